What follows belongs to an exercise in optimizing a design on an open flow for small area, a short achievable clock period and few clock cycles per item; a production flow would make more cautious choices.
RTL that was checked went through simulation tests only; none was proved equivalent to the original.
Runs are listed by start time; runs that overlapped did not see each other's results, and the first one shown may already differ from the original design.
Some runs may be left out. An edit can pass the tests and still lose a function that they never use.
The RTL of runs 2 to 8, 10 and 14 to 21 was laid out without a check of its function.
Power and IR drop assume default switching activity.

===== flow/config.mk =====
export PLATFORM = sky130hd
export DESIGN_NAME = line_follow_steering_core
export DESIGN_NICKNAME = line_follow_steering_core
export VERILOG_FILES = /design/flow/design.v
export SDC_FILE = /design/flow/constraint.sdc
export NUM_CORES = 4
export LEC_CHECK = 0
export CAP_MARGIN = 20
export CORE_MARGIN = 2
export CORE_UTILIZATION = 40
export SLEW_MARGIN = 20

===== flow/constraint.sdc =====
create_clock -name core_clock -period 11.0 [get_ports {clock}]
set_input_delay 2.2000 -clock core_clock [delete_from_list [all_inputs] [get_ports {clock}]]
set_output_delay 2.2000 -clock core_clock [all_outputs]
set_load 0.01 [all_outputs]

===== flow/design.v =====
`timescale 1ns / 1ps
package lfs_pkg;
   localparam int CSR_IDX_W = 3;
   localparam int CSR_W     = 16;
   localparam logic [CSR_IDX_W-1:0] CSR_MODE        = 3'd0;
   localparam logic [CSR_IDX_W-1:0] CSR_BASE_SPEED  = 3'd1;
   localparam logic [CSR_IDX_W-1:0] CSR_SHARP_GAIN  = 3'd2;
   localparam logic [CSR_IDX_W-1:0] CSR_SMOOTH_GAIN = 3'd3;
   localparam logic [CSR_IDX_W-1:0] CSR_PROP_GAIN   = 3'd4;
   localparam logic [CSR_IDX_W-1:0] CSR_DERIV_GAIN  = 3'd5;
   typedef enum logic [1:0] {
      MODE_DIG3 = 2'd0,
      MODE_DIG2 = 2'd1,
      MODE_PD   = 2'd2,
      MODE_ONE  = 2'd3
   } mode_type;
   localparam int LEVEL_W = 10;
   localparam int ERR_W   = 11;
   localparam int DIFF_W  = 12;
   localparam int GAIN_W  = 16;
   localparam int PROP_W  = GAIN_W + ERR_W;
   localparam int DER_W   = GAIN_W + DIFF_W;
   localparam int ACC_W   = 28;
   localparam int SPD_W   = ACC_W - 8;
   localparam int OFF_W   = 13;
   localparam int AMT_W   = 12;
   typedef struct packed {
      logic [2:0]         line_bits;
      logic [LEVEL_W-1:0] left_level;
      logic [LEVEL_W-1:0] right_level;
   } req_word_type;
   typedef struct packed {
      logic       left_forward;
      logic [7:0] left_duty;
      logic       right_forward;
      logic [7:0] right_duty;
   } rsp_word_type;
   typedef struct packed {
      mode_type                  mode;
      logic [7:0]                base_speed;
      logic [3:0]                sharp_gain;
      logic [3:0]                smooth_gain;
      logic signed [GAIN_W-1:0]  prop_gain;
      logic signed [GAIN_W-1:0]  deriv_gain;
   } cfg_type;
   typedef struct packed {
      logic                     pd;
      logic signed [OFF_W-1:0]  offset;
      logic signed [ERR_W-1:0]  err;
      logic signed [DIFF_W-1:0] diff;
   } front_word_type;
   typedef struct packed {
      logic                     pd;
      logic signed [OFF_W-1:0]  offset;
      logic signed [PROP_W-1:0] prop_term;
      logic signed [DER_W-1:0]  deriv_term;
   } mult_word_type;
endpackage
`timescale 1ns / 1ps
module lfs_csr (
   input  logic                          clock,
   input  logic                          reset,
   input  logic                          csr_write_en,
   input  logic [lfs_pkg::CSR_IDX_W-1:0] csr_index,
   input  logic [lfs_pkg::CSR_W-1:0]     csr_data,
   output lfs_pkg::cfg_type              cfg
);
   lfs_pkg::cfg_type cfg_ff;
   lfs_pkg::cfg_type cfg_in;
   always_comb begin
      cfg_in = cfg_ff;
      if (csr_write_en) begin
         case (csr_index)
            lfs_pkg::CSR_MODE:        cfg_in.mode = lfs_pkg::mode_type'(csr_data[1:0]);
            lfs_pkg::CSR_BASE_SPEED:  cfg_in.base_speed = csr_data[7:0];
            lfs_pkg::CSR_SHARP_GAIN:  cfg_in.sharp_gain = csr_data[3:0];
            lfs_pkg::CSR_SMOOTH_GAIN: cfg_in.smooth_gain = csr_data[3:0];
            lfs_pkg::CSR_PROP_GAIN:   cfg_in.prop_gain = $signed(csr_data);
            lfs_pkg::CSR_DERIV_GAIN:  cfg_in.deriv_gain = $signed(csr_data);
            default: ;
         endcase
      end
   end
   always_ff @(posedge clock) begin
      if (reset) begin
         cfg_ff.mode        <= lfs_pkg::MODE_DIG3;
         cfg_ff.base_speed  <= 8'd120;
         cfg_ff.sharp_gain  <= 4'd1;
         cfg_ff.smooth_gain <= 4'd1;
         cfg_ff.prop_gain   <= '0;
         cfg_ff.deriv_gain  <= '0;
      end else begin
         cfg_ff <= cfg_in;
      end
   end
   assign cfg = cfg_ff;
endmodule
`timescale 1ns / 1ps
module lfs_front (
   input  logic                    clock,
   input  logic                    reset,
   input  lfs_pkg::cfg_type        cfg,
   input  logic                    in_valid,
   output logic                    in_stall,
   input  lfs_pkg::req_word_type   in_word,
   output logic                    out_valid,
   input  logic                    out_stall,
   output lfs_pkg::front_word_type out_word
);
   localparam int AMT_W_L = lfs_pkg::AMT_W;
   localparam int DIFF_W_L = lfs_pkg::DIFF_W;
   localparam logic [2:0] PAT_RIGHT     = 3'b001;
   localparam logic [2:0] PAT_RIGHT_CTR = 3'b011;
   localparam logic [2:0] PAT_LEFT      = 3'b100;
   localparam logic [2:0] PAT_SPLIT     = 3'b101;
   localparam logic [2:0] PAT_LEFT_CTR  = 3'b110;
   localparam logic [1:0] PAT2_RIGHT    = 2'b01;
   localparam logic [1:0] PAT2_LEFT     = 2'b10;
   localparam logic [7:0] SHARP_STEP  = 8'd160;
   localparam logic [7:0] SMOOTH_STEP = 8'd70;
   localparam logic [lfs_pkg::LEVEL_W-1:0] ONE_LOW  = 10'd400;
   localparam logic [lfs_pkg::LEVEL_W-1:0] ONE_HIGH = 10'd800;
   localparam logic signed [lfs_pkg::OFF_W-1:0] ONE_STEER = 13'sd100;
   logic                                  valid_ff;
   logic                                  valid_in;
   lfs_pkg::front_word_type               word_ff;
   lfs_pkg::front_word_type               word_in;
   logic signed [lfs_pkg::ERR_W-1:0]      prev_ff;
   logic signed [lfs_pkg::ERR_W-1:0]      prev_in;
   logic                                  hold;
   logic                                  accept;
   logic                                  emit;
   logic [lfs_pkg::AMT_W-1:0]             sharp_amt;
   logic [lfs_pkg::AMT_W-1:0]             smooth_amt;
   logic signed [lfs_pkg::OFF_W-1:0]      sharp_off;
   logic signed [lfs_pkg::OFF_W-1:0]      smooth_off;
   assign hold     = valid_ff && out_stall;
   assign accept   = in_valid && !hold;
   assign in_stall = hold;
   assign sharp_amt  = AMT_W_L'(cfg.sharp_gain) * AMT_W_L'(SHARP_STEP);
   assign smooth_amt = AMT_W_L'(cfg.smooth_gain) * AMT_W_L'(SMOOTH_STEP);
   assign sharp_off  = $signed({1'b0, sharp_amt});
   assign smooth_off = $signed({1'b0, smooth_amt});
   always_comb begin
      emit           = 1'b1;
      word_in.pd     = 1'b0;
      word_in.offset = '0;
      word_in.err    = $signed({1'b0, in_word.left_level})
                       - $signed({1'b0, in_word.right_level});
      word_in.diff   = DIFF_W_L'(word_in.err) - DIFF_W_L'(prev_ff);
      case (cfg.mode)
         lfs_pkg::MODE_DIG3: begin
            case (in_word.line_bits)
               PAT_RIGHT:     word_in.offset = sharp_off;
               PAT_RIGHT_CTR: word_in.offset = smooth_off;
               PAT_LEFT:      word_in.offset = -sharp_off;
               PAT_LEFT_CTR:  word_in.offset = -smooth_off;
               PAT_SPLIT:     emit = 1'b0;
               default:       word_in.offset = '0;
            endcase
         end
         lfs_pkg::MODE_DIG2: begin
            case (in_word.line_bits[1:0])
               PAT2_RIGHT: word_in.offset = sharp_off;
               PAT2_LEFT:  word_in.offset = -sharp_off;
               default:    word_in.offset = '0;
            endcase
         end
         lfs_pkg::MODE_PD: begin
            word_in.pd = 1'b1;
         end
         default: begin
            if (in_word.left_level == '0) begin
               emit = 1'b0;
            end else if (in_word.left_level <= ONE_LOW) begin
               word_in.offset = -ONE_STEER;
            end else if (in_word.left_level < ONE_HIGH) begin
               word_in.offset = '0;
            end else begin
               word_in.offset = ONE_STEER;
            end
         end
      endcase
   end
   assign valid_in = hold ? valid_ff : (in_valid && emit);
   assign prev_in  = (accept && word_in.pd) ? word_in.err : prev_ff;
   always_ff @(posedge clock) begin
      if (reset) begin
         valid_ff <= 1'b0;
         prev_ff  <= '0;
      end else begin
         valid_ff <= valid_in;
         prev_ff  <= prev_in;
      end
   end
   always_ff @(posedge clock) begin
      if (accept) begin
         word_ff <= word_in;
      end
   end
   assign out_valid = valid_ff;
   assign out_word  = word_ff;
endmodule
`timescale 1ns / 1ps
module lfs_mult (
   input  logic                    clock,
   input  logic                    reset,
   input  lfs_pkg::cfg_type        cfg,
   input  logic                    in_valid,
   output logic                    in_stall,
   input  lfs_pkg::front_word_type in_word,
   output logic                    out_valid,
   input  logic                    out_stall,
   output lfs_pkg::mult_word_type  out_word
);
   localparam int PROP_W_L = lfs_pkg::PROP_W;
   localparam int DER_W_L = lfs_pkg::DER_W;
   logic                   valid_ff;
   logic                   valid_in;
   lfs_pkg::mult_word_type word_ff;
   lfs_pkg::mult_word_type word_in;
   logic                   hold;
   logic                   accept;
   assign hold     = valid_ff && out_stall;
   assign accept   = in_valid && !hold;
   assign in_stall = hold;
   always_comb begin
      word_in.pd         = in_word.pd;
      word_in.offset     = in_word.offset;
      word_in.prop_term  = PROP_W_L'(cfg.prop_gain) * PROP_W_L'(in_word.err);
      word_in.deriv_term = DER_W_L'(cfg.deriv_gain) * DER_W_L'(in_word.diff);
   end
   assign valid_in = hold ? valid_ff : in_valid;
   always_ff @(posedge clock) begin
      if (reset) begin
         valid_ff <= 1'b0;
      end else begin
         valid_ff <= valid_in;
      end
   end
   always_ff @(posedge clock) begin
      if (accept) begin
         word_ff <= word_in;
      end
   end
   assign out_valid = valid_ff;
   assign out_word  = word_ff;
endmodule
`timescale 1ns / 1ps
module lfs_drive (
   input  logic                   clock,
   input  logic                   reset,
   input  lfs_pkg::cfg_type       cfg,
   input  logic                   in_valid,
   output logic                   in_stall,
   input  lfs_pkg::mult_word_type in_word,
   output logic                   out_valid,
   input  logic                   out_stall,
   output lfs_pkg::rsp_word_type  out_word
);
   localparam int ACC_W_L = lfs_pkg::ACC_W;
   localparam int SPD_W_L = lfs_pkg::SPD_W;
   typedef struct packed {
      logic       forward;
      logic [7:0] duty;
   } motor_type;
   function automatic logic signed [lfs_pkg::SPD_W-1:0] trunc_div256(
      input logic signed [lfs_pkg::ACC_W-1:0] x
   );
      logic signed [lfs_pkg::ACC_W-1:0] adj;
      adj = x + (x[lfs_pkg::ACC_W-1] ? 28'sd255 : '0);
      trunc_div256 = adj[lfs_pkg::ACC_W-1:8];
   endfunction
   function automatic motor_type motor_drive(input logic signed [lfs_pkg::SPD_W-1:0] speed);
      motor_type                 m;
      logic [lfs_pkg::SPD_W-1:0] mag;
      mag       = speed[lfs_pkg::SPD_W-1] ? -speed : speed;
      m.forward = !speed[lfs_pkg::SPD_W-1] && (speed != '0);
      m.duty    = (mag > 20'd255) ? 8'hFF : mag[7:0];
      motor_drive = m;
   endfunction
   logic                                valid_ff;
   logic                                valid_in;
   lfs_pkg::rsp_word_type               word_ff;
   lfs_pkg::rsp_word_type               word_in;
   logic                                hold;
   logic                                accept;
   logic signed [lfs_pkg::ACC_W-1:0]    steer;
   logic signed [lfs_pkg::ACC_W-1:0]    base_acc;
   logic signed [lfs_pkg::SPD_W-1:0]    base_spd;
   logic signed [lfs_pkg::SPD_W-1:0]    left_speed;
   logic signed [lfs_pkg::SPD_W-1:0]    right_speed;
   motor_type                           left_motor;
   motor_type                           right_motor;
   assign hold     = valid_ff && out_stall;
   assign accept   = in_valid && !hold;
   assign in_stall = hold;
   assign steer    = ACC_W_L'(in_word.prop_term) + ACC_W_L'(in_word.deriv_term);
   assign base_acc = ACC_W_L'($signed({1'b0, cfg.base_speed, 8'h00}));
   assign base_spd = SPD_W_L'($signed({1'b0, cfg.base_speed}));
   always_comb begin
      if (in_word.pd) begin
         left_speed  = trunc_div256(base_acc + steer);
         right_speed = trunc_div256(base_acc - steer);
      end else begin
         left_speed  = base_spd + SPD_W_L'(in_word.offset);
         right_speed = base_spd - SPD_W_L'(in_word.offset);
      end
      left_motor             = motor_drive(left_speed);
      right_motor            = motor_drive(right_speed);
      word_in.left_forward   = left_motor.forward;
      word_in.left_duty      = left_motor.duty;
      word_in.right_forward  = right_motor.forward;
      word_in.right_duty     = right_motor.duty;
   end
   assign valid_in = hold ? valid_ff : in_valid;
   always_ff @(posedge clock) begin
      if (reset) begin
         valid_ff <= 1'b0;
      end else begin
         valid_ff <= valid_in;
      end
   end
   always_ff @(posedge clock) begin
      if (accept) begin
         word_ff <= word_in;
      end
   end
   assign out_valid = valid_ff;
   assign out_word  = word_ff;
endmodule
`timescale 1ns / 1ps
module line_follow_steering_core (
   input  logic                          clock,
   input  logic                          reset,
   input  logic                          req_valid,
   output logic                          req_stall,
   input  logic [22:0]                   req_word,
   output logic                          rsp_valid,
   input  logic                          rsp_stall,
   output logic [17:0]                   rsp_word,
   input  logic                          csr_write_en,
   input  logic [lfs_pkg::CSR_IDX_W-1:0] csr_index,
   input  logic [lfs_pkg::CSR_W-1:0]     csr_data
);
   lfs_pkg::cfg_type        cfg;
   logic                    front_valid;
   logic                    front_stall;
   lfs_pkg::front_word_type front_word;
   logic                    mult_valid;
   logic                    mult_stall;
   lfs_pkg::mult_word_type  mult_word;
   lfs_pkg::req_word_type   req_word_s;
   lfs_pkg::rsp_word_type   rsp_word_s;
   assign req_word_s = lfs_pkg::req_word_type'(req_word);
   assign rsp_word   = 18'(rsp_word_s);
   lfs_csr u_csr (
      .clock        (clock),
      .reset        (reset),
      .csr_write_en (csr_write_en),
      .csr_index    (csr_index),
      .csr_data     (csr_data),
      .cfg          (cfg)
   );
   lfs_front u_front (
      .clock     (clock),
      .reset     (reset),
      .cfg       (cfg),
      .in_valid  (req_valid),
      .in_stall  (req_stall),
      .in_word   (req_word_s),
      .out_valid (front_valid),
      .out_stall (front_stall),
      .out_word  (front_word)
   );
   lfs_mult u_mult (
      .clock     (clock),
      .reset     (reset),
      .cfg       (cfg),
      .in_valid  (front_valid),
      .in_stall  (front_stall),
      .in_word   (front_word),
      .out_valid (mult_valid),
      .out_stall (mult_stall),
      .out_word  (mult_word)
   );
   lfs_drive u_drive (
      .clock     (clock),
      .reset     (reset),
      .cfg       (cfg),
      .in_valid  (mult_valid),
      .in_stall  (mult_stall),
      .in_word   (mult_word),
      .out_valid (rsp_valid),
      .out_stall (rsp_stall),
      .out_word  (rsp_word_s)
   );
endmodule

===== flow/run.sh =====
#!/bin/bash
# synth_recipe.tcl (not shown) runs the flow's synth.tcl, then flattens the netlist and writes it again
# the make line also repeats each setting of config.mk as NAME=value (left out here)
make -C /OpenROAD-flow-scripts/flow DESIGN_CONFIG=/design/flow/config.mk WORK_HOME=/design/flow/orfs CLKGATE_MAP_FILE= SYNTH_SCRIPT=/design/flow/synth_recipe.tcl finish

==> flow_summary.json, run 1 <==
{
  "wl_met1_mm": 36.3,
  "final_common_cell": "inv_1",
  "yosys.cell_types.count": 100,
  "synth_top_area_share_pct": 24.2,
  "clock-skew-final_ps": 12.4,
  "top_layer_used": "met4",
  "fin_nets": 3946,
  "power_switching_uw": 2110,
  "wire_per_inst_um": 18.1,
  "path_class": "flip-flop to flip-flop",
  "period_needed_ps": 9950,
  "routed-wl-met3_mm": 4.45,
  "syn2layout_area_growth_pct": 7.76,
  "netlist_instances": 3331,
  "gp_congestion": 0.918,
  "drive_gt1_share_pct": 3.69,
  "path_clk_slew_ps": 80,
  "setup_tns_ps": 0,
  "fin_crit_sh_pct": 90.5,
  "postRouteAntennaNets": 0,
  "die-area_mm2": 0.0737,
  "final-max-slew-violation-count": 0,
  "grt_max_degree": 69,
  "hpwl_mm": 63.4,
  "start_kind": "flip-flop",
  "slowest_delay_ps": 750,
  "hold_viol": 0,
  "ys_async_sr_fraction_pct": 0,
  "powerDensity_mw_per_mm2": 138,
  "root_buffer": "clkbuf_16",
  "yosysSeqAreaShare_pct": 17.3,
  "setup_violations": 0,
  "io_buffers": 66,
  "routed_via_density": 5.38,
  "synth_flop_cell": "edfxtp_1",
  "start_util_pct": 40.2,
  "worst_pin_slew_ps": 948,
  "drt_first_pass_iters": 8,
  "sw_frac_of_total_pct": 49.7,
  "hold_class": "flip-flop to flip-flop",
  "synth_edf_count": 122,
  "clk_latency_ps": 470,
  "cp-end-kind": "flip-flop",
  "critPathRequiredTime_ps": 11200,
  "cp_common_cell": "nand2_1",
  "clkSinkCount": 186,
  "post_cts_resized": 0,
  "h-tree-depth": 4,
  "syn_area_mm2": 0.0286,
  "crit_fanout": 10,
  "drc": 0,
  "fin_cells": 4285,
  "antenna_found_initial": 1,
  "met2WireLength_mm": 34.4,
  "wl_mm": 77.7,
  "ctsHoldBuffers": 0,
  "intPower_uw": 2130,
  "layout_common_cells": "inv_1 (481), nand2_1 (431), fa_1 (346), ha_1 (232), nor2_1 (183)",
  "power.leakage_uw": 0.0134,
  "n_fill_cell": 7120,
  "peakVddDrop_mv": 0.109,
  "overflow": 0,
  "post_cts_buffers": 0,
  "dp_cells": 4252,
  "rsz0062_at_grt": "false",
  "num_vias": 23000,
  "fp.dieW_um": 271,
  "tritoncts": "done",
  "coreArea_mm2": 0.0711,
  "yosys_register_bits": 186,
  "drv_cap": 0,
  "clock_path_buffers": 2,
  "slowest_stage": "xnor2_1",
  "die-height_um": 271,
  "cts_buffers": 17,
  "first_global_vias": 22800,
  "cp.arrival_ps": 10160,
  "pwr-share-seq_pct": 21.5,
  "synth_largest_area_cell": "fa_1",
  "ys.warnings.count": 4,
  "max_freq_ghz": 0.100,
  "fp-row-count": 98,
  "clockPowerShare_pct": 15.5,
  "grt_first_pass_wirelength_mm": 126,
  "relSlewSlack_pct": 36.2,
  "yosys-top-cells-area": "fa_1 (24%), edfxtp_1 (13%), ha_1 (10%)",
  "avgSynthCellArea_um2": 8.59,
  "grt_use_total_pct": 21.6,
  "drtIter0Drc": 1783,
  "outcome": "no timing/DRC/antenna violations",
  "pwr-share-comb_pct": 63.0,
  "io_pins": 67
}
power by group through the flow:
stage	clock [µW]	sequential (µW)	combinational, µW
after floorplan	0	874	1950
after global placement	0	927	2630
after detailed placement	0	929	2630
after CTS	673	913	2640
after global routing	698	920	2960
final	660	913	2670
layer usage:
metal  GRT usage, %  vias to the layer above
met5              0                        -
met4           7.35                        0
met3           3.18                      103
met2           33.8                      657
met1           30.6                    11200
li1               -                    11100
layout make-up:
| cell class | count | area, µm² | area share, % |
|---|---|---|---|
| multi-input cells | 2540 | 21400 | 69.4 |
| well taps | 950 | 1190 | 3.86 |
| clock buffers | 19 | 454 | 1.47 |
| inverters | 482 | 1810 | 5.87 |
| clock inverters | 13 | 168 | 0.544 |
| repair buffers | 94 | 866 | 2.81 |
| diodes | 1 | 2.50 | 0.00812 |
| flip-flops and latches | 186 | 4940 | 16.0 |
synthesized netlist by cell type, drive strengths merged, types with 17 or more instances:
| cell | count |
|---|---|
| a31oi | 21 |
| nor3 | 69 |
| xor2 | 52 |
| nand2 | 431 |
| clkbuf | 108 |
| nor4 | 18 |
| o21a | 17 |
| nor2 | 183 |
| ha | 232 |
| and2 | 175 |
| a21o | 31 |
| nand2b | 56 |
| nor2b | 30 |
| edfxtp | 122 |
| nand4 | 21 |
| a211oi | 36 |
| nand3 | 51 |
| a21oi | 181 |
| o21bai | 21 |
| dfxtp | 64 |
| and3 | 20 |
| xnor2 | 128 |
| o21ai | 134 |
| or3 | 19 |
| inv | 481 |
| fa | 346 |
state kept, by name, summed over array words and instances, names as in the netlist:
signal            cells
u_csr.cfg_ff         50
u_drive.valid_ff      1
u_drive.word_ff      18
u_front.prev_ff      11
u_front.valid_ff      1
u_front.word_ff      36
u_mult.valid_ff       1
u_mult.word_ff       68
cell families after synthesis:
kind of cell,after synthesis,share of synthesized area (%)
AOI/OAI and AO/OA,617,14.4
xor gates and xnor gates,180,5.51
adders and majority gates,578,34.4
buffers and inverters,605,8.03
DFF,186,17.3
muxes,20,0.717
and+or+nand+nor,1145,19.7
per-stage QoR:
step	worst slack [ps]	area (µm²)	power (µW)	hold slack, ps	util (%)
4_1_cts	1150	30800	4230	423	43.3
5_1_grt	408	30800	4580	434	43.4
3_3_place_gp	1220	30200	3550	405	42.5
6_report	1050	30800	4250	424	43.4
3_5_place_dp	1200	30200	3550	405	42.5
2_1_floorplan	2280	28600	2820	400	-
final timing paths:
path	depth (start not counted)	start	end	slack, ps
worst max-delay path	36	u_mult.word_ff[0]	u_drive.word_ff[10]	1050
worst min-delay path	0	u_front.word_ff[26]	u_mult.word_ff[58]	420
worst max register to register	36	u_mult.word_ff[0]	u_drive.word_ff[10]	1050
worst min register to register	0	u_front.word_ff[26]	u_mult.word_ff[58]	420
worst max-delay path, delay by kind of cell, from the launching register on:
family                     cells  cell delay, ps
AOI/OAI and AO/OA              9            1990
xor gates and xnor gates       3            1070
adders and majority gates      5            1650
DFF                            1             380
and+or+nand+nor               19            4590
Testbench counts, summed over its fixed seeds: cycles 19,776, items 19,200.
==> run 2: changes to the inputs <==
==> flow/design.v (replaced) <==
`timescale 1ns / 1ps
package lfs_pkg;
   localparam int CSR_IDX_W = 3;
   localparam int CSR_W     = 16;
   localparam logic [CSR_IDX_W-1:0] CSR_MODE        = 3'd0;
   localparam logic [CSR_IDX_W-1:0] CSR_BASE_SPEED  = 3'd1;
   localparam logic [CSR_IDX_W-1:0] CSR_SHARP_GAIN  = 3'd2;
   localparam logic [CSR_IDX_W-1:0] CSR_SMOOTH_GAIN = 3'd3;
   localparam logic [CSR_IDX_W-1:0] CSR_PROP_GAIN   = 3'd4;
   localparam logic [CSR_IDX_W-1:0] CSR_DERIV_GAIN  = 3'd5;
   typedef enum logic [1:0] {
      MODE_DIG3 = 2'd0,
      MODE_DIG2 = 2'd1,
      MODE_PD   = 2'd2,
      MODE_ONE  = 2'd3
   } mode_type;
   localparam int LEVEL_W = 10;
   localparam int ERR_W   = 11;
   localparam int DIFF_W  = 12;
   localparam int GAIN_W  = 16;
   localparam int PROP_W  = GAIN_W + ERR_W;
   localparam int DER_W   = GAIN_W + DIFF_W;
   localparam int ACC_W   = 28;
   localparam int SPD_W   = ACC_W - 8;
   localparam int OFF_W   = 13;
   localparam int AMT_W   = 12;
   typedef struct packed {
      logic [2:0]         line_bits;
      logic [LEVEL_W-1:0] left_level;
      logic [LEVEL_W-1:0] right_level;
   } req_word_type;
   typedef struct packed {
      logic       left_forward;
      logic [7:0] left_duty;
      logic       right_forward;
      logic [7:0] right_duty;
   } rsp_word_type;
   typedef struct packed {
      mode_type                  mode;
      logic [7:0]                base_speed;
      logic [3:0]                sharp_gain;
      logic [3:0]                smooth_gain;
      logic signed [GAIN_W-1:0]  prop_gain;
      logic signed [GAIN_W-1:0]  deriv_gain;
   } cfg_type;
   typedef struct packed {
      logic                     pd;
      logic signed [OFF_W-1:0]  offset;
      logic signed [ERR_W-1:0]  err;
      logic signed [DIFF_W-1:0] diff;
   } front_word_type;
   typedef struct packed {
      logic                     pd;
      logic signed [OFF_W-1:0]  offset;
      logic signed [PROP_W-1:0] prop_term;
      logic signed [DER_W-1:0]  deriv_term;
   } mult_word_type;
endpackage
`timescale 1ns / 1ps
module line_follow_steering_core (
   input  logic        clock,
   input  logic        reset,
   input  logic        req_valid,
   output logic        req_stall,
   input  logic [22:0] req_word,
   output logic        rsp_valid,
   input  logic        rsp_stall,
   output logic [17:0] rsp_word,
   input  logic        csr_write_en,
   input  logic [2:0]  csr_index,
   input  logic [15:0] csr_data
);
   logic [1:0]         mode;
   logic [7:0]         base;
   logic [3:0]         sharp;
   logic [3:0]         smooth;
   logic signed [15:0] gp;
   logic signed [15:0] gd;
   always_ff @(posedge clock) begin
      if (reset) begin
         mode   <= 2'd0;
         base   <= 8'd120;
         sharp  <= 4'd1;
         smooth <= 4'd1;
         gp     <= '0;
         gd     <= '0;
      end else if (csr_write_en) begin
         case (csr_index)
            3'd0: mode   <= csr_data[1:0];
            3'd1: base   <= csr_data[7:0];
            3'd2: sharp  <= csr_data[3:0];
            3'd3: smooth <= csr_data[3:0];
            3'd4: gp     <= csr_data;
            3'd5: gd     <= csr_data;
            default: ;
         endcase
      end
   end
   wire pd = (mode == 2'd2);
   wire [2:0] bits = req_word[22:20];
   wire [9:0] lvl_l = req_word[19:10];
   wire [9:0] lvl_r = req_word[9:0];
   wire signed [10:0] sh16 = $signed({3'b000, sharp, 4'b0000});
   wire signed [10:0] sm7  = $signed({4'b0000, smooth, 3'b000}) - $signed({7'b0000000, smooth});
   logic signed [10:0] m0;
   logic               emit0;
   always_comb begin
      emit0 = 1'b1;
      m0    = '0;
      case (mode)
         2'd0: begin
            case (bits)
               3'b001:  m0 = sh16;
               3'b011:  m0 = sm7;
               3'b100:  m0 = -sh16;
               3'b110:  m0 = -sm7;
               3'b101:  emit0 = 1'b0;
               default: m0 = '0;
            endcase
         end
         2'd1: begin
            case (bits[1:0])
               2'b01:   m0 = sh16;
               2'b10:   m0 = -sh16;
               default: m0 = '0;
            endcase
         end
         2'd2: begin
            m0 = $signed({1'b0, lvl_l}) - $signed({1'b0, lvl_r});
         end
         default: begin
            if (lvl_l == 10'd0)        emit0 = 1'b0;
            else if (lvl_l <= 10'd400) m0 = -11'sd10;
            else if (lvl_l < 10'd800)  m0 = '0;
            else                       m0 = 11'sd10;
         end
      endcase
   end
   logic               sk_v, a_v, b_v, o_v;
   logic signed [10:0] sk_m, a_m;
   wire                stall  = o_v & rsp_stall;
   wire                accept = req_valid & ~sk_v;
   wire                new_v  = accept & emit0;
   assign req_stall = sk_v;
   assign rsp_valid = o_v;
   always_ff @(posedge clock) begin
      if (reset) begin
         sk_v <= 1'b0;
      end else if (stall) begin
         if (new_v) sk_v <= 1'b1;
      end else begin
         sk_v <= 1'b0;
      end
   end
   always_ff @(posedge clock) begin
      if (stall && new_v) sk_m <= m0;
   end
   always_ff @(posedge clock) begin
      if (reset) begin
         a_v <= 1'b0;
         b_v <= 1'b0;
         o_v <= 1'b0;
      end else if (!stall) begin
         a_v <= sk_v | new_v;
         b_v <= a_v;
         o_v <= b_v;
      end
   end
   always_ff @(posedge clock) begin
      if (!stall) a_m <= sk_v ? sk_m : m0;
   end
   logic signed [10:0] prev;
   always_ff @(posedge clock) begin
      if (reset)                   prev <= '0;
      else if (!stall && a_v && pd) prev <= a_m;
   end
   wire signed [11:0] diff = a_m - prev;
   wire signed [15:0] a1   = pd ? gp : 16'sd2560;
   wire signed [15:0] a2   = pd ? gd : 16'sd0;
   wire signed [27:0] steer = a1 * a_m + a2 * diff;
   wire signed [19:0] q     = steer[27:8];
   wire               nz    = |steer[7:0];
   logic signed [10:0] qc;
   always_comb begin
      if (q > 20'sd1023)       qc = 11'sd1023;
      else if (q < -20'sd1024) qc = -11'sd1024;
      else                     qc = q[10:0];
   end
   logic signed [10:0] b_q;
   logic               b_nz;
   always_ff @(posedge clock) begin
      if (!stall) begin
         b_q  <= qc;
         b_nz <= nz;
      end
   end
   wire signed [11:0] t = b_q + $signed({1'b0, base});
   wire signed [11:0] w = b_q - $signed({1'b0, base});
   wire signed [12:0] sl = t + $signed({1'b0, b_nz & t[11]});
   wire signed [12:0] sr = w + $signed({1'b0, b_nz & w[11]});
   wire [12:0] ml = sl[12] ? -sl : sl;
   wire [12:0] mr = sr[12] ? -sr : sr;
   wire fl = ~sl[12] & (sl != 0);
   wire fr = sr[12];
   wire [7:0] dl = (ml > 13'd255) ? 8'hFF : ml[7:0];
   wire [7:0] dr = (mr > 13'd255) ? 8'hFF : mr[7:0];
   logic [17:0] o_w;
   always_ff @(posedge clock) begin
      if (!stall) o_w <= {fl, dl, fr, dr};
   end
   assign rsp_word = o_w;
endmodule
==> run 2 against run 1 <==
Net effect: flip-flop and latch count is 69 lower; sequential share of layout area fell by 4.1 points; maximum frequency fell by 2.7%; die area decreased by 23%; count of clock-buffer cells in the layout did not move; clock skew down 0.58 ps; core utilization rose by 0.86 points; routed wire length shrank 25%; critical endpoint is now b_q[3]; highest routed layer unchanged.
==> flow_summary.json, run 2 <==
{
  "outcome": "no timing/DRC/antenna violations",
  "largestRegisters": "o_w: 18 flops, gd: 16 flops, gp: 16 flops",
  "ff_latch_area_mm2": 0.00286,
  "final_util_pct": 44.2,
  "critPathRequiredTime_ps": 11310,
  "wire_per_inst_um": 18.0,
  "hpwl_mm": 49.1,
  "wl_mm": 58.5,
  "coreArea_mm2": 0.0540,
  "netlist_instances": 2545,
  "clkSinkCount": 117,
  "yosysMostFrequentCell": "inv_1",
  "grt_use_total_pct": 21.5,
  "relSlewSlack_pct": 28.1,
  "hold_viol": 0,
  "n_antenna_cell": 0,
  "hold_class": "flip-flop to flip-flop",
  "period_needed_ps": 10230,
  "crit_start": "a_m[2]",
  "syn2layout_area_growth_pct": 8.79,
  "cp-end-kind": "flip-flop",
  "power.leakage_uw": 0.0113,
  "grt_max_degree": 70,
  "synthXorXnorAreaFrac_pct": 3.82,
  "io_pins": 67,
  "hold_depth": 2,
  "max_freq_ghz": 0.0977,
  "synthMuxAreaShare_pct": 1.42,
  "ys.warnings.count": 1,
  "yosysSeqAreaShare_pct": 13.0,
  "ctsHoldBuffers": 0,
  "clock_path_buffers": 2,
  "drt_first_pass_iters": 5,
  "yosys.area_share.simple_pct": 17.7,
  "start_kind": "flip-flop",
  "first_global_vias": 17700,
  "h-tree-depth": 4,
  "antenna_found_initial": 0,
  "largest_reg_flops": 18,
  "layout_common_cells": "inv_1 (514), nand2_1 (414), fa_1 (395), ha_1 (141), nor2_1 (139)",
  "die-height_um": 238,
  "synth_comb_area_leader": "adder cells",
  "synthAdderAreaFrac_pct": 44.2,
  "grt_first_pass_wirelength_mm": 95.7,
  "yosys.cell_types.count": 94,
  "multi_input_area_mm2": 0.0168,
  "dp_cells": 3218,
  "peakVddDrop_mv": 0.0980,
  "cp_common_cell": "fa_1",
  "fp.dieW_um": 238,
  "reg2reg_from": "a_m[2]",
  "ys_async_sr_fraction_pct": 0,
  "syn_area_mm2": 0.0220,
  "n_fill_cell": 5297,
  "die-area_mm2": 0.0568,
  "final-max-slew-violation-count": 0,
  "rrSetupSlack_ps": 770,
  "top_register": "o_w",
  "synth_common_cells": "inv_1 (514), nand2_1 (415), fa_1 (395)",
  "slowest_stage": "edfxtp_1",
  "drtIter0Drc": 1045,
  "root_buffer": "clkbuf_16",
  "yosys_register_bits": 117,
  "fin_cells": 3251,
  "path_clk_slew_ps": 60,
  "avgSynthCellArea_um2": 8.63,
  "postRouteAntennaNets": 0,
  "num_vias": 16900,
  "io_buffers": 66,
  "wl_met1_mm": 26.1,
  "min_to": "gd[8]",
  "drv_cap": 0,
  "met2WireLength_mm": 27.5,
  "synth_top_area_share_pct": 36.0,
  "drc": 0,
  "final_common_cell": "inv_1",
  "routed-wl-met3_mm": 3.25,
  "fin_nets": 3126,
  "tritoncts": "done",
  "worstRegToRegCells": 31,
  "setup_violations": 0,
  "setup_tns_ps": 0,
  "drive_gt1_share_pct": 4.31,
  "synth_edf_count": 52,
  "rsz0062_at_grt": "false",
  "cp.arrival_ps": 10540,
  "fin_crit_sh_pct": 93.0,
  "gp_congestion": 0.906,
  "pre_cts_slack_ps": 623,
  "overflow": 0,
  "synth_largest_area_cell": "fa_1",
  "worst_pin_slew_ps": 1060,
  "fp-row-count": 85,
  "fin_ws_ps": 769,
  "crit_fanout": 18,
  "regToRegEndpoint": "b_q[3]",
  "synth_compound_area_share_pct": 9.12,
  "clk_latency_ps": 450,
  "post_cts_buffers": 0,
  "hold_start": "gd[8]",
  "routed_via_density": 5.19,
  "path_class": "flip-flop to flip-flop",
  "cts_buffers": 17,
  "start_util_pct": 40.6,
  "powerDensity_mw_per_mm2": 124,
  "slowest_delay_ps": 690,
  "top_layer_used": "met4",
  "yosys-top-cells-area": "fa_1 (36%), inv_1 (8.8%), ha_1 (8.1%)",
  "synth_flop_cell": "dfxtp_1",
  "clock-skew-final_ps": 11.8
}
## run 2: changes by cell type in the layout (fill, tap and decap cells not counted), sizes merged, moves of 21 or more
cell and change:
a211oi -21, a21oi -69, ha -90, xnor2 -58, nand3 -26, and3 +40, inv +32, edfxtp -70
nor2 -42, fa +49, and2 -129, xor2 -28, nor3 -38, o21ai -76
## run 2: layout make-up
cell class / count / share of cell area, %
multi-input cells: 1805 / 70.2
inverters: 515 / 8.09
clock inverters: 13 / 0.655
repair buffers: 86 / 3.43
clock buffers: 19 / 1.99
flip-flops and latches: 117 / 12.0
well taps: 696 / 3.65
## run 2: repair_timing
item / CTS / global route
gates resized for setup: 0 / 1
endpoints found under the hold margin: 0 / 0
setup endpoints to repair: 0 / 10
## run 2: power by group
| group | total [µW] | internal [µW] | switching (µW) |
|---|---|---|---|
| clock | 598 | 366 | 232 |
| combinational | 1780 | 713 | 1070 |
| sequential | 592 | 525 | 66.8 |
| total | 2970 | 1600 | 1370 |
## run 2: worst max-delay path by stage
stage,end,slack (ps),depth (start not counted)
after global routing,b_q[3],30,31
after global placement,b_q[3],820,33
after CTS,b_q[2],610,30
after floorplan,b_q[3],1900,37
final,b_q[3],770,31
after detailed placement,b_q[2],620,30
## run 2: cell families (layout without fill, tap and decap cells)
| family | count (synthesis) | in the layout |
|---|---|---|
| and+or+nand+nor | 841 | 841 |
| muxes | 30 | 30 |
| buffers and inverters | 623 | 633 |
| adders and majority gates | 538 | 538 |
| DFF | 117 | 117 |
| AOI/OAI and AO/OA | 302 | 302 |
| xor gates and xnor gates | 94 | 94 |
## run 2: per-stage QoR
step / total power, µW / instance area, µm² / hold WS, ps
after global placement: 2350 / 23200 / 439
after global routing: 3240 / 23900 / 487
final: 2970 / 23900 / 450
after CTS: 2990 / 23900 / 455
after detailed placement: 2380 / 23200 / 447
after floorplan: 1930 / 22000 / 431
## run 2: worst max-delay path, delay by kind of cell (launching register included)
kind                       cells  cell delay (ps)
adders and majority gates      9             4380
buffers and inverters          3              320
AOI/OAI and AO/OA             14             3420
DFF                            1              690
muxes                          1              630
and+or+nand+nor                4              610
## run 2: metal layers
| metal | track usage (%) | vias to the layer above |
|---|---|---|
| met1 | 29.0 | 8418 |
| met2 | 35.6 | 473 |
| li1 | - | 7876 |
| met3 | 3.63 | 103 |
| met4 | 6.40 | 0 |
| met5 | 0 | - |
==> run 3: changes to the inputs <==
--- a/flow/design.v
+++ b/flow/design.v
@@ -57,4 +57,1195 @@
    } mult_word_type;
 endpackage
+module lfs_steer_tree (
+   input  logic [8:0] ek_one,
+   input  logic [8:0] ek_two,
+   input  logic [8:0] ek_neg,
+   input  logic [7:0] eg_one,
+   input  logic [7:0] eg_two,
+   input  logic [7:0] eg_neg,
+   input  logic [10:0] m,
+   input  logic [10:0] p,
+   output logic [27:0] sum0,
+   output logic [27:0] sum1
+);
+   logic pp1;
+   logic pp2;
+   logic pp3;
+   logic pp4;
+   logic pp5;
+   logic pp6;
+   logic pp7;
+   logic pp8;
+   logic pp9;
+   logic pp10;
+   logic pp11;
+   logic pp12;
+   logic pp13;
+   logic pp14;
+   logic pp15;
+   logic pp16;
+   logic pp17;
+   logic pp18;
+   logic pp19;
+   logic pp20;
+   logic pp21;
+   logic pp22;
+   logic pp23;
+   logic pp24;
+   logic pp25;
+   logic pp26;
+   logic pp27;
+   logic pp28;
+   logic pp29;
+   logic pp30;
+   logic pp31;
+   logic pp32;
+   logic pp33;
+   logic pp34;
+   logic pp35;
+   logic pp36;
+   logic pp37;
+   logic pp38;
+   logic pp39;
+   logic pp40;
+   logic pp41;
+   logic pp42;
+   logic pp43;
+   logic pp44;
+   logic pp45;
+   logic pp46;
+   logic pp47;
+   logic pp48;
+   logic pp49;
+   logic pp50;
+   logic pp51;
+   logic pp52;
+   logic pp53;
+   logic pp54;
+   logic pp55;
+   logic pp56;
+   logic pp57;
+   logic pp58;
+   logic pp59;
+   logic pp60;
+   logic pp61;
+   logic pp62;
+   logic pp63;
+   logic pp64;
+   logic pp65;
+   logic pp66;
+   logic pp67;
+   logic pp68;
+   logic pp69;
+   logic pp70;
+   logic pp71;
+   logic pp72;
+   logic pp73;
+   logic pp74;
+   logic pp75;
+   logic pp76;
+   logic pp77;
+   logic pp78;
+   logic pp79;
+   logic pp80;
+   logic pp81;
+   logic pp82;
+   logic pp83;
+   logic pp84;
+   logic pp85;
+   logic pp86;
+   logic pp87;
+   logic pp88;
+   logic pp89;
+   logic pp90;
+   logic pp91;
+   logic pp92;
+   logic pp93;
+   logic pp94;
+   logic pp95;
+   logic pp96;
+   logic pp97;
+   logic pp98;
+   logic pp99;
+   logic pp100;
+   logic pp101;
+   logic pp102;
+   logic pp103;
+   logic pp104;
+   logic pp105;
+   logic pp106;
+   logic pp107;
+   logic pp108;
+   logic pp109;
+   logic pp110;
+   logic pp111;
+   logic pp112;
+   logic pp113;
+   logic pp114;
+   logic pp115;
+   logic pp116;
+   logic pp117;
+   logic pp118;
+   logic pp119;
+   logic pp120;
+   logic pp121;
+   logic pp122;
+   logic pp123;
+   logic pp124;
+   logic pp125;
+   logic pp126;
+   logic pp127;
+   logic pp128;
+   logic pp129;
+   logic pp130;
+   logic pp131;
+   logic pp132;
+   logic pp133;
+   logic pp134;
+   logic pp135;
+   logic pp136;
+   logic pp137;
+   logic pp138;
+   logic pp139;
+   logic pp140;
+   logic pp141;
+   logic pp142;
+   logic pp143;
+   logic pp144;
+   logic pp145;
+   logic pp146;
+   logic pp147;
+   logic pp148;
+   logic pp149;
+   logic pp150;
+   logic pp151;
+   logic pp152;
+   logic pp153;
+   logic pp154;
+   logic pp155;
+   logic pp156;
+   logic pp157;
+   logic pp158;
+   logic pp159;
+   logic pp160;
+   logic pp161;
+   logic pp162;
+   logic pp163;
+   logic pp164;
+   logic pp165;
+   logic pp166;
+   logic pp167;
+   logic pp168;
+   logic pp169;
+   logic pp170;
+   logic pp171;
+   logic pp172;
+   logic pp173;
+   logic pp174;
+   logic pp175;
+   logic pp176;
+   logic pp177;
+   logic pp178;
+   logic pp179;
+   logic pp180;
+   logic pp181;
+   logic pp182;
+   logic pp183;
+   logic pp184;
+   logic pp185;
+   logic pp186;
+   logic pp187;
+   logic pp188;
+   logic pp189;
+   logic pp190;
+   logic pp191;
+   logic pp192;
+   logic pp193;
+   logic pp194;
+   logic pp195;
+   logic pp196;
+   logic pp197;
+   logic pp198;
+   logic pp199;
+   logic pp200;
+   logic pp201;
+   logic pp202;
+   logic pp203;
+   logic pp204;
+   logic s205;
+   logic c206;
+   logic s207;
+   logic c208;
+   logic s209;
+   logic c210;
+   logic s211;
+   logic c212;
+   logic s213;
+   logic c214;
+   logic s215;
+   logic c216;
+   logic s217;
+   logic c218;
+   logic s219;
+   logic c220;
+   logic s221;
+   logic c222;
+   logic s223;
+   logic c224;
+   logic s225;
+   logic c226;
+   logic s227;
+   logic c228;
+   logic s229;
+   logic c230;
+   logic s231;
+   logic c232;
+   logic s233;
+   logic c234;
+   logic s235;
+   logic c236;
+   logic s237;
+   logic c238;
+   logic s239;
+   logic c240;
+   logic s241;
+   logic c242;
+   logic s243;
+   logic c244;
+   logic s245;
+   logic c246;
+   logic s247;
+   logic c248;
+   logic s249;
+   logic c250;
+   logic s251;
+   logic c252;
+   logic s253;
+   logic c254;
+   logic s255;
+   logic c256;
+   logic s257;
+   logic c258;
+   logic s259;
+   logic c260;
+   logic s261;
+   logic c262;
+   logic s263;
+   logic c264;
+   logic s265;
+   logic c266;
+   logic s267;
+   logic c268;
+   logic s269;
+   logic c270;
+   logic s271;
+   logic c272;
+   logic s273;
+   logic c274;
+   logic s275;
+   logic c276;
+   logic s277;
+   logic c278;
+   logic s279;
+   logic c280;
+   logic s281;
+   logic c282;
+   logic s283;
+   logic c284;
+   logic s285;
+   logic c286;
+   logic s287;
+   logic c288;
+   logic s289;
+   logic c290;
+   logic s291;
+   logic c292;
+   logic s293;
+   logic c294;
+   logic s295;
+   logic c296;
+   logic s297;
+   logic c298;
+   logic s299;
+   logic c300;
+   logic s301;
+   logic c302;
+   logic s303;
+   logic c304;
+   logic s305;
+   logic c306;
+   logic s307;
+   logic c308;
+   logic s309;
+   logic c310;
+   logic s311;
+   logic c312;
+   logic s313;
+   logic c314;
+   logic s315;
+   logic c316;
+   logic s317;
+   logic c318;
+   logic s319;
+   logic c320;
+   logic s321;
+   logic c322;
+   logic s323;
+   logic c324;
+   logic s325;
+   logic c326;
+   logic s327;
+   logic c328;
+   logic s329;
+   logic c330;
+   logic s331;
+   logic c332;
+   logic s333;
+   logic c334;
+   logic s335;
+   logic c336;
+   logic s337;
+   logic c338;
+   logic s339;
+   logic c340;
+   logic s341;
+   logic c342;
+   logic s343;
+   logic c344;
+   logic s345;
+   logic c346;
+   logic s347;
+   logic c348;
+   logic s349;
+   logic c350;
+   logic s351;
+   logic c352;
+   logic s353;
+   logic c354;
+   logic s355;
+   logic c356;
+   logic s357;
+   logic c358;
+   logic s359;
+   logic c360;
+   logic s361;
+   logic c362;
+   logic s363;
+   logic c364;
+   logic s365;
+   logic c366;
+   logic s367;
+   logic c368;
+   logic s369;
+   logic c370;
+   logic s371;
+   logic c372;
+   logic s373;
+   logic c374;
+   logic s375;
+   logic c376;
+   logic s377;
+   logic c378;
+   logic s379;
+   logic c380;
+   logic s381;
+   logic c382;
+   logic s383;
+   logic c384;
+   logic s385;
+   logic c386;
+   logic s387;
+   logic c388;
+   logic s389;
+   logic c390;
+   logic s391;
+   logic c392;
+   logic s393;
+   logic c394;
+   logic s395;
+   logic c396;
+   logic s397;
+   logic c398;
+   logic s399;
+   logic c400;
+   logic s401;
+   logic c402;
+   logic s403;
+   logic c404;
+   logic s405;
+   logic c406;
+   logic s407;
+   logic c408;
+   logic s409;
+   logic c410;
+   logic s411;
+   logic c412;
+   logic s413;
+   logic c414;
+   logic s415;
+   logic c416;
+   logic s417;
+   logic c418;
+   logic s419;
+   logic c420;
+   logic s421;
+   logic c422;
+   logic s423;
+   logic c424;
+   logic s425;
+   logic c426;
+   logic s427;
+   logic c428;
+   logic s429;
+   logic c430;
+   logic s431;
+   logic c432;
+   logic s433;
+   logic c434;
+   logic s435;
+   logic c436;
+   logic s437;
+   logic c438;
+   logic s439;
+   logic c440;
+   logic s441;
+   logic c442;
+   logic s443;
+   logic c444;
+   logic s445;
+   logic c446;
+   logic s447;
+   logic c448;
+   logic s449;
+   logic c450;
+   logic s451;
+   logic c452;
+   logic s453;
+   logic c454;
+   logic s455;
+   logic c456;
+   logic s457;
+   logic c458;
+   logic s459;
+   logic c460;
+   logic s461;
+   logic c462;
+   logic s463;
+   logic c464;
+   logic s465;
+   logic c466;
+   logic s467;
+   logic c468;
+   logic s469;
+   logic c470;
+   logic s471;
+   logic c472;
+   logic s473;
+   logic c474;
+   logic s475;
+   logic c476;
+   logic s477;
+   logic c478;
+   logic s479;
+   logic c480;
+   logic s481;
+   logic c482;
+   logic s483;
+   logic c484;
+   logic s485;
+   logic c486;
+   logic s487;
+   logic c488;
+   logic s489;
+   logic c490;
+   logic s491;
+   logic c492;
+   logic s493;
+   logic c494;
+   logic s495;
+   logic c496;
+   logic s497;
+   logic c498;
+   logic s499;
+   logic c500;
+   logic s501;
+   logic c502;
+   logic s503;
+   logic c504;
+   logic s505;
+   logic c506;
+   logic s507;
+   logic c508;
+   logic s509;
+   logic c510;
+   logic s511;
+   logic c512;
+   logic s513;
+   logic c514;
+   logic s515;
+   logic c516;
+   logic s517;
+   logic c518;
+   logic s519;
+   logic c520;
+   logic s521;
+   logic c522;
+   logic s523;
+   logic c524;
+   logic s525;
+   logic c526;
+   logic s527;
+   logic c528;
+   logic s529;
+   logic c530;
+   logic s531;
+   logic c532;
+   logic s533;
+   logic c534;
+   logic s535;
+   logic c536;
+   logic s537;
+   logic c538;
+   logic s539;
+   logic c540;
+   logic s541;
+   logic c542;
+   logic s543;
+   logic c544;
+   logic s545;
+   logic c546;
+   logic s547;
+   logic c548;
+   logic s549;
+   logic c550;
+   logic s551;
+   logic c552;
+   logic s553;
+   logic c554;
+   logic s555;
+   logic c556;
+   logic s557;
+   logic c558;
+   logic s559;
+   logic c560;
+   logic s561;
+   logic c562;
+   logic s563;
+   logic c564;
+   logic s565;
+   logic c566;
+   logic s567;
+   logic c568;
+   logic s569;
+   logic c570;
+   logic s571;
+   logic c572;
+   logic s573;
+   logic c574;
+   logic s575;
+   logic c576;
+   logic s577;
+   logic c578;
+   logic s579;
+   logic c580;
+   logic s581;
+   logic c582;
+   logic s583;
+   logic c584;
+   logic s585;
+   logic c586;
+   logic s587;
+   logic c588;
+   assign pp1 = (ek_one[0] & m[0]) ^ ek_neg[0];
+   assign pp2 = ((ek_one[0] & m[1]) | (ek_two[0] & m[0])) ^ ek_neg[0];
+   assign pp3 = ((ek_one[0] & m[2]) | (ek_two[0] & m[1])) ^ ek_neg[0];
+   assign pp4 = ((ek_one[0] & m[3]) | (ek_two[0] & m[2])) ^ ek_neg[0];
+   assign pp5 = ((ek_one[0] & m[4]) | (ek_two[0] & m[3])) ^ ek_neg[0];
+   assign pp6 = ((ek_one[0] & m[5]) | (ek_two[0] & m[4])) ^ ek_neg[0];
+   assign pp7 = ((ek_one[0] & m[6]) | (ek_two[0] & m[5])) ^ ek_neg[0];
+   assign pp8 = ((ek_one[0] & m[7]) | (ek_two[0] & m[6])) ^ ek_neg[0];
+   assign pp9 = ((ek_one[0] & m[8]) | (ek_two[0] & m[7])) ^ ek_neg[0];
+   assign pp10 = ((ek_one[0] & m[9]) | (ek_two[0] & m[8])) ^ ek_neg[0];
+   assign pp11 = ((ek_one[0] & m[10]) | (ek_two[0] & m[9])) ^ ek_neg[0];
+   assign pp12 = ~(((ek_one[0] & m[10]) | (ek_two[0] & m[10])) ^ ek_neg[0]);
+   assign pp13 = (ek_one[1] & m[0]) ^ ek_neg[1];
+   assign pp14 = ((ek_one[1] & m[1]) | (ek_two[1] & m[0])) ^ ek_neg[1];
+   assign pp15 = ((ek_one[1] & m[2]) | (ek_two[1] & m[1])) ^ ek_neg[1];
+   assign pp16 = ((ek_one[1] & m[3]) | (ek_two[1] & m[2])) ^ ek_neg[1];
+   assign pp17 = ((ek_one[1] & m[4]) | (ek_two[1] & m[3])) ^ ek_neg[1];
+   assign pp18 = ((ek_one[1] & m[5]) | (ek_two[1] & m[4])) ^ ek_neg[1];
+   assign pp19 = ((ek_one[1] & m[6]) | (ek_two[1] & m[5])) ^ ek_neg[1];
+   assign pp20 = ((ek_one[1] & m[7]) | (ek_two[1] & m[6])) ^ ek_neg[1];
+   assign pp21 = ((ek_one[1] & m[8]) | (ek_two[1] & m[7])) ^ ek_neg[1];
+   assign pp22 = ((ek_one[1] & m[9]) | (ek_two[1] & m[8])) ^ ek_neg[1];
+   assign pp23 = ((ek_one[1] & m[10]) | (ek_two[1] & m[9])) ^ ek_neg[1];
+   assign pp24 = ~(((ek_one[1] & m[10]) | (ek_two[1] & m[10])) ^ ek_neg[1]);
+   assign pp25 = (ek_one[2] & m[0]) ^ ek_neg[2];
+   assign pp26 = ((ek_one[2] & m[1]) | (ek_two[2] & m[0])) ^ ek_neg[2];
+   assign pp27 = ((ek_one[2] & m[2]) | (ek_two[2] & m[1])) ^ ek_neg[2];
+   assign pp28 = ((ek_one[2] & m[3]) | (ek_two[2] & m[2])) ^ ek_neg[2];
+   assign pp29 = ((ek_one[2] & m[4]) | (ek_two[2] & m[3])) ^ ek_neg[2];
+   assign pp30 = ((ek_one[2] & m[5]) | (ek_two[2] & m[4])) ^ ek_neg[2];
+   assign pp31 = ((ek_one[2] & m[6]) | (ek_two[2] & m[5])) ^ ek_neg[2];
+   assign pp32 = ((ek_one[2] & m[7]) | (ek_two[2] & m[6])) ^ ek_neg[2];
+   assign pp33 = ((ek_one[2] & m[8]) | (ek_two[2] & m[7])) ^ ek_neg[2];
+   assign pp34 = ((ek_one[2] & m[9]) | (ek_two[2] & m[8])) ^ ek_neg[2];
+   assign pp35 = ((ek_one[2] & m[10]) | (ek_two[2] & m[9])) ^ ek_neg[2];
+   assign pp36 = ~(((ek_one[2] & m[10]) | (ek_two[2] & m[10])) ^ ek_neg[2]);
+   assign pp37 = (ek_one[3] & m[0]) ^ ek_neg[3];
+   assign pp38 = ((ek_one[3] & m[1]) | (ek_two[3] & m[0])) ^ ek_neg[3];
+   assign pp39 = ((ek_one[3] & m[2]) | (ek_two[3] & m[1])) ^ ek_neg[3];
+   assign pp40 = ((ek_one[3] & m[3]) | (ek_two[3] & m[2])) ^ ek_neg[3];
+   assign pp41 = ((ek_one[3] & m[4]) | (ek_two[3] & m[3])) ^ ek_neg[3];
+   assign pp42 = ((ek_one[3] & m[5]) | (ek_two[3] & m[4])) ^ ek_neg[3];
+   assign pp43 = ((ek_one[3] & m[6]) | (ek_two[3] & m[5])) ^ ek_neg[3];
+   assign pp44 = ((ek_one[3] & m[7]) | (ek_two[3] & m[6])) ^ ek_neg[3];
+   assign pp45 = ((ek_one[3] & m[8]) | (ek_two[3] & m[7])) ^ ek_neg[3];
+   assign pp46 = ((ek_one[3] & m[9]) | (ek_two[3] & m[8])) ^ ek_neg[3];
+   assign pp47 = ((ek_one[3] & m[10]) | (ek_two[3] & m[9])) ^ ek_neg[3];
+   assign pp48 = ~(((ek_one[3] & m[10]) | (ek_two[3] & m[10])) ^ ek_neg[3]);
+   assign pp49 = (ek_one[4] & m[0]) ^ ek_neg[4];
+   assign pp50 = ((ek_one[4] & m[1]) | (ek_two[4] & m[0])) ^ ek_neg[4];
+   assign pp51 = ((ek_one[4] & m[2]) | (ek_two[4] & m[1])) ^ ek_neg[4];
+   assign pp52 = ((ek_one[4] & m[3]) | (ek_two[4] & m[2])) ^ ek_neg[4];
+   assign pp53 = ((ek_one[4] & m[4]) | (ek_two[4] & m[3])) ^ ek_neg[4];
+   assign pp54 = ((ek_one[4] & m[5]) | (ek_two[4] & m[4])) ^ ek_neg[4];
+   assign pp55 = ((ek_one[4] & m[6]) | (ek_two[4] & m[5])) ^ ek_neg[4];
+   assign pp56 = ((ek_one[4] & m[7]) | (ek_two[4] & m[6])) ^ ek_neg[4];
+   assign pp57 = ((ek_one[4] & m[8]) | (ek_two[4] & m[7])) ^ ek_neg[4];
+   assign pp58 = ((ek_one[4] & m[9]) | (ek_two[4] & m[8])) ^ ek_neg[4];
+   assign pp59 = ((ek_one[4] & m[10]) | (ek_two[4] & m[9])) ^ ek_neg[4];
+   assign pp60 = ~(((ek_one[4] & m[10]) | (ek_two[4] & m[10])) ^ ek_neg[4]);
+   assign pp61 = (ek_one[5] & m[0]) ^ ek_neg[5];
+   assign pp62 = ((ek_one[5] & m[1]) | (ek_two[5] & m[0])) ^ ek_neg[5];
+   assign pp63 = ((ek_one[5] & m[2]) | (ek_two[5] & m[1])) ^ ek_neg[5];
+   assign pp64 = ((ek_one[5] & m[3]) | (ek_two[5] & m[2])) ^ ek_neg[5];
+   assign pp65 = ((ek_one[5] & m[4]) | (ek_two[5] & m[3])) ^ ek_neg[5];
+   assign pp66 = ((ek_one[5] & m[5]) | (ek_two[5] & m[4])) ^ ek_neg[5];
+   assign pp67 = ((ek_one[5] & m[6]) | (ek_two[5] & m[5])) ^ ek_neg[5];
+   assign pp68 = ((ek_one[5] & m[7]) | (ek_two[5] & m[6])) ^ ek_neg[5];
+   assign pp69 = ((ek_one[5] & m[8]) | (ek_two[5] & m[7])) ^ ek_neg[5];
+   assign pp70 = ((ek_one[5] & m[9]) | (ek_two[5] & m[8])) ^ ek_neg[5];
+   assign pp71 = ((ek_one[5] & m[10]) | (ek_two[5] & m[9])) ^ ek_neg[5];
+   assign pp72 = ~(((ek_one[5] & m[10]) | (ek_two[5] & m[10])) ^ ek_neg[5]);
+   assign pp73 = (ek_one[6] & m[0]) ^ ek_neg[6];
+   assign pp74 = ((ek_one[6] & m[1]) | (ek_two[6] & m[0])) ^ ek_neg[6];
+   assign pp75 = ((ek_one[6] & m[2]) | (ek_two[6] & m[1])) ^ ek_neg[6];
+   assign pp76 = ((ek_one[6] & m[3]) | (ek_two[6] & m[2])) ^ ek_neg[6];
+   assign pp77 = ((ek_one[6] & m[4]) | (ek_two[6] & m[3])) ^ ek_neg[6];
+   assign pp78 = ((ek_one[6] & m[5]) | (ek_two[6] & m[4])) ^ ek_neg[6];
+   assign pp79 = ((ek_one[6] & m[6]) | (ek_two[6] & m[5])) ^ ek_neg[6];
+   assign pp80 = ((ek_one[6] & m[7]) | (ek_two[6] & m[6])) ^ ek_neg[6];
+   assign pp81 = ((ek_one[6] & m[8]) | (ek_two[6] & m[7])) ^ ek_neg[6];
+   assign pp82 = ((ek_one[6] & m[9]) | (ek_two[6] & m[8])) ^ ek_neg[6];
+   assign pp83 = ((ek_one[6] & m[10]) | (ek_two[6] & m[9])) ^ ek_neg[6];
+   assign pp84 = ~(((ek_one[6] & m[10]) | (ek_two[6] & m[10])) ^ ek_neg[6]);
+   assign pp85 = (ek_one[7] & m[0]) ^ ek_neg[7];
+   assign pp86 = ((ek_one[7] & m[1]) | (ek_two[7] & m[0])) ^ ek_neg[7];
+   assign pp87 = ((ek_one[7] & m[2]) | (ek_two[7] & m[1])) ^ ek_neg[7];
+   assign pp88 = ((ek_one[7] & m[3]) | (ek_two[7] & m[2])) ^ ek_neg[7];
+   assign pp89 = ((ek_one[7] & m[4]) | (ek_two[7] & m[3])) ^ ek_neg[7];
+   assign pp90 = ((ek_one[7] & m[5]) | (ek_two[7] & m[4])) ^ ek_neg[7];
+   assign pp91 = ((ek_one[7] & m[6]) | (ek_two[7] & m[5])) ^ ek_neg[7];
+   assign pp92 = ((ek_one[7] & m[7]) | (ek_two[7] & m[6])) ^ ek_neg[7];
+   assign pp93 = ((ek_one[7] & m[8]) | (ek_two[7] & m[7])) ^ ek_neg[7];
+   assign pp94 = ((ek_one[7] & m[9]) | (ek_two[7] & m[8])) ^ ek_neg[7];
+   assign pp95 = ((ek_one[7] & m[10]) | (ek_two[7] & m[9])) ^ ek_neg[7];
+   assign pp96 = ~(((ek_one[7] & m[10]) | (ek_two[7] & m[10])) ^ ek_neg[7]);
+   assign pp97 = (ek_one[8] & m[0]) ^ ek_neg[8];
+   assign pp98 = ((ek_one[8] & m[1]) | (ek_two[8] & m[0])) ^ ek_neg[8];
+   assign pp99 = ((ek_one[8] & m[2]) | (ek_two[8] & m[1])) ^ ek_neg[8];
+   assign pp100 = ((ek_one[8] & m[3]) | (ek_two[8] & m[2])) ^ ek_neg[8];
+   assign pp101 = ((ek_one[8] & m[4]) | (ek_two[8] & m[3])) ^ ek_neg[8];
+   assign pp102 = ((ek_one[8] & m[5]) | (ek_two[8] & m[4])) ^ ek_neg[8];
+   assign pp103 = ((ek_one[8] & m[6]) | (ek_two[8] & m[5])) ^ ek_neg[8];
+   assign pp104 = ((ek_one[8] & m[7]) | (ek_two[8] & m[6])) ^ ek_neg[8];
+   assign pp105 = ((ek_one[8] & m[8]) | (ek_two[8] & m[7])) ^ ek_neg[8];
+   assign pp106 = ((ek_one[8] & m[9]) | (ek_two[8] & m[8])) ^ ek_neg[8];
+   assign pp107 = ((ek_one[8] & m[10]) | (ek_two[8] & m[9])) ^ ek_neg[8];
+   assign pp108 = ~(((ek_one[8] & m[10]) | (ek_two[8] & m[10])) ^ ek_neg[8]);
+   assign pp109 = (eg_one[0] & p[0]) ^ eg_neg[0];
+   assign pp110 = ((eg_one[0] & p[1]) | (eg_two[0] & p[0])) ^ eg_neg[0];
+   assign pp111 = ((eg_one[0] & p[2]) | (eg_two[0] & p[1])) ^ eg_neg[0];
+   assign pp112 = ((eg_one[0] & p[3]) | (eg_two[0] & p[2])) ^ eg_neg[0];
+   assign pp113 = ((eg_one[0] & p[4]) | (eg_two[0] & p[3])) ^ eg_neg[0];
+   assign pp114 = ((eg_one[0] & p[5]) | (eg_two[0] & p[4])) ^ eg_neg[0];
+   assign pp115 = ((eg_one[0] & p[6]) | (eg_two[0] & p[5])) ^ eg_neg[0];
+   assign pp116 = ((eg_one[0] & p[7]) | (eg_two[0] & p[6])) ^ eg_neg[0];
+   assign pp117 = ((eg_one[0] & p[8]) | (eg_two[0] & p[7])) ^ eg_neg[0];
+   assign pp118 = ((eg_one[0] & p[9]) | (eg_two[0] & p[8])) ^ eg_neg[0];
+   assign pp119 = ((eg_one[0] & p[10]) | (eg_two[0] & p[9])) ^ eg_neg[0];
+   assign pp120 = ~(((eg_one[0] & p[10]) | (eg_two[0] & p[10])) ^ eg_neg[0]);
+   assign pp121 = (eg_one[1] & p[0]) ^ eg_neg[1];
+   assign pp122 = ((eg_one[1] & p[1]) | (eg_two[1] & p[0])) ^ eg_neg[1];
+   assign pp123 = ((eg_one[1] & p[2]) | (eg_two[1] & p[1])) ^ eg_neg[1];
+   assign pp124 = ((eg_one[1] & p[3]) | (eg_two[1] & p[2])) ^ eg_neg[1];
+   assign pp125 = ((eg_one[1] & p[4]) | (eg_two[1] & p[3])) ^ eg_neg[1];
+   assign pp126 = ((eg_one[1] & p[5]) | (eg_two[1] & p[4])) ^ eg_neg[1];
+   assign pp127 = ((eg_one[1] & p[6]) | (eg_two[1] & p[5])) ^ eg_neg[1];
+   assign pp128 = ((eg_one[1] & p[7]) | (eg_two[1] & p[6])) ^ eg_neg[1];
+   assign pp129 = ((eg_one[1] & p[8]) | (eg_two[1] & p[7])) ^ eg_neg[1];
+   assign pp130 = ((eg_one[1] & p[9]) | (eg_two[1] & p[8])) ^ eg_neg[1];
+   assign pp131 = ((eg_one[1] & p[10]) | (eg_two[1] & p[9])) ^ eg_neg[1];
+   assign pp132 = ~(((eg_one[1] & p[10]) | (eg_two[1] & p[10])) ^ eg_neg[1]);
+   assign pp133 = (eg_one[2] & p[0]) ^ eg_neg[2];
+   assign pp134 = ((eg_one[2] & p[1]) | (eg_two[2] & p[0])) ^ eg_neg[2];
+   assign pp135 = ((eg_one[2] & p[2]) | (eg_two[2] & p[1])) ^ eg_neg[2];
+   assign pp136 = ((eg_one[2] & p[3]) | (eg_two[2] & p[2])) ^ eg_neg[2];
+   assign pp137 = ((eg_one[2] & p[4]) | (eg_two[2] & p[3])) ^ eg_neg[2];
+   assign pp138 = ((eg_one[2] & p[5]) | (eg_two[2] & p[4])) ^ eg_neg[2];
+   assign pp139 = ((eg_one[2] & p[6]) | (eg_two[2] & p[5])) ^ eg_neg[2];
+   assign pp140 = ((eg_one[2] & p[7]) | (eg_two[2] & p[6])) ^ eg_neg[2];
+   assign pp141 = ((eg_one[2] & p[8]) | (eg_two[2] & p[7])) ^ eg_neg[2];
+   assign pp142 = ((eg_one[2] & p[9]) | (eg_two[2] & p[8])) ^ eg_neg[2];
+   assign pp143 = ((eg_one[2] & p[10]) | (eg_two[2] & p[9])) ^ eg_neg[2];
+   assign pp144 = ~(((eg_one[2] & p[10]) | (eg_two[2] & p[10])) ^ eg_neg[2]);
+   assign pp145 = (eg_one[3] & p[0]) ^ eg_neg[3];
+   assign pp146 = ((eg_one[3] & p[1]) | (eg_two[3] & p[0])) ^ eg_neg[3];
+   assign pp147 = ((eg_one[3] & p[2]) | (eg_two[3] & p[1])) ^ eg_neg[3];
+   assign pp148 = ((eg_one[3] & p[3]) | (eg_two[3] & p[2])) ^ eg_neg[3];
+   assign pp149 = ((eg_one[3] & p[4]) | (eg_two[3] & p[3])) ^ eg_neg[3];
+   assign pp150 = ((eg_one[3] & p[5]) | (eg_two[3] & p[4])) ^ eg_neg[3];
+   assign pp151 = ((eg_one[3] & p[6]) | (eg_two[3] & p[5])) ^ eg_neg[3];
+   assign pp152 = ((eg_one[3] & p[7]) | (eg_two[3] & p[6])) ^ eg_neg[3];
+   assign pp153 = ((eg_one[3] & p[8]) | (eg_two[3] & p[7])) ^ eg_neg[3];
+   assign pp154 = ((eg_one[3] & p[9]) | (eg_two[3] & p[8])) ^ eg_neg[3];
+   assign pp155 = ((eg_one[3] & p[10]) | (eg_two[3] & p[9])) ^ eg_neg[3];
+   assign pp156 = ~(((eg_one[3] & p[10]) | (eg_two[3] & p[10])) ^ eg_neg[3]);
+   assign pp157 = (eg_one[4] & p[0]) ^ eg_neg[4];
+   assign pp158 = ((eg_one[4] & p[1]) | (eg_two[4] & p[0])) ^ eg_neg[4];
+   assign pp159 = ((eg_one[4] & p[2]) | (eg_two[4] & p[1])) ^ eg_neg[4];
+   assign pp160 = ((eg_one[4] & p[3]) | (eg_two[4] & p[2])) ^ eg_neg[4];
+   assign pp161 = ((eg_one[4] & p[4]) | (eg_two[4] & p[3])) ^ eg_neg[4];
+   assign pp162 = ((eg_one[4] & p[5]) | (eg_two[4] & p[4])) ^ eg_neg[4];
+   assign pp163 = ((eg_one[4] & p[6]) | (eg_two[4] & p[5])) ^ eg_neg[4];
+   assign pp164 = ((eg_one[4] & p[7]) | (eg_two[4] & p[6])) ^ eg_neg[4];
+   assign pp165 = ((eg_one[4] & p[8]) | (eg_two[4] & p[7])) ^ eg_neg[4];
+   assign pp166 = ((eg_one[4] & p[9]) | (eg_two[4] & p[8])) ^ eg_neg[4];
+   assign pp167 = ((eg_one[4] & p[10]) | (eg_two[4] & p[9])) ^ eg_neg[4];
+   assign pp168 = ~(((eg_one[4] & p[10]) | (eg_two[4] & p[10])) ^ eg_neg[4]);
+   assign pp169 = (eg_one[5] & p[0]) ^ eg_neg[5];
+   assign pp170 = ((eg_one[5] & p[1]) | (eg_two[5] & p[0])) ^ eg_neg[5];
+   assign pp171 = ((eg_one[5] & p[2]) | (eg_two[5] & p[1])) ^ eg_neg[5];
+   assign pp172 = ((eg_one[5] & p[3]) | (eg_two[5] & p[2])) ^ eg_neg[5];
+   assign pp173 = ((eg_one[5] & p[4]) | (eg_two[5] & p[3])) ^ eg_neg[5];
+   assign pp174 = ((eg_one[5] & p[5]) | (eg_two[5] & p[4])) ^ eg_neg[5];
+   assign pp175 = ((eg_one[5] & p[6]) | (eg_two[5] & p[5])) ^ eg_neg[5];
+   assign pp176 = ((eg_one[5] & p[7]) | (eg_two[5] & p[6])) ^ eg_neg[5];
+   assign pp177 = ((eg_one[5] & p[8]) | (eg_two[5] & p[7])) ^ eg_neg[5];
+   assign pp178 = ((eg_one[5] & p[9]) | (eg_two[5] & p[8])) ^ eg_neg[5];
+   assign pp179 = ((eg_one[5] & p[10]) | (eg_two[5] & p[9])) ^ eg_neg[5];
+   assign pp180 = ~(((eg_one[5] & p[10]) | (eg_two[5] & p[10])) ^ eg_neg[5]);
+   assign pp181 = (eg_one[6] & p[0]) ^ eg_neg[6];
+   assign pp182 = ((eg_one[6] & p[1]) | (eg_two[6] & p[0])) ^ eg_neg[6];
+   assign pp183 = ((eg_one[6] & p[2]) | (eg_two[6] & p[1])) ^ eg_neg[6];
+   assign pp184 = ((eg_one[6] & p[3]) | (eg_two[6] & p[2])) ^ eg_neg[6];
+   assign pp185 = ((eg_one[6] & p[4]) | (eg_two[6] & p[3])) ^ eg_neg[6];
+   assign pp186 = ((eg_one[6] & p[5]) | (eg_two[6] & p[4])) ^ eg_neg[6];
+   assign pp187 = ((eg_one[6] & p[6]) | (eg_two[6] & p[5])) ^ eg_neg[6];
+   assign pp188 = ((eg_one[6] & p[7]) | (eg_two[6] & p[6])) ^ eg_neg[6];
+   assign pp189 = ((eg_one[6] & p[8]) | (eg_two[6] & p[7])) ^ eg_neg[6];
+   assign pp190 = ((eg_one[6] & p[9]) | (eg_two[6] & p[8])) ^ eg_neg[6];
+   assign pp191 = ((eg_one[6] & p[10]) | (eg_two[6] & p[9])) ^ eg_neg[6];
+   assign pp192 = ~(((eg_one[6] & p[10]) | (eg_two[6] & p[10])) ^ eg_neg[6]);
+   assign pp193 = (eg_one[7] & p[0]) ^ eg_neg[7];
+   assign pp194 = ((eg_one[7] & p[1]) | (eg_two[7] & p[0])) ^ eg_neg[7];
+   assign pp195 = ((eg_one[7] & p[2]) | (eg_two[7] & p[1])) ^ eg_neg[7];
+   assign pp196 = ((eg_one[7] & p[3]) | (eg_two[7] & p[2])) ^ eg_neg[7];
+   assign pp197 = ((eg_one[7] & p[4]) | (eg_two[7] & p[3])) ^ eg_neg[7];
+   assign pp198 = ((eg_one[7] & p[5]) | (eg_two[7] & p[4])) ^ eg_neg[7];
+   assign pp199 = ((eg_one[7] & p[6]) | (eg_two[7] & p[5])) ^ eg_neg[7];
+   assign pp200 = ((eg_one[7] & p[7]) | (eg_two[7] & p[6])) ^ eg_neg[7];
+   assign pp201 = ((eg_one[7] & p[8]) | (eg_two[7] & p[7])) ^ eg_neg[7];
+   assign pp202 = ((eg_one[7] & p[9]) | (eg_two[7] & p[8])) ^ eg_neg[7];
+   assign pp203 = ((eg_one[7] & p[10]) | (eg_two[7] & p[9])) ^ eg_neg[7];
+   assign pp204 = ~(((eg_one[7] & p[10]) | (eg_two[7] & p[10])) ^ eg_neg[7]);
+   assign s205 = ek_neg[5] ^ eg_neg[5];
+   assign c206 = ek_neg[5] & eg_neg[5];
+   assign s207 = 1'b1 ^ ek_neg[6] ^ eg_neg[6];
+   assign c208 = (1'b1 & ek_neg[6]) | (1'b1 & eg_neg[6]) | (ek_neg[6] & eg_neg[6]);
+   assign s209 = 1'b1 ^ pp24;
+   assign c210 = 1'b1 & pp24;
+   assign s211 = ek_neg[7] ^ eg_neg[7] ^ pp35;
+   assign c212 = (ek_neg[7] & eg_neg[7]) | (ek_neg[7] & pp35) | (eg_neg[7] & pp35);
+   assign s213 = 1'b1 ^ pp36;
+   assign c214 = 1'b1 & pp36;
+   assign s215 = ek_neg[3] ^ eg_neg[3];
+   assign c216 = ek_neg[3] & eg_neg[3];
+   assign s217 = ek_neg[4] ^ eg_neg[4] ^ pp9;
+   assign c218 = (ek_neg[4] & eg_neg[4]) | (ek_neg[4] & pp9) | (eg_neg[4] & pp9);
+   assign s219 = pp19 ^ pp29;
+   assign c220 = pp19 & pp29;
+   assign s221 = pp10 ^ pp20 ^ pp30;
+   assign c222 = (pp10 & pp20) | (pp10 & pp30) | (pp20 & pp30);
+   assign s223 = pp40 ^ pp50;
+   assign c224 = pp40 & pp50;
+   assign s225 = s205 ^ pp11 ^ pp21;
+   assign c226 = (s205 & pp11) | (s205 & pp21) | (pp11 & pp21);
+   assign s227 = pp31 ^ pp41 ^ pp51;
+   assign c228 = (pp31 & pp41) | (pp31 & pp51) | (pp41 & pp51);
+   assign s229 = pp61 ^ pp119 ^ pp129;
+   assign c230 = (pp61 & pp119) | (pp61 & pp129) | (pp119 & pp129);
+   assign s231 = c206 ^ pp12 ^ pp22;
+   assign c232 = (c206 & pp12) | (c206 & pp22) | (pp12 & pp22);
+   assign s233 = pp32 ^ pp42 ^ pp52;
+   assign c234 = (pp32 & pp42) | (pp32 & pp52) | (pp42 & pp52);
+   assign s235 = pp62 ^ pp120 ^ pp130;
+   assign c236 = (pp62 & pp120) | (pp62 & pp130) | (pp120 & pp130);
+   assign s237 = pp140 ^ pp150;
+   assign c238 = pp140 & pp150;
+   assign s239 = pp23 ^ pp33 ^ pp43;
+   assign c240 = (pp23 & pp33) | (pp23 & pp43) | (pp33 & pp43);
+   assign s241 = pp53 ^ pp63 ^ pp73;
+   assign c242 = (pp53 & pp63) | (pp53 & pp73) | (pp63 & pp73);
+   assign s243 = pp131 ^ pp141 ^ pp151;
+   assign c244 = (pp131 & pp141) | (pp131 & pp151) | (pp141 & pp151);
+   assign s245 = pp161 ^ pp171 ^ pp181;
+   assign c246 = (pp161 & pp171) | (pp161 & pp181) | (pp171 & pp181);
+   assign s247 = pp34 ^ pp44 ^ pp54;
+   assign c248 = (pp34 & pp44) | (pp34 & pp54) | (pp44 & pp54);
+   assign s249 = pp64 ^ pp74 ^ pp132;
+   assign c250 = (pp64 & pp74) | (pp64 & pp132) | (pp74 & pp132);
+   assign s251 = pp142 ^ pp152 ^ pp162;
+   assign c252 = (pp142 & pp152) | (pp142 & pp162) | (pp152 & pp162);
+   assign s253 = pp172 ^ pp182 ^ c208;
+   assign c254 = (pp172 & pp182) | (pp172 & c208) | (pp182 & c208);
+   assign s255 = pp45 ^ pp55 ^ pp65;
+   assign c256 = (pp45 & pp55) | (pp45 & pp65) | (pp55 & pp65);
+   assign s257 = pp75 ^ pp85 ^ pp143;
+   assign c258 = (pp75 & pp85) | (pp75 & pp143) | (pp85 & pp143);
+   assign s259 = pp153 ^ pp163 ^ pp173;
+   assign c260 = (pp153 & pp163) | (pp153 & pp173) | (pp163 & pp173);
+   assign s261 = pp183 ^ pp193 ^ c210;
+   assign c262 = (pp183 & pp193) | (pp183 & c210) | (pp193 & c210);
+   assign s263 = pp46 ^ pp56 ^ pp66;
+   assign c264 = (pp46 & pp56) | (pp46 & pp66) | (pp56 & pp66);
+   assign s265 = pp76 ^ pp86 ^ pp144;
+   assign c266 = (pp76 & pp86) | (pp76 & pp144) | (pp86 & pp144);
+   assign s267 = pp154 ^ pp164 ^ pp174;
+   assign c268 = (pp154 & pp164) | (pp154 & pp174) | (pp164 & pp174);
+   assign s269 = pp184 ^ pp194 ^ s213;
+   assign c270 = (pp184 & pp194) | (pp184 & s213) | (pp194 & s213);
+   assign s271 = ek_neg[8] ^ pp47 ^ pp57;
+   assign c272 = (ek_neg[8] & pp47) | (ek_neg[8] & pp57) | (pp47 & pp57);
+   assign s273 = pp67 ^ pp77 ^ pp87;
+   assign c274 = (pp67 & pp77) | (pp67 & pp87) | (pp77 & pp87);
+   assign s275 = pp97 ^ pp155 ^ pp165;
+   assign c276 = (pp97 & pp155) | (pp97 & pp165) | (pp155 & pp165);
+   assign s277 = pp175 ^ pp185 ^ pp195;
+   assign c278 = (pp175 & pp185) | (pp175 & pp195) | (pp185 & pp195);
+   assign s279 = 1'b1 ^ pp48 ^ pp58;
+   assign c280 = (1'b1 & pp48) | (1'b1 & pp58) | (pp48 & pp58);
+   assign s281 = pp68 ^ pp78 ^ pp88;
+   assign c282 = (pp68 & pp78) | (pp68 & pp88) | (pp78 & pp88);
+   assign s283 = pp98 ^ pp156 ^ pp166;
+   assign c284 = (pp98 & pp156) | (pp98 & pp166) | (pp156 & pp166);
+   assign s285 = pp176 ^ pp186;
+   assign c286 = pp176 & pp186;
+   assign s287 = pp59 ^ pp69 ^ pp79;
+   assign c288 = (pp59 & pp69) | (pp59 & pp79) | (pp69 & pp79);
+   assign s289 = pp89 ^ pp99 ^ pp167;
+   assign c290 = (pp89 & pp99) | (pp89 & pp167) | (pp99 & pp167);
+   assign s291 = 1'b1 ^ pp60 ^ pp70;
+   assign c292 = (1'b1 & pp60) | (1'b1 & pp70) | (pp60 & pp70);
+   assign s293 = pp80 ^ pp90;
+   assign c294 = pp80 & pp90;
+   assign s295 = ek_neg[2] ^ eg_neg[2] ^ pp5;
+   assign c296 = (ek_neg[2] & eg_neg[2]) | (ek_neg[2] & pp5) | (eg_neg[2] & pp5);
+   assign s297 = pp6 ^ pp16;
+   assign c298 = pp6 & pp16;
+   assign s299 = s215 ^ pp7 ^ pp17;
+   assign c300 = (s215 & pp7) | (s215 & pp17) | (pp7 & pp17);
+   assign s301 = pp27 ^ pp37 ^ pp115;
+   assign c302 = (pp27 & pp37) | (pp27 & pp115) | (pp37 & pp115);
+   assign s303 = c216 ^ pp8 ^ pp18;
+   assign c304 = (c216 & pp8) | (c216 & pp18) | (pp8 & pp18);
+   assign s305 = pp28 ^ pp38 ^ pp116;
+   assign c306 = (pp28 & pp38) | (pp28 & pp116) | (pp38 & pp116);
+   assign s307 = pp126 ^ pp136;
+   assign c308 = pp126 & pp136;
+   assign s309 = pp39 ^ pp49 ^ pp117;
+   assign c310 = (pp39 & pp49) | (pp39 & pp117) | (pp49 & pp117);
+   assign s311 = pp127 ^ pp137 ^ pp147;
+   assign c312 = (pp127 & pp137) | (pp127 & pp147) | (pp137 & pp147);
+   assign s313 = pp157 ^ s219 ^ s217;
+   assign c314 = (pp157 & s219) | (pp157 & s217) | (s219 & s217);
+   assign s315 = pp118 ^ pp128 ^ pp138;
+   assign c316 = (pp118 & pp128) | (pp118 & pp138) | (pp128 & pp138);
+   assign s317 = pp148 ^ pp158 ^ c220;
+   assign c318 = (pp148 & pp158) | (pp148 & c220) | (pp158 & c220);
+   assign s319 = s223 ^ c218 ^ s221;
+   assign c320 = (s223 & c218) | (s223 & s221) | (c218 & s221);
+   assign s321 = pp139 ^ pp149 ^ pp159;
+   assign c322 = (pp139 & pp149) | (pp139 & pp159) | (pp149 & pp159);
+   assign s323 = pp169 ^ c224 ^ c222;
+   assign c324 = (pp169 & c224) | (pp169 & c222) | (c224 & c222);
+   assign s325 = s225 ^ s227 ^ s229;
+   assign c326 = (s225 & s227) | (s225 & s229) | (s227 & s229);
+   assign s327 = pp160 ^ pp170 ^ s237;
+   assign c328 = (pp160 & pp170) | (pp160 & s237) | (pp170 & s237);
+   assign s329 = c226 ^ c228 ^ c230;
+   assign c330 = (c226 & c228) | (c226 & c230) | (c228 & c230);
+   assign s331 = s231 ^ s233 ^ s235;
+   assign c332 = (s231 & s233) | (s231 & s235) | (s233 & s235);
+   assign s333 = s207 ^ c238 ^ c232;
+   assign c334 = (s207 & c238) | (s207 & c232) | (c238 & c232);
+   assign s335 = c234 ^ c236 ^ s239;
+   assign c336 = (c234 & c236) | (c234 & s239) | (c236 & s239);
+   assign s337 = s241 ^ s243 ^ s245;
+   assign c338 = (s241 & s243) | (s241 & s245) | (s243 & s245);
+   assign s339 = s209 ^ c240 ^ c242;
+   assign c340 = (s209 & c240) | (s209 & c242) | (c240 & c242);
+   assign s341 = c244 ^ c246 ^ s247;
+   assign c342 = (c244 & c246) | (c244 & s247) | (c246 & s247);
+   assign s343 = s249 ^ s251 ^ s253;
+   assign c344 = (s249 & s251) | (s249 & s253) | (s251 & s253);
+   assign s345 = c248 ^ c250 ^ c252;
+   assign c346 = (c248 & c250) | (c248 & c252) | (c250 & c252);
+   assign s347 = c254 ^ s255 ^ s257;
+   assign c348 = (c254 & s255) | (c254 & s257) | (s255 & s257);
+   assign s349 = s259 ^ s211 ^ s261;
+   assign c350 = (s259 & s211) | (s259 & s261) | (s211 & s261);
+   assign s351 = c256 ^ c258 ^ c260;
+   assign c352 = (c256 & c258) | (c256 & c260) | (c258 & c260);
+   assign s353 = c212 ^ s263 ^ s265;
+   assign c354 = (c212 & s263) | (c212 & s265) | (s263 & s265);
+   assign s355 = s267 ^ c262 ^ s269;
+   assign c356 = (s267 & c262) | (s267 & s269) | (c262 & s269);
+   assign s357 = c214 ^ c264 ^ c266;
+   assign c358 = (c214 & c264) | (c214 & c266) | (c264 & c266);
+   assign s359 = c268 ^ s271 ^ s273;
+   assign c360 = (c268 & s271) | (c268 & s273) | (s271 & s273);
+   assign s361 = s275 ^ s277 ^ c270;
+   assign c362 = (s275 & s277) | (s275 & c270) | (s277 & c270);
+   assign s363 = pp196 ^ s285 ^ c272;
+   assign c364 = (pp196 & s285) | (pp196 & c272) | (s285 & c272);
+   assign s365 = c274 ^ c276 ^ c278;
+   assign c366 = (c274 & c276) | (c274 & c278) | (c276 & c278);
+   assign s367 = s279 ^ s281 ^ s283;
+   assign c368 = (s279 & s281) | (s279 & s283) | (s281 & s283);
+   assign s369 = pp177 ^ pp187 ^ pp197;
+   assign c370 = (pp177 & pp187) | (pp177 & pp197) | (pp187 & pp197);
+   assign s371 = c286 ^ c280 ^ c282;
+   assign c372 = (c286 & c280) | (c286 & c282) | (c280 & c282);
+   assign s373 = c284 ^ s287 ^ s289;
+   assign c374 = (c284 & s287) | (c284 & s289) | (s287 & s289);
+   assign s375 = pp100 ^ pp168 ^ pp178;
+   assign c376 = (pp100 & pp168) | (pp100 & pp178) | (pp168 & pp178);
+   assign s377 = pp188 ^ pp198 ^ s293;
+   assign c378 = (pp188 & pp198) | (pp188 & s293) | (pp198 & s293);
+   assign s379 = c288 ^ c290 ^ s291;
+   assign c380 = (c288 & c290) | (c288 & s291) | (c290 & s291);
+   assign s381 = pp71 ^ pp81 ^ pp91;
+   assign c382 = (pp71 & pp81) | (pp71 & pp91) | (pp81 & pp91);
+   assign s383 = pp101 ^ pp179 ^ pp189;
+   assign c384 = (pp101 & pp179) | (pp101 & pp189) | (pp179 & pp189);
+   assign s385 = pp199 ^ c294 ^ c292;
+   assign c386 = (pp199 & c294) | (pp199 & c292) | (c294 & c292);
+   assign s387 = 1'b1 ^ pp72 ^ pp82;
+   assign c388 = (1'b1 & pp72) | (1'b1 & pp82) | (pp72 & pp82);
+   assign s389 = pp92 ^ pp102 ^ pp180;
+   assign c390 = (pp92 & pp102) | (pp92 & pp180) | (pp102 & pp180);
+   assign s391 = pp190 ^ pp200;
+   assign c392 = pp190 & pp200;
+   assign s393 = pp83 ^ pp93 ^ pp103;
+   assign c394 = (pp83 & pp93) | (pp83 & pp103) | (pp93 & pp103);
+   assign s395 = 1'b1 ^ pp84;
+   assign c396 = 1'b1 & pp84;
+   assign s397 = ek_neg[1] ^ eg_neg[1] ^ pp3;
+   assign c398 = (ek_neg[1] & eg_neg[1]) | (ek_neg[1] & pp3) | (eg_neg[1] & pp3);
+   assign s399 = pp4 ^ pp14;
+   assign c400 = pp4 & pp14;
+   assign s401 = pp15 ^ pp25 ^ pp113;
+   assign c402 = (pp15 & pp25) | (pp15 & pp113) | (pp25 & pp113);
+   assign s403 = pp123 ^ pp133;
+   assign c404 = pp123 & pp133;
+   assign s405 = pp26 ^ pp114 ^ pp124;
+   assign c406 = (pp26 & pp114) | (pp26 & pp124) | (pp114 & pp124);
+   assign s407 = pp134 ^ s297 ^ c296;
+   assign c408 = (pp134 & s297) | (pp134 & c296) | (s297 & c296);
+   assign s409 = pp125 ^ pp135 ^ pp145;
+   assign c410 = (pp125 & pp135) | (pp125 & pp145) | (pp135 & pp145);
+   assign s411 = c298 ^ s299 ^ s301;
+   assign c412 = (c298 & s299) | (c298 & s301) | (s299 & s301);
+   assign s413 = pp146 ^ s307 ^ c300;
+   assign c414 = (pp146 & s307) | (pp146 & c300) | (s307 & c300);
+   assign s415 = c302 ^ s303 ^ s305;
+   assign c416 = (c302 & s303) | (c302 & s305) | (s303 & s305);
+   assign s417 = c308 ^ c304 ^ c306;
+   assign c418 = (c308 & c304) | (c308 & c306) | (c304 & c306);
+   assign s419 = s309 ^ s311 ^ s313;
+   assign c420 = (s309 & s311) | (s309 & s313) | (s311 & s313);
+   assign s421 = c310 ^ c312 ^ s315;
+   assign c422 = (c310 & c312) | (c310 & s315) | (c312 & s315);
+   assign s423 = s317 ^ c314 ^ s319;
+   assign c424 = (s317 & c314) | (s317 & s319) | (c314 & s319);
+   assign s425 = c316 ^ s321 ^ c318;
+   assign c426 = (c316 & s321) | (c316 & c318) | (s321 & c318);
+   assign s427 = c320 ^ s323 ^ s325;
+   assign c428 = (c320 & s323) | (c320 & s325) | (s323 & s325);
+   assign s429 = c322 ^ s327 ^ c324;
+   assign c430 = (c322 & s327) | (c322 & c324) | (s327 & c324);
+   assign s431 = c326 ^ s329 ^ s331;
+   assign c432 = (c326 & s329) | (c326 & s331) | (s329 & s331);
+   assign s433 = c328 ^ c330 ^ c332;
+   assign c434 = (c328 & c330) | (c328 & c332) | (c330 & c332);
+   assign s435 = s333 ^ s335 ^ s337;
+   assign c436 = (s333 & s335) | (s333 & s337) | (s335 & s337);
+   assign s437 = c334 ^ c336 ^ c338;
+   assign c438 = (c334 & c336) | (c334 & c338) | (c336 & c338);
+   assign s439 = s339 ^ s341 ^ s343;
+   assign c440 = (s339 & s341) | (s339 & s343) | (s341 & s343);
+   assign s441 = c340 ^ c342 ^ s345;
+   assign c442 = (c340 & c342) | (c340 & s345) | (c342 & s345);
+   assign s443 = c344 ^ s347 ^ s349;
+   assign c444 = (c344 & s347) | (c344 & s349) | (s347 & s349);
+   assign s445 = c346 ^ c348 ^ s351;
+   assign c446 = (c346 & c348) | (c346 & s351) | (c348 & s351);
+   assign s447 = s353 ^ c350 ^ s355;
+   assign c448 = (s353 & c350) | (s353 & s355) | (c350 & s355);
+   assign s449 = c352 ^ c354 ^ s357;
+   assign c450 = (c352 & c354) | (c352 & s357) | (c354 & s357);
+   assign s451 = s359 ^ s361 ^ c356;
+   assign c452 = (s359 & s361) | (s359 & c356) | (s361 & c356);
+   assign s453 = c358 ^ c360 ^ s363;
+   assign c454 = (c358 & c360) | (c358 & s363) | (c360 & s363);
+   assign s455 = s365 ^ s367 ^ c362;
+   assign c456 = (s365 & s367) | (s365 & c362) | (s367 & c362);
+   assign s457 = s369 ^ c364 ^ c366;
+   assign c458 = (s369 & c364) | (s369 & c366) | (c364 & c366);
+   assign s459 = c368 ^ s371 ^ s373;
+   assign c460 = (c368 & s371) | (c368 & s373) | (s371 & s373);
+   assign s461 = c370 ^ s375 ^ s377;
+   assign c462 = (c370 & s375) | (c370 & s377) | (s375 & s377);
+   assign s463 = c372 ^ c374 ^ s379;
+   assign c464 = (c372 & c374) | (c372 & s379) | (c374 & s379);
+   assign s465 = c376 ^ s381 ^ s383;
+   assign c466 = (c376 & s381) | (c376 & s383) | (s381 & s383);
+   assign s467 = c378 ^ c380 ^ s385;
+   assign c468 = (c378 & c380) | (c378 & s385) | (c380 & s385);
+   assign s469 = s391 ^ c382 ^ c384;
+   assign c470 = (s391 & c382) | (s391 & c384) | (c382 & c384);
+   assign s471 = s387 ^ s389 ^ c386;
+   assign c472 = (s387 & s389) | (s387 & c386) | (s389 & c386);
+   assign s473 = pp191 ^ pp201 ^ c392;
+   assign c474 = (pp191 & pp201) | (pp191 & c392) | (pp201 & c392);
+   assign s475 = c388 ^ c390 ^ s393;
+   assign c476 = (c388 & c390) | (c388 & s393) | (c390 & s393);
+   assign s477 = pp94 ^ pp104 ^ pp192;
+   assign c478 = (pp94 & pp104) | (pp94 & pp192) | (pp104 & pp192);
+   assign s479 = pp202 ^ s395 ^ c394;
+   assign c480 = (pp202 & s395) | (pp202 & c394) | (s395 & c394);
+   assign s481 = pp95 ^ pp105 ^ pp203;
+   assign c482 = (pp95 & pp105) | (pp95 & pp203) | (pp105 & pp203);
+   assign s483 = 1'b1 ^ pp96;
+   assign c484 = 1'b1 & pp96;
+   assign s485 = ek_neg[0] ^ eg_neg[0];
+   assign c486 = ek_neg[0] & eg_neg[0];
+   assign s487 = pp13 ^ pp111;
+   assign c488 = pp13 & pp111;
+   assign s489 = pp112 ^ pp122 ^ s399;
+   assign c490 = (pp112 & pp122) | (pp112 & s399) | (pp122 & s399);
+   assign s491 = c400 ^ s403 ^ s401;
+   assign c492 = (c400 & s403) | (c400 & s401) | (s403 & s401);
+   assign s493 = c404 ^ c402 ^ s405;
+   assign c494 = (c404 & c402) | (c404 & s405) | (c402 & s405);
+   assign s495 = c406 ^ s409 ^ c408;
+   assign c496 = (c406 & s409) | (c406 & c408) | (s409 & c408);
+   assign s497 = c410 ^ c412 ^ s413;
+   assign c498 = (c410 & c412) | (c410 & s413) | (c412 & s413);
+   assign s499 = c414 ^ c416 ^ s417;
+   assign c500 = (c414 & c416) | (c414 & s417) | (c416 & s417);
+   assign s501 = c418 ^ s421 ^ c420;
+   assign c502 = (c418 & s421) | (c418 & c420) | (s421 & c420);
+   assign s503 = c422 ^ s425 ^ c424;
+   assign c504 = (c422 & s425) | (c422 & c424) | (s425 & c424);
+   assign s505 = c426 ^ s429 ^ c428;
+   assign c506 = (c426 & s429) | (c426 & c428) | (s429 & c428);
+   assign s507 = c430 ^ c432 ^ s433;
+   assign c508 = (c430 & c432) | (c430 & s433) | (c432 & s433);
+   assign s509 = c434 ^ c436 ^ s437;
+   assign c510 = (c434 & c436) | (c434 & s437) | (c436 & s437);
+   assign s511 = c438 ^ s441 ^ c440;
+   assign c512 = (c438 & s441) | (c438 & c440) | (s441 & c440);
+   assign s513 = c442 ^ s445 ^ c444;
+   assign c514 = (c442 & s445) | (c442 & c444) | (s445 & c444);
+   assign s515 = c446 ^ s449 ^ c448;
+   assign c516 = (c446 & s449) | (c446 & c448) | (s449 & c448);
+   assign s517 = c450 ^ s453 ^ s455;
+   assign c518 = (c450 & s453) | (c450 & s455) | (s453 & s455);
+   assign s519 = s457 ^ c454 ^ s459;
+   assign c520 = (s457 & c454) | (s457 & s459) | (c454 & s459);
+   assign s521 = c458 ^ s461 ^ c460;
+   assign c522 = (c458 & s461) | (c458 & c460) | (s461 & c460);
+   assign s523 = s465 ^ c462 ^ c464;
+   assign c524 = (s465 & c462) | (s465 & c464) | (c462 & c464);
+   assign s525 = c466 ^ s469 ^ s471;
+   assign c526 = (c466 & s469) | (c466 & s471) | (s469 & s471);
+   assign s527 = s473 ^ c470 ^ s475;
+   assign c528 = (s473 & c470) | (s473 & s475) | (c470 & s475);
+   assign s529 = s477 ^ c474 ^ c476;
+   assign c530 = (s477 & c474) | (s477 & c476) | (c474 & c476);
+   assign s531 = c396 ^ c478 ^ s481;
+   assign c532 = (c396 & c478) | (c396 & s481) | (c478 & s481);
+   assign s533 = pp106 ^ pp204 ^ s483;
+   assign c534 = (pp106 & pp204) | (pp106 & s483) | (pp204 & s483);
+   assign s535 = s485 ^ pp1;
+   assign c536 = s485 & pp1;
+   assign s537 = c486 ^ pp2 ^ pp110;
+   assign c538 = (c486 & pp2) | (c486 & pp110) | (pp2 & pp110);
+   assign s539 = pp121 ^ s487 ^ s397;
+   assign c540 = (pp121 & s487) | (pp121 & s397) | (s487 & s397);
+   assign s541 = c488 ^ c398 ^ s489;
+   assign c542 = (c488 & c398) | (c488 & s489) | (c398 & s489);
+   assign s543 = s295 ^ c490 ^ s491;
+   assign c544 = (s295 & c490) | (s295 & s491) | (c490 & s491);
+   assign s545 = c492 ^ s407 ^ s493;
+   assign c546 = (c492 & s407) | (c492 & s493) | (s407 & s493);
+   assign s547 = c494 ^ s411 ^ s495;
+   assign c548 = (c494 & s411) | (c494 & s495) | (s411 & s495);
+   assign s549 = s415 ^ c496 ^ s497;
+   assign c550 = (s415 & c496) | (s415 & s497) | (c496 & s497);
+   assign s551 = c498 ^ s499 ^ s419;
+   assign c552 = (c498 & s499) | (c498 & s419) | (s499 & s419);
+   assign s553 = c500 ^ s423 ^ s501;
+   assign c554 = (c500 & s423) | (c500 & s501) | (s423 & s501);
+   assign s555 = s427 ^ c502 ^ s503;
+   assign c556 = (s427 & c502) | (s427 & s503) | (c502 & s503);
+   assign s557 = s431 ^ c504 ^ s505;
+   assign c558 = (s431 & c504) | (s431 & s505) | (c504 & s505);
+   assign s559 = s435 ^ c506 ^ s507;
+   assign c560 = (s435 & c506) | (s435 & s507) | (c506 & s507);
+   assign s561 = s439 ^ c508 ^ s509;
+   assign c562 = (s439 & c508) | (s439 & s509) | (c508 & s509);
+   assign s563 = s443 ^ c510 ^ s511;
+   assign c564 = (s443 & c510) | (s443 & s511) | (c510 & s511);
+   assign s565 = s447 ^ c512 ^ s513;
+   assign c566 = (s447 & c512) | (s447 & s513) | (c512 & s513);
+   assign s567 = s451 ^ c514 ^ s515;
+   assign c568 = (s451 & c514) | (s451 & s515) | (c514 & s515);
+   assign s569 = c452 ^ c516 ^ s517;
+   assign c570 = (c452 & c516) | (c452 & s517) | (c516 & s517);
+   assign s571 = c456 ^ s519 ^ c518;
+   assign c572 = (c456 & s519) | (c456 & c518) | (s519 & c518);
+   assign s573 = s463 ^ c520 ^ s521;
+   assign c574 = (s463 & c520) | (s463 & s521) | (c520 & s521);
+   assign s575 = s467 ^ c522 ^ s523;
+   assign c576 = (s467 & c522) | (s467 & s523) | (c522 & s523);
+   assign s577 = c468 ^ c524 ^ s525;
+   assign c578 = (c468 & c524) | (c468 & s525) | (c524 & s525);
+   assign s579 = c472 ^ s527 ^ c526;
+   assign c580 = (c472 & s527) | (c472 & c526) | (s527 & c526);
+   assign s581 = s479 ^ c528 ^ s529;
+   assign c582 = (s479 & c528) | (s479 & s529) | (c528 & s529);
+   assign s583 = c480 ^ s531 ^ c530;
+   assign c584 = (c480 & s531) | (c480 & c530) | (s531 & c530);
+   assign s585 = c482 ^ s533 ^ c532;
+   assign c586 = (c482 & s533) | (c482 & c532) | (s533 & c532);
+   assign s587 = pp107 ^ c484 ^ c534;
+   assign c588 = (pp107 & c484) | (pp107 & c534) | (c484 & c534);
+   assign sum0 = {c588, c586, c584, c582, c580, c578, c576, c574, c572, c570, c568, c566, c564, c562, c560, c558, c556, c554, c552, c550, c548, c546, c544, c542, c540, c538, c536, s535};
+   assign sum1 = {pp108, s587, s585, s583, s581, s579, s577, s575, s573, s571, s569, s567, s565, s563, s561, s559, s557, s555, s553, s551, s549, s547, s545, s543, s541, s539, s537, pp109};
+endmodule
 `timescale 1ns / 1ps
 module line_follow_steering_core (
@@ -172,11 +1363,44 @@
    logic signed [10:0] prev;
    always_ff @(posedge clock) begin
-      if (reset)                   prev <= '0;
+      if (reset)                    prev <= '0;
       else if (!stall && a_v && pd) prev <= a_m;
    end
-   wire signed [11:0] diff = a_m - prev;
-   wire signed [15:0] a1   = pd ? gp : 16'sd2560;
-   wire signed [15:0] a2   = pd ? gd : 16'sd0;
-   wire signed [27:0] steer = a1 * a_m + a2 * diff;
+   logic signed [16:0] kg;
+   always_ff @(posedge clock) begin
+      kg <= pd ? (17'(gp) + 17'(gd)) : 17'sd2560;
+   end
+   wire [15:0] ge = pd ? gd : 16'd0;
+   wire [17:0] kx = {kg[16], kg};
+   wire [16:0] gx = {ge, 1'b0};
+   logic [8:0] ek_one, ek_two, ek_neg;
+   logic [7:0] eg_one, eg_two, eg_neg;
+   always_comb begin
+      for (int j = 0; j < 9; j++) begin
+         logic x2, x1, x0;
+         x2 = kx[2*j+1];
+         x1 = kx[2*j];
+         x0 = (j == 0) ? 1'b0 : kx[2*j-1];
+         ek_one[j] = x1 ^ x0;
+         ek_two[j] = (x2 & ~x1 & ~x0) | (~x2 & x1 & x0);
+         ek_neg[j] = x2 & ~(x1 & x0);
+      end
+      for (int j = 0; j < 8; j++) begin
+         logic x2, x1, x0;
+         x2 = gx[2*j+2];
+         x1 = gx[2*j+1];
+         x0 = gx[2*j];
+         eg_one[j] = x1 ^ x0;
+         eg_two[j] = (x2 & ~x1 & ~x0) | (~x2 & x1 & x0);
+         eg_neg[j] = ~x2 & (x1 | x0);
+      end
+   end
+   logic [27:0] sum0, sum1;
+   lfs_steer_tree u_tree (
+      .ek_one (ek_one), .ek_two (ek_two), .ek_neg (ek_neg),
+      .eg_one (eg_one), .eg_two (eg_two), .eg_neg (eg_neg),
+      .m      (a_m),    .p      (prev),
+      .sum0   (sum0),   .sum1   (sum1)
+   );
+   wire signed [27:0] steer = sum0 + sum1;
    wire signed [19:0] q     = steer[27:8];
    wire               nz    = |steer[7:0];
==> run 3 against run 2 <==
Net effect: maximum frequency is 19% higher; final area shrank 15%; power up 9.4%; synthesized cell count decreased by 13%; register-to-register slack better by 1600 ps; largest cell class unchanged.
==> flow_summary.json, run 3 <==
{
  "outcome": "no timing/DRC/antenna violations",
  "synth_compound_area_share_pct": 19.4,
  "drive_gt1_share_pct": 5.04,
  "routed_via_density": 5.67,
  "n_antenna_cell": 0,
  "post_cts_resized": 0,
  "synth_edf_count": 52,
  "first_global_vias": 15800,
  "yosys.cell_types.count": 96,
  "final_common_cell": "inv_1",
  "setup_tns_ps": 0,
  "peakVddDrop_mv": 0.108,
  "drt_first_pass_iters": 6,
  "yosysSeqAreaShare_pct": 17.2,
  "clock_path_buffers": 2,
  "wire_per_inst_um": 19.7,
  "start_kind": "flip-flop",
  "synth_common_cells": "inv_1 (226), nand2_1 (212), fa_1 (174)",
  "fp-row-count": 79,
  "largest_reg_flops": 18,
  "tritoncts": "done",
  "grt_max_degree": 66,
  "root_buffer": "clkbuf_16",
  "period_needed_ps": 8630,
  "cts_buffers": 17,
  "ctsHoldBuffers": 0,
  "gp_congestion": 0.932,
  "critPathRequiredTime_ps": 11160,
  "num_vias": 15800,
  "synthAdderAreaFrac_pct": 26.7,
  "wl_mm": 54.9,
  "path_class": "flip-flop to flip-flop",
  "ys.warnings.count": 1,
  "coreArea_mm2": 0.0464,
  "top_register": "o_w",
  "yosys-top-cells-area": "fa_1 (19%), dfxtp_1 (8.8%), edfxtp_1 (8.4%)",
  "rsz0062_at_grt": "false",
  "hold_class": "flip-flop to flip-flop",
  "die-area_mm2": 0.0484,
  "worst_pin_slew_ps": 1200,
  "die-height_um": 220,
  "synth_top_area_share_pct": 18.7,
  "overflow": 0,
  "syn2layout_area_growth_pct": 8.58,
  "synth_flop_cell": "dfxtp_1",
  "synth_comb_area_leader": "adder cells",
  "setup_violations": 0,
  "synthXorXnorAreaFrac_pct": 11.9,
  "fin_crit_sh_pct": 78.4,
  "power.total_uw": 3250,
  "grt_first_pass_wirelength_mm": 87.6,
  "layout_common_cells": "inv_1 (226), nand2_1 (211), fa_1 (174), xnor2_1 (149), a22oi_1 (148)",
  "h-tree-depth": 4,
  "netlist_instances": 2212,
  "n_fill_cell": 4585,
  "fin_nets": 2510,
  "synth_largest_area_cell": "fa_1",
  "multi_input_area_mm2": 0.0140,
  "clk_latency_ps": 460,
  "yosysMostFrequentCell": "inv_1",
  "cp-end-kind": "flip-flop",
  "max_freq_ghz": 0.116,
  "clock-skew-final_ps": 22.8,
  "yosys_register_bits": 134,
  "dp_cells": 2757,
  "postRouteAntennaNets": 0,
  "hold_viol": 0,
  "post_cts_buffers": 0,
  "powerDensity_mw_per_mm2": 160,
  "antenna_found_initial": 0,
  "ys_async_sr_fraction_pct": 0,
  "avgSynthCellArea_um2": 8.44,
  "crit_fanout": 33,
  "clkSinkCount": 134,
  "start_util_pct": 40.3,
  "drc": 0,
  "fp.dieW_um": 220,
  "yosys.area_share.simple_pct": 14.0,
  "largestRegisters": "o_w: 18 flops, kg: 17 flops",
  "ff_latch_area_mm2": 0.00320,
  "final-max-slew-violation-count": 0,
  "path_clk_slew_ps": 70,
  "final_util_pct": 43.7,
  "fin_cells": 2789,
  "cp.arrival_ps": 8780,
  "power.leakage_uw": 0.00798,
  "io_buffers": 66,
  "hpwl_mm": 42.4,
  "drv_cap": 0,
  "relSlewSlack_pct": 19.3,
  "grt_use_total_pct": 23.2,
  "syn_area_mm2": 0.0187,
  "drtIter0Drc": 1407,
  "io_pins": 67,
  "synthMuxAreaShare_pct": 2.77
}
run 3: cell types whose count changed after synthesis, sizes merged, moves of 32 or more:
cell / previous run / this run
clkbuf: 101 / 133
and3: 60 / 10
o21ai: 58 / 91
a22oi: 3 / 148
xnor2: 70 / 149
fa: 395 / 174
nand2: 416 / 213
and2: 46 / 7
xor2: 24 / 102
inv: 515 / 230
run 3: final timing paths:
check / startpoint / endpoint / slack (ps) / cells past startpoint
max: mode[0] / b_q[1] / 2370 / 24
min: gp[12] / gp[12] / 460 / 2
max reg2reg: mode[0] / b_q[1] / 2370 / 24
min reg2reg: gp[12] / gp[12] / 460 / 2
run 3: worst max-delay path, cell delays in order (launching register included):
cell     delay (ps)
dfxtp_1         350
inv_1            90
ha_1            480
buf_4           440
nand2_1         110
ha_1            210
a21oi_1         840
inv_2           340
fa_1            640
fa_1            430
fa_1            370
inv_1            70
fa_1            420
fa_1            440
ha_1            400
o21ai_0         170
o21ai_0         240
o22a_1          220
or3b_2          500
o21a_1          220
o31ai_1         310
mux2i_1         260
nand2_1          80
a41oi_1         480
o21ai_0         210
run 3: metrics by stage:
step           instance area (µm²)  hold slack [ps]  setup WS, ps
2_1_floorplan                18700              436          2690
5_1_grt                      20300              486          1910
6_report                     20300              463          2370
4_1_cts                      20300              466          2410
3_3_place_gp                 19700              441          2620
3_5_place_dp                 19700              455          2420
run 3: logic make-up (layout without fill, tap and decap cells):
logic type                 count (synthesis)  count (layout)
adders and majority gates                294             294
AOI/OAI and AO/OA                        543             543
muxes                                     50              50
xor gates and xnor gates                 252             252
DFF                                      134             134
and+or+nand+nor                          555             555
buffers and inverters                    384             354
run 3: layout make-up:
| type | instances | share of cell area (%) |
|---|---|---|
| clock buffer | 17 | 2.10 |
| inverter | 231 | 4.28 |
| clock inverter | 15 | 0.901 |
| sequential | 134 | 15.8 |
| multi-input combinational | 1694 | 69.0 |
| tap | 607 | 3.75 |
| timing repair buffer | 91 | 4.16 |
run 3: metal layers:
layer,GRT usage [%],up-vias,wire [µm]
li1,-,7435,-
met1,32.3,7722,25100
met2,37.4,564,25000
met3,3.89,87,3700
met4,5.93,0,1060
met5,0,-,0
run 3: report_power, final:
| group | switching, µW | internal, µW |
|---|---|---|
| Clock | 277 | 327 |
| Combinational | 1140 | 819 |
| Sequential | 81.0 | 609 |
| Total | 1500 | 1760 |
==> run 4: changes to the inputs <==
--- a/flow/config.mk
+++ b/flow/config.mk
@@ -9,3 +9,4 @@
 export CORE_MARGIN = 2
 export CORE_UTILIZATION = 40
+export SETUP_SLACK_MARGIN = 5
 export SLEW_MARGIN = 20
==> run 4 against run 3 <==
Net effect: flip-flop and latch count unchanged; hold slack worse by 3.2 ps; critical path depth up 1; critical endpoint is now b_q[2]; largest cell class unchanged.
==> flow_summary.json, run 4 <==
{
  "coreArea_mm2": 0.0464,
  "synth_edf_count": 52,
  "wire_per_inst_um": 19.9,
  "worst_pin_slew_ps": 1020,
  "syn_area_mm2": 0.0187,
  "top_register": "o_w",
  "outcome": "no timing/DRC/antenna violations",
  "path_clk_slew_ps": 60,
  "ys.warnings.count": 1,
  "ys_async_sr_fraction_pct": 0,
  "yosys_register_bits": 134,
  "drive_gt1_share_pct": 14.8,
  "drc": 0,
  "antenna_found_initial": 0,
  "root_buffer": "clkbuf_16",
  "synthXorXnorAreaFrac_pct": 11.9,
  "cts_buffers": 17,
  "reg2reg_from": "mode[0]",
  "routed-wl-met3_mm": 4.43,
  "fp.dieW_um": 220,
  "ctsHoldBuffers": 0,
  "intPower_uw": 2010,
  "critPathRequiredTime_ps": 11170,
  "clk_latency_ps": 460,
  "dp_cells": 2758,
  "final_common_cell": "inv_1",
  "pwr-share-comb_pct": 65.2,
  "yosysSeqAreaShare_pct": 17.2,
  "die-height_um": 220,
  "n_fill_cell": 4386,
  "start_kind": "flip-flop",
  "layout_common_cells": "inv_1 (218), nand2_1 (204), fa_1 (152), xnor2_1 (139), a22oi_1 (136)",
  "final_util_pct": 47.3,
  "wl_met1_mm": 24.2,
  "cp.arrival_ps": 6800,
  "synth_flop_cell": "dfxtp_1",
  "n_antenna_cell": 0,
  "h-tree-depth": 4,
  "io_pins": 67,
  "drtIter0Drc": 1319,
  "synth_comb_area_leader": "adder cells",
  "hold_viol": 0,
  "period_needed_ps": 6630,
  "clkSinkCount": 134,
  "peakVddDrop_mv": 0.148,
  "sw_frac_of_total_pct": 45.4,
  "clock_path_buffers": 2,
  "slowest_delay_ps": 540,
  "overflow": 0,
  "crit_family": "adder cells",
  "crit_path_end": "b_q[2]",
  "synth_top_area_share_pct": 18.7,
  "top_layer_used": "met4",
  "hpwl_mm": 41.7,
  "powerDensity_mw_per_mm2": 168,
  "pwr-share-seq_pct": 18.2,
  "fin_crit_sh_pct": 60.2,
  "slowest_stage": "fa_2",
  "num_vias": 16200,
  "io_buffers": 66,
  "fin_cells": 2865,
  "wl_mm": 57.0,
  "netlist_instances": 2212,
  "grt_max_degree": 66,
  "crit_start": "mode[0]",
  "start_util_pct": 40.3,
  "syn2layout_area_growth_pct": 17.5,
  "fp-row-count": 79,
  "drv_cap": 0,
  "power.leakage_uw": 0.00857,
  "relSlewSlack_pct": 30.3,
  "hold_class": "flip-flop to flip-flop",
  "synth_common_cells": "inv_1 (226), nand2_1 (212), fa_1 (174)",
  "yosys-top-cells-area": "fa_1 (19%), dfxtp_1 (8.8%), edfxtp_1 (8.4%)",
  "postRouteAntennaNets": 0,
  "drt_first_pass_iters": 6,
  "grt_use_total_pct": 23.9,
  "setup_tns_ps": 0,
  "synthMuxAreaShare_pct": 2.77,
  "gp_congestion": 0.946,
  "yosysMostFrequentCell": "inv_1",
  "met2WireLength_mm": 27.0,
  "yosys.cell_types.count": 96,
  "tritoncts": "done",
  "routed_via_density": 5.67,
  "crit_fanout": 6,
  "rsz0062_at_grt": "true",
  "regToRegEndpoint": "b_q[2]",
  "max_freq_ghz": 0.151,
  "clock-skew-final_ps": 27.6,
  "cp.depth": 25,
  "final-max-slew-violation-count": 0,
  "path_buf_inv": 5,
  "largestRegisters": "o_w: 18 flops, kg: 17 flops",
  "clockPowerShare_pct": 16.6,
  "power_switching_uw": 1670,
  "cp-end-kind": "flip-flop",
  "worstRegToRegCells": 25,
  "path_class": "flip-flop to flip-flop",
  "synth_compound_area_share_pct": 19.4,
  "fin_nets": 2586,
  "avgSynthCellArea_um2": 8.44,
  "synthAdderAreaFrac_pct": 26.7,
  "die-area_mm2": 0.0484,
  "setup_violations": 0,
  "synth_largest_area_cell": "fa_1",
  "first_global_vias": 16300,
  "grt_first_pass_wirelength_mm": 89.7,
  "yosys.area_share.simple_pct": 14.0,
  "rrSetupSlack_ps": 4370,
  "largest_reg_flops": 18
}
run 4: worst min-delay path by stage:
stage / from / endpoint / slack [ps] / cells past startpoint
2_1_floorplan: b_v / o_v / 440 / 2
3_3_place_gp: b_v / o_v / 440 / 2
3_5_place_dp: gp[11] / gp[11] / 450 / 2
4_1_cts: gp[11] / gp[11] / 460 / 2
5_1_grt: gp[2] / gp[2] / 480 / 2
6_report: gp[11] / gp[11] / 460 / 2
run 4: timing repair:
item,CTS,global route
endpoints found under the setup margin,12,11
pin swaps,53,58
resized for setup,127,60
setup buffers,64,9
cloned,2,0
run 4: power by group through the flow:
stage,clock network (µW),registers (µW),logic (µW)
after floorplan,0,650,1560
after global placement,0,687,1960
after detailed placement,0,688,1990
after CTS,620,671,2250
after global routing,642,675,2640
final,609,669,2400
run 4: cells by family (layout without fill, tap and decap cells):
kind of cell / count (synthesis) / in the layout
AND/OR/NAND/NOR: 555 / 555
AO/OA/AOI/OAI: 543 / 545
buffers and inverters: 384 / 428
adder cells (fa/ha/maj): 294 / 294
XOR/XNOR: 252 / 252
flip-flops: 134 / 134
multiplexers: 50 / 50
run 4: worst reg2reg max path: stages, from the launching register on:
cell      delay (ps)
dfxtp_2          330
inv_2             70
ha_4             160
buf_8            140
nand2_1          110
ha_4             360
buf_4            180
a22oi_1          120
xnor2_1          300
fa_2             540
fa_2             410
fa_1             490
fa_1             530
ha_4             320
o21ai_4           70
o211ai_1         290
a21oi_2          100
or3b_4           430
buf_4            140
o31a_1           300
o21ai_2          150
a21oi_2           80
xor2_2           160
buf_4            170
a41oi_4          280
o21ai_1          120
run 4: area by class of cell:
| type | count | area (µm²) | share of cell area [%] |
|---|---|---|---|
| tap | 607 | 759 | 3.46 |
| sequential | 134 | 3220 | 14.7 |
| timing repair buffer | 165 | 1550 | 7.06 |
| multi-input combinational | 1696 | 14900 | 67.9 |
| clock buffer | 17 | 425 | 1.94 |
| clock inverter | 15 | 190 | 0.867 |
| inverter | 231 | 887 | 4.04 |
run 4: layer usage:
metal  up-vias  GRT usage (%)
met5         -              0
met4         0           7.18
met3        89           4.51
met2       607           40.4
met1      7934           30.9
li1       7606              -
run 4: metrics by stage:
step           area, µm²  setup slack (ps)  hold WS [ps]  power [µW]
4_1_cts            21600              4360           462        3550
3_5_place_dp       19800              2780           451        2680
6_report           21900              4370           460        3680
2_1_floorplan      18900              4140           436        2210
5_1_grt            21900              4110           484        3960
3_3_place_gp       19800              2930           443        2650
==> run 5: changes to the inputs <==
--- a/flow/design.v
+++ b/flow/design.v
@@ -1289,5 +1289,5 @@
    end
    wire pd = (mode == 2'd2);
-   wire [2:0] bits = req_word[22:20];
+   wire [2:0] bits  = req_word[22:20];
    wire [9:0] lvl_l = req_word[19:10];
    wire [9:0] lvl_r = req_word[9:0];
@@ -1328,5 +1328,5 @@
       endcase
    end
-   logic               sk_v, a_v, b_v, o_v;
+   logic               sk_v, a_v, c_v, o_v;
    logic signed [10:0] sk_m, a_m;
    wire                stall  = o_v & rsp_stall;
@@ -1350,10 +1350,10 @@
       if (reset) begin
          a_v <= 1'b0;
-         b_v <= 1'b0;
+         c_v <= 1'b0;
          o_v <= 1'b0;
       end else if (!stall) begin
          a_v <= sk_v | new_v;
-         b_v <= a_v;
-         o_v <= b_v;
+         c_v <= a_v;
+         o_v <= c_v;
       end
    end
@@ -1402,31 +1402,30 @@
       .sum0   (sum0),   .sum1   (sum1)
    );
-   wire signed [27:0] steer = sum0 + sum1;
-   wire signed [19:0] q     = steer[27:8];
-   wire               nz    = |steer[7:0];
-   logic signed [10:0] qc;
-   always_comb begin
-      if (q > 20'sd1023)       qc = 11'sd1023;
-      else if (q < -20'sd1024) qc = -11'sd1024;
-      else                     qc = q[10:0];
-   end
-   logic signed [10:0] b_q;
-   logic               b_nz;
+   wire [8:0] lo = {1'b0, sum0[7:0]} + {1'b0, sum1[7:0]};
+   logic [19:0] c_x, c_y;
+   logic        c_ci, c_nz;
    always_ff @(posedge clock) begin
       if (!stall) begin
-         b_q  <= qc;
-         b_nz <= nz;
+         c_x  <= sum0[27:8];
+         c_y  <= sum1[27:8];
+         c_ci <= lo[8];
+         c_nz <= |lo[7:0];
       end
    end
-   wire signed [11:0] t = b_q + $signed({1'b0, base});
-   wire signed [11:0] w = b_q - $signed({1'b0, base});
-   wire signed [12:0] sl = t + $signed({1'b0, b_nz & t[11]});
-   wire signed [12:0] sr = w + $signed({1'b0, b_nz & w[11]});
-   wire [12:0] ml = sl[12] ? -sl : sl;
-   wire [12:0] mr = sr[12] ? -sr : sr;
-   wire fl = ~sl[12] & (sl != 0);
-   wire fr = sr[12];
-   wire [7:0] dl = (ml > 13'd255) ? 8'hFF : ml[7:0];
-   wire [7:0] dr = (mr > 13'd255) ? 8'hFF : mr[7:0];
+   wire signed [19:0] q = c_x + c_y + {19'd0, c_ci};
+   logic signed [9:0] qc;
+   always_comb begin
+      if (q > 20'sd511)       qc = 10'sd511;
+      else if (q < -20'sd512) qc = -10'sd512;
+      else                    qc = q[9:0];
+   end
+   wire signed [10:0] t = qc + $signed({1'b0, base});
+   wire signed [10:0] w = qc - $signed({1'b0, base});
+   wire [10:0] ml = (t ^ {11{t[10]}}) + {10'd0, t[10] & ~c_nz};
+   wire [10:0] mr = (w ^ {11{w[10]}}) + {10'd0, w[10] & ~c_nz};
+   wire fl = ~t[10] & (ml != 11'd0);
+   wire fr = w[10] & (mr != 11'd0);
+   wire [7:0] dl = (ml > 11'd255) ? 8'hFF : ml[7:0];
+   wire [7:0] dr = (mr > 11'd255) ? 8'hFF : mr[7:0];
    logic [17:0] o_w;
    always_ff @(posedge clock) begin
==> run 5 against run 4 <==
Net effect: via count decreased by 5.3%; cell count decreased by 1.5%; first-iteration DRC count decreased by 6.7%; routed wire length decreased by 7.6%; flip-flop and latch count increased by 30; sequential share of layout area increased by 4.2 points; area after synthesis increased by 2.2%; global-route usage decreased by 2.3 points; critical path type unchanged; highest routed layer unchanged.
==> flow_summary.json, run 5 <==
{
  "wire_per_inst_um": 18.6,
  "drive_gt1_share_pct": 11.0,
  "final-max-slew-violation-count": 0,
  "hold_slack_ps": 461,
  "netlist_instances": 2168,
  "wl_mm": 52.6,
  "first_global_vias": 15400,
  "sw_frac_of_total_pct": 44.9,
  "routed_via_density": 5.45,
  "power.total_uw": 4410,
  "start_util_pct": 40.2,
  "avgSynthCellArea_um2": 8.80,
  "clkSinkCount": 164,
  "final_common_cell": "inv_1",
  "grt_use_total_pct": 21.6,
  "ys.warnings.count": 1,
  "peakVddDrop_mv": 0.152,
  "ys_async_sr_fraction_pct": 0,
  "gr-usage-met2_pct": 36.8,
  "io_buffers": 66,
  "final_util_pct": 45.9,
  "ff_latch_area_mm2": 0.00410,
  "cp.arrival_ps": 6410,
  "slowest_delay_ps": 430,
  "drc": 0,
  "clk_latency_ps": 490,
  "antenna_found_initial": 0,
  "cp-end-kind": "flip-flop",
  "path_clk_slew_ps": 70,
  "fin_nets": 2535,
  "fp.dieW_um": 222,
  "fin_crit_sh_pct": 56.1,
  "setup_violations": 0,
  "layout_common_cells": "inv_1 (256), nand2_1 (194), xnor2_1 (184), fa_1 (172), a22oi_1 (162)",
  "pwr-share-comb_pct": 66.5,
  "gp_congestion": 0.907,
  "synth_edf_count": 82,
  "drv_cap": 0,
  "grt-busiest-layer": "met2",
  "grt_first_pass_wirelength_mm": 84.1,
  "synth_flop_cell": "edfxtp_1",
  "relSlewSlack_pct": 27.7,
  "setup_tns_ps": 0,
  "hpwl_mm": 39.8,
  "rsz0062_at_grt": "true",
  "synth_largest_area_cell": "fa_1",
  "power.leakage_uw": 0.00855,
  "clockPowerShare_pct": 14.0,
  "period_needed_ps": 6170,
  "multi_input_area_mm2": 0.0140,
  "grt_max_degree": 67,
  "worst_pin_slew_ps": 1080,
  "drt_first_pass_iters": 5,
  "clock_path_buffers": 2,
  "use_met1_pct": 27.2,
  "io_pins": 67,
  "tritoncts": "done",
  "num_vias": 15400,
  "grtUsageMet3_pct": 3.39,
  "slowest_stage": "or3_4",
  "intPower_uw": 2430,
  "hold_class": "flip-flop to flip-flop",
  "synth_common_cells": "inv_1 (261), nand2_1 (199), xnor2_1 (189)",
  "powerDensity_mw_per_mm2": 202,
  "hold_viol": 0,
  "power_switching_uw": 1980,
  "n_fill_cell": 4684,
  "overflow": 0,
  "postRouteAntennaNets": 0,
  "cts_buffers": 17,
  "yosys.cell_types.count": 87,
  "outcome": "no timing/DRC/antenna violations",
  "largestRegisters": "c_x: 20 flops, c_y: 20 flops, o_w: 18 flops",
  "h-tree-depth": 4,
  "syn_area_mm2": 0.0191,
  "yosysSeqAreaShare_pct": 21.5,
  "fp-row-count": 80,
  "coreArea_mm2": 0.0474,
  "yosysMostFrequentCell": "inv_1",
  "clock-skew-final_ps": 15.3,
  "critPathRequiredTime_ps": 11240,
  "die-area_mm2": 0.0495,
  "max_freq_ghz": 0.162,
  "pwr-share-seq_pct": 19.4,
  "drtIter0Drc": 1231,
  "path_class": "flip-flop to flip-flop",
  "crit_fanout": 6,
  "yosys-top-cells-area": "fa_1 (18%), edfxtp_1 (13%), xnor2_1 (8.7%)",
  "start_kind": "flip-flop",
  "yosys_register_bits": 164,
  "cp_common_cell": "nand2_1",
  "die-height_um": 222,
  "synth_top_area_share_pct": 18.5,
  "syn2layout_area_growth_pct": 14.0,
  "root_buffer": "clkbuf_16"
}
[run 5: cell count changes in the layout (fill, tap and decap cells not counted), moves of 20 or more]
cell,before,now
xor2_1,93,68
xnor2_1,139,184
fa_1,152,172
a22oi_1,136,162
edfxtp_1,52,82
inv_1,218,256
[run 5: worst max-delay path: cells and delay by family, from the launching register on]
family                   cells  cell delay, ps
XOR/XNOR                     1             130
buffers and inverters        2             270
AND/OR/NAND/NOR             14            2510
adder cells (fa/ha/maj)      4            1050
flip-flops                   1             370
AO/OA/AOI/OAI               10            1570
[run 5: what timing repair did]
action / CTS / global route
endpoints found under the setup margin: 18 / 20
pin swaps: 48 / 23
hold buffers: 0 / 0
setup buffers: 38 / 8
gates cloned: 2 / 0
resized for setup: 59 / 29
[run 5: stage by stage]
stage                     cell area, µm²  worst slack (ps)  std cells
final                              21800              4830       2823
after global routing               21800              4510       2822
after CTS                          21600              4850       2814
after detailed placement           20400              3800       2742
after global placement             20400              3910       2742
after floorplan                    19200              4800       2168
[run 5: cell type report]
cell class	instances	share of cell area [%]
Timing Repair Buffer	144	5.76
Sequential cell	164	18.9
Multi-Input combinational cell	1598	64.4
Antenna cell	1	0.0115
Tap cell	615	3.54
Clock inverter	12	0.592
Inverter	269	4.64
Clock buffer	20	2.20
[run 5: worst paths after layout]
| check | startpoint | to | slack, ps | cells after the start |
|---|---|---|---|---|
| hold reg to reg | gp[11] | gp[11] | 460 | 2 |
| setup / recovery | c_x[12] | o_w[3] | 4830 | 31 |
| hold / removal | gp[11] | gp[11] | 460 | 2 |
| setup reg to reg | c_x[12] | o_w[3] | 4830 | 31 |
[run 5: cells by family after synthesis]
kind of cell,share of synthesized area (%)
AOI/OAI and AO/OA,17.5
and+or+nand+nor,12.5
buffers and inverters,8.08
adders and majority gates,26.2
xor gates and xnor gates,11.8
DFF,21.5
muxes,2.39
[run 5: layer usage]
metal	part of all wire, %	wire, µm	vias up
li1	-	-	7344
met1	43	22600	7445
met2	48	25500	477
met3	5.4	2830	106
met4	3.2	1670	0
met5	0	0	-
[run 5: power groups by stage]
stage	Combinational, µW	Clock, µW	Sequential [µW]
finish	2930	618	856
detailed placement	2360	0	862
floorplan	1870	0	836
global placement	2340	0	859
CTS	2770	634	853
global route	3210	659	862
==> run 6: too many edits to list; what changed since run 5 <==
flow/design.v: 1435 -> 2121 lines; modules unchanged: 0
  lfs_steer_tree: edited, 1191 -> 1167 lines, shown in part
  lfs_add_10: new, 132 lines
  lfs_add_17: new, 246 lines
  lfs_add_20: new, 292 lines
  line_follow_steering_core: edited, 185 -> 224 lines
  code outside the modules changed too, not shown
==> module lfs_steer_tree as of run 6, first 110 of 1167 lines <==
module lfs_steer_tree (
   input  logic [8:0] ek_one,
   input  logic [8:0] ek_two,
   input  logic [8:0] ek_neg,
   input  logic [7:0] eg_one,
   input  logic [7:0] eg_two,
   input  logic [7:0] eg_neg,
   input  logic [8:0] nb,
   input  logic [8:0] nc,
   input  logic [10:0] m,
   input  logic [10:0] p,
   output logic [27:0] sum0,
   output logic [27:0] sum1
);
   logic pp1;
   logic pp2;
   logic pp3;
   logic pp4;
   logic pp5;
   logic pp6;
   logic pp7;
   logic pp8;
   logic pp9;
   logic pp10;
   logic pp11;
   logic pp12;
   logic pp13;
   logic pp14;
   logic pp15;
   logic pp16;
   logic pp17;
   logic pp18;
   logic pp19;
   logic pp20;
   logic pp21;
   logic pp22;
   logic pp23;
   logic pp24;
   logic pp25;
   logic pp26;
   logic pp27;
   logic pp28;
   logic pp29;
   logic pp30;
   logic pp31;
   logic pp32;
   logic pp33;
   logic pp34;
   logic pp35;
   logic pp36;
   logic pp37;
   logic pp38;
   logic pp39;
   logic pp40;
   logic pp41;
   logic pp42;
   logic pp43;
   logic pp44;
   logic pp45;
   logic pp46;
   logic pp47;
   logic pp48;
   logic pp49;
   logic pp50;
   logic pp51;
   logic pp52;
   logic pp53;
   logic pp54;
   logic pp55;
   logic pp56;
   logic pp57;
   logic pp58;
   logic pp59;
   logic pp60;
   logic pp61;
   logic pp62;
   logic pp63;
   logic pp64;
   logic pp65;
   logic pp66;
   logic pp67;
   logic pp68;
   logic pp69;
   logic pp70;
   logic pp71;
   logic pp72;
   logic pp73;
   logic pp74;
   logic pp75;
   logic pp76;
   logic pp77;
   logic pp78;
   logic pp79;
   logic pp80;
   logic pp81;
   logic pp82;
   logic pp83;
   logic pp84;
   logic pp85;
   logic pp86;
   logic pp87;
   logic pp88;
   logic pp89;
   logic pp90;
   logic pp91;
   logic pp92;
   logic pp93;
   logic pp94;
   logic pp95;
   logic pp96;
==> module lfs_add_10 as of run 6 <==
module lfs_add_10 (
   input  logic [9:0] a,
   input  logic [9:0] b,
   input  logic ci,
   output logic [9:0] s,
   output logic co
);
   logic g1;
   logic g2;
   logic g3;
   logic g4;
   logic g5;
   logic g6;
   logic g7;
   logic g8;
   logic g9;
   logic g10;
   logic p11;
   logic p12;
   logic p13;
   logic p14;
   logic p15;
   logic p16;
   logic p17;
   logic p18;
   logic p19;
   logic p20;
   logic G21;
   logic G22;
   logic P23;
   logic G24;
   logic P25;
   logic G26;
   logic P27;
   logic G28;
   logic P29;
   logic G30;
   logic P31;
   logic G32;
   logic P33;
   logic G34;
   logic P35;
   logic G36;
   logic P37;
   logic G38;
   logic P39;
   logic G40;
   logic P41;
   logic G42;
   logic P43;
   logic G44;
   logic P45;
   logic G46;
   logic P47;
   logic G48;
   logic P49;
   logic G50;
   logic P51;
   logic s52;
   logic s53;
   logic s54;
   logic s55;
   logic s56;
   logic s57;
   logic s58;
   logic s59;
   logic s60;
   logic s61;
   assign g1 = a[0] & b[0];
   assign g2 = a[1] & b[1];
   assign g3 = a[2] & b[2];
   assign g4 = a[3] & b[3];
   assign g5 = a[4] & b[4];
   assign g6 = a[5] & b[5];
   assign g7 = a[6] & b[6];
   assign g8 = a[7] & b[7];
   assign g9 = a[8] & b[8];
   assign g10 = a[9] & b[9];
   assign p11 = a[0] ^ b[0];
   assign p12 = a[1] ^ b[1];
   assign p13 = a[2] ^ b[2];
   assign p14 = a[3] ^ b[3];
   assign p15 = a[4] ^ b[4];
   assign p16 = a[5] ^ b[5];
   assign p17 = a[6] ^ b[6];
   assign p18 = a[7] ^ b[7];
   assign p19 = a[8] ^ b[8];
   assign p20 = a[9] ^ b[9];
   assign G21 = g1 | (p11 & ci);
   assign G22 = g2 | (p12 & G21);
   assign P23 = p12 & p11;
   assign G24 = g4 | (p14 & g3);
   assign P25 = p14 & p13;
   assign G26 = g6 | (p16 & g5);
   assign P27 = p16 & p15;
   assign G28 = g8 | (p18 & g7);
   assign P29 = p18 & p17;
   assign G30 = g10 | (p20 & g9);
   assign P31 = p20 & p19;
   assign G32 = g3 | (p13 & G22);
   assign P33 = p13 & P23;
   assign G34 = G24 | (P25 & G22);
   assign P35 = P25 & P23;
   assign G36 = g7 | (p17 & G26);
   assign P37 = p17 & P27;
   assign G38 = G28 | (P29 & G26);
   assign P39 = P29 & P27;
   assign G40 = g5 | (p15 & G34);
   assign P41 = p15 & P35;
   assign G42 = G26 | (P27 & G34);
   assign P43 = P27 & P35;
   assign G44 = G36 | (P37 & G34);
   assign P45 = P37 & P35;
   assign G46 = G38 | (P39 & G34);
   assign P47 = P39 & P35;
   assign G48 = g9 | (p19 & G46);
   assign P49 = p19 & P47;
   assign G50 = G30 | (P31 & G46);
   assign P51 = P31 & P47;
   assign s52 = p11 ^ ci;
   assign s53 = p12 ^ G21;
   assign s54 = p13 ^ G22;
   assign s55 = p14 ^ G32;
   assign s56 = p15 ^ G34;
   assign s57 = p16 ^ G40;
   assign s58 = p17 ^ G42;
   assign s59 = p18 ^ G44;
   assign s60 = p19 ^ G46;
   assign s61 = p20 ^ G48;
   assign s = {s61, s60, s59, s58, s57, s56, s55, s54, s53, s52};
   assign co = G50;
endmodule
==> module lfs_add_17 as of run 6 <==
module lfs_add_17 (
   input  logic [16:0] a,
   input  logic [16:0] b,
   input  logic ci,
   output logic [16:0] s,
   output logic co
);
   logic g1;
   logic g2;
   logic g3;
   logic g4;
   logic g5;
   logic g6;
   logic g7;
   logic g8;
   logic g9;
   logic g10;
   logic g11;
   logic g12;
   logic g13;
   logic g14;
   logic g15;
   logic g16;
   logic g17;
   logic p18;
   logic p19;
   logic p20;
   logic p21;
   logic p22;
   logic p23;
   logic p24;
   logic p25;
   logic p26;
   logic p27;
   logic p28;
   logic p29;
   logic p30;
   logic p31;
   logic p32;
   logic p33;
   logic p34;
   logic G35;
   logic G36;
   logic P37;
   logic G38;
   logic P39;
   logic G40;
   logic P41;
   logic G42;
   logic P43;
   logic G44;
   logic P45;
   logic G46;
   logic P47;
   logic G48;
   logic P49;
   logic G50;
   logic P51;
   logic G52;
   logic P53;
   logic G54;
   logic P55;
   logic G56;
   logic P57;
   logic G58;
   logic P59;
   logic G60;
   logic P61;
   logic G62;
   logic P63;
   logic G64;
   logic P65;
   logic G66;
   logic P67;
   logic G68;
   logic P69;
   logic G70;
   logic P71;
   logic G72;
   logic P73;
   logic G74;
   logic P75;
   logic G76;
   logic P77;
   logic G78;
   logic P79;
   logic G80;
   logic P81;
   logic G82;
   logic P83;
   logic G84;
   logic P85;
   logic G86;
   logic P87;
   logic G88;
   logic P89;
   logic G90;
   logic P91;
   logic G92;
   logic P93;
   logic G94;
   logic P95;
   logic G96;
   logic P97;
   logic G98;
   logic P99;
   logic G100;
   logic P101;
   logic s102;
   logic s103;
   logic s104;
   logic s105;
   logic s106;
   logic s107;
   logic s108;
   logic s109;
   logic s110;
   logic s111;
   logic s112;
   logic s113;
   logic s114;
   logic s115;
   logic s116;
   logic s117;
   logic s118;
   assign g1 = a[0] & b[0];
   assign g2 = a[1] & b[1];
   assign g3 = a[2] & b[2];
   assign g4 = a[3] & b[3];
   assign g5 = a[4] & b[4];
   assign g6 = a[5] & b[5];
   assign g7 = a[6] & b[6];
   assign g8 = a[7] & b[7];
   assign g9 = a[8] & b[8];
   assign g10 = a[9] & b[9];
   assign g11 = a[10] & b[10];
   assign g12 = a[11] & b[11];
   assign g13 = a[12] & b[12];
   assign g14 = a[13] & b[13];
   assign g15 = a[14] & b[14];
   assign g16 = a[15] & b[15];
   assign g17 = a[16] & b[16];
   assign p18 = a[0] ^ b[0];
   assign p19 = a[1] ^ b[1];
   assign p20 = a[2] ^ b[2];
   assign p21 = a[3] ^ b[3];
   assign p22 = a[4] ^ b[4];
   assign p23 = a[5] ^ b[5];
   assign p24 = a[6] ^ b[6];
   assign p25 = a[7] ^ b[7];
   assign p26 = a[8] ^ b[8];
   assign p27 = a[9] ^ b[9];
   assign p28 = a[10] ^ b[10];
   assign p29 = a[11] ^ b[11];
   assign p30 = a[12] ^ b[12];
   assign p31 = a[13] ^ b[13];
   assign p32 = a[14] ^ b[14];
   assign p33 = a[15] ^ b[15];
   assign p34 = a[16] ^ b[16];
   assign G35 = g1 | (p18 & ci);
   assign G36 = g2 | (p19 & G35);
   assign P37 = p19 & p18;
   assign G38 = g4 | (p21 & g3);
   assign P39 = p21 & p20;
   assign G40 = g6 | (p23 & g5);
   assign P41 = p23 & p22;
   assign G42 = g8 | (p25 & g7);
   assign P43 = p25 & p24;
   assign G44 = g10 | (p27 & g9);
   assign P45 = p27 & p26;
   assign G46 = g12 | (p29 & g11);
   assign P47 = p29 & p28;
   assign G48 = g14 | (p31 & g13);
   assign P49 = p31 & p30;
   assign G50 = g16 | (p33 & g15);
   assign P51 = p33 & p32;
   assign G52 = g3 | (p20 & G36);
   assign P53 = p20 & P37;
   assign G54 = G38 | (P39 & G36);
   assign P55 = P39 & P37;
   assign G56 = g7 | (p24 & G40);
   assign P57 = p24 & P41;
   assign G58 = G42 | (P43 & G40);
   assign P59 = P43 & P41;
   assign G60 = g11 | (p28 & G44);
   assign P61 = p28 & P45;
   assign G62 = G46 | (P47 & G44);
   assign P63 = P47 & P45;
   assign G64 = g15 | (p32 & G48);
   assign P65 = p32 & P49;
   assign G66 = G50 | (P51 & G48);
   assign P67 = P51 & P49;
   assign G68 = g5 | (p22 & G54);
   assign P69 = p22 & P55;
   assign G70 = G40 | (P41 & G54);
   assign P71 = P41 & P55;
   assign G72 = G56 | (P57 & G54);
   assign P73 = P57 & P55;
   assign G74 = G58 | (P59 & G54);
   assign P75 = P59 & P55;
   assign G76 = g13 | (p30 & G62);
   assign P77 = p30 & P63;
   assign G78 = G48 | (P49 & G62);
   assign P79 = P49 & P63;
   assign G80 = G64 | (P65 & G62);
   assign P81 = P65 & P63;
   assign G82 = G66 | (P67 & G62);
   assign P83 = P67 & P63;
   assign G84 = g9 | (p26 & G74);
   assign P85 = p26 & P75;
   assign G86 = G44 | (P45 & G74);
   assign P87 = P45 & P75;
   assign G88 = G60 | (P61 & G74);
   assign P89 = P61 & P75;
   assign G90 = G62 | (P63 & G74);
   assign P91 = P63 & P75;
   assign G92 = G76 | (P77 & G74);
   assign P93 = P77 & P75;
   assign G94 = G78 | (P79 & G74);
   assign P95 = P79 & P75;
   assign G96 = G80 | (P81 & G74);
   assign P97 = P81 & P75;
   assign G98 = G82 | (P83 & G74);
   assign P99 = P83 & P75;
   assign G100 = g17 | (p34 & G98);
   assign P101 = p34 & P99;
   assign s102 = p18 ^ ci;
   assign s103 = p19 ^ G35;
   assign s104 = p20 ^ G36;
   assign s105 = p21 ^ G52;
   assign s106 = p22 ^ G54;
   assign s107 = p23 ^ G68;
   assign s108 = p24 ^ G70;
   assign s109 = p25 ^ G72;
   assign s110 = p26 ^ G74;
   assign s111 = p27 ^ G84;
   assign s112 = p28 ^ G86;
   assign s113 = p29 ^ G88;
   assign s114 = p30 ^ G90;
   assign s115 = p31 ^ G92;
   assign s116 = p32 ^ G94;
   assign s117 = p33 ^ G96;
   assign s118 = p34 ^ G98;
   assign s = {s118, s117, s116, s115, s114, s113, s112, s111, s110, s109, s108, s107, s106, s105, s104, s103, s102};
   assign co = G100;
endmodule
==> module lfs_add_20 as of run 6 <==
module lfs_add_20 (
   input  logic [19:0] a,
   input  logic [19:0] b,
   input  logic ci,
   output logic [19:0] s,
   output logic co
);
   logic g1;
   logic g2;
   logic g3;
   logic g4;
   logic g5;
   logic g6;
   logic g7;
   logic g8;
   logic g9;
   logic g10;
   logic g11;
   logic g12;
   logic g13;
   logic g14;
   logic g15;
   logic g16;
   logic g17;
   logic g18;
   logic g19;
   logic g20;
   logic p21;
   logic p22;
   logic p23;
   logic p24;
   logic p25;
   logic p26;
   logic p27;
   logic p28;
   logic p29;
   logic p30;
   logic p31;
   logic p32;
   logic p33;
   logic p34;
   logic p35;
   logic p36;
   logic p37;
   logic p38;
   logic p39;
   logic p40;
   logic G41;
   logic G42;
   logic P43;
   logic G44;
   logic P45;
   logic G46;
   logic P47;
   logic G48;
   logic P49;
   logic G50;
   logic P51;
   logic G52;
   logic P53;
   logic G54;
   logic P55;
   logic G56;
   logic P57;
   logic G58;
   logic P59;
   logic G60;
   logic P61;
   logic G62;
   logic P63;
   logic G64;
   logic P65;
   logic G66;
   logic P67;
   logic G68;
   logic P69;
   logic G70;
   logic P71;
   logic G72;
   logic P73;
   logic G74;
   logic P75;
   logic G76;
   logic P77;
   logic G78;
   logic P79;
   logic G80;
   logic P81;
   logic G82;
   logic P83;
   logic G84;
   logic P85;
   logic G86;
   logic P87;
   logic G88;
   logic P89;
   logic G90;
   logic P91;
   logic G92;
   logic P93;
   logic G94;
   logic P95;
   logic G96;
   logic P97;
   logic G98;
   logic P99;
   logic G100;
   logic P101;
   logic G102;
   logic P103;
   logic G104;
   logic P105;
   logic G106;
   logic P107;
   logic G108;
   logic P109;
   logic G110;
   logic P111;
   logic G112;
   logic P113;
   logic G114;
   logic P115;
   logic G116;
   logic P117;
   logic G118;
   logic P119;
   logic G120;
   logic P121;
   logic s122;
   logic s123;
   logic s124;
   logic s125;
   logic s126;
   logic s127;
   logic s128;
   logic s129;
   logic s130;
   logic s131;
   logic s132;
   logic s133;
   logic s134;
   logic s135;
   logic s136;
   logic s137;
   logic s138;
   logic s139;
   logic s140;
   logic s141;
   assign g1 = a[0] & b[0];
   assign g2 = a[1] & b[1];
   assign g3 = a[2] & b[2];
   assign g4 = a[3] & b[3];
   assign g5 = a[4] & b[4];
   assign g6 = a[5] & b[5];
   assign g7 = a[6] & b[6];
   assign g8 = a[7] & b[7];
   assign g9 = a[8] & b[8];
   assign g10 = a[9] & b[9];
   assign g11 = a[10] & b[10];
   assign g12 = a[11] & b[11];
   assign g13 = a[12] & b[12];
   assign g14 = a[13] & b[13];
   assign g15 = a[14] & b[14];
   assign g16 = a[15] & b[15];
   assign g17 = a[16] & b[16];
   assign g18 = a[17] & b[17];
   assign g19 = a[18] & b[18];
   assign g20 = a[19] & b[19];
   assign p21 = a[0] ^ b[0];
   assign p22 = a[1] ^ b[1];
   assign p23 = a[2] ^ b[2];
   assign p24 = a[3] ^ b[3];
   assign p25 = a[4] ^ b[4];
   assign p26 = a[5] ^ b[5];
   assign p27 = a[6] ^ b[6];
   assign p28 = a[7] ^ b[7];
   assign p29 = a[8] ^ b[8];
   assign p30 = a[9] ^ b[9];
   assign p31 = a[10] ^ b[10];
   assign p32 = a[11] ^ b[11];
   assign p33 = a[12] ^ b[12];
   assign p34 = a[13] ^ b[13];
   assign p35 = a[14] ^ b[14];
   assign p36 = a[15] ^ b[15];
   assign p37 = a[16] ^ b[16];
   assign p38 = a[17] ^ b[17];
   assign p39 = a[18] ^ b[18];
   assign p40 = a[19] ^ b[19];
   assign G41 = g1 | (p21 & ci);
   assign G42 = g2 | (p22 & G41);
   assign P43 = p22 & p21;
   assign G44 = g4 | (p24 & g3);
   assign P45 = p24 & p23;
   assign G46 = g6 | (p26 & g5);
   assign P47 = p26 & p25;
   assign G48 = g8 | (p28 & g7);
   assign P49 = p28 & p27;
   assign G50 = g10 | (p30 & g9);
   assign P51 = p30 & p29;
   assign G52 = g12 | (p32 & g11);
   assign P53 = p32 & p31;
   assign G54 = g14 | (p34 & g13);
   assign P55 = p34 & p33;
   assign G56 = g16 | (p36 & g15);
   assign P57 = p36 & p35;
   assign G58 = g18 | (p38 & g17);
   assign P59 = p38 & p37;
   assign G60 = g20 | (p40 & g19);
   assign P61 = p40 & p39;
   assign G62 = g3 | (p23 & G42);
   assign P63 = p23 & P43;
   assign G64 = G44 | (P45 & G42);
   assign P65 = P45 & P43;
   assign G66 = g7 | (p27 & G46);
   assign P67 = p27 & P47;
   assign G68 = G48 | (P49 & G46);
   assign P69 = P49 & P47;
   assign G70 = g11 | (p31 & G50);
   assign P71 = p31 & P51;
   assign G72 = G52 | (P53 & G50);
   assign P73 = P53 & P51;
   assign G74 = g15 | (p35 & G54);
   assign P75 = p35 & P55;
   assign G76 = G56 | (P57 & G54);
   assign P77 = P57 & P55;
   assign G78 = g19 | (p39 & G58);
   assign P79 = p39 & P59;
   assign G80 = G60 | (P61 & G58);
   assign P81 = P61 & P59;
   assign G82 = g5 | (p25 & G64);
   assign P83 = p25 & P65;
   assign G84 = G46 | (P47 & G64);
   assign P85 = P47 & P65;
   assign G86 = G66 | (P67 & G64);
   assign P87 = P67 & P65;
   assign G88 = G68 | (P69 & G64);
   assign P89 = P69 & P65;
   assign G90 = g13 | (p33 & G72);
   assign P91 = p33 & P73;
   assign G92 = G54 | (P55 & G72);
   assign P93 = P55 & P73;
   assign G94 = G74 | (P75 & G72);
   assign P95 = P75 & P73;
   assign G96 = G76 | (P77 & G72);
   assign P97 = P77 & P73;
   assign G98 = g9 | (p29 & G88);
   assign P99 = p29 & P89;
   assign G100 = G50 | (P51 & G88);
   assign P101 = P51 & P89;
   assign G102 = G70 | (P71 & G88);
   assign P103 = P71 & P89;
   assign G104 = G72 | (P73 & G88);
   assign P105 = P73 & P89;
   assign G106 = G90 | (P91 & G88);
   assign P107 = P91 & P89;
   assign G108 = G92 | (P93 & G88);
   assign P109 = P93 & P89;
   assign G110 = G94 | (P95 & G88);
   assign P111 = P95 & P89;
   assign G112 = G96 | (P97 & G88);
   assign P113 = P97 & P89;
   assign G114 = g17 | (p37 & G112);
   assign P115 = p37 & P113;
   assign G116 = G58 | (P59 & G112);
   assign P117 = P59 & P113;
   assign G118 = G78 | (P79 & G112);
   assign P119 = P79 & P113;
   assign G120 = G80 | (P81 & G112);
   assign P121 = P81 & P113;
   assign s122 = p21 ^ ci;
   assign s123 = p22 ^ G41;
   assign s124 = p23 ^ G42;
   assign s125 = p24 ^ G62;
   assign s126 = p25 ^ G64;
   assign s127 = p26 ^ G82;
   assign s128 = p27 ^ G84;
   assign s129 = p28 ^ G86;
   assign s130 = p29 ^ G88;
   assign s131 = p30 ^ G98;
   assign s132 = p31 ^ G100;
   assign s133 = p32 ^ G102;
   assign s134 = p33 ^ G104;
   assign s135 = p34 ^ G106;
   assign s136 = p35 ^ G108;
   assign s137 = p36 ^ G110;
   assign s138 = p37 ^ G112;
   assign s139 = p38 ^ G114;
   assign s140 = p39 ^ G116;
   assign s141 = p40 ^ G118;
   assign s = {s141, s140, s139, s138, s137, s136, s135, s134, s133, s132, s131, s130, s129, s128, s127, s126, s125, s124, s123, s122};
   assign co = G120;
endmodule
==> module line_follow_steering_core as of run 6 <==
module line_follow_steering_core (
   input  logic        clock,
   input  logic        reset,
   input  logic        req_valid,
   output logic        req_stall,
   input  logic [22:0] req_word,
   output logic        rsp_valid,
   input  logic        rsp_stall,
   output logic [17:0] rsp_word,
   input  logic        csr_write_en,
   input  logic [2:0]  csr_index,
   input  logic [15:0] csr_data
);
   logic [1:0]         mode;
   logic [7:0]         base;
   logic [3:0]         sharp;
   logic [3:0]         smooth;
   logic signed [15:0] gp;
   logic signed [15:0] gd;
   always_ff @(posedge clock) begin
      if (reset) begin
         mode   <= 2'd0;
         base   <= 8'd120;
         sharp  <= 4'd1;
         smooth <= 4'd1;
         gp     <= '0;
         gd     <= '0;
      end else if (csr_write_en) begin
         case (csr_index)
            3'd0: mode   <= csr_data[1:0];
            3'd1: base   <= csr_data[7:0];
            3'd2: sharp  <= csr_data[3:0];
            3'd3: smooth <= csr_data[3:0];
            3'd4: gp     <= csr_data;
            3'd5: gd     <= csr_data;
            default: ;
         endcase
      end
   end
   wire pd = (mode == 2'd2);
   wire [2:0] bits  = req_word[22:20];
   wire [9:0] lvl_l = req_word[19:10];
   wire [9:0] lvl_r = req_word[9:0];
   logic [9:0] lr_s;
   logic       lr_c;
   lfs_add_10 u_lr (.a(lvl_l), .b(~lvl_r), .ci(1'b1), .s(lr_s), .co(lr_c));
   wire signed [10:0] err0 = {~lr_c, lr_s};
   wire signed [10:0] sh16 = $signed({3'b000, sharp, 4'b0000});
   wire signed [10:0] sm7  = $signed({4'b0000, smooth, 3'b000}) - $signed({7'b0000000, smooth});
   logic signed [10:0] off0;
   logic               emit0;
   always_comb begin
      emit0 = 1'b1;
      off0  = '0;
      case (mode)
         2'd0: begin
            case (bits)
               3'b001:  off0 = sh16;
               3'b011:  off0 = sm7;
               3'b100:  off0 = -sh16;
               3'b110:  off0 = -sm7;
               3'b101:  emit0 = 1'b0;
               default: off0 = '0;
            endcase
         end
         2'd1: begin
            case (bits[1:0])
               2'b01:   off0 = sh16;
               2'b10:   off0 = -sh16;
               default: off0 = '0;
            endcase
         end
         2'd3: begin
            if (lvl_l == 10'd0)        emit0 = 1'b0;
            else if (lvl_l <= 10'd400) off0 = -11'sd10;
            else if (lvl_l < 10'd800)  off0 = '0;
            else                       off0 = 11'sd10;
         end
         default: ;
      endcase
   end
   wire signed [10:0] m0 = pd ? err0 : off0;
   logic               sk_v, sk_vo, a_v, c_v, o_v, o_vo;
   logic signed [10:0] sk_m, a_m;
   wire                stall  = o_v & rsp_stall;
   wire                accept = req_valid & ~sk_v;
   wire                new_v  = accept & emit0;
   assign req_stall = sk_vo;
   assign rsp_valid = o_vo;
   always_ff @(posedge clock) begin
      if (reset) begin
         sk_v  <= 1'b0;
         sk_vo <= 1'b0;
      end else if (stall) begin
         if (new_v) begin
            sk_v  <= 1'b1;
            sk_vo <= 1'b1;
         end
      end else begin
         sk_v  <= 1'b0;
         sk_vo <= 1'b0;
      end
   end
   always_ff @(posedge clock) begin
      if (stall && new_v) sk_m <= m0;
   end
   always_ff @(posedge clock) begin
      if (reset) begin
         a_v  <= 1'b0;
         c_v  <= 1'b0;
         o_v  <= 1'b0;
         o_vo <= 1'b0;
      end else if (!stall) begin
         a_v  <= sk_v | new_v;
         c_v  <= a_v;
         o_v  <= c_v;
         o_vo <= c_v;
      end
   end
   always_ff @(posedge clock) begin
      if (!stall) a_m <= sk_v ? sk_m : m0;
   end
   logic signed [10:0] prev;
   always_ff @(posedge clock) begin
      if (reset)                    prev <= '0;
      else if (!stall && a_v && pd) prev <= a_m;
   end
   wire [10:0] p1 = prev & {11{pd}};
   logic [16:0] k_s;
   logic        k_c;
   lfs_add_17 u_k (.a({gp[15], gp}), .b({gd[15], gd}), .ci(1'b0), .s(k_s), .co(k_c));
   logic signed [16:0] kg;
   always_ff @(posedge clock) begin
      kg <= pd ? k_s : 17'sd2560;
   end
   wire [17:0] kx = {kg[16], kg};
   wire [16:0] gx = {gd, 1'b0};
   logic [8:0] ek_one, ek_two, ek_neg;
   logic [7:0] eg_one, eg_two, eg_neg;
   logic [8:0] nb, nc;
   always_comb begin
      for (int j = 0; j < 9; j++) begin
         logic x2, x1, x0;
         x2 = kx[2*j+1];
         x1 = kx[2*j];
         x0 = (j == 0) ? 1'b0 : kx[2*j-1];
         ek_one[j] = x1 ^ x0;
         ek_two[j] = (x2 & ~x1 & ~x0) | (~x2 & x1 & x0);
         ek_neg[j] = x2 & ~(x1 & x0);
      end
      for (int j = 0; j < 8; j++) begin
         logic x2, x1, x0;
         x2 = gx[2*j+2];
         x1 = gx[2*j+1];
         x0 = gx[2*j];
         eg_one[j] = x1 ^ x0;
         eg_two[j] = (x2 & ~x1 & ~x0) | (~x2 & x1 & x0);
         eg_neg[j] = ~x2 & (x1 | x0);
      end
      for (int j = 0; j < 8; j++) begin
         nb[j] = ek_neg[j] ^ eg_neg[j];
         nc[j] = ek_neg[j] & eg_neg[j];
      end
      nb[8] = ek_neg[8];
      nc[8] = 1'b0;
   end
   logic [27:0] sum0, sum1;
   lfs_steer_tree u_tree (
      .ek_one (ek_one), .ek_two (ek_two), .ek_neg (ek_neg),
      .eg_one (eg_one), .eg_two (eg_two), .eg_neg (eg_neg),
      .nb     (nb),     .nc     (nc),
      .m      (a_m),    .p      (p1),
      .sum0   (sum0),   .sum1   (sum1)
   );
   wire [8:0] lo = {1'b0, sum0[7:0]} + {1'b0, sum1[7:0]};
   logic [19:0] c_x, c_y;
   logic        c_ci, c_nz;
   always_ff @(posedge clock) begin
      if (!stall) begin
         c_x  <= sum0[27:8];
         c_y  <= sum1[27:8];
         c_ci <= lo[8];
         c_nz <= |lo[7:0];
      end
   end
   logic [19:0] tl_s, tl_c, wr_s, wr_c, t, w;
   logic        t_co, w_co;
   always_comb begin
      for (int i = 0; i < 20; i++) begin
         logic bb;
         bb = (i < 8) ? base[i] : 1'b0;
         tl_s[i] = c_x[i] ^ c_y[i] ^ bb;
         wr_s[i] = c_x[i] ^ c_y[i] ^ ~bb;
         if (i < 19) begin
            tl_c[i+1] = (c_x[i] & c_y[i]) | (c_x[i] & bb) | (c_y[i] & bb);
            wr_c[i+1] = (c_x[i] & c_y[i]) | (c_x[i] & ~bb) | (c_y[i] & ~bb);
         end
      end
      tl_c[0] = c_ci;
      wr_c[0] = c_ci;
   end
   lfs_add_20 u_t (.a(tl_s), .b(tl_c), .ci(1'b0), .s(t), .co(t_co));
   lfs_add_20 u_w (.a(wr_s), .b(wr_c), .ci(1'b1), .s(w), .co(w_co));
   function automatic logic [7:0] motor_duty(input logic [19:0] x, input logic nz);
      logic       neg, hi0, hi1, lo0, sat;
      logic [7:0] mag;
      neg = x[19];
      hi0 = ~|x[19:8];
      hi1 = &x[19:8];
      lo0 = ~|x[7:0];
      sat = neg ? (~hi1 | (lo0 & ~nz)) : ~hi0;
      mag = neg ? (~x[7:0] + {7'd0, ~nz}) : x[7:0];
      motor_duty = sat ? 8'hFF : mag;
   endfunction
   wire [7:0] dl = motor_duty(t, c_nz);
   wire [7:0] dr = motor_duty(w, c_nz);
   wire fl = ~t[19] & ~((~|t[19:8]) & (~|t[7:0]));
   wire fr = w[19] & ~((&w[19:0]) & c_nz);
   logic [17:0] o_w;
   always_ff @(posedge clock) begin
      if (!stall) o_w <= {fl, dl, fr, dr};
   end
   assign rsp_word = o_w;
endmodule
==> run 6 against run 5 <==
Net effect: count of clock-buffer cells in the layout shrank 3; global-route usage shrank 0.30 points; combinational power shrank 23%; cell count decreased by 2.0%; first-iteration DRC count is 19% lower; routed wire length down 1.3%; critical path depth fell by 14; worst setup slack gained 880 ps; sequential share of layout area increased by 0.58 points; hold slack worse by 3.3 ps; maximum frequency increased by 17%.
==> flow_summary.json, run 6 <==
{
  "first_global_vias": 15100,
  "ys.warnings.count": 1,
  "syn2layout_area_growth_pct": 8.81,
  "drtIter0Drc": 998,
  "hold_viol": 0,
  "grt_first_pass_wirelength_mm": 82.5,
  "gp_congestion": 0.955,
  "max_freq_ghz": 0.189,
  "clock_path_buffers": 2,
  "drc": 0,
  "layout_common_cells": "inv_1 (330), fa_1 (205), nand2_1 (196), xnor2_1 (194), ha_1 (146)",
  "critPathRequiredTime_ps": 11230,
  "rsz0062_at_grt": "false",
  "yosys_register_bits": 164,
  "overflow": 0,
  "yosys-top-cells-area": "fa_1 (21%), edfxtp_1 (13%), ha_1 (9.4%)",
  "crit_path_end": "c_nz",
  "yosysMostFrequentCell": "inv_1",
  "io_buffers": 66,
  "coreArea_mm2": 0.0478,
  "h-tree-depth": 4,
  "synth_flop_cell": "edfxtp_1",
  "fin_crit_sh_pct": 48.0,
  "fin_nets": 2536,
  "die-height_um": 224,
  "start_kind": "flip-flop",
  "yosysSeqAreaShare_pct": 21.2,
  "synth_largest_area_cell": "fa_1",
  "n_antenna_cell": 0,
  "ys_async_sr_fraction_pct": 0,
  "worstRegToRegCells": 17,
  "power.leakage_uw": 0.00855,
  "root_buffer": "clkbuf_16",
  "post_cts_buffers": 0,
  "crit_fanout": 34,
  "fp-row-count": 80,
  "antenna_found_initial": 0,
  "synth_edf_count": 82,
  "grt_use_total_pct": 21.3,
  "avgSynthCellArea_um2": 9.05,
  "ctsHoldBuffers": 0,
  "clock-skew-final_ps": 10.5,
  "synth_top_area_share_pct": 21.2,
  "final-max-slew-violation-count": 0,
  "period_needed_ps": 5280,
  "syn_area_mm2": 0.0194,
  "drive_gt1_share_pct": 4.83,
  "wl_mm": 52.0,
  "setup_violations": 0,
  "io_pins": 67,
  "outcome": "no timing/DRC/antenna violations",
  "path_clk_slew_ps": 70,
  "wire_per_inst_um": 18.8,
  "drt_first_pass_iters": 6,
  "clk_latency_ps": 500,
  "synth_common_cells": "inv_1 (330), fa_1 (205), nand2_1 (197)",
  "hold_class": "flip-flop to flip-flop",
  "postRouteAntennaNets": 0,
  "relSlewSlack_pct": 24.4,
  "path_class": "flip-flop to flip-flop",
  "powerDensity_mw_per_mm2": 173,
  "die-area_mm2": 0.0503,
  "yosys.cell_types.count": 80,
  "peakVddDrop_mv": 0.102,
  "reg2reg_from": "mode[0]",
  "crit_start": "mode[0]",
  "routed_via_density": 5.38,
  "cp-end-kind": "flip-flop",
  "largestRegisters": "c_x: 20 flops, c_y: 20 flops, o_w: 18 flops",
  "drv_cap": 0,
  "worst_pin_slew_ps": 1130,
  "post_cts_resized": 0,
  "rrSetupSlack_ps": 5720,
  "start_util_pct": 40.6,
  "final_util_pct": 44.1,
  "setup_tns_ps": 0,
  "final_common_cell": "inv_1",
  "netlist_instances": 2143,
  "regToRegEndpoint": "c_nz",
  "clkSinkCount": 164,
  "num_vias": 14900,
  "cts_buffers": 17,
  "grt_max_degree": 78,
  "fp.dieW_um": 224,
  "hpwl_mm": 40.7,
  "cp.arrival_ps": 5510,
  "tritoncts": "done"
}
==> run 6: kinds of logic after synthesis <==
| family | Yosys count | share of synthesized area, % |
|---|---|---|
| compound gates | 423 | 14.7 |
| xor+xnor | 250 | 11.4 |
| fa+ha+maj | 351 | 30.6 |
| buf+inv | 448 | 8.78 |
| flops | 164 | 21.2 |
| mux | 38 | 2.03 |
| simple gates | 469 | 11.4 |
==> run 6: how the worst min path moves through the flow <==
stage	startpoint	endpoint	slack, ps	depth (start not counted)
4_1_cts	prev[10]	prev[10]	460	2
3_3_place_gp	gp[5]	gp[5]	450	2
2_1_floorplan	prev[10]	prev[10]	430	2
6_report	gp[1]	gp[1]	460	2
5_1_grt	prev[10]	prev[10]	480	2
3_5_place_dp	prev[10]	prev[10]	450	2
==> run 6: stage by stage <==
step           hold slack, ps  cells  worst slack [ps]  power, µW  instance area [µm²]
5_1_grt                   479   2766              5330       4000                21100
6_report                  458   2766              5720       3650                21100
4_1_cts                   460   2766              5750       3670                21100
3_5_place_dp              450   2734              5560       3090                20600
3_3_place_gp              447   2734              5640       3030                20600
2_1_floorplan             432   2143              6320       2570                19400
==> run 6: worst max-delay path, cell delays in order, from the launching register on <==
cell,delay (ps)
dfxtp_1,340
inv_1,80
ha_1,570
buf_4,430
and2_1,540
a22oi_1,210
xnor2_1,180
fa_1,490
inv_1,50
fa_1,480
inv_1,50
fa_1,450
ha_1,330
a21oi_1,180
nor2b_1,190
a21oi_1,60
o31ai_1,230
nand4_1,140
==> run 6: report_power, final <==
group          internal (µW)  total, µW  switching [µW]
Clock                    286        556             269
Combinational            951       2260            1310
Sequential               760        830            70.3
==> run 6: per-layer routing <==
layer	vias to the layer above	wire length [µm]	global-route usage, %
met5	-	0	0
met4	0	1760	8.72
met3	111	3640	5.06
met2	553	24600	35.4
met1	7165	22000	26.7
li1	7041	-	-
==> run 6: cell type report <==
class / instances / area (µm²)
inverters: 333 / 1250
clock inverters: 15 / 108
multi-input cells: 1531 / 13600
repair buffers: 91 / 843
clock buffers: 17 / 425
flip-flops and latches: 164 / 4100
well taps: 615 / 769
fillers: 4673 / 26700
==> run 7: changes to the inputs <==
--- a/flow/config.mk
+++ b/flow/config.mk
@@ -9,4 +9,3 @@
 export CORE_MARGIN = 2
 export CORE_UTILIZATION = 40
-export SETUP_SLACK_MARGIN = 5
 export SLEW_MARGIN = 20
==> run 7 against run 6 <==
Net effect: routed wire length stayed put; maximum frequency stayed put; hold slack stayed put; synthesized cell count stayed put; global-route usage stayed put; clock power hardly changed; clock skew stayed put; first-iteration DRC count stayed put; area after synthesis stayed put; die area stayed put; final area stayed put; core utilization stayed put; critical path type unchanged; largest cell class unchanged.
==> flow_summary.json, run 7 <==
{
  "hold_viol": 0,
  "n_antenna_cell": 0,
  "final_common_cell": "inv_1",
  "fin_cells": 2766,
  "path_class": "flip-flop to flip-flop",
  "outcome": "no timing/DRC/antenna violations",
  "drt_first_pass_iters": 6,
  "yosys_register_bits": 164,
  "start_util_pct": 40.6,
  "gp_congestion": 0.955,
  "fin_ws_ps": 5720,
  "path_cells": "inv_1 -> ha_1 -> buf_4 -> and2_1 -> a22oi_1 -> xnor2_1 -> fa_1 -> inv_1 -> fa_1 -> inv_1 -> fa_1 -> ha_1 -> a21oi_1 -> nor2b_1 -> a21oi_1 -> o31ai_1 -> nand4_1",
  "hold_class": "flip-flop to flip-flop",
  "clk_latency_ps": 500,
  "h-tree-depth": 4,
  "grt_max_degree": 78,
  "clkSinkCount": 164,
  "cp-end-kind": "flip-flop",
  "start_kind": "flip-flop",
  "cts_buffers": 17,
  "antenna_found_initial": 0,
  "critPathRequiredTime_ps": 11230,
  "yosys.cell_types.count": 80,
  "yosysSeqAreaShare_pct": 21.2,
  "avgSynthCellArea_um2": 9.05,
  "relSlewSlack_pct": 24.4,
  "dp_cells": 2734,
  "final_util_pct": 44.1,
  "ys_async_sr_fraction_pct": 0,
  "yosys-top-cells-area": "fa_1 (21%), edfxtp_1 (13%), ha_1 (9.4%)",
  "pre_cts_slack_ps": 5560,
  "coreArea_mm2": 0.0478,
  "fin_nets": 2536,
  "drv_cap": 0,
  "synth_flop_cell": "edfxtp_1",
  "synth_edf_count": 82,
  "grt_use_total_pct": 21.3,
  "syn2layout_area_growth_pct": 8.81,
  "syn_area_mm2": 0.0194,
  "postRouteAntennaNets": 0,
  "ctsHoldBuffers": 0,
  "final-max-slew-violation-count": 0,
  "path_clk_slew_ps": 70,
  "die-area_mm2": 0.0503,
  "num_vias": 14900,
  "ys.warnings.count": 1,
  "post_cts_buffers": 0,
  "synth_largest_area_cell": "fa_1",
  "powerDensity_mw_per_mm2": 173,
  "hpwl_mm": 40.7,
  "worst_pin_slew_ps": 1130,
  "max_freq_ghz": 0.189,
  "yosysMostFrequentCell": "inv_1",
  "crit_fanout": 34,
  "fin_crit_sh_pct": 48.0,
  "slowest_delay_ps": 570,
  "drc": 0,
  "slowest_stage": "ha_1",
  "fin_area_mm2": 0.0211,
  "period_needed_ps": 5280,
  "fp.dieW_um": 224,
  "wl_mm": 52.0,
  "overflow": 0,
  "setup_violations": 0,
  "clock_path_buffers": 2,
  "netlist_instances": 2143,
  "die-height_um": 224,
  "setup_tns_ps": 0,
  "post_cts_resized": 0,
  "fp-row-count": 80,
  "root_buffer": "clkbuf_16",
  "cp.arrival_ps": 5510,
  "first_global_vias": 15100,
  "tritoncts": "done",
  "synth_common_cells": "inv_1 (330), fa_1 (205), nand2_1 (197)",
  "rsz0062_at_grt": "false",
  "grt_first_pass_wirelength_mm": 82.5,
  "largestRegisters": "c_x: 20 flops, c_y: 20 flops, o_w: 18 flops",
  "peakVddDrop_mv": 0.102,
  "layout_common_cells": "inv_1 (330), fa_1 (205), nand2_1 (196), xnor2_1 (194), ha_1 (146)",
  "drtIter0Drc": 998,
  "crit_family": "adder cells",
  "routed_via_density": 5.38,
  "path_buf_inv": 4,
  "dpl-instance-area_mm2": 0.0206,
  "power.leakage_uw": 0.00855,
  "clock-skew-final_ps": 10.5,
  "wire_per_inst_um": 18.8,
  "drive_gt1_share_pct": 4.83,
  "io_pins": 67,
  "synth_top_area_share_pct": 21.2,
  "io_buffers": 66
}
[run 7: cell counts after synthesis]
No cell type changed its count.
[run 7: power by group]
part           internal, µW  total (µW)  switching (µW)
Clock                   286         556             269
Combinational           951        2260            1310
Sequential              760         830            70.3
[run 7: logic make-up after synthesis]
logic type      share of synthesized area (%)
simple gates                             11.4
buf+inv                                  8.78
compound gates                           14.7
fa+ha+maj                                30.6
xor+xnor                                 11.4
flops                                    21.2
mux                                      2.03
[run 7: metrics by stage]
step / total power [µW] / hold slack, ps
final: 3650 / 458
after global routing: 4000 / 479
after global placement: 3030 / 447
after CTS: 3670 / 460
after detailed placement: 3090 / 450
after floorplan: 2570 / 432
[run 7: worst paths after layout]
kind	start	endpoint	slack (ps)	depth (start not counted)
worst min register to register	gp[1]	gp[1]	460	2
worst max register to register	mode[0]	c_nz	5720	17
worst min-delay path	gp[1]	gp[1]	460	2
worst max-delay path	mode[0]	c_nz	5720	17
[run 7: worst reg2reg max path, cell delays in order (launching register included)]
cell and delay (ps):
dfxtp_1 340, inv_1 80, ha_1 570, buf_4 430
and2_1 550, a22oi_1 210, xnor2_1 180, fa_1 490
inv_1 50, fa_1 480, inv_1 50, fa_1 450
ha_1 330, a21oi_1 180, nor2b_1 190, a21oi_1 60
o31ai_1 230, nand4_1 140
[run 7: final cells by class]
class	count	area (µm²)
fillers	4673	26700
multi-input cells	1531	13600
flip-flops and latches	164	4100
inverters	333	1250
repair buffers	91	843
well taps	615	769
clock buffers	17	425
clock inverters	15	108
[run 7: layer usage]
layer,routed length [µm],global-route usage (%)
met1,22000,26.7
met2,24600,35.4
met3,3640,5.06
met4,1760,8.72
met5,0,0
==> run 8: changes to the inputs <==
==> flow/flow/run.sh (new file) <==
#!/bin/bash
set -euo pipefail
MARGIN=$(cat flow/margin.txt)
bash standard.sh SETUP_SLACK_MARGIN="$MARGIN" TNS_END_PERCENT=100 finish > flow_make.log 2>&1
==> flow/flow/margin.txt (new file) <==
7
==> flow/standard.sh (new file) <==
#!/bin/bash
# synth_recipe.tcl (not shown) runs the flow's synth.tcl, then flattens the netlist and writes it again
# the make line also repeats each setting of config.mk as NAME=value (left out here)
make -C /OpenROAD-flow-scripts/flow DESIGN_CONFIG=/design/flow/config.mk WORK_HOME=/design/flow/orfs CLKGATE_MAP_FILE= SYNTH_SCRIPT=/design/flow/synth_recipe.tcl "${@:-finish}"
removed: flow/run.sh
==> run 8 against run 7 <==
Net effect: cell count up 6.4%; clock skew up 8.8 ps; critical path type unchanged; clock power up 9.9%; count of clock-buffer cells in the layout unchanged.
==> flow_summary.json, run 8 <==
{
  "outcome": "no timing/DRC/antenna violations",
  "postRouteAntennaNets": 0,
  "peakVddDrop_mv": 0.132,
  "hold_viol": 0,
  "wl_mm": 55.6,
  "power.leakage_uw": 0.00986,
  "avgSynthCellArea_um2": 9.05,
  "rrSetupSlack_ps": 6440,
  "max_freq_ghz": 0.219,
  "root_buffer": "clkbuf_16",
  "synthMuxAreaShare_pct": 2.03,
  "fp-row-count": 80,
  "die-height_um": 224,
  "setup_violations": 0,
  "pwr-share-seq_pct": 19.7,
  "period_needed_ps": 4560,
  "crit_start": "c_y[2]",
  "powerDensity_mw_per_mm2": 166,
  "synth_top_area_share_pct": 21.2,
  "yosys_register_bits": 164,
  "largestRegisters": "c_x: 20 flops, c_y: 20 flops, o_w: 18 flops",
  "intPower_uw": 2230,
  "crit_path_end": "o_w[16]",
  "netlist_instances": 2143,
  "fp.dieW_um": 224,
  "clock-skew-final_ps": 19.3,
  "h-tree-depth": 4,
  "yosysSeqAreaShare_pct": 21.2,
  "die-area_mm2": 0.0503,
  "path_class": "flip-flop to flip-flop",
  "io_pins": 67,
  "reg2reg_from": "c_y[2]",
  "clock_path_buffers": 2,
  "grt_max_degree": 78,
  "path_clk_slew_ps": 70,
  "final_common_cell": "inv_1",
  "cts_buffers": 17,
  "grt_first_pass_wirelength_mm": 86.0,
  "critPathRequiredTime_ps": 11240,
  "clk_latency_ps": 500,
  "worstRegToRegCells": 18,
  "overflow": 0,
  "ys.warnings.count": 1,
  "hpwl_mm": 40.2,
  "hold_class": "flip-flop to flip-flop",
  "setup_tns_ps": 0,
  "clkSinkCount": 164,
  "drc": 0,
  "drv_cap": 0,
  "synth_largest_area_cell": "fa_1",
  "pwr-share-comb_pct": 65.2,
  "synthXorXnorAreaFrac_pct": 11.4,
  "crit_fanout": 8,
  "relSlewSlack_pct": 45.8,
  "io_buffers": 66,
  "synth_compound_area_share_pct": 14.7,
  "ctsHoldBuffers": 0,
  "grt_use_total_pct": 22.0,
  "drt_first_pass_iters": 5,
  "cp.arrival_ps": 4790,
  "dpl-instance-area_mm2": 0.0208,
  "final-max-slew-violation-count": 0,
  "start_kind": "flip-flop",
  "yosysMostFrequentCell": "inv_1",
  "power_switching_uw": 1810,
  "drtIter0Drc": 906,
  "clockPowerShare_pct": 15.1,
  "regToRegEndpoint": "o_w[16]",
  "worst_pin_slew_ps": 811,
  "layout_common_cells": "inv_1 (290), xnor2_1 (180), nand2_1 (180), fa_1 (160), buf_4 (156)",
  "syn_area_mm2": 0.0194,
  "routed_via_density": 5.39,
  "synth_comb_area_leader": "adder cells",
  "dp_cells": 2725,
  "antenna_found_initial": 0,
  "synth_flop_cell": "edfxtp_1",
  "yosys-top-cells-area": "fa_1 (21%), edfxtp_1 (13%), ha_1 (9.4%)",
  "wire_per_inst_um": 18.9,
  "fin_area_mm2": 0.0243,
  "yosys.cell_types.count": 80,
  "hold_start": "gp[11]",
  "fin_crit_sh_pct": 41.4,
  "drive_gt1_share_pct": 25.7,
  "rsz0062_at_grt": "true",
  "first_global_vias": 15900,
  "fin_cells": 2944,
  "syn2layout_area_growth_pct": 25.5,
  "num_vias": 15900,
  "synth_edf_count": 82,
  "fin_nets": 2713,
  "ys_async_sr_fraction_pct": 0,
  "sw_frac_of_total_pct": 44.8,
  "synth_common_cells": "inv_1 (330), fa_1 (205), nand2_1 (197)",
  "coreArea_mm2": 0.0478,
  "gp_congestion": 0.895,
  "cp-end-kind": "flip-flop",
  "start_util_pct": 40.6,
  "tritoncts": "done",
  "synthAdderAreaFrac_pct": 30.6,
  "yosys.area_share.simple_pct": 11.4
}
==> run 8: cell counts after synthesis <==
No cell type changed its count.
==> run 8: metal layers <==
metal	GRT usage, %	part of all wire [%]	vias to the layer above
li1	-	-	7416
met1	27.4	40	7651
met2	37.3	47	654
met3	3.96	7.5	151
met4	9.74	4.6	0
met5	0	0	-
==> run 8: final cells by class <==
type                            count  area, µm²
Fill cell                        4329      23500
Multi-Input combinational cell   1536      15100
Sequential cell                   164       4170
Timing Repair Buffer              263       2470
Inverter                          333       1270
Tap cell                          615        769
Clock buffer                       17        425
Clock inverter                     15        151
Antenna cell                        1       2.50
==> run 8: per-stage QoR <==
stage                     utilization, %  power [µW]  hold slack (ps)  setup WS [ps]
after floorplan                        -        2610              432           6490
final                               50.9        4040              466           6440
after global routing                50.9        4400              485           6300
after global placement              43.4        3060              440           5740
after detailed placement            43.4        3130              446           5700
after CTS                           48.1        3970              460           6480
==> run 8: worst min-delay path by stage <==
| stage | to | depth (start not counted) |
|---|---|---|
| floorplan | prev[10] | 2 |
| global placement | prev[10] | 2 |
| detailed placement | prev[10] | 2 |
| CTS | prev[10] | 2 |
| global route | gp[10] | 2 |
| finish | gp[11] | 2 |
==> run 8: cell families (layout without fill, tap and decap cells) <==
| group | after synthesis | count (layout) |
|---|---|---|
| xor+xnor | 250 | 250 |
| other cells | 0 | 1 |
| compound gates | 423 | 423 |
| fa+ha+maj | 351 | 351 |
| simple gates | 469 | 474 |
| buf+inv | 448 | 628 |
| mux | 38 | 38 |
| flops | 164 | 164 |
==> run 8: power groups by stage <==
stage | logic, µW | registers, µW | clock network [µW]
global placement | 2220 | 841 | 0
CTS | 2540 | 800 | 628
global route | 2950 | 807 | 648
floorplan | 1810 | 801 | 0
finish | 2630 | 797 | 611
detailed placement | 2290 | 842 | 0
==> run 8: timing repair <==
item / 4_1_cts / 5_1_grt
pin swaps: 61 / 83
endpoints found under the setup margin: 70 / 65
resized for setup: 228 / 192
cloned: 0 / 8
setup buffers: 110 / 68
==> run 8: critical path, stage by stage (launching register included) <==
cell	delay, ps
edfxtp_1	320
inv_1	80
fa_2	620
inv_1	90
ha_1	340
nand2b_4	90
a21oi_4	60
nor4_4	440
nor4_2	100
o21ai_1	200
nand2b_1	100
fa_1	410
xor2_2	180
or4_4	500
a211oi_4	230
nand4_1	170
o31ai_4	130
buf_12	170
o21ai_2	70
==> run 9: changes to the inputs <==
--- a/flow/design.v
+++ b/flow/design.v
@@ -1225,4 +1225,112 @@
    assign sum1 = {pp108, s573, s571, s569, s567, s565, s563, s561, s559, s557, s555, s553, s551, s549, s547, s545, s543, s541, s539, s537, s535, s533, s531, s529, s527, s525, s523, pp109};
 endmodule
+module lfs_add_8 (
+   input  logic [7:0] a,
+   input  logic [7:0] b,
+   input  logic ci,
+   output logic [7:0] s,
+   output logic co
+);
+   logic g1;
+   logic g2;
+   logic g3;
+   logic g4;
+   logic g5;
+   logic g6;
+   logic g7;
+   logic g8;
+   logic p9;
+   logic p10;
+   logic p11;
+   logic p12;
+   logic p13;
+   logic p14;
+   logic p15;
+   logic p16;
+   logic G17;
+   logic G18;
+   logic P19;
+   logic G20;
+   logic P21;
+   logic G22;
+   logic P23;
+   logic G24;
+   logic P25;
+   logic G26;
+   logic P27;
+   logic G28;
+   logic P29;
+   logic G30;
+   logic P31;
+   logic G32;
+   logic P33;
+   logic G34;
+   logic P35;
+   logic G36;
+   logic P37;
+   logic G38;
+   logic P39;
+   logic G40;
+   logic P41;
+   logic s42;
+   logic s43;
+   logic s44;
+   logic s45;
+   logic s46;
+   logic s47;
+   logic s48;
+   logic s49;
+   assign g1 = a[0] & b[0];
+   assign g2 = a[1] & b[1];
+   assign g3 = a[2] & b[2];
+   assign g4 = a[3] & b[3];
+   assign g5 = a[4] & b[4];
+   assign g6 = a[5] & b[5];
+   assign g7 = a[6] & b[6];
+   assign g8 = a[7] & b[7];
+   assign p9 = a[0] ^ b[0];
+   assign p10 = a[1] ^ b[1];
+   assign p11 = a[2] ^ b[2];
+   assign p12 = a[3] ^ b[3];
+   assign p13 = a[4] ^ b[4];
+   assign p14 = a[5] ^ b[5];
+   assign p15 = a[6] ^ b[6];
+   assign p16 = a[7] ^ b[7];
+   assign G17 = g1 | (p9 & ci);
+   assign G18 = g2 | (p10 & G17);
+   assign P19 = p10 & p9;
+   assign G20 = g4 | (p12 & g3);
+   assign P21 = p12 & p11;
+   assign G22 = g6 | (p14 & g5);
+   assign P23 = p14 & p13;
+   assign G24 = g8 | (p16 & g7);
+   assign P25 = p16 & p15;
+   assign G26 = g3 | (p11 & G18);
+   assign P27 = p11 & P19;
+   assign G28 = G20 | (P21 & G18);
+   assign P29 = P21 & P19;
+   assign G30 = g7 | (p15 & G22);
+   assign P31 = p15 & P23;
+   assign G32 = G24 | (P25 & G22);
+   assign P33 = P25 & P23;
+   assign G34 = g5 | (p13 & G28);
+   assign P35 = p13 & P29;
+   assign G36 = G22 | (P23 & G28);
+   assign P37 = P23 & P29;
+   assign G38 = G30 | (P31 & G28);
+   assign P39 = P31 & P29;
+   assign G40 = G32 | (P33 & G28);
+   assign P41 = P33 & P29;
+   assign s42 = p9 ^ ci;
+   assign s43 = p10 ^ G17;
+   assign s44 = p11 ^ G18;
+   assign s45 = p12 ^ G26;
+   assign s46 = p13 ^ G28;
+   assign s47 = p14 ^ G34;
+   assign s48 = p15 ^ G36;
+   assign s49 = p16 ^ G38;
+   assign s = {s49, s48, s47, s46, s45, s44, s43, s42};
+   assign co = G40;
+endmodule
 module lfs_add_10 (
    input  logic [9:0] a,
@@ -1935,5 +2043,9 @@
       end
    end
-   wire pd = (mode == 2'd2);
+   logic pd;
+   always_ff @(posedge clock) begin
+      if (reset)                               pd <= 1'b0;
+      else if (csr_write_en && csr_index == 3'd0) pd <= (csr_data[1:0] == 2'd2);
+   end
    wire [2:0] bits  = req_word[22:20];
    wire [9:0] lvl_l = req_word[19:10];
@@ -2023,5 +2135,4 @@
       else if (!stall && a_v && pd) prev <= a_m;
    end
-   wire [10:0] p1 = prev & {11{pd}};
    logic [16:0] k_s;
    logic        k_c;
@@ -2051,7 +2162,7 @@
          x1 = gx[2*j+1];
          x0 = gx[2*j];
-         eg_one[j] = x1 ^ x0;
-         eg_two[j] = (x2 & ~x1 & ~x0) | (~x2 & x1 & x0);
-         eg_neg[j] = ~x2 & (x1 | x0);
+         eg_one[j] = pd & (x1 ^ x0);
+         eg_two[j] = pd & ((x2 & ~x1 & ~x0) | (~x2 & x1 & x0));
+         eg_neg[j] = pd & ~x2 & (x1 | x0);
       end
       for (int j = 0; j < 8; j++) begin
@@ -2067,8 +2178,13 @@
       .eg_one (eg_one), .eg_two (eg_two), .eg_neg (eg_neg),
       .nb     (nb),     .nc     (nc),
-      .m      (a_m),    .p      (p1),
+      .m      (a_m),    .p      (prev),
       .sum0   (sum0),   .sum1   (sum1)
    );
-   wire [8:0] lo = {1'b0, sum0[7:0]} + {1'b0, sum1[7:0]};
+   logic [7:0] lo_s;
+   logic       lo_c;
+   lfs_add_8 u_lo (.a(sum0[7:0]), .b(sum1[7:0]), .ci(1'b0), .s(lo_s), .co(lo_c));
+   wire [7:0] lo_x = sum0[7:0] ^ sum1[7:0];
+   wire [7:0] lo_k = {sum0[6:0] | sum1[6:0], 1'b0};
+   wire       lo_z = (lo_x == lo_k);
    logic [19:0] c_x, c_y;
    logic        c_ci, c_nz;
@@ -2077,6 +2193,6 @@
          c_x  <= sum0[27:8];
          c_y  <= sum1[27:8];
-         c_ci <= lo[8];
-         c_nz <= |lo[7:0];
+         c_ci <= lo_c;
+         c_nz <= ~lo_z;
       end
    end
==> flow/run.sh (new file) <==
#!/bin/bash
# synth_recipe.tcl (not shown) runs the flow's synth.tcl, then flattens the netlist and writes it again
# the make line also repeats each setting of config.mk as NAME=value (left out here)
make -C /OpenROAD-flow-scripts/flow DESIGN_CONFIG=/design/flow/config.mk WORK_HOME=/design/flow/orfs CLKGATE_MAP_FILE= SYNTH_SCRIPT=/design/flow/synth_recipe.tcl finish
removed: flow/flow/run.sh
removed: flow/flow/margin.txt
removed: flow/standard.sh
==> run 9 against run 8 <==
Net effect: still clean on timing, DRC and antenna; first-iteration DRC count increased by 4.9%; core utilization decreased by 6.6 points; critical path depth rose by 1; routed wire length down 7.5%; non-clock buffer count is 171 lower; count of clock-buffer cells in the layout is 5 higher; maximum frequency down 12%; global-route usage is 0.95 points lower; hold slack barely moved; highest routed layer unchanged.
==> flow_summary.json, run 9 <==
{
  "outcome": "no timing/DRC/antenna violations",
  "syn_area_mm2": 0.0195,
  "drc": 0,
  "final_common_cell": "inv_1",
  "yosysSeqAreaShare_pct": 21.1,
  "critPathRequiredTime_ps": 11240,
  "postRouteAntennaNets": 0,
  "first_global_vias": 15000,
  "clkSinkCount": 165,
  "ys_async_sr_fraction_pct": 0,
  "drv_cap": 0,
  "power.total_uw": 3130,
  "period_needed_ps": 5190,
  "io_pins": 67,
  "syn2layout_area_growth_pct": 8.84,
  "post_cts_buffers": 0,
  "largestRegisters": "c_x: 20 flops, c_y: 20 flops, o_w: 18 flops",
  "cts_buffers": 17,
  "final_util_pct": 44.3,
  "synth_edf_count": 82,
  "die-area_mm2": 0.0506,
  "yosys_register_bits": 165,
  "wl_mm": 51.4,
  "crit_start": "c_x[0]",
  "root_buffer": "clkbuf_16",
  "cp.arrival_ps": 5430,
  "grt_max_degree": 69,
  "final-max-slew-violation-count": 0,
  "yosys-top-cells-area": "fa_1 (21%), edfxtp_1 (13%), ha_1 (9.8%)",
  "power.leakage_uw": 0.00869,
  "synth_common_cells": "inv_1 (337), fa_1 (204), nand2_1 (184)",
  "routed_via_density": 5.33,
  "netlist_instances": 2146,
  "setup_violations": 0,
  "wire_per_inst_um": 18.7,
  "relSlewSlack_pct": 22.9,
  "fp-row-count": 80,
  "layout_common_cells": "inv_1 (337), fa_1 (204), nand2_1 (183), xnor2_1 (162), ha_1 (153)",
  "hpwl_mm": 39.5,
  "clk_latency_ps": 500,
  "hold_class": "flip-flop to flip-flop",
  "path_class": "flip-flop to flip-flop",
  "post_cts_resized": 0,
  "n_fill_cell": 4673,
  "clock-skew-final_ps": 16.6,
  "gp_congestion": 0.888,
  "synth_top_area_share_pct": 20.9,
  "drive_gt1_share_pct": 5.05,
  "rsz0062_at_grt": "false",
  "n_antenna_cell": 0,
  "grt_use_total_pct": 21.0,
  "yosysMostFrequentCell": "inv_1",
  "cp-end-kind": "flip-flop",
  "yosys.cell_types.count": 82,
  "coreArea_mm2": 0.0479,
  "antenna_found_initial": 0,
  "die-height_um": 225,
  "hold_viol": 0,
  "max_freq_ghz": 0.193,
  "ctsHoldBuffers": 0,
  "clock_path_buffers": 2,
  "reg2reg_from": "c_x[0]",
  "drtIter0Drc": 950,
  "overflow": 0,
  "synth_flop_cell": "dfxtp_1",
  "fp.dieW_um": 225,
  "ys.warnings.count": 1,
  "path_clk_slew_ps": 70,
  "worst_pin_slew_ps": 1160,
  "tritoncts": "done",
  "drt_first_pass_iters": 5,
  "powerDensity_mw_per_mm2": 147,
  "synth_largest_area_cell": "fa_1",
  "hold_start": "gp[5]",
  "setup_tns_ps": 0,
  "fin_crit_sh_pct": 47.2,
  "num_vias": 14700,
  "avgSynthCellArea_um2": 9.10,
  "start_util_pct": 40.7,
  "start_kind": "flip-flop",
  "fin_nets": 2528,
  "peakVddDrop_mv": 0.103,
  "h-tree-depth": 4,
  "io_buffers": 66,
  "grt_first_pass_wirelength_mm": 82.4,
  "crit_fanout": 8
}
run 9: cell types whose count changed in the layout (fill, tap and decap cells not counted), moves of 36 or more:
cell     before  now
xor2_1       51  104
buf_4       156   26
inv_2        40    2
a22oi_1      85  146
inv_1       290  337
ha_1        114  153
a22oi_2      36    0
fa_1        160  204
fa_2         45    0
run 9: report_power, final:
part / internal [µW] / switching (µW) / leakage [µW]
Sequential: 732 / 57.8 / 0.00150
Combinational: 755 / 992 / 0.00690
Clock: 321 / 274 / 0.000283
run 9: worst max-delay path, cell delays in order (launching register included):
cell and delay (ps):
edfxtp_1 440, fa_1 580, ha_1 160, inv_1 50, fa_1 390, nand2b_1 170, a21oi_1 310, or2_1 220
and2_1 180, nor2_1 60, nor2_1 90, nor2_1 60, fa_1 380, xnor2_1 200, nand4_1 110, or4b_2 620
a2111o_1 360, nor3b_1 180, mux2_2 280, o21ai_1 90
run 9: routing by layer:
metal  vias up  global-route usage [%]  wire length [µm]
met2       528                    33.8             23600
li1       6993                       -                 -
met3        84                    5.16              3760
met4         0                    7.63              1260
met1      7076                    27.5             22700
met5         -                       0                 0
run 9: final cells by class:
class	instances	area [µm²]	share of cell area, %
sequential	165	4130	19.4
inverter	340	1280	6.00
clock buffer	22	497	2.34
timing repair buffer	92	851	4.00
tap	615	769	3.62
clock inverter	10	66.3	0.312
multi-input combinational	1508	13700	64.3
run 9: cell families (layout without fill, tap and decap cells):
family,count (synthesis),in the layout,share of synthesized area (%)
AOI/OAI and AO/OA,405,405,14.2
muxes,30,30,1.68
xor gates and xnor gates,267,267,12.0
buffers and inverters,473,464,9.16
and+or+nand+nor,449,449,11.1
DFF,165,165,21.1
adders and majority gates,357,357,30.7
run 9: per-stage QoR:
| step | instance area, µm² | std cells | setup WS [ps] | hold slack (ps) |
|---|---|---|---|---|
| 2_1_floorplan | 19500 | 2146 | 6290 | 436 |
| 3_5_place_dp | 20700 | 2719 | 5790 | 454 |
| 6_report | 21300 | 2752 | 5810 | 466 |
| 5_1_grt | 21300 | 2752 | 5430 | 482 |
| 4_1_cts | 21200 | 2751 | 5760 | 465 |
| 3_3_place_gp | 20700 | 2719 | 5830 | 447 |
run 9: worst paths after layout:
kind              cells after the start  slack (ps)  endpoint
setup / recovery                     19        5810   o_w[16]
hold / removal                        2         470     gp[5]
setup reg to reg                     19        5810   o_w[16]
hold reg to reg                       2         470     gp[5]
Testbench counts for the RTL of run 9, summed over its fixed seeds: cycles 19,776, items 19,200.
==> run 10: changes to the inputs <==
--- a/flow/design.v
+++ b/flow/design.v
@@ -58,4 +58,12 @@
 endpackage
 `timescale 1ns / 1ps
+module lfs_fa (input logic a, input logic b, input logic c, output logic s, output logic co);
+   assign s  = a ^ b ^ c;
+   assign co = (a & b) | (a & c) | (b & c);
+endmodule
+module lfs_ha (input logic a, input logic b, output logic s, output logic co);
+   assign s  = a ^ b;
+   assign co = a & b;
+endmodule
 module lfs_steer_tree (
    input  logic [8:0] ek_one,
@@ -852,374 +860,189 @@
    logic [6:0] hx;
    assign hx = {1'b0, nc[8], nb[8], nc[7], nb[7], nc[6], nb[6]} + 7'd43;
-   assign s205 = nb[4] ^ pp9 ^ pp19;
-   assign c206 = (nb[4] & pp9) | (nb[4] & pp19) | (pp9 & pp19);
-   assign s207 = nc[4] ^ pp10 ^ pp20;
-   assign c208 = (nc[4] & pp10) | (nc[4] & pp20) | (pp10 & pp20);
-   assign s209 = pp30 ^ pp40;
-   assign c210 = pp30 & pp40;
-   assign s211 = nb[5] ^ pp11 ^ pp21;
-   assign c212 = (nb[5] & pp11) | (nb[5] & pp21) | (pp11 & pp21);
-   assign s213 = pp31 ^ pp41 ^ pp51;
-   assign c214 = (pp31 & pp41) | (pp31 & pp51) | (pp41 & pp51);
-   assign s215 = pp61 ^ pp119 ^ pp129;
-   assign c216 = (pp61 & pp119) | (pp61 & pp129) | (pp119 & pp129);
-   assign s217 = nc[5] ^ pp12 ^ pp22;
-   assign c218 = (nc[5] & pp12) | (nc[5] & pp22) | (pp12 & pp22);
-   assign s219 = pp32 ^ pp42 ^ pp52;
-   assign c220 = (pp32 & pp42) | (pp32 & pp52) | (pp42 & pp52);
-   assign s221 = pp62 ^ pp120 ^ pp130;
-   assign c222 = (pp62 & pp120) | (pp62 & pp130) | (pp120 & pp130);
-   assign s223 = pp140 ^ pp150;
-   assign c224 = pp140 & pp150;
-   assign s225 = pp23 ^ pp33 ^ pp43;
-   assign c226 = (pp23 & pp33) | (pp23 & pp43) | (pp33 & pp43);
-   assign s227 = pp53 ^ pp63 ^ pp73;
-   assign c228 = (pp53 & pp63) | (pp53 & pp73) | (pp63 & pp73);
-   assign s229 = pp131 ^ pp141 ^ pp151;
-   assign c230 = (pp131 & pp141) | (pp131 & pp151) | (pp141 & pp151);
-   assign s231 = pp161 ^ pp171 ^ pp181;
-   assign c232 = (pp161 & pp171) | (pp161 & pp181) | (pp171 & pp181);
-   assign s233 = pp24 ^ pp34 ^ pp44;
-   assign c234 = (pp24 & pp34) | (pp24 & pp44) | (pp34 & pp44);
-   assign s235 = pp54 ^ pp64 ^ pp74;
-   assign c236 = (pp54 & pp64) | (pp54 & pp74) | (pp64 & pp74);
-   assign s237 = pp132 ^ pp142 ^ pp152;
-   assign c238 = (pp132 & pp142) | (pp132 & pp152) | (pp142 & pp152);
-   assign s239 = pp162 ^ pp172 ^ pp182;
-   assign c240 = (pp162 & pp172) | (pp162 & pp182) | (pp172 & pp182);
-   assign s241 = pp35 ^ pp45 ^ pp55;
-   assign c242 = (pp35 & pp45) | (pp35 & pp55) | (pp45 & pp55);
-   assign s243 = pp65 ^ pp75 ^ pp85;
-   assign c244 = (pp65 & pp75) | (pp65 & pp85) | (pp75 & pp85);
-   assign s245 = pp143 ^ pp153 ^ pp163;
-   assign c246 = (pp143 & pp153) | (pp143 & pp163) | (pp153 & pp163);
-   assign s247 = pp173 ^ pp183 ^ pp193;
-   assign c248 = (pp173 & pp183) | (pp173 & pp193) | (pp183 & pp193);
-   assign s249 = pp36 ^ pp46 ^ pp56;
-   assign c250 = (pp36 & pp46) | (pp36 & pp56) | (pp46 & pp56);
-   assign s251 = pp66 ^ pp76 ^ pp86;
-   assign c252 = (pp66 & pp76) | (pp66 & pp86) | (pp76 & pp86);
-   assign s253 = pp144 ^ pp154 ^ pp164;
-   assign c254 = (pp144 & pp154) | (pp144 & pp164) | (pp154 & pp164);
-   assign s255 = pp174 ^ pp184 ^ pp194;
-   assign c256 = (pp174 & pp184) | (pp174 & pp194) | (pp184 & pp194);
-   assign s257 = pp47 ^ pp57 ^ pp67;
-   assign c258 = (pp47 & pp57) | (pp47 & pp67) | (pp57 & pp67);
-   assign s259 = pp77 ^ pp87 ^ pp97;
-   assign c260 = (pp77 & pp87) | (pp77 & pp97) | (pp87 & pp97);
-   assign s261 = pp155 ^ pp165 ^ pp175;
-   assign c262 = (pp155 & pp165) | (pp155 & pp175) | (pp165 & pp175);
-   assign s263 = pp185 ^ pp195;
-   assign c264 = pp185 & pp195;
-   assign s265 = pp48 ^ pp58 ^ pp68;
-   assign c266 = (pp48 & pp58) | (pp48 & pp68) | (pp58 & pp68);
-   assign s267 = pp78 ^ pp88 ^ pp98;
-   assign c268 = (pp78 & pp88) | (pp78 & pp98) | (pp88 & pp98);
-   assign s269 = pp156 ^ pp166 ^ pp176;
-   assign c270 = (pp156 & pp166) | (pp156 & pp176) | (pp166 & pp176);
-   assign s271 = pp186 ^ pp196;
-   assign c272 = pp186 & pp196;
-   assign s273 = pp59 ^ pp69 ^ pp79;
-   assign c274 = (pp59 & pp69) | (pp59 & pp79) | (pp69 & pp79);
-   assign s275 = pp89 ^ pp99 ^ pp167;
-   assign c276 = (pp89 & pp99) | (pp89 & pp167) | (pp99 & pp167);
-   assign s277 = pp177 ^ pp187;
-   assign c278 = pp177 & pp187;
-   assign s279 = 1'b1 ^ pp60 ^ pp70;
-   assign c280 = (1'b1 & pp60) | (1'b1 & pp70) | (pp60 & pp70);
-   assign s281 = pp80 ^ pp90 ^ pp100;
-   assign c282 = (pp80 & pp90) | (pp80 & pp100) | (pp90 & pp100);
-   assign s283 = nb[2] ^ pp5;
-   assign c284 = nb[2] & pp5;
-   assign s285 = nc[2] ^ pp6 ^ pp16;
-   assign c286 = (nc[2] & pp6) | (nc[2] & pp16) | (pp6 & pp16);
-   assign s287 = nb[3] ^ pp7 ^ pp17;
-   assign c288 = (nb[3] & pp7) | (nb[3] & pp17) | (pp7 & pp17);
-   assign s289 = pp27 ^ pp37 ^ pp115;
-   assign c290 = (pp27 & pp37) | (pp27 & pp115) | (pp37 & pp115);
-   assign s291 = nc[3] ^ pp8 ^ pp18;
-   assign c292 = (nc[3] & pp8) | (nc[3] & pp18) | (pp8 & pp18);
-   assign s293 = pp28 ^ pp38 ^ pp116;
-   assign c294 = (pp28 & pp38) | (pp28 & pp116) | (pp38 & pp116);
-   assign s295 = pp126 ^ pp136;
-   assign c296 = pp126 & pp136;
-   assign s297 = pp29 ^ pp39 ^ pp49;
-   assign c298 = (pp29 & pp39) | (pp29 & pp49) | (pp39 & pp49);
-   assign s299 = pp117 ^ pp127 ^ pp137;
-   assign c300 = (pp117 & pp127) | (pp117 & pp137) | (pp127 & pp137);
-   assign s301 = pp147 ^ pp157 ^ s205;
-   assign c302 = (pp147 & pp157) | (pp147 & s205) | (pp157 & s205);
-   assign s303 = pp50 ^ pp118 ^ pp128;
-   assign c304 = (pp50 & pp118) | (pp50 & pp128) | (pp118 & pp128);
-   assign s305 = pp138 ^ pp148 ^ pp158;
-   assign c306 = (pp138 & pp148) | (pp138 & pp158) | (pp148 & pp158);
-   assign s307 = s209 ^ c206 ^ s207;
-   assign c308 = (s209 & c206) | (s209 & s207) | (c206 & s207);
-   assign s309 = pp139 ^ pp149 ^ pp159;
-   assign c310 = (pp139 & pp149) | (pp139 & pp159) | (pp149 & pp159);
-   assign s311 = pp169 ^ c210 ^ c208;
-   assign c312 = (pp169 & c210) | (pp169 & c208) | (c210 & c208);
-   assign s313 = s211 ^ s213 ^ s215;
-   assign c314 = (s211 & s213) | (s211 & s215) | (s213 & s215);
-   assign s315 = pp160 ^ pp170 ^ s223;
-   assign c316 = (pp160 & pp170) | (pp160 & s223) | (pp170 & s223);
-   assign s317 = c212 ^ c214 ^ c216;
-   assign c318 = (c212 & c214) | (c212 & c216) | (c214 & c216);
-   assign s319 = s217 ^ s219 ^ s221;
-   assign c320 = (s217 & s219) | (s217 & s221) | (s219 & s221);
-   assign s321 = c224 ^ c218 ^ c220;
-   assign c322 = (c224 & c218) | (c224 & c220) | (c218 & c220);
-   assign s323 = c222 ^ s225 ^ s227;
-   assign c324 = (c222 & s225) | (c222 & s227) | (s225 & s227);
-   assign s325 = s229 ^ s231 ^ hx[0];
-   assign c326 = (s229 & s231) | (s229 & hx[0]) | (s231 & hx[0]);
-   assign s327 = c226 ^ c228 ^ c230;
-   assign c328 = (c226 & c228) | (c226 & c230) | (c228 & c230);
-   assign s329 = c232 ^ s233 ^ s235;
-   assign c330 = (c232 & s233) | (c232 & s235) | (s233 & s235);
-   assign s331 = s237 ^ s239 ^ hx[1];
-   assign c332 = (s237 & s239) | (s237 & hx[1]) | (s239 & hx[1]);
-   assign s333 = c234 ^ c236 ^ c238;
-   assign c334 = (c234 & c236) | (c234 & c238) | (c236 & c238);
-   assign s335 = c240 ^ s241 ^ s243;
-   assign c336 = (c240 & s241) | (c240 & s243) | (s241 & s243);
-   assign s337 = s245 ^ s247 ^ hx[2];
-   assign c338 = (s245 & s247) | (s245 & hx[2]) | (s247 & hx[2]);
-   assign s339 = c242 ^ c244 ^ c246;
-   assign c340 = (c242 & c244) | (c242 & c246) | (c244 & c246);
-   assign s341 = c248 ^ s249 ^ s251;
-   assign c342 = (c248 & s249) | (c248 & s251) | (s249 & s251);
-   assign s343 = s253 ^ s255 ^ hx[3];
-   assign c344 = (s253 & s255) | (s253 & hx[3]) | (s255 & hx[3]);
-   assign s345 = s263 ^ c250 ^ c252;
-   assign c346 = (s263 & c250) | (s263 & c252) | (c250 & c252);
-   assign s347 = c254 ^ c256 ^ s257;
-   assign c348 = (c254 & c256) | (c254 & s257) | (c256 & s257);
-   assign s349 = s259 ^ s261 ^ hx[4];
-   assign c350 = (s259 & s261) | (s259 & hx[4]) | (s261 & hx[4]);
-   assign s351 = c264 ^ s271 ^ c258;
-   assign c352 = (c264 & s271) | (c264 & c258) | (s271 & c258);
-   assign s353 = c260 ^ c262 ^ s265;
-   assign c354 = (c260 & c262) | (c260 & s265) | (c262 & s265);
-   assign s355 = s267 ^ s269 ^ hx[5];
-   assign c356 = (s267 & s269) | (s267 & hx[5]) | (s269 & hx[5]);
-   assign s357 = pp197 ^ c272 ^ s277;
-   assign c358 = (pp197 & c272) | (pp197 & s277) | (c272 & s277);
-   assign s359 = c266 ^ c268 ^ c270;
-   assign c360 = (c266 & c268) | (c266 & c270) | (c268 & c270);
-   assign s361 = s273 ^ s275 ^ hx[6];
-   assign c362 = (s273 & s275) | (s273 & hx[6]) | (s275 & hx[6]);
-   assign s363 = pp168 ^ pp178 ^ pp188;
-   assign c364 = (pp168 & pp178) | (pp168 & pp188) | (pp178 & pp188);
-   assign s365 = pp198 ^ c278 ^ c274;
-   assign c366 = (pp198 & c278) | (pp198 & c274) | (c278 & c274);
-   assign s367 = c276 ^ s279 ^ s281;
-   assign c368 = (c276 & s279) | (c276 & s281) | (s279 & s281);
-   assign s369 = pp71 ^ pp81 ^ pp91;
-   assign c370 = (pp71 & pp81) | (pp71 & pp91) | (pp81 & pp91);
-   assign s371 = pp101 ^ pp179 ^ pp189;
-   assign c372 = (pp101 & pp179) | (pp101 & pp189) | (pp179 & pp189);
-   assign s373 = pp199 ^ c280 ^ c282;
-   assign c374 = (pp199 & c280) | (pp199 & c282) | (c280 & c282);
-   assign s375 = 1'b1 ^ pp72 ^ pp82;
-   assign c376 = (1'b1 & pp72) | (1'b1 & pp82) | (pp72 & pp82);
-   assign s377 = pp92 ^ pp102 ^ pp180;
-   assign c378 = (pp92 & pp102) | (pp92 & pp180) | (pp102 & pp180);
-   assign s379 = pp190 ^ pp200;
-   assign c380 = pp190 & pp200;
-   assign s381 = pp83 ^ pp93 ^ pp103;
-   assign c382 = (pp83 & pp93) | (pp83 & pp103) | (pp93 & pp103);
-   assign s383 = 1'b1 ^ pp84;
-   assign c384 = 1'b1 & pp84;
-   assign s385 = nb[1] ^ pp3;
-   assign c386 = nb[1] & pp3;
-   assign s387 = nc[1] ^ pp4 ^ pp14;
-   assign c388 = (nc[1] & pp4) | (nc[1] & pp14) | (pp4 & pp14);
-   assign s389 = pp15 ^ pp25 ^ pp113;
-   assign c390 = (pp15 & pp25) | (pp15 & pp113) | (pp25 & pp113);
-   assign s391 = pp123 ^ pp133;
-   assign c392 = pp123 & pp133;
-   assign s393 = pp26 ^ pp114 ^ pp124;
-   assign c394 = (pp26 & pp114) | (pp26 & pp124) | (pp114 & pp124);
-   assign s395 = pp134 ^ c284 ^ s285;
-   assign c396 = (pp134 & c284) | (pp134 & s285) | (c284 & s285);
-   assign s397 = pp125 ^ pp135 ^ pp145;
-   assign c398 = (pp125 & pp135) | (pp125 & pp145) | (pp135 & pp145);
-   assign s399 = c286 ^ s287 ^ s289;
-   assign c400 = (c286 & s287) | (c286 & s289) | (s287 & s289);
-   assign s401 = pp146 ^ s295 ^ c288;
-   assign c402 = (pp146 & s295) | (pp146 & c288) | (s295 & c288);
-   assign s403 = c290 ^ s291 ^ s293;
-   assign c404 = (c290 & s291) | (c290 & s293) | (s291 & s293);
-   assign s405 = c296 ^ c292 ^ c294;
-   assign c406 = (c296 & c292) | (c296 & c294) | (c292 & c294);
-   assign s407 = s297 ^ s299 ^ s301;
-   assign c408 = (s297 & s299) | (s297 & s301) | (s299 & s301);
-   assign s409 = c298 ^ c300 ^ s303;
-   assign c410 = (c298 & c300) | (c298 & s303) | (c300 & s303);
-   assign s411 = s305 ^ c302 ^ s307;
-   assign c412 = (s305 & c302) | (s305 & s307) | (c302 & s307);
-   assign s413 = c304 ^ c306 ^ s309;
-   assign c414 = (c304 & c306) | (c304 & s309) | (c306 & s309);
-   assign s415 = c308 ^ s311 ^ s313;
-   assign c416 = (c308 & s311) | (c308 & s313) | (s311 & s313);
-   assign s417 = c310 ^ s315 ^ c312;
-   assign c418 = (c310 & s315) | (c310 & c312) | (s315 & c312);
-   assign s419 = c314 ^ s317 ^ s319;
-   assign c420 = (c314 & s317) | (c314 & s319) | (s317 & s319);
-   assign s421 = c316 ^ c318 ^ c320;
-   assign c422 = (c316 & c318) | (c316 & c320) | (c318 & c320);
-   assign s423 = s321 ^ s323 ^ s325;
-   assign c424 = (s321 & s323) | (s321 & s325) | (s323 & s325);
-   assign s425 = c322 ^ c324 ^ s327;
-   assign c426 = (c322 & c324) | (c322 & s327) | (c324 & s327);
-   assign s427 = s329 ^ c326 ^ s331;
-   assign c428 = (s329 & c326) | (s329 & s331) | (c326 & s331);
-   assign s429 = c328 ^ c330 ^ s333;
-   assign c430 = (c328 & c330) | (c328 & s333) | (c330 & s333);
-   assign s431 = s335 ^ c332 ^ s337;
-   assign c432 = (s335 & c332) | (s335 & s337) | (c332 & s337);
-   assign s433 = c334 ^ c336 ^ s339;
-   assign c434 = (c334 & c336) | (c334 & s339) | (c336 & s339);
-   assign s435 = s341 ^ c338 ^ s343;
-   assign c436 = (s341 & c338) | (s341 & s343) | (c338 & s343);
-   assign s437 = c340 ^ c342 ^ s345;
-   assign c438 = (c340 & c342) | (c340 & s345) | (c342 & s345);
-   assign s439 = s347 ^ c344 ^ s349;
-   assign c440 = (s347 & c344) | (s347 & s349) | (c344 & s349);
-   assign s441 = c346 ^ c348 ^ s351;
-   assign c442 = (c346 & c348) | (c346 & s351) | (c348 & s351);
-   assign s443 = s353 ^ c350 ^ s355;
-   assign c444 = (s353 & c350) | (s353 & s355) | (c350 & s355);
-   assign s445 = s357 ^ c352 ^ c354;
-   assign c446 = (s357 & c352) | (s357 & c354) | (c352 & c354);
-   assign s447 = s359 ^ c356 ^ s361;
-   assign c448 = (s359 & c356) | (s359 & s361) | (c356 & s361);
-   assign s449 = s363 ^ c358 ^ c360;
-   assign c450 = (s363 & c358) | (s363 & c360) | (c358 & c360);
-   assign s451 = s365 ^ s367 ^ c362;
-   assign c452 = (s365 & s367) | (s365 & c362) | (s367 & c362);
-   assign s453 = c364 ^ s369 ^ s371;
-   assign c454 = (c364 & s369) | (c364 & s371) | (s369 & s371);
-   assign s455 = c366 ^ c368 ^ s373;
-   assign c456 = (c366 & c368) | (c366 & s373) | (c368 & s373);
-   assign s457 = s379 ^ c370 ^ c372;
-   assign c458 = (s379 & c370) | (s379 & c372) | (c370 & c372);
-   assign s459 = s375 ^ s377 ^ c374;
-   assign c460 = (s375 & s377) | (s375 & c374) | (s377 & c374);
-   assign s461 = pp191 ^ pp201 ^ c380;
-   assign c462 = (pp191 & pp201) | (pp191 & c380) | (pp201 & c380);
-   assign s463 = c376 ^ c378 ^ s381;
-   assign c464 = (c376 & c378) | (c376 & s381) | (c378 & s381);
-   assign s465 = pp94 ^ pp104 ^ pp192;
-   assign c466 = (pp94 & pp104) | (pp94 & pp192) | (pp104 & pp192);
-   assign s467 = pp202 ^ s383 ^ c382;
-   assign c468 = (pp202 & s383) | (pp202 & c382) | (s383 & c382);
-   assign s469 = pp95 ^ pp105 ^ pp203;
-   assign c470 = (pp95 & pp105) | (pp95 & pp203) | (pp105 & pp203);
-   assign s471 = 1'b1 ^ pp96;
-   assign c472 = 1'b1 & pp96;
-   assign s473 = pp13 ^ pp111;
-   assign c474 = pp13 & pp111;
-   assign s475 = pp112 ^ pp122 ^ c386;
-   assign c476 = (pp112 & pp122) | (pp112 & c386) | (pp122 & c386);
-   assign s477 = s391 ^ s283 ^ c388;
-   assign c478 = (s391 & s283) | (s391 & c388) | (s283 & c388);
-   assign s479 = c392 ^ c390 ^ s393;
-   assign c480 = (c392 & c390) | (c392 & s393) | (c390 & s393);
-   assign s481 = c394 ^ s397 ^ c396;
-   assign c482 = (c394 & s397) | (c394 & c396) | (s397 & c396);
-   assign s483 = c398 ^ c400 ^ s401;
-   assign c484 = (c398 & c400) | (c398 & s401) | (c400 & s401);
-   assign s485 = c402 ^ c404 ^ s405;
-   assign c486 = (c402 & c404) | (c402 & s405) | (c404 & s405);
-   assign s487 = c406 ^ s409 ^ c408;
-   assign c488 = (c406 & s409) | (c406 & c408) | (s409 & c408);
-   assign s489 = c410 ^ s413 ^ c412;
-   assign c490 = (c410 & s413) | (c410 & c412) | (s413 & c412);
-   assign s491 = c414 ^ s417 ^ c416;
-   assign c492 = (c414 & s417) | (c414 & c416) | (s417 & c416);
-   assign s493 = c418 ^ c420 ^ s421;
-   assign c494 = (c418 & c420) | (c418 & s421) | (c420 & s421);
-   assign s495 = c422 ^ s425 ^ c424;
-   assign c496 = (c422 & s425) | (c422 & c424) | (s425 & c424);
-   assign s497 = c426 ^ s429 ^ c428;
-   assign c498 = (c426 & s429) | (c426 & c428) | (s429 & c428);
-   assign s499 = c430 ^ s433 ^ c432;
-   assign c500 = (c430 & s433) | (c430 & c432) | (s433 & c432);
-   assign s501 = c434 ^ s437 ^ c436;
-   assign c502 = (c434 & s437) | (c434 & c436) | (s437 & c436);
-   assign s503 = c438 ^ s441 ^ c440;
-   assign c504 = (c438 & s441) | (c438 & c440) | (s441 & c440);
-   assign s505 = c442 ^ s445 ^ c444;
-   assign c506 = (c442 & s445) | (c442 & c444) | (s445 & c444);
-   assign s507 = s449 ^ c446 ^ s451;
-   assign c508 = (s449 & c446) | (s449 & s451) | (c446 & s451);
-   assign s509 = s453 ^ c450 ^ s455;
-   assign c510 = (s453 & c450) | (s453 & s455) | (c450 & s455);
-   assign s511 = c454 ^ s457 ^ s459;
-   assign c512 = (c454 & s457) | (c454 & s459) | (s457 & s459);
-   assign s513 = s461 ^ c458 ^ s463;
-   assign c514 = (s461 & c458) | (s461 & s463) | (c458 & s463);
-   assign s515 = s465 ^ c462 ^ c464;
-   assign c516 = (s465 & c462) | (s465 & c464) | (c462 & c464);
-   assign s517 = c384 ^ c466 ^ s469;
-   assign c518 = (c384 & c466) | (c384 & s469) | (c466 & s469);
-   assign s519 = pp106 ^ pp204 ^ s471;
-   assign c520 = (pp106 & pp204) | (pp106 & s471) | (pp204 & s471);
-   assign s521 = nb[0] ^ pp1;
-   assign c522 = nb[0] & pp1;
-   assign s523 = nc[0] ^ pp2 ^ pp110;
-   assign c524 = (nc[0] & pp2) | (nc[0] & pp110) | (pp2 & pp110);
-   assign s525 = pp121 ^ s473 ^ s385;
-   assign c526 = (pp121 & s473) | (pp121 & s385) | (s473 & s385);
-   assign s527 = c474 ^ s387 ^ s475;
-   assign c528 = (c474 & s387) | (c474 & s475) | (s387 & s475);
-   assign s529 = s389 ^ c476 ^ s477;
-   assign c530 = (s389 & c476) | (s389 & s477) | (c476 & s477);
-   assign s531 = c478 ^ s479 ^ s395;
-   assign c532 = (c478 & s479) | (c478 & s395) | (s479 & s395);
-   assign s533 = c480 ^ s399 ^ s481;
-   assign c534 = (c480 & s399) | (c480 & s481) | (s399 & s481);
-   assign s535 = s403 ^ c482 ^ s483;
-   assign c536 = (s403 & c482) | (s403 & s483) | (c482 & s483);
-   assign s537 = c484 ^ s485 ^ s407;
-   assign c538 = (c484 & s485) | (c484 & s407) | (s485 & s407);
-   assign s539 = c486 ^ s411 ^ s487;
-   assign c540 = (c486 & s411) | (c486 & s487) | (s411 & s487);
-   assign s541 = s415 ^ c488 ^ s489;
-   assign c542 = (s415 & c488) | (s415 & s489) | (c488 & s489);
-   assign s543 = s419 ^ c490 ^ s491;
-   assign c544 = (s419 & c490) | (s419 & s491) | (c490 & s491);
-   assign s545 = s423 ^ c492 ^ s493;
-   assign c546 = (s423 & c492) | (s423 & s493) | (c492 & s493);
-   assign s547 = s427 ^ c494 ^ s495;
-   assign c548 = (s427 & c494) | (s427 & s495) | (c494 & s495);
-   assign s549 = s431 ^ c496 ^ s497;
-   assign c550 = (s431 & c496) | (s431 & s497) | (c496 & s497);
-   assign s551 = s435 ^ c498 ^ s499;
-   assign c552 = (s435 & c498) | (s435 & s499) | (c498 & s499);
-   assign s553 = s439 ^ c500 ^ s501;
-   assign c554 = (s439 & c500) | (s439 & s501) | (c500 & s501);
-   assign s555 = s443 ^ c502 ^ s503;
-   assign c556 = (s443 & c502) | (s443 & s503) | (c502 & s503);
-   assign s557 = s447 ^ c504 ^ s505;
-   assign c558 = (s447 & c504) | (s447 & s505) | (c504 & s505);
-   assign s559 = c448 ^ c506 ^ s507;
-   assign c560 = (c448 & c506) | (c448 & s507) | (c506 & s507);
-   assign s561 = c452 ^ s509 ^ c508;
-   assign c562 = (c452 & s509) | (c452 & c508) | (s509 & c508);
-   assign s563 = c456 ^ c510 ^ s511;
-   assign c564 = (c456 & c510) | (c456 & s511) | (c510 & s511);
-   assign s565 = c460 ^ s513 ^ c512;
-   assign c566 = (c460 & s513) | (c460 & c512) | (s513 & c512);
-   assign s567 = s467 ^ c514 ^ s515;
-   assign c568 = (s467 & c514) | (s467 & s515) | (c514 & s515);
-   assign s569 = c468 ^ s517 ^ c516;
-   assign c570 = (c468 & s517) | (c468 & c516) | (s517 & c516);
-   assign s571 = c470 ^ s519 ^ c518;
-   assign c572 = (c470 & s519) | (c470 & c518) | (s519 & c518);
-   assign s573 = pp107 ^ c472 ^ c520;
-   assign c574 = (pp107 & c472) | (pp107 & c520) | (c472 & c520);
+   lfs_fa u_s205 (.a(nb[4]), .b(pp9), .c(pp19), .s(s205), .co(c206));
+   lfs_fa u_s207 (.a(nc[4]), .b(pp10), .c(pp20), .s(s207), .co(c208));
+   lfs_ha u_s209 (.a(pp30), .b(pp40), .s(s209), .co(c210));
+   lfs_fa u_s211 (.a(nb[5]), .b(pp11), .c(pp21), .s(s211), .co(c212));
+   lfs_fa u_s213 (.a(pp31), .b(pp41), .c(pp51), .s(s213), .co(c214));
+   lfs_fa u_s215 (.a(pp61), .b(pp119), .c(pp129), .s(s215), .co(c216));
+   lfs_fa u_s217 (.a(nc[5]), .b(pp12), .c(pp22), .s(s217), .co(c218));
+   lfs_fa u_s219 (.a(pp32), .b(pp42), .c(pp52), .s(s219), .co(c220));
+   lfs_fa u_s221 (.a(pp62), .b(pp120), .c(pp130), .s(s221), .co(c222));
+   lfs_ha u_s223 (.a(pp140), .b(pp150), .s(s223), .co(c224));
+   lfs_fa u_s225 (.a(pp23), .b(pp33), .c(pp43), .s(s225), .co(c226));
+   lfs_fa u_s227 (.a(pp53), .b(pp63), .c(pp73), .s(s227), .co(c228));
+   lfs_fa u_s229 (.a(pp131), .b(pp141), .c(pp151), .s(s229), .co(c230));
+   lfs_fa u_s231 (.a(pp161), .b(pp171), .c(pp181), .s(s231), .co(c232));
+   lfs_fa u_s233 (.a(pp24), .b(pp34), .c(pp44), .s(s233), .co(c234));
+   lfs_fa u_s235 (.a(pp54), .b(pp64), .c(pp74), .s(s235), .co(c236));
+   lfs_fa u_s237 (.a(pp132), .b(pp142), .c(pp152), .s(s237), .co(c238));
+   lfs_fa u_s239 (.a(pp162), .b(pp172), .c(pp182), .s(s239), .co(c240));
+   lfs_fa u_s241 (.a(pp35), .b(pp45), .c(pp55), .s(s241), .co(c242));
+   lfs_fa u_s243 (.a(pp65), .b(pp75), .c(pp85), .s(s243), .co(c244));
+   lfs_fa u_s245 (.a(pp143), .b(pp153), .c(pp163), .s(s245), .co(c246));
+   lfs_fa u_s247 (.a(pp173), .b(pp183), .c(pp193), .s(s247), .co(c248));
+   lfs_fa u_s249 (.a(pp36), .b(pp46), .c(pp56), .s(s249), .co(c250));
+   lfs_fa u_s251 (.a(pp66), .b(pp76), .c(pp86), .s(s251), .co(c252));
+   lfs_fa u_s253 (.a(pp144), .b(pp154), .c(pp164), .s(s253), .co(c254));
+   lfs_fa u_s255 (.a(pp174), .b(pp184), .c(pp194), .s(s255), .co(c256));
+   lfs_fa u_s257 (.a(pp47), .b(pp57), .c(pp67), .s(s257), .co(c258));
+   lfs_fa u_s259 (.a(pp77), .b(pp87), .c(pp97), .s(s259), .co(c260));
+   lfs_fa u_s261 (.a(pp155), .b(pp165), .c(pp175), .s(s261), .co(c262));
+   lfs_ha u_s263 (.a(pp185), .b(pp195), .s(s263), .co(c264));
+   lfs_fa u_s265 (.a(pp48), .b(pp58), .c(pp68), .s(s265), .co(c266));
+   lfs_fa u_s267 (.a(pp78), .b(pp88), .c(pp98), .s(s267), .co(c268));
+   lfs_fa u_s269 (.a(pp156), .b(pp166), .c(pp176), .s(s269), .co(c270));
+   lfs_ha u_s271 (.a(pp186), .b(pp196), .s(s271), .co(c272));
+   lfs_fa u_s273 (.a(pp59), .b(pp69), .c(pp79), .s(s273), .co(c274));
+   lfs_fa u_s275 (.a(pp89), .b(pp99), .c(pp167), .s(s275), .co(c276));
+   lfs_ha u_s277 (.a(pp177), .b(pp187), .s(s277), .co(c278));
+   lfs_fa u_s279 (.a(1'b1), .b(pp60), .c(pp70), .s(s279), .co(c280));
+   lfs_fa u_s281 (.a(pp80), .b(pp90), .c(pp100), .s(s281), .co(c282));
+   lfs_ha u_s283 (.a(nb[2]), .b(pp5), .s(s283), .co(c284));
+   lfs_fa u_s285 (.a(nc[2]), .b(pp6), .c(pp16), .s(s285), .co(c286));
+   lfs_fa u_s287 (.a(nb[3]), .b(pp7), .c(pp17), .s(s287), .co(c288));
+   lfs_fa u_s289 (.a(pp27), .b(pp37), .c(pp115), .s(s289), .co(c290));
+   lfs_fa u_s291 (.a(nc[3]), .b(pp8), .c(pp18), .s(s291), .co(c292));
+   lfs_fa u_s293 (.a(pp28), .b(pp38), .c(pp116), .s(s293), .co(c294));
+   lfs_ha u_s295 (.a(pp126), .b(pp136), .s(s295), .co(c296));
+   lfs_fa u_s297 (.a(pp29), .b(pp39), .c(pp49), .s(s297), .co(c298));
+   lfs_fa u_s299 (.a(pp117), .b(pp127), .c(pp137), .s(s299), .co(c300));
+   lfs_fa u_s301 (.a(pp147), .b(pp157), .c(s205), .s(s301), .co(c302));
+   lfs_fa u_s303 (.a(pp50), .b(pp118), .c(pp128), .s(s303), .co(c304));
+   lfs_fa u_s305 (.a(pp138), .b(pp148), .c(pp158), .s(s305), .co(c306));
+   lfs_fa u_s307 (.a(s209), .b(c206), .c(s207), .s(s307), .co(c308));
+   lfs_fa u_s309 (.a(pp139), .b(pp149), .c(pp159), .s(s309), .co(c310));
+   lfs_fa u_s311 (.a(pp169), .b(c210), .c(c208), .s(s311), .co(c312));
+   lfs_fa u_s313 (.a(s211), .b(s213), .c(s215), .s(s313), .co(c314));
+   lfs_fa u_s315 (.a(pp160), .b(pp170), .c(s223), .s(s315), .co(c316));
+   lfs_fa u_s317 (.a(c212), .b(c214), .c(c216), .s(s317), .co(c318));
+   lfs_fa u_s319 (.a(s217), .b(s219), .c(s221), .s(s319), .co(c320));
+   lfs_fa u_s321 (.a(c224), .b(c218), .c(c220), .s(s321), .co(c322));
+   lfs_fa u_s323 (.a(c222), .b(s225), .c(s227), .s(s323), .co(c324));
+   lfs_fa u_s325 (.a(s229), .b(s231), .c(hx[0]), .s(s325), .co(c326));
+   lfs_fa u_s327 (.a(c226), .b(c228), .c(c230), .s(s327), .co(c328));
+   lfs_fa u_s329 (.a(c232), .b(s233), .c(s235), .s(s329), .co(c330));
+   lfs_fa u_s331 (.a(s237), .b(s239), .c(hx[1]), .s(s331), .co(c332));
+   lfs_fa u_s333 (.a(c234), .b(c236), .c(c238), .s(s333), .co(c334));
+   lfs_fa u_s335 (.a(c240), .b(s241), .c(s243), .s(s335), .co(c336));
+   lfs_fa u_s337 (.a(s245), .b(s247), .c(hx[2]), .s(s337), .co(c338));
+   lfs_fa u_s339 (.a(c242), .b(c244), .c(c246), .s(s339), .co(c340));
+   lfs_fa u_s341 (.a(c248), .b(s249), .c(s251), .s(s341), .co(c342));
+   lfs_fa u_s343 (.a(s253), .b(s255), .c(hx[3]), .s(s343), .co(c344));
+   lfs_fa u_s345 (.a(s263), .b(c250), .c(c252), .s(s345), .co(c346));
+   lfs_fa u_s347 (.a(c254), .b(c256), .c(s257), .s(s347), .co(c348));
+   lfs_fa u_s349 (.a(s259), .b(s261), .c(hx[4]), .s(s349), .co(c350));
+   lfs_fa u_s351 (.a(c264), .b(s271), .c(c258), .s(s351), .co(c352));
+   lfs_fa u_s353 (.a(c260), .b(c262), .c(s265), .s(s353), .co(c354));
+   lfs_fa u_s355 (.a(s267), .b(s269), .c(hx[5]), .s(s355), .co(c356));
+   lfs_fa u_s357 (.a(pp197), .b(c272), .c(s277), .s(s357), .co(c358));
+   lfs_fa u_s359 (.a(c266), .b(c268), .c(c270), .s(s359), .co(c360));
+   lfs_fa u_s361 (.a(s273), .b(s275), .c(hx[6]), .s(s361), .co(c362));
+   lfs_fa u_s363 (.a(pp168), .b(pp178), .c(pp188), .s(s363), .co(c364));
+   lfs_fa u_s365 (.a(pp198), .b(c278), .c(c274), .s(s365), .co(c366));
+   lfs_fa u_s367 (.a(c276), .b(s279), .c(s281), .s(s367), .co(c368));
+   lfs_fa u_s369 (.a(pp71), .b(pp81), .c(pp91), .s(s369), .co(c370));
+   lfs_fa u_s371 (.a(pp101), .b(pp179), .c(pp189), .s(s371), .co(c372));
+   lfs_fa u_s373 (.a(pp199), .b(c280), .c(c282), .s(s373), .co(c374));
+   lfs_fa u_s375 (.a(1'b1), .b(pp72), .c(pp82), .s(s375), .co(c376));
+   lfs_fa u_s377 (.a(pp92), .b(pp102), .c(pp180), .s(s377), .co(c378));
+   lfs_ha u_s379 (.a(pp190), .b(pp200), .s(s379), .co(c380));
+   lfs_fa u_s381 (.a(pp83), .b(pp93), .c(pp103), .s(s381), .co(c382));
+   lfs_ha u_s383 (.a(1'b1), .b(pp84), .s(s383), .co(c384));
+   lfs_ha u_s385 (.a(nb[1]), .b(pp3), .s(s385), .co(c386));
+   lfs_fa u_s387 (.a(nc[1]), .b(pp4), .c(pp14), .s(s387), .co(c388));
+   lfs_fa u_s389 (.a(pp15), .b(pp25), .c(pp113), .s(s389), .co(c390));
+   lfs_ha u_s391 (.a(pp123), .b(pp133), .s(s391), .co(c392));
+   lfs_fa u_s393 (.a(pp26), .b(pp114), .c(pp124), .s(s393), .co(c394));
+   lfs_fa u_s395 (.a(pp134), .b(c284), .c(s285), .s(s395), .co(c396));
+   lfs_fa u_s397 (.a(pp125), .b(pp135), .c(pp145), .s(s397), .co(c398));
+   lfs_fa u_s399 (.a(c286), .b(s287), .c(s289), .s(s399), .co(c400));
+   lfs_fa u_s401 (.a(pp146), .b(s295), .c(c288), .s(s401), .co(c402));
+   lfs_fa u_s403 (.a(c290), .b(s291), .c(s293), .s(s403), .co(c404));
+   lfs_fa u_s405 (.a(c296), .b(c292), .c(c294), .s(s405), .co(c406));
+   lfs_fa u_s407 (.a(s297), .b(s299), .c(s301), .s(s407), .co(c408));
+   lfs_fa u_s409 (.a(c298), .b(c300), .c(s303), .s(s409), .co(c410));
+   lfs_fa u_s411 (.a(s305), .b(c302), .c(s307), .s(s411), .co(c412));
+   lfs_fa u_s413 (.a(c304), .b(c306), .c(s309), .s(s413), .co(c414));
+   lfs_fa u_s415 (.a(c308), .b(s311), .c(s313), .s(s415), .co(c416));
+   lfs_fa u_s417 (.a(c310), .b(s315), .c(c312), .s(s417), .co(c418));
+   lfs_fa u_s419 (.a(c314), .b(s317), .c(s319), .s(s419), .co(c420));
+   lfs_fa u_s421 (.a(c316), .b(c318), .c(c320), .s(s421), .co(c422));
+   lfs_fa u_s423 (.a(s321), .b(s323), .c(s325), .s(s423), .co(c424));
+   lfs_fa u_s425 (.a(c322), .b(c324), .c(s327), .s(s425), .co(c426));
+   lfs_fa u_s427 (.a(s329), .b(c326), .c(s331), .s(s427), .co(c428));
+   lfs_fa u_s429 (.a(c328), .b(c330), .c(s333), .s(s429), .co(c430));
+   lfs_fa u_s431 (.a(s335), .b(c332), .c(s337), .s(s431), .co(c432));
+   lfs_fa u_s433 (.a(c334), .b(c336), .c(s339), .s(s433), .co(c434));
+   lfs_fa u_s435 (.a(s341), .b(c338), .c(s343), .s(s435), .co(c436));
+   lfs_fa u_s437 (.a(c340), .b(c342), .c(s345), .s(s437), .co(c438));
+   lfs_fa u_s439 (.a(s347), .b(c344), .c(s349), .s(s439), .co(c440));
+   lfs_fa u_s441 (.a(c346), .b(c348), .c(s351), .s(s441), .co(c442));
+   lfs_fa u_s443 (.a(s353), .b(c350), .c(s355), .s(s443), .co(c444));
+   lfs_fa u_s445 (.a(s357), .b(c352), .c(c354), .s(s445), .co(c446));
+   lfs_fa u_s447 (.a(s359), .b(c356), .c(s361), .s(s447), .co(c448));
+   lfs_fa u_s449 (.a(s363), .b(c358), .c(c360), .s(s449), .co(c450));
+   lfs_fa u_s451 (.a(s365), .b(s367), .c(c362), .s(s451), .co(c452));
+   lfs_fa u_s453 (.a(c364), .b(s369), .c(s371), .s(s453), .co(c454));
+   lfs_fa u_s455 (.a(c366), .b(c368), .c(s373), .s(s455), .co(c456));
+   lfs_fa u_s457 (.a(s379), .b(c370), .c(c372), .s(s457), .co(c458));
+   lfs_fa u_s459 (.a(s375), .b(s377), .c(c374), .s(s459), .co(c460));
+   lfs_fa u_s461 (.a(pp191), .b(pp201), .c(c380), .s(s461), .co(c462));
+   lfs_fa u_s463 (.a(c376), .b(c378), .c(s381), .s(s463), .co(c464));
+   lfs_fa u_s465 (.a(pp94), .b(pp104), .c(pp192), .s(s465), .co(c466));
+   lfs_fa u_s467 (.a(pp202), .b(s383), .c(c382), .s(s467), .co(c468));
+   lfs_fa u_s469 (.a(pp95), .b(pp105), .c(pp203), .s(s469), .co(c470));
+   lfs_ha u_s471 (.a(1'b1), .b(pp96), .s(s471), .co(c472));
+   lfs_ha u_s473 (.a(pp13), .b(pp111), .s(s473), .co(c474));
+   lfs_fa u_s475 (.a(pp112), .b(pp122), .c(c386), .s(s475), .co(c476));
+   lfs_fa u_s477 (.a(s391), .b(s283), .c(c388), .s(s477), .co(c478));
+   lfs_fa u_s479 (.a(c392), .b(c390), .c(s393), .s(s479), .co(c480));
+   lfs_fa u_s481 (.a(c394), .b(s397), .c(c396), .s(s481), .co(c482));
+   lfs_fa u_s483 (.a(c398), .b(c400), .c(s401), .s(s483), .co(c484));
+   lfs_fa u_s485 (.a(c402), .b(c404), .c(s405), .s(s485), .co(c486));
+   lfs_fa u_s487 (.a(c406), .b(s409), .c(c408), .s(s487), .co(c488));
+   lfs_fa u_s489 (.a(c410), .b(s413), .c(c412), .s(s489), .co(c490));
+   lfs_fa u_s491 (.a(c414), .b(s417), .c(c416), .s(s491), .co(c492));
+   lfs_fa u_s493 (.a(c418), .b(c420), .c(s421), .s(s493), .co(c494));
+   lfs_fa u_s495 (.a(c422), .b(s425), .c(c424), .s(s495), .co(c496));
+   lfs_fa u_s497 (.a(c426), .b(s429), .c(c428), .s(s497), .co(c498));
+   lfs_fa u_s499 (.a(c430), .b(s433), .c(c432), .s(s499), .co(c500));
+   lfs_fa u_s501 (.a(c434), .b(s437), .c(c436), .s(s501), .co(c502));
+   lfs_fa u_s503 (.a(c438), .b(s441), .c(c440), .s(s503), .co(c504));
+   lfs_fa u_s505 (.a(c442), .b(s445), .c(c444), .s(s505), .co(c506));
+   lfs_fa u_s507 (.a(s449), .b(c446), .c(s451), .s(s507), .co(c508));
+   lfs_fa u_s509 (.a(s453), .b(c450), .c(s455), .s(s509), .co(c510));
+   lfs_fa u_s511 (.a(c454), .b(s457), .c(s459), .s(s511), .co(c512));
+   lfs_fa u_s513 (.a(s461), .b(c458), .c(s463), .s(s513), .co(c514));
+   lfs_fa u_s515 (.a(s465), .b(c462), .c(c464), .s(s515), .co(c516));
+   lfs_fa u_s517 (.a(c384), .b(c466), .c(s469), .s(s517), .co(c518));
+   lfs_fa u_s519 (.a(pp106), .b(pp204), .c(s471), .s(s519), .co(c520));
+   lfs_ha u_s521 (.a(nb[0]), .b(pp1), .s(s521), .co(c522));
+   lfs_fa u_s523 (.a(nc[0]), .b(pp2), .c(pp110), .s(s523), .co(c524));
+   lfs_fa u_s525 (.a(pp121), .b(s473), .c(s385), .s(s525), .co(c526));
+   lfs_fa u_s527 (.a(c474), .b(s387), .c(s475), .s(s527), .co(c528));
+   lfs_fa u_s529 (.a(s389), .b(c476), .c(s477), .s(s529), .co(c530));
+   lfs_fa u_s531 (.a(c478), .b(s479), .c(s395), .s(s531), .co(c532));
+   lfs_fa u_s533 (.a(c480), .b(s399), .c(s481), .s(s533), .co(c534));
+   lfs_fa u_s535 (.a(s403), .b(c482), .c(s483), .s(s535), .co(c536));
+   lfs_fa u_s537 (.a(c484), .b(s485), .c(s407), .s(s537), .co(c538));
+   lfs_fa u_s539 (.a(c486), .b(s411), .c(s487), .s(s539), .co(c540));
+   lfs_fa u_s541 (.a(s415), .b(c488), .c(s489), .s(s541), .co(c542));
+   lfs_fa u_s543 (.a(s419), .b(c490), .c(s491), .s(s543), .co(c544));
+   lfs_fa u_s545 (.a(s423), .b(c492), .c(s493), .s(s545), .co(c546));
+   lfs_fa u_s547 (.a(s427), .b(c494), .c(s495), .s(s547), .co(c548));
+   lfs_fa u_s549 (.a(s431), .b(c496), .c(s497), .s(s549), .co(c550));
+   lfs_fa u_s551 (.a(s435), .b(c498), .c(s499), .s(s551), .co(c552));
+   lfs_fa u_s553 (.a(s439), .b(c500), .c(s501), .s(s553), .co(c554));
+   lfs_fa u_s555 (.a(s443), .b(c502), .c(s503), .s(s555), .co(c556));
+   lfs_fa u_s557 (.a(s447), .b(c504), .c(s505), .s(s557), .co(c558));
+   lfs_fa u_s559 (.a(c448), .b(c506), .c(s507), .s(s559), .co(c560));
+   lfs_fa u_s561 (.a(c452), .b(s509), .c(c508), .s(s561), .co(c562));
+   lfs_fa u_s563 (.a(c456), .b(c510), .c(s511), .s(s563), .co(c564));
+   lfs_fa u_s565 (.a(c460), .b(s513), .c(c512), .s(s565), .co(c566));
+   lfs_fa u_s567 (.a(s467), .b(c514), .c(s515), .s(s567), .co(c568));
+   lfs_fa u_s569 (.a(c468), .b(s517), .c(c516), .s(s569), .co(c570));
+   lfs_fa u_s571 (.a(c470), .b(s519), .c(c518), .s(s571), .co(c572));
+   lfs_fa u_s573 (.a(pp107), .b(c472), .c(c520), .s(s573), .co(c574));
    assign sum0 = {c574, c572, c570, c568, c566, c564, c562, c560, c558, c556, c554, c552, c550, c548, c546, c544, c542, c540, c538, c536, c534, c532, c530, c528, c526, c524, c522, s521};
    assign sum1 = {pp108, s573, s571, s569, s567, s565, s563, s561, s559, s557, s555, s553, s551, s549, s547, s545, s543, s541, s539, s537, s535, s533, s531, s529, s527, s525, s523, pp109};
--- a/flow/config.mk
+++ b/flow/config.mk
@@ -10,2 +10,3 @@
 export CORE_UTILIZATION = 40
 export SLEW_MARGIN = 20
+export SYNTH_HIERARCHICAL = 1
==> run 10 against run 9 <==
Net effect: first-iteration DRC count grew 24%; synthesized cell count down 1.8%; largest cell class unchanged; flip-flop and latch count unchanged; hold slack got worse by 1.8 ps; sequential power rose by 4.6%; cell count down 2.8%; count of clock-buffer cells in the layout is 1 lower; combinational power increased by 5%; maximum frequency decreased by 0.94%; global-route usage decreased by 1.3 points; worst setup slack worse by 49 ps; still clean; non-clock buffer count is 5 higher.
==> flow_summary.json, run 10 <==
{
  "outcome": "no timing/DRC/antenna violations",
  "tritoncts": "done",
  "grt_first_pass_wirelength_mm": 82.8,
  "die-area_mm2": 0.0536,
  "path_cells": "buf_4 -> inv_1 -> a21oi_1 -> a22oi_1 -> xnor2_1 -> fa_1 -> fa_1 -> fa_1 -> fa_1 -> fa_1",
  "syn2layout_area_growth_pct": 3.04,
  "clockPowerShare_pct": 18.9,
  "die-height_um": 232,
  "setup_violations": 0,
  "cp_common_cell": "fa_1",
  "setup_tns_ps": 0,
  "hpwl_mm": 39.3,
  "wire_per_inst_um": 19.4,
  "io_pins": 67,
  "grt_max_degree": 66,
  "clock-skew-final_ps": 12.5,
  "drive_gt1_share_pct": 7.67,
  "fin_cells": 2676,
  "worst_pin_slew_ps": 1260,
  "intPower_uw": 1890,
  "root_buffer": "clkbuf_16",
  "layout_common_cells": "xnor2_1 (219), fa_1 (212), inv_1 (182), nand2_1 (162), ha_1 (147)",
  "final-max-slew-violation-count": 0,
  "drc": 0,
  "crit_fanout": 42,
  "num_vias": 14600,
  "ctsHoldBuffers": 0,
  "hold_viol": 0,
  "overflow": 0,
  "routed_via_density": 5.44,
  "clk_latency_ps": 470,
  "power_switching_uw": 1390,
  "drv_cap": 0,
  "cp-end-kind": "flip-flop",
  "fp-row-count": 83,
  "first_global_vias": 15100,
  "start_util_pct": 40.4,
  "fin_nets": 2389,
  "slowest_delay_ps": 980,
  "drtIter0Drc": 1175,
  "start_kind": "flip-flop",
  "fin_crit_sh_pct": 47.6,
  "powerDensity_mw_per_mm2": 154,
  "final_common_cell": "xnor2_1",
  "grt_use_total_pct": 19.8,
  "hold_class": "flip-flop to flip-flop",
  "cp.arrival_ps": 5450,
  "sw_frac_of_total_pct": 42.3,
  "h-tree-depth": 4,
  "drt_first_pass_iters": 6,
  "cts_buffers": 17,
  "syn_area_mm2": 0.0207,
  "gp_congestion": 0.901,
  "pwr-share-seq_pct": 25.2,
  "wl_mm": 51.9,
  "ys.warnings.count": 7,
  "critPathRequiredTime_ps": 11210,
  "slowest_stage": "a21oi_1",
  "rsz0062_at_grt": "false",
  "period_needed_ps": 5240,
  "netlist_instances": 2108,
  "power.leakage_uw": 0.00837,
  "clkSinkCount": 165,
  "dpl-instance-area_mm2": 0.0207,
  "fp.dieW_um": 232,
  "dp_cells": 2641,
  "max_freq_ghz": 0.191,
  "clock_path_buffers": 2,
  "peakVddDrop_mv": 0.116,
  "postRouteAntennaNets": 0,
  "path_clk_slew_ps": 70,
  "relSlewSlack_pct": 15.5,
  "post_cts_resized": 0,
  "pwr-share-comb_pct": 55.9,
  "avgSynthCellArea_um2": 9.83,
  "largestRegisters": "c_x: 20 flops, c_y: 20 flops, o_w: 18 flops",
  "post_cts_buffers": 0,
  "path_class": "flip-flop to flip-flop",
  "fin_area_mm2": 0.0213,
  "final_util_pct": 41.6,
  "antenna_found_initial": 0,
  "coreArea_mm2": 0.0513,
  "io_buffers": 66,
  "hold_slack_ps": 464,
  "n_antenna_cell": 0
}
==> run 10: changes by cell type in the layout (fill, tap and decap cells not counted), sizes merged, moves of 8 or more <==
cell and delta:
inv -154, xnor2 +56, xor2 -53, a22oi +29, nor2 -24, nand2 -21
o21ai -14, conb +13, and2 +11, a211oi +8, a21o +8, fa +8
==> run 10: final cells by class <==
cell class	count	area (µm²)
fillers	4996	30000
multi-input cells	1519	14200
flip-flops and latches	165	4120
repair buffers	97	908
well taps	680	851
inverters	183	687
clock buffers	21	472
clock inverters	11	134
==> run 10: layer usage <==
layer / up-vias / wire (µm) / track usage (%)
met4: 0 / 1280 / 7.39
met3: 86 / 2970 / 3.40
met5: - / 0 / 0
li1: 6787 / - / -
met1: 7194 / 23100 / 25.9
met2: 483 / 24500 / 32.7
==> run 10: worst max-delay path, delay by kind of cell (launching register included) <==
kind | cells | cell delay, ps
compound gates | 2 | 1240
xor+xnor | 1 | 280
fa+ha+maj | 5 | 2340
buf+inv | 2 | 790
flops | 1 | 310
==> run 10: final timing paths <==
kind | end | from | cells after the start | slack (ps)
min | gp[3] | gp[3] | 2 | 460
max reg2reg | c_y[6] | pd | 10 | 5760
min reg2reg | gp[3] | gp[3] | 2 | 460
max | c_y[6] | pd | 10 | 5760
==> run 10: power groups by stage <==
| stage | Clock, µW | Combinational (µW) | Sequential, µW |
|---|---|---|---|
| 2_1_floorplan | 0 | 2000 | 796 |
| 3_3_place_gp | 0 | 1780 | 839 |
| 3_5_place_dp | 0 | 1830 | 842 |
| 4_1_cts | 639 | 1840 | 829 |
| 5_1_grt | 662 | 2100 | 836 |
| 6_report | 619 | 1830 | 826 |
==> run 10: metrics by stage <==
| step | setup slack [ps] | power, µW |
|---|---|---|
| floorplan | 5770 | 2800 |
| global placement | 5500 | 2620 |
| detailed placement | 5490 | 2670 |
| CTS | 5690 | 3310 |
| global route | 5430 | 3590 |
| finish | 5760 | 3280 |
==> run 11: changes to the inputs <==
==> flow/design.v: back to that of run 9 <==
==> flow/flow/run.sh (new file) <==
#!/bin/bash
set -euo pipefail
MARGIN=$(cat flow/margin.txt)
bash standard.sh SETUP_SLACK_MARGIN="$MARGIN" TNS_END_PERCENT=100 \
  BUFFER_PORTS_ARGS="-buffer_cell sky130_fd_sc_hd__buf_2" finish > flow_make.log 2>&1
==> flow/flow/margin.txt (new file) <==
7
==> flow/standard.sh (new file) <==
#!/bin/bash
# synth_recipe.tcl (not shown) runs the flow's synth.tcl, then flattens the netlist and writes it again
# the make line also repeats each setting of config.mk as NAME=value (left out here)
make -C /OpenROAD-flow-scripts/flow DESIGN_CONFIG=/design/flow/config.mk WORK_HOME=/design/flow/orfs CLKGATE_MAP_FILE= SYNTH_SCRIPT=/design/flow/synth_recipe.tcl "${@:-finish}"
--- a/flow/config.mk
+++ b/flow/config.mk
@@ -10,3 +10,2 @@
 export CORE_UTILIZATION = 40
 export SLEW_MARGIN = 20
-export SYNTH_HIERARCHICAL = 1
removed: flow/run.sh
==> run 11 against run 10 <==
Net effect: final area increased by 13%; non-clock buffer count increased by 167; cell count increased by 9.3%; sequential share of layout area decreased by 1.9 points; synthesized cell count increased by 1.8%; via count increased by 8.7%; area after synthesis decreased by 5.7%; clock power decreased by 3%; hold slack about the same; critical endpoint is now o_w[16].
==> flow_summary.json, run 11 <==
{
  "drt_first_pass_iters": 6,
  "path_cells": "fa_1 -> ha_2 -> inv_2 -> fa_2 -> nand2b_4 -> a21oi_4 -> or2_4 -> and2_4 -> nor2_4 -> nor2_2 -> nor2_2 -> fa_2 -> xnor2_2 -> nand4_1 -> or4b_4 -> a2111o_1 -> nor3b_2 -> mux2_4 -> o21ai_2",
  "netlist_instances": 2146,
  "use_met1_pct": 27.8,
  "fin_nets": 2700,
  "routed_via_density": 5.41,
  "tritoncts": "done",
  "die-area_mm2": 0.0506,
  "path_class": "flip-flop to flip-flop",
  "pre_cts_slack_ps": 5720,
  "path_clk_slew_ps": 70,
  "wire_per_inst_um": 19.2,
  "cp.depth": 19,
  "ys_async_sr_fraction_pct": 0,
  "rrSetupSlack_ps": 6440,
  "power.leakage_uw": 0.00977,
  "final-max-slew-violation-count": 0,
  "h-tree-depth": 4,
  "hold_viol": 0,
  "grt-busiest-layer": "met2",
  "layout_common_cells": "inv_1 (285), nand2_1 (180), xnor2_1 (153), fa_1 (144), buf_4 (131)",
  "cts_buffers": 17,
  "path_buf_inv": 1,
  "yosys.cell_types.count": 82,
  "hold_depth": 2,
  "cp-end-kind": "flip-flop",
  "max_freq_ghz": 0.219,
  "outcome": "no timing/DRC/antenna violations",
  "period_needed_ps": 4560,
  "setup_tns_ps": 0,
  "drc": 0,
  "crit_fanout": 8,
  "grt_max_degree": 66,
  "yosysMostFrequentCell": "inv_1",
  "clkSinkCount": 165,
  "yosys_register_bits": 165,
  "grt_first_pass_wirelength_mm": 87.9,
  "antenna_found_initial": 0,
  "hold_class": "flip-flop to flip-flop",
  "gp_congestion": 0.923,
  "critPathRequiredTime_ps": 11230,
  "cp.arrival_ps": 4790,
  "clock_path_buffers": 2,
  "root_buffer": "clkbuf_16",
  "io_buffers": 66,
  "ctsHoldBuffers": 0,
  "syn2layout_area_growth_pct": 23.2,
  "fin_cells": 2924,
  "rsz0062_at_grt": "true",
  "worstRegToRegCells": 19,
  "worst_pin_slew_ps": 1060,
  "num_vias": 15800,
  "syn_area_mm2": 0.0195,
  "peakVddDrop_mv": 0.113,
  "postRouteAntennaNets": 0,
  "slowest_delay_ps": 550,
  "setup_violations": 0,
  "yosysSeqAreaShare_pct": 21.1,
  "first_global_vias": 16200,
  "crit_family": "adder cells",
  "synth_edf_count": 82,
  "ys.warnings.count": 1,
  "avgSynthCellArea_um2": 9.10,
  "gr-usage-met2_pct": 37.1,
  "die-height_um": 225,
  "synth_largest_area_cell": "fa_1",
  "powerDensity_mw_per_mm2": 146,
  "io_pins": 67,
  "clk_latency_ps": 490,
  "grt_use_total_pct": 22.5,
  "dp_cells": 2715,
  "slowest_stage": "fa_1",
  "overflow": 0,
  "drive_gt1_share_pct": 27.0,
  "n_antenna_cell": 0,
  "grtUsageMet3_pct": 5.02,
  "fp-row-count": 80,
  "hpwl_mm": 39.2,
  "synth_common_cells": "inv_1 (337), fa_1 (204), nand2_1 (184)",
  "fin_ws_ps": 6440,
  "clock-skew-final_ps": 18.3,
  "synth_flop_cell": "dfxtp_1",
  "coreArea_mm2": 0.0479,
  "drtIter0Drc": 1329,
  "fp.dieW_um": 225,
  "relSlewSlack_pct": 29.5,
  "largestRegisters": "c_x: 20 flops, c_y: 20 flops, o_w: 18 flops",
  "synth_top_area_share_pct": 20.9,
  "start_kind": "flip-flop",
  "drv_cap": 0,
  "final_common_cell": "inv_1",
  "wl_mm": 56.1,
  "start_util_pct": 40.7,
  "fin_crit_sh_pct": 41.4,
  "yosys-top-cells-area": "fa_1 (21%), edfxtp_1 (13%), ha_1 (9.8%)"
}
run 11: final cells by class:
| cell class | count | area [µm²] |
|---|---|---|
| flip-flops and latches | 165 | 4190 |
| clock inverters | 15 | 153 |
| inverters | 340 | 1290 |
| fillers | 4271 | 23900 |
| repair buffers | 264 | 2410 |
| multi-input cells | 1508 | 14800 |
| clock buffers | 17 | 425 |
| well taps | 615 | 769 |
run 11: routing by layer:
| layer | share of wire (%) | vias up |
|---|---|---|
| li1 | - | 7326 |
| met1 | 40 | 7598 |
| met2 | 47 | 727 |
| met3 | 8.5 | 162 |
| met4 | 4.5 | 0 |
| met5 | 0 | - |
run 11: timing repair:
| item | CTS | global route |
|---|---|---|
| pin swaps | 65 | 115 |
| gates resized for setup | 182 | 159 |
| gates cloned | 5 | 0 |
| setup buffers | 136 | 36 |
| setup endpoints to repair | 60 | 59 |
run 11: worst paths after layout:
path | to | start
worst max-delay path | o_w[16] | c_x[0]
worst min-delay path | gp[10] | gp[10]
worst max register to register | o_w[16] | c_x[0]
worst min register to register | gp[10] | gp[10]
run 11: report_power, final:
group	internal (µW)	switching, µW	leakage, µW	total (µW)
registers	730	34.2	0.00152	764
clock network	302	298	0.000286	601
logic	1000	1150	0.00797	2150
run 11: stage by stage:
| step | power [µW] | area [µm²] | hold slack (ps) | util [%] |
|---|---|---|---|---|
| after floorplan | 2210 | 19900 | 436 | - |
| after global placement | 2550 | 20500 | 445 | 42.8 |
| after detailed placement | 2600 | 20500 | 453 | 42.8 |
| after CTS | 3450 | 23200 | 465 | 48.5 |
| after global routing | 3800 | 24100 | 491 | 50.2 |
| final | 3510 | 24100 | 464 | 50.2 |
run 11: kinds of logic (layout without fill, tap and decap cells):
family,after synthesis,after routing,synth area share [%]
and+or+nand+nor,449,449,11.1
adders and majority gates,357,357,30.7
AOI/OAI and AO/OA,405,405,14.2
muxes,30,30,1.68
xor gates and xnor gates,267,267,12.0
DFF,165,165,21.1
buffers and inverters,473,636,9.16
run 11: worst register-to-register path, stage by stage, from the launching register on:
cell and delay [ps]:
edfxtp_1 420, fa_1 550, ha_2 180, inv_2 30
fa_2 330, nand2b_4 160, a21oi_4 180, or2_4 160
and2_4 150, nor2_4 40, nor2_2 100, nor2_2 50
fa_2 350, xnor2_2 160, nand4_1 110, or4b_4 480
a2111o_1 360, nor3b_2 160, mux2_4 250, o21ai_2 90
Testbench counts for the RTL of run 11, summed over its fixed seeds: cycles 19,776, items 19,200.
==> run 12: changes to the inputs <==
==> flow/flow/margin.txt (replaced) <==
6.5
==> run 12 against run 11 <==
Net effect: critical path depth increased by 7; cell count is 4.0% lower; non-clock buffer count is 117 lower; register-to-register slack about the same; global-route usage decreased by 1.1 points; final area decreased by 9.7%; area after synthesis stayed put; largest power group unchanged; synthesized cell count unchanged; routed wire length fell by 6.1%; still clean on timing, DRC and antenna; clock power is 3.5% higher; power fell by 2.5%; maximum frequency about the same.
==> flow_summary.json, run 12 <==
{
  "outcome": "no timing/DRC/antenna violations",
  "reg2reg_from": "c_y[0]",
  "synth_edf_count": 82,
  "yosysSeqAreaShare_pct": 21.1,
  "syn_area_mm2": 0.0195,
  "n_antenna_cell": 0,
  "netlist_instances": 2146,
  "coreArea_mm2": 0.0479,
  "syn2layout_area_growth_pct": 11.3,
  "tritoncts": "done",
  "layout_common_cells": "inv_1 (335), fa_1 (198), nand2_1 (176), xnor2_1 (161), ha_1 (147)",
  "die-height_um": 225,
  "synth_top_area_share_pct": 20.9,
  "setup_tns_ps": 0,
  "worst_pin_slew_ps": 1080,
  "first_global_vias": 15400,
  "drc": 0,
  "critPathRequiredTime_ps": 11210,
  "grt_use_total_pct": 21.4,
  "yosys-top-cells-area": "fa_1 (21%), edfxtp_1 (13%), ha_1 (9.8%)",
  "hold_viol": 0,
  "overflow": 0,
  "slowest_delay_ps": 570,
  "ys.warnings.count": 1,
  "crit_fanout": 8,
  "peakVddDrop_mv": 0.121,
  "h-tree-depth": 4,
  "slowest_stage": "fa_1",
  "drtIter0Drc": 1227,
  "routed_via_density": 5.35,
  "cts_buffers": 17,
  "grt_first_pass_wirelength_mm": 83.7,
  "hpwl_mm": 39.4,
  "rrSetupSlack_ps": 6440,
  "postRouteAntennaNets": 0,
  "regToRegEndpoint": "o_w[0]",
  "cp_common_cell": "buf_4",
  "clock_path_buffers": 2,
  "cp.arrival_ps": 4770,
  "root_buffer": "clkbuf_16",
  "clkSinkCount": 165,
  "gp_congestion": 0.902,
  "fin_crit_sh_pct": 41.4,
  "synth_largest_area_cell": "fa_1",
  "hold_depth": 2,
  "fp.dieW_um": 225,
  "final-max-slew-violation-count": 0,
  "die-area_mm2": 0.0506,
  "final_common_cell": "inv_1",
  "max_freq_ghz": 0.219,
  "powerDensity_mw_per_mm2": 158,
  "drive_gt1_share_pct": 13.2,
  "fin_nets": 2583,
  "hold_start": "gp[9]",
  "min_to": "gp[9]",
  "io_pins": 67,
  "path_clk_slew_ps": 70,
  "use_met1_pct": 27.9,
  "yosys_register_bits": 165,
  "grtUsageMet3_pct": 4.32,
  "setup_violations": 0,
  "wire_per_inst_um": 18.8,
  "gr-usage-met2_pct": 35.0,
  "yosysMostFrequentCell": "inv_1",
  "wl_mm": 52.7,
  "clk_latency_ps": 490,
  "relSlewSlack_pct": 27.8,
  "start_kind": "flip-flop",
  "synth_common_cells": "inv_1 (337), fa_1 (204), nand2_1 (184)",
  "synth_flop_cell": "dfxtp_1",
  "power.total_uw": 3430,
  "drv_cap": 0,
  "largestRegisters": "c_x: 20 flops, c_y: 20 flops, o_w: 18 flops",
  "io_buffers": 66,
  "avgSynthCellArea_um2": 9.10,
  "grt_max_degree": 66,
  "cp-end-kind": "flip-flop",
  "grt-busiest-layer": "met2",
  "period_needed_ps": 4560,
  "rsz0062_at_grt": "true",
  "antenna_found_initial": 1,
  "start_util_pct": 40.7,
  "clock-skew-final_ps": 14.2,
  "num_vias": 15000,
  "yosys.cell_types.count": 82,
  "worstRegToRegCells": 26,
  "ys_async_sr_fraction_pct": 0,
  "drt_first_pass_iters": 5,
  "ctsHoldBuffers": 0,
  "path_class": "flip-flop to flip-flop",
  "hold_class": "flip-flop to flip-flop",
  "fp-row-count": 80,
  "power.leakage_uw": 0.00900
}
## run 12: changes by cell type in the layout (fill, tap and decap cells not counted), moves of 15 or more
| cell | delta |
|---|---|
| inv_2 | -48 |
| fa_1 | +54 |
| ha_1 | +23 |
| inv_1 | +50 |
| a22oi_2 | -28 |
| dfxtp_1 | +20 |
| xor2_1 | +18 |
| a22oi_1 | +28 |
| xor2_2 | -15 |
| fa_2 | -54 |
| buf_4 | -56 |
| buf_6 | -32 |
| buf_12 | -24 |
## run 12: cells by family (layout without fill, tap and decap cells)
kind of cell | count (synthesis) | count (layout) | share of synthesized area [%]
mux | 30 | 30 | 1.68
xor+xnor | 267 | 267 | 12.0
simple gates | 449 | 449 | 11.1
flops | 165 | 165 | 21.1
buf+inv | 473 | 519 | 9.16
compound gates | 405 | 405 | 14.2
fa+ha+maj | 357 | 357 | 30.7
## run 12: worst max-delay path by stage
stage / startpoint / end / slack (ps) / cells after the start
final: c_y[0] / o_w[0] / 6440 / 26
after global routing: c_y[0] / o_w[0] / 6270 / 18
after global placement: kg[1] / c_nz / 6050 / 12
after floorplan: gd[9] / c_y[4] / 6500 / 12
after detailed placement: kg[1] / c_nz / 5870 / 13
after CTS: pd / c_nz / 6410 / 15
## run 12: metal layers
| layer | wire (µm) | part of all wire [%] | vias to the layer above |
|---|---|---|---|
| li1 | - | - | 7101 |
| met1 | 23200 | 44 | 7319 |
| met5 | 13 | 0.025 | - |
| met4 | 1520 | 2.9 | 2 |
| met3 | 3460 | 6.6 | 103 |
| met2 | 24500 | 47 | 499 |
## run 12: area by class of cell
class | count | area, µm²
inverter | 340 | 1280
multi-input combinational | 1508 | 14000
timing repair buffer | 147 | 987
clock inverter | 11 | 109
sequential | 165 | 4140
clock buffer | 21 | 493
tap | 615 | 769
fill | 4585 | 26200
## run 12: report_power, final
group          internal [µW]  switching [µW]
Clock                    347             276
Sequential               731            41.3
Combinational            920            1110
## run 12: critical path: cells and delay by family, from the launching register on
family                   cells  cell delay, ps
AO/OA/AOI/OAI                5            1110
AND/OR/NAND/NOR              2              90
buffers and inverters       15            1480
flip-flops                   1             420
adder cells (fa/ha/maj)      3             920
multiplexers                 1             270
## run 12: timing repair
action,4_1_cts,5_1_grt
pin swaps,25,23
resized for setup,50,29
setup endpoints to repair,45,36
hold endpoints to repair,0,0
gates cloned,0,0
setup buffers,27,27
## run 12: through the flow
| step | hold slack (ps) | cells | setup slack (ps) | instance area, µm² | utilization (%) |
|---|---|---|---|---|---|
| floorplan | 436 | 2146 | 6500 | 19600 | - |
| global placement | 446 | 2721 | 6050 | 20400 | 42.5 |
| detailed placement | 453 | 2721 | 5870 | 20400 | 42.6 |
| CTS | 464 | 2780 | 6410 | 21400 | 44.6 |
| global route | 483 | 2807 | 6270 | 21700 | 45.3 |
| finish | 463 | 2807 | 6440 | 21700 | 45.3 |
==> run 13: changes to the inputs <==
--- a/flow/config.mk
+++ b/flow/config.mk
@@ -8,4 +8,5 @@
 export CAP_MARGIN = 20
 export CORE_MARGIN = 2
-export CORE_UTILIZATION = 40
+export CORE_UTILIZATION = 60
+export PLACE_DENSITY = 0.75
 export SLEW_MARGIN = 20
==> run 13 against run 12 <==
Net effect: critical endpoint is now o_w[12]; sequential power up 0.6%; critical path depth down 6; clock skew down 2.6 ps; maximum frequency down 0.65%; highest routed layer is now met4; clock power up 2%; still clean.
==> flow_summary.json, run 13 <==
{
  "coreArea_mm2": 0.0323,
  "slowest_delay_ps": 570,
  "setup_tns_ps": 0,
  "clockPowerShare_pct": 18.8,
  "first_global_vias": 15500,
  "path_buf_inv": 3,
  "hold_start": "gp[1]",
  "rsz0062_at_grt": "true",
  "cts_buffers": 17,
  "crit_fanout": 8,
  "reg2reg_from": "c_y[0]",
  "drtIter0Drc": 1380,
  "synth_flop_cell": "dfxtp_1",
  "hold_class": "flip-flop to flip-flop",
  "yosys.cell_types.count": 82,
  "drive_gt1_share_pct": 13.3,
  "h-tree-depth": 4,
  "fin_area_mm2": 0.0215,
  "yosysMostFrequentCell": "inv_1",
  "routed_via_density": 5.90,
  "netlist_instances": 2146,
  "path_clk_slew_ps": 70,
  "antenna_found_initial": 0,
  "fin_crit_sh_pct": 41.7,
  "path_cells": "fa_1 -> ha_2 -> inv_2 -> fa_2 -> nand2b_4 -> a21oi_4 -> or2_4 -> and2_4 -> nor2_2 -> nor2_1 -> nor2_1 -> fa_2 -> xnor2_2 -> buf_4 -> buf_4 -> nor4b_1 -> o211ai_1 -> nor4b_2 -> mux2_4 -> nand2_2",
  "sw_frac_of_total_pct": 43.2,
  "synth_top_area_share_pct": 20.9,
  "die-height_um": 184,
  "peakVddDrop_mv": 0.124,
  "final-max-slew-violation-count": 0,
  "n_antenna_cell": 0,
  "ys.warnings.count": 1,
  "gp_congestion": 0.924,
  "synth_common_cells": "inv_1 (337), fa_1 (204), nand2_1 (184)",
  "grt_max_degree": 78,
  "fin_nets": 2573,
  "postRouteAntennaNets": 0,
  "drc": 0,
  "io_buffers": 66,
  "final_util_pct": 66.4,
  "io_pins": 67,
  "clock-skew-final_ps": 11.6,
  "cp-end-kind": "flip-flop",
  "pwr-share-comb_pct": 58.3,
  "yosys_register_bits": 165,
  "pwr-share-seq_pct": 23.0,
  "drt_first_pass_iters": 6,
  "setup_violations": 0,
  "clk_latency_ps": 480,
  "clock_path_buffers": 2,
  "power_switching_uw": 1460,
  "period_needed_ps": 4590,
  "die-area_mm2": 0.0340,
  "grt_first_pass_wirelength_mm": 81.8,
  "yosys-top-cells-area": "fa_1 (21%), edfxtp_1 (13%), ha_1 (9.8%)",
  "hold_viol": 0,
  "outcome": "no timing/DRC/antenna violations",
  "root_buffer": "clkbuf_16",
  "relSlewSlack_pct": 30.8,
  "dpl-instance-area_mm2": 0.0202,
  "power.leakage_uw": 0.00898,
  "powerDensity_mw_per_mm2": 158,
  "overflow": 0,
  "path_class": "flip-flop to flip-flop",
  "critPathRequiredTime_ps": 11230,
  "hold_slack_ps": 462,
  "n_fill_cell": 2640,
  "drv_cap": 0,
  "num_vias": 15500,
  "clkSinkCount": 165,
  "cp.arrival_ps": 4810,
  "wire_per_inst_um": 19.9,
  "syn2layout_area_growth_pct": 9.87,
  "hpwl_mm": 38.2,
  "crit_family": "adder cells",
  "start_util_pct": 60.5,
  "synth_edf_count": 82,
  "grt_use_total_pct": 31.3,
  "start_kind": "flip-flop",
  "power.total_uw": 3390,
  "largestRegisters": "c_x: 20 flops, c_y: 20 flops, o_w: 18 flops",
  "syn_area_mm2": 0.0195,
  "ys_async_sr_fraction_pct": 0,
  "final_common_cell": "inv_1",
  "fp.dieW_um": 184,
  "intPower_uw": 1920,
  "max_freq_ghz": 0.218,
  "layout_common_cells": "inv_1 (335), fa_1 (198), nand2_1 (176), xnor2_1 (160), ha_1 (146)",
  "synth_largest_area_cell": "fa_1",
  "tritoncts": "done",
  "worst_pin_slew_ps": 1040,
  "fp-row-count": 66,
  "crit_start": "c_y[0]",
  "wl_mm": 52.2,
  "yosysSeqAreaShare_pct": 21.1,
  "slowest_stage": "fa_1",
  "ctsHoldBuffers": 0,
  "avgSynthCellArea_um2": 9.10
}
==> run 13: changes by cell type in the layout (fill, tap and decap cells not counted), sizes merged <==
cell | previous run | this run
buf | 147 | 136
clkinvlp | 4 | 2
clkbuf | 21 | 18
clkinv | 3 | 4
inv | 343 | 348
==> run 13: logic make-up (layout without fill, tap and decap cells) <==
group	count (synthesis)	count (layout)	share of synthesized area, %
compound gates	405	405	14.2
xor+xnor	267	267	12.0
fa+ha+maj	357	357	30.7
buf+inv	473	509	9.16
flops	165	165	21.1
mux	30	30	1.68
simple gates	449	449	11.1
==> run 13: path summary, 6_finish.rpt <==
check | endpoint | slack (ps) | cells after the start
setup / recovery | o_w[12] | 6410 | 20
hold / removal | gp[1] | 460 | 2
setup reg to reg | o_w[12] | 6410 | 20
hold reg to reg | gp[1] | 460 | 2
==> run 13: power by group through the flow <==
| stage | Clock, µW | Sequential [µW] | Combinational [µW] |
|---|---|---|---|
| 3_3_place_gp | 0 | 802 | 1690 |
| 6_report | 636 | 778 | 1970 |
| 2_1_floorplan | 0 | 768 | 1400 |
| 4_1_cts | 639 | 791 | 1850 |
| 5_1_grt | 660 | 786 | 2190 |
| 3_5_place_dp | 0 | 805 | 1740 |
==> run 13: through the flow <==
step           setup WS (ps)  instances
5_1_grt                 6180       2624
3_5_place_dp            6040       2547
6_report                6410       2624
3_3_place_gp            6190       2546
4_1_cts                 6390       2590
2_1_floorplan           6500       2146
==> run 13: layer usage <==
layer  share of wire (%)  routed length (µm)  track usage [%]
met5                   0                   0                0
met1                  40               20900             40.1
met2                  46               24100             50.3
met3                 9.5                4940             7.03
met4                 4.4                2320             14.7
==> run 13: layout make-up <==
type | instances | area (µm²) | area share (%)
repair buffers | 137 | 942 | 4.39
well taps | 442 | 553 | 2.58
clock inverters | 15 | 181 | 0.846
flip-flops and latches | 165 | 4150 | 19.3
multi-input cells | 1508 | 13900 | 64.9
inverters | 340 | 1280 | 5.98
clock buffers | 17 | 425 | 1.98
==> run 13: what timing repair did <==
item | in CTS | in global routing
gates resized for setup | 34 | 48
setup buffers | 11 | 33
gates cloned | 0 | 1
setup endpoints to repair | 43 | 39
pin swaps | 16 | 19
==> run 13: worst reg2reg max path, stage by stage (launching register included) <==
cell	delay, ps
edfxtp_1	420
fa_1	570
ha_2	190
inv_2	40
fa_2	360
nand2b_4	170
a21oi_4	160
or2_4	140
and2_4	140
nor2_2	40
nor2_1	110
nor2_1	70
fa_2	350
xnor2_2	150
buf_4	140
buf_4	120
nor4b_1	300
o211ai_1	160
nor4b_2	330
mux2_4	320
nand2_2	60
==> run 14: changes to the inputs <==
==> flow/design.v: back to that of run 10 <==
--- a/flow/config.mk
+++ b/flow/config.mk
@@ -8,5 +8,5 @@
 export CAP_MARGIN = 20
 export CORE_MARGIN = 2
-export CORE_UTILIZATION = 60
-export PLACE_DENSITY = 0.75
+export CORE_UTILIZATION = 40
 export SLEW_MARGIN = 20
+export SYNTH_HIERARCHICAL = 1
==> run 14 against run 13 <==
Net effect: still clean; clock skew rose by 2.8 ps; count of clock-buffer cells in the layout rose by 5; sequential share of layout area fell by 0.099 points; routed wire length fell by 1.5%; flip-flop and latch count did not move; cell count rose by 2.7%; critical path depth fell by 9; combinational power barely moved; die area rose by 58%; critical endpoint is now c_nz; largest power group unchanged.
==> flow_summary.json, run 14 <==
{
  "critPathRequiredTime_ps": 11220,
  "num_vias": 14700,
  "drtIter0Drc": 941,
  "fp-row-count": 83,
  "routed_via_density": 5.43,
  "path_class": "flip-flop to flip-flop",
  "start_util_pct": 40.4,
  "postRouteAntennaNets": 0,
  "sw_frac_of_total_pct": 42.8,
  "intPower_uw": 1960,
  "fin_nets": 2409,
  "die-height_um": 232,
  "io_pins": 67,
  "clkSinkCount": 165,
  "max_freq_ghz": 0.229,
  "path_clk_slew_ps": 70,
  "io_buffers": 66,
  "crit_fanout": 19,
  "cts_buffers": 17,
  "avgSynthCellArea_um2": 9.83,
  "syn2layout_area_growth_pct": 3.72,
  "hold_viol": 0,
  "grt_first_pass_wirelength_mm": 81.9,
  "coreArea_mm2": 0.0513,
  "drt_first_pass_iters": 6,
  "drv_cap": 0,
  "relSlewSlack_pct": 24.0,
  "root_buffer": "clkbuf_16",
  "fin_ws_ps": 6630,
  "netlist_instances": 2108,
  "fin_cells": 2696,
  "n_fill_cell": 5026,
  "final_common_cell": "xnor2_1",
  "multi_input_area_mm2": 0.0144,
  "outcome": "no timing/DRC/antenna violations",
  "syn_area_mm2": 0.0207,
  "drive_gt1_share_pct": 14.1,
  "hold_slack_ps": 465,
  "rsz0062_at_grt": "true",
  "start_kind": "flip-flop",
  "powerDensity_mw_per_mm2": 159,
  "gp_congestion": 0.920,
  "ys.warnings.count": 7,
  "ff_latch_area_mm2": 0.00413,
  "cp.arrival_ps": 4590,
  "setup_violations": 0,
  "hpwl_mm": 39.3,
  "final-max-slew-violation-count": 0,
  "first_global_vias": 14800,
  "dpl-instance-area_mm2": 0.0204,
  "clock_path_buffers": 2,
  "wire_per_inst_um": 19.1,
  "h-tree-depth": 4,
  "setup_tns_ps": 0,
  "antenna_found_initial": 0,
  "worst_pin_slew_ps": 1140,
  "wl_mm": 51.5,
  "grt_use_total_pct": 19.5,
  "fin_crit_sh_pct": 39.8,
  "pwr-share-seq_pct": 23.8,
  "power_switching_uw": 1460,
  "dp_cells": 2640,
  "tritoncts": "done",
  "cp-end-kind": "flip-flop",
  "period_needed_ps": 4370,
  "layout_common_cells": "xnor2_1 (219), fa_1 (208), inv_1 (177), nand2_1 (162), ha_1 (147)",
  "fp.dieW_um": 232,
  "pre_cts_slack_ps": 5970,
  "grt_max_degree": 66,
  "drc": 0,
  "clockPowerShare_pct": 19.5,
  "largestRegisters": "c_x: 20 flops, c_y: 20 flops, o_w: 18 flops",
  "clk_latency_ps": 490,
  "power.leakage_uw": 0.00853,
  "n_antenna_cell": 0,
  "clock-skew-final_ps": 14.4,
  "overflow": 0,
  "pwr-share-comb_pct": 56.6,
  "die-area_mm2": 0.0536,
  "fin_area_mm2": 0.0215,
  "peakVddDrop_mv": 0.106,
  "hold_class": "flip-flop to flip-flop"
}
run 14: power by group through the flow:
stage | clock (µW) | combinational (µW) | sequential (µW)
after floorplan | 0 | 2010 | 796
after global placement | 0 | 1810 | 833
after detailed placement | 0 | 1850 | 836
after global routing | 706 | 2170 | 828
final | 668 | 1940 | 816
after CTS | 688 | 1890 | 822
run 14: per-layer routing:
metal / vias up / wire [µm] / GRT usage, %
met4: 0 / 1330 / 6.95
li1: 6831 / - / -
met3: 91 / 4080 / 4.07
met2: 593 / 23500 / 31.3
met1: 7136 / 22500 / 26.1
met5: - / 0 / 0
run 14: critical path, stage by stage (launching register included):
cell and delay, ps:
edfxtp_1 1060, a22oi_1 230, xnor2_1 250, fa_1 450, fa_1 400, fa_1 460, fa_1 520, inv_1 50
ha_1 280, xnor2_1 120, nor3_1 190, nand3_1 100
run 14: worst paths after layout:
check | startpoint | to | slack, ps | cells past startpoint
worst min-delay path | gp[6] | gp[6] | 460 | 2
worst min register to register | gp[6] | gp[6] | 460 | 2
worst max-delay path | a_m[3] | c_nz | 6630 | 11
worst max register to register | a_m[3] | c_nz | 6630 | 11
run 14: layout make-up:
cell class | count | area share (%)
multi-input combinational | 1519 | 67.1
timing repair buffer | 116 | 3.36
clock buffer | 22 | 2.35
timing repair inverter | 1 | 0.0349
clock inverter | 10 | 0.705
sequential | 165 | 19.2
tap | 680 | 3.96
inverter | 183 | 3.30
run 14: repair_timing:
action,4_1_cts,5_1_grt
endpoints found under the setup margin,46,39
pin swaps,3,8
setup buffers,3,20
cloned,0,1
gates resized for setup,22,31
hold buffers,0,0
run 14: metrics by stage:
step                      power (µW)  utilization (%)
after detailed placement        2690             39.8
after global routing            3700             41.9
after CTS                       3400             41.3
final                           3420             41.9
after global placement          2640             39.8
after floorplan                 2800                -
==> run 15: changes to the inputs <==
--- a/flow/design.v
+++ b/flow/design.v
@@ -1048,243 +1048,77 @@
    assign sum1 = {pp108, s573, s571, s569, s567, s565, s563, s561, s559, s557, s555, s553, s551, s549, s547, s545, s543, s541, s539, s537, s535, s533, s531, s529, s527, s525, s523, pp109};
 endmodule
-module lfs_add_8 (
-   input  logic [7:0] a,
-   input  logic [7:0] b,
+module lfs_add_10 (
+   input  logic [9:0] a,
+   input  logic [9:0] b,
    input  logic ci,
-   output logic [7:0] s,
+   output logic [9:0] s,
    output logic co
 );
-   logic g1;
-   logic g2;
-   logic g3;
-   logic g4;
-   logic g5;
-   logic g6;
-   logic g7;
-   logic g8;
-   logic p9;
-   logic p10;
-   logic p11;
-   logic p12;
-   logic p13;
-   logic p14;
-   logic p15;
-   logic p16;
-   logic G17;
-   logic G18;
-   logic P19;
-   logic G20;
-   logic P21;
-   logic G22;
-   logic P23;
-   logic G24;
-   logic P25;
-   logic G26;
-   logic P27;
-   logic G28;
-   logic P29;
-   logic G30;
-   logic P31;
-   logic G32;
-   logic P33;
-   logic G34;
-   logic P35;
-   logic G36;
-   logic P37;
-   logic G38;
-   logic P39;
-   logic G40;
-   logic P41;
-   logic s42;
-   logic s43;
-   logic s44;
-   logic s45;
-   logic s46;
-   logic s47;
-   logic s48;
-   logic s49;
-   assign g1 = a[0] & b[0];
-   assign g2 = a[1] & b[1];
-   assign g3 = a[2] & b[2];
-   assign g4 = a[3] & b[3];
-   assign g5 = a[4] & b[4];
-   assign g6 = a[5] & b[5];
-   assign g7 = a[6] & b[6];
-   assign g8 = a[7] & b[7];
-   assign p9 = a[0] ^ b[0];
-   assign p10 = a[1] ^ b[1];
-   assign p11 = a[2] ^ b[2];
-   assign p12 = a[3] ^ b[3];
-   assign p13 = a[4] ^ b[4];
-   assign p14 = a[5] ^ b[5];
-   assign p15 = a[6] ^ b[6];
-   assign p16 = a[7] ^ b[7];
-   assign G17 = g1 | (p9 & ci);
-   assign G18 = g2 | (p10 & G17);
-   assign P19 = p10 & p9;
-   assign G20 = g4 | (p12 & g3);
-   assign P21 = p12 & p11;
-   assign G22 = g6 | (p14 & g5);
-   assign P23 = p14 & p13;
-   assign G24 = g8 | (p16 & g7);
-   assign P25 = p16 & p15;
-   assign G26 = g3 | (p11 & G18);
-   assign P27 = p11 & P19;
-   assign G28 = G20 | (P21 & G18);
-   assign P29 = P21 & P19;
-   assign G30 = g7 | (p15 & G22);
-   assign P31 = p15 & P23;
-   assign G32 = G24 | (P25 & G22);
-   assign P33 = P25 & P23;
-   assign G34 = g5 | (p13 & G28);
-   assign P35 = p13 & P29;
-   assign G36 = G22 | (P23 & G28);
-   assign P37 = P23 & P29;
-   assign G38 = G30 | (P31 & G28);
-   assign P39 = P31 & P29;
-   assign G40 = G32 | (P33 & G28);
-   assign P41 = P33 & P29;
-   assign s42 = p9 ^ ci;
-   assign s43 = p10 ^ G17;
-   assign s44 = p11 ^ G18;
-   assign s45 = p12 ^ G26;
-   assign s46 = p13 ^ G28;
-   assign s47 = p14 ^ G34;
-   assign s48 = p15 ^ G36;
-   assign s49 = p16 ^ G38;
-   assign s = {s49, s48, s47, s46, s45, s44, s43, s42};
-   assign co = G40;
+   logic [9:0] g, p, c;
+   lfs_pg_10 u_pg (.a(a), .b(b), .g(g), .p(p));
+   lfs_pfx_10 u_pfx (.g(g), .p(p), .ci(ci), .c(c));
+   assign s  = p ^ {c[8:0], ci};
+   assign co = c[9];
 endmodule
-module lfs_add_10 (
+module lfs_pg_10 (
    input  logic [9:0] a,
    input  logic [9:0] b,
+   output logic [9:0] g,
+   output logic [9:0] p
+);
+   assign g = a & b;
+   assign p = a ^ b;
+endmodule
+module lfs_pfx_10 (
+   input  logic [9:0] g,
+   input  logic [9:0] p,
    input  logic ci,
-   output logic [9:0] s,
-   output logic co
+   output logic [9:0] c
 );
-   logic g1;
-   logic g2;
-   logic g3;
-   logic g4;
-   logic g5;
-   logic g6;
-   logic g7;
-   logic g8;
-   logic g9;
-   logic g10;
-   logic p11;
-   logic p12;
-   logic p13;
-   logic p14;
-   logic p15;
-   logic p16;
-   logic p17;
-   logic p18;
-   logic p19;
-   logic p20;
+   logic G1;
+   logic G2;
+   logic G3;
+   logic P4;
+   logic G5;
+   logic P6;
+   logic G7;
+   logic P8;
+   logic G9;
+   logic P10;
+   logic G11;
+   logic G12;
+   logic G13;
+   logic P14;
+   logic G15;
+   logic P16;
+   logic G17;
+   logic G18;
+   logic G19;
+   logic G20;
    logic G21;
    logic G22;
-   logic P23;
-   logic G24;
-   logic P25;
-   logic G26;
-   logic P27;
-   logic G28;
-   logic P29;
-   logic G30;
-   logic P31;
-   logic G32;
-   logic P33;
-   logic G34;
-   logic P35;
-   logic G36;
-   logic P37;
-   logic G38;
-   logic P39;
-   logic G40;
-   logic P41;
-   logic G42;
-   logic P43;
-   logic G44;
-   logic P45;
-   logic G46;
-   logic P47;
-   logic G48;
-   logic P49;
-   logic G50;
-   logic P51;
-   logic s52;
-   logic s53;
-   logic s54;
-   logic s55;
-   logic s56;
-   logic s57;
-   logic s58;
-   logic s59;
-   logic s60;
-   logic s61;
-   assign g1 = a[0] & b[0];
-   assign g2 = a[1] & b[1];
-   assign g3 = a[2] & b[2];
-   assign g4 = a[3] & b[3];
-   assign g5 = a[4] & b[4];
-   assign g6 = a[5] & b[5];
-   assign g7 = a[6] & b[6];
-   assign g8 = a[7] & b[7];
-   assign g9 = a[8] & b[8];
-   assign g10 = a[9] & b[9];
-   assign p11 = a[0] ^ b[0];
-   assign p12 = a[1] ^ b[1];
-   assign p13 = a[2] ^ b[2];
-   assign p14 = a[3] ^ b[3];
-   assign p15 = a[4] ^ b[4];
-   assign p16 = a[5] ^ b[5];
-   assign p17 = a[6] ^ b[6];
-   assign p18 = a[7] ^ b[7];
-   assign p19 = a[8] ^ b[8];
-   assign p20 = a[9] ^ b[9];
-   assign G21 = g1 | (p11 & ci);
-   assign G22 = g2 | (p12 & G21);
-   assign P23 = p12 & p11;
-   assign G24 = g4 | (p14 & g3);
-   assign P25 = p14 & p13;
-   assign G26 = g6 | (p16 & g5);
-   assign P27 = p16 & p15;
-   assign G28 = g8 | (p18 & g7);
-   assign P29 = p18 & p17;
-   assign G30 = g10 | (p20 & g9);
-   assign P31 = p20 & p19;
-   assign G32 = g3 | (p13 & G22);
-   assign P33 = p13 & P23;
-   assign G34 = G24 | (P25 & G22);
-   assign P35 = P25 & P23;
-   assign G36 = g7 | (p17 & G26);
-   assign P37 = p17 & P27;
-   assign G38 = G28 | (P29 & G26);
-   assign P39 = P29 & P27;
-   assign G40 = g5 | (p15 & G34);
-   assign P41 = p15 & P35;
-   assign G42 = G26 | (P27 & G34);
-   assign P43 = P27 & P35;
-   assign G44 = G36 | (P37 & G34);
-   assign P45 = P37 & P35;
-   assign G46 = G38 | (P39 & G34);
-   assign P47 = P39 & P35;
-   assign G48 = g9 | (p19 & G46);
-   assign P49 = p19 & P47;
-   assign G50 = G30 | (P31 & G46);
-   assign P51 = P31 & P47;
-   assign s52 = p11 ^ ci;
-   assign s53 = p12 ^ G21;
-   assign s54 = p13 ^ G22;
-   assign s55 = p14 ^ G32;
-   assign s56 = p15 ^ G34;
-   assign s57 = p16 ^ G40;
-   assign s58 = p17 ^ G42;
-   assign s59 = p18 ^ G44;
-   assign s60 = p19 ^ G46;
-   assign s61 = p20 ^ G48;
-   assign s = {s61, s60, s59, s58, s57, s56, s55, s54, s53, s52};
-   assign co = G50;
+   assign G1 = g[0] | (p[0] & ci);
+   assign G2 = g[1] | (p[1] & G1);
+   assign G3 = g[3] | (p[3] & g[2]);
+   assign P4 = p[3] & p[2];
+   assign G5 = g[5] | (p[5] & g[4]);
+   assign P6 = p[5] & p[4];
+   assign G7 = g[7] | (p[7] & g[6]);
+   assign P8 = p[7] & p[6];
+   assign G9 = g[9] | (p[9] & g[8]);
+   assign P10 = p[9] & p[8];
+   assign G11 = g[2] | (p[2] & G2);
+   assign G12 = G3 | (P4 & G2);
+   assign G13 = g[6] | (p[6] & G5);
+   assign P14 = p[6] & P6;
+   assign G15 = G7 | (P8 & G5);
+   assign P16 = P8 & P6;
+   assign G17 = g[4] | (p[4] & G12);
+   assign G18 = G5 | (P6 & G12);
+   assign G19 = G13 | (P14 & G12);
+   assign G20 = G15 | (P16 & G12);
+   assign G21 = g[8] | (p[8] & G20);
+   assign G22 = G9 | (P10 & G20);
+   assign c = {G22, G21, G20, G19, G18, G17, G12, G11, G2, G1};
 endmodule
 module lfs_add_17 (
@@ -1295,242 +1129,128 @@
    output logic co
 );
-   logic g1;
-   logic g2;
-   logic g3;
-   logic g4;
-   logic g5;
-   logic g6;
-   logic g7;
-   logic g8;
-   logic g9;
-   logic g10;
-   logic g11;
-   logic g12;
-   logic g13;
-   logic g14;
-   logic g15;
-   logic g16;
-   logic g17;
-   logic p18;
-   logic p19;
-   logic p20;
-   logic p21;
-   logic p22;
-   logic p23;
-   logic p24;
-   logic p25;
-   logic p26;
-   logic p27;
-   logic p28;
-   logic p29;
-   logic p30;
-   logic p31;
-   logic p32;
-   logic p33;
-   logic p34;
+   logic [16:0] g, p, c;
+   lfs_pg_17 u_pg (.a(a), .b(b), .g(g), .p(p));
+   lfs_pfx_17 u_pfx (.g(g), .p(p), .ci(ci), .c(c));
+   assign s  = p ^ {c[15:0], ci};
+   assign co = c[16];
+endmodule
+module lfs_pg_17 (
+   input  logic [16:0] a,
+   input  logic [16:0] b,
+   output logic [16:0] g,
+   output logic [16:0] p
+);
+   assign g = a & b;
+   assign p = a ^ b;
+endmodule
+module lfs_pfx_17 (
+   input  logic [16:0] g,
+   input  logic [16:0] p,
+   input  logic ci,
+   output logic [16:0] c
+);
+   logic G1;
+   logic G2;
+   logic G3;
+   logic P4;
+   logic G5;
+   logic P6;
+   logic G7;
+   logic P8;
+   logic G9;
+   logic P10;
+   logic G11;
+   logic P12;
+   logic G13;
+   logic P14;
+   logic G15;
+   logic P16;
+   logic G17;
+   logic G18;
+   logic G19;
+   logic P20;
+   logic G21;
+   logic P22;
+   logic G23;
+   logic P24;
+   logic G25;
+   logic P26;
+   logic G27;
+   logic P28;
+   logic G29;
+   logic P30;
+   logic G31;
+   logic G32;
+   logic G33;
+   logic G34;
    logic G35;
-   logic G36;
-   logic P37;
-   logic G38;
-   logic P39;
-   logic G40;
-   logic P41;
-   logic G42;
-   logic P43;
+   logic P36;
+   logic G37;
+   logic P38;
+   logic G39;
+   logic P40;
+   logic G41;
+   logic P42;
+   logic G43;
    logic G44;
-   logic P45;
+   logic G45;
    logic G46;
-   logic P47;
+   logic G47;
    logic G48;
-   logic P49;
+   logic G49;
    logic G50;
-   logic P51;
-   logic G52;
-   logic P53;
-   logic G54;
-   logic P55;
-   logic G56;
-   logic P57;
-   logic G58;
-   logic P59;
-   logic G60;
-   logic P61;
-   logic G62;
-   logic P63;
-   logic G64;
-   logic P65;
-   logic G66;
-   logic P67;
-   logic G68;
-   logic P69;
-   logic G70;
-   logic P71;
-   logic G72;
-   logic P73;
-   logic G74;
-   logic P75;
-   logic G76;
-   logic P77;
-   logic G78;
-   logic P79;
-   logic G80;
-   logic P81;
-   logic G82;
-   logic P83;
-   logic G84;
-   logic P85;
-   logic G86;
-   logic P87;
-   logic G88;
-   logic P89;
-   logic G90;
-   logic P91;
-   logic G92;
-   logic P93;
-   logic G94;
-   logic P95;
-   logic G96;
-   logic P97;
-   logic G98;
-   logic P99;
-   logic G100;
-   logic P101;
-   logic s102;
-   logic s103;
-   logic s104;
-   logic s105;
-   logic s106;
-   logic s107;
-   logic s108;
-   logic s109;
-   logic s110;
-   logic s111;
-   logic s112;
-   logic s113;
-   logic s114;
-   logic s115;
-   logic s116;
-   logic s117;
-   logic s118;
-   assign g1 = a[0] & b[0];
-   assign g2 = a[1] & b[1];
-   assign g3 = a[2] & b[2];
-   assign g4 = a[3] & b[3];
-   assign g5 = a[4] & b[4];
-   assign g6 = a[5] & b[5];
-   assign g7 = a[6] & b[6];
-   assign g8 = a[7] & b[7];
-   assign g9 = a[8] & b[8];
-   assign g10 = a[9] & b[9];
-   assign g11 = a[10] & b[10];
-   assign g12 = a[11] & b[11];
-   assign g13 = a[12] & b[12];
-   assign g14 = a[13] & b[13];
-   assign g15 = a[14] & b[14];
-   assign g16 = a[15] & b[15];
-   assign g17 = a[16] & b[16];
-   assign p18 = a[0] ^ b[0];
-   assign p19 = a[1] ^ b[1];
-   assign p20 = a[2] ^ b[2];
-   assign p21 = a[3] ^ b[3];
-   assign p22 = a[4] ^ b[4];
-   assign p23 = a[5] ^ b[5];
-   assign p24 = a[6] ^ b[6];
-   assign p25 = a[7] ^ b[7];
-   assign p26 = a[8] ^ b[8];
-   assign p27 = a[9] ^ b[9];
-   assign p28 = a[10] ^ b[10];
-   assign p29 = a[11] ^ b[11];
-   assign p30 = a[12] ^ b[12];
-   assign p31 = a[13] ^ b[13];
-   assign p32 = a[14] ^ b[14];
-   assign p33 = a[15] ^ b[15];
-   assign p34 = a[16] ^ b[16];
-   assign G35 = g1 | (p18 & ci);
-   assign G36 = g2 | (p19 & G35);
-   assign P37 = p19 & p18;
-   assign G38 = g4 | (p21 & g3);
-   assign P39 = p21 & p20;
-   assign G40 = g6 | (p23 & g5);
-   assign P41 = p23 & p22;
-   assign G42 = g8 | (p25 & g7);
-   assign P43 = p25 & p24;
-   assign G44 = g10 | (p27 & g9);
-   assign P45 = p27 & p26;
-   assign G46 = g12 | (p29 & g11);
-   assign P47 = p29 & p28;
-   assign G48 = g14 | (p31 & g13);
-   assign P49 = p31 & p30;
-   assign G50 = g16 | (p33 & g15);
-   assign P51 = p33 & p32;
-   assign G52 = g3 | (p20 & G36);
-   assign P53 = p20 & P37;
-   assign G54 = G38 | (P39 & G36);
-   assign P55 = P39 & P37;
-   assign G56 = g7 | (p24 & G40);
-   assign P57 = p24 & P41;
-   assign G58 = G42 | (P43 & G40);
-   assign P59 = P43 & P41;
-   assign G60 = g11 | (p28 & G44);
-   assign P61 = p28 & P45;
-   assign G62 = G46 | (P47 & G44);
-   assign P63 = P47 & P45;
-   assign G64 = g15 | (p32 & G48);
-   assign P65 = p32 & P49;
-   assign G66 = G50 | (P51 & G48);
-   assign P67 = P51 & P49;
-   assign G68 = g5 | (p22 & G54);
-   assign P69 = p22 & P55;
-   assign G70 = G40 | (P41 & G54);
-   assign P71 = P41 & P55;
-   assign G72 = G56 | (P57 & G54);
-   assign P73 = P57 & P55;
-   assign G74 = G58 | (P59 & G54);
-   assign P75 = P59 & P55;
-   assign G76 = g13 | (p30 & G62);
-   assign P77 = p30 & P63;
-   assign G78 = G48 | (P49 & G62);
-   assign P79 = P49 & P63;
-   assign G80 = G64 | (P65 & G62);
-   assign P81 = P65 & P63;
-   assign G82 = G66 | (P67 & G62);
-   assign P83 = P67 & P63;
-   assign G84 = g9 | (p26 & G74);
-   assign P85 = p26 & P75;
-   assign G86 = G44 | (P45 & G74);
-   assign P87 = P45 & P75;
-   assign G88 = G60 | (P61 & G74);
-   assign P89 = P61 & P75;
-   assign G90 = G62 | (P63 & G74);
-   assign P91 = P63 & P75;
-   assign G92 = G76 | (P77 & G74);
-   assign P93 = P77 & P75;
-   assign G94 = G78 | (P79 & G74);
-   assign P95 = P79 & P75;
-   assign G96 = G80 | (P81 & G74);
-   assign P97 = P81 & P75;
-   assign G98 = G82 | (P83 & G74);
-   assign P99 = P83 & P75;
-   assign G100 = g17 | (p34 & G98);
-   assign P101 = p34 & P99;
-   assign s102 = p18 ^ ci;
-   assign s103 = p19 ^ G35;
-   assign s104 = p20 ^ G36;
-   assign s105 = p21 ^ G52;
-   assign s106 = p22 ^ G54;
-   assign s107 = p23 ^ G68;
-   assign s108 = p24 ^ G70;
-   assign s109 = p25 ^ G72;
-   assign s110 = p26 ^ G74;
-   assign s111 = p27 ^ G84;
-   assign s112 = p28 ^ G86;
-   assign s113 = p29 ^ G88;
-   assign s114 = p30 ^ G90;
-   assign s115 = p31 ^ G92;
-   assign s116 = p32 ^ G94;
-   assign s117 = p33 ^ G96;
-   assign s118 = p34 ^ G98;
-   assign s = {s118, s117, s116, s115, s114, s113, s112, s111, s110, s109, s108, s107, s106, s105, s104, s103, s102};
-   assign co = G100;
+   logic G51;
+   assign G1 = g[0] | (p[0] & ci);
+   assign G2 = g[1] | (p[1] & G1);
+   assign G3 = g[3] | (p[3] & g[2]);
+   assign P4 = p[3] & p[2];
+   assign G5 = g[5] | (p[5] & g[4]);
+   assign P6 = p[5] & p[4];
+   assign G7 = g[7] | (p[7] & g[6]);
+   assign P8 = p[7] & p[6];
+   assign G9 = g[9] | (p[9] & g[8]);
+   assign P10 = p[9] & p[8];
+   assign G11 = g[11] | (p[11] & g[10]);
+   assign P12 = p[11] & p[10];
+   assign G13 = g[13] | (p[13] & g[12]);
+   assign P14 = p[13] & p[12];
+   assign G15 = g[15] | (p[15] & g[14]);
+   assign P16 = p[15] & p[14];
+   assign G17 = g[2] | (p[2] & G2);
+   assign G18 = G3 | (P4 & G2);
+   assign G19 = g[6] | (p[6] & G5);
+   assign P20 = p[6] & P6;
+   assign G21 = G7 | (P8 & G5);
+   assign P22 = P8 & P6;
+   assign G23 = g[10] | (p[10] & G9);
+   assign P24 = p[10] & P10;
+   assign G25 = G11 | (P12 & G9);
+   assign P26 = P12 & P10;
+   assign G27 = g[14] | (p[14] & G13);
+   assign P28 = p[14] & P14;
+   assign G29 = G15 | (P16 & G13);
+   assign P30 = P16 & P14;
+   assign G31 = g[4] | (p[4] & G18);
+   assign G32 = G5 | (P6 & G18);
+   assign G33 = G19 | (P20 & G18);
+   assign G34 = G21 | (P22 & G18);
+   assign G35 = g[12] | (p[12] & G25);
+   assign P36 = p[12] & P26;
+   assign G37 = G13 | (P14 & G25);
+   assign P38 = P14 & P26;
+   assign G39 = G27 | (P28 & G25);
+   assign P40 = P28 & P26;
+   assign G41 = G29 | (P30 & G25);
+   assign P42 = P30 & P26;
+   assign G43 = g[8] | (p[8] & G34);
+   assign G44 = G9 | (P10 & G34);
+   assign G45 = G23 | (P24 & G34);
+   assign G46 = G25 | (P26 & G34);
+   assign G47 = G35 | (P36 & G34);
+   assign G48 = G37 | (P38 & G34);
+   assign G49 = G39 | (P40 & G34);
+   assign G50 = G41 | (P42 & G34);
+   assign G51 = g[16] | (p[16] & G50);
+   assign c = {G51, G50, G49, G48, G47, G46, G45, G44, G43, G34, G33, G32, G31, G18, G17, G2, G1};
 endmodule
 module lfs_add_20 (
@@ -1541,288 +1261,245 @@
    output logic co
 );
-   logic g1;
-   logic g2;
-   logic g3;
-   logic g4;
-   logic g5;
-   logic g6;
-   logic g7;
-   logic g8;
-   logic g9;
-   logic g10;
-   logic g11;
-   logic g12;
-   logic g13;
-   logic g14;
-   logic g15;
-   logic g16;
-   logic g17;
-   logic g18;
-   logic g19;
-   logic g20;
-   logic p21;
-   logic p22;
-   logic p23;
-   logic p24;
-   logic p25;
-   logic p26;
-   logic p27;
-   logic p28;
-   logic p29;
-   logic p30;
-   logic p31;
-   logic p32;
-   logic p33;
-   logic p34;
-   logic p35;
-   logic p36;
-   logic p37;
-   logic p38;
-   logic p39;
-   logic p40;
+   logic [19:0] g, p, c;
+   lfs_pg_20 u_pg (.a(a), .b(b), .g(g), .p(p));
+   lfs_pfx_20 u_pfx (.g(g), .p(p), .ci(ci), .c(c));
+   assign s  = p ^ {c[18:0], ci};
+   assign co = c[19];
+endmodule
+module lfs_pg_20 (
+   input  logic [19:0] a,
+   input  logic [19:0] b,
+   output logic [19:0] g,
+   output logic [19:0] p
+);
+   assign g = a & b;
+   assign p = a ^ b;
+endmodule
+module lfs_pfx_20 (
+   input  logic [19:0] g,
+   input  logic [19:0] p,
+   input  logic ci,
+   output logic [19:0] c
+);
+   logic G1;
+   logic G2;
+   logic G3;
+   logic P4;
+   logic G5;
+   logic P6;
+   logic G7;
+   logic P8;
+   logic G9;
+   logic P10;
+   logic G11;
+   logic P12;
+   logic G13;
+   logic P14;
+   logic G15;
+   logic P16;
+   logic G17;
+   logic P18;
+   logic G19;
+   logic P20;
+   logic G21;
+   logic G22;
+   logic G23;
+   logic P24;
+   logic G25;
+   logic P26;
+   logic G27;
+   logic P28;
+   logic G29;
+   logic P30;
+   logic G31;
+   logic P32;
+   logic G33;
+   logic P34;
+   logic G35;
+   logic P36;
+   logic G37;
+   logic P38;
+   logic G39;
+   logic G40;
    logic G41;
    logic G42;
-   logic P43;
-   logic G44;
-   logic P45;
-   logic G46;
-   logic P47;
-   logic G48;
-   logic P49;
-   logic G50;
-   logic P51;
+   logic G43;
+   logic P44;
+   logic G45;
+   logic P46;
+   logic G47;
+   logic P48;
+   logic G49;
+   logic P50;
+   logic G51;
    logic G52;
-   logic P53;
+   logic G53;
    logic G54;
-   logic P55;
+   logic G55;
    logic G56;
-   logic P57;
+   logic G57;
    logic G58;
-   logic P59;
+   logic G59;
    logic G60;
-   logic P61;
+   logic G61;
    logic G62;
-   logic P63;
-   logic G64;
-   logic P65;
-   logic G66;
-   logic P67;
-   logic G68;
-   logic P69;
-   logic G70;
-   logic P71;
-   logic G72;
-   logic P73;
-   logic G74;
-   logic P75;
-   logic G76;
-   logic P77;
-   logic G78;
-   logic P79;
-   logic G80;
-   logic P81;
-   logic G82;
-   logic P83;
-   logic G84;
-   logic P85;
-   logic G86;
-   logic P87;
-   logic G88;
-   logic P89;
-   logic G90;
-   logic P91;
-   logic G92;
-   logic P93;
-   logic G94;
-   logic P95;
-   logic G96;
-   logic P97;
-   logic G98;
-   logic P99;
-   logic G100;
-   logic P101;
-   logic G102;
-   logic P103;
-   logic G104;
-   logic P105;
-   logic G106;
-   logic P107;
-   logic G108;
-   logic P109;
-   logic G110;
-   logic P111;
-   logic G112;
-   logic P113;
-   logic G114;
-   logic P115;
-   logic G116;
-   logic P117;
-   logic G118;
-   logic P119;
-   logic G120;
-   logic P121;
-   logic s122;
-   logic s123;
-   logic s124;
-   logic s125;
-   logic s126;
-   logic s127;
-   logic s128;
-   logic s129;
-   logic s130;
-   logic s131;
-   logic s132;
-   logic s133;
-   logic s134;
-   logic s135;
-   logic s136;
-   logic s137;
-   logic s138;
-   logic s139;
-   logic s140;
-   logic s141;
-   assign g1 = a[0] & b[0];
-   assign g2 = a[1] & b[1];
-   assign g3 = a[2] & b[2];
-   assign g4 = a[3] & b[3];
-   assign g5 = a[4] & b[4];
-   assign g6 = a[5] & b[5];
-   assign g7 = a[6] & b[6];
-   assign g8 = a[7] & b[7];
-   assign g9 = a[8] & b[8];
-   assign g10 = a[9] & b[9];
-   assign g11 = a[10] & b[10];
-   assign g12 = a[11] & b[11];
-   assign g13 = a[12] & b[12];
-   assign g14 = a[13] & b[13];
-   assign g15 = a[14] & b[14];
-   assign g16 = a[15] & b[15];
-   assign g17 = a[16] & b[16];
-   assign g18 = a[17] & b[17];
-   assign g19 = a[18] & b[18];
-   assign g20 = a[19] & b[19];
-   assign p21 = a[0] ^ b[0];
-   assign p22 = a[1] ^ b[1];
-   assign p23 = a[2] ^ b[2];
-   assign p24 = a[3] ^ b[3];
-   assign p25 = a[4] ^ b[4];
-   assign p26 = a[5] ^ b[5];
-   assign p27 = a[6] ^ b[6];
-   assign p28 = a[7] ^ b[7];
-   assign p29 = a[8] ^ b[8];
-   assign p30 = a[9] ^ b[9];
-   assign p31 = a[10] ^ b[10];
-   assign p32 = a[11] ^ b[11];
-   assign p33 = a[12] ^ b[12];
-   assign p34 = a[13] ^ b[13];
-   assign p35 = a[14] ^ b[14];
-   assign p36 = a[15] ^ b[15];
-   assign p37 = a[16] ^ b[16];
-   assign p38 = a[17] ^ b[17];
-   assign p39 = a[18] ^ b[18];
-   assign p40 = a[19] ^ b[19];
-   assign G41 = g1 | (p21 & ci);
-   assign G42 = g2 | (p22 & G41);
-   assign P43 = p22 & p21;
-   assign G44 = g4 | (p24 & g3);
-   assign P45 = p24 & p23;
-   assign G46 = g6 | (p26 & g5);
-   assign P47 = p26 & p25;
-   assign G48 = g8 | (p28 & g7);
-   assign P49 = p28 & p27;
-   assign G50 = g10 | (p30 & g9);
-   assign P51 = p30 & p29;
-   assign G52 = g12 | (p32 & g11);
-   assign P53 = p32 & p31;
-   assign G54 = g14 | (p34 & g13);
-   assign P55 = p34 & p33;
-   assign G56 = g16 | (p36 & g15);
-   assign P57 = p36 & p35;
-   assign G58 = g18 | (p38 & g17);
-   assign P59 = p38 & p37;
-   assign G60 = g20 | (p40 & g19);
-   assign P61 = p40 & p39;
-   assign G62 = g3 | (p23 & G42);
-   assign P63 = p23 & P43;
-   assign G64 = G44 | (P45 & G42);
-   assign P65 = P45 & P43;
-   assign G66 = g7 | (p27 & G46);
-   assign P67 = p27 & P47;
-   assign G68 = G48 | (P49 & G46);
-   assign P69 = P49 & P47;
-   assign G70 = g11 | (p31 & G50);
-   assign P71 = p31 & P51;
-   assign G72 = G52 | (P53 & G50);
-   assign P73 = P53 & P51;
-   assign G74 = g15 | (p35 & G54);
-   assign P75 = p35 & P55;
-   assign G76 = G56 | (P57 & G54);
-   assign P77 = P57 & P55;
-   assign G78 = g19 | (p39 & G58);
-   assign P79 = p39 & P59;
-   assign G80 = G60 | (P61 & G58);
-   assign P81 = P61 & P59;
-   assign G82 = g5 | (p25 & G64);
-   assign P83 = p25 & P65;
-   assign G84 = G46 | (P47 & G64);
-   assign P85 = P47 & P65;
-   assign G86 = G66 | (P67 & G64);
-   assign P87 = P67 & P65;
-   assign G88 = G68 | (P69 & G64);
-   assign P89 = P69 & P65;
-   assign G90 = g13 | (p33 & G72);
-   assign P91 = p33 & P73;
-   assign G92 = G54 | (P55 & G72);
-   assign P93 = P55 & P73;
-   assign G94 = G74 | (P75 & G72);
-   assign P95 = P75 & P73;
-   assign G96 = G76 | (P77 & G72);
-   assign P97 = P77 & P73;
-   assign G98 = g9 | (p29 & G88);
-   assign P99 = p29 & P89;
-   assign G100 = G50 | (P51 & G88);
-   assign P101 = P51 & P89;
-   assign G102 = G70 | (P71 & G88);
-   assign P103 = P71 & P89;
-   assign G104 = G72 | (P73 & G88);
-   assign P105 = P73 & P89;
-   assign G106 = G90 | (P91 & G88);
-   assign P107 = P91 & P89;
-   assign G108 = G92 | (P93 & G88);
-   assign P109 = P93 & P89;
-   assign G110 = G94 | (P95 & G88);
-   assign P111 = P95 & P89;
-   assign G112 = G96 | (P97 & G88);
-   assign P113 = P97 & P89;
-   assign G114 = g17 | (p37 & G112);
-   assign P115 = p37 & P113;
-   assign G116 = G58 | (P59 & G112);
-   assign P117 = P59 & P113;
-   assign G118 = G78 | (P79 & G112);
-   assign P119 = P79 & P113;
-   assign G120 = G80 | (P81 & G112);
-   assign P121 = P81 & P113;
-   assign s122 = p21 ^ ci;
-   assign s123 = p22 ^ G41;
-   assign s124 = p23 ^ G42;
-   assign s125 = p24 ^ G62;
-   assign s126 = p25 ^ G64;
-   assign s127 = p26 ^ G82;
-   assign s128 = p27 ^ G84;
-   assign s129 = p28 ^ G86;
-   assign s130 = p29 ^ G88;
-   assign s131 = p30 ^ G98;
-   assign s132 = p31 ^ G100;
-   assign s133 = p32 ^ G102;
-   assign s134 = p33 ^ G104;
-   assign s135 = p34 ^ G106;
-   assign s136 = p35 ^ G108;
-   assign s137 = p36 ^ G110;
-   assign s138 = p37 ^ G112;
-   assign s139 = p38 ^ G114;
-   assign s140 = p39 ^ G116;
-   assign s141 = p40 ^ G118;
-   assign s = {s141, s140, s139, s138, s137, s136, s135, s134, s133, s132, s131, s130, s129, s128, s127, s126, s125, s124, s123, s122};
-   assign co = G120;
+   assign G1 = g[0] | (p[0] & ci);
+   assign G2 = g[1] | (p[1] & G1);
+   assign G3 = g[3] | (p[3] & g[2]);
+   assign P4 = p[3] & p[2];
+   assign G5 = g[5] | (p[5] & g[4]);
+   assign P6 = p[5] & p[4];
+   assign G7 = g[7] | (p[7] & g[6]);
+   assign P8 = p[7] & p[6];
+   assign G9 = g[9] | (p[9] & g[8]);
+   assign P10 = p[9] & p[8];
+   assign G11 = g[11] | (p[11] & g[10]);
+   assign P12 = p[11] & p[10];
+   assign G13 = g[13] | (p[13] & g[12]);
+   assign P14 = p[13] & p[12];
+   assign G15 = g[15] | (p[15] & g[14]);
+   assign P16 = p[15] & p[14];
+   assign G17 = g[17] | (p[17] & g[16]);
+   assign P18 = p[17] & p[16];
+   assign G19 = g[19] | (p[19] & g[18]);
+   assign P20 = p[19] & p[18];
+   assign G21 = g[2] | (p[2] & G2);
+   assign G22 = G3 | (P4 & G2);
+   assign G23 = g[6] | (p[6] & G5);
+   assign P24 = p[6] & P6;
+   assign G25 = G7 | (P8 & G5);
+   assign P26 = P8 & P6;
+   assign G27 = g[10] | (p[10] & G9);
+   assign P28 = p[10] & P10;
+   assign G29 = G11 | (P12 & G9);
+   assign P30 = P12 & P10;
+   assign G31 = g[14] | (p[14] & G13);
+   assign P32 = p[14] & P14;
+   assign G33 = G15 | (P16 & G13);
+   assign P34 = P16 & P14;
+   assign G35 = g[18] | (p[18] & G17);
+   assign P36 = p[18] & P18;
+   assign G37 = G19 | (P20 & G17);
+   assign P38 = P20 & P18;
+   assign G39 = g[4] | (p[4] & G22);
+   assign G40 = G5 | (P6 & G22);
+   assign G41 = G23 | (P24 & G22);
+   assign G42 = G25 | (P26 & G22);
+   assign G43 = g[12] | (p[12] & G29);
+   assign P44 = p[12] & P30;
+   assign G45 = G13 | (P14 & G29);
+   assign P46 = P14 & P30;
+   assign G47 = G31 | (P32 & G29);
+   assign P48 = P32 & P30;
+   assign G49 = G33 | (P34 & G29);
+   assign P50 = P34 & P30;
+   assign G51 = g[8] | (p[8] & G42);
+   assign G52 = G9 | (P10 & G42);
+   assign G53 = G27 | (P28 & G42);
+   assign G54 = G29 | (P30 & G42);
+   assign G55 = G43 | (P44 & G42);
+   assign G56 = G45 | (P46 & G42);
+   assign G57 = G47 | (P48 & G42);
+   assign G58 = G49 | (P50 & G42);
+   assign G59 = g[16] | (p[16] & G58);
+   assign G60 = G17 | (P18 & G58);
+   assign G61 = G35 | (P36 & G58);
+   assign G62 = G37 | (P38 & G58);
+   assign c = {G62, G61, G60, G59, G58, G57, G56, G55, G54, G53, G52, G51, G42, G41, G40, G39, G22, G21, G2, G1};
+endmodule
+module lfs_pfx_8 (
+   input  logic [7:0] g,
+   input  logic [7:0] p,
+   input  logic ci,
+   output logic [7:0] c
+);
+   logic G1;
+   logic G2;
+   logic G3;
+   logic P4;
+   logic G5;
+   logic P6;
+   logic G7;
+   logic P8;
+   logic G9;
+   logic G10;
+   logic G11;
+   logic P12;
+   logic G13;
+   logic P14;
+   logic G15;
+   logic G16;
+   logic G17;
+   logic G18;
+   assign G1 = g[0] | (p[0] & ci);
+   assign G2 = g[1] | (p[1] & G1);
+   assign G3 = g[3] | (p[3] & g[2]);
+   assign P4 = p[3] & p[2];
+   assign G5 = g[5] | (p[5] & g[4]);
+   assign P6 = p[5] & p[4];
+   assign G7 = g[7] | (p[7] & g[6]);
+   assign P8 = p[7] & p[6];
+   assign G9 = g[2] | (p[2] & G2);
+   assign G10 = G3 | (P4 & G2);
+   assign G11 = g[6] | (p[6] & G5);
+   assign P12 = p[6] & P6;
+   assign G13 = G7 | (P8 & G5);
+   assign P14 = P8 & P6;
+   assign G15 = g[4] | (p[4] & G10);
+   assign G16 = G5 | (P6 & G10);
+   assign G17 = G11 | (P12 & G10);
+   assign G18 = G13 | (P14 & G10);
+   assign c = {G18, G17, G16, G15, G10, G9, G2, G1};
+endmodule
+module lfs_andpfx_8 (
+   input  logic [7:0] p,
+   input  logic ci,
+   output logic [7:0] c
+);
+   logic G1;
+   logic G2;
+   logic G3;
+   logic G4;
+   logic G5;
+   logic G6;
+   logic G7;
+   logic G8;
+   logic G9;
+   logic G10;
+   logic G11;
+   logic G12;
+   logic G13;
+   assign G1 = p[0] & ci;
+   assign G2 = p[1] & G1;
+   assign G3 = p[3] & p[2];
+   assign G4 = p[5] & p[4];
+   assign G5 = p[7] & p[6];
+   assign G6 = p[2] & G2;
+   assign G7 = G3 & G2;
+   assign G8 = p[6] & G4;
+   assign G9 = G5 & G4;
+   assign G10 = p[4] & G7;
+   assign G11 = G4 & G7;
+   assign G12 = G8 & G7;
+   assign G13 = G9 & G7;
+   assign c = {G13, G12, G11, G10, G7, G6, G2, G1};
+endmodule
+`timescale 1ns / 1ps
+module lfs_motor (
+   input  logic [19:0] x,
+   input  logic        nz,
+   output logic [7:0]  duty
+);
+   logic       neg, hi0, hi1, lo0, sat, inc;
+   logic [7:0] y, c;
+   assign neg = x[19];
+   assign hi0 = ~|x[19:8];
+   assign hi1 = &x[19:8];
+   assign lo0 = ~|x[7:0];
+   assign sat = neg ? (~hi1 | (lo0 & ~nz)) : ~hi0;
+   assign y   = x[7:0] ^ {8{neg}};
+   assign inc = neg & ~nz;
+   lfs_andpfx_8 u_inc (.p(y), .ci(inc), .c(c));
+   assign duty = (y ^ {c[6:0], inc}) | {8{sat}};
 endmodule
 `timescale 1ns / 1ps
@@ -2004,8 +1681,9 @@
       .sum0   (sum0),   .sum1   (sum1)
    );
-   logic [7:0] lo_s;
-   logic       lo_c;
-   lfs_add_8 u_lo (.a(sum0[7:0]), .b(sum1[7:0]), .ci(1'b0), .s(lo_s), .co(lo_c));
+   wire [7:0] lo_g = sum0[7:0] & sum1[7:0];
    wire [7:0] lo_x = sum0[7:0] ^ sum1[7:0];
+   logic [7:0] lo_cc;
+   lfs_pfx_8 u_lo (.g(lo_g), .p(lo_x), .ci(1'b0), .c(lo_cc));
+   wire       lo_c = lo_cc[7];
    wire [7:0] lo_k = {sum0[6:0] | sum1[6:0], 1'b0};
    wire       lo_z = (lo_x == lo_k);
@@ -2038,17 +1716,7 @@
    lfs_add_20 u_t (.a(tl_s), .b(tl_c), .ci(1'b0), .s(t), .co(t_co));
    lfs_add_20 u_w (.a(wr_s), .b(wr_c), .ci(1'b1), .s(w), .co(w_co));
-   function automatic logic [7:0] motor_duty(input logic [19:0] x, input logic nz);
-      logic       neg, hi0, hi1, lo0, sat;
-      logic [7:0] mag;
-      neg = x[19];
-      hi0 = ~|x[19:8];
-      hi1 = &x[19:8];
-      lo0 = ~|x[7:0];
-      sat = neg ? (~hi1 | (lo0 & ~nz)) : ~hi0;
-      mag = neg ? (~x[7:0] + {7'd0, ~nz}) : x[7:0];
-      motor_duty = sat ? 8'hFF : mag;
-   endfunction
-   wire [7:0] dl = motor_duty(t, c_nz);
-   wire [7:0] dr = motor_duty(w, c_nz);
+   logic [7:0] dl, dr;
+   lfs_motor u_ml (.x(t), .nz(c_nz), .duty(dl));
+   lfs_motor u_mr (.x(w), .nz(c_nz), .duty(dr));
    wire fl = ~t[19] & ~((~|t[19:8]) & (~|t[7:0]));
    wire fr = w[19] & ~((&w[19:0]) & c_nz);
==> run 15 against run 14 <==
Net effect: routed wire length grew 6.2%; power increased by 7.3%; sequential share of layout area decreased by 0.22 points; count of clock-buffer cells in the layout decreased by 2; sequential power about the same; final area is 1.2% higher; cell count increased by 2.3%; critical path depth grew 3; synthesized cell count increased by 1.9%; area after synthesis grew 0.89%; worst setup slack improved by 23 ps; clock skew is 2.6 ps higher; highest routed layer unchanged.
==> flow_summary.json, run 15 <==
{
  "ys.warnings.count": 7,
  "overflow": 0,
  "drtIter0Drc": 1182,
  "period_needed_ps": 4350,
  "grt-busiest-layer": "met2",
  "multi_input_area_mm2": 0.0147,
  "hold_class": "flip-flop to flip-flop",
  "relSlewSlack_pct": 28.4,
  "max_freq_ghz": 0.230,
  "n_antenna_cell": 0,
  "drt_first_pass_iters": 6,
  "root_buffer": "clkbuf_16",
  "antenna_found_initial": 0,
  "postRouteAntennaNets": 0,
  "powerDensity_mw_per_mm2": 169,
  "io_buffers": 66,
  "clock-skew-final_ps": 17.1,
  "use_met1_pct": 25.9,
  "outcome": "no timing/DRC/antenna violations",
  "pre_cts_slack_ps": 5760,
  "path_buf_inv": 4,
  "drv_cap": 0,
  "clock_path_buffers": 2,
  "drive_gt1_share_pct": 15.5,
  "clk_latency_ps": 460,
  "slowest_delay_ps": 540,
  "syn2layout_area_growth_pct": 4.05,
  "largestRegisters": "c_x: 20 flops, c_y: 20 flops, o_w: 18 flops",
  "final_common_cell": "xnor2_1",
  "cp_common_cell": "fa_1",
  "fin_nets": 2454,
  "cp-end-kind": "flip-flop",
  "ff_latch_area_mm2": 0.00414,
  "start_kind": "flip-flop",
  "setup_tns_ps": 0,
  "start_util_pct": 40.6,
  "syn_area_mm2": 0.0209,
  "wl_mm": 54.6,
  "grt_first_pass_wirelength_mm": 85.1,
  "tritoncts": "done",
  "crit_start": "pd",
  "path_class": "flip-flop to flip-flop",
  "wire_per_inst_um": 19.8,
  "fin_ws_ps": 6650,
  "netlist_instances": 2148,
  "reg2reg_from": "pd",
  "num_vias": 15200,
  "drc": 0,
  "setup_violations": 0,
  "fp-row-count": 83,
  "path_cells": "clkinvlp_4 -> buf_12 -> nor3_2 -> buf_6 -> ha_1 -> inv_1 -> ha_1 -> nor2b_1 -> o21ai_0 -> nand2b_1 -> fa_1 -> fa_1 -> fa_1 -> fa_1",
  "first_global_vias": 15100,
  "fin_crit_sh_pct": 39.6,
  "io_pins": 67,
  "clkSinkCount": 165,
  "layout_common_cells": "xnor2_1 (212), fa_1 (187), nand2_1 (169), ha_1 (152), a22oi_1 (135)",
  "fp.dieW_um": 233,
  "power.leakage_uw": 0.00885,
  "rsz0062_at_grt": "true",
  "coreArea_mm2": 0.0515,
  "cp.arrival_ps": 4540,
  "crit_family": "adder cells",
  "grt_max_degree": 66,
  "peakVddDrop_mv": 0.119,
  "hold_start": "gp[9]",
  "n_fill_cell": 4990,
  "grtUsageMet3_pct": 2.57,
  "die-height_um": 233,
  "crit_fanout": 13,
  "h-tree-depth": 4,
  "path_clk_slew_ps": 70,
  "worst_pin_slew_ps": 1070,
  "routed_via_density": 5.49,
  "grt_use_total_pct": 20.3,
  "final-max-slew-violation-count": 0,
  "gr-usage-met2_pct": 34.9,
  "hpwl_mm": 42.2,
  "gp_congestion": 0.903,
  "hold_viol": 0,
  "slowest_stage": "fa_1",
  "die-area_mm2": 0.0541,
  "avgSynthCellArea_um2": 9.73,
  "cts_buffers": 17,
  "critPathRequiredTime_ps": 11190
}
-- run 15: through the flow --
| step | power (µW) | hold slack [ps] | utilization (%) | area, µm² | std cells |
|---|---|---|---|---|---|
| 4_1_cts | 3630 | 467 | 41.1 | 21200 | 2711 |
| 6_report | 3670 | 465 | 42.2 | 21700 | 2759 |
| 3_5_place_dp | 3010 | 457 | 39.8 | 20500 | 2673 |
| 3_3_place_gp | 2960 | 454 | 39.8 | 20500 | 2673 |
| 5_1_grt | 3950 | 486 | 42.2 | 21700 | 2759 |
| 2_1_floorplan | 2910 | 436 | - | 21000 | 2163 |
-- run 15: worst min-delay path, cell delays in order, from the launching register on --
cell,delay (ps)
dfxtp_1,320
nand2_1,50
a21oi_1,50
-- run 15: per-layer routing --
metal	up-vias	routed length, µm
met5	-	0
met4	0	1960
met3	97	2720
met2	464	27000
met1	7559	23000
li1	7030	-
-- run 15: cell type report --
cell class	instances	share of cell area, %
Timing Repair inverter	1	0.0345
Sequential cell	165	19.0
Timing Repair Buffer	148	4.68
Multi-Input combinational cell	1601	67.4
Clock buffer	20	2.11
Clock inverter	12	0.524
Tap cell	680	3.91
Inverter	132	2.30
-- run 15: path summary, 6_finish.rpt --
| path | endpoint | slack, ps | depth (start not counted) |
|---|---|---|---|
| max | c_y[11] | 6650 | 14 |
| min | gp[9] | 460 | 2 |
| min reg2reg | gp[9] | 460 | 2 |
| max reg2reg | c_y[11] | 6650 | 14 |
-- run 15: what timing repair did --
item,4_1_cts,5_1_grt
pin swaps,1,0
hold buffers,0,0
setup buffers,5,47
endpoints found under the setup margin,38,37
cloned,1,0
resized for setup,23,37
-- run 15: power breakdown --
part | total, µW | switching (µW) | internal, µW | leakage, µW
combinational | 2250 | 1340 | 911 | 0.00705
clock | 604 | 276 | 329 | 0.000281
sequential | 813 | 69.1 | 744 | 0.00152
total | 3670 | 1690 | 1980 | 0.00885
==> run 16: changes to the inputs <==
==> flow/design.v: back to that of run 10 <==
==> flow/flow/margin.txt (replaced) <==
7
==> run 16 against run 15 <==
Net effect: hold slack worse by 1.5 ps; critical endpoint is now o_w[10]; largest power group unchanged; clock power hardly changed; sequential share of layout area is 1.4 points lower; highest routed layer unchanged; flip-flop and latch count stayed put; worst setup slack better by 16 ps; register-to-register slack better by 20 ps; routed wire length is 2.1% higher.
==> flow_summary.json, run 16 <==
{
  "fin_cells": 2834,
  "drive_gt1_share_pct": 28.0,
  "path_cells": "inv_2 -> fa_1 -> inv_1 -> inv_2 -> fa_1 -> inv_1 -> fa_2 -> a21o_1 -> a21o_1 -> fa_1 -> or3_4 -> or3_4 -> or4_4 -> nor2_4 -> o41ai_4 -> buf_6 -> o211ai_1",
  "power.total_uw": 3570,
  "hold_class": "flip-flop to flip-flop",
  "powerDensity_mw_per_mm2": 150,
  "cp-end-kind": "flip-flop",
  "rsz0062_at_grt": "true",
  "power.leakage_uw": 0.00947,
  "slowest_delay_ps": 550,
  "fin_nets": 2547,
  "slowest_stage": "fa_1",
  "setup_tns_ps": 0,
  "critPathRequiredTime_ps": 11320,
  "avgSynthCellArea_um2": 9.83,
  "final-max-slew-violation-count": 0,
  "clock_path_buffers": 2,
  "die-area_mm2": 0.0536,
  "wire_per_inst_um": 19.7,
  "first_global_vias": 15100,
  "n_fill_cell": 4734,
  "reg2reg_from": "base[0]",
  "drv_cap": 0,
  "coreArea_mm2": 0.0513,
  "h-tree-depth": 4,
  "start_util_pct": 40.4,
  "setup_violations": 0,
  "cp.depth": 17,
  "root_buffer": "clkbuf_16",
  "path_buf_inv": 5,
  "crit_start": "base[0]",
  "fp-row-count": 83,
  "syn2layout_area_growth_pct": 14.7,
  "netlist_instances": 2108,
  "ctsHoldBuffers": 0,
  "clkSinkCount": 165,
  "intPower_uw": 2010,
  "die-height_um": 232,
  "pwr-share-comb_pct": 60.7,
  "sw_frac_of_total_pct": 43.8,
  "start_kind": "flip-flop",
  "io_buffers": 66,
  "pwr-share-seq_pct": 22.3,
  "cts_buffers": 17,
  "dp_cells": 2644,
  "wl_mm": 55.8,
  "layout_common_cells": "xnor2_1 (193), inv_1 (169), nand2_1 (157), fa_1 (141), buf_4 (131)",
  "largestRegisters": "c_x: 20 flops, c_y: 20 flops, o_w: 18 flops",
  "fp.dieW_um": 232,
  "rrSetupSlack_ps": 6670,
  "syn_area_mm2": 0.0207,
  "outcome": "no timing/DRC/antenna violations",
  "path_clk_slew_ps": 80,
  "grt_use_total_pct": 20.4,
  "ys.warnings.count": 7,
  "hpwl_mm": 39.7,
  "routed_via_density": 5.43,
  "tritoncts": "done",
  "max_freq_ghz": 0.231,
  "num_vias": 15400,
  "fin_crit_sh_pct": 39.4,
  "n_antenna_cell": 0,
  "crit_fanout": 8,
  "hold_viol": 0,
  "crit_path_end": "o_w[10]",
  "ff_latch_area_mm2": 0.00418,
  "clockPowerShare_pct": 17.0,
  "worstRegToRegCells": 17,
  "multi_input_area_mm2": 0.0152,
  "crit_family": "adder cells",
  "drc": 0,
  "grt_first_pass_wirelength_mm": 84.5,
  "postRouteAntennaNets": 0,
  "path_class": "flip-flop to flip-flop",
  "peakVddDrop_mv": 0.142,
  "grt_max_degree": 72,
  "drtIter0Drc": 1217,
  "relSlewSlack_pct": 33.7,
  "overflow": 0,
  "cp.arrival_ps": 4650,
  "regToRegEndpoint": "o_w[10]",
  "gp_congestion": 0.905,
  "io_pins": 67,
  "clk_latency_ps": 490,
  "cp_common_cell": "fa_1",
  "drt_first_pass_iters": 5,
  "final_common_cell": "xnor2_1",
  "worst_pin_slew_ps": 993,
  "period_needed_ps": 4330,
  "antenna_found_initial": 0,
  "power_switching_uw": 1570,
  "clock-skew-final_ps": 20.4
}
## run 16: changes by cell type in the layout (fill, tap and decap cells not counted), moves of 22 or more
| cell | previous run | this run |
|---|---|---|
| ha_1 | 152 | 130 |
| fa_2 | 0 | 71 |
| a21o_1 | 39 | 17 |
| buf_6 | 4 | 34 |
| fa_1 | 187 | 141 |
| inv_1 | 127 | 169 |
| o21ai_0 | 58 | 34 |
| buf_4 | 73 | 131 |
| xor2_1 | 89 | 44 |
## run 16: how the worst min path moves through the flow
stage | depth (start not counted) | slack, ps | from | to
after floorplan | 2 | 440 | gp[0] | gp[0]
after global placement | 2 | 450 | gp[0] | gp[0]
after detailed placement | 2 | 450 | gp[0] | gp[0]
after CTS | 2 | 460 | gp[0] | gp[0]
after global routing | 2 | 480 | gp[5] | gp[5]
final | 2 | 460 | gp[0] | gp[0]
## run 16: through the flow
| stage | area [µm²] | utilization [%] | setup slack [ps] | hold slack, ps |
|---|---|---|---|---|
| 6_report | 23800 | 46.3 | 6670 | 463 |
| 5_1_grt | 23800 | 46.3 | 6490 | 479 |
| 4_1_cts | 22600 | 44.0 | 6640 | 461 |
| 3_5_place_dp | 20600 | 40.1 | 5450 | 450 |
| 3_3_place_gp | 20500 | 40.0 | 5500 | 445 |
| 2_1_floorplan | 21000 | - | 6320 | 436 |
## run 16: layout make-up
cell class                 count  share of cell area, %
tap                          680                   3.58
multi-input combinational   1519                   64.2
clock inverter                15                  0.711
timing repair inverter         2                 0.0527
sequential                   165                   17.6
timing repair buffer         253                   9.07
clock buffer                  17                   1.79
inverter                     183                   3.04
## run 16: repair_timing
item / CTS / global route
cloned: 1 / 1
setup buffers: 92 / 64
resized for setup: 143 / 154
endpoints found under the setup margin: 61 / 52
pin swaps: 57 / 107
## run 16: power by group through the flow
stage	registers [µW]	logic, µW	clock network [µW]
2_1_floorplan	796	2020	0
6_report	795	2170	607
3_5_place_dp	828	1880	0
3_3_place_gp	830	1820	0
4_1_cts	796	2110	625
5_1_grt	806	2400	648
## run 16: worst min-delay path, delay by kind of cell (launching register included)
family	cells	cell delay (ps)
compound gates	1	50
simple gates	1	50
flops	1	310
## run 16: per-layer routing
metal | share of wire (%) | vias up | GRT usage, % | routed length [µm]
met3 | 6.5 | 118 | 3.59 | 3630
met5 | 0 | - | 0 | 0
met4 | 3.3 | 0 | 8.41 | 1820
li1 | - | 7111 | - | -
met1 | 43 | 7576 | 26.7 | 23900
met2 | 47 | 590 | 33.3 | 26400
==> run 17: changes to the inputs <==
--- a/flow/design.v
+++ b/flow/design.v
@@ -73,6 +73,7 @@
    input  logic [7:0] eg_two,
    input  logic [7:0] eg_neg,
-   input  logic [8:0] nb,
-   input  logic [8:0] nc,
+   input  logic [5:0] nb,
+   input  logic [5:0] nc,
+   input  logic [6:0] hx,
    input  logic [10:0] m,
    input  logic [10:0] p,
@@ -858,6 +859,4 @@
    assign pp203 = ((eg_one[7] & p[10]) | (eg_two[7] & p[9])) ^ eg_neg[7];
    assign pp204 = ~(((eg_one[7] & p[10]) | (eg_two[7] & p[10])) ^ eg_neg[7]);
-   logic [6:0] hx;
-   assign hx = {1'b0, nc[8], nb[8], nc[7], nb[7], nc[6], nb[6]} + 7'd43;
    lfs_fa u_s205 (.a(nb[4]), .b(pp9), .c(pp19), .s(s205), .co(c206));
    lfs_fa u_s207 (.a(nc[4]), .b(pp10), .c(pp20), .s(s207), .co(c208));
@@ -870,31 +869,31 @@
    lfs_fa u_s221 (.a(pp62), .b(pp120), .c(pp130), .s(s221), .co(c222));
    lfs_ha u_s223 (.a(pp140), .b(pp150), .s(s223), .co(c224));
-   lfs_fa u_s225 (.a(pp23), .b(pp33), .c(pp43), .s(s225), .co(c226));
-   lfs_fa u_s227 (.a(pp53), .b(pp63), .c(pp73), .s(s227), .co(c228));
-   lfs_fa u_s229 (.a(pp131), .b(pp141), .c(pp151), .s(s229), .co(c230));
-   lfs_fa u_s231 (.a(pp161), .b(pp171), .c(pp181), .s(s231), .co(c232));
-   lfs_fa u_s233 (.a(pp24), .b(pp34), .c(pp44), .s(s233), .co(c234));
-   lfs_fa u_s235 (.a(pp54), .b(pp64), .c(pp74), .s(s235), .co(c236));
-   lfs_fa u_s237 (.a(pp132), .b(pp142), .c(pp152), .s(s237), .co(c238));
-   lfs_fa u_s239 (.a(pp162), .b(pp172), .c(pp182), .s(s239), .co(c240));
-   lfs_fa u_s241 (.a(pp35), .b(pp45), .c(pp55), .s(s241), .co(c242));
-   lfs_fa u_s243 (.a(pp65), .b(pp75), .c(pp85), .s(s243), .co(c244));
-   lfs_fa u_s245 (.a(pp143), .b(pp153), .c(pp163), .s(s245), .co(c246));
-   lfs_fa u_s247 (.a(pp173), .b(pp183), .c(pp193), .s(s247), .co(c248));
-   lfs_fa u_s249 (.a(pp36), .b(pp46), .c(pp56), .s(s249), .co(c250));
-   lfs_fa u_s251 (.a(pp66), .b(pp76), .c(pp86), .s(s251), .co(c252));
-   lfs_fa u_s253 (.a(pp144), .b(pp154), .c(pp164), .s(s253), .co(c254));
-   lfs_fa u_s255 (.a(pp174), .b(pp184), .c(pp194), .s(s255), .co(c256));
-   lfs_fa u_s257 (.a(pp47), .b(pp57), .c(pp67), .s(s257), .co(c258));
-   lfs_fa u_s259 (.a(pp77), .b(pp87), .c(pp97), .s(s259), .co(c260));
-   lfs_fa u_s261 (.a(pp155), .b(pp165), .c(pp175), .s(s261), .co(c262));
-   lfs_ha u_s263 (.a(pp185), .b(pp195), .s(s263), .co(c264));
-   lfs_fa u_s265 (.a(pp48), .b(pp58), .c(pp68), .s(s265), .co(c266));
-   lfs_fa u_s267 (.a(pp78), .b(pp88), .c(pp98), .s(s267), .co(c268));
-   lfs_fa u_s269 (.a(pp156), .b(pp166), .c(pp176), .s(s269), .co(c270));
-   lfs_ha u_s271 (.a(pp186), .b(pp196), .s(s271), .co(c272));
-   lfs_fa u_s273 (.a(pp59), .b(pp69), .c(pp79), .s(s273), .co(c274));
-   lfs_fa u_s275 (.a(pp89), .b(pp99), .c(pp167), .s(s275), .co(c276));
-   lfs_ha u_s277 (.a(pp177), .b(pp187), .s(s277), .co(c278));
+   lfs_fa u_s225 (.a(hx[0]), .b(pp23), .c(pp33), .s(s225), .co(c226));
+   lfs_fa u_s227 (.a(pp43), .b(pp53), .c(pp63), .s(s227), .co(c228));
+   lfs_fa u_s229 (.a(pp73), .b(pp131), .c(pp141), .s(s229), .co(c230));
+   lfs_fa u_s231 (.a(pp151), .b(pp161), .c(pp171), .s(s231), .co(c232));
+   lfs_fa u_s233 (.a(hx[1]), .b(pp24), .c(pp34), .s(s233), .co(c234));
+   lfs_fa u_s235 (.a(pp44), .b(pp54), .c(pp64), .s(s235), .co(c236));
+   lfs_fa u_s237 (.a(pp74), .b(pp132), .c(pp142), .s(s237), .co(c238));
+   lfs_fa u_s239 (.a(pp152), .b(pp162), .c(pp172), .s(s239), .co(c240));
+   lfs_fa u_s241 (.a(hx[2]), .b(pp35), .c(pp45), .s(s241), .co(c242));
+   lfs_fa u_s243 (.a(pp55), .b(pp65), .c(pp75), .s(s243), .co(c244));
+   lfs_fa u_s245 (.a(pp85), .b(pp143), .c(pp153), .s(s245), .co(c246));
+   lfs_fa u_s247 (.a(pp163), .b(pp173), .c(pp183), .s(s247), .co(c248));
+   lfs_fa u_s249 (.a(hx[3]), .b(pp36), .c(pp46), .s(s249), .co(c250));
+   lfs_fa u_s251 (.a(pp56), .b(pp66), .c(pp76), .s(s251), .co(c252));
+   lfs_fa u_s253 (.a(pp86), .b(pp144), .c(pp154), .s(s253), .co(c254));
+   lfs_fa u_s255 (.a(pp164), .b(pp174), .c(pp184), .s(s255), .co(c256));
+   lfs_fa u_s257 (.a(hx[4]), .b(pp47), .c(pp57), .s(s257), .co(c258));
+   lfs_fa u_s259 (.a(pp67), .b(pp77), .c(pp87), .s(s259), .co(c260));
+   lfs_fa u_s261 (.a(pp97), .b(pp155), .c(pp165), .s(s261), .co(c262));
+   lfs_ha u_s263 (.a(pp175), .b(pp185), .s(s263), .co(c264));
+   lfs_fa u_s265 (.a(hx[5]), .b(pp48), .c(pp58), .s(s265), .co(c266));
+   lfs_fa u_s267 (.a(pp68), .b(pp78), .c(pp88), .s(s267), .co(c268));
+   lfs_fa u_s269 (.a(pp98), .b(pp156), .c(pp166), .s(s269), .co(c270));
+   lfs_ha u_s271 (.a(pp176), .b(pp186), .s(s271), .co(c272));
+   lfs_fa u_s273 (.a(hx[6]), .b(pp59), .c(pp69), .s(s273), .co(c274));
+   lfs_fa u_s275 (.a(pp79), .b(pp89), .c(pp99), .s(s275), .co(c276));
+   lfs_ha u_s277 (.a(pp167), .b(pp177), .s(s277), .co(c278));
    lfs_fa u_s279 (.a(1'b1), .b(pp60), .c(pp70), .s(s279), .co(c280));
    lfs_fa u_s281 (.a(pp80), .b(pp90), .c(pp100), .s(s281), .co(c282));
@@ -918,25 +917,25 @@
    lfs_fa u_s317 (.a(c212), .b(c214), .c(c216), .s(s317), .co(c318));
    lfs_fa u_s319 (.a(s217), .b(s219), .c(s221), .s(s319), .co(c320));
-   lfs_fa u_s321 (.a(c224), .b(c218), .c(c220), .s(s321), .co(c322));
-   lfs_fa u_s323 (.a(c222), .b(s225), .c(s227), .s(s323), .co(c324));
-   lfs_fa u_s325 (.a(s229), .b(s231), .c(hx[0]), .s(s325), .co(c326));
-   lfs_fa u_s327 (.a(c226), .b(c228), .c(c230), .s(s327), .co(c328));
-   lfs_fa u_s329 (.a(c232), .b(s233), .c(s235), .s(s329), .co(c330));
-   lfs_fa u_s331 (.a(s237), .b(s239), .c(hx[1]), .s(s331), .co(c332));
-   lfs_fa u_s333 (.a(c234), .b(c236), .c(c238), .s(s333), .co(c334));
-   lfs_fa u_s335 (.a(c240), .b(s241), .c(s243), .s(s335), .co(c336));
-   lfs_fa u_s337 (.a(s245), .b(s247), .c(hx[2]), .s(s337), .co(c338));
-   lfs_fa u_s339 (.a(c242), .b(c244), .c(c246), .s(s339), .co(c340));
-   lfs_fa u_s341 (.a(c248), .b(s249), .c(s251), .s(s341), .co(c342));
-   lfs_fa u_s343 (.a(s253), .b(s255), .c(hx[3]), .s(s343), .co(c344));
-   lfs_fa u_s345 (.a(s263), .b(c250), .c(c252), .s(s345), .co(c346));
-   lfs_fa u_s347 (.a(c254), .b(c256), .c(s257), .s(s347), .co(c348));
-   lfs_fa u_s349 (.a(s259), .b(s261), .c(hx[4]), .s(s349), .co(c350));
-   lfs_fa u_s351 (.a(c264), .b(s271), .c(c258), .s(s351), .co(c352));
-   lfs_fa u_s353 (.a(c260), .b(c262), .c(s265), .s(s353), .co(c354));
-   lfs_fa u_s355 (.a(s267), .b(s269), .c(hx[5]), .s(s355), .co(c356));
-   lfs_fa u_s357 (.a(pp197), .b(c272), .c(s277), .s(s357), .co(c358));
-   lfs_fa u_s359 (.a(c266), .b(c268), .c(c270), .s(s359), .co(c360));
-   lfs_fa u_s361 (.a(s273), .b(s275), .c(hx[6]), .s(s361), .co(c362));
+   lfs_fa u_s321 (.a(pp181), .b(c224), .c(c218), .s(s321), .co(c322));
+   lfs_fa u_s323 (.a(c220), .b(c222), .c(s225), .s(s323), .co(c324));
+   lfs_fa u_s325 (.a(s227), .b(s229), .c(s231), .s(s325), .co(c326));
+   lfs_fa u_s327 (.a(pp182), .b(c226), .c(c228), .s(s327), .co(c328));
+   lfs_fa u_s329 (.a(c230), .b(c232), .c(s233), .s(s329), .co(c330));
+   lfs_fa u_s331 (.a(s235), .b(s237), .c(s239), .s(s331), .co(c332));
+   lfs_fa u_s333 (.a(pp193), .b(c234), .c(c236), .s(s333), .co(c334));
+   lfs_fa u_s335 (.a(c238), .b(c240), .c(s241), .s(s335), .co(c336));
+   lfs_fa u_s337 (.a(s243), .b(s245), .c(s247), .s(s337), .co(c338));
+   lfs_fa u_s339 (.a(pp194), .b(c242), .c(c244), .s(s339), .co(c340));
+   lfs_fa u_s341 (.a(c246), .b(c248), .c(s249), .s(s341), .co(c342));
+   lfs_fa u_s343 (.a(s251), .b(s253), .c(s255), .s(s343), .co(c344));
+   lfs_fa u_s345 (.a(pp195), .b(s263), .c(c250), .s(s345), .co(c346));
+   lfs_fa u_s347 (.a(c252), .b(c254), .c(c256), .s(s347), .co(c348));
+   lfs_fa u_s349 (.a(s257), .b(s259), .c(s261), .s(s349), .co(c350));
+   lfs_fa u_s351 (.a(pp196), .b(c264), .c(s271), .s(s351), .co(c352));
+   lfs_fa u_s353 (.a(c258), .b(c260), .c(c262), .s(s353), .co(c354));
+   lfs_fa u_s355 (.a(s265), .b(s267), .c(s269), .s(s355), .co(c356));
+   lfs_fa u_s357 (.a(pp187), .b(pp197), .c(c272), .s(s357), .co(c358));
+   lfs_fa u_s359 (.a(s277), .b(c266), .c(c268), .s(s359), .co(c360));
+   lfs_fa u_s361 (.a(c270), .b(s273), .c(s275), .s(s361), .co(c362));
    lfs_fa u_s363 (.a(pp168), .b(pp178), .c(pp188), .s(s363), .co(c364));
    lfs_fa u_s365 (.a(pp198), .b(c278), .c(c274), .s(s365), .co(c366));
@@ -970,18 +969,18 @@
    lfs_fa u_s421 (.a(c316), .b(c318), .c(c320), .s(s421), .co(c422));
    lfs_fa u_s423 (.a(s321), .b(s323), .c(s325), .s(s423), .co(c424));
-   lfs_fa u_s425 (.a(c322), .b(c324), .c(s327), .s(s425), .co(c426));
-   lfs_fa u_s427 (.a(s329), .b(c326), .c(s331), .s(s427), .co(c428));
-   lfs_fa u_s429 (.a(c328), .b(c330), .c(s333), .s(s429), .co(c430));
-   lfs_fa u_s431 (.a(s335), .b(c332), .c(s337), .s(s431), .co(c432));
-   lfs_fa u_s433 (.a(c334), .b(c336), .c(s339), .s(s433), .co(c434));
-   lfs_fa u_s435 (.a(s341), .b(c338), .c(s343), .s(s435), .co(c436));
-   lfs_fa u_s437 (.a(c340), .b(c342), .c(s345), .s(s437), .co(c438));
-   lfs_fa u_s439 (.a(s347), .b(c344), .c(s349), .s(s439), .co(c440));
-   lfs_fa u_s441 (.a(c346), .b(c348), .c(s351), .s(s441), .co(c442));
-   lfs_fa u_s443 (.a(s353), .b(c350), .c(s355), .s(s443), .co(c444));
+   lfs_fa u_s425 (.a(c322), .b(c324), .c(c326), .s(s425), .co(c426));
+   lfs_fa u_s427 (.a(s327), .b(s329), .c(s331), .s(s427), .co(c428));
+   lfs_fa u_s429 (.a(c328), .b(c330), .c(c332), .s(s429), .co(c430));
+   lfs_fa u_s431 (.a(s333), .b(s335), .c(s337), .s(s431), .co(c432));
+   lfs_fa u_s433 (.a(c334), .b(c336), .c(c338), .s(s433), .co(c434));
+   lfs_fa u_s435 (.a(s339), .b(s341), .c(s343), .s(s435), .co(c436));
+   lfs_fa u_s437 (.a(c340), .b(c342), .c(c344), .s(s437), .co(c438));
+   lfs_fa u_s439 (.a(s345), .b(s347), .c(s349), .s(s439), .co(c440));
+   lfs_fa u_s441 (.a(s351), .b(c346), .c(c348), .s(s441), .co(c442));
+   lfs_fa u_s443 (.a(c350), .b(s353), .c(s355), .s(s443), .co(c444));
    lfs_fa u_s445 (.a(s357), .b(c352), .c(c354), .s(s445), .co(c446));
-   lfs_fa u_s447 (.a(s359), .b(c356), .c(s361), .s(s447), .co(c448));
+   lfs_fa u_s447 (.a(c356), .b(s359), .c(s361), .s(s447), .co(c448));
    lfs_fa u_s449 (.a(s363), .b(c358), .c(c360), .s(s449), .co(c450));
-   lfs_fa u_s451 (.a(s365), .b(s367), .c(c362), .s(s451), .co(c452));
+   lfs_fa u_s451 (.a(c362), .b(s365), .c(s367), .s(s451), .co(c452));
    lfs_fa u_s453 (.a(c364), .b(s369), .c(s371), .s(s453), .co(c454));
    lfs_fa u_s455 (.a(c366), .b(c368), .c(s373), .s(s455), .co(c456));
@@ -1005,13 +1004,13 @@
    lfs_fa u_s491 (.a(c414), .b(s417), .c(c416), .s(s491), .co(c492));
    lfs_fa u_s493 (.a(c418), .b(c420), .c(s421), .s(s493), .co(c494));
-   lfs_fa u_s495 (.a(c422), .b(s425), .c(c424), .s(s495), .co(c496));
-   lfs_fa u_s497 (.a(c426), .b(s429), .c(c428), .s(s497), .co(c498));
-   lfs_fa u_s499 (.a(c430), .b(s433), .c(c432), .s(s499), .co(c500));
-   lfs_fa u_s501 (.a(c434), .b(s437), .c(c436), .s(s501), .co(c502));
+   lfs_fa u_s495 (.a(c422), .b(c424), .c(s425), .s(s495), .co(c496));
+   lfs_fa u_s497 (.a(c426), .b(c428), .c(s429), .s(s497), .co(c498));
+   lfs_fa u_s499 (.a(c430), .b(c432), .c(s433), .s(s499), .co(c500));
+   lfs_fa u_s501 (.a(c434), .b(c436), .c(s437), .s(s501), .co(c502));
    lfs_fa u_s503 (.a(c438), .b(s441), .c(c440), .s(s503), .co(c504));
    lfs_fa u_s505 (.a(c442), .b(s445), .c(c444), .s(s505), .co(c506));
-   lfs_fa u_s507 (.a(s449), .b(c446), .c(s451), .s(s507), .co(c508));
-   lfs_fa u_s509 (.a(s453), .b(c450), .c(s455), .s(s509), .co(c510));
-   lfs_fa u_s511 (.a(c454), .b(s457), .c(s459), .s(s511), .co(c512));
+   lfs_fa u_s507 (.a(c446), .b(s449), .c(c448), .s(s507), .co(c508));
+   lfs_fa u_s509 (.a(s453), .b(c450), .c(c452), .s(s509), .co(c510));
+   lfs_fa u_s511 (.a(c454), .b(s457), .c(c456), .s(s511), .co(c512));
    lfs_fa u_s513 (.a(s461), .b(c458), .c(s463), .s(s513), .co(c514));
    lfs_fa u_s515 (.a(s465), .b(c462), .c(c464), .s(s515), .co(c516));
@@ -1037,7 +1036,7 @@
    lfs_fa u_s555 (.a(s443), .b(c502), .c(s503), .s(s555), .co(c556));
    lfs_fa u_s557 (.a(s447), .b(c504), .c(s505), .s(s557), .co(c558));
-   lfs_fa u_s559 (.a(c448), .b(c506), .c(s507), .s(s559), .co(c560));
-   lfs_fa u_s561 (.a(c452), .b(s509), .c(c508), .s(s561), .co(c562));
-   lfs_fa u_s563 (.a(c456), .b(c510), .c(s511), .s(s563), .co(c564));
+   lfs_fa u_s559 (.a(s451), .b(c506), .c(s507), .s(s559), .co(c560));
+   lfs_fa u_s561 (.a(s455), .b(c508), .c(s509), .s(s561), .co(c562));
+   lfs_fa u_s563 (.a(s459), .b(c510), .c(s511), .s(s563), .co(c564));
    lfs_fa u_s565 (.a(c460), .b(s513), .c(c512), .s(s565), .co(c566));
    lfs_fa u_s567 (.a(s467), .b(c514), .c(s515), .s(s567), .co(c568));
@@ -1048,111 +1047,15 @@
    assign sum1 = {pp108, s573, s571, s569, s567, s565, s563, s561, s559, s557, s555, s553, s551, s549, s547, s545, s543, s541, s539, s537, s535, s533, s531, s529, s527, s525, s523, pp109};
 endmodule
-module lfs_add_8 (
-   input  logic [7:0] a,
-   input  logic [7:0] b,
-   input  logic ci,
-   output logic [7:0] s,
-   output logic co
+module lfs_static_bits (
+   input  logic [8:0] negk,
+   input  logic [7:0] negg,
+   output logic [5:0] nb,
+   output logic [5:0] nc,
+   output logic [6:0] hx
 );
-   logic g1;
-   logic g2;
-   logic g3;
-   logic g4;
-   logic g5;
-   logic g6;
-   logic g7;
-   logic g8;
-   logic p9;
-   logic p10;
-   logic p11;
-   logic p12;
-   logic p13;
-   logic p14;
-   logic p15;
-   logic p16;
-   logic G17;
-   logic G18;
-   logic P19;
-   logic G20;
-   logic P21;
-   logic G22;
-   logic P23;
-   logic G24;
-   logic P25;
-   logic G26;
-   logic P27;
-   logic G28;
-   logic P29;
-   logic G30;
-   logic P31;
-   logic G32;
-   logic P33;
-   logic G34;
-   logic P35;
-   logic G36;
-   logic P37;
-   logic G38;
-   logic P39;
-   logic G40;
-   logic P41;
-   logic s42;
-   logic s43;
-   logic s44;
-   logic s45;
-   logic s46;
-   logic s47;
-   logic s48;
-   logic s49;
-   assign g1 = a[0] & b[0];
-   assign g2 = a[1] & b[1];
-   assign g3 = a[2] & b[2];
-   assign g4 = a[3] & b[3];
-   assign g5 = a[4] & b[4];
-   assign g6 = a[5] & b[5];
-   assign g7 = a[6] & b[6];
-   assign g8 = a[7] & b[7];
-   assign p9 = a[0] ^ b[0];
-   assign p10 = a[1] ^ b[1];
-   assign p11 = a[2] ^ b[2];
-   assign p12 = a[3] ^ b[3];
-   assign p13 = a[4] ^ b[4];
-   assign p14 = a[5] ^ b[5];
-   assign p15 = a[6] ^ b[6];
-   assign p16 = a[7] ^ b[7];
-   assign G17 = g1 | (p9 & ci);
-   assign G18 = g2 | (p10 & G17);
-   assign P19 = p10 & p9;
-   assign G20 = g4 | (p12 & g3);
-   assign P21 = p12 & p11;
-   assign G22 = g6 | (p14 & g5);
-   assign P23 = p14 & p13;
-   assign G24 = g8 | (p16 & g7);
-   assign P25 = p16 & p15;
-   assign G26 = g3 | (p11 & G18);
-   assign P27 = p11 & P19;
-   assign G28 = G20 | (P21 & G18);
-   assign P29 = P21 & P19;
-   assign G30 = g7 | (p15 & G22);
-   assign P31 = p15 & P23;
-   assign G32 = G24 | (P25 & G22);
-   assign P33 = P25 & P23;
-   assign G34 = g5 | (p13 & G28);
-   assign P35 = p13 & P29;
-   assign G36 = G22 | (P23 & G28);
-   assign P37 = P23 & P29;
-   assign G38 = G30 | (P31 & G28);
-   assign P39 = P31 & P29;
-   assign G40 = G32 | (P33 & G28);
-   assign P41 = P33 & P29;
-   assign s42 = p9 ^ ci;
-   assign s43 = p10 ^ G17;
-   assign s44 = p11 ^ G18;
-   assign s45 = p12 ^ G26;
-   assign s46 = p13 ^ G28;
-   assign s47 = p14 ^ G34;
-   assign s48 = p15 ^ G36;
-   assign s49 = p16 ^ G38;
-   assign s = {s49, s48, s47, s46, s45, s44, s43, s42};
-   assign co = G40;
+   assign nb = negk[5:0] ^ negg[5:0];
+   assign nc = negk[5:0] & negg[5:0];
+   assign hx = {1'b0, 1'b0, negk[8], negk[7] & negg[7], negk[7] ^ negg[7],
+                 negk[6] & negg[6], negk[6] ^ negg[6]} + 7'd43;
 endmodule
 module lfs_add_10 (
@@ -1163,128 +1066,70 @@
    output logic co
 );
-   logic g1;
-   logic g2;
-   logic g3;
-   logic g4;
-   logic g5;
-   logic g6;
-   logic g7;
-   logic g8;
-   logic g9;
-   logic g10;
-   logic p11;
-   logic p12;
-   logic p13;
-   logic p14;
-   logic p15;
-   logic p16;
-   logic p17;
-   logic p18;
-   logic p19;
-   logic p20;
+   logic [9:0] g, p, c;
+   lfs_pg_10 u_pg (.a(a), .b(b), .g(g), .p(p));
+   lfs_pfx_10 u_pfx (.g(g), .p(p), .ci(ci), .c(c));
+   assign s  = p ^ {c[8:0], ci};
+   assign co = c[9];
+endmodule
+module lfs_pg_10 (
+   input  logic [9:0] a,
+   input  logic [9:0] b,
+   output logic [9:0] g,
+   output logic [9:0] p
+);
+   assign g = a & b;
+   assign p = a ^ b;
+endmodule
+module lfs_pfx_10 (
+   input  logic [9:0] g,
+   input  logic [9:0] p,
+   input  logic ci,
+   output logic [9:0] c
+);
+   logic G1;
+   logic G2;
+   logic G3;
+   logic P4;
+   logic G5;
+   logic P6;
+   logic G7;
+   logic P8;
+   logic G9;
+   logic P10;
+   logic G11;
+   logic G12;
+   logic G13;
+   logic P14;
+   logic G15;
+   logic P16;
+   logic G17;
+   logic G18;
+   logic G19;
+   logic G20;
    logic G21;
    logic G22;
-   logic P23;
-   logic G24;
-   logic P25;
-   logic G26;
-   logic P27;
-   logic G28;
-   logic P29;
-   logic G30;
-   logic P31;
-   logic G32;
-   logic P33;
-   logic G34;
-   logic P35;
-   logic G36;
-   logic P37;
-   logic G38;
-   logic P39;
-   logic G40;
-   logic P41;
-   logic G42;
-   logic P43;
-   logic G44;
-   logic P45;
-   logic G46;
-   logic P47;
-   logic G48;
-   logic P49;
-   logic G50;
-   logic P51;
-   logic s52;
-   logic s53;
-   logic s54;
-   logic s55;
-   logic s56;
-   logic s57;
-   logic s58;
-   logic s59;
-   logic s60;
-   logic s61;
-   assign g1 = a[0] & b[0];
-   assign g2 = a[1] & b[1];
-   assign g3 = a[2] & b[2];
-   assign g4 = a[3] & b[3];
-   assign g5 = a[4] & b[4];
-   assign g6 = a[5] & b[5];
-   assign g7 = a[6] & b[6];
-   assign g8 = a[7] & b[7];
-   assign g9 = a[8] & b[8];
-   assign g10 = a[9] & b[9];
-   assign p11 = a[0] ^ b[0];
-   assign p12 = a[1] ^ b[1];
-   assign p13 = a[2] ^ b[2];
-   assign p14 = a[3] ^ b[3];
-   assign p15 = a[4] ^ b[4];
-   assign p16 = a[5] ^ b[5];
-   assign p17 = a[6] ^ b[6];
-   assign p18 = a[7] ^ b[7];
-   assign p19 = a[8] ^ b[8];
-   assign p20 = a[9] ^ b[9];
-   assign G21 = g1 | (p11 & ci);
-   assign G22 = g2 | (p12 & G21);
-   assign P23 = p12 & p11;
-   assign G24 = g4 | (p14 & g3);
-   assign P25 = p14 & p13;
-   assign G26 = g6 | (p16 & g5);
-   assign P27 = p16 & p15;
-   assign G28 = g8 | (p18 & g7);
-   assign P29 = p18 & p17;
-   assign G30 = g10 | (p20 & g9);
-   assign P31 = p20 & p19;
-   assign G32 = g3 | (p13 & G22);
-   assign P33 = p13 & P23;
-   assign G34 = G24 | (P25 & G22);
-   assign P35 = P25 & P23;
-   assign G36 = g7 | (p17 & G26);
-   assign P37 = p17 & P27;
-   assign G38 = G28 | (P29 & G26);
-   assign P39 = P29 & P27;
-   assign G40 = g5 | (p15 & G34);
-   assign P41 = p15 & P35;
-   assign G42 = G26 | (P27 & G34);
-   assign P43 = P27 & P35;
-   assign G44 = G36 | (P37 & G34);
-   assign P45 = P37 & P35;
-   assign G46 = G38 | (P39 & G34);
-   assign P47 = P39 & P35;
-   assign G48 = g9 | (p19 & G46);
-   assign P49 = p19 & P47;
-   assign G50 = G30 | (P31 & G46);
-   assign P51 = P31 & P47;
-   assign s52 = p11 ^ ci;
-   assign s53 = p12 ^ G21;
-   assign s54 = p13 ^ G22;
-   assign s55 = p14 ^ G32;
-   assign s56 = p15 ^ G34;
-   assign s57 = p16 ^ G40;
-   assign s58 = p17 ^ G42;
-   assign s59 = p18 ^ G44;
-   assign s60 = p19 ^ G46;
-   assign s61 = p20 ^ G48;
-   assign s = {s61, s60, s59, s58, s57, s56, s55, s54, s53, s52};
-   assign co = G50;
+   assign G1 = g[0] | (p[0] & ci);
+   assign G2 = g[1] | (p[1] & G1);
+   assign G3 = g[3] | (p[3] & g[2]);
+   assign P4 = p[3] & p[2];
+   assign G5 = g[5] | (p[5] & g[4]);
+   assign P6 = p[5] & p[4];
+   assign G7 = g[7] | (p[7] & g[6]);
+   assign P8 = p[7] & p[6];
+   assign G9 = g[9] | (p[9] & g[8]);
+   assign P10 = p[9] & p[8];
+   assign G11 = g[2] | (p[2] & G2);
+   assign G12 = G3 | (P4 & G2);
+   assign G13 = g[6] | (p[6] & G5);
+   assign P14 = p[6] & P6;
+   assign G15 = G7 | (P8 & G5);
+   assign P16 = P8 & P6;
+   assign G17 = g[4] | (p[4] & G12);
+   assign G18 = G5 | (P6 & G12);
+   assign G19 = G13 | (P14 & G12);
+   assign G20 = G15 | (P16 & G12);
+   assign G21 = g[8] | (p[8] & G20);
+   assign G22 = G9 | (P10 & G20);
+   assign c = {G22, G21, G20, G19, G18, G17, G12, G11, G2, G1};
 endmodule
 module lfs_add_17 (
@@ -1295,242 +1140,128 @@
    output logic co
 );
-   logic g1;
-   logic g2;
-   logic g3;
-   logic g4;
-   logic g5;
-   logic g6;
-   logic g7;
-   logic g8;
-   logic g9;
-   logic g10;
-   logic g11;
-   logic g12;
-   logic g13;
-   logic g14;
-   logic g15;
-   logic g16;
-   logic g17;
-   logic p18;
-   logic p19;
-   logic p20;
-   logic p21;
-   logic p22;
-   logic p23;
-   logic p24;
-   logic p25;
-   logic p26;
-   logic p27;
-   logic p28;
-   logic p29;
-   logic p30;
-   logic p31;
-   logic p32;
-   logic p33;
-   logic p34;
+   logic [16:0] g, p, c;
+   lfs_pg_17 u_pg (.a(a), .b(b), .g(g), .p(p));
+   lfs_pfx_17 u_pfx (.g(g), .p(p), .ci(ci), .c(c));
+   assign s  = p ^ {c[15:0], ci};
+   assign co = c[16];
+endmodule
+module lfs_pg_17 (
+   input  logic [16:0] a,
+   input  logic [16:0] b,
+   output logic [16:0] g,
+   output logic [16:0] p
+);
+   assign g = a & b;
+   assign p = a ^ b;
+endmodule
+module lfs_pfx_17 (
+   input  logic [16:0] g,
+   input  logic [16:0] p,
+   input  logic ci,
+   output logic [16:0] c
+);
+   logic G1;
+   logic G2;
+   logic G3;
+   logic P4;
+   logic G5;
+   logic P6;
+   logic G7;
+   logic P8;
+   logic G9;
+   logic P10;
+   logic G11;
+   logic P12;
+   logic G13;
+   logic P14;
+   logic G15;
+   logic P16;
+   logic G17;
+   logic G18;
+   logic G19;
+   logic P20;
+   logic G21;
+   logic P22;
+   logic G23;
+   logic P24;
+   logic G25;
+   logic P26;
+   logic G27;
+   logic P28;
+   logic G29;
+   logic P30;
+   logic G31;
+   logic G32;
+   logic G33;
+   logic G34;
    logic G35;
-   logic G36;
-   logic P37;
-   logic G38;
-   logic P39;
-   logic G40;
-   logic P41;
-   logic G42;
-   logic P43;
+   logic P36;
+   logic G37;
+   logic P38;
+   logic G39;
+   logic P40;
+   logic G41;
+   logic P42;
+   logic G43;
    logic G44;
-   logic P45;
+   logic G45;
    logic G46;
-   logic P47;
+   logic G47;
    logic G48;
-   logic P49;
+   logic G49;
    logic G50;
-   logic P51;
-   logic G52;
-   logic P53;
-   logic G54;
-   logic P55;
-   logic G56;
-   logic P57;
-   logic G58;
-   logic P59;
-   logic G60;
-   logic P61;
-   logic G62;
-   logic P63;
-   logic G64;
-   logic P65;
-   logic G66;
-   logic P67;
-   logic G68;
-   logic P69;
-   logic G70;
-   logic P71;
-   logic G72;
-   logic P73;
-   logic G74;
-   logic P75;
-   logic G76;
-   logic P77;
-   logic G78;
-   logic P79;
-   logic G80;
-   logic P81;
-   logic G82;
-   logic P83;
-   logic G84;
-   logic P85;
-   logic G86;
-   logic P87;
-   logic G88;
-   logic P89;
-   logic G90;
-   logic P91;
-   logic G92;
-   logic P93;
-   logic G94;
-   logic P95;
-   logic G96;
-   logic P97;
-   logic G98;
-   logic P99;
-   logic G100;
-   logic P101;
-   logic s102;
-   logic s103;
-   logic s104;
-   logic s105;
-   logic s106;
-   logic s107;
-   logic s108;
-   logic s109;
-   logic s110;
-   logic s111;
-   logic s112;
-   logic s113;
-   logic s114;
-   logic s115;
-   logic s116;
-   logic s117;
-   logic s118;
-   assign g1 = a[0] & b[0];
-   assign g2 = a[1] & b[1];
-   assign g3 = a[2] & b[2];
-   assign g4 = a[3] & b[3];
-   assign g5 = a[4] & b[4];
-   assign g6 = a[5] & b[5];
-   assign g7 = a[6] & b[6];
-   assign g8 = a[7] & b[7];
-   assign g9 = a[8] & b[8];
-   assign g10 = a[9] & b[9];
-   assign g11 = a[10] & b[10];
-   assign g12 = a[11] & b[11];
-   assign g13 = a[12] & b[12];
-   assign g14 = a[13] & b[13];
-   assign g15 = a[14] & b[14];
-   assign g16 = a[15] & b[15];
-   assign g17 = a[16] & b[16];
-   assign p18 = a[0] ^ b[0];
-   assign p19 = a[1] ^ b[1];
-   assign p20 = a[2] ^ b[2];
-   assign p21 = a[3] ^ b[3];
-   assign p22 = a[4] ^ b[4];
-   assign p23 = a[5] ^ b[5];
-   assign p24 = a[6] ^ b[6];
-   assign p25 = a[7] ^ b[7];
-   assign p26 = a[8] ^ b[8];
-   assign p27 = a[9] ^ b[9];
-   assign p28 = a[10] ^ b[10];
-   assign p29 = a[11] ^ b[11];
-   assign p30 = a[12] ^ b[12];
-   assign p31 = a[13] ^ b[13];
-   assign p32 = a[14] ^ b[14];
-   assign p33 = a[15] ^ b[15];
-   assign p34 = a[16] ^ b[16];
-   assign G35 = g1 | (p18 & ci);
-   assign G36 = g2 | (p19 & G35);
-   assign P37 = p19 & p18;
-   assign G38 = g4 | (p21 & g3);
-   assign P39 = p21 & p20;
-   assign G40 = g6 | (p23 & g5);
-   assign P41 = p23 & p22;
-   assign G42 = g8 | (p25 & g7);
-   assign P43 = p25 & p24;
-   assign G44 = g10 | (p27 & g9);
-   assign P45 = p27 & p26;
-   assign G46 = g12 | (p29 & g11);
-   assign P47 = p29 & p28;
-   assign G48 = g14 | (p31 & g13);
-   assign P49 = p31 & p30;
-   assign G50 = g16 | (p33 & g15);
-   assign P51 = p33 & p32;
-   assign G52 = g3 | (p20 & G36);
-   assign P53 = p20 & P37;
-   assign G54 = G38 | (P39 & G36);
-   assign P55 = P39 & P37;
-   assign G56 = g7 | (p24 & G40);
-   assign P57 = p24 & P41;
-   assign G58 = G42 | (P43 & G40);
-   assign P59 = P43 & P41;
-   assign G60 = g11 | (p28 & G44);
-   assign P61 = p28 & P45;
-   assign G62 = G46 | (P47 & G44);
-   assign P63 = P47 & P45;
-   assign G64 = g15 | (p32 & G48);
-   assign P65 = p32 & P49;
-   assign G66 = G50 | (P51 & G48);
-   assign P67 = P51 & P49;
-   assign G68 = g5 | (p22 & G54);
-   assign P69 = p22 & P55;
-   assign G70 = G40 | (P41 & G54);
-   assign P71 = P41 & P55;
-   assign G72 = G56 | (P57 & G54);
-   assign P73 = P57 & P55;
-   assign G74 = G58 | (P59 & G54);
-   assign P75 = P59 & P55;
-   assign G76 = g13 | (p30 & G62);
-   assign P77 = p30 & P63;
-   assign G78 = G48 | (P49 & G62);
-   assign P79 = P49 & P63;
-   assign G80 = G64 | (P65 & G62);
-   assign P81 = P65 & P63;
-   assign G82 = G66 | (P67 & G62);
-   assign P83 = P67 & P63;
-   assign G84 = g9 | (p26 & G74);
-   assign P85 = p26 & P75;
-   assign G86 = G44 | (P45 & G74);
-   assign P87 = P45 & P75;
-   assign G88 = G60 | (P61 & G74);
-   assign P89 = P61 & P75;
-   assign G90 = G62 | (P63 & G74);
-   assign P91 = P63 & P75;
-   assign G92 = G76 | (P77 & G74);
-   assign P93 = P77 & P75;
-   assign G94 = G78 | (P79 & G74);
-   assign P95 = P79 & P75;
-   assign G96 = G80 | (P81 & G74);
-   assign P97 = P81 & P75;
-   assign G98 = G82 | (P83 & G74);
-   assign P99 = P83 & P75;
-   assign G100 = g17 | (p34 & G98);
-   assign P101 = p34 & P99;
-   assign s102 = p18 ^ ci;
-   assign s103 = p19 ^ G35;
-   assign s104 = p20 ^ G36;
-   assign s105 = p21 ^ G52;
-   assign s106 = p22 ^ G54;
-   assign s107 = p23 ^ G68;
-   assign s108 = p24 ^ G70;
-   assign s109 = p25 ^ G72;
-   assign s110 = p26 ^ G74;
-   assign s111 = p27 ^ G84;
-   assign s112 = p28 ^ G86;
-   assign s113 = p29 ^ G88;
-   assign s114 = p30 ^ G90;
-   assign s115 = p31 ^ G92;
-   assign s116 = p32 ^ G94;
-   assign s117 = p33 ^ G96;
-   assign s118 = p34 ^ G98;
-   assign s = {s118, s117, s116, s115, s114, s113, s112, s111, s110, s109, s108, s107, s106, s105, s104, s103, s102};
-   assign co = G100;
+   logic G51;
+   assign G1 = g[0] | (p[0] & ci);
+   assign G2 = g[1] | (p[1] & G1);
+   assign G3 = g[3] | (p[3] & g[2]);
+   assign P4 = p[3] & p[2];
+   assign G5 = g[5] | (p[5] & g[4]);
+   assign P6 = p[5] & p[4];
+   assign G7 = g[7] | (p[7] & g[6]);
+   assign P8 = p[7] & p[6];
+   assign G9 = g[9] | (p[9] & g[8]);
+   assign P10 = p[9] & p[8];
+   assign G11 = g[11] | (p[11] & g[10]);
+   assign P12 = p[11] & p[10];
+   assign G13 = g[13] | (p[13] & g[12]);
+   assign P14 = p[13] & p[12];
+   assign G15 = g[15] | (p[15] & g[14]);
+   assign P16 = p[15] & p[14];
+   assign G17 = g[2] | (p[2] & G2);
+   assign G18 = G3 | (P4 & G2);
+   assign G19 = g[6] | (p[6] & G5);
+   assign P20 = p[6] & P6;
+   assign G21 = G7 | (P8 & G5);
+   assign P22 = P8 & P6;
+   assign G23 = g[10] | (p[10] & G9);
+   assign P24 = p[10] & P10;
+   assign G25 = G11 | (P12 & G9);
+   assign P26 = P12 & P10;
+   assign G27 = g[14] | (p[14] & G13);
+   assign P28 = p[14] & P14;
+   assign G29 = G15 | (P16 & G13);
+   assign P30 = P16 & P14;
+   assign G31 = g[4] | (p[4] & G18);
+   assign G32 = G5 | (P6 & G18);
+   assign G33 = G19 | (P20 & G18);
+   assign G34 = G21 | (P22 & G18);
+   assign G35 = g[12] | (p[12] & G25);
+   assign P36 = p[12] & P26;
+   assign G37 = G13 | (P14 & G25);
+   assign P38 = P14 & P26;
+   assign G39 = G27 | (P28 & G25);
+   assign P40 = P28 & P26;
+   assign G41 = G29 | (P30 & G25);
+   assign P42 = P30 & P26;
+   assign G43 = g[8] | (p[8] & G34);
+   assign G44 = G9 | (P10 & G34);
+   assign G45 = G23 | (P24 & G34);
+   assign G46 = G25 | (P26 & G34);
+   assign G47 = G35 | (P36 & G34);
+   assign G48 = G37 | (P38 & G34);
+   assign G49 = G39 | (P40 & G34);
+   assign G50 = G41 | (P42 & G34);
+   assign G51 = g[16] | (p[16] & G50);
+   assign c = {G51, G50, G49, G48, G47, G46, G45, G44, G43, G34, G33, G32, G31, G18, G17, G2, G1};
 endmodule
 module lfs_add_20 (
@@ -1541,288 +1272,247 @@
    output logic co
 );
-   logic g1;
-   logic g2;
-   logic g3;
-   logic g4;
-   logic g5;
-   logic g6;
-   logic g7;
-   logic g8;
-   logic g9;
-   logic g10;
-   logic g11;
-   logic g12;
-   logic g13;
-   logic g14;
-   logic g15;
-   logic g16;
-   logic g17;
-   logic g18;
-   logic g19;
-   logic g20;
-   logic p21;
-   logic p22;
-   logic p23;
-   logic p24;
-   logic p25;
-   logic p26;
-   logic p27;
-   logic p28;
-   logic p29;
-   logic p30;
-   logic p31;
-   logic p32;
-   logic p33;
-   logic p34;
-   logic p35;
-   logic p36;
-   logic p37;
-   logic p38;
-   logic p39;
-   logic p40;
+   logic [19:0] g, p, c;
+   lfs_pg_20 u_pg (.a(a), .b(b), .g(g), .p(p));
+   lfs_pfx_20 u_pfx (.g(g), .p(p), .ci(ci), .c(c));
+   assign s  = p ^ {c[18:0], ci};
+   assign co = c[19];
+endmodule
+module lfs_pg_20 (
+   input  logic [19:0] a,
+   input  logic [19:0] b,
+   output logic [19:0] g,
+   output logic [19:0] p
+);
+   assign g = a & b;
+   assign p = a ^ b;
+endmodule
+module lfs_pfx_20 (
+   input  logic [19:0] g,
+   input  logic [19:0] p,
+   input  logic ci,
+   output logic [19:0] c
+);
+   logic G1;
+   logic G2;
+   logic G3;
+   logic P4;
+   logic G5;
+   logic P6;
+   logic G7;
+   logic P8;
+   logic G9;
+   logic P10;
+   logic G11;
+   logic P12;
+   logic G13;
+   logic P14;
+   logic G15;
+   logic P16;
+   logic G17;
+   logic P18;
+   logic G19;
+   logic P20;
+   logic G21;
+   logic G22;
+   logic G23;
+   logic P24;
+   logic G25;
+   logic P26;
+   logic G27;
+   logic P28;
+   logic G29;
+   logic P30;
+   logic G31;
+   logic P32;
+   logic G33;
+   logic P34;
+   logic G35;
+   logic P36;
+   logic G37;
+   logic P38;
+   logic G39;
+   logic G40;
    logic G41;
    logic G42;
-   logic P43;
-   logic G44;
-   logic P45;
-   logic G46;
-   logic P47;
-   logic G48;
-   logic P49;
-   logic G50;
-   logic P51;
+   logic G43;
+   logic P44;
+   logic G45;
+   logic P46;
+   logic G47;
+   logic P48;
+   logic G49;
+   logic P50;
+   logic G51;
    logic G52;
-   logic P53;
+   logic G53;
    logic G54;
-   logic P55;
+   logic G55;
    logic G56;
-   logic P57;
+   logic G57;
    logic G58;
-   logic P59;
+   logic G59;
    logic G60;
-   logic P61;
+   logic G61;
    logic G62;
-   logic P63;
-   logic G64;
-   logic P65;
-   logic G66;
-   logic P67;
-   logic G68;
-   logic P69;
-   logic G70;
-   logic P71;
-   logic G72;
-   logic P73;
-   logic G74;
-   logic P75;
-   logic G76;
-   logic P77;
-   logic G78;
-   logic P79;
-   logic G80;
-   logic P81;
-   logic G82;
-   logic P83;
-   logic G84;
-   logic P85;
-   logic G86;
-   logic P87;
-   logic G88;
-   logic P89;
-   logic G90;
-   logic P91;
-   logic G92;
-   logic P93;
-   logic G94;
-   logic P95;
-   logic G96;
-   logic P97;
-   logic G98;
-   logic P99;
-   logic G100;
-   logic P101;
-   logic G102;
-   logic P103;
-   logic G104;
-   logic P105;
-   logic G106;
-   logic P107;
-   logic G108;
-   logic P109;
-   logic G110;
-   logic P111;
-   logic G112;
-   logic P113;
-   logic G114;
-   logic P115;
-   logic G116;
-   logic P117;
-   logic G118;
-   logic P119;
-   logic G120;
-   logic P121;
-   logic s122;
-   logic s123;
-   logic s124;
-   logic s125;
-   logic s126;
-   logic s127;
-   logic s128;
-   logic s129;
-   logic s130;
-   logic s131;
-   logic s132;
-   logic s133;
-   logic s134;
-   logic s135;
-   logic s136;
-   logic s137;
-   logic s138;
-   logic s139;
-   logic s140;
-   logic s141;
-   assign g1 = a[0] & b[0];
-   assign g2 = a[1] & b[1];
-   assign g3 = a[2] & b[2];
-   assign g4 = a[3] & b[3];
-   assign g5 = a[4] & b[4];
-   assign g6 = a[5] & b[5];
-   assign g7 = a[6] & b[6];
-   assign g8 = a[7] & b[7];
-   assign g9 = a[8] & b[8];
-   assign g10 = a[9] & b[9];
-   assign g11 = a[10] & b[10];
-   assign g12 = a[11] & b[11];
-   assign g13 = a[12] & b[12];
-   assign g14 = a[13] & b[13];
-   assign g15 = a[14] & b[14];
-   assign g16 = a[15] & b[15];
-   assign g17 = a[16] & b[16];
-   assign g18 = a[17] & b[17];
-   assign g19 = a[18] & b[18];
-   assign g20 = a[19] & b[19];
-   assign p21 = a[0] ^ b[0];
-   assign p22 = a[1] ^ b[1];
-   assign p23 = a[2] ^ b[2];
-   assign p24 = a[3] ^ b[3];
-   assign p25 = a[4] ^ b[4];
-   assign p26 = a[5] ^ b[5];
-   assign p27 = a[6] ^ b[6];
-   assign p28 = a[7] ^ b[7];
-   assign p29 = a[8] ^ b[8];
-   assign p30 = a[9] ^ b[9];
-   assign p31 = a[10] ^ b[10];
-   assign p32 = a[11] ^ b[11];
-   assign p33 = a[12] ^ b[12];
-   assign p34 = a[13] ^ b[13];
-   assign p35 = a[14] ^ b[14];
-   assign p36 = a[15] ^ b[15];
-   assign p37 = a[16] ^ b[16];
-   assign p38 = a[17] ^ b[17];
-   assign p39 = a[18] ^ b[18];
-   assign p40 = a[19] ^ b[19];
-   assign G41 = g1 | (p21 & ci);
-   assign G42 = g2 | (p22 & G41);
-   assign P43 = p22 & p21;
-   assign G44 = g4 | (p24 & g3);
-   assign P45 = p24 & p23;
-   assign G46 = g6 | (p26 & g5);
-   assign P47 = p26 & p25;
-   assign G48 = g8 | (p28 & g7);
-   assign P49 = p28 & p27;
-   assign G50 = g10 | (p30 & g9);
-   assign P51 = p30 & p29;
-   assign G52 = g12 | (p32 & g11);
-   assign P53 = p32 & p31;
-   assign G54 = g14 | (p34 & g13);
-   assign P55 = p34 & p33;
-   assign G56 = g16 | (p36 & g15);
-   assign P57 = p36 & p35;
-   assign G58 = g18 | (p38 & g17);
-   assign P59 = p38 & p37;
-   assign G60 = g20 | (p40 & g19);
-   assign P61 = p40 & p39;
-   assign G62 = g3 | (p23 & G42);
-   assign P63 = p23 & P43;
-   assign G64 = G44 | (P45 & G42);
-   assign P65 = P45 & P43;
-   assign G66 = g7 | (p27 & G46);
-   assign P67 = p27 & P47;
-   assign G68 = G48 | (P49 & G46);
-   assign P69 = P49 & P47;
-   assign G70 = g11 | (p31 & G50);
-   assign P71 = p31 & P51;
-   assign G72 = G52 | (P53 & G50);
-   assign P73 = P53 & P51;
-   assign G74 = g15 | (p35 & G54);
-   assign P75 = p35 & P55;
-   assign G76 = G56 | (P57 & G54);
-   assign P77 = P57 & P55;
-   assign G78 = g19 | (p39 & G58);
-   assign P79 = p39 & P59;
-   assign G80 = G60 | (P61 & G58);
-   assign P81 = P61 & P59;
-   assign G82 = g5 | (p25 & G64);
-   assign P83 = p25 & P65;
-   assign G84 = G46 | (P47 & G64);
-   assign P85 = P47 & P65;
-   assign G86 = G66 | (P67 & G64);
-   assign P87 = P67 & P65;
-   assign G88 = G68 | (P69 & G64);
-   assign P89 = P69 & P65;
-   assign G90 = g13 | (p33 & G72);
-   assign P91 = p33 & P73;
-   assign G92 = G54 | (P55 & G72);
-   assign P93 = P55 & P73;
-   assign G94 = G74 | (P75 & G72);
-   assign P95 = P75 & P73;
-   assign G96 = G76 | (P77 & G72);
-   assign P97 = P77 & P73;
-   assign G98 = g9 | (p29 & G88);
-   assign P99 = p29 & P89;
-   assign G100 = G50 | (P51 & G88);
-   assign P101 = P51 & P89;
-   assign G102 = G70 | (P71 & G88);
-   assign P103 = P71 & P89;
-   assign G104 = G72 | (P73 & G88);
-   assign P105 = P73 & P89;
-   assign G106 = G90 | (P91 & G88);
-   assign P107 = P91 & P89;
-   assign G108 = G92 | (P93 & G88);
-   assign P109 = P93 & P89;
-   assign G110 = G94 | (P95 & G88);
-   assign P111 = P95 & P89;
-   assign G112 = G96 | (P97 & G88);
-   assign P113 = P97 & P89;
-   assign G114 = g17 | (p37 & G112);
-   assign P115 = p37 & P113;
-   assign G116 = G58 | (P59 & G112);
-   assign P117 = P59 & P113;
-   assign G118 = G78 | (P79 & G112);
-   assign P119 = P79 & P113;
-   assign G120 = G80 | (P81 & G112);
-   assign P121 = P81 & P113;
-   assign s122 = p21 ^ ci;
-   assign s123 = p22 ^ G41;
-   assign s124 = p23 ^ G42;
-   assign s125 = p24 ^ G62;
-   assign s126 = p25 ^ G64;
-   assign s127 = p26 ^ G82;
-   assign s128 = p27 ^ G84;
-   assign s129 = p28 ^ G86;
-   assign s130 = p29 ^ G88;
-   assign s131 = p30 ^ G98;
-   assign s132 = p31 ^ G100;
-   assign s133 = p32 ^ G102;
-   assign s134 = p33 ^ G104;
-   assign s135 = p34 ^ G106;
-   assign s136 = p35 ^ G108;
-   assign s137 = p36 ^ G110;
-   assign s138 = p37 ^ G112;
-   assign s139 = p38 ^ G114;
-   assign s140 = p39 ^ G116;
-   assign s141 = p40 ^ G118;
-   assign s = {s141, s140, s139, s138, s137, s136, s135, s134, s133, s132, s131, s130, s129, s128, s127, s126, s125, s124, s123, s122};
-   assign co = G120;
+   assign G1 = g[0] | (p[0] & ci);
+   assign G2 = g[1] | (p[1] & G1);
+   assign G3 = g[3] | (p[3] & g[2]);
+   assign P4 = p[3] & p[2];
+   assign G5 = g[5] | (p[5] & g[4]);
+   assign P6 = p[5] & p[4];
+   assign G7 = g[7] | (p[7] & g[6]);
+   assign P8 = p[7] & p[6];
+   assign G9 = g[9] | (p[9] & g[8]);
+   assign P10 = p[9] & p[8];
+   assign G11 = g[11] | (p[11] & g[10]);
+   assign P12 = p[11] & p[10];
+   assign G13 = g[13] | (p[13] & g[12]);
+   assign P14 = p[13] & p[12];
+   assign G15 = g[15] | (p[15] & g[14]);
+   assign P16 = p[15] & p[14];
+   assign G17 = g[17] | (p[17] & g[16]);
+   assign P18 = p[17] & p[16];
+   assign G19 = g[19] | (p[19] & g[18]);
+   assign P20 = p[19] & p[18];
+   assign G21 = g[2] | (p[2] & G2);
+   assign G22 = G3 | (P4 & G2);
+   assign G23 = g[6] | (p[6] & G5);
+   assign P24 = p[6] & P6;
+   assign G25 = G7 | (P8 & G5);
+   assign P26 = P8 & P6;
+   assign G27 = g[10] | (p[10] & G9);
+   assign P28 = p[10] & P10;
+   assign G29 = G11 | (P12 & G9);
+   assign P30 = P12 & P10;
+   assign G31 = g[14] | (p[14] & G13);
+   assign P32 = p[14] & P14;
+   assign G33 = G15 | (P16 & G13);
+   assign P34 = P16 & P14;
+   assign G35 = g[18] | (p[18] & G17);
+   assign P36 = p[18] & P18;
+   assign G37 = G19 | (P20 & G17);
+   assign P38 = P20 & P18;
+   assign G39 = g[4] | (p[4] & G22);
+   assign G40 = G5 | (P6 & G22);
+   assign G41 = G23 | (P24 & G22);
+   assign G42 = G25 | (P26 & G22);
+   assign G43 = g[12] | (p[12] & G29);
+   assign P44 = p[12] & P30;
+   assign G45 = G13 | (P14 & G29);
+   assign P46 = P14 & P30;
+   assign G47 = G31 | (P32 & G29);
+   assign P48 = P32 & P30;
+   assign G49 = G33 | (P34 & G29);
+   assign P50 = P34 & P30;
+   assign G51 = g[8] | (p[8] & G42);
+   assign G52 = G9 | (P10 & G42);
+   assign G53 = G27 | (P28 & G42);
+   assign G54 = G29 | (P30 & G42);
+   assign G55 = G43 | (P44 & G42);
+   assign G56 = G45 | (P46 & G42);
+   assign G57 = G47 | (P48 & G42);
+   assign G58 = G49 | (P50 & G42);
+   assign G59 = g[16] | (p[16] & G58);
+   assign G60 = G17 | (P18 & G58);
+   assign G61 = G35 | (P36 & G58);
+   assign G62 = G37 | (P38 & G58);
+   assign c = {G62, G61, G60, G59, G58, G57, G56, G55, G54, G53, G52, G51, G42, G41, G40, G39, G22, G21, G2, G1};
+endmodule
+module lfs_pfx_8 (
+   input  logic [7:0] g,
+   input  logic [7:0] p,
+   input  logic ci,
+   output logic [7:0] c
+);
+   logic G1;
+   logic G2;
+   logic G3;
+   logic P4;
+   logic G5;
+   logic P6;
+   logic G7;
+   logic P8;
+   logic G9;
+   logic G10;
+   logic G11;
+   logic P12;
+   logic G13;
+   logic P14;
+   logic G15;
+   logic G16;
+   logic G17;
+   logic G18;
+   assign G1 = g[0] | (p[0] & ci);
+   assign G2 = g[1] | (p[1] & G1);
+   assign G3 = g[3] | (p[3] & g[2]);
+   assign P4 = p[3] & p[2];
+   assign G5 = g[5] | (p[5] & g[4]);
+   assign P6 = p[5] & p[4];
+   assign G7 = g[7] | (p[7] & g[6]);
+   assign P8 = p[7] & p[6];
+   assign G9 = g[2] | (p[2] & G2);
+   assign G10 = G3 | (P4 & G2);
+   assign G11 = g[6] | (p[6] & G5);
+   assign P12 = p[6] & P6;
+   assign G13 = G7 | (P8 & G5);
+   assign P14 = P8 & P6;
+   assign G15 = g[4] | (p[4] & G10);
+   assign G16 = G5 | (P6 & G10);
+   assign G17 = G11 | (P12 & G10);
+   assign G18 = G13 | (P14 & G10);
+   assign c = {G18, G17, G16, G15, G10, G9, G2, G1};
+endmodule
+module lfs_andpfx_8 (
+   input  logic [7:0] p,
+   input  logic ci,
+   output logic [7:0] c
+);
+   logic G1;
+   logic G2;
+   logic G3;
+   logic G4;
+   logic G5;
+   logic G6;
+   logic G7;
+   logic G8;
+   logic G9;
+   logic G10;
+   logic G11;
+   logic G12;
+   logic G13;
+   assign G1 = p[0] & ci;
+   assign G2 = p[1] & G1;
+   assign G3 = p[3] & p[2];
+   assign G4 = p[5] & p[4];
+   assign G5 = p[7] & p[6];
+   assign G6 = p[2] & G2;
+   assign G7 = G3 & G2;
+   assign G8 = p[6] & G4;
+   assign G9 = G5 & G4;
+   assign G10 = p[4] & G7;
+   assign G11 = G4 & G7;
+   assign G12 = G8 & G7;
+   assign G13 = G9 & G7;
+   assign c = {G13, G12, G11, G10, G7, G6, G2, G1};
+endmodule
+`timescale 1ns / 1ps
+module lfs_motor (
+   input  logic [19:0] x,
+   input  logic        nz,
+   output logic [7:0]  duty,
+   output logic        hi0,
+   output logic        hi1,
+   output logic        lo0
+);
+   logic       sat;
+   logic [7:0] xn, c, mneg;
+   assign hi0 = ~|x[19:8];
+   assign hi1 = &x[19:8];
+   assign lo0 = ~|x[7:0];
+   assign sat = (~hi0 & ~hi1) | (hi1 & lo0 & ~nz);
+   assign xn  = ~x[7:0];
+   lfs_andpfx_8 u_inc (.p(xn), .ci(~nz), .c(c));
+   assign mneg = xn ^ {c[6:0], ~nz};
+   assign duty = sat ? 8'hFF : (hi1 ? mneg : x[7:0]);
 endmodule
 `timescale 1ns / 1ps
@@ -1958,10 +1648,32 @@
       else if (!stall && a_v && pd) prev <= a_m;
    end
+   wire [10:0] p1 = prev & {11{pd}};
    logic [16:0] k_s;
    logic        k_c;
    lfs_add_17 u_k (.a({gp[15], gp}), .b({gd[15], gd}), .ci(1'b0), .s(k_s), .co(k_c));
+   wire [16:0] k_next = pd ? k_s : 17'd2560;
+   logic [8:0] negk_next;
+   logic [7:0] negg_next;
+   always_comb begin
+      for (int j = 0; j < 9; j++) begin
+         negk_next[j] = k_next[2*j+1 < 17 ? 2*j+1 : 16]
+                        & ~(k_next[2*j] & ((j == 0) ? 1'b0 : k_next[2*j-1]));
+      end
+      for (int j = 0; j < 8; j++) begin
+         negg_next[j] = ~gd[2*j+1] & (gd[2*j] | ((j == 0) ? 1'b0 : gd[2*j-1]));
+      end
+   end
+   logic [5:0] nb_next, nc_next;
+   logic [6:0] hx_next;
+   lfs_static_bits u_sb (.negk(negk_next), .negg(negg_next),
+                         .nb(nb_next), .nc(nc_next), .hx(hx_next));
    logic signed [16:0] kg;
+   logic [5:0]         nb, nc;
+   logic [6:0]         hx;
    always_ff @(posedge clock) begin
-      kg <= pd ? k_s : 17'sd2560;
+      kg <= k_next;
+      nb <= nb_next;
+      nc <= nc_next;
+      hx <= hx_next;
    end
    wire [17:0] kx = {kg[16], kg};
@@ -1969,5 +1681,4 @@
    logic [8:0] ek_one, ek_two, ek_neg;
    logic [7:0] eg_one, eg_two, eg_neg;
-   logic [8:0] nb, nc;
    always_comb begin
       for (int j = 0; j < 9; j++) begin
@@ -1985,14 +1696,8 @@
          x1 = gx[2*j+1];
          x0 = gx[2*j];
-         eg_one[j] = pd & (x1 ^ x0);
-         eg_two[j] = pd & ((x2 & ~x1 & ~x0) | (~x2 & x1 & x0));
-         eg_neg[j] = pd & ~x2 & (x1 | x0);
-      end
-      for (int j = 0; j < 8; j++) begin
-         nb[j] = ek_neg[j] ^ eg_neg[j];
-         nc[j] = ek_neg[j] & eg_neg[j];
+         eg_one[j] = x1 ^ x0;
+         eg_two[j] = (x2 & ~x1 & ~x0) | (~x2 & x1 & x0);
+         eg_neg[j] = ~x2 & (x1 | x0);
       end
-      nb[8] = ek_neg[8];
-      nc[8] = 1'b0;
    end
    logic [27:0] sum0, sum1;
@@ -2000,12 +1705,13 @@
       .ek_one (ek_one), .ek_two (ek_two), .ek_neg (ek_neg),
       .eg_one (eg_one), .eg_two (eg_two), .eg_neg (eg_neg),
-      .nb     (nb),     .nc     (nc),
-      .m      (a_m),    .p      (prev),
+      .nb     (nb),     .nc     (nc),     .hx     (hx),
+      .m      (a_m),    .p      (p1),
       .sum0   (sum0),   .sum1   (sum1)
    );
-   logic [7:0] lo_s;
-   logic       lo_c;
-   lfs_add_8 u_lo (.a(sum0[7:0]), .b(sum1[7:0]), .ci(1'b0), .s(lo_s), .co(lo_c));
+   wire [7:0] lo_g = sum0[7:0] & sum1[7:0];
    wire [7:0] lo_x = sum0[7:0] ^ sum1[7:0];
+   logic [7:0] lo_cc;
+   lfs_pfx_8 u_lo (.g(lo_g), .p(lo_x), .ci(1'b0), .c(lo_cc));
+   wire       lo_c = lo_cc[7];
    wire [7:0] lo_k = {sum0[6:0] | sum1[6:0], 1'b0};
    wire       lo_z = (lo_x == lo_k);
@@ -2038,19 +1744,10 @@
    lfs_add_20 u_t (.a(tl_s), .b(tl_c), .ci(1'b0), .s(t), .co(t_co));
    lfs_add_20 u_w (.a(wr_s), .b(wr_c), .ci(1'b1), .s(w), .co(w_co));
-   function automatic logic [7:0] motor_duty(input logic [19:0] x, input logic nz);
-      logic       neg, hi0, hi1, lo0, sat;
-      logic [7:0] mag;
-      neg = x[19];
-      hi0 = ~|x[19:8];
-      hi1 = &x[19:8];
-      lo0 = ~|x[7:0];
-      sat = neg ? (~hi1 | (lo0 & ~nz)) : ~hi0;
-      mag = neg ? (~x[7:0] + {7'd0, ~nz}) : x[7:0];
-      motor_duty = sat ? 8'hFF : mag;
-   endfunction
-   wire [7:0] dl = motor_duty(t, c_nz);
-   wire [7:0] dr = motor_duty(w, c_nz);
-   wire fl = ~t[19] & ~((~|t[19:8]) & (~|t[7:0]));
-   wire fr = w[19] & ~((&w[19:0]) & c_nz);
+   logic [7:0] dl, dr;
+   logic       tl_hi0, tl_hi1, tl_lo0, wr_hi0, wr_hi1, wr_lo0;
+   lfs_motor u_ml (.x(t), .nz(c_nz), .duty(dl), .hi0(tl_hi0), .hi1(tl_hi1), .lo0(tl_lo0));
+   lfs_motor u_mr (.x(w), .nz(c_nz), .duty(dr), .hi0(wr_hi0), .hi1(wr_hi1), .lo0(wr_lo0));
+   wire fl = ~t[19] & ~(tl_hi0 & tl_lo0);
+   wire fr = w[19] & ~(wr_hi1 & (&w[7:0]) & c_nz);
    logic [17:0] o_w;
    always_ff @(posedge clock) begin
==> flow/flow/margin.txt (replaced) <==
6.5
==> run 17 against run 16 <==
Net effect: still clean on timing, DRC and antenna; die area rose by 2.9%; register-to-register slack got worse by 60 ps; sequential power rose by 14%; first-iteration DRC count did not move; flip-flop and latch count rose by 19; count of clock-buffer cells in the layout rose by 5; worst setup slack got worse by 58 ps; maximum frequency fell by 1.3%; combinational power fell by 2%; global-route usage fell by 0.80 points; sequential share of layout area rose by 3.1 points; clock power fell by 6.1%; largest cell class unchanged; largest power group unchanged.
==> flow_summary.json, run 17 <==
{
  "outcome": "no timing/DRC/antenna violations",
  "sw_frac_of_total_pct": 45.3,
  "cp-end-kind": "flip-flop",
  "fin_cells": 2779,
  "grt_use_total_pct": 19.6,
  "root_buffer": "clkbuf_16",
  "powerDensity_mw_per_mm2": 166,
  "h-tree-depth": 4,
  "setup_violations": 0,
  "regToRegEndpoint": "c_y[10]",
  "pwr-share-comb_pct": 59.1,
  "overflow": 0,
  "drive_gt1_share_pct": 12.7,
  "hold_depth": 2,
  "final_common_cell": "xnor2_1",
  "reg2reg_from": "kg[9]",
  "power.leakage_uw": 0.00896,
  "ys.warnings.count": 7,
  "grt_first_pass_wirelength_mm": 84.8,
  "clock_path_buffers": 2,
  "clk_latency_ps": 470,
  "hold_viol": 0,
  "io_pins": 67,
  "coreArea_mm2": 0.0527,
  "power_switching_uw": 1630,
  "drc": 0,
  "drtIter0Drc": 1217,
  "max_freq_ghz": 0.228,
  "pwr-share-seq_pct": 25.1,
  "crit_fanout": 12,
  "layout_common_cells": "xnor2_1 (198), fa_1 (188), nand2_1 (165), ha_1 (150), inv_1 (145)",
  "fp-row-count": 84,
  "first_global_vias": 15400,
  "grt_max_degree": 79,
  "start_util_pct": 40.5,
  "cts_buffers": 17,
  "clockPowerShare_pct": 15.8,
  "io_buffers": 66,
  "largestRegisters": "c_x: 20 flops, c_y: 20 flops, o_w: 18 flops",
  "clkSinkCount": 184,
  "final-max-slew-violation-count": 0,
  "wl_mm": 54.7,
  "tritoncts": "done",
  "hold_class": "flip-flop to flip-flop",
  "die-height_um": 235,
  "cp.arrival_ps": 4580,
  "worstRegToRegCells": 8,
  "fin_nets": 2468,
  "ff_latch_area_mm2": 0.00451,
  "multi_input_area_mm2": 0.0145,
  "n_antenna_cell": 0,
  "clock-skew-final_ps": 18.3,
  "postRouteAntennaNets": 0,
  "relSlewSlack_pct": 20.5,
  "crit_start": "kg[9]",
  "period_needed_ps": 4390,
  "ctsHoldBuffers": 0,
  "drt_first_pass_iters": 5,
  "setup_tns_ps": 0,
  "hpwl_mm": 41.5,
  "crit_path_end": "c_y[10]",
  "peakVddDrop_mv": 0.128,
  "routed_via_density": 5.46,
  "path_clk_slew_ps": 70,
  "fp.dieW_um": 235,
  "start_kind": "flip-flop",
  "netlist_instances": 2189,
  "intPower_uw": 1970,
  "drv_cap": 0,
  "dp_cells": 2727,
  "num_vias": 15200,
  "antenna_found_initial": 0,
  "wire_per_inst_um": 19.7,
  "fin_crit_sh_pct": 39.9,
  "path_class": "flip-flop to flip-flop",
  "critPathRequiredTime_ps": 11190,
  "worst_pin_slew_ps": 1190,
  "gp_congestion": 0.882,
  "rsz0062_at_grt": "true",
  "die-area_mm2": 0.0552,
  "n_fill_cell": 5076,
  "avgSynthCellArea_um2": 9.74,
  "syn2layout_area_growth_pct": 2.08,
  "syn_area_mm2": 0.0213,
  "rrSetupSlack_ps": 6610
}
[run 17: layout make-up]
type	instances	area share, %
clock inverter	10	0.339
sequential	184	20.7
clock buffer	22	2.04
inverter	148	2.55
tap	688	3.96
timing repair buffer	124	3.80
multi-input combinational	1603	66.6
[run 17: worst max-delay path, cell delays in order, from the launching register on]
cell	delay, ps
dfxtp_1	370
ha_1	230
nor2b_2	750
xnor2_1	230
fa_1	610
fa_1	450
fa_1	500
fa_1	540
fa_1	420
[run 17: power groups by stage]
stage	Clock [µW]	Sequential (µW)	Combinational [µW]
2_1_floorplan	0	895	2000
3_3_place_gp	0	925	2010
3_5_place_dp	0	929	2060
4_1_cts	584	914	2090
5_1_grt	609	917	2380
6_report	570	903	2130
[run 17: what timing repair did]
item	in CTS	in global routing
setup buffers	4	15
resized for setup	12	20
pin swaps	1	1
endpoints found under the setup margin	38	19
cloned	0	0
[run 17: per-layer routing]
layer  GRT usage, %  vias up  share of wire (%)
met4           5.62        0                1.8
met1           25.0     7395                 43
met2           32.6      565                 47
li1               -     7144                  -
met3           5.09       67                7.9
met5              0        -                  0
[run 17: per-stage QoR]
step / util (%) / total power, µW / cell area (µm²) / setup slack (ps) / hold slack, ps
2_1_floorplan: - / 2890 / 21400 / 6610 / 432
3_3_place_gp: 39.7 / 2930 / 20900 / 5930 / 437
3_5_place_dp: 39.7 / 2990 / 20900 / 5800 / 443
4_1_cts: 40.8 / 3590 / 21500 / 6410 / 452
5_1_grt: 41.3 / 3900 / 21800 / 6490 / 463
6_report: 41.3 / 3610 / 21800 / 6610 / 453
[run 17: worst min path at each step]
stage	start	to	slack, ps
3_3_place_gp	prev[5]	prev[5]	440
3_5_place_dp	prev[10]	prev[10]	440
4_1_cts	prev[10]	prev[10]	450
6_report	prev[10]	prev[10]	450
2_1_floorplan	prev[0]	prev[0]	430
5_1_grt	prev[10]	prev[10]	460
==> run 18: changes to the inputs <==
==> flow/flow/margin.txt (replaced) <==
7
==> run 18 against run 17 <==
Net effect: sequential share of layout area down 1.5 points; combinational power up 24%; clock skew up 0.97 ps; first-iteration DRC count up 1.2%; core utilization up 3.7 points; largest cell class unchanged; cell count up 3.4%; maximum frequency up 9.7%; flip-flop and latch count unchanged; via count up 3.7%; still clean on timing, DRC and antenna; synthesized cell count unchanged; global-route usage up 0.39 points; critical path type unchanged; largest power group unchanged; final area up 8.9%.
==> flow_summary.json, run 18 <==
{
  "drv_cap": 0,
  "fp-row-count": 84,
  "drtIter0Drc": 1231,
  "drc": 0,
  "die-area_mm2": 0.0552,
  "fin_nets": 2562,
  "postRouteAntennaNets": 0,
  "cp-end-kind": "flip-flop",
  "final-max-slew-violation-count": 0,
  "period_needed_ps": 4010,
  "wl_mm": 57.7,
  "rsz0062_at_grt": "true",
  "setup_violations": 0,
  "ys.warnings.count": 7,
  "intPower_uw": 2320,
  "pwr-share-comb_pct": 63.7,
  "ctsHoldBuffers": 0,
  "path_class": "flip-flop to flip-flop",
  "grt_use_total_pct": 20.0,
  "pwr-share-seq_pct": 21.5,
  "path_buf_inv": 3,
  "largestRegisters": "c_x: 20 flops, c_y: 20 flops, o_w: 18 flops",
  "cp.arrival_ps": 4220,
  "num_vias": 15700,
  "fin_ws_ps": 6990,
  "routed_via_density": 5.47,
  "reg2reg_from": "c_x[7]",
  "setup_tns_ps": 0,
  "cp_common_cell": "a21o_1",
  "gp_congestion": 0.898,
  "layout_common_cells": "xnor2_1 (194), fa_1 (166), nand2_1 (163), inv_1 (139), a22oi_1 (135)",
  "clk_latency_ps": 470,
  "pre_cts_slack_ps": 6080,
  "clock_path_buffers": 2,
  "sw_frac_of_total_pct": 44.4,
  "cts_buffers": 17,
  "coreArea_mm2": 0.0527,
  "clock-skew-final_ps": 19.3,
  "die-height_um": 235,
  "drt_first_pass_iters": 6,
  "overflow": 0,
  "outcome": "no timing/DRC/antenna violations",
  "wire_per_inst_um": 20.1,
  "first_global_vias": 15800,
  "worst_pin_slew_ps": 1090,
  "syn2layout_area_growth_pct": 11.2,
  "path_cells": "fa_2 -> inv_2 -> ha_4 -> a21oi_2 -> o21ai_2 -> a211o_1 -> a21o_1 -> a21o_1 -> o31a_1 -> xor2_2 -> nand4_1 -> nor3_4 -> buf_12 -> buf_4 -> a31oi_1 -> o22a_2",
  "power_switching_uw": 1850,
  "grt_max_degree": 79,
  "crit_start": "c_x[7]",
  "max_freq_ghz": 0.250,
  "syn_area_mm2": 0.0213,
  "clkSinkCount": 184,
  "fin_crit_sh_pct": 36.4,
  "io_pins": 67,
  "netlist_instances": 2189,
  "peakVddDrop_mv": 0.146,
  "slowest_stage": "fa_2",
  "root_buffer": "clkbuf_16",
  "powerDensity_mw_per_mm2": 176,
  "regToRegEndpoint": "o_w[14]",
  "crit_path_end": "o_w[14]",
  "drive_gt1_share_pct": 23.0,
  "final_util_pct": 45.0,
  "start_util_pct": 40.5,
  "grt_first_pass_wirelength_mm": 87.2,
  "crit_family": "compound AO/OA/AOI/OAI gates",
  "tritoncts": "done",
  "hold_class": "flip-flop to flip-flop",
  "critPathRequiredTime_ps": 11220,
  "fp.dieW_um": 235,
  "io_buffers": 66,
  "final_common_cell": "xnor2_1",
  "rrSetupSlack_ps": 6990,
  "power.leakage_uw": 0.00960,
  "clockPowerShare_pct": 14.8,
  "hpwl_mm": 41.9,
  "relSlewSlack_pct": 27.6,
  "h-tree-depth": 4,
  "hold_viol": 0,
  "cp.depth": 16,
  "antenna_found_initial": 2,
  "start_kind": "flip-flop",
  "crit_fanout": 6,
  "slowest_delay_ps": 610,
  "path_clk_slew_ps": 70,
  "worstRegToRegCells": 16,
  "avgSynthCellArea_um2": 9.74
}
run 18: timing repair:
item,in CTS,in global routing
gates cloned,2,5
pin swaps,26,85
gates resized for setup,90,132
setup endpoints to repair,55,63
setup buffers,62,53
run 18: cell type report:
class / instances / area [µm²]
inverters: 148 / 574
repair buffers: 215 / 1780
well taps: 688 / 861
multi-input cells: 1606 / 15300
flip-flops and latches: 184 / 4550
clock inverters: 11 / 109
clock buffers: 21 / 470
fillers: 4934 / 29000
diodes: 1 / 2.50
run 18: metrics by stage:
stage,area [µm²],hold slack (ps),std cells,total power [µW]
CTS,22600,454,2815,3830
global route,23700,477,2873,4460
detailed placement,21000,445,2719,3020
floorplan,21600,432,2202,2910
global placement,21000,437,2719,2970
finish,23700,450,2874,4160
run 18: worst min-delay path, delay by kind of cell, from the launching register on:
kind | cells | cell delay, ps
compound gates | 1 | 50
simple gates | 1 | 50
flops | 1 | 310
run 18: worst min path at each step:
stage | start | end | slack [ps] | cells past startpoint
after detailed placement | prev[7] | prev[7] | 440 | 2
final | prev[2] | prev[2] | 450 | 2
after floorplan | prev[0] | prev[0] | 430 | 2
after global routing | prev[3] | prev[3] | 480 | 2
after CTS | prev[7] | prev[7] | 450 | 2
after global placement | prev[3] | prev[3] | 440 | 2
run 18: layer usage:
metal / wire length (µm) / part of all wire [%] / vias up / global-route usage, %
met5: 0 / 0 / - / 0
met4: 2080 / 3.6 / 0 / 7.83
met3: 3800 / 6.6 / 116 / 4.46
met2: 27400 / 48 / 519 / 33.0
met1: 24400 / 42 / 7766 / 25.5
li1: - / - / 7334 / -
run 18: power by group through the flow:
| stage | logic (µW) | clock network (µW) | registers (µW) |
|---|---|---|---|
| after floorplan | 2010 | 0 | 895 |
| after global placement | 2040 | 0 | 932 |
| after detailed placement | 2090 | 0 | 935 |
| after CTS | 2300 | 631 | 900 |
| after global routing | 2900 | 658 | 905 |
| final | 2650 | 617 | 894 |
==> run 19: changes to the inputs <==
==> flow/flow/margin.txt (replaced) <==
6
==> run 19 against run 18 <==
Net effect: still clean on timing, DRC and antenna; first-iteration DRC count is 11% lower; sequential power increased by 2%; clock skew is 1.5 ps higher; final area decreased by 9.3%; largest cell class unchanged.
==> flow_summary.json, run 19 <==
{
  "setup_violations": 0,
  "die-height_um": 235,
  "period_needed_ps": 4730,
  "start_kind": "flip-flop",
  "wl_mm": 54.4,
  "final_common_cell": "xnor2_1",
  "fin_ws_ps": 6270,
  "post_cts_resized": 2,
  "syn2layout_area_growth_pct": 0.810,
  "clock_path_buffers": 2,
  "grt_first_pass_wirelength_mm": 85.2,
  "io_pins": 67,
  "pre_cts_slack_ps": 5830,
  "clock-skew-final_ps": 20.8,
  "path_class": "flip-flop to flip-flop",
  "antenna_found_initial": 0,
  "drt_first_pass_iters": 5,
  "critPathRequiredTime_ps": 11200,
  "dpl-instance-area_mm2": 0.0209,
  "ys.warnings.count": 7,
  "power.leakage_uw": 0.00885,
  "final-max-slew-violation-count": 0,
  "h-tree-depth": 4,
  "fin_area_mm2": 0.0215,
  "drtIter0Drc": 1090,
  "clockPowerShare_pct": 16.6,
  "overflow": 0,
  "grt_max_degree": 76,
  "cp-end-kind": "flip-flop",
  "reg2reg_from": "base[0]",
  "drv_cap": 0,
  "hold_class": "flip-flop to flip-flop",
  "hpwl_mm": 41.8,
  "rsz0062_at_grt": "false",
  "fp.dieW_um": 235,
  "coreArea_mm2": 0.0527,
  "cp.arrival_ps": 4930,
  "hold_viol": 0,
  "setup_tns_ps": 0,
  "relSlewSlack_pct": 19.7,
  "rrSetupSlack_ps": 6270,
  "min_to": "prev[2]",
  "powerDensity_mw_per_mm2": 167,
  "path_clk_slew_ps": 70,
  "regToRegEndpoint": "o_w[8]",
  "power_switching_uw": 1610,
  "outcome": "no timing/DRC/antenna violations",
  "routed_via_density": 5.49,
  "clkSinkCount": 184,
  "max_freq_ghz": 0.212,
  "largestRegisters": "c_x: 20 flops, c_y: 20 flops, o_w: 18 flops",
  "fin_crit_sh_pct": 43.0,
  "tritoncts": "done",
  "pwr-share-comb_pct": 57.9,
  "grt_use_total_pct": 19.6,
  "clk_latency_ps": 470,
  "worst_pin_slew_ps": 1200,
  "worstRegToRegCells": 14,
  "fp-row-count": 84,
  "drc": 0,
  "cts_buffers": 17,
  "postRouteAntennaNets": 0,
  "hold_depth": 2,
  "syn_area_mm2": 0.0213,
  "first_global_vias": 15500,
  "num_vias": 15200,
  "root_buffer": "clkbuf_16",
  "start_util_pct": 40.5,
  "netlist_instances": 2189,
  "drive_gt1_share_pct": 11.1,
  "die-area_mm2": 0.0552,
  "layout_common_cells": "xnor2_1 (198), fa_1 (188), nand2_1 (165), ha_1 (155), inv_1 (144)",
  "sw_frac_of_total_pct": 44.9,
  "post_cts_buffers": 0,
  "wire_per_inst_um": 19.7,
  "ctsHoldBuffers": 0,
  "intPower_uw": 1970,
  "avgSynthCellArea_um2": 9.74,
  "pwr-share-seq_pct": 25.5,
  "n_antenna_cell": 0,
  "hold_start": "prev[2]",
  "peakVddDrop_mv": 0.107,
  "gp_congestion": 0.883,
  "power.total_uw": 3580,
  "crit_fanout": 14,
  "fin_nets": 2451,
  "io_buffers": 66
}
## run 19: changes by cell type in the layout (fill, tap and decap cells not counted), sizes merged
cell	delta
buf	-105
clkinv	+2
clkdlybuf4s15	-1
diode	-1
bufinv	-1
or3	-2
clkbuf	-3
o21ai	-1
clkinvlp	-1
inv	+1
## run 19: power by group through the flow
| stage | Sequential [µW] | Combinational, µW | Clock (µW) |
|---|---|---|---|
| 2_1_floorplan | 895 | 2000 | 0 |
| 3_3_place_gp | 926 | 2000 | 0 |
| 3_5_place_dp | 929 | 2060 | 0 |
| 4_1_cts | 914 | 2070 | 611 |
| 5_1_grt | 925 | 2330 | 641 |
| 6_report | 913 | 2070 | 592 |
## run 19: layer usage
metal / up-vias / global-route usage, % / routed length [µm]
met5: - / 0 / 0
met4: 0 / 7.15 / 1550
met3: 83 / 5.58 / 4250
met2: 555 / 32.0 / 25300
met1: 7415 / 24.8 / 23300
li1: 7098 / - / -
## run 19: area by class of cell
class	count	area, µm²
tap	688	861
timing repair buffer	107	642
clock buffer	20	468
sequential	184	4510
clock inverter	12	86.3
multi-input combinational	1603	14400
fill	5152	31200
inverter	148	556
## run 19: through the flow
step | util, % | hold slack (ps) | instances
after floorplan | - | 432 | 2202
final | 40.8 | 453 | 2762
after global routing | 40.8 | 474 | 2762
after CTS | 40.8 | 454 | 2762
after global placement | 39.7 | 437 | 2729
after detailed placement | 39.7 | 444 | 2730
## run 19: worst max-delay path by stage
stage,depth (start not counted),end,startpoint
2_1_floorplan,2,sk_m[0],rsp_stall
3_3_place_gp,11,c_nz,kg[1]
3_5_place_dp,11,c_nz,kg[1]
4_1_cts,11,c_nz,kg[1]
5_1_grt,14,o_w[8],base[0]
6_report,14,o_w[8],base[0]
## run 19: critical path, cell delays in order (launching register included)
cell and delay (ps):
dfxtp_1 390, inv_1 80, fa_1 530, ha_1 340
a21o_1 170, nand4_1 220, a2111oi_0 680, a211oi_1 200
o21ai_1 200, xor2_1 510, nand4_1 160, nor3_1 280
buf_4 260, nand4_1 110, o31a_1 330
==> run 20: changes to the inputs <==
==> flow/flow/run.sh (replaced) <==
#!/bin/bash
set -euo pipefail
MARGIN=$(cat flow/margin.txt)
bash standard.sh SETUP_SLACK_MARGIN="$MARGIN" TNS_END_PERCENT=100 REMOVE_ABC_BUFFERS=1 \
  BUFFER_PORTS_ARGS="-buffer_cell sky130_fd_sc_hd__buf_1" finish > flow_make.log 2>&1
==> flow/flow/margin.txt (replaced) <==
6.5
--- a/flow/config.mk
+++ b/flow/config.mk
@@ -9,4 +9,6 @@
 export CORE_MARGIN = 2
 export CORE_UTILIZATION = 40
+export CTS_BUF_LIST = sky130_fd_sc_hd__clkbuf_8
+export CTS_CLUSTER_SIZE = 40
 export SLEW_MARGIN = 20
 export SYNTH_HIERARCHICAL = 1
==> run 20 against run 19 <==
Net effect: still clean; maximum frequency rose by 8.2%; worst setup slack improved by 360 ps; cell count rose by 0.62%; power fell by 4.0%; area after synthesis did not move; critical path type unchanged; largest cell class unchanged.
==> flow_summary.json, run 20 <==
{
  "outcome": "no timing/DRC/antenna violations",
  "max_freq_ghz": 0.229,
  "tritoncts": "done",
  "postRouteAntennaNets": 0,
  "drv_cap": 0,
  "reg2reg_from": "pd",
  "hold_start": "prev[0]",
  "h-tree-depth": 4,
  "critPathRequiredTime_ps": 11260,
  "grt_first_pass_wirelength_mm": 83.2,
  "num_vias": 15000,
  "drtIter0Drc": 1140,
  "pre_cts_slack_ps": 5860,
  "relSlewSlack_pct": 23.3,
  "path_clk_slew_ps": 110,
  "clkSinkCount": 184,
  "regToRegEndpoint": "c_nz",
  "fin_cells": 2779,
  "coreArea_mm2": 0.0527,
  "layout_common_cells": "xnor2_1 (198), fa_1 (188), nand2_1 (165), ha_1 (149), inv_1 (145)",
  "clock_path_buffers": 2,
  "drive_gt1_share_pct": 9.71,
  "path_class": "flip-flop to flip-flop",
  "cp-end-kind": "flip-flop",
  "drt_first_pass_iters": 5,
  "powerDensity_mw_per_mm2": 160,
  "peakVddDrop_mv": 0.0970,
  "fin_ws_ps": 6630,
  "io_pins": 67,
  "avgSynthCellArea_um2": 9.74,
  "dp_cells": 2724,
  "final_util_pct": 40.8,
  "hold_class": "flip-flop to flip-flop",
  "hold_viol": 0,
  "fp.dieW_um": 235,
  "grt_use_total_pct": 18.9,
  "ys.warnings.count": 7,
  "grt_max_degree": 79,
  "die-area_mm2": 0.0552,
  "worst_pin_slew_ps": 1150,
  "routed_via_density": 5.40,
  "fin_nets": 2467,
  "cp.arrival_ps": 4630,
  "hpwl_mm": 39.8,
  "clk_latency_ps": 520,
  "overflow": 0,
  "fin_crit_sh_pct": 39.7,
  "setup_violations": 0,
  "clock-skew-final_ps": 20.7,
  "crit_fanout": 16,
  "final-max-slew-violation-count": 0,
  "gp_congestion": 0.878,
  "antenna_found_initial": 2,
  "worstRegToRegCells": 11,
  "min_to": "prev[0]",
  "first_global_vias": 15300,
  "die-height_um": 235,
  "hold_depth": 2,
  "start_kind": "flip-flop",
  "crit_start": "pd",
  "power.leakage_uw": 0.00871,
  "io_buffers": 66,
  "drc": 0,
  "fp-row-count": 84,
  "period_needed_ps": 4370,
  "root_buffer": "clkbuf_8",
  "rsz0062_at_grt": "false",
  "netlist_instances": 2189,
  "start_util_pct": 40.5,
  "wire_per_inst_um": 18.7,
  "syn2layout_area_growth_pct": 0.687,
  "syn_area_mm2": 0.0213,
  "wl_mm": 51.9,
  "hold_slack_ps": 459,
  "largestRegisters": "c_x: 20 flops, c_y: 20 flops, o_w: 18 flops",
  "rrSetupSlack_ps": 6630,
  "setup_tns_ps": 0,
  "cts_buffers": 17,
  "final_common_cell": "xnor2_1"
}
==> run 20: timing repair <==
action,in CTS,in global routing
setup buffers,1,21
pin swaps,1,0
hold buffers,0,0
resized for setup,11,24
endpoints found under the setup margin,31,30
==> run 20: cell type report <==
class                   instances  area, µm²
fillers                      5127      31200
flip-flops and latches        184       4520
diodes                          1       2.50
well taps                     688        861
clock buffers                  17        234
repair buffers                123        684
multi-input cells            1603      14400
clock inverters                15        166
inverters                     148        556
==> run 20: worst max-delay path: stages, from the launching register on <==
cell     delay [ps]
dfxtp_4         450
and2_1          740
a22oi_1         190
xnor2_1         190
ha_1            310
fa_1            480
fa_1            510
fa_1            420
ha_1            320
xnor2_1         140
nor4_2          260
nand2_1          80
==> run 20: metrics by stage <==
| stage | total power (µW) | instance area, µm² |
|---|---|---|
| after global routing | 3770 | 21500 |
| after global placement | 2880 | 20800 |
| after CTS | 3430 | 21200 |
| final | 3430 | 21500 |
| after floorplan | 2450 | 19400 |
| after detailed placement | 2960 | 20800 |
==> run 20: power by group <==
part	internal, µW	switching [µW]
logic	835	1230
registers	834	71.7
clock network	170	292
total	1840	1600
==> run 20: worst max path at each step <==
stage,to,slack [ps],cells past startpoint
floorplan,sk_m[0],5770,2
global placement,c_nz,5910,12
detailed placement,c_nz,5860,12
CTS,c_nz,6480,12
global route,c_nz,6500,13
finish,c_nz,6630,11
==> run 20: routing by layer <==
metal,up-vias,share of wire (%),global-route usage (%)
met4,2,2.2,6.06
met3,69,6.1,3.50
met5,-,0.025,0
li1,7122,-,-
met1,7345,45,25.1
met2,469,47,30.9
==> run 21: changes to the inputs <==
==> flow/flow/margin.txt (replaced) <==
6.8
==> run 21 against run 20 <==
Net effect: sequential share of layout area decreased by 0.64 points; global-route usage increased by 0.23 points; via count increased by 1.3%; hold slack about the same; cell count increased by 1.4%; flip-flop and latch count unchanged; die area unchanged; area after synthesis unchanged; sequential power decreased by 1%; worst setup slack improved by 210 ps; clock skew decreased by 4.5 ps; critical path depth increased by 1; largest power group unchanged.
==> flow_summary.json, run 21 <==
{
  "rrSetupSlack_ps": 6840,
  "clock_path_buffers": 2,
  "syn_area_mm2": 0.0213,
  "drtIter0Drc": 1075,
  "slowest_delay_ps": 520,
  "period_needed_ps": 4160,
  "start_kind": "flip-flop",
  "syn2layout_area_growth_pct": 4.31,
  "clk_latency_ps": 530,
  "path_cells": "ha_2 -> a22oi_1 -> xnor2_1 -> fa_1 -> fa_1 -> fa_1 -> fa_1 -> inv_1 -> ha_1 -> xnor2_1 -> nor4_1 -> nand2_1",
  "largestRegisters": "c_x: 20 flops, c_y: 20 flops, o_w: 18 flops",
  "ys.warnings.count": 7,
  "fp.dieW_um": 235,
  "postRouteAntennaNets": 0,
  "grt-busiest-layer": "met2",
  "drc": 0,
  "path_buf_inv": 1,
  "gr-usage-met2_pct": 31.4,
  "reg2reg_from": "kg[1]",
  "hold_viol": 0,
  "cp.arrival_ps": 4440,
  "drive_gt1_share_pct": 13.5,
  "setup_tns_ps": 0,
  "grt_max_degree": 79,
  "clkSinkCount": 184,
  "gp_congestion": 0.878,
  "critPathRequiredTime_ps": 11280,
  "tritoncts": "done",
  "final_common_cell": "xnor2_1",
  "num_vias": 15200,
  "root_buffer": "clkbuf_8",
  "hpwl_mm": 39.8,
  "io_buffers": 66,
  "fp-row-count": 84,
  "grtUsageMet3_pct": 3.71,
  "grt_use_total_pct": 19.1,
  "io_pins": 67,
  "fin_crit_sh_pct": 37.8,
  "outcome": "no timing/DRC/antenna violations",
  "power.leakage_uw": 0.00900,
  "layout_common_cells": "xnor2_1 (197), fa_1 (186), nand2_1 (163), inv_1 (145)",
  "power.total_uw": 3610,
  "avgSynthCellArea_um2": 9.74,
  "hold_slack_ps": 458,
  "peakVddDrop_mv": 0.0993,
  "cp_common_cell": "fa_1",
  "relSlewSlack_pct": 28.6,
  "antenna_found_initial": 1,
  "wl_mm": 53.1,
  "worst_pin_slew_ps": 1070,
  "hold_depth": 2,
  "start_util_pct": 40.5,
  "fin_nets": 2505,
  "drt_first_pass_iters": 5,
  "cts_buffers": 17,
  "overflow": 0,
  "cp-end-kind": "flip-flop",
  "drv_cap": 0,
  "crit_fanout": 12,
  "coreArea_mm2": 0.0527,
  "powerDensity_mw_per_mm2": 162,
  "clock-skew-final_ps": 16.2,
  "netlist_instances": 2189,
  "crit_family": "adder cells",
  "setup_violations": 0,
  "hold_start": "prev[0]",
  "routed_via_density": 5.39,
  "path_clk_slew_ps": 100,
  "hold_class": "flip-flop to flip-flop",
  "slowest_stage": "fa_1",
  "grt_first_pass_wirelength_mm": 84.2,
  "path_class": "flip-flop to flip-flop",
  "final-max-slew-violation-count": 0,
  "h-tree-depth": 4,
  "min_to": "prev[0]",
  "die-height_um": 235,
  "wire_per_inst_um": 18.8,
  "use_met1_pct": 25.1,
  "regToRegEndpoint": "c_nz",
  "rsz0062_at_grt": "true",
  "worstRegToRegCells": 12,
  "first_global_vias": 15400,
  "die-area_mm2": 0.0552,
  "max_freq_ghz": 0.240
}
-- run 21: final cells by class --
class	count	area (µm²)
Clock buffer	17	234
Antenna cell	1	2.50
Sequential cell	184	4540
Multi-Input combinational cell	1605	14800
Inverter	148	556
Clock inverter	15	166
Tap cell	688	861
Timing Repair Buffer	159	1080
Fill cell	5055	30400
-- run 21: metal layers --
metal  routed length, µm  vias to the layer above
met1               23400                     7440
li1                    -                     7214
met2               25100                      465
met3                3310                       78
met4                1260                        0
met5                   0                        -
-- run 21: worst max path at each step --
stage / startpoint / endpoint / slack, ps / cells after the start
3_3_place_gp: kg[1] / c_nz / 5910 / 12
6_report: kg[1] / c_nz / 6840 / 12
2_1_floorplan: rsp_stall / sk_m[0] / 5770 / 2
4_1_cts: pd / c_nz / 6740 / 13
3_5_place_dp: kg[1] / c_nz / 5860 / 12
5_1_grt: c_x[5] / o_w[10] / 6670 / 16
-- run 21: per-stage QoR --
step                      utilization [%]  cells  worst slack [ps]  area [µm²]
final                                42.2   2817              6840       22200
after global routing                 42.2   2817              6670       22200
after CTS                            41.1   2781              6740       21600
after detailed placement             39.5   2724              5860       20800
after global placement               39.5   2724              5910       20800
after floorplan                         -   1935              5770       19400
-- run 21: repair_timing --
action / in CTS / in global routing
setup buffers: 24 / 33
pin swaps: 6 / 35
hold endpoints to repair: 0 / 0
hold buffers: 0 / 0
resized for setup: 54 / 57
setup endpoints to repair: 51 / 45
cloned: 1 / 2
-- run 21: tightest hold or removal path, stage by stage (launching register included) --
cell	delay, ps
dfxtp_1	320
nand2_1	50
a21oi_1	50
-- run 21: power breakdown --
group / internal [µW] / total [µW] / switching [µW]
logic: 930 / 2250 / 1320
clock network: 170 / 466 / 296
registers: 833 / 893 / 60.4
total: 1930 / 3610 / 1680
==> run 22: changes to the inputs <==
--- a/flow/design.v
+++ b/flow/design.v
@@ -1603,23 +1603,18 @@
    end
    wire signed [10:0] m0 = pd ? err0 : off0;
-   logic               sk_v, sk_vo, a_v, c_v, o_v, o_vo;
+   logic               sk_v, a_v, c_v, o_v;
    logic signed [10:0] sk_m, a_m;
    wire                stall  = o_v & rsp_stall;
    wire                accept = req_valid & ~sk_v;
    wire                new_v  = accept & emit0;
-   assign req_stall = sk_vo;
-   assign rsp_valid = o_vo;
+   assign req_stall = sk_v;
+   assign rsp_valid = o_v;
    always_ff @(posedge clock) begin
       if (reset) begin
-         sk_v  <= 1'b0;
-         sk_vo <= 1'b0;
+         sk_v <= 1'b0;
       end else if (stall) begin
-         if (new_v) begin
-            sk_v  <= 1'b1;
-            sk_vo <= 1'b1;
-         end
+         if (new_v) sk_v <= 1'b1;
       end else begin
-         sk_v  <= 1'b0;
-         sk_vo <= 1'b0;
+         sk_v <= 1'b0;
       end
    end
@@ -1629,13 +1624,11 @@
    always_ff @(posedge clock) begin
       if (reset) begin
-         a_v  <= 1'b0;
-         c_v  <= 1'b0;
-         o_v  <= 1'b0;
-         o_vo <= 1'b0;
+         a_v <= 1'b0;
+         c_v <= 1'b0;
+         o_v <= 1'b0;
       end else if (!stall) begin
-         a_v  <= sk_v | new_v;
-         c_v  <= a_v;
-         o_v  <= c_v;
-         o_vo <= c_v;
+         a_v <= sk_v | new_v;
+         c_v <= a_v;
+         o_v <= c_v;
       end
    end
==> run 22 against run 21 <==
Net effect: critical path depth did not move; hold slack did not move; worst setup slack did not move; flip-flop and latch count did not move; maximum frequency did not move; count of clock-buffer cells in the layout did not move; global-route usage did not move; critical endpoint unchanged.
==> flow_summary.json, run 22 <==
{
  "netlist_instances": 2189,
  "syn2layout_area_growth_pct": 4.31,
  "routed_via_density": 5.39,
  "path_buf_inv": 1,
  "grt_first_pass_wirelength_mm": 84.2,
  "hold_slack_ps": 458,
  "h-tree-depth": 4,
  "coreArea_mm2": 0.0527,
  "io_pins": 67,
  "power.leakage_uw": 0.00900,
  "start_kind": "flip-flop",
  "final-max-slew-violation-count": 0,
  "tritoncts": "done",
  "relSlewSlack_pct": 28.6,
  "regToRegEndpoint": "c_nz",
  "reg2reg_from": "kg[1]",
  "fin_nets": 2505,
  "clock_path_buffers": 2,
  "clockPowerShare_pct": 12.9,
  "clk_latency_ps": 530,
  "hold_viol": 0,
  "setup_violations": 0,
  "antenna_found_initial": 1,
  "outcome": "no timing/DRC/antenna violations",
  "die-height_um": 235,
  "wl_mm": 53.1,
  "slowest_stage": "fa_1",
  "avgSynthCellArea_um2": 9.74,
  "worst_pin_slew_ps": 1070,
  "clock-skew-final_ps": 16.2,
  "period_needed_ps": 4160,
  "hold_class": "flip-flop to flip-flop",
  "drt_first_pass_iters": 5,
  "path_cells": "ha_2 -> a22oi_1 -> xnor2_1 -> fa_1 -> fa_1 -> fa_1 -> fa_1 -> inv_1 -> ha_1 -> xnor2_1 -> nor4_1 -> nand2_1",
  "pwr-share-comb_pct": 62.4,
  "fp.dieW_um": 235,
  "root_buffer": "clkbuf_8",
  "worstRegToRegCells": 12,
  "hold_start": "prev[0]",
  "powerDensity_mw_per_mm2": 162,
  "power_switching_uw": 1680,
  "hpwl_mm": 39.8,
  "gp_congestion": 0.878,
  "cp_common_cell": "fa_1",
  "drtIter0Drc": 1075,
  "crit_family": "adder cells",
  "cts_buffers": 17,
  "syn_area_mm2": 0.0213,
  "sw_frac_of_total_pct": 46.5,
  "cp.depth": 12,
  "wire_per_inst_um": 18.8,
  "peakVddDrop_mv": 0.0993,
  "rrSetupSlack_ps": 6840,
  "clkSinkCount": 184,
  "setup_tns_ps": 0,
  "crit_start": "kg[1]",
  "rsz0062_at_grt": "true",
  "intPower_uw": 1930,
  "drive_gt1_share_pct": 13.5,
  "die-area_mm2": 0.0552,
  "max_freq_ghz": 0.240,
  "fin_crit_sh_pct": 37.8,
  "grt_max_degree": 79,
  "critPathRequiredTime_ps": 11280,
  "layout_common_cells": "xnor2_1 (197), fa_1 (186), nand2_1 (163), inv_1 (145)",
  "grt_use_total_pct": 19.1,
  "cp-end-kind": "flip-flop",
  "io_buffers": 66,
  "crit_path_end": "c_nz",
  "dp_cells": 2724,
  "first_global_vias": 15400,
  "fin_cells": 2817,
  "drv_cap": 0,
  "ys.warnings.count": 7,
  "crit_fanout": 12,
  "path_class": "flip-flop to flip-flop",
  "final_common_cell": "xnor2_1",
  "start_util_pct": 40.5,
  "pwr-share-seq_pct": 24.7,
  "path_clk_slew_ps": 100,
  "postRouteAntennaNets": 0,
  "cp.arrival_ps": 4440,
  "slowest_delay_ps": 520,
  "drc": 0,
  "overflow": 0,
  "largestRegisters": "c_x: 20 flops, c_y: 20 flops, o_w: 18 flops",
  "num_vias": 15200,
  "fp-row-count": 84
}
run 22: worst register-to-register path: stages, from the launching register on:
cell and delay [ps]:
dfxtp_4 390, ha_2 490, a22oi_1 130, xnor2_1 180, fa_1 460, fa_1 410, fa_1 470, fa_1 520
inv_1 50, ha_1 300, xnor2_1 130, nor4_1 300, nand2_1 100
run 22: metrics by stage:
| step | setup slack, ps | util (%) | power [µW] | area (µm²) |
|---|---|---|---|---|
| 2_1_floorplan | 5770 | - | 2450 | 19400 |
| 3_3_place_gp | 5910 | 39.5 | 2880 | 20800 |
| 3_5_place_dp | 5860 | 39.5 | 2960 | 20800 |
| 4_1_cts | 6740 | 41.1 | 3480 | 21600 |
| 5_1_grt | 6670 | 42.2 | 3940 | 22200 |
| 6_report | 6840 | 42.2 | 3610 | 22200 |
run 22: how the worst min path moves through the flow:
| stage | endpoint | slack [ps] | cells past startpoint |
|---|---|---|---|
| after floorplan | prev[0] | 430 | 2 |
| after global placement | prev[0] | 440 | 2 |
| after detailed placement | prev[0] | 440 | 2 |
| after CTS | prev[0] | 460 | 2 |
| after global routing | prev[1] | 480 | 2 |
| final | prev[0] | 460 | 2 |
run 22: area by class of cell:
cell class	instances	area, µm²
fill	5055	30400
multi-input combinational	1605	14800
sequential	184	4540
timing repair buffer	159	1080
tap	688	861
inverter	148	556
clock buffer	17	234
clock inverter	15	166
antenna	1	2.50
run 22: per-layer routing:
layer	global-route usage, %	vias up	wire length, µm
met5	0	-	0
met4	6.37	0	1260
met3	3.71	78	3310
met2	31.4	465	25100
met1	25.1	7440	23400
li1	-	7214	-
run 22: power by group through the flow:
stage | registers, µW | clock network, µW | logic, µW
final | 893 | 466 | 2250
after detailed placement | 938 | 0 | 2020
after global routing | 907 | 507 | 2530
after global placement | 935 | 0 | 1950
after floorplan | 910 | 0 | 1540
after CTS | 903 | 480 | 2090
run 22: repair_timing:
| item | 4_1_cts | 5_1_grt |
|---|---|---|
| hold buffers | 0 | 0 |
| gates resized for setup | 54 | 57 |
| pin swaps | 6 | 35 |
| endpoints found under the setup margin | 51 | 45 |
| gates cloned | 1 | 2 |
| setup buffers | 24 | 33 |
Testbench counts for the RTL of run 22, summed over its fixed seeds: cycles 19,776, items 19,200.
==> run 23: changes to the inputs <==
==> flow/flow/margin.txt (replaced) <==
7.0
==> run 23 against run 22 <==
Net effect: still clean; final area up 4.2%; critical path depth up 5; register-to-register slack better by 140 ps; power up 8.3%; maximum frequency up 3.4%; die area unchanged; largest cell class unchanged; largest power group unchanged.
==> flow_summary.json, run 23 <==
{
  "outcome": "no timing/DRC/antenna violations",
  "tritoncts": "done",
  "start_kind": "flip-flop",
  "wl_mm": 54.6,
  "io_buffers": 66,
  "rrSetupSlack_ps": 6980,
  "dp_cells": 2724,
  "postRouteAntennaNets": 0,
  "final_util_pct": 44.0,
  "grt_first_pass_wirelength_mm": 85.8,
  "hold_viol": 0,
  "slowest_delay_ps": 600,
  "n_fill_cell": 4978,
  "clock_path_buffers": 2,
  "num_vias": 15600,
  "drc": 0,
  "cts_buffers": 17,
  "path_buf_inv": 4,
  "path_class": "flip-flop to flip-flop",
  "crit_family": "compound AO/OA/AOI/OAI gates",
  "hold_slack_ps": 459,
  "io_pins": 67,
  "rsz0062_at_grt": "true",
  "antenna_found_initial": 1,
  "grt_max_degree": 79,
  "setup_tns_ps": 0,
  "final-max-slew-violation-count": 0,
  "syn2layout_area_growth_pct": 8.70,
  "fin_nets": 2558,
  "powerDensity_mw_per_mm2": 169,
  "ctsHoldBuffers": 0,
  "ys.warnings.count": 7,
  "drtIter0Drc": 1169,
  "hpwl_mm": 39.8,
  "first_global_vias": 15900,
  "layout_common_cells": "xnor2_1 (193), fa_1 (165), nand2_1 (161), inv_1 (137), a22oi_1 (132)",
  "slowest_stage": "fa_2",
  "overflow": 0,
  "power.leakage_uw": 0.00930,
  "gp_congestion": 0.878,
  "cp.arrival_ps": 4310,
  "clock-skew-final_ps": 20.2,
  "setup_violations": 0,
  "netlist_instances": 2189,
  "fp-row-count": 84,
  "root_buffer": "clkbuf_8",
  "cp_common_cell": "a21o_1",
  "relSlewSlack_pct": 28.8,
  "period_needed_ps": 4020,
  "max_freq_ghz": 0.249,
  "path_clk_slew_ps": 120,
  "fin_crit_sh_pct": 36.6,
  "fin_ws_ps": 6980,
  "h-tree-depth": 4,
  "coreArea_mm2": 0.0527,
  "cp-end-kind": "flip-flop",
  "crit_fanout": 6,
  "fin_cells": 2870,
  "drv_cap": 0,
  "drive_gt1_share_pct": 19.8,
  "path_cells": "inv_2 -> fa_2 -> inv_2 -> ha_4 -> a21o_1 -> a21oi_4 -> a21oi_2 -> a21o_1 -> a21o_1 -> o31a_1 -> xor2_1 -> nand4_1 -> nor3_4 -> buf_4 -> buf_6 -> nand2_2 -> o22a_2",
  "largestRegisters": "c_x: 20 flops, c_y: 20 flops, o_w: 18 flops",
  "grt_use_total_pct": 19.4,
  "clkSinkCount": 184,
  "start_util_pct": 40.5,
  "fp.dieW_um": 235,
  "pre_cts_slack_ps": 5860,
  "worst_pin_slew_ps": 1070,
  "wire_per_inst_um": 19.0,
  "drt_first_pass_iters": 6,
  "peakVddDrop_mv": 0.113,
  "final_common_cell": "xnor2_1",
  "syn_area_mm2": 0.0213,
  "hold_class": "flip-flop to flip-flop",
  "routed_via_density": 5.44,
  "die-area_mm2": 0.0552,
  "die-height_um": 235,
  "avgSynthCellArea_um2": 9.74,
  "critPathRequiredTime_ps": 11290,
  "clk_latency_ps": 530
}
## run 23: repair_timing
action,CTS,global route
setup endpoints to repair,58,42
setup buffers,69,39
endpoints found under the hold margin,0,0
pin swaps,38,88
gates resized for setup,107,142
gates cloned,3,2
## run 23: stage by stage
step | area (µm²) | power [µW]
2_1_floorplan | 19400 | 2450
3_3_place_gp | 20800 | 2880
3_5_place_dp | 20800 | 2960
4_1_cts | 22300 | 3610
5_1_grt | 23200 | 4220
6_report | 23200 | 3910
## run 23: worst min-delay path, cell delays in order (launching register included)
cell and delay (ps):
dfxtp_1 320, nand2_1 50, a21oi_1 50
## run 23: power breakdown
part	switching, µW	internal (µW)
Combinational	1460	1100
Clock	295	170
Sequential	59.9	832
Total	1810	2100
## run 23: path summary, 6_finish.rpt
path / from / endpoint / cells past startpoint
setup reg to reg: base[2] / o_w[11] / 17
hold / removal: prev[0] / prev[0] / 2
setup / recovery: base[2] / o_w[11] / 17
hold reg to reg: prev[0] / prev[0] / 2
## run 23: metal layers
layer	vias up	GRT usage, %	routed length (µm)
li1	7303	-	-
met1	7648	25.3	23900
met2	560	32.2	26000
met3	95	3.48	3280
met4	0	7.12	1480
met5	-	0	0
## run 23: cell type report
class	instances	area (µm²)	share of cell area (%)
diodes	1	2.50	0.0108
clock buffers	17	234	1.01
multi-input cells	1605	15200	65.7
repair buffers	212	1550	6.67
inverters	148	559	2.41
clock inverters	15	166	0.718
well taps	688	861	3.71
flip-flops and latches	184	4570	19.7
==> run 24: changes to the inputs <==
==> flow/flow/margin.txt (replaced) <==
6.8
--- a/flow/config.mk
+++ b/flow/config.mk
@@ -11,4 +11,5 @@
 export CTS_BUF_LIST = sky130_fd_sc_hd__clkbuf_8
 export CTS_CLUSTER_SIZE = 40
+export PLACE_DENSITY = 0.75
 export SLEW_MARGIN = 20
 export SYNTH_HIERARCHICAL = 1
==> run 24 against run 23 <==
Net effect: still clean; combinational power shrank 9.8%; clock power increased by 4.7%; routed wire length decreased by 1.8%; area after synthesis stayed put; clock skew is 0.62 ps higher; cell count fell by 1.7%; first-iteration DRC count grew 33%; core utilization is 1.7 points lower; power fell by 5.6%; sequential power about the same.
==> flow_summary.json, run 24 <==
{
  "h-tree-depth": 4,
  "hold_depth": 2,
  "dp_cells": 2722,
  "rrSetupSlack_ps": 6790,
  "drive_gt1_share_pct": 13.9,
  "cp.arrival_ps": 4480,
  "drv_cap": 0,
  "avgSynthCellArea_um2": 9.74,
  "root_buffer": "clkbuf_8",
  "setup_violations": 0,
  "peakVddDrop_mv": 0.121,
  "worst_pin_slew_ps": 1050,
  "hold_viol": 0,
  "fin_crit_sh_pct": 38.3,
  "gp_congestion": 0.897,
  "pwr-share-comb_pct": 62.7,
  "regToRegEndpoint": "o_w[14]",
  "start_util_pct": 40.5,
  "drc": 0,
  "io_pins": 67,
  "io_buffers": 66,
  "power.leakage_uw": 0.00898,
  "postRouteAntennaNets": 0,
  "grt_max_degree": 79,
  "syn_area_mm2": 0.0213,
  "clkSinkCount": 184,
  "pwr-share-seq_pct": 24.2,
  "path_clk_slew_ps": 110,
  "overflow": 0,
  "clock-skew-final_ps": 20.8,
  "worstRegToRegCells": 16,
  "outcome": "no timing/DRC/antenna violations",
  "cp_common_cell": "a21o_1",
  "netlist_instances": 2189,
  "die-area_mm2": 0.0552,
  "fin_cells": 2821,
  "hold_class": "flip-flop to flip-flop",
  "wl_mm": 53.7,
  "critPathRequiredTime_ps": 11270,
  "sw_frac_of_total_pct": 46.9,
  "grt_first_pass_wirelength_mm": 83.5,
  "path_class": "flip-flop to flip-flop",
  "fp.dieW_um": 235,
  "rsz0062_at_grt": "true",
  "antenna_found_initial": 2,
  "fin_ws_ps": 6790,
  "first_global_vias": 15500,
  "slowest_stage": "fa_1",
  "start_kind": "flip-flop",
  "layout_common_cells": "xnor2_1 (198), fa_1 (184), nand2_1 (164), inv_1 (144), a22oi_1 (138)",
  "crit_family": "compound AO/OA/AOI/OAI gates",
  "fin_nets": 2509,
  "relSlewSlack_pct": 30.3,
  "num_vias": 15700,
  "intPower_uw": 1960,
  "die-height_um": 235,
  "clockPowerShare_pct": 13.2,
  "largestRegisters": "c_x: 20 flops, c_y: 20 flops, o_w: 18 flops",
  "path_cells": "inv_1 -> fa_1 -> inv_1 -> ha_4 -> a21oi_1 -> o21ai_1 -> a211o_1 -> a21o_1 -> a21o_1 -> a21o_1 -> xor2_1 -> nand4_1 -> nor3_4 -> buf_6 -> nand2_1 -> o22a_2",
  "setup_tns_ps": 0,
  "period_needed_ps": 4210,
  "power_switching_uw": 1730,
  "drtIter0Drc": 1556,
  "crit_fanout": 7,
  "ys.warnings.count": 7,
  "clock_path_buffers": 2,
  "fp-row-count": 84,
  "n_fill_cell": 4935,
  "coreArea_mm2": 0.0527,
  "cts_buffers": 17,
  "slowest_delay_ps": 570,
  "max_freq_ghz": 0.237,
  "hold_start": "prev[2]",
  "syn2layout_area_growth_pct": 4.47,
  "reg2reg_from": "base[7]",
  "final_common_cell": "xnor2_1",
  "drt_first_pass_iters": 6,
  "powerDensity_mw_per_mm2": 166,
  "clk_latency_ps": 510,
  "pre_cts_slack_ps": 5820,
  "min_to": "prev[2]",
  "tritoncts": "done",
  "cp-end-kind": "flip-flop",
  "grt_use_total_pct": 18.7,
  "wire_per_inst_um": 19.0,
  "final-max-slew-violation-count": 0,
  "path_buf_inv": 3,
  "hpwl_mm": 39.5,
  "routed_via_density": 5.58
}
==> run 24: changes by cell type in the layout (fill, tap and decap cells not counted), moves of 7 or more <==
cell / change
and2_4: -8
o21ai_0: +8
buf_6: -7
fa_2: -19
dfxtp_1: +13
fa_1: +19
buf_4: -35
inv_2: -7
ha_4: -9
dfxtp_4: -7
ha_1: +12
inv_1: +7
==> run 24: worst max-delay path by stage <==
stage | from | endpoint | slack (ps) | cells after the start
after global routing | base[7] | o_w[11] | 6620 | 16
after detailed placement | kg[1] | c_nz | 5820 | 12
final | base[7] | o_w[14] | 6790 | 16
after floorplan | rsp_stall | sk_m[0] | 5770 | 2
after global placement | kg[1] | c_nz | 5940 | 12
after CTS | pd | c_nz | 6760 | 12
==> run 24: what timing repair did <==
action                                  4_1_cts  5_1_grt
gates resized for setup                      44       64
pin swaps                                     0       21
cloned                                        0        3
hold buffers                                  0        0
setup buffers                                26       37
endpoints found under the setup margin       48       41
==> run 24: stage by stage <==
stage          instance area, µm²  total power, µW  util (%)  hold WS [ps]
3_5_place_dp                20800             2950      39.5           442
6_report                    22300             3690      42.3           456
5_1_grt                     22300             3960      42.3           478
4_1_cts                     21600             3470      40.9           456
2_1_floorplan               19400             2450         -           426
3_3_place_gp                20800             2840      39.4           440
==> run 24: layout make-up <==
class                      count  area [µm²]  share of cell area (%)
tap                          688         861                    3.87
clock inverter                14         160                   0.719
clock buffer                  18         248                    1.11
timing repair buffer         164        1090                    4.88
inverter                     148         559                    2.51
antenna                        1        2.50                  0.0112
sequential                   184        4540                    20.4
multi-input combinational   1604       14800                    66.5
==> run 24: power by group through the flow <==
stage               sequential, µW  combinational, µW  clock [µW]
detailed placement             940               2010           0
finish                         893               2310         487
global placement               937               1900           0
floorplan                      910               1540           0
global route                   904               2540         518
CTS                            902               2080         493
==> run 24: layer usage <==
metal / track usage [%] / up-vias / share of wire, %
li1: - / 7216 / -
met1: 24.3 / 7684 / 42
met2: 31.4 / 716 / 48
met3: 3.50 / 122 / 7.7
met4: 6.04 / 2 / 2.5
met5: 0 / - / 0.024
==> run 24: worst reg2reg max path, cell delays in order, from the launching register on <==
cell	delay [ps]
dfxtp_2	380
inv_1	70
fa_1	570
inv_1	80
ha_4	260
a21oi_1	190
o21ai_1	150
a211o_1	320
a21o_1	210
a21o_1	240
a21o_1	200
xor2_1	230
nand4_1	190
nor3_4	330
buf_6	190
nand2_1	120
o22a_2	250
==> run 25: changes to the inputs <==
--- a/flow/config.mk
+++ b/flow/config.mk
@@ -8,8 +8,8 @@
 export CAP_MARGIN = 20
 export CORE_MARGIN = 2
-export CORE_UTILIZATION = 40
+export CORE_UTILIZATION = 55
 export CTS_BUF_LIST = sky130_fd_sc_hd__clkbuf_8
 export CTS_CLUSTER_SIZE = 40
-export PLACE_DENSITY = 0.75
+export PLACE_DENSITY = 0.7
 export SLEW_MARGIN = 20
 export SYNTH_HIERARCHICAL = 1
==> run 25 against run 24 <==
Net effect: still clean; combinational power is 2% lower; cell count fell by 6.3%; global-route usage is 6.8 points higher; non-clock buffer count decreased by 7; via count fell by 1.3%; power decreased by 0.71%; critical path depth shrank 2; sequential share of layout area up 0.31 points; clock power increased by 5.7%; largest power group unchanged.
==> flow_summary.json, run 25 <==
{
  "outcome": "no timing/DRC/antenna violations",
  "clk_latency_ps": 510,
  "crit_fanout": 6,
  "tritoncts": "done",
  "setup_violations": 0,
  "final_common_cell": "xnor2_1",
  "pre_cts_slack_ps": 5720,
  "hold_class": "flip-flop to flip-flop",
  "worst_pin_slew_ps": 1100,
  "start_util_pct": 55.4,
  "period_needed_ps": 4100,
  "clock_path_buffers": 2,
  "die-height_um": 201,
  "drtIter0Drc": 1150,
  "rsz0062_at_grt": "true",
  "postRouteAntennaNets": 0,
  "hold_start": "prev[3]",
  "worstRegToRegCells": 14,
  "grt_max_degree": 79,
  "cp.arrival_ps": 4480,
  "grt_first_pass_wirelength_mm": 81.8,
  "hpwl_mm": 38.5,
  "fin_nets": 2503,
  "gp_congestion": 0.916,
  "relSlewSlack_pct": 26.4,
  "cp-end-kind": "flip-flop",
  "antenna_found_initial": 0,
  "reg2reg_from": "base[2]",
  "clock-skew-final_ps": 21.4,
  "hold_viol": 0,
  "setup_tns_ps": 0,
  "root_buffer": "clkbuf_8",
  "fp-row-count": 72,
  "start_kind": "flip-flop",
  "overflow": 0,
  "syn2layout_area_growth_pct": 3.18,
  "dpl-instance-area_mm2": 0.0206,
  "path_class": "flip-flop to flip-flop",
  "hold_depth": 2,
  "dp_cells": 2560,
  "drv_cap": 0,
  "num_vias": 15500,
  "first_global_vias": 15600,
  "grt_use_total_pct": 25.5,
  "io_pins": 67,
  "hold_slack_ps": 458,
  "avgSynthCellArea_um2": 9.74,
  "fin_crit_sh_pct": 37.3,
  "routed_via_density": 5.88,
  "drt_first_pass_iters": 5,
  "wl_mm": 52.1,
  "clkSinkCount": 184,
  "fin_area_mm2": 0.0220,
  "coreArea_mm2": 0.0385,
  "ys.warnings.count": 7,
  "drc": 0,
  "n_antenna_cell": 0,
  "powerDensity_mw_per_mm2": 167,
  "cts_buffers": 17,
  "layout_common_cells": "xnor2_1 (197), fa_1 (186), nand2_1 (163), inv_1 (144), ha_1 (140)",
  "io_buffers": 66,
  "fin_cells": 2644,
  "largestRegisters": "c_x: 20 flops, c_y: 20 flops, o_w: 18 flops",
  "syn_area_mm2": 0.0213,
  "fin_ws_ps": 6900,
  "critPathRequiredTime_ps": 11380,
  "power.leakage_uw": 0.00898,
  "max_freq_ghz": 0.244,
  "peakVddDrop_mv": 0.0988,
  "ctsHoldBuffers": 0,
  "crit_start": "base[2]",
  "wire_per_inst_um": 19.7,
  "netlist_instances": 2189,
  "h-tree-depth": 4,
  "drive_gt1_share_pct": 13.4,
  "final-max-slew-violation-count": 0,
  "path_clk_slew_ps": 100,
  "fp.dieW_um": 201,
  "die-area_mm2": 0.0404
}
## run 25: metal layers
| layer | track usage [%] | routed length, µm | vias up |
|---|---|---|---|
| met3 | 4.33 | 3630 | 104 |
| met5 | 0 | 0 | - |
| li1 | - | - | 7199 |
| met1 | 32.3 | 21500 | 7543 |
| met2 | 43.5 | 25600 | 696 |
| met4 | 10.1 | 1400 | 0 |
## run 25: final timing paths
check | slack (ps) | to
worst max-delay path | 6900 | o_w[5]
worst min-delay path | 460 | prev[3]
worst max register to register | 6900 | o_w[5]
worst min register to register | 460 | prev[3]
## run 25: power breakdown
part | switching [µW] | leakage (µW) | internal [µW] | total [µW]
logic | 1350 | 0.00708 | 911 | 2260
registers | 60.3 | 0.00167 | 832 | 893
clock network | 274 | 0.000229 | 241 | 515
## run 25: what timing repair did
action | in CTS | in global routing
resized for setup | 45 | 61
endpoints found under the setup margin | 50 | 41
pin swaps | 2 | 20
setup buffers | 22 | 26
gates cloned | 1 | 3
## run 25: metrics by stage
stage | power (µW) | util, %
6_report | 3670 | 57.2
5_1_grt | 3960 | 57.2
4_1_cts | 3500 | 55.6
3_5_place_dp | 2940 | 53.6
3_3_place_gp | 2850 | 53.6
2_1_floorplan | 2450 | -
## run 25: cell type report
class                   instances  area (µm²)
repair buffers                157        1000
multi-input cells            1605       14800
clock inverters                14         201
flip-flops and latches        184        4550
clock buffers                  18         248
well taps                     518         648
fillers                      3336       16500
inverters                     148         556
## run 25: worst max-delay path, stage by stage (launching register included)
cell and delay [ps]:
dfxtp_4 400, inv_1 60, fa_1 500, ha_1 370, a21o_1 230, a21oi_4 210
nand2_1 110, a21o_1 220, a21o_1 200, a21o_1 180, xor2_1 200, or4_1 520
or3_4 390, a31oi_1 210, o22a_2 170
==> run 26: changes to the inputs <==
==> flow/flow/margin.txt (replaced) <==
7.2
==> run 26 against run 25 <==
Net effect: first-iteration DRC count increased by 12%; die area is the same; highest routed layer unchanged; combinational power up 21%; worst setup slack improved by 110 ps; largest power group unchanged.
==> flow_summary.json, run 26 <==
{
  "outcome": "no timing/DRC/antenna violations",
  "clock-skew-final_ps": 21.0,
  "power.total_uw": 4150,
  "grt_use_total_pct": 27.1,
  "hold_slack_ps": 459,
  "num_vias": 16400,
  "fin_crit_sh_pct": 36.3,
  "hold_viol": 0,
  "n_antenna_cell": 0,
  "coreArea_mm2": 0.0385,
  "drt_first_pass_iters": 7,
  "clk_latency_ps": 520,
  "io_pins": 67,
  "path_buf_inv": 3,
  "clkSinkCount": 184,
  "largestRegisters": "c_x: 20 flops, c_y: 20 flops, o_w: 18 flops",
  "die-area_mm2": 0.0404,
  "netlist_instances": 2189,
  "layout_common_cells": "xnor2_1 (179), buf_4 (170), nand2_1 (162), inv_1 (133), fa_1 (127)",
  "slowest_stage": "fa_1",
  "crit_fanout": 6,
  "syn_area_mm2": 0.0213,
  "fin_nets": 2635,
  "period_needed_ps": 3990,
  "dpl-instance-area_mm2": 0.0206,
  "start_kind": "flip-flop",
  "n_fill_cell": 3007,
  "h-tree-depth": 4,
  "max_freq_ghz": 0.250,
  "gp_congestion": 0.916,
  "io_buffers": 66,
  "fin_area_mm2": 0.0243,
  "hold_class": "flip-flop to flip-flop",
  "syn2layout_area_growth_pct": 14.2,
  "power.leakage_uw": 0.00989,
  "slowest_delay_ps": 540,
  "drc": 0,
  "drtIter0Drc": 1286,
  "hpwl_mm": 38.5,
  "final-max-slew-violation-count": 0,
  "setup_violations": 0,
  "avgSynthCellArea_um2": 9.74,
  "final_common_cell": "xnor2_1",
  "path_clk_slew_ps": 100,
  "postRouteAntennaNets": 0,
  "routed_via_density": 5.90,
  "critPathRequiredTime_ps": 11270,
  "fp.dieW_um": 201,
  "grt_max_degree": 79,
  "wire_per_inst_um": 20.4,
  "cts_buffers": 17,
  "tritoncts": "done",
  "cp.arrival_ps": 4260,
  "wl_mm": 56.6,
  "antenna_found_initial": 0,
  "rsz0062_at_grt": "true",
  "crit_family": "compound AO/OA/AOI/OAI gates",
  "grt_first_pass_wirelength_mm": 86.7,
  "path_class": "flip-flop to flip-flop",
  "clock_path_buffers": 2,
  "drv_cap": 0,
  "fp-row-count": 72,
  "powerDensity_mw_per_mm2": 170,
  "start_util_pct": 55.4,
  "overflow": 0,
  "cp-end-kind": "flip-flop",
  "path_cells": "fa_1 -> buf_6 -> ha_4 -> a21o_1 -> nand4_1 -> buf_6 -> a2111oi_4 -> a211oi_2 -> nand2b_1 -> a21o_1 -> xor2_2 -> nand4_1 -> nor3_2 -> buf_6 -> nand4_1 -> o31a_1",
  "ys.warnings.count": 7,
  "relSlewSlack_pct": 45.2,
  "first_global_vias": 16400,
  "peakVddDrop_mv": 0.125,
  "drive_gt1_share_pct": 27.5,
  "worst_pin_slew_ps": 819,
  "root_buffer": "clkbuf_8",
  "die-height_um": 201,
  "setup_tns_ps": 0
}
[run 26: path summary, 6_finish.rpt]
check | slack, ps | startpoint | endpoint | depth (start not counted)
worst min register to register | 460 | prev[6] | prev[6] | 2
worst max register to register | 7010 | c_y[0] | o_w[8] | 16
worst max-delay path | 7010 | c_y[0] | o_w[8] | 16
worst min-delay path | 460 | prev[6] | prev[6] | 2
[run 26: area by class of cell]
cell class | count | area (µm²) | share of cell area (%)
clock inverter | 14 | 201 | 0.827
timing repair buffer | 289 | 2250 | 9.26
inverter | 148 | 562 | 2.31
tap | 518 | 648 | 2.66
clock buffer | 18 | 248 | 1.02
multi-input combinational | 1605 | 15800 | 65.0
sequential | 184 | 4600 | 18.9
[run 26: report_power, final]
group          total, µW  leakage (µW)  internal, µW  switching [µW]
registers            890       0.00168           830            60.1
clock network        519      0.000229           241             278
logic               2740       0.00798          1200            1540
[run 26: metal layers]
metal	GRT usage [%]	vias to the layer above	share of wire (%)
met4	12.2	0	4.5
li1	-	7454	-
met1	33.6	7956	39
met5	0	-	0
met2	46.6	784	49
met3	4.29	192	7.4
[run 26: worst reg2reg max path, cell delays in order (launching register included)]
cell and delay [ps]:
edfxtp_1 440, fa_1 540, buf_6 150, ha_4 250
a21o_1 160, nand4_1 190, buf_6 200, a2111oi_4 330
a211oi_2 100, nand2b_1 110, a21o_1 150, xor2_2 210
nand4_1 140, nor3_2 240, buf_6 180, nand4_1 130
o31a_1 270
[run 26: timing repair]
item                       CTS  global route
setup endpoints to repair   67            55
hold buffers                 0             0
gates resized for setup    256           164
setup buffers              119            59
gates cloned                 5             0
pin swaps                  141           115
[run 26: stage by stage]
stage | cells | util [%] | setup WS (ps)
2_1_floorplan | 1935 | - | 5770
3_3_place_gp | 2560 | 53.6 | 5930
3_5_place_dp | 2560 | 53.6 | 5720
4_1_cts | 2716 | 60.0 | 7060
5_1_grt | 2776 | 63.3 | 6860
6_report | 2776 | 63.3 | 7010
==> run 27: changes to the inputs <==
==> flow/flow/margin.txt (replaced) <==
6.6
==> run 27 against run 26 <==
Net effect: maximum frequency down 6.8%; highest routed layer unchanged; largest power group unchanged; final area down 12%; die area unchanged; first-iteration DRC count down 5.0%; core utilization fell by 7.4 points.
==> flow_summary.json, run 27 <==
{
  "clk_latency_ps": 510,
  "critPathRequiredTime_ps": 11250,
  "first_global_vias": 15400,
  "clkSinkCount": 184,
  "worst_pin_slew_ps": 1070,
  "setup_tns_ps": 0,
  "overflow": 0,
  "dpl-instance-area_mm2": 0.0206,
  "hpwl_mm": 38.5,
  "root_buffer": "clkbuf_8",
  "fin_nets": 2484,
  "drt_first_pass_iters": 7,
  "slowest_delay_ps": 530,
  "start_kind": "flip-flop",
  "max_freq_ghz": 0.233,
  "h-tree-depth": 4,
  "coreArea_mm2": 0.0385,
  "cts_buffers": 17,
  "path_class": "flip-flop to flip-flop",
  "avgSynthCellArea_um2": 9.74,
  "postRouteAntennaNets": 0,
  "syn2layout_area_growth_pct": 0.816,
  "slowest_stage": "fa_1",
  "pre_cts_slack_ps": 5720,
  "fin_area_mm2": 0.0215,
  "power.leakage_uw": 0.00884,
  "drive_gt1_share_pct": 10.8,
  "drtIter0Drc": 1222,
  "final-max-slew-violation-count": 0,
  "n_antenna_cell": 0,
  "outcome": "no timing/DRC/antenna violations",
  "cp-end-kind": "flip-flop",
  "grt_max_degree": 79,
  "wire_per_inst_um": 19.5,
  "clock_path_buffers": 2,
  "rrSetupSlack_ps": 6720,
  "layout_common_cells": "xnor2_1 (198), fa_1 (188), nand2_1 (165), ha_1 (147), inv_1 (144)",
  "path_buf_inv": 1,
  "path_clk_slew_ps": 100,
  "tritoncts": "done",
  "cp_common_cell": "fa_1",
  "powerDensity_mw_per_mm2": 163,
  "grt_first_pass_wirelength_mm": 81.1,
  "io_buffers": 66,
  "hold_class": "flip-flop to flip-flop",
  "drc": 0,
  "period_needed_ps": 4280,
  "fin_ws_ps": 6720,
  "relSlewSlack_pct": 28.5,
  "largestRegisters": "c_x: 20 flops, c_y: 20 flops, o_w: 18 flops",
  "num_vias": 15400,
  "cp.arrival_ps": 4540,
  "grt_use_total_pct": 25.3,
  "netlist_instances": 2189,
  "wl_mm": 51.1,
  "fp.dieW_um": 201,
  "ys.warnings.count": 7,
  "routed_via_density": 5.86,
  "crit_fanout": 18,
  "antenna_found_initial": 0,
  "gp_congestion": 0.916,
  "die-height_um": 201,
  "setup_violations": 0,
  "io_pins": 67,
  "peakVddDrop_mv": 0.102,
  "fp-row-count": 72,
  "final_common_cell": "xnor2_1",
  "die-area_mm2": 0.0404,
  "fin_crit_sh_pct": 38.9,
  "path_cells": "and2_1 -> buf_4 -> a22oi_2 -> xnor2_1 -> fa_1 -> fa_1 -> fa_1 -> fa_1 -> ha_1 -> xnor2_1 -> nor4_2 -> nand2_1",
  "syn_area_mm2": 0.0213,
  "hold_viol": 0,
  "drv_cap": 0,
  "rsz0062_at_grt": "true",
  "clock-skew-final_ps": 21.2,
  "crit_family": "adder cells",
  "start_util_pct": 55.4
}
[run 27: final timing paths]
check	start	depth (start not counted)	end
setup / recovery	pd	12	c_nz
hold / removal	prev[3]	2	prev[3]
setup reg to reg	pd	12	c_nz
hold reg to reg	prev[3]	2	prev[3]
[run 27: repair_timing]
item                       in CTS  in global routing
setup buffers                   8                 25
pin swaps                       0                  2
hold buffers                    0                  0
gates cloned                    0                  0
setup endpoints to repair      33                 39
gates resized for setup        18                 25
[run 27: area by class of cell]
cell class / instances / area (µm²)
sequential: 184 / 4520
tap: 518 / 648
timing repair buffer: 140 / 842
multi-input combinational: 1603 / 14500
clock buffer: 18 / 248
inverter: 148 / 556
fill: 3403 / 17000
clock inverter: 14 / 201
[run 27: power by group]
part / internal (µW) / switching [µW]
sequential: 833 / 69.0
clock: 241 / 274
combinational: 841 / 1250
[run 27: routing by layer]
layer  GRT usage, %  wire length (µm)  share of wire, %
met5              0                 0                 0
met4           9.79              1570               3.1
met3           4.12              3300               6.4
met2           43.2             25000                49
met1           32.1             21300                42
[run 27: tightest hold or removal path, delay by kind of cell, from the launching register on]
kind,cells,cell delay (ps)
AOI/OAI and AO/OA,1,60
DFF,1,310
and+or+nand+nor,1,50
[run 27: through the flow]
step | total power (µW) | cells | hold slack [ps] | utilization [%]
after floorplan | 2450 | 1935 | 426 | -
after global placement | 2850 | 2560 | 438 | 53.6
after detailed placement | 2940 | 2560 | 444 | 53.6
after CTS | 3470 | 2600 | 458 | 55.1
after global routing | 3800 | 2625 | 472 | 55.9
final | 3510 | 2625 | 459 | 55.9

==> re-timing with driven ports <==
How much do the figures lean on ideal ports? The routed layouts below were timed once more, with nothing changed but the port constraints.
Step 1 (the two cells are an assumption about what drives the block):
set clk [get_ports {clock}]
set_driving_cell -lib_cell sky130_fd_sc_hd__clkbuf_16 $clk
set_driving_cell -lib_cell sky130_fd_sc_hd__buf_2 [delete_from_list [all_inputs] $clk]
Step 2 moves the port delays by t, midway between the first and last clock arrival at a register: inputs arrive t later, outputs are due t later. That takes back most of the time a late clock gives input paths.
Three values: no drivers, after step 1, after step 2; two values: the first two.
run | t, ns | setup WS [ns] | worst register clock-pin slew, ns | worst slew at a driven data input, ns | cell pins on the clock port's net
run 1 | 0.522 | 1.047 / 1.047 / 1.047 | 0.08 / 0.08 | 0.07 | 1
run 2 | 0.485 | 0.769 / 0.769 / 0.769 | 0.06 / 0.06 | 0.04 | 1
run 3 | 0.493 | 2.374 / 2.374 / 2.374 | 0.08 / 0.08 | 0.07 | 1
run 4 | 0.490 | 4.374 / 4.374 / 4.374 | 0.07 / 0.07 | 0.04 | 1
run 5 | 0.536 | 4.831 / 4.831 / 4.831 | 0.07 / 0.07 | 0.06 | 1
run 6 | 0.546 | 5.715 / 5.715 / 5.540 | 0.07 / 0.07 | 0.05 | 1
run 7 | 0.546 | 5.715 / 5.715 / 5.540 | 0.07 / 0.07 | 0.05 | 1
run 8 | 0.546 | 6.442 / 6.442 / 6.261 | 0.08 / 0.08 | 0.05 | 1
run 9 | 0.548 | 5.812 / 5.812 / 5.794 | 0.07 / 0.07 | 0.04 | 1
run 10 | 0.522 | 5.762 / 5.762 / 5.490 | 0.07 / 0.07 | 0.04 | 1
run 11 | 0.534 | 6.441 / 6.441 / 6.399 | 0.08 / 0.08 | 0.05 | 1
run 12 | 0.534 | 6.442 / 6.442 / 6.231 | 0.07 / 0.07 | 0.05 | 1
run 13 | 0.527 | 6.412 / 6.412 / 6.253 | 0.08 / 0.08 | 0.04 | 1
run 14 | 0.534 | 6.626 / 6.626 / 6.138 | 0.07 / 0.07 | 0.04 | 1
run 15 | 0.510 | 6.649 / 6.649 / 6.290 | 0.08 / 0.08 | 0.03 | 1
run 16 | 0.539 | 6.665 / 6.665 / 6.159 | 0.08 / 0.08 | 0.05 | 1
run 17 | 0.521 | 6.607 / 6.607 / 6.345 | 0.08 / 0.08 | 0.04 | 1
run 18 | 0.510 | 6.994 / 6.994 / 6.569 | 0.08 / 0.08 | 0.04 | 1
run 19 | 0.510 | 6.274 / 6.274 / 6.274 | 0.08 / 0.08 | 0.05 | 1
run 20 | 0.562 | 6.634 / 6.634 / 6.234 | 0.11 / 0.11 | 0.06 | 1
run 21 | 0.581 | 6.840 / 6.840 / 6.385 | 0.11 / 0.11 | 0.05 | 1
run 22 | 0.581 | 6.840 / 6.840 / 6.385 | 0.11 / 0.11 | 0.05 | 1
run 23 | 0.570 | 6.976 / 6.976 / 6.571 | 0.12 / 0.12 | 0.05 | 1
run 24 | 0.548 | 6.787 / 6.787 / 6.409 | 0.12 / 0.12 | 0.06 | 1
run 25 | 0.548 | 6.897 / 6.897 / 6.408 | 0.12 / 0.12 | 0.04 | 1
run 26 | 0.558 | 7.006 / 7.006 / 6.573 | 0.11 / 0.11 | 0.04 | 1
run 27 | 0.552 | 6.716 / 6.716 / 6.390 | 0.12 / 0.12 | 0.04 | 1
After both steps every run listed still meets setup and hold. For run 16, which loses most, drivers alone change the setup slack by 0.000 ns; drivers and shift together by -0.506 ns.
